This design comes from an exercise in tuning for a short achievable clock period and few clock cycles on the open sky130 flow, not from production work.
Where RTL was checked, it was by simulation tests only, not by an equivalence proof against the original.
The runs stand in the order in which they began. Some may have run side by side, so a run need not build on the results above it, and the first need not be the original design.
Not every run is shown, and edits may drop behaviour that the tests do not exercise.
For runs 2 to 5, 7 to 12, 14 to 32, 34 and 35, only the layout was checked, not whether the RTL still works.
The flow treats the clock pin as an ideal source, which a real chip does not have.
Power figures rest on the tool's default switching activity, not on a simulated workload.

File: flow/config.mk
export PLATFORM = sky130hd
export DESIGN_NAME = mipsCore
export DESIGN_NICKNAME = mipsCore
export VERILOG_FILES = /design/flow/design.v
export SDC_FILE = /design/flow/constraint.sdc
export NUM_CORES = 8
export LEC_CHECK = 0
export CAP_MARGIN = 20
export CORE_MARGIN = 2
export CORE_UTILIZATION = 40
export SLEW_MARGIN = 20
File: flow/design.v
`default_nettype none
package mipsPkg;
    typedef logic [32-1:0]     word_t;
    typedef logic [5-1:0] regAddr_t;
    typedef enum logic [2:0] {
        ALU_AND = 3'b000,
        ALU_OR  = 3'b001,
        ALU_ADD = 3'b010,
        ALU_SUB = 3'b110,
        ALU_SLT = 3'b111
    } aluOp_t;
    typedef enum logic [1:0] {
        FWD_REG = 2'b00,     
        FWD_WB  = 2'b01,     
        FWD_MEM = 2'b10      
    } fwdSel_t;
    typedef struct packed {
        logic   regWrite;
        logic   memToReg;
        logic   memWrite;
        logic   aluSrc;      
        logic   regDst;      
        logic   branch;
        logic   jump;
        aluOp_t aluOp;
    } ctrl_t;
    typedef struct packed {
        word_t instr;
        word_t pcPlus4;
    } ifId_t;
    typedef struct packed {
        logic     regWrite;
        logic     memToReg;
        logic     memWrite;
        logic     aluSrc;
        logic     regDst;
        aluOp_t   aluOp;
        word_t    rd1;
        word_t    rd2;
        word_t    signImm;
        regAddr_t rs;
        regAddr_t rt;
        regAddr_t rd;
    } idEx_t;
    typedef struct packed {
        logic     regWrite;
        logic     memToReg;
        logic     memWrite;
        word_t    aluOut;
        word_t    writeData;
        regAddr_t writeReg;
    } exMem_t;
    typedef struct packed {
        logic     regWrite;
        logic     memToReg;
        word_t    readData;
        word_t    aluOut;
        regAddr_t writeReg;
    } memWb_t;
    localparam int IFID_W  = 2*32;
    localparam int IDEX_W  = 8 + 3*32 + 3*5;
    localparam int EXMEM_W = 3 + 2*32 + 5;
    localparam int MEMWB_W = 2 + 2*32 + 5;
endpackage
`default_nettype wire
`timescale 1ns/100ps
`default_nettype none
module pipeStageReg #(
    parameter int W = 32
) (
    input  logic clk,
    input  logic rst,
    input  logic en,
    input  logic clear,
    input  logic [W-1:0] d,
    output logic [W-1:0] q
);
    always_ff @(posedge clk or posedge rst) begin
        if (rst) begin
            q <= '0;
        end else if (clear) begin
            q <= '0;         
        end else if (en) begin
            q <= d;
        end
    end
endmodule
`default_nettype wire
`timescale 1ns/100ps
`default_nettype none
module controlDecoder
(
    input  mipsPkg::word_t instr,
    output mipsPkg::ctrl_t ctrl
);
    logic [5:0] opcode;
    logic [5:0] funct;
    assign opcode = instr[31:26];
    assign funct  = instr[5:0];
    always_comb begin
        ctrl = '0;
        case (opcode)
            6'b000000: begin
                ctrl.regWrite = 1'b1;
                ctrl.regDst   = 1'b1;
                case (funct)
                    6'b100000: ctrl.aluOp = mipsPkg::ALU_ADD;
                    6'b100010: ctrl.aluOp = mipsPkg::ALU_SUB;
                    6'b100100: ctrl.aluOp = mipsPkg::ALU_AND;
                    6'b100101:  ctrl.aluOp = mipsPkg::ALU_OR;
                    6'b101010: ctrl.aluOp = mipsPkg::ALU_SLT;
                    default: ctrl = '0;      
                endcase
            end
            6'b100011: begin
                ctrl.regWrite = 1'b1;
                ctrl.memToReg = 1'b1;
                ctrl.aluSrc   = 1'b1;
                ctrl.aluOp    = mipsPkg::ALU_ADD;     
            end
            6'b101011: begin
                ctrl.memWrite = 1'b1;
                ctrl.aluSrc   = 1'b1;
                ctrl.aluOp    = mipsPkg::ALU_ADD;
            end
            6'b000100: begin
                ctrl.branch = 1'b1;
                ctrl.aluOp  = mipsPkg::ALU_SUB;
            end
            6'b001000: begin
                ctrl.regWrite = 1'b1;
                ctrl.aluSrc   = 1'b1;
                ctrl.aluOp    = mipsPkg::ALU_ADD;
            end
            6'b000010: begin
                ctrl.jump = 1'b1;
            end
            default: begin
                ctrl = '0;
            end
        endcase
    end
endmodule
`default_nettype wire
`timescale 1ns/100ps
`default_nettype none
module regFile
(
    input  logic     clk,
    input  logic     rst,
    input  mipsPkg::regAddr_t ra1,
    input  mipsPkg::regAddr_t ra2,
    output mipsPkg::word_t    rd1,
    output mipsPkg::word_t    rd2,
    input  logic     we,
    input  mipsPkg::regAddr_t wa,
    input  mipsPkg::word_t    wd
);
    mipsPkg::word_t regs [0:2**5-1];
    always_ff @(posedge clk or posedge rst) begin
        if (rst) begin
            for (int i = 0; i < 2**5; i++) begin
                regs[i] <= '0;
            end
        end else if (we && wa != '0) begin     
            regs[wa] <= wd;
        end
    end
    assign rd1 = (ra1 == '0) ? '0 : (we && wa == ra1) ? wd : regs[ra1];
    assign rd2 = (ra2 == '0) ? '0 : (we && wa == ra2) ? wd : regs[ra2];
endmodule
`default_nettype wire
`timescale 1ns/100ps
`default_nettype none
module fetchStage
(
    input  logic  clk,
    input  logic  rst,
    input  logic  stallF,
    input  logic  redirect,      
    input  mipsPkg::word_t target,
    output mipsPkg::word_t pcF,
    output mipsPkg::word_t pcPlus4
);
    mipsPkg::word_t pcNext;
    assign pcPlus4 = pcF + 32'd4;
    assign pcNext  = redirect ? target : pcPlus4;
    always_ff @(posedge clk or posedge rst) begin
        if (rst) begin
            pcF <= 32'h0000_0000;
        end else if (!stallF) begin
            pcF <= pcNext;
        end
    end
endmodule
`default_nettype wire
`timescale 1ns/100ps
`default_nettype none
module decodeStage
(
    input  logic     clk,
    input  logic     rst,
    input  logic     stallD,
    input  mipsPkg::ifId_t    ifIdIn,
    input  mipsPkg::word_t    rd1,
    input  mipsPkg::word_t    rd2,
    input  mipsPkg::word_t    memAluOut,
    input  logic     fwdAD,
    input  logic     fwdBD,
    output mipsPkg::ctrl_t    ctrl,
    output mipsPkg::regAddr_t rs,
    output mipsPkg::regAddr_t rt,
    output logic     redirect,
    output mipsPkg::word_t    target,
    output mipsPkg::idEx_t    idEx
);
    mipsPkg::ifId_t ifIdQ;
    mipsPkg::word_t signImm;
    mipsPkg::word_t cmpA;
    mipsPkg::word_t cmpB;
    mipsPkg::word_t branchTarget;
    mipsPkg::word_t jumpTarget;
    logic  equalD;
    pipeStageReg #(.W(mipsPkg::IFID_W)) ifIdReg (
        .clk   (clk),
        .rst   (rst),
        .en    (!stallD),
        .clear (redirect),
        .d     (ifIdIn),
        .q     (ifIdQ)
    );
    controlDecoder decoder (
        .instr (ifIdQ.instr),
        .ctrl  (ctrl)
    );
    assign rs      = ifIdQ.instr[25:21];
    assign rt      = ifIdQ.instr[20:16];
    assign signImm = {{16{ifIdQ.instr[15]}}, ifIdQ.instr[15:0]};
    assign cmpA   = fwdAD ? memAluOut : rd1;
    assign cmpB   = fwdBD ? memAluOut : rd2;
    assign equalD = (cmpA == cmpB);
    assign branchTarget = ifIdQ.pcPlus4 + {signImm[29:0], 2'b00};
    assign jumpTarget   = {ifIdQ.pcPlus4[31:28], ifIdQ.instr[25:0], 2'b00};
    assign redirect = !stallD && ((ctrl.branch && equalD) || ctrl.jump);
    assign target   = ctrl.jump ? jumpTarget : branchTarget;
    assign idEx.regWrite = ctrl.regWrite;
    assign idEx.memToReg = ctrl.memToReg;
    assign idEx.memWrite = ctrl.memWrite;
    assign idEx.aluSrc = ctrl.aluSrc;
    assign idEx.regDst = ctrl.regDst;
    assign idEx.aluOp = ctrl.aluOp;
    assign idEx.rd1 = rd1;
    assign idEx.rd2 = rd2;
    assign idEx.signImm = signImm;
    assign idEx.rs = rs;
    assign idEx.rt = rt;
    assign idEx.rd = ifIdQ.instr[15:11];
endmodule
`default_nettype wire
`timescale 1ns/100ps
`default_nettype none
module executeStage
(
    input  logic     clk,
    input  logic     rst,
    input  logic     flushE,
    input  mipsPkg::idEx_t    idEx,
    input  mipsPkg::word_t    result,         
    input  mipsPkg::word_t    memAluOut,
    input  mipsPkg::fwdSel_t  fwdAE,
    input  mipsPkg::fwdSel_t  fwdBE,
    output mipsPkg::regAddr_t rsE,
    output mipsPkg::regAddr_t rtE,
    output mipsPkg::regAddr_t writeRegE,
    output logic     regWriteE,
    output logic     memToRegE,
    output mipsPkg::exMem_t   exMem
);
    mipsPkg::idEx_t idExQ;
    mipsPkg::word_t srcA;
    mipsPkg::word_t srcB;
    mipsPkg::word_t writeDataE;
    mipsPkg::word_t aluOut;
    pipeStageReg #(.W(mipsPkg::IDEX_W)) idExReg (
        .clk   (clk),
        .rst   (rst),
        .en    (1'b1),
        .clear (flushE),         
        .d     (idEx),
        .q     (idExQ)
    );
    always_comb begin
        case (fwdAE)
            mipsPkg::FWD_WB:  srcA = result;
            mipsPkg::FWD_MEM: srcA = memAluOut;
            default: srcA = idExQ.rd1;
        endcase
        case (fwdBE)
            mipsPkg::FWD_WB:  writeDataE = result;
            mipsPkg::FWD_MEM: writeDataE = memAluOut;
            default: writeDataE = idExQ.rd2;
        endcase
    end
    assign srcB = idExQ.aluSrc ? idExQ.signImm : writeDataE;
    always_comb begin
        case (idExQ.aluOp)
            mipsPkg::ALU_AND: aluOut = srcA & srcB;
            mipsPkg::ALU_OR:  aluOut = srcA | srcB;
            mipsPkg::ALU_ADD: aluOut = srcA + srcB;
            mipsPkg::ALU_SUB: aluOut = srcA - srcB;
            mipsPkg::ALU_SLT: aluOut = ($signed(srcA) < $signed(srcB)) ? 32'd1 : 32'd0;
            default: aluOut = '0;
        endcase
    end
    assign rsE       = idExQ.rs;
    assign rtE       = idExQ.rt;
    assign writeRegE = idExQ.regDst ? idExQ.rd : idExQ.rt;
    assign regWriteE = idExQ.regWrite;
    assign memToRegE = idExQ.memToReg;
    assign exMem.regWrite = idExQ.regWrite;
    assign exMem.memToReg = idExQ.memToReg;
    assign exMem.memWrite = idExQ.memWrite;
    assign exMem.aluOut = aluOut;
    assign exMem.writeData = writeDataE;
    assign exMem.writeReg = writeRegE;
endmodule
`default_nettype wire
`timescale 1ns/100ps
`default_nettype none
module memWbStage
(
    input  logic   clk,
    input  logic   rst,
    input  mipsPkg::exMem_t exMem,
    input  mipsPkg::word_t  readData,
    output logic   memWrite,
    output mipsPkg::word_t  dataAddr,
    output mipsPkg::word_t  writeData,
    output mipsPkg::word_t  memAluOut,
    output mipsPkg::word_t  result,
    output mipsPkg::exMem_t exMemView,        
    output mipsPkg::memWb_t memWbView
);
    mipsPkg::exMem_t exMemQ;
    mipsPkg::memWb_t memWbD;
    mipsPkg::memWb_t memWbQ;
    pipeStageReg #(.W(mipsPkg::EXMEM_W)) exMemReg (
        .clk   (clk),
        .rst   (rst),
        .en    (1'b1),
        .clear (1'b0),
        .d     (exMem),
        .q     (exMemQ)
    );
    assign memWrite  = exMemQ.memWrite;
    assign dataAddr  = exMemQ.aluOut;
    assign writeData = exMemQ.writeData;
    assign memAluOut = exMemQ.aluOut;
    assign exMemView = exMemQ;
    assign memWbD.regWrite = exMemQ.regWrite;
    assign memWbD.memToReg = exMemQ.memToReg;
    assign memWbD.readData = readData;
    assign memWbD.aluOut = exMemQ.aluOut;
    assign memWbD.writeReg = exMemQ.writeReg;
    pipeStageReg #(.W(mipsPkg::MEMWB_W)) memWbReg (
        .clk   (clk),
        .rst   (rst),
        .en    (1'b1),
        .clear (1'b0),
        .d     (memWbD),
        .q     (memWbQ)
    );
    assign result    = memWbQ.memToReg ? memWbQ.readData : memWbQ.aluOut;
    assign memWbView = memWbQ;
endmodule
`default_nettype wire
`timescale 1ns/100ps
`default_nettype none
module hazardUnit
(
    input  mipsPkg::regAddr_t rsD,
    input  mipsPkg::regAddr_t rtD,
    input  mipsPkg::regAddr_t rsE,
    input  mipsPkg::regAddr_t rtE,
    input  mipsPkg::regAddr_t writeRegE,
    input  mipsPkg::regAddr_t writeRegM,
    input  mipsPkg::regAddr_t writeRegW,
    input  logic     branchD,
    input  logic     regWriteE,
    input  logic     memToRegE,
    input  logic     regWriteM,
    input  logic     memToRegM,
    input  logic     regWriteW,
    output logic     stallF,
    output logic     stallD,
    output logic     flushE,
    output logic     fwdAD,
    output logic     fwdBD,
    output mipsPkg::fwdSel_t  fwdAE,
    output mipsPkg::fwdSel_t  fwdBE
);
    logic loadUseStall;
    logic branchStall;
    function automatic logic [1:0] pickSource(logic [4:0] src, logic [4:0] regM, logic weM,
                                              logic [4:0] regW, logic weW);
        if (src != '0 && weM && src == regM) begin
            pickSource = mipsPkg::FWD_MEM;
        end else if (src != '0 && weW && src == regW) begin
            pickSource = mipsPkg::FWD_WB;
        end else begin
            pickSource = mipsPkg::FWD_REG;
        end
    endfunction
    assign fwdAE = mipsPkg::fwdSel_t'(pickSource(rsE, writeRegM, regWriteM, writeRegW, regWriteW));
    assign fwdBE = mipsPkg::fwdSel_t'(pickSource(rtE, writeRegM, regWriteM, writeRegW, regWriteW));
    assign fwdAD = (rsD != '0) && regWriteM && (rsD == writeRegM);   
    assign fwdBD = (rtD != '0) && regWriteM && (rtD == writeRegM);
    assign loadUseStall = memToRegE && (rtE == rsD || rtE == rtD);
    assign branchStall = branchD &&
        ((regWriteE && writeRegE != '0 && (writeRegE == rsD || writeRegE == rtD)) ||
         (memToRegM && writeRegM != '0 && (writeRegM == rsD || writeRegM == rtD)));
    assign stallD = loadUseStall || branchStall;
    assign stallF = stallD;
    assign flushE = stallD;      
endmodule
`default_nettype wire
`timescale 1ns/100ps
`default_nettype none
module mipsCore
(
    input  logic  clk,
    input  logic  rst,
    output mipsPkg::word_t pcF,
    input  mipsPkg::word_t instr,
    output logic  memWrite,
    output mipsPkg::word_t dataAddr,
    output mipsPkg::word_t writeData,
    input  mipsPkg::word_t readData
);
    mipsPkg::word_t    pcPlus4F;
    mipsPkg::ifId_t    ifIdF;
    logic     redirectD;
    mipsPkg::word_t    targetD;
    mipsPkg::ctrl_t    ctrlD;
    mipsPkg::regAddr_t rsD;
    mipsPkg::regAddr_t rtD;
    mipsPkg::word_t    rd1D;
    mipsPkg::word_t    rd2D;
    mipsPkg::idEx_t    idExD;
    mipsPkg::regAddr_t rsE;
    mipsPkg::regAddr_t rtE;
    mipsPkg::regAddr_t writeRegE;
    logic     regWriteE;
    logic     memToRegE;
    mipsPkg::exMem_t   exMemE;
    mipsPkg::word_t    memAluOut;
    mipsPkg::word_t    resultW;
    mipsPkg::exMem_t   exMemView;
    mipsPkg::memWb_t   memWbView;
    logic     stallF;
    logic     stallD;
    logic     flushE;
    logic     fwdAD;
    logic     fwdBD;
    mipsPkg::fwdSel_t  fwdAE;
    mipsPkg::fwdSel_t  fwdBE;
    assign ifIdF.instr = instr;
    assign ifIdF.pcPlus4 = pcPlus4F;
    fetchStage fetch (
        .clk      (clk),
        .rst      (rst),
        .stallF   (stallF),
        .redirect (redirectD),
        .target   (targetD),
        .pcF      (pcF),
        .pcPlus4  (pcPlus4F)
    );
    decodeStage decode (
        .clk       (clk),
        .rst       (rst),
        .stallD    (stallD),
        .ifIdIn    (ifIdF),
        .rd1       (rd1D),
        .rd2       (rd2D),
        .memAluOut (memAluOut),
        .fwdAD     (fwdAD),
        .fwdBD     (fwdBD),
        .ctrl      (ctrlD),
        .rs        (rsD),
        .rt        (rtD),
        .redirect  (redirectD),
        .target    (targetD),
        .idEx      (idExD)
    );
    regFile regs (
        .clk (clk),
        .rst (rst),
        .ra1 (rsD),
        .ra2 (rtD),
        .rd1 (rd1D),
        .rd2 (rd2D),
        .we  (memWbView.regWrite),
        .wa  (memWbView.writeReg),
        .wd  (resultW)
    );
    executeStage execute (
        .clk       (clk),
        .rst       (rst),
        .flushE    (flushE),
        .idEx      (idExD),
        .result    (resultW),
        .memAluOut (memAluOut),
        .fwdAE     (fwdAE),
        .fwdBE     (fwdBE),
        .rsE       (rsE),
        .rtE       (rtE),
        .writeRegE (writeRegE),
        .regWriteE (regWriteE),
        .memToRegE (memToRegE),
        .exMem     (exMemE)
    );
    memWbStage memWb (
        .clk       (clk),
        .rst       (rst),
        .exMem     (exMemE),
        .readData  (readData),
        .memWrite  (memWrite),
        .dataAddr  (dataAddr),
        .writeData (writeData),
        .memAluOut (memAluOut),
        .result    (resultW),
        .exMemView (exMemView),
        .memWbView (memWbView)
    );
    hazardUnit hazard (
        .rsD       (rsD),
        .rtD       (rtD),
        .rsE       (rsE),
        .rtE       (rtE),
        .writeRegE (writeRegE),
        .writeRegM (exMemView.writeReg),
        .writeRegW (memWbView.writeReg),
        .branchD   (ctrlD.branch),
        .regWriteE (regWriteE),
        .memToRegE (memToRegE),
        .regWriteM (exMemView.regWrite),
        .memToRegM (exMemView.memToReg),
        .regWriteW (memWbView.regWrite),
        .stallF    (stallF),
        .stallD    (stallD),
        .flushE    (flushE),
        .fwdAD     (fwdAD),
        .fwdBD     (fwdBD),
        .fwdAE     (fwdAE),
        .fwdBE     (fwdBE)
    );
endmodule
`default_nettype wire
File: flow/constraint.sdc
create_clock -name core_clock -period 10.0 [get_ports {clk}]
set_input_delay 2.0000 -clock core_clock [delete_from_list [all_inputs] [get_ports {clk}]]
set_output_delay 2.0000 -clock core_clock [all_outputs]
set_load 0.01 [all_outputs]
File: flow/run.sh
#!/bin/bash
# synth_recipe.tcl (not shown) runs the flow's synth.tcl, then flattens the netlist and writes it again
# the make line also repeats each setting of config.mk as NAME=value (left out here)
make -C /OpenROAD-flow-scripts/flow DESIGN_CONFIG=/design/flow/config.mk WORK_HOME=/design/flow/orfs CLKGATE_MAP_FILE= SYNTH_SCRIPT=/design/flow/synth_recipe.tcl finish
==> results of run 1 <==
-- final timing paths --
path,from,endpoint,slack [ns],depth (start not counted)
hold / removal,execute.idExReg.q[116]$_DFF_PP0_,memWb.exMemReg.q[69]$_DFF_PP0_,0.36,0
setup reg to reg,decode.ifIdReg.q[48]$_DFFE_PP0P_,fetch.pcF[3]$_DFFE_PP0P_,1.28,18
setup / recovery,decode.ifIdReg.q[48]$_DFFE_PP0P_,fetch.pcF[3]$_DFFE_PP0P_,1.28,18
max in group asynchronous,rst,regs.regs[11][15]$_DFFE_PP0P_,6.03,4
min in group asynchronous,rst,regs.regs[6][26]$_DFFE_PP0P_,1.68,2
hold reg to reg,execute.idExReg.q[116]$_DFF_PP0_,memWb.exMemReg.q[69]$_DFF_PP0_,0.36,0
-- cell usage after synthesis (31+ instances only) --
master	instances
sky130_fd_sc_hd__buf_4	88
sky130_fd_sc_hd__nor3_1	55
sky130_fd_sc_hd__a2111oi_0	96
sky130_fd_sc_hd__o21ai_0	659
sky130_fd_sc_hd__mux2i_1	75
sky130_fd_sc_hd__o21a_1	53
sky130_fd_sc_hd__dfrtp_1	1329
sky130_fd_sc_hd__clkbuf_1	533
sky130_fd_sc_hd__nand4_1	168
sky130_fd_sc_hd__a22oi_1	534
sky130_fd_sc_hd__inv_1	146
sky130_fd_sc_hd__o22a_1	31
sky130_fd_sc_hd__nor4_1	67
sky130_fd_sc_hd__xnor2_1	120
sky130_fd_sc_hd__nand2_1	756
sky130_fd_sc_hd__a221oi_1	81
sky130_fd_sc_hd__ha_1	128
sky130_fd_sc_hd__o22ai_1	70
sky130_fd_sc_hd__xor2_1	52
sky130_fd_sc_hd__buf_2	128
sky130_fd_sc_hd__and2_1	35
sky130_fd_sc_hd__and3_1	305
sky130_fd_sc_hd__nor2_1	852
sky130_fd_sc_hd__a22o_1	125
sky130_fd_sc_hd__a21oi_1	746
sky130_fd_sc_hd__nand3_1	232
sky130_fd_sc_hd__mux2_2	32
-- stage by stage --
stage	power (mW)	cells
after detailed placement	7.90	10000
final	13.8	10300
after CTS	13.7	10300
after global placement	7.87	10000
after global routing	14.2	10300
after floorplan	7.11	8054
-- where the power goes --
group	switching (mW)	leakage [nW]	internal (mW)
clock	2.46	2.52	3.40
combinational	1.22	14.8	0.701
sequential	0.364	18.1	5.64
total	4.04	35.4	9.73
-- logic make-up after synthesis --
group,count (synthesis)
flops,1329
buf+inv,934
simple gates,2702
xor+xnor,172
compound gates,2679
fa+ha+maj,131
mux,107
-- cell type report --
cell class,instances,share of cell area
repair buffers,414,0.0469
inverters,150,0.00698
well taps,2355,0.0363
clock buffers,216,0.0551
multi-input cells,5791,0.436
diodes,33,0.00102
clock inverters,55,0.00777
flip-flops and latches,1329,0.410
-- critical path, cell delays in order, from the launching register on --
cell	delay, ns
sky130_fd_sc_hd__dfrtp_2	0.77
sky130_fd_sc_hd__buf_4	0.41
sky130_fd_sc_hd__nand2b_1	0.82
sky130_fd_sc_hd__nor2_2	0.50
sky130_fd_sc_hd__buf_4	0.41
sky130_fd_sc_hd__a22oi_1	0.18
sky130_fd_sc_hd__nand2_1	0.06
sky130_fd_sc_hd__nor4_1	0.92
sky130_fd_sc_hd__buf_4	0.27
sky130_fd_sc_hd__o22a_1	0.21
sky130_fd_sc_hd__or3_1	0.12
sky130_fd_sc_hd__a21oi_1	0.22
sky130_fd_sc_hd__a2111oi_1	1.15
sky130_fd_sc_hd__nand4b_1	0.22
sky130_fd_sc_hd__nand4b_4	0.65
sky130_fd_sc_hd__nor2_8	0.61
sky130_fd_sc_hd__nor2_4	0.28
sky130_fd_sc_hd__buf_4	0.34
sky130_fd_sc_hd__a221o_1	0.38
-- registers in the layout, indices dropped and copies added, names as in the netlist --
register / cells
regs.regs: 992
execute.idExReg.q: 98
memWb.exMemReg.q: 72
memWb.memWbReg.q: 71
decode.ifIdReg.q: 64
fetch.pcF: 32
-- per-layer routing --
layer  wire length [um]  share of wire
met1             146000           0.38
met2             150000           0.39
met3              57500           0.15
met4              31400          0.081
met5                303        0.00079
==> run summary, run 1 <==
Timing
The final period utilization is 0.872. Setup violations remaining at the end of the flow were counted as 0. The final setup slack of the worst path is approximately 1.3 ns. The clock tree skew after final layout is ~0.052 ns. The maximum clock rate is roughly 110 MHz. The hold violation total from the final report is 0. After layout, the minimum clock period comes to just under 9 ns. After routing, the total negative slack on setup checks comes to 0 ns. For the pin with the worst max-slew slack, the measured transition is ~1.5 ns.

Setup repair after global routing left no endpoint under its margin. Final hold analysis gives a worst-case slack of roughly 0.36 ns. The worst pin sits at a relative slew slack of 0.0236.

The final number of max-transition violations was 0.

Clock network
In this run, post-CTS repair resized a total of 0 instances. In this run the post-CTS setup repair buffer count came out at 0. In this run the number of H-tree levels came out at 4. CTS saw between 1k and 1.5k sinks. In this run, CTS created clock tree buffers numbering around 150. The maximum number of buffers from clock root to sink is 3. In this run the clock root is driven by a sky130_fd_sc_hd__clkbuf_16. The number of hold buffers added after CTS was 0. Clock-pin slew was measured on the worst setup and hold paths at ~0.06 ns. The later pin in the worst-skew pair is clocked with a latency of approximately 0.85 ns.

TritonCTS built the clock tree.

Placed design
Timing analysis after detailed placement gives a worst setup slack of roughly 2.1 ns. In this run the cell area measured after placement is 75800 um2. During placement, the flow inserted port buffers numbering about 160.

The post-detailed-placement half-perimeter wirelength is 252 mm. The routability-driven placement congestion ratio is 1.07.

Global routing
The maximum number of pins on one net before global-route repair is around 170. The overall track demand over capacity in global routing is 0.413. Summed over all layers, the global routing overflow is 0. For this run, global-route usage on met1 was measured as 0.542. The met2 demand-to-capacity share in global routing is 0.554.

The met3 usage is 0.175. The via count of the first global-routing pass was around 67k. The number of antenna violations at the first check in global routing is 40. The most utilized layer in the global route result is met2. The global-route wire length before repair is about 530 mm.

Yosys
The dominant combinational cell family by area after synthesis is compound AO/OA/AOI/OAI gates. The number of synthesized flops with an enable pin is 0. The share of synthesized cell area in full adder, half adder and majority cells is 0.0232. Synthesis inferred about 1.3k register bits. A synthesized cell averages between 8 and 9 um2. The count of unique library cells instantiated by Yosys is approximately 100. The proportion of netlist area held by the largest area contributor is 0.464. The sequential fraction of the synthesis area is 0.464.

For this run, the leading register cell type out of synthesis is sky130_fd_sc_hd__dfrtp_1. The cell area after synthesis is approximately 72000 um2. Of the total synthesized cell area, the portion taken by AND, OR, NAND and NOR gates is 0.179. For this run, the number of Yosys warnings is 10.

The compound-gate portion of the synthesized area is 0.241. Measured against the total synthesized area, the mux share comes to 0.0155. The dominant cell type by area after synthesis is sky130_fd_sc_hd__dfrtp_1. The post-synthesis async set-or-reset flop share is 1.00. Sorting the synthesized cells by area gives the leading types as sky130_fd_sc_hd__dfrtp_1 (46%), sky130_fd_sc_hd__a22oi_1 (5.6%), sky130_fd_sc_hd__a21oi_1 (5.2%), sky130_fd_sc_hd__o21ai_0 (4.6%), sky130_fd_sc_hd__nor2_1 (4.5%). The xor-xnor portion of the synthesized cell area is 0.0210. The synthesized instance count is approximately 8.1k.

Pwr
The power density normalized to cell area is 170 nW/um2. The maximum resistive drop on vdd is between 100 and 150 uV. For this design the static power due to leakage is roughly 35 nW.

Floorplan
From bottom edge to top edge, the die measures 427 um. The total die area is 183000 um2. The number of top-level pins is ~160. In this run the standard cell core region covers between 150000 and 200000 um2. After floorplanning, the core was divided into between 150 and 200 placement rows. The effective utilization at floorplan is 0.402. In this run the horizontal extent of the chip is between 400 and 500 um.

Detailed routing
The final wirelength is 386 mm. The remaining antenna violation count is 0. The violation count after the first detailed-route iteration is between 10k and 15k. The number of iterations in the first detailed-routing pass is 17. After detailed routing, the average wire length per cell comes to between 30 and 40 um.

The count of vias placed by the detailed router is 72.7k. After detailed routing, the number of remaining DRC violations is 0. After detailed routing, the number of vias per cell comes to around 7.

Final layout
The filler cells instantiated in the layout total roughly 17k. Across the whole layout, storage elements account for approximately 33000 um2. The commonest non-fill, non-tap cell in the layout is sky130_fd_sc_hd__dfrtp_1. The synthesis-to-finish area growth is 13.3%. The top cell types in the final layout, fill and taps aside, are sky130_fd_sc_hd__dfrtp_1 (1318), sky130_fd_sc_hd__nor2_1 (804), sky130_fd_sc_hd__nand2_1 (747). In the final layout, the share of cells above drive strength 1 is 0.0963. Once layout is complete, the utilization of the core stands at 0.456. The summed area of non-filler cells in the final layout is about 81000 um2. Summing all multi-input logic gate instances after layout gives roughly 35000 um2. The final layout net count is ~8k.

Worst hold path
The min-delay analysis places its worst path in the category reg2reg.

Critical path
Data on the critical path is required at its endpoint by between 10 and 15 ns. Data on the critical path arrives at its endpoint at roughly 9.4 ns. The critical path capture point type is a flip-flop. The critical path in this run is classified as reg2reg. STA classifies the critical path startpoint as a flip-flop. The largest driver fanout on the critical path is 34.

Job
The max-cap violation count is 0.

Outcome
The flow ran to the end and the layout has no timing, DRC or antenna violations.
Testbench counts, summed over its fixed seeds: cycles 34,360.
==> run 2: changes to the inputs <==
==> flow/design.v (replaced) <==
`default_nettype none
package mipsPkg;
    typedef logic [32-1:0]     word_t;
    typedef logic [5-1:0] regAddr_t;
    typedef enum logic [2:0] {
        ALU_AND = 3'b000,
        ALU_OR  = 3'b001,
        ALU_ADD = 3'b010,
        ALU_SUB = 3'b110,
        ALU_SLT = 3'b111
    } aluOp_t;
    typedef enum logic [1:0] {
        FWD_REG = 2'b00,     
        FWD_WB  = 2'b01,     
        FWD_MEM = 2'b10      
    } fwdSel_t;
    typedef struct packed {
        logic   regWrite;
        logic   memToReg;
        logic   memWrite;
        logic   aluSrc;      
        logic   regDst;      
        logic   branch;
        logic   jump;
        aluOp_t aluOp;
    } ctrl_t;
    typedef struct packed {
        word_t instr;
        word_t pcPlus4;
    } ifId_t;
    typedef struct packed {
        logic     regWrite;
        logic     memToReg;
        logic     memWrite;
        logic     aluSrc;
        logic     regDst;
        aluOp_t   aluOp;
        word_t    rd1;
        word_t    rd2;
        word_t    signImm;
        regAddr_t rs;
        regAddr_t rt;
        regAddr_t rd;
    } idEx_t;
    typedef struct packed {
        logic     regWrite;
        logic     memToReg;
        logic     memWrite;
        word_t    aluOut;
        word_t    writeData;
        regAddr_t writeReg;
    } exMem_t;
    typedef struct packed {
        logic     regWrite;
        logic     memToReg;
        word_t    readData;
        word_t    aluOut;
        regAddr_t writeReg;
    } memWb_t;
    localparam int IFID_W  = 2*32;
    localparam int IDEX_W  = 8 + 3*32 + 3*5;
    localparam int EXMEM_W = 3 + 2*32 + 5;
    localparam int MEMWB_W = 2 + 2*32 + 5;
endpackage
`default_nettype wire
`timescale 1ns/100ps
`default_nettype none
module mipsCore
(
    input  logic        clk,
    input  logic        rst,
    output logic [31:0] pcF,
    input  logic [31:0] instr,
    output logic        memWrite,
    output logic [31:0] dataAddr,
    output logic [31:0] writeData,
    input  logic [31:0] readData
);
    localparam logic [2:0] ALU_AND = 3'd0;
    localparam logic [2:0] ALU_OR  = 3'd1;
    localparam logic [2:0] ALU_ADD = 3'd2;
    localparam logic [2:0] ALU_SUB = 3'd3;
    localparam logic [2:0] ALU_SLT = 3'd4;
    logic        weM;            
    logic        memToRegM;
    logic        memWriteM;
    logic [4:0]  destM;
    logic [31:0] aluOutM;
    logic [31:0] wdataM;
    logic [31:0] resultM;
    logic        vE;
    logic        weE;
    logic        memToRegE;
    logic        memWriteE;
    logic        aluSrcE;
    logic [2:0]  aluOpE;
    logic [4:0]  destE;
    logic [31:0] aE;
    logic [31:0] bE;
    logic [31:0] immE;
    logic        fwdAE;
    logic        fwdBE;
    logic        beqE;           
    logic        predTE;
    logic [31:0] altE;
    logic        vD;
    logic [31:0] instrD;
    logic        predTD;
    logic [31:0] altD;
    logic [31:0] rd1D;
    logic [31:0] rd2D;
    logic        bypAD;          
    logic        bypBD;
    logic [31:0] regs [0:31];
    logic [31:1] rvalid;
    assign memWrite  = memWriteM;
    assign dataAddr  = aluOutM;
    assign writeData = wdataM;
    assign resultM   = memToRegM ? readData : aluOutM;
    always_ff @(posedge clk) begin
        for (int i = 1; i < 32; i++) begin
            if (weM && destM == 5'(i)) regs[i] <= resultM;
        end
    end
    always_ff @(posedge clk or posedge rst) begin
        if (rst) begin
            rvalid <= '0;
        end else begin
            for (int i = 1; i < 32; i++) begin
                if (weM && destM == 5'(i)) rvalid[i] <= 1'b1;
            end
        end
    end
    logic [31:0] srcA;
    logic [31:0] rtvE;
    logic [31:0] srcB;
    logic [31:0] aluOut;
    logic        redirectE;
    assign srcA = fwdAE ? resultM : aE;
    assign rtvE = fwdBE ? resultM : bE;
    assign srcB = aluSrcE ? immE : rtvE;
    always_comb begin
        case (aluOpE)
            ALU_AND: aluOut = srcA & srcB;
            ALU_OR:  aluOut = srcA | srcB;
            ALU_SUB: aluOut = srcA - srcB;
            ALU_SLT: aluOut = ($signed(srcA) < $signed(srcB)) ? 32'd1 : 32'd0;
            default: aluOut = srcA + srcB;
        endcase
    end
    assign redirectE = vE && beqE && ((srcA == rtvE) != predTE);
    always_ff @(posedge clk or posedge rst) begin
        if (rst) begin
            weM       <= 1'b0;
            memToRegM <= 1'b0;
            memWriteM <= 1'b0;
            destM     <= '0;
        end else begin
            weM       <= vE && weE;
            memToRegM <= memToRegE;
            memWriteM <= vE && memWriteE;
            destM     <= destE;
        end
    end
    always_ff @(posedge clk) begin
        aluOutM <= aluOut;
        wdataM  <= rtvE;
    end
    logic [5:0]  opD;
    logic [5:0]  fnD;
    logic [4:0]  rsD;
    logic [4:0]  rtD;
    logic        isRD;
    logic        isAddiD;
    logic        isLwD;
    logic        isSwD;
    logic        isBeqD;
    logic [2:0]  aluOpD;
    logic [4:0]  destD;
    logic        weD;
    logic [31:0] aD;
    logic [31:0] bD;
    logic        depAD;          
    logic        depBD;
    logic        beqInD;
    logic        redirectD;
    assign opD = instrD[31:26];
    assign fnD = instrD[5:0];
    assign rsD = instrD[25:21];
    assign rtD = instrD[20:16];
    always_comb begin
        isRD   = 1'b0;
        aluOpD = ALU_ADD;
        if (opD == 6'b000000) begin
            case (fnD)
                6'b100000: begin isRD = 1'b1; aluOpD = ALU_ADD; end
                6'b100010: begin isRD = 1'b1; aluOpD = ALU_SUB; end
                6'b100100: begin isRD = 1'b1; aluOpD = ALU_AND; end
                6'b100101:  begin isRD = 1'b1; aluOpD = ALU_OR;  end
                6'b101010: begin isRD = 1'b1; aluOpD = ALU_SLT; end
                default: ;
            endcase
        end
    end
    assign isAddiD = opD == 6'b001000;
    assign isLwD   = opD == 6'b100011;
    assign isSwD   = opD == 6'b101011;
    assign isBeqD  = opD == 6'b000100;
    assign destD   = isRD ? instrD[15:11] : rtD;
    assign weD     = (isRD || isAddiD || isLwD) && destD != 5'd0;
    assign aD = bypAD ? resultM : rd1D;
    assign bD = bypBD ? resultM : rd2D;
    assign depAD = vE && weE && destE == rsD;
    assign depBD = vE && weE && destE == rtD;
    assign beqInD    = isBeqD && !depAD && !depBD;
    assign redirectD = vD && beqInD && ((aD == bD) != predTD);
    always_ff @(posedge clk or posedge rst) begin
        if (rst) begin
            vE <= 1'b0;
        end else begin
            vE <= vD && !redirectE;
        end
    end
    always_ff @(posedge clk) begin
        weE       <= weD;
        memToRegE <= isLwD;
        memWriteE <= isSwD;
        aluSrcE   <= isAddiD || isLwD || isSwD;
        aluOpE    <= aluOpD;
        destE     <= destD;
        aE        <= aD;
        bE        <= bD;
        immE      <= {{16{instrD[15]}}, instrD[15:0]};
        fwdAE     <= depAD;
        fwdBE     <= depBD;
        beqE      <= isBeqD && !beqInD;
        predTE    <= predTD;
        altE      <= altD;
    end
    logic [31:0] pc4F;
    logic [31:0] brTargetF;
    logic [31:0] jTargetF;
    logic        isJF;
    logic        isBeqF;
    logic        predTF;
    logic [31:0] predNextF;
    logic [31:0] pcNext;
    logic [4:0]  rsF;
    logic [4:0]  rtF;
    logic [31:0] rd1F;
    logic [31:0] rd2F;
    assign rsF    = instr[25:21];
    assign rtF    = instr[20:16];
    assign isJF   = instr[31:26] == 6'b000010;
    assign isBeqF = instr[31:26] == 6'b000100;
    assign predTF = isBeqF && (instr[15] || rsF == rtF);
    assign pc4F      = pcF + 32'd4;
    assign brTargetF = pc4F + {{14{instr[15]}}, instr[15:0], 2'b00};
    assign jTargetF  = {pc4F[31:28], instr[25:0], 2'b00};
    assign predNextF = isJF ? jTargetF : predTF ? brTargetF : pc4F;
    assign pcNext = redirectE ? altE : redirectD ? altD : predNextF;
    assign rd1F = (weM && destM == rsF) ? resultM : (rsF != 5'd0 && rvalid[rsF]) ? regs[rsF] : 32'd0;
    assign rd2F = (weM && destM == rtF) ? resultM : (rtF != 5'd0 && rvalid[rtF]) ? regs[rtF] : 32'd0;
    always_ff @(posedge clk or posedge rst) begin
        if (rst) begin
            pcF <= 32'h0000_0000;
            vD  <= 1'b0;
        end else begin
            pcF <= pcNext;
            vD  <= !redirectE && !redirectD;
        end
    end
    always_ff @(posedge clk) begin
        instrD <= instr;
        predTD <= predTF;
        altD   <= predTF ? pc4F : brTargetF;
        rd1D   <= rd1F;
        rd2D   <= rd2F;
        bypAD  <= vE && weE && destE == rsF;
        bypBD  <= vE && weE && destE == rtF;
    end
endmodule
`default_nettype wire
--- a/flow/config.mk
+++ b/flow/config.mk
@@ -7,2 +7,3 @@
 export LEC_CHECK = 0
+export ABC_CLOCK_PERIOD_IN_PS = 2500
 export CAP_MARGIN = 20
@@ -10,2 +11,3 @@
 export CORE_UTILIZATION = 40
+export SETUP_SLACK_MARGIN = 5
 export SLEW_MARGIN = 20
==> run summary, run 2 <==
Global routing
The overall track demand over capacity in global routing is 0.349 (was 0.413). The maximum number of pins on one net before global-route repair is 69 (was 168). The global-route wire length before repair is 398 mm (was 530 mm). The total grt overflow was 0 (unchanged). The number of antenna violations at the first check in global routing is 9 (was 40). The via count of the first global-routing pass is 51.2k (was 66.8k).

Critical path
The cell occurring most often along the worst timing path is sky130_fd_sc_hd__buf_4 (unchanged). List of cells traversed by the critical path: clkdlybuf4s50_1, buf_6, inv_1, ha_1, nand2_1, nor2_4, buf_4, a221oi_1, nand4_1, a211oi_1, buf_4, o22ai_1 (was buf_4, nand2b_1, nor2_2, buf_4, a22oi_1, nand2_1, nor4_1, buf_4, o22a_1, or3_1, a21oi_1, a2111oi_1, nand4b_1, nand4b_4, nor2_8, nor2_4, buf_4, a221o_1). The endpoint of the worst register-to-register path was aluOutM[28]$_DFF_P_ (was fetch.pcF[3]$_DFFE_PP0P_). The reg-to-reg critical path startpoint is memToRegM$_DFF_PP0_ (was decode.ifIdReg.q[48]$_DFFE_PP0P_). The setup slack of the worst register-to-register path is 5.23 ns (was 1.28 ns). The critical path capture point type was a flip-flop (unchanged). The kind of start point of the critical path is an input port (was flip-flop). The largest driver fanout on the critical path was 17 (was 34).

The critical setup path kind is in2reg (was reg2reg). The signal arrival time at the worst endpoint is 5.79 ns (was 9.42 ns). The worst path required time is 10.68 ns (was 10.70 ns). The buffering stage count on the worst path with inverters included came to 5 (was 4). The depth of the worst register-to-register path is 19 (was 18).

The cell family contributing the most delay on the critical path was buffers and inverters (was simple AND/OR/NAND/NOR gates). The maximum cell stage delay along the critical path was 1.04 ns (was 1.15 ns). The critical-path cell with the highest stage delay is sky130_fd_sc_hd__nor2_4 (was sky130_fd_sc_hd__a2111oi_1).

Clock network
The TritonCTS clock tree is built (unchanged). The maximum number of buffers from clock root to sink is 3 (unchanged). The TritonCTS buffer count was 149 (was 153). The buffer type at the clock tree root is sky130_fd_sc_hd__clkbuf_16 (unchanged).

The H-tree depth reported by CTS is 4 (unchanged). The clock latency at the later pin of the worst-skew pair is 0.82 ns (was 0.85 ns). The number of hold-repair buffers added at the cts stage was 0 (unchanged). The clock edge transition at the registers on the reported setup and hold paths is 0.06 ns (about the same). The CTS sink count is 1388 (was 1329).

Yosys
The multiplexer share of the synthesized area is 0.0192 (was 0.0155). The sequential fraction of the synthesis area is 0.598 (was 0.464). The predominant post-synthesis flop cell is sky130_fd_sc_hd__edfxtp_1 (was sky130_fd_sc_hd__dfrtp_1). The share of synthesized cell area in full adder, half adder and majority cells is 0.0291 (was 0.0232). Commonest cells in the netlist: sky130_fd_sc_hd__edfxtp_1 (992), sky130_fd_sc_hd__a221oi_1 (434), sky130_fd_sc_hd__nor2_1 (403) (was sky130_fd_sc_hd__dfrtp_1 (1329), sky130_fd_sc_hd__nor2_1 (852), sky130_fd_sc_hd__nand2_1 (756)). The dominant combinational cell family by area after synthesis is compound AO/OA/AOI/OAI gates (unchanged). The proportion of netlist area held by the largest area contributor came to 0.468 (was 0.464). The flip-flop and latch count after synthesis came to 1388 (was 1329). Synth top area cells: sky130_fd_sc_hd__edfxtp_1 (47%), sky130_fd_sc_hd__dfxtp_1 (10%), sky130_fd_sc_hd__a221oi_1 (6.0%), sky130_fd_sc_hd__a22o_1 (5.4%), sky130_fd_sc_hd__dfrtp_1 (2.9%) (was sky130_fd_sc_hd__dfrtp_1 (46%), sky130_fd_sc_hd__a22oi_1 (5.6%), sky130_fd_sc_hd__a21oi_1 (5.2%), sky130_fd_sc_hd__o21ai_0 (4.6%), sky130_fd_sc_hd__nor2_1 (4.5%)). The xor-xnor portion of the synthesized cell area is 0.0256 (was 0.0210). The count of warnings emitted by yosys is 34 (was 10). The compound-gate portion of the synthesized area came to 0.216 (was 0.241).

The post-synthesis async set-or-reset flop share was 0.0526 (was 1.00). The fraction of the mapped netlist area in simple logic gates is 0.0783 (was 0.179). The most common cell in the synthesized netlist is sky130_fd_sc_hd__edfxtp_1 (was sky130_fd_sc_hd__dfrtp_1). The mean cell area of the mapped netlist is 12.2 um2 (was 8.90 um2). The cell area after synthesis is 63600 um2 (was 71700 um2). The dominant cell type by area after synthesis is sky130_fd_sc_hd__edfxtp_1 (was sky130_fd_sc_hd__dfrtp_1). The synthesized instance count was 5220 (was 8054). The number of synthesized flops with an enable pin was 992 (was 0). The count of unique library cells instantiated by Yosys is 84 (was 104).

Timing
The maximum clock rate is 196 MHz (was 115 MHz). The worst-case hold slack was 0.323 ns (was 0.362 ns). The actual transition at the worst max-transition pin was 1.34 ns (was 1.46 ns). Unrepaired setup endpoints after global routing: true (was false). The worst slew margin relative to its limit came to 0.104 (was 0.0236). The clock tree skew after final layout is 0.0393 ns (was 0.0522 ns). The final number of max-transition violations is 0 (unchanged). The final period utilization is 0.511 (was 0.872). The total negative slack is 0 ns (unchanged). The final critical-path required period is 5.11 ns (was 8.72 ns).

The final setup violation count is 0 (unchanged). The hold violation total from the final report is 0 (unchanged).

Floorplan
The cell row count is 146 (was 155). The vertical extent of the die is 403 um (was 427 um). The width of the die is 403 um (was 427 um). The effective utilization at floorplan is 0.402 (about the same). The total die area is 162000 um2 (was 183000 um2). The placeable core area is 158000 um2 (was 178000 um2). The number of top-level pins is 163 (unchanged).

Placed design
The post-place instance area is 68400 um2 (was 75800 um2). The routability-driven placement congestion ratio is 0.944 (was 1.07). The post-detailed-placement half-perimeter wirelength came to 163 mm (was 252 mm). The quantity of I/O buffers inserted on ports came to 162 (unchanged).

Detailed routing
The number of iterations in the first detailed-routing pass is 10 (was 17). The remaining antenna violation count is 0 (unchanged). The detailed-route DRC error count is 0 (unchanged). The violation count after the first detailed-route iteration is 11.8k (was 13.8k). The final wirelength is 293 mm (was 386 mm). The count of vias placed by the detailed router is 54.7k (was 72.7k).

The detail-routed net length per standard cell is 38.6 um (was 37.3 um). The sum of met2 wire segment lengths after detailed routing is 117 mm (was 150 mm). The per-cell via count in the routed design is 7.19 (was 7.03). The top metal layer carrying routed signals was met5 (unchanged). The wire length on met1 is 104 mm (was 146 mm).

The met3 wire length is 49.2 mm (was 57.5 mm).

Worst hold path
The cell depth of the worst hold path is 0 (unchanged). The worst hold path class is reg2reg (unchanged). The worst-case hold path end point is memToRegM$_DFF_PP0_ (was memWb.exMemReg.q[69]$_DFF_PP0_). The hold path startpoint is memToRegE$_DFF_P_ (was execute.idExReg.q[116]$_DFF_PP0_).

Pwr
The static leakage is 26.5 nW (was 35.4 nW). The maximum resistive drop on vdd is 199 uV (was 123 uV). The power density normalized to cell area is 204 nW/um2 (was 170 nW/um2).

Final layout
The summed area of non-filler cells in the final layout is 75200 um2 (was 81200 um2). The final layout net count is 5624 (was 8036). Top library cells by usage in the layout, fill and taps aside: sky130_fd_sc_hd__edfxtp_1 (992), sky130_fd_sc_hd__a221oi_1 (431), sky130_fd_sc_hd__a22o_1 (395) (was sky130_fd_sc_hd__dfrtp_1 (1318), sky130_fd_sc_hd__nor2_1 (804), sky130_fd_sc_hd__nand2_1 (747)).

The number of flip-flops under the largest register name is 992 (unchanged). The register containing the most flip-flops in the final layout is regs (was regs.regs). The fraction of layout instances using a drive strength above 1 came to 0.149 (was 0.0963). The share of the core filled with cells is 0.475 (was 0.456). The total of fill cells in the finished design came to 14.0k (was 17.1k). The commonest non-fill, non-tap cell in the layout is sky130_fd_sc_hd__edfxtp_1 (was sky130_fd_sc_hd__dfrtp_1). The area taken by flip-flops and latches is 38100 um2 (was 33300 um2).

The footprint of the multi-input gates was 25300 um2 (was 35400 um2). The synthesis-to-finish area growth was 18.2% (was 13.3%).

Job
The max-cap violation count is 0 (unchanged).

Outcome
Status: finished clean (unchanged).
-- run 2: cells by family after synthesis --
kind of cell	after synthesis
compound gates	1814
xor+xnor	186
fa+ha+maj	146
buf+inv	554
flops	1388
mux	84
simple gates	1048
-- run 2: how the worst max path moves through the flow --
stage	start	endpoint	slack, ns	cells past startpoint
after floorplan	readData[0]	aluOutM[30]$_DFF_P_	4.62	16
after global placement	readData[9]	aluOutM[28]$_DFF_P_	3.37	15
after detailed placement	readData[1]	aluOutM[28]$_DFF_P_	3.32	16
after CTS	readData[11]	aluOutM[28]$_DFF_P_	4.78	15
after global routing	readData[6]	aluOutM[28]$_DFF_P_	4.85	17
final	instr[16]	rd2D[2]$_DFF_P_	4.89	12
-- run 2: final cells by class --
cell class / instances / area share
flip-flops and latches: 1388 / 0.507
well taps: 2072 / 0.0345
inverters: 202 / 0.0102
multi-input cells: 3278 / 0.337
clock inverters: 77 / 0.0101
repair buffers: 390 / 0.0470
repair inverters: 3 / 0.000200
diodes: 8 / 0.000266
clock buffers: 192 / 0.0543
-- run 2: per-layer routing --
metal / vias up / track usage
li1: 21100 / -
met1: 26600 / 0.445
met2: 5490 / 0.486
met3: 1496 / 0.157
met4: 18 / 0.199
met5: - / 0.00833
-- run 2: metrics by stage --
stage          total power [mW]  setup WS, ns  cells
2_1_floorplan              8.50          4.62   5220
3_3_place_gp               9.50          3.37   7250
3_5_place_dp               9.52          3.32   7250
4_1_cts                    15.1          4.78   7559
5_1_grt                    15.8          4.85   7603
6_report                   15.3          4.89   7610
-- run 2: what timing repair did --
action	CTS	global route
gates resized for setup	117	123
pin swaps	16	41
setup buffers	35	40
setup endpoints to repair	113	102
cloned	5	0
hold endpoints to repair	0	0
-- run 2: where the power goes --
group          leakage (nW)  switching (mW)  internal [mW]
sequential             12.7           0.212           6.65
combinational          11.5            1.80           1.08
clock                  2.36            2.41           3.18
==> run 3: changes to the inputs <==
==> flow/design.v (replaced) <==
`default_nettype none
package mipsPkg;
    typedef logic [32-1:0]     word_t;
    typedef logic [5-1:0] regAddr_t;
    typedef enum logic [2:0] {
        ALU_AND = 3'b000,
        ALU_OR  = 3'b001,
        ALU_ADD = 3'b010,
        ALU_SUB = 3'b110,
        ALU_SLT = 3'b111
    } aluOp_t;
    typedef enum logic [1:0] {
        FWD_REG = 2'b00,     
        FWD_WB  = 2'b01,     
        FWD_MEM = 2'b10      
    } fwdSel_t;
    typedef struct packed {
        logic   regWrite;
        logic   memToReg;
        logic   memWrite;
        logic   aluSrc;      
        logic   regDst;      
        logic   branch;
        logic   jump;
        aluOp_t aluOp;
    } ctrl_t;
    typedef struct packed {
        word_t instr;
        word_t pcPlus4;
    } ifId_t;
    typedef struct packed {
        logic     regWrite;
        logic     memToReg;
        logic     memWrite;
        logic     aluSrc;
        logic     regDst;
        aluOp_t   aluOp;
        word_t    rd1;
        word_t    rd2;
        word_t    signImm;
        regAddr_t rs;
        regAddr_t rt;
        regAddr_t rd;
    } idEx_t;
    typedef struct packed {
        logic     regWrite;
        logic     memToReg;
        logic     memWrite;
        word_t    aluOut;
        word_t    writeData;
        regAddr_t writeReg;
    } exMem_t;
    typedef struct packed {
        logic     regWrite;
        logic     memToReg;
        word_t    readData;
        word_t    aluOut;
        regAddr_t writeReg;
    } memWb_t;
    localparam int IFID_W  = 2*32;
    localparam int IDEX_W  = 8 + 3*32 + 3*5;
    localparam int EXMEM_W = 3 + 2*32 + 5;
    localparam int MEMWB_W = 2 + 2*32 + 5;
endpackage
`default_nettype wire
`timescale 1ns/100ps
`default_nettype none
module addKS #(
    parameter int W = 32
) (
    input  logic [W-1:0] a,
    input  logic [W-1:0] b,
    input  logic         cin,
    output logic [W-1:0] s,
    output logic         cout
);
    localparam int L = $clog2(W);
    logic [W-1:0] g [0:L];
    logic [W-1:0] p [0:L];
    always_comb begin
        g[0] = a & b;
        p[0] = a ^ b;
        for (int l = 0; l < L; l++) begin
            for (int i = 0; i < W; i++) begin
                if (i >= (1 << l)) begin
                    g[l+1][i] = g[l][i] | (p[l][i] & g[l][i - (1 << l)]);
                    p[l+1][i] = p[l][i] & p[l][i - (1 << l)];
                end else begin
                    g[l+1][i] = g[l][i];
                    p[l+1][i] = p[l][i];
                end
            end
        end
        s[0] = p[0][0] ^ cin;
        for (int i = 1; i < W; i++) begin
            s[i] = p[0][i] ^ (g[L][i-1] | (p[L][i-1] & cin));
        end
        cout = g[L][W-1] | (p[L][W-1] & cin);
    end
endmodule
module aluCore
(
    input  logic [31:0] a,
    input  logic [31:0] b,
    input  logic        cin,
    input  logic        opAdd,
    input  logic        opAnd,
    input  logic        opOr,
    input  logic        opSlt,
    output logic [31:0] y
);
    logic [31:0] sum;
    logic        cout;
    logic        slt;
    addKS #(.W(32)) adder (
        .a    (a),
        .b    (b),
        .cin  (cin),
        .s    (sum),
        .cout (cout)
    );
    assign slt = (a[31] & b[31]) | ((a[31] ^ b[31]) & sum[31]);
    assign y = ({32{opAdd}} & sum)
             | ({32{opAnd}} & (a & b))
             | ({32{opOr}}  & (a | b))
             | {31'd0, opSlt & slt};
endmodule
`default_nettype wire
`timescale 1ns/100ps
`default_nettype none
module mipsCore
(
    input  logic        clk,
    input  logic        rst,
    output logic [31:0] pcF,
    input  logic [31:0] instr,
    output logic        memWrite,
    output logic [31:0] dataAddr,
    output logic [31:0] writeData,
    input  logic [31:0] readData
);
    logic        weM;            
    logic        memToRegM;
    logic        memWriteM;
    logic [4:0]  destM;
    logic [31:0] aluOutM;
    logic [31:0] aluOutNM;       
    logic [31:0] wdataM;
    logic [31:0] resultM;
    logic        vE;
    logic        weE;
    logic        memToRegE;
    logic        memWriteE;
    logic        beqE;
    logic [4:0]  destE;
    logic [31:0] aE;             
    logic [31:0] opBE;           
    logic [31:0] rtE;            
    logic        fwdAE;          
    logic        bSelME;         
    logic        bSelNME;
    logic        bSelRE;
    logic        fwdRtE;         
    logic        cinE;           
    logic        opAddE;
    logic        opAndE;
    logic        opOrE;
    logic        opSltE;
    logic        predTE;
    logic [31:0] altE;           
    logic        vD;
    logic [31:0] instrD;
    logic        predTD;
    logic [31:0] altD;
    logic [31:0] regs [0:31];
    logic [31:1] rvalid;
    assign memWrite  = memWriteM;
    assign dataAddr  = aluOutM;
    assign writeData = wdataM;
    assign resultM   = memToRegM ? readData : aluOutM;
    always_ff @(posedge clk) begin
        for (int i = 1; i < 32; i++) begin
            if (weM && destM == 5'(i)) regs[i] <= resultM;
        end
    end
    always_ff @(posedge clk or posedge rst) begin
        if (rst) begin
            rvalid <= '0;
        end else begin
            for (int i = 1; i < 32; i++) begin
                if (weM && destM == 5'(i)) rvalid[i] <= 1'b1;
            end
        end
    end
    logic [31:0] srcA;
    logic [31:0] srcB;
    logic [31:0] rtvE;
    logic [31:0] aluOut;
    logic        redirectE;
    assign srcA = fwdAE ? aluOutM : aE;
    assign srcB = ({32{bSelME}} & aluOutM) | ({32{bSelNME}} & aluOutNM) | ({32{bSelRE}} & opBE);
    assign rtvE = fwdRtE ? aluOutM : rtE;
    aluCore alu (
        .a     (srcA),
        .b     (srcB),
        .cin   (cinE),
        .opAdd (opAddE),
        .opAnd (opAndE),
        .opOr  (opOrE),
        .opSlt (opSltE),
        .y     (aluOut)
    );
    assign redirectE = beqE && ((srcA == rtvE) != predTE);
    always_ff @(posedge clk or posedge rst) begin
        if (rst) begin
            weM       <= 1'b0;
            memToRegM <= 1'b0;
            memWriteM <= 1'b0;
            destM     <= '0;
        end else begin
            weM       <= vE && weE;
            memToRegM <= vE && memToRegE;
            memWriteM <= vE && memWriteE;
            destM     <= destE;
        end
    end
    always_ff @(posedge clk) begin
        aluOutM  <= aluOut;
        aluOutNM <= ~aluOut;
        wdataM   <= rtvE;
    end
    logic [5:0]  opD;
    logic [5:0]  fnD;
    logic [4:0]  rsD;
    logic [4:0]  rtD;
    logic        isAddD;
    logic        isSubD;
    logic        isAndD;
    logic        isOrD;
    logic        isSltD;
    logic        isRD;
    logic        isAddiD;
    logic        isLwD;
    logic        isSwD;
    logic        isBeqD;
    logic        useRsD;
    logic        useRtD;
    logic        immD;           
    logic        invD;           
    logic [31:0] immValD;
    logic [4:0]  destD;
    logic        weD;
    logic [31:0] rd1D;
    logic [31:0] rd2D;
    logic [31:0] aD;
    logic [31:0] bD;
    logic        depAD;          
    logic        depBD;
    logic        stallD;         
    assign opD = instrD[31:26];
    assign fnD = instrD[5:0];
    assign rsD = instrD[25:21];
    assign rtD = instrD[20:16];
    assign isAddD  = opD == 6'b000000 && fnD == 6'b100000;
    assign isSubD  = opD == 6'b000000 && fnD == 6'b100010;
    assign isAndD  = opD == 6'b000000 && fnD == 6'b100100;
    assign isOrD   = opD == 6'b000000 && fnD == 6'b100101;
    assign isSltD  = opD == 6'b000000 && fnD == 6'b101010;
    assign isRD    = isAddD || isSubD || isAndD || isOrD || isSltD;
    assign isAddiD = opD == 6'b001000;
    assign isLwD   = opD == 6'b100011;
    assign isSwD   = opD == 6'b101011;
    assign isBeqD  = opD == 6'b000100;
    assign useRsD  = isRD || isAddiD || isLwD || isSwD || isBeqD;
    assign useRtD  = isRD || isSwD || isBeqD;
    assign immD    = isAddiD || isLwD || isSwD;
    assign invD    = isSubD || isSltD;
    assign immValD = {{16{instrD[15]}}, instrD[15:0]};
    assign destD   = isRD ? instrD[15:11] : rtD;
    assign weD     = (isRD || isAddiD || isLwD) && destD != 5'd0;
    assign rd1D = (rsD != 5'd0 && rvalid[rsD]) ? regs[rsD] : 32'd0;
    assign rd2D = (rtD != 5'd0 && rvalid[rtD]) ? regs[rtD] : 32'd0;
    assign aD   = (weM && destM == rsD) ? resultM : rd1D;
    assign bD   = (weM && destM == rtD) ? resultM : rd2D;
    assign depAD = vE && weE && destE == rsD;
    assign depBD = vE && weE && destE == rtD;
    assign stallD = vD && memToRegE && ((useRsD && depAD) || (useRtD && depBD));
    always_ff @(posedge clk or posedge rst) begin
        if (rst) begin
            vE <= 1'b0;
        end else begin
            vE <= vD && !redirectE && !stallD;
        end
    end
    always_ff @(posedge clk) begin
        weE       <= weD;
        memToRegE <= isLwD;
        memWriteE <= isSwD;
        beqE      <= vD && !redirectE && !stallD && isBeqD;
        destE     <= destD;
        aE        <= aD;
        opBE      <= immD ? immValD : invD ? ~bD : bD;
        rtE       <= bD;
        fwdAE     <= depAD;
        bSelME    <= depBD && !immD && !invD;
        bSelNME   <= depBD && !immD && invD;
        bSelRE    <= !(depBD && !immD);
        fwdRtE    <= depBD;
        cinE      <= invD;
        opAddE    <= isAddD || isSubD || immD;
        opAndE    <= isAndD;
        opOrE     <= isOrD;
        opSltE    <= isSltD;
        predTE    <= predTD;
        altE      <= altD;
    end
    logic [31:0] pc4F;
    logic [13:0] pcHiF;
    logic [13:0] pcHiIncF;
    logic [13:0] pcHiDecF;
    logic [15:0] brLoF;          
    logic        brCarryF;
    logic [13:0] brHiF;          
    logic [31:0] brTargetF;
    logic [31:0] jTargetF;
    logic        isJF;
    logic        isBeqF;
    logic        predTF;
    logic [31:0] pcNext;
    assign isJF   = instr[31:26] == 6'b000010;
    assign isBeqF = instr[31:26] == 6'b000100;
    assign predTF = isBeqF && (instr[15] || instr[25:21] == instr[20:16]);
    addKS #(.W(30)) pcInc (
        .a    (pcF[31:2]),
        .b    (30'd1),
        .cin  (1'b0),
        .s    (pc4F[31:2]),
        .cout ()
    );
    assign pc4F[1:0] = pcF[1:0];
    assign pcHiF = pcF[31:18];
    addKS #(.W(14)) hiInc (
        .a    (pcHiF),
        .b    (14'd1),
        .cin  (1'b0),
        .s    (pcHiIncF),
        .cout ()
    );
    addKS #(.W(14)) hiDec (
        .a    (pcHiF),
        .b    (14'h3fff),
        .cin  (1'b0),
        .s    (pcHiDecF),
        .cout ()
    );
    addKS #(.W(16)) brLo (
        .a    (pcF[17:2]),
        .b    (instr[15:0]),
        .cin  (1'b1),
        .s    (brLoF),
        .cout (brCarryF)
    );
    always_comb begin
        case ({instr[15], brCarryF})
            2'b01:   brHiF = pcHiIncF;
            2'b10:   brHiF = pcHiDecF;
            default: brHiF = pcHiF;
        endcase
    end
    assign brTargetF = {brHiF, brLoF, 2'b00};
    assign jTargetF  = {pc4F[31:28], instr[25:0], 2'b00};
    always_comb begin
        if (redirectE)   pcNext = altE;
        else if (stallD) pcNext = pcF;
        else if (isJF)   pcNext = jTargetF;
        else if (predTF) pcNext = brTargetF;
        else             pcNext = pc4F;
    end
    always_ff @(posedge clk or posedge rst) begin
        if (rst) begin
            pcF <= 32'h0000_0000;
            vD  <= 1'b0;
        end else begin
            pcF <= pcNext;
            vD  <= !redirectE;
        end
    end
    always_ff @(posedge clk) begin
        if (!stallD) begin
            instrD <= instr;
            predTD <= predTF;
            altD   <= predTF ? pc4F : brTargetF;
        end
    end
endmodule
`default_nettype wire
--- a/flow/config.mk
+++ b/flow/config.mk
@@ -13 +13,3 @@
 export SLEW_MARGIN = 20
+export SYNTH_HIERARCHICAL = 1
+export SYNTH_MINIMUM_KEEP_SIZE = 0
==> run summary, run 3 <==
Pwr
The power density normalized to cell area is 203 nW/um2 (was 204 nW/um2). The switching share of power is 0.294 (was 0.289). The maximum resistive drop on vdd is 164 uV (was 199 uV). The proportion of power drawn by the clock network is 0.363 (was 0.365).

The portion of total power attributed to sequential cells is 0.431 (was 0.447). The internal power of the cells is 10.9 mW (about the same). The combinational share of power is 0.207 (was 0.188). The switching power summed over all nets is 4.53 mW (was 4.43 mW). The static leakage is 26.3 nW (was 26.5 nW).

Timing
The actual transition at the worst max-transition pin was 1.29 ns (was 1.34 ns). The clock tree skew after final layout is 0.0378 ns (was 0.0393 ns). The final period utilization is 0.517 (was 0.511). The final setup violation count is 0 (unchanged).

The hold violation total from the final report is 0 (unchanged). Unrepaired setup endpoints after global routing: false (was true). The maximum clock rate is 193 MHz (was 196 MHz). The final number of max-transition violations is 0 (unchanged). The worst slew margin relative to its limit is 0.136 (was 0.104).

The total negative slack is 0 ns (unchanged). The final critical-path required period is 5.17 ns (was 5.11 ns).

Detailed routing
The top metal layer carrying routed signals was met5 (unchanged). The wire length on met1 is 108 mm (was 104 mm). The violation count after the first detailed-route iteration is 12.4k (was 11.8k). The final wirelength was 311 mm (was 293 mm). The detailed-route DRC error count is 0 (unchanged). The detail-routed net length per standard cell is 39.9 um (was 38.6 um). The remaining antenna violation count is 0 (unchanged). The sum of met2 wire segment lengths after detailed routing was 125 mm (was 117 mm).

The met3 wire length is 50.9 mm (was 49.2 mm). The number of iterations in the first detailed-routing pass is 15 (was 10). The count of vias placed by the detailed router is 56.9k (was 54.7k). The per-cell via count in the routed design is 7.32 (was 7.19).

Yosys
The cell area after synthesis is 65800 um2 (was 63600 um2). The mean cell area of the mapped netlist is 12.5 um2 (was 12.2 um2). The count of warnings emitted by yosys is 84 (was 34).

The synthesized instance count was 5253 (was 5220).

Final layout
The number of flip-flops under the largest register name came to 992 (unchanged). The synthesis-to-finish area growth is 15.2% (was 18.2%). The commonest non-fill, non-tap cell in the layout is sky130_fd_sc_hd__edfxtp_1 (unchanged). The area taken by flip-flops and latches is 38500 um2 (was 38100 um2).

The summed area of non-filler cells in the final layout came to 75900 um2 (was 75200 um2). The final layout net count is 5638 (was 5624). The fraction of layout instances using a drive strength above 1 is 0.145 (was 0.149). The register containing the most flip-flops in the final layout is regs (unchanged). The footprint of the multi-input gates is 26000 um2 (was 25300 um2). The total of fill cells in the finished design was 14.5k (was 14.0k).

Top library cells by usage in the layout, fill and taps aside: sky130_fd_sc_hd__edfxtp_1 (1057), sky130_fd_sc_hd__a22oi_1 (299), sky130_fd_sc_hd__a221oi_1 (297) (was sky130_fd_sc_hd__edfxtp_1 (992), sky130_fd_sc_hd__a221oi_1 (431), sky130_fd_sc_hd__a22o_1 (395)).

Critical path
The largest driver fanout on the critical path is 30 (was 17). The capture point of the worst path is opBE[21]$_DFF_P_ (was rd2D[2]$_DFF_P_). The start point of the critical path is instrD[17]$_DFFE_PP_ (was instr[16]). The critical path capture point type is a flip-flop (unchanged). The depth of the worst register-to-register path is 11 (was 19). The worst path required time was 10.71 ns (was 10.68 ns). The endpoint of the worst register-to-register path is opBE[21]$_DFF_P_ (was aluOutM[28]$_DFF_P_). The setup slack of the worst register-to-register path is 4.83 ns (was 5.23 ns).

The signal arrival time at the worst endpoint is 5.88 ns (was 5.79 ns). The critical setup path kind is reg2reg (was in2reg). The reg-to-reg critical path startpoint is instrD[17]$_DFFE_PP_ (was memToRegM$_DFF_PP0_). The kind of start point of the critical path is a flip-flop (was input port).

Clock network
The maximum number of buffers from clock root to sink is 3 (unchanged). The TritonCTS clock tree is built (unchanged). The TritonCTS buffer count is 147 (was 149). The CTS sink count came to 1374 (was 1388).

The H-tree depth reported by CTS is 4 (unchanged). The number of hold-repair buffers added at the cts stage is 0 (unchanged). The clock edge transition at the registers on the reported setup and hold paths came to 0.06 ns (about the same). The buffer type at the clock tree root is sky130_fd_sc_hd__clkbuf_16 (unchanged). The clock latency at the later pin of the worst-skew pair is 0.84 ns (was 0.82 ns).

Floorplan
The vertical extent of the die is 410 um (was 403 um). The cell row count is 148 (was 146). The placeable core area is 163000 um2 (was 158000 um2).

The width of the die was 410 um (was 403 um). The total die area is 168000 um2 (was 162000 um2). The effective utilization at floorplan was 0.404 (was 0.402). The number of top-level pins is 163 (unchanged).

Outcome
Status: finished clean (unchanged).

Global routing
The global-route wire length before repair came to 422 mm (was 398 mm). The maximum number of pins on one net before global-route repair is 98 (was 69). The overall track demand over capacity in global routing came to 0.357 (was 0.349). The total grt overflow is 0 (unchanged). The number of antenna violations at the first check in global routing is 22 (was 9). The via count of the first global-routing pass was 53.0k (was 51.2k).

Worst hold path
The worst hold path class is reg2reg (unchanged).

Placed design
The post-detailed-placement half-perimeter wirelength was 184 mm (was 163 mm). The routability-driven placement congestion ratio is 0.986 (was 0.944). The quantity of I/O buffers inserted on ports is 162 (unchanged).

The post-place instance area is 70800 um2 (was 68400 um2).

Job
The max-cap violation count is 0 (unchanged).
run 3: worst max-delay path, cell delays in order (launching register included):
cell and delay (ns):
sky130_fd_sc_hd__edfxtp_1 0.66, sky130_fd_sc_hd__ha_2 0.54, sky130_fd_sc_hd__buf_4 0.60, sky130_fd_sc_hd__nand2_1 0.68, sky130_fd_sc_hd__nor3_4 0.61, sky130_fd_sc_hd__buf_4 0.53, sky130_fd_sc_hd__a221oi_1 0.19, sky130_fd_sc_hd__and3_1 0.23
sky130_fd_sc_hd__nand4_1 0.46, sky130_fd_sc_hd__or3_1 0.19, sky130_fd_sc_hd__a21oi_1 0.06, sky130_fd_sc_hd__a211o_1 0.25
run 3: final cells by class:
type                            count  share of cell area
Timing Repair Buffer              336              0.0394
Tap cell                         2175              0.0359
Sequential cell                  1374               0.507
Inverter                          213              0.0106
Multi-Input combinational cell   3375               0.343
Antenna cell                       32             0.00106
Clock buffer                      181              0.0513
Clock inverter                     88              0.0119
run 3: power groups by stage:
stage	Sequential (mW)	Combinational [mW]	Clock, mW
global placement	6.75	3.00	0
floorplan	6.66	2.10	0
CTS	6.63	3.05	5.55
detailed placement	6.75	3.03	0
global route	6.65	3.43	5.78
finish	6.63	3.18	5.58
run 3: repair_timing:
item	in CTS	in global routing
gates resized for setup	4	11
setup buffers	3	0
gates cloned	0	0
pin swaps	0	0
endpoints found under the setup margin	43	49
run 3: worst min path at each step:
| stage | startpoint | endpoint | slack (ns) | cells after the start |
|---|---|---|---|---|
| finish | altD[3]$_DFFE_PP_ | altE[3]$_DFF_P_ | 0.34 | 0 |
| global route | altD[19]$_DFFE_PP_ | altE[19]$_DFF_P_ | 0.35 | 0 |
| CTS | altD[12]$_DFFE_PP_ | altE[12]$_DFF_P_ | 0.34 | 0 |
| detailed placement | altD[12]$_DFFE_PP_ | altE[12]$_DFF_P_ | 0.33 | 0 |
| global placement | altD[27]$_DFFE_PP_ | altE[27]$_DFF_P_ | 0.32 | 0 |
| floorplan | altD[0]$_SDFFCE_PN0P_ | altE[0]$_DFF_P_ | 0.32 | 0 |
run 3: metrics by stage:
stage                     power (mW)   util  instances  setup slack (ns)  hold WS (ns)
after global placement          9.74  0.434       7467              3.96         0.323
after CTS                       15.2  0.464       7739              5.01         0.340
after detailed placement        9.78  0.434       7467              3.90         0.327
after floorplan                 8.76      -       5320              5.28         0.323
after global routing            15.9  0.465       7746              5.02         0.347
final                           15.4  0.465       7774              4.83         0.338
run 3: per-layer routing:
metal	vias up	GRT usage
met5	-	0.00718
met4	16	0.233
met3	1651	0.147
met2	5949	0.497
met1	27700	0.453
li1	21600	-
==> run 4: changes to the inputs <==
==> flow/flow/run.sh (new file) <==
#!/bin/bash
set -euo pipefail
bash standard.sh SETUP_SLACK_MARGIN=6.8 finish > standard.log 2>&1
==> flow/standard.sh (new file) <==
#!/bin/bash
# synth_recipe.tcl (not shown) runs the flow's synth.tcl, then flattens the netlist and writes it again
# the make line also repeats each setting of config.mk as NAME=value (left out here)
make -C /OpenROAD-flow-scripts/flow DESIGN_CONFIG=/design/flow/config.mk WORK_HOME=/design/flow/orfs CLKGATE_MAP_FILE= SYNTH_SCRIPT=/design/flow/synth_recipe.tcl "${@:-finish}"
removed: flow/run.sh
==> run summary, run 4 <==
Critical path
The buffering stage count on the worst path with inverters included was 1 (was 2). The kind of start point of the critical path is an input port (was flip-flop). The setup slack of the worst register-to-register path is 6.44 ns (was 4.83 ns).

The largest driver fanout on the critical path is 5 (was 30). The reg-to-reg critical path startpoint is aluOutM[24]$_DFF_P_ (was instrD[17]$_DFFE_PP_). The critical path capture point type is a flip-flop (unchanged). The worst path required time is 10.70 ns (was 10.71 ns). The critical setup path kind is in2reg (was reg2reg). The critical-path cell with the highest stage delay is sky130_fd_sc_hd__mux2i_2 (was sky130_fd_sc_hd__nand2_1). The maximum cell stage delay along the critical path is 0.79 ns (was 0.68 ns).

The depth of the worst register-to-register path is 11 (unchanged). The endpoint of the worst register-to-register path was pcF[9]$_DFFE_PP0P_ (was opBE[21]$_DFF_P_). The signal arrival time at the worst endpoint was 4.39 ns (was 5.88 ns). The cell family contributing the most delay on the critical path is compound AO/OA/AOI/OAI gates (was simple AND/OR/NAND/NOR gates). List of cells traversed by the critical path: clkdlybuf4s50_1, mux2i_2, nor2_1, a211oi_1, o22ai_2, a211o_1 (was ha_2, buf_4, nand2_1, nor3_4, buf_4, a221oi_1, and3_1, nand4_1, or3_1, a21oi_1, a211o_1).

Final layout
Top library cells by usage in the layout, fill and taps aside: sky130_fd_sc_hd__edfxtp_1 (1057), sky130_fd_sc_hd__buf_4 (418), sky130_fd_sc_hd__a22oi_1 (269) (was sky130_fd_sc_hd__edfxtp_1 (1057), sky130_fd_sc_hd__a22oi_1 (299), sky130_fd_sc_hd__a221oi_1 (297)). The register containing the most flip-flops in the final layout was regs (unchanged). The share of the core filled with cells is 0.534 (was 0.465).

The final layout net count is 6191 (was 5638). The number of flip-flops under the largest register name is 992 (unchanged). The commonest non-fill, non-tap cell in the layout was sky130_fd_sc_hd__edfxtp_1 (unchanged).

The synthesis-to-finish area growth is 32.3% (was 15.2%). The fraction of layout instances using a drive strength above 1 is 0.341 (was 0.145).

Timing
The final critical-path required period is 3.70 ns (was 5.17 ns). The total negative slack is 0 ns (unchanged). The final period utilization was 0.370 (was 0.517).

The hold violation total from the final report is 0 (unchanged). The clock tree skew after final layout came to 0.0500 ns (was 0.0378 ns). The actual transition at the worst max-transition pin was 1.27 ns (was 1.29 ns).

The worst slew margin relative to its limit is 0.151 (was 0.136). The final number of max-transition violations is 0 (unchanged). The maximum clock rate is 270 MHz (was 193 MHz). Unrepaired setup endpoints after global routing: true (was false).

The final setup violation count is 0 (unchanged).

Global routing
The overall track demand over capacity in global routing is 0.399 (was 0.357). The total grt overflow is 0 (unchanged). The number of antenna violations at the first check in global routing is 31 (was 22).

The global-route wire length before repair came to 464 mm (was 422 mm). The via count of the first global-routing pass is 56.2k (was 53.0k). The maximum number of pins on one net before global-route repair was 72 (was 98).

Detailed routing
The remaining antenna violation count was 0 (unchanged). The sum of met2 wire segment lengths after detailed routing is 138 mm (was 125 mm). The top metal layer carrying routed signals is met5 (unchanged). The detailed-route DRC error count came to 0 (unchanged). The violation count after the first detailed-route iteration was 14.3k (was 12.4k). The final wirelength is 358 mm (was 311 mm).

The detail-routed net length per standard cell came to 42.9 um (was 39.9 um). The per-cell via count in the routed design is 7.49 (was 7.32). The count of vias placed by the detailed router came to 62.5k (was 56.9k).

The wire length on met1 is 117 mm (was 108 mm). The number of iterations in the first detailed-routing pass is 17 (was 15). The met3 wire length was 64.3 mm (was 50.9 mm).

Yosys
The count of warnings emitted by yosys is 84 (unchanged). The mean cell area of the mapped netlist is 12.5 um2 (unchanged). The synthesized instance count is 5253 (unchanged). The cell area after synthesis is 65800 um2 (unchanged).

Pwr
The maximum resistive drop on vdd is 164 uV (about the same). The power density normalized to cell area is 192 nW/um2 (was 203 nW/um2). The static leakage is 30.8 nW (was 26.3 nW).

Worst hold path
The cell depth of the worst hold path was 0 (unchanged). The worst-case hold path end point was altE[30]$_DFF_P_ (was altE[3]$_DFF_P_). The hold path startpoint is altD[30]$_DFFE_PP_ (was altD[3]$_DFFE_PP_). The worst hold path class is reg2reg (unchanged).

Placed design
The quantity of I/O buffers inserted on ports is 162 (unchanged). The routability-driven placement congestion ratio came to 1.01 (was 0.986). The post-detailed-placement half-perimeter wirelength is 190 mm (was 184 mm).

Clock network
The TritonCTS clock tree is built (unchanged). The CTS sink count is 1374 (unchanged). The H-tree depth reported by CTS is 4 (unchanged).

The clock edge transition at the registers on the reported setup and hold paths is 0.06 ns (about the same). The clock latency at the later pin of the worst-skew pair is 0.82 ns (was 0.84 ns). The number of hold-repair buffers added at the cts stage came to 0 (unchanged). The buffer type at the clock tree root is sky130_fd_sc_hd__clkbuf_16 (unchanged).

The maximum number of buffers from clock root to sink came to 3 (unchanged). The TritonCTS buffer count is 149 (was 147).

Floorplan
The width of the die is 410 um (unchanged). The total die area was 168000 um2 (unchanged). The effective utilization at floorplan is 0.404 (unchanged). The vertical extent of the die is 410 um (unchanged). The placeable core area is 163000 um2 (unchanged). The number of top-level pins is 163 (unchanged).

The cell row count is 148 (unchanged).

Outcome
Status: finished clean (unchanged).

Job
The max-cap violation count is 0 (unchanged).
run 4: how the worst max path moves through the flow:
stage | start | endpoint | slack (ns) | depth (start not counted)
after floorplan | instr[5] | altD[18]$_DFFE_PP_ | 5.75 | 13
after CTS | instr[0] | pcF[21]$_DFFE_PP0P_ | 6.33 | 17
final | readData[26] | opBE[26]$_DFF_P_ | 6.30 | 6
after global routing | instr[0] | pcF[21]$_DFFE_PP0P_ | 6.19 | 17
after global placement | instr[11] | pcF[31]$_DFFE_PP0P_ | 4.45 | 13
after detailed placement | instr[11] | pcF[31]$_DFFE_PP0P_ | 4.49 | 13
run 4: metrics by stage:
stage	std cells	setup slack (ns)	hold slack, ns	power (mW)	area [um2]
floorplan	5320	5.75	0.323	8.99	66700
global route	8308	6.19	0.345	17.1	87000
finish	8340	6.30	0.339	16.7	87100
global placement	7462	4.45	0.323	9.97	71200
CTS	8102	6.33	0.342	16.2	82700
detailed placement	7463	4.49	0.328	10.0	71200
run 4: cell type report:
| cell class | count | area, um2 |
|---|---|---|
| Timing Repair inverter | 30 | 243 |
| Multi-Input combinational cell | 3381 | 29900 |
| Antenna cell | 41 | 103 |
| Clock buffer | 187 | 4100 |
| Tap cell | 2175 | 2720 |
| Fill cell | 13400 | 76100 |
| Inverter | 213 | 956 |
| Clock inverter | 88 | 756 |
| Timing Repair Buffer | 851 | 9610 |
| Sequential cell | 1374 | 38700 |
run 4: worst register-to-register path, stage by stage (launching register included):
cell and delay (ns):
sky130_fd_sc_hd__dfxtp_4 0.37, sky130_fd_sc_hd__buf_4 0.16, sky130_fd_sc_hd__buf_4 0.16, sky130_fd_sc_hd__nand2b_1 0.09
sky130_fd_sc_hd__a41oi_1 0.30, sky130_fd_sc_hd__nor4_2 0.44, sky130_fd_sc_hd__nand2_1 0.11, sky130_fd_sc_hd__nor4b_2 0.30
sky130_fd_sc_hd__nor4b_4 0.47, sky130_fd_sc_hd__mux2i_4 0.48, sky130_fd_sc_hd__bufinv_16 0.24, sky130_fd_sc_hd__mux2_4 0.29
run 4: what timing repair did:
item,in CTS,in global routing
resized for setup,1343,505
pin swaps,181,237
setup endpoints to repair,789,777
setup buffers,314,167
cloned,50,26
run 4: per-layer routing:
| metal | vias to the layer above | GRT usage |
|---|---|---|
| met5 | - | 0.00259 |
| met4 | 37 | 0.294 |
| met3 | 2303 | 0.210 |
| met2 | 7235 | 0.538 |
| met1 | 30100 | 0.479 |
| li1 | 22800 | - |
run 4: where the power goes:
group,internal [mW],switching [mW],total (mW),leakage [nW]
Sequential,6.40,0.176,6.57,12.4
Combinational,2.03,2.46,4.48,16.0
Clock,3.17,2.45,5.63,2.38
Total,11.6,5.08,16.7,30.8
==> run 5: changes to the inputs <==
--- a/flow/design.v
+++ b/flow/design.v
@@ -67,2 +67,60 @@
 `default_nettype none
+module muxBank #(
+    parameter int W = 32
+) (
+    input  logic         sel,
+    input  logic [W-1:0] a,          
+    input  logic [W-1:0] b,
+    output logic [W-1:0] y
+);
+    assign y = sel ? a : b;
+endmodule
+module pcSelect
+(
+    input  logic        redirect,    
+    input  logic [31:0] alt,
+    input  logic        hold,        
+    input  logic [31:0] pc,
+    input  logic [31:0] pc4,
+    input  logic        isJ,
+    input  logic        predT,       
+    input  logic [25:0] jIndex,
+    input  logic [15:0] brLo,        
+    input  logic        brCarry,
+    input  logic        brSign,
+    input  logic [13:0] pcHiInc,     
+    input  logic [13:0] pcHiDec,
+    output logic [31:0] pcNext
+);
+    logic        selJ;
+    logic        selB;
+    logic [31:0] other;              
+    logic [13:0] hiC1;               
+    logic [13:0] hiC0;               
+    logic [13:0] brHi;
+    assign selJ = isJ && !hold && !redirect;
+    assign selB = predT && !hold && !redirect;
+    assign other = redirect ? alt
+                 : hold     ? pc
+                 : selJ     ? {pc4[31:28], jIndex, 2'b00}
+                 : pc4;
+    assign hiC1 = brSign ? pc[31:18] : pcHiInc;
+    assign hiC0 = brSign ? pcHiDec : pc[31:18];
+    muxBank #(.W(14)) carryMux (
+        .sel (brCarry),
+        .a   (hiC1),
+        .b   (hiC0),
+        .y   (brHi)
+    );
+    muxBank #(.W(30)) brMux (
+        .sel (selB),
+        .a   ({brHi, brLo}),
+        .b   (other[31:2]),
+        .y   (pcNext[31:2])
+    );
+    assign pcNext[1:0] = other[1:0];
+endmodule
+`default_nettype wire
+`timescale 1ns/100ps
+`default_nettype none
 module addKS #(
@@ -128,2 +186,12 @@
 `default_nettype wire
+`default_nettype none
+module eqCmp
+(
+    input  logic [31:0] a,
+    input  logic [31:0] b,
+    output logic        eq
+);
+    assign eq = a == b;
+endmodule
+`default_nettype wire
 `timescale 1ns/100ps
@@ -172,4 +240,3 @@
     logic [31:0] instrD;
-    logic        predTD;
-    logic [31:0] altD;
+    logic [31:0] pc4D;
     logic [31:0] regs [0:31];
@@ -212,3 +279,11 @@
     );
-    assign redirectE = beqE && ((srcA == rtvE) != predTE);
+    logic eqRR;
+    logic eqMR;
+    logic eqRM;
+    logic eqE;
+    eqCmp cmpRR (.a(aE),      .b(rtE),     .eq(eqRR));
+    eqCmp cmpMR (.a(aluOutM), .b(rtE),     .eq(eqMR));
+    eqCmp cmpRM (.a(aE),      .b(aluOutM), .eq(eqRM));
+    assign eqE  = fwdAE ? (fwdRtE || eqMR) : (fwdRtE ? eqRM : eqRR);
+    assign redirectE = beqE && (eqE != predTE);
     always_ff @(posedge clk or posedge rst) begin
@@ -259,2 +334,4 @@
     logic        stallD;         
+    logic        predTD;         
+    logic [31:0] brTargetD;
     assign opD = instrD[31:26];
@@ -287,2 +364,11 @@
     assign stallD = vD && memToRegE && ((useRsD && depAD) || (useRtD && depBD));
+    assign predTD = isBeqD && (instrD[15] || rsD == rtD);
+    addKS #(.W(30)) brAdd (
+        .a    (pc4D[31:2]),
+        .b    ({{14{instrD[15]}}, instrD[15:0]}),
+        .cin  (1'b0),
+        .s    (brTargetD[31:2]),
+        .cout ()
+    );
+    assign brTargetD[1:0] = 2'b00;
     always_ff @(posedge clk or posedge rst) begin
@@ -314,3 +400,3 @@
         predTE    <= predTD;
-        altE      <= altD;
+        altE      <= predTD ? pc4D : brTargetD;
     end
@@ -322,7 +408,3 @@
     logic        brCarryF;
-    logic [13:0] brHiF;          
-    logic [31:0] brTargetF;
-    logic [31:0] jTargetF;
     logic        isJF;
-    logic        isBeqF;
     logic        predTF;
@@ -330,4 +412,3 @@
     assign isJF   = instr[31:26] == 6'b000010;
-    assign isBeqF = instr[31:26] == 6'b000100;
-    assign predTF = isBeqF && (instr[15] || instr[25:21] == instr[20:16]);
+    assign predTF = instr[31:26] == 6'b000100 && (instr[15] || instr[25:21] == instr[20:16]);
     addKS #(.W(30)) pcInc (
@@ -362,18 +443,18 @@
     );
-    always_comb begin
-        case ({instr[15], brCarryF})
-            2'b01:   brHiF = pcHiIncF;
-            2'b10:   brHiF = pcHiDecF;
-            default: brHiF = pcHiF;
-        endcase
-    end
-    assign brTargetF = {brHiF, brLoF, 2'b00};
-    assign jTargetF  = {pc4F[31:28], instr[25:0], 2'b00};
-    always_comb begin
-        if (redirectE)   pcNext = altE;
-        else if (stallD) pcNext = pcF;
-        else if (isJF)   pcNext = jTargetF;
-        else if (predTF) pcNext = brTargetF;
-        else             pcNext = pc4F;
-    end
+    pcSelect pcSel (
+        .redirect (redirectE),
+        .alt      (altE),
+        .hold     (stallD),
+        .pc       (pcF),
+        .pc4      (pc4F),
+        .isJ      (isJF),
+        .predT    (predTF),
+        .jIndex   (instr[25:0]),
+        .brLo     (brLoF),
+        .brCarry  (brCarryF),
+        .brSign   (instr[15]),
+        .pcHiInc  (pcHiIncF),
+        .pcHiDec  (pcHiDecF),
+        .pcNext   (pcNext)
+    );
     always_ff @(posedge clk or posedge rst) begin
@@ -390,4 +471,3 @@
             instrD <= instr;
-            predTD <= predTF;
-            altD   <= predTF ? pc4F : brTargetF;
+            pc4D   <= pc4F;
         end
==> flow/flow/run.sh (replaced) <==
#!/bin/bash
set -euo pipefail
bash standard.sh SETUP_SLACK_MARGIN=6.8 MATCH_CELL_FOOTPRINT=0 \
    "BUFFER_PORTS_ARGS=-buffer_cell sky130_fd_sc_hd__buf_4" finish > standard.log 2>&1
==> run summary, run 5 <==
Pwr
The power density normalized to cell area is 200 nW/um2 (was 192 nW/um2). The switching share of power is 0.309 (was 0.305). The internal power of the cells is 12.0 mW (was 11.6 mW). The combinational share of power is 0.287 (was 0.269). The switching power summed over all nets was 5.39 mW (was 5.08 mW). The portion of total power attributed to sequential cells came to 0.382 (was 0.394). The proportion of power drawn by the clock network is 0.330 (was 0.337). The static leakage was 32.6 nW (was 30.8 nW). The maximum resistive drop on vdd is 199 uV (was 164 uV).

Placed design
The quantity of I/O buffers inserted on ports came to 162 (unchanged). The cell total after placement came to 7690 (was 7463). The post-detailed-placement half-perimeter wirelength is 192 mm (was 190 mm). The post-place instance area was 73100 um2 (was 71200 um2). The routability-driven placement congestion ratio is 0.989 (was 1.01).

The worst slack at placement is 4.91 ns (was 4.49 ns).

Critical path
List of cells traversed by the critical path: buf_12, clkinvlp_4, ha_4, buf_4, buf_4, and4b_2, a22oi_1, nand4_1, a2111oi_4, o22ai_1 (was clkdlybuf4s50_1, mux2i_2, nor2_1, a211oi_1, o22ai_2, a211o_1). In this design, the critical path's most frequently occurring cell is sky130_fd_sc_hd__buf_4. The cell family contributing the most delay on the critical path is simple AND/OR/NAND/NOR gates (was compound AO/OA/AOI/OAI gates). The critical path capture point type is a flip-flop (unchanged).

The buffering stage count on the worst path with inverters included is 4 (was 1). The maximum cell stage delay along the critical path is 0.74 ns (was 0.79 ns). The kind of start point of the critical path is a flip-flop (was input port). The signal arrival time at the worst endpoint is 4.15 ns (was 4.39 ns). The worst path required time came to 10.63 ns (was 10.70 ns). The critical setup path kind is reg2reg (was in2reg).

The critical-path cell with the highest stage delay is sky130_fd_sc_hd__nand4_1 (was sky130_fd_sc_hd__mux2i_2). The largest driver fanout on the critical path is 10 (was 5).

Timing
The final critical-path required period is 3.53 ns (was 3.70 ns). The final number of max-transition violations is 0 (unchanged). The worst-case hold slack is 0.384 ns (was 0.339 ns).

Unrepaired setup endpoints after global routing: true (unchanged). The clock tree skew after final layout is 0.0505 ns (was 0.0500 ns). The final setup slack of the worst path is 6.47 ns (was 6.30 ns).

The total negative slack was 0 ns (unchanged). The final setup violation count is 0 (unchanged). The worst slew margin relative to its limit is 0.115 (was 0.151). The actual transition at the worst max-transition pin is 1.33 ns (was 1.27 ns).

The maximum clock rate came to 284 MHz (was 270 MHz). The final period utilization is 0.353 (was 0.370). The hold violation total from the final report is 0 (unchanged).

Clock network
The CTS sink count was 1373 (was 1374). The H-tree depth reported by CTS is 4 (unchanged). The TritonCTS buffer count is 148 (was 149). The TritonCTS clock tree is built (unchanged).

The clock edge transition at the registers on the reported setup and hold paths is 0.06 ns (about the same). The buffer type at the clock tree root is sky130_fd_sc_hd__clkbuf_16 (unchanged). The clock latency at the later pin of the worst-skew pair is 0.82 ns (about the same).

The number of hold-repair buffers added at the cts stage is 0 (unchanged). The maximum number of buffers from clock root to sink came to 3 (unchanged).

Floorplan
The total die area is 174000 um2 (was 168000 um2). The placeable core area is 170000 um2 (was 163000 um2). The vertical extent of the die is 418 um (was 410 um). The effective utilization at floorplan is 0.403 (was 0.404). The width of the die is 418 um (was 410 um).

The cell row count is 151 (was 148). The number of top-level pins was 163 (unchanged).

Global routing
The most utilized layer in the global route result is met2 (unchanged). The met1 routing resource usage after global routing is 0.475 (was 0.479). The overall track demand over capacity in global routing is 0.384 (was 0.399). The via count of the first global-routing pass is 57.0k (was 56.2k). The maximum number of pins on one net before global-route repair is 64 (was 72). The total grt overflow was 0 (unchanged). The met2 demand-to-capacity share in global routing is 0.525 (was 0.538). The global-route wire length before repair was 466 mm (was 464 mm). The number of antenna violations at the first check in global routing came to 39 (was 31). The met3 usage is 0.193 (was 0.210).

Detailed routing
The remaining antenna violation count came to 0 (unchanged). The violation count after the first detailed-route iteration is 15.5k (was 14.3k). The count of vias placed by the detailed router is 63.3k (was 62.5k). The per-cell via count in the routed design came to 7.47 (was 7.49). The detail-routed net length per standard cell is 42.3 um (was 42.9 um). The number of iterations in the first detailed-routing pass is 15 (was 17). The final wirelength is 358 mm (about the same). The detailed-route DRC error count is 0 (unchanged).

Final layout
Top library cells by usage in the layout, fill and taps aside: sky130_fd_sc_hd__edfxtp_1 (1056), sky130_fd_sc_hd__buf_4 (495), sky130_fd_sc_hd__a22oi_1 (461) (was sky130_fd_sc_hd__edfxtp_1 (1057), sky130_fd_sc_hd__buf_4 (418), sky130_fd_sc_hd__a22oi_1 (269)). The synthesis-to-finish area growth is 27.2% (was 32.3%). The register containing the most flip-flops in the final layout is regs (unchanged). The final layout net count is 6316 (was 6191). The fraction of layout instances using a drive strength above 1 is 0.324 (was 0.341). The post-route non-filler standard cell count came to 8468 (was 8340). The number of flip-flops under the largest register name is 992 (unchanged). The commonest non-fill, non-tap cell in the layout is sky130_fd_sc_hd__edfxtp_1 (unchanged). The summed area of non-filler cells in the final layout is 87100 um2 (about the same).

Outcome
Status: finished clean (unchanged).

Yosys
The mean cell area of the mapped netlist is 12.6 um2 (was 12.5 um2). The count of warnings emitted by yosys is 84 (unchanged). The synthesized instance count is 5448 (was 5253).

The cell area after synthesis was 68400 um2 (was 65800 um2).

Worst hold path
The worst hold path class is reg2reg (unchanged).

Job
The max-cap violation count is 0 (unchanged).
run 5: layer usage:
layer	share of wire	wire, um
met5	0.0029	1050
met4	0.099	35400
met3	0.19	66500
met2	0.38	137000
met1	0.33	118000
run 5: worst reg2reg max path, delay by kind of cell, from the launching register on:
family                   cells  cell delay [ns]
AO/OA/AOI/OAI                3             0.93
adder cells (fa/ha/maj)      1             0.22
buffers and inverters        4             0.61
flip-flops                   1             0.38
AND/OR/NAND/NOR              2             1.24
run 5: worst paths after layout:
kind / startpoint / to / slack (ns) / cells after the start
min reg2reg: destE[2]$_DFF_P_ / destM[2]$_DFF_PP0_ / 0.38 / 0
min: destE[2]$_DFF_P_ / destM[2]$_DFF_PP0_ / 0.38 / 0
max: instrD[21]$_DFFE_PN_ / aE[12]$_DFF_P_ / 6.47 / 10
max in group asynchronous: rst / memToRegM$_DFF_PP0_ / 7.62 / 3
min in group asynchronous: rst / pcF[29]$_DFF_PP0_ / 1.17 / 2
max reg2reg: instrD[21]$_DFFE_PN_ / aE[12]$_DFF_P_ / 6.47 / 10
run 5: cell type report:
| cell class | instances | area [um2] |
|---|---|---|
| Timing Repair Buffer | 798 | 8510 |
| Clock buffer | 192 | 4070 |
| Timing Repair inverter | 3 | 21.3 |
| Antenna cell | 31 | 77.6 |
| Sequential cell | 1373 | 38600 |
| Clock inverter | 81 | 917 |
| Fill cell | 14300 | 82600 |
| Tap cell | 2218 | 2780 |
| Inverter | 209 | 876 |
| Multi-Input combinational cell | 3563 | 31200 |
run 5: through the flow:
stage | util | power (mW)
after detailed placement | 0.431 | 10.8
after CTS | 0.489 | 16.9
after global routing | 0.513 | 17.9
after floorplan | - | 9.66
final | 0.513 | 17.4
after global placement | 0.431 | 10.7
run 5: what timing repair did:
item,CTS,global route
cloned,27,24
endpoints found under the hold margin,0,0
setup buffers,219,201
setup endpoints to repair,371,333
gates resized for setup,673,415
pin swaps,119,168
run 5: power by group through the flow:
stage	sequential, mW	clock (mW)	combinational, mW
after floorplan	6.72	0	2.93
after global placement	6.82	0	3.90
after detailed placement	6.82	0	3.94
after CTS	6.65	5.72	4.56
after global routing	6.68	5.94	5.28
final	6.67	5.76	5.01
==> run 6: changes to the inputs <==
--- a/flow/design.v
+++ b/flow/design.v
@@ -67,2 +67,23 @@
 `default_nettype none
+module regRead
+(
+    input  logic [1023:0] regs,      
+    input  logic [31:1] valid,
+    input  logic [4:0]  addr,
+    output logic [31:0] data
+);
+    logic [31:1] sel;
+    always_comb begin
+        for (int i = 1; i < 32; i++) begin
+            sel[i] = valid[i] && addr == 5'(i);
+        end
+        data = '0;
+        for (int i = 1; i < 32; i++) begin
+            data = data | ({32{sel[i]}} & regs[32*i +: 32]);
+        end
+    end
+endmodule
+`default_nettype wire
+`timescale 1ns/100ps
+`default_nettype none
 module muxBank #(
@@ -82,2 +103,4 @@
     input  logic        hold,        
+    input  logic        redirectD,   
+    input  logic [31:0] altD,
     input  logic [31:0] pc,
@@ -100,6 +123,7 @@
     logic [13:0] brHi;
-    assign selJ = isJ && !hold && !redirect;
-    assign selB = predT && !hold && !redirect;
-    assign other = redirect ? alt
-                 : hold     ? pc
+    assign selJ = isJ && !hold && !redirect && !redirectD;
+    assign selB = predT && !hold && !redirect && !redirectD;
+    assign other = redirect  ? alt
+                 : hold      ? pc
+                 : redirectD ? altD
                  : selJ     ? {pc4[31:28], jIndex, 2'b00}
@@ -134,3 +158,3 @@
 );
-    localparam int L = $clog2(W);
+    localparam int L = (W > 16) ? 5 : (W > 8) ? 4 : (W > 4) ? 3 : (W > 2) ? 2 : 1;
     logic [W-1:0] g [0:L];
@@ -196,2 +220,17 @@
 `default_nettype wire
+`default_nettype none
+module sumZero
+(
+    input  logic [31:0] a,
+    input  logic [31:0] b,
+    input  logic        cin,
+    output logic        zero
+);
+    logic [31:0] p;
+    logic [31:0] cMade;          
+    assign p     = a ^ b;
+    assign cMade = {p[30:0] | a[30:0], cin};
+    assign zero  = &(~(p ^ cMade));
+endmodule
+`default_nettype wire
 `timescale 1ns/100ps
@@ -357,4 +396,8 @@
     assign weD     = (isRD || isAddiD || isLwD) && destD != 5'd0;
-    assign rd1D = (rsD != 5'd0 && rvalid[rsD]) ? regs[rsD] : 32'd0;
-    assign rd2D = (rtD != 5'd0 && rvalid[rtD]) ? regs[rtD] : 32'd0;
+    logic [1023:0] regsFlat;
+    always_comb begin
+        for (int i = 0; i < 32; i++) regsFlat[32*i +: 32] = regs[i];
+    end
+    regRead read1 (.regs(regsFlat), .valid(rvalid), .addr(rsD), .data(rd1D));
+    regRead read2 (.regs(regsFlat), .valid(rvalid), .addr(rtD), .data(rd2D));
     assign aD   = (weM && destM == rsD) ? resultM : rd1D;
@@ -364,2 +407,9 @@
     assign stallD = vD && memToRegE && ((useRsD && depAD) || (useRtD && depBD));
+    logic        zeroChkD;
+    logic        sumZeroD;
+    logic        redirectD;
+    assign zeroChkD  = isBeqD && opAddE && !memToRegE && !fwdAE && bSelRE
+                    && ((depAD && rtD == 5'd0) || (depBD && rsD == 5'd0));
+    sumZero zeroChk (.a(aE), .b(opBE), .cin(cinE), .zero(sumZeroD));
+    assign redirectD = vD && zeroChkD && !stallD && !redirectE && (sumZeroD != predTD);
     assign predTD = isBeqD && (instrD[15] || rsD == rtD);
@@ -384,3 +434,3 @@
         memWriteE <= isSwD;
-        beqE      <= vD && !redirectE && !stallD && isBeqD;
+        beqE      <= vD && !redirectE && !stallD && isBeqD && !zeroChkD;
         destE     <= destD;
@@ -447,2 +497,4 @@
         .hold     (stallD),
+        .redirectD(redirectD),
+        .altD     (predTD ? pc4D : brTargetD),
         .pc       (pcF),
@@ -465,3 +517,3 @@
             pcF <= pcNext;
-            vD  <= !redirectE;
+            vD  <= !redirectE && !redirectD;
         end
==> run summary, run 6 <==
Outcome
Status: finished clean (unchanged).

Timing
The final setup violation count is 0 (unchanged). The final number of max-transition violations is 0 (unchanged). The final period utilization is 0.397 (was 0.353).

The total negative slack is 0 ns (unchanged). The final critical-path required period is 3.97 ns (was 3.53 ns). The hold violation total from the final report is 0 (unchanged). The clock tree skew after final layout is 0.0696 ns (was 0.0505 ns). The actual transition at the worst max-transition pin is 1.26 ns (was 1.33 ns). The worst slew margin relative to its limit is 0.162 (was 0.115).

Unrepaired setup endpoints after global routing: true (unchanged). The worst-case hold slack is 0.387 ns (was 0.384 ns). The maximum clock rate came to 252 MHz (was 284 MHz).

Floorplan
The cell row count is 155 (was 151). The placeable core area is 179000 um2 (was 170000 um2). The vertical extent of the die is 428 um (was 418 um). The effective utilization at floorplan is 0.403 (about the same). The number of top-level pins is 163 (unchanged). The width of the die is 428 um (was 418 um). The total die area is 183000 um2 (was 174000 um2).

Final layout
The total of fill cells in the finished design is 15.2k (was 14.3k). The share of the core filled with cells is 0.518 (was 0.513). The post-route non-filler standard cell count came to 9653 (was 8468). The commonest non-fill, non-tap cell in the layout is sky130_fd_sc_hd__edfxtp_1 (unchanged). The synthesis-to-finish area growth was 28.6% (was 27.2%). The register containing the most flip-flops in the final layout is regs (unchanged). The footprint of the multi-input gates was 35500 um2 (was 31200 um2). The fraction of layout instances using a drive strength above 1 is 0.300 (was 0.324). Top library cells by usage in the layout, fill and taps aside: sky130_fd_sc_hd__edfxtp_1 (1056), sky130_fd_sc_hd__nand2_1 (766), sky130_fd_sc_hd__nor3_1 (604) (was sky130_fd_sc_hd__edfxtp_1 (1056), sky130_fd_sc_hd__buf_4 (495), sky130_fd_sc_hd__a22oi_1 (461)). The final layout net count was 7387 (was 6316). The area taken by flip-flops and latches is 38800 um2 (was 38600 um2).

The number of flip-flops under the largest register name is 992 (unchanged).

Pwr
The power density normalized to cell area is 185 nW/um2 (was 200 nW/um2). The static leakage is 32.7 nW (was 32.6 nW). The overall power of the completed layout came to 17.1 mW (was 17.4 mW). The maximum resistive drop on vdd is 190 uV (was 199 uV).

Job
The max-cap violation count is 0 (unchanged).

Global routing
The global-route wire length before repair is 495 mm (was 466 mm). The via count of the first global-routing pass came to 62.3k (was 57.0k). The total grt overflow is 0 (unchanged).

The number of antenna violations at the first check in global routing is 28 (was 39). The overall track demand over capacity in global routing is 0.385 (was 0.384). The maximum number of pins on one net before global-route repair is 64 (unchanged).

Detailed routing
The per-cell via count in the routed design is 7.15 (was 7.47). The remaining antenna violation count was 0 (unchanged). The detail-routed net length per standard cell is 40.2 um (was 42.3 um). The count of vias placed by the detailed router came to 69.0k (was 63.3k). The number of iterations in the first detailed-routing pass came to 20 (was 15). The detailed-route DRC error count is 0 (unchanged).

The violation count after the first detailed-route iteration is 15.9k (was 15.5k). The final wirelength is 388 mm (was 358 mm).

Yosys
The count of warnings emitted by yosys came to 85 (was 84). The mean cell area of the mapped netlist was 11.0 um2 (was 12.6 um2). The cell area after synthesis is 71900 um2 (was 68400 um2). The synthesized instance count was 6545 (was 5448).

Clock network
The TritonCTS buffer count is 153 (was 148). The buffer type at the clock tree root was sky130_fd_sc_hd__clkbuf_16 (unchanged). The clock edge transition at the registers on the reported setup and hold paths is 0.06 ns (about the same). The maximum number of buffers from clock root to sink came to 3 (unchanged). The clock latency at the later pin of the worst-skew pair is 0.85 ns (was 0.82 ns). The H-tree depth reported by CTS is 4 (unchanged). The number of hold-repair buffers added at the cts stage is 0 (unchanged). The TritonCTS clock tree is built (unchanged). The CTS sink count is 1373 (unchanged).

Critical path
The critical setup path kind is reg2reg (unchanged). The signal arrival time at the worst endpoint is 4.64 ns (was 4.15 ns). The worst path required time was 10.68 ns (was 10.63 ns).

The kind of start point of the critical path is a flip-flop (unchanged). The largest driver fanout on the critical path is 24 (was 10). The critical path capture point type is a flip-flop (unchanged).

Placed design
The quantity of I/O buffers inserted on ports is 162 (unchanged). The cell total after placement came to 8850 (was 7690). The post-detailed-placement half-perimeter wirelength was 207 mm (was 192 mm).

The routability-driven placement congestion ratio was 0.986 (was 0.989).

Worst hold path
The worst hold path class was reg2reg (unchanged).
run 6: changes by cell type in the layout (fill, tap and decap cells not counted), sizes merged, moves of 82 or more:
cell	previous run	this run
a22o	186	4
a21oi	187	269
nand2	216	784
nor3	40	620
a221oi	215	23
a2111oi	35	193
nand3	105	189
run 6: report_power, final:
group	internal [mW]	switching, mW	total, mW
Sequential	6.39	0.212	6.60
Combinational	2.24	2.64	4.88
Clock	3.08	2.52	5.60
run 6: per-stage QoR:
stage          setup slack (ns)  area (um2)
6_report                   6.03       92500
5_1_grt                    6.13       92500
4_1_cts                    6.53       87200
3_5_place_dp               4.53       76000
3_3_place_gp               4.48       76000
2_1_floorplan              6.02       72500
run 6: path summary, 6_finish.rpt:
check | start | end | slack [ns] | depth (start not counted)
min in group asynchronous | rst | rvalid[3]$_DFFE_PP0P_ | 1.19 | 2
max in group asynchronous | rst | pcF[4]$_DFF_PP0_ | 7.54 | 3
hold / removal | destE[1]$_DFF_P_ | destM[1]$_DFF_PP0_ | 0.39 | 0
setup reg to reg | instrD[18]$_DFFE_PN_ | opBE[4]$_DFF_P_ | 6.03 | 11
setup / recovery | instrD[18]$_DFFE_PN_ | opBE[4]$_DFF_P_ | 6.03 | 11
hold reg to reg | destE[1]$_DFF_P_ | destM[1]$_DFF_PP0_ | 0.39 | 0
run 6: per-layer routing:
layer	wire length [um]	track usage
met2	149000	0.531
met1	132000	0.478
met4	36700	0.261
met3	69000	0.177
met5	1560	0.0151
run 6: layout make-up:
type / count / area share
clock buffers: 227 / 0.0469
flip-flops and latches: 1373 / 0.419
repair buffers: 821 / 0.101
diodes: 28 / 0.000757
well taps: 2355 / 0.0318
multi-input cells: 4518 / 0.384
inverters: 275 / 0.0114
clock inverters: 52 / 0.00550
repair inverters: 4 / 0.000270
run 6: worst max-delay path, cell delays in order, from the launching register on:
cell and delay (ns):
sky130_fd_sc_hd__edfxtp_1 0.43, sky130_fd_sc_hd__buf_12 0.20, sky130_fd_sc_hd__or3b_4 0.29, sky130_fd_sc_hd__buf_6 0.16, sky130_fd_sc_hd__buf_4 0.19, sky130_fd_sc_hd__nor3_1 0.08, sky130_fd_sc_hd__a2111oi_1 0.52, sky130_fd_sc_hd__nand4_1 0.74
sky130_fd_sc_hd__or4_4 0.77, sky130_fd_sc_hd__a21oi_4 0.17, sky130_fd_sc_hd__o31a_1 0.15, sky130_fd_sc_hd__o21ai_1 0.05
run 6: repair_timing:
item                                    4_1_cts  5_1_grt
setup buffers                               224      197
endpoints found under the setup margin      414      330
gates cloned                                 39       33
pin swaps                                   200      273
gates resized for setup                    1045      545
Testbench counts for the RTL of run 6, summed over its fixed seeds: cycles 29,757.
==> run 7: changes to the inputs <==
--- a/flow/design.v
+++ b/flow/design.v
@@ -67,2 +67,15 @@
 `default_nettype none
+module selReg
+(
+    input  logic clk,
+    input  logic d,
+    output logic q
+);
+    always_ff @(posedge clk) begin
+        q <= d;
+    end
+endmodule
+`default_nettype wire
+`timescale 1ns/100ps
+`default_nettype none
 module regRead
@@ -123,9 +136,15 @@
     logic [13:0] brHi;
-    assign selJ = isJ && !hold && !redirect && !redirectD;
+    logic [31:0] other2;             
+    assign selJ = isJ && !hold && !redirect;
     assign selB = predT && !hold && !redirect && !redirectD;
-    assign other = redirect  ? alt
-                 : hold      ? pc
-                 : redirectD ? altD
-                 : selJ     ? {pc4[31:28], jIndex, 2'b00}
-                 : pc4;
+    assign other2 = redirect ? alt
+                  : hold     ? pc
+                  : selJ     ? {pc4[31:28], jIndex, 2'b00}
+                  : pc4;
+    muxBank #(.W(32)) dMux (
+        .sel (redirectD),
+        .a   (altD),
+        .b   (other2),
+        .y   (other)
+    );
     assign hiC1 = brSign ? pc[31:18] : pcHiInc;
@@ -253,3 +272,2 @@
     logic [31:0] aluOutM;
-    logic [31:0] aluOutNM;       
     logic [31:0] wdataM;
@@ -266,6 +284,8 @@
     logic        fwdAE;          
-    logic        bSelME;         
-    logic        bSelNME;
-    logic        bSelRE;
+    logic        fwdBE;          
+    logic [3:0]  fwdAQ;          
+    logic [3:0]  fwdBQ;
+    logic [3:0]  invBQ;
     logic        fwdRtE;         
+    logic        swLoadE;        
     logic        cinE;           
@@ -280,2 +300,5 @@
     logic [31:0] pc4D;
+    logic        depAD;          
+    logic        depBD;
+    logic        loadDepD;       
     logic [31:0] regs [0:31];
@@ -305,4 +328,12 @@
     logic        redirectE;
-    assign srcA = fwdAE ? aluOutM : aE;
-    assign srcB = ({32{bSelME}} & aluOutM) | ({32{bSelNME}} & aluOutNM) | ({32{bSelRE}} & opBE);
+    logic [31:0] srcBPre;
+    muxBank #(.W(8)) fwdA0 (.sel(fwdAQ[0]), .a(aluOutM[7:0]),   .b(aE[7:0]),   .y(srcA[7:0]));
+    muxBank #(.W(8)) fwdA1 (.sel(fwdAQ[1]), .a(aluOutM[15:8]),  .b(aE[15:8]),  .y(srcA[15:8]));
+    muxBank #(.W(8)) fwdA2 (.sel(fwdAQ[2]), .a(aluOutM[23:16]), .b(aE[23:16]), .y(srcA[23:16]));
+    muxBank #(.W(8)) fwdA3 (.sel(fwdAQ[3]), .a(aluOutM[31:24]), .b(aE[31:24]), .y(srcA[31:24]));
+    muxBank #(.W(8)) fwdB0 (.sel(fwdBQ[0]), .a(aluOutM[7:0]),   .b(opBE[7:0]),   .y(srcBPre[7:0]));
+    muxBank #(.W(8)) fwdB1 (.sel(fwdBQ[1]), .a(aluOutM[15:8]),  .b(opBE[15:8]),  .y(srcBPre[15:8]));
+    muxBank #(.W(8)) fwdB2 (.sel(fwdBQ[2]), .a(aluOutM[23:16]), .b(opBE[23:16]), .y(srcBPre[23:16]));
+    muxBank #(.W(8)) fwdB3 (.sel(fwdBQ[3]), .a(aluOutM[31:24]), .b(opBE[31:24]), .y(srcBPre[31:24]));
+    assign srcB = srcBPre ^ {{8{invBQ[3]}}, {8{invBQ[2]}}, {8{invBQ[1]}}, {8{invBQ[0]}}};
     assign rtvE = fwdRtE ? aluOutM : rtE;
@@ -342,4 +373,3 @@
         aluOutM  <= aluOut;
-        aluOutNM <= ~aluOut;
-        wdataM   <= rtvE;
+        wdataM   <= swLoadE ? readData : rtvE;
     end
@@ -370,4 +400,2 @@
     logic [31:0] bD;
-    logic        depAD;          
-    logic        depBD;
     logic        stallD;         
@@ -404,5 +432,3 @@
     assign bD   = (weM && destM == rtD) ? resultM : rd2D;
-    assign depAD = vE && weE && destE == rsD;
-    assign depBD = vE && weE && destE == rtD;
-    assign stallD = vD && memToRegE && ((useRsD && depAD) || (useRtD && depBD));
+    assign stallD = vD && loadDepD;
     logic        zeroChkD;
@@ -410,3 +436,3 @@
     logic        redirectD;
-    assign zeroChkD  = isBeqD && opAddE && !memToRegE && !fwdAE && bSelRE
+    assign zeroChkD  = isBeqD && opAddE && !memToRegE && !fwdAE && !fwdBE
                     && ((depAD && rtD == 5'd0) || (depBD && rsD == 5'd0));
@@ -430,2 +456,14 @@
     end
+    selReg fwdAReg0 (.clk(clk), .d(depAD),                 .q(fwdAQ[0]));
+    selReg fwdBReg0 (.clk(clk), .d(depBD && !immD),         .q(fwdBQ[0]));
+    selReg invBReg0 (.clk(clk), .d(depBD && !immD && invD), .q(invBQ[0]));
+    selReg fwdAReg1 (.clk(clk), .d(depAD),                 .q(fwdAQ[1]));
+    selReg fwdBReg1 (.clk(clk), .d(depBD && !immD),         .q(fwdBQ[1]));
+    selReg invBReg1 (.clk(clk), .d(depBD && !immD && invD), .q(invBQ[1]));
+    selReg fwdAReg2 (.clk(clk), .d(depAD),                 .q(fwdAQ[2]));
+    selReg fwdBReg2 (.clk(clk), .d(depBD && !immD),         .q(fwdBQ[2]));
+    selReg invBReg2 (.clk(clk), .d(depBD && !immD && invD), .q(invBQ[2]));
+    selReg fwdAReg3 (.clk(clk), .d(depAD),                 .q(fwdAQ[3]));
+    selReg fwdBReg3 (.clk(clk), .d(depBD && !immD),         .q(fwdBQ[3]));
+    selReg invBReg3 (.clk(clk), .d(depBD && !immD && invD), .q(invBQ[3]));
     always_ff @(posedge clk) begin
@@ -440,6 +478,5 @@
         fwdAE     <= depAD;
-        bSelME    <= depBD && !immD && !invD;
-        bSelNME   <= depBD && !immD && invD;
-        bSelRE    <= !(depBD && !immD);
+        fwdBE     <= depBD && !immD;
         fwdRtE    <= depBD;
+        swLoadE   <= isSwD && depBD && memToRegE;
         cinE      <= invD;
@@ -520,6 +557,22 @@
     end
+    logic        useRsF;
+    logic        useRtF;         
+    logic        depAF;
+    logic        depBF;
+    assign useRsF = instr[31:26] == 6'b000000 || instr[31:26] == 6'b001000 || instr[31:26] == 6'b100011
+                 || instr[31:26] == 6'b101011    || instr[31:26] == 6'b000100;
+    assign useRtF = instr[31:26] == 6'b000000 || instr[31:26] == 6'b000100;
+    assign depAF  = vD && weD && !redirectE && destD == instr[25:21];
+    assign depBF  = vD && weD && !redirectE && destD == instr[20:16];
     always_ff @(posedge clk) begin
-        if (!stallD) begin
-            instrD <= instr;
-            pc4D   <= pc4F;
+        if (stallD) begin
+            depAD    <= 1'b0;
+            depBD    <= 1'b0;
+            loadDepD <= 1'b0;
+        end else begin
+            instrD   <= instr;
+            pc4D     <= pc4F;
+            depAD    <= depAF;
+            depBD    <= depBF;
+            loadDepD <= isLwD && ((useRsF && depAF) || (useRtF && depBF));
         end
==> flow/flow/run.sh (replaced) <==
#!/bin/bash
set -euo pipefail
F=$PWD/flow
K=(MATCH_CELL_FOOTPRINT=0 "BUFFER_PORTS_ARGS=-buffer_cell sky130_fd_sc_hd__buf_4" FASTROUTE_TCL=$F/fastroute.tcl)
bash standard.sh SETUP_SLACK_MARGIN=5 POST_CTS_TCL=$F/ramp_cts.tcl "${K[@]}" cts > standard_cts.log 2>&1
bash standard.sh SETUP_SLACK_MARGIN=6.5 "${K[@]}" finish > standard_finish.log 2>&1
==> flow/flow/fastroute.tcl (new file) <==
set_global_routing_layer_adjustment met1 0.6
set_global_routing_layer_adjustment met2 0.3
set_global_routing_layer_adjustment met3-$::env(MAX_ROUTING_LAYER) 0.2

set_routing_layers -clock $::env(MIN_CLK_ROUTING_LAYER)-$::env(MAX_ROUTING_LAYER)
set_routing_layers -signal $::env(MIN_ROUTING_LAYER)-$::env(MAX_ROUTING_LAYER)
==> flow/flow/ramp_cts.tcl (new file) <==
# Timing repair in steps: each step repairs every endpoint below its margin,
# so a path that cannot be improved further stops only the last steps.
set_propagated_clock [all_clocks]
estimate_parasitics -placement
foreach m {5.8 6.0 6.2 6.3 6.4 6.5 6.6 6.7 6.8} {
  repair_timing -setup -setup_margin $m -repair_tns 100 -max_passes 50
  puts "ramp_cts margin $m: worst slack [worst_slack -max]"
}
detailed_placement
check_placement -verbose
estimate_parasitics -placement
puts "ramp_cts done: worst slack [worst_slack -max]"
==> run summary, run 7 <==
Worst hold path
The cell depth of the worst hold path is 0 (unchanged). The worst hold path class is reg2reg (unchanged).

Global routing
The maximum number of pins on one net before global-route repair is 67 (was 64). The global-route wire length before repair came to 516 mm (was 495 mm). The number of antenna violations at the first check in global routing is 48 (was 28). The via count of the first global-routing pass came to 68.7k (was 62.3k). The overall track demand over capacity in global routing came to 0.512 (was 0.385). The total grt overflow came to 0 (unchanged).

Final layout
The post-route non-filler standard cell count is 9631 (was 9653). The final layout net count is 7327 (was 7387). The commonest non-fill, non-tap cell in the layout is sky130_fd_sc_hd__edfxtp_1 (unchanged). The register containing the most flip-flops in the final layout was regs (unchanged). The fraction of layout instances using a drive strength above 1 is 0.293 (was 0.300). The share of the core filled with cells came to 0.508 (was 0.518). Top library cells by usage in the layout, fill and taps aside: sky130_fd_sc_hd__edfxtp_1 (1056), sky130_fd_sc_hd__nand2_1 (736), sky130_fd_sc_hd__nor3_1 (596) (was sky130_fd_sc_hd__edfxtp_1 (1056), sky130_fd_sc_hd__nand2_1 (766), sky130_fd_sc_hd__nor3_1 (604)). The synthesis-to-finish area growth is 26.6% (was 28.6%).

The number of flip-flops under the largest register name is 992 (unchanged).

Critical path
The worst path required time came to 10.66 ns (was 10.68 ns). The depth of the worst register-to-register path was 10 (was 11). The largest driver fanout on the critical path is 18 (was 24). The kind of start point of the critical path is a flip-flop (unchanged). The signal arrival time at the worst endpoint was 4.55 ns (was 4.64 ns). The critical path capture point type was a flip-flop (unchanged). The critical setup path kind is reg2reg (unchanged).

Detailed routing
The final wirelength is 379 mm (was 388 mm). The violation count after the first detailed-route iteration was 5549 (was 15.9k). The count of vias placed by the detailed router is 65.4k (was 69.0k). The remaining antenna violation count is 0 (unchanged). The number of iterations in the first detailed-routing pass came to 9 (was 20). The detailed-route DRC error count was 0 (unchanged). The detail-routed net length per standard cell is 39.4 um (was 40.2 um). The per-cell via count in the routed design came to 6.79 (was 7.15).

Timing
The final period utilization is 0.388 (was 0.397). The final setup violation count is 0 (unchanged). Unrepaired setup endpoints after global routing: true (unchanged).

The hold violation total from the final report was 0 (unchanged). The actual transition at the worst max-transition pin is 1.26 ns (about the same). The final setup slack of the worst path was 6.12 ns (was 6.03 ns). The final critical-path required period is 3.88 ns (was 3.97 ns). The total negative slack is 0 ns (unchanged). The clock tree skew after final layout was 0.0515 ns (was 0.0696 ns).

The maximum clock rate is 257 MHz (was 252 MHz). The worst slew margin relative to its limit is 0.157 (was 0.162). The final number of max-transition violations is 0 (unchanged).

Yosys
The count of warnings emitted by yosys is 86 (was 85). The synthesized instance count is 6461 (was 6545). The mean cell area of the mapped netlist is 11.2 um2 (was 11.0 um2). The cell area after synthesis is 72300 um2 (was 71900 um2).

Placed design
The post-detailed-placement half-perimeter wirelength is 200 mm (was 207 mm). The worst slack at placement is 5.13 ns (was 4.53 ns). The cell total after placement is 8770 (was 8850).

The routability-driven placement congestion ratio was 1.02 (was 0.986). The quantity of I/O buffers inserted on ports is 162 (unchanged).

Pwr
The power density normalized to cell area came to 187 nW/um2 (was 185 nW/um2). The switching power summed over all nets is 5.18 mW (was 5.37 mW). The internal power of the cells is 11.9 mW (was 11.7 mW). The switching share of power is 0.303 (was 0.314). The portion of total power attributed to sequential cells is 0.381 (was 0.387). The proportion of power drawn by the clock network was 0.341 (was 0.328). The maximum resistive drop on vdd was 162 uV (was 190 uV). The combinational share of power is 0.278 (was 0.286). The static leakage came to 34.1 nW (was 32.7 nW).

Outcome
Status: finished clean (unchanged).

Floorplan
The placeable core area was 180000 um2 (was 179000 um2). The total die area is 184000 um2 (was 183000 um2). The vertical extent of the die is 429 um (was 428 um).

The number of top-level pins came to 163 (unchanged). The cell row count is 156 (was 155). The width of the die is 429 um (was 428 um).

The effective utilization at floorplan was 0.401 (was 0.403).

Clock network
The clock edge transition at the registers on the reported setup and hold paths is 0.06 ns (about the same). The clock latency at the later pin of the worst-skew pair is 0.83 ns (was 0.85 ns). The TritonCTS clock tree is built (unchanged). The CTS sink count is 1355 (was 1373).

Job
The max-cap violation count is 0 (unchanged).
run 7: layout make-up:
class                           count  area [um2]
Fill cell                       15600       88700
Sequential cell                  1355       38400
Multi-Input combinational cell   4482       34700
Timing Repair Buffer              852        9270
Clock buffer                      215        4240
Tap cell                         2370        2970
Inverter                          241         926
Clock inverter                     69         873
Antenna cell                       45         113
Timing Repair inverter              2        12.5
run 7: metrics by stage:
stage / cell area [um2] / hold WS [ns] / total power, mW
after global placement: 75900 / 0.319 / 10.5
final: 91500 / 0.327 / 17.1
after global routing: 91400 / 0.333 / 17.7
after detailed placement: 75900 / 0.320 / 10.5
after floorplan: 72500 / 0.316 / 9.52
run 7: worst paths after layout:
kind                                           start                     end  slack (ns)
worst min register to register      destE[0]$_DFF_P_      destM[0]$_DFF_PP0_        0.33
worst max register to register  instrD[18]$_DFFE_PN_        opBE[31]$_DFF_P_        6.12
max in group asynchronous                        rst       pcF[15]$_DFF_PP0_        7.39
worst min-delay path                destE[0]$_DFF_P_      destM[0]$_DFF_PP0_        0.33
worst max-delay path            instrD[18]$_DFFE_PN_        opBE[31]$_DFF_P_        6.12
min in group asynchronous                        rst  rvalid[30]$_DFFE_PP0P_        1.29
run 7: critical path, stage by stage (launching register included):
cell,delay [ns]
sky130_fd_sc_hd__edfxtp_1,0.41
sky130_fd_sc_hd__buf_12,0.20
sky130_fd_sc_hd__and3b_1,0.24
sky130_fd_sc_hd__and3_4,0.22
sky130_fd_sc_hd__buf_8,0.21
sky130_fd_sc_hd__a221o_1,0.42
sky130_fd_sc_hd__nor4_4,0.26
sky130_fd_sc_hd__nand4_1,0.90
sky130_fd_sc_hd__mux2i_2,0.55
sky130_fd_sc_hd__xnor2_1,0.17
sky130_fd_sc_hd__a21oi_1,0.08
run 7: routing by layer:
metal | track usage | vias to the layer above | wire (um)
li1 | - | 26000 | -
met1 | 0.627 | 30200 | 107000
met2 | 0.606 | 6771 | 143000
met3 | 0.467 | 2229 | 85900
met4 | 0.349 | 152 | 38800
met5 | 0.164 | - | 4020
run 7: power by group through the flow:
stage,Combinational [mW],Sequential (mW),Clock (mW)
global placement,3.77,6.71,0
finish,4.75,6.52,5.84
detailed placement,3.82,6.71,0
floorplan,2.91,6.61,0
global route,5.08,6.54,6.04
==> run 8: changes to the inputs <==
--- a/flow/config.mk
+++ b/flow/config.mk
@@ -8,7 +8,7 @@
 export ABC_CLOCK_PERIOD_IN_PS = 2500
-export CAP_MARGIN = 20
+export CAP_MARGIN = 40
 export CORE_MARGIN = 2
-export CORE_UTILIZATION = 40
+export CORE_UTILIZATION = 50
 export SETUP_SLACK_MARGIN = 5
-export SLEW_MARGIN = 20
+export SLEW_MARGIN = 50
 export SYNTH_HIERARCHICAL = 1
==> run summary, run 8 <==
Pwr
The static leakage is 33.5 nW (was 34.1 nW). The overall power of the completed layout came to 16.7 mW (was 17.1 mW). The power density normalized to cell area is 186 nW/um2 (was 187 nW/um2). The maximum resistive drop on vdd is 188 uV (was 162 uV).

Critical path
The kind of start point of the critical path is a flip-flop (unchanged). The signal arrival time at the worst endpoint came to 4.28 ns (was 4.55 ns). The worst path required time is 10.70 ns (was 10.66 ns).

The largest driver fanout on the critical path was 9 (was 18). The critical setup path kind is reg2reg (unchanged). The critical path capture point type was a flip-flop (unchanged).

Final layout
Top library cells by usage in the layout, fill and taps aside: sky130_fd_sc_hd__edfxtp_1 (1056), sky130_fd_sc_hd__nand2_1 (736), sky130_fd_sc_hd__nor3_1 (593) (was sky130_fd_sc_hd__edfxtp_1 (1056), sky130_fd_sc_hd__nand2_1 (736), sky130_fd_sc_hd__nor3_1 (596)). The register containing the most flip-flops in the final layout is regs (unchanged). The commonest non-fill, non-tap cell in the layout is sky130_fd_sc_hd__edfxtp_1 (unchanged). The synthesis-to-finish area growth is 24.7% (was 26.6%). The number of flip-flops under the largest register name is 992 (unchanged). The fraction of layout instances using a drive strength above 1 is 0.293 (about the same). The final layout net count is 7232 (was 7327). The summed area of non-filler cells in the final layout is 90100 um2 (was 91500 um2). The post-route non-filler standard cell count came to 9062 (was 9631).

The total of fill cells in the finished design is 11.2k (was 15.6k).

Timing
The worst slew margin relative to its limit is 0.438 (was 0.157). The final period utilization came to 0.359 (was 0.388). The clock tree skew after final layout is 0.0327 ns (was 0.0515 ns).

The final setup violation count is 0 (unchanged). The final number of max-transition violations was 0 (unchanged). The maximum clock rate was 279 MHz (was 257 MHz). Unrepaired setup endpoints after global routing: true (unchanged). The actual transition at the worst max-transition pin is 0.844 ns (was 1.26 ns). The final critical-path required period is 3.59 ns (was 3.88 ns). The total negative slack is 0 ns (unchanged). The hold violation total from the final report is 0 (unchanged). The final setup slack of the worst path is 6.41 ns (was 6.12 ns).

Yosys
The count of warnings emitted by yosys is 86 (unchanged). The cell area after synthesis is 72300 um2 (unchanged). The synthesized instance count was 6461 (unchanged). The mean cell area of the mapped netlist is 11.2 um2 (unchanged).

Clock network
The clock latency at the later pin of the worst-skew pair is 0.84 ns (was 0.83 ns). The TritonCTS clock tree is built (unchanged). The clock edge transition at the registers on the reported setup and hold paths was 0.06 ns (about the same). The CTS sink count is 1355 (unchanged).

Global routing
The maximum number of pins on one net before global-route repair was 67 (unchanged). The via count of the first global-routing pass was 68.3k (was 68.7k). The total grt overflow came to 0 (unchanged).

The global-route wire length before repair is 501 mm (was 516 mm). The number of antenna violations at the first check in global routing is 45 (was 48). The overall track demand over capacity in global routing came to 0.626 (was 0.512).

Detailed routing
The detailed-route DRC error count was 0 (unchanged). The remaining antenna violation count is 0 (unchanged). The number of iterations in the first detailed-routing pass is 10 (was 9). The per-cell via count in the routed design is 7.12 (was 6.79). The final wirelength is 362 mm (was 379 mm). The count of vias placed by the detailed router is 64.5k (was 65.4k). The violation count after the first detailed-route iteration is 5594 (was 5549). The detail-routed net length per standard cell is 39.9 um (was 39.4 um).

Placed design
The worst slack at placement is 5.11 ns (was 5.13 ns). The cell total after placement is 8324 (was 8770). The post-place instance area came to 75900 um2 (about the same). The post-detailed-placement half-perimeter wirelength is 201 mm (was 200 mm). The routability-driven placement congestion ratio is 1.05 (was 1.02).

The quantity of I/O buffers inserted on ports is 162 (unchanged).

Floorplan
The placeable core area is 143000 um2 (was 180000 um2). The cell row count came to 139 (was 156). The effective utilization at floorplan came to 0.504 (was 0.401). The vertical extent of the die is 384 um (was 429 um). The width of the die came to 384 um (was 429 um). The number of top-level pins is 163 (unchanged). The total die area is 148000 um2 (was 184000 um2).

Job
The max-cap violation count is 0 (unchanged).

Outcome
Status: finished clean (unchanged).

Worst hold path
The worst hold path class is reg2reg (unchanged).
## run 8: changes by cell type in the layout (fill, tap and decap cells not counted), sizes merged, moves of 2 or more
cell,change
and3,-2
inv,+6
diode,-7
clkbuf,-15
clkinvlp,-7
clkinv,+14
bufinv,-8
buf,-78
or3b,-3
## run 8: final timing paths
check / start / endpoint / slack [ns] / cells after the start
max: instrD[18]$_DFFE_PN_ / opBE[29]$_DFF_P_ / 6.41 / 12
min: destE[1]$_DFF_P_ / destM[1]$_DFF_PP0_ / 0.33 / 0
max reg2reg: instrD[18]$_DFFE_PN_ / opBE[29]$_DFF_P_ / 6.41 / 12
min reg2reg: destE[1]$_DFF_P_ / destM[1]$_DFF_PP0_ / 0.33 / 0
max in group asynchronous: rst / pcF[4]$_DFF_PP0_ / 7.72 / 3
min in group asynchronous: rst / rvalid[11]$_DFFE_PP0P_ / 1.21 / 2
## run 8: final cells by class
class	count	area (um2)	area share
Sequential cell	1355	38500	0.427
Multi-Input combinational cell	4475	34700	0.385
Timing Repair Buffer	765	8700	0.0965
Clock buffer	209	4250	0.0471
Tap cell	1903	2380	0.0264
Inverter	241	912	0.0101
Clock inverter	76	629	0.00698
Antenna cell	38	95.1	0.00106
## run 8: metrics by stage
step                       util  hold slack [ns]
after floorplan               -            0.316
after global placement    0.525            0.319
after detailed placement  0.529            0.322
after global routing      0.628            0.336
final                     0.628            0.329
## run 8: power breakdown
| part | internal, mW | total, mW | switching, mW |
|---|---|---|---|
| registers | 6.31 | 6.53 | 0.212 |
| clock network | 3.12 | 5.57 | 2.44 |
| logic | 2.21 | 4.63 | 2.42 |
| total | 11.6 | 16.7 | 5.08 |
## run 8: critical path, cell delays in order, from the launching register on
cell	delay, ns
sky130_fd_sc_hd__edfxtp_1	0.52
sky130_fd_sc_hd__buf_12	0.20
sky130_fd_sc_hd__buf_4	0.14
sky130_fd_sc_hd__nand3_4	0.20
sky130_fd_sc_hd__buf_12	0.18
sky130_fd_sc_hd__buf_4	0.20
sky130_fd_sc_hd__nor3_1	0.11
sky130_fd_sc_hd__a2111oi_4	0.33
sky130_fd_sc_hd__nand4_1	0.39
sky130_fd_sc_hd__or4_4	0.75
sky130_fd_sc_hd__mux2i_4	0.20
sky130_fd_sc_hd__xnor2_1	0.14
sky130_fd_sc_hd__a21oi_1	0.08
## run 8: metal layers
metal,wire (um),GRT usage
met1,102000,0.767
met2,138000,0.730
met3,82400,0.572
met4,35600,0.432
met5,3620,0.293
==> run 9: changes to the inputs <==
--- a/flow/design.v
+++ b/flow/design.v
@@ -436,3 +436,3 @@
     logic        redirectD;
-    assign zeroChkD  = isBeqD && opAddE && !memToRegE && !fwdAE && !fwdBE
+    assign zeroChkD  = isBeqD && opAddE && !cinE && !memToRegE && !fwdAE && !fwdBE
                     && ((depAD && rtD == 5'd0) || (depBD && rsD == 5'd0));
@@ -458,12 +458,12 @@
     selReg fwdBReg0 (.clk(clk), .d(depBD && !immD),         .q(fwdBQ[0]));
-    selReg invBReg0 (.clk(clk), .d(depBD && !immD && invD), .q(invBQ[0]));
+    selReg invBReg0 (.clk(clk), .d(invD),                   .q(invBQ[0]));
     selReg fwdAReg1 (.clk(clk), .d(depAD),                 .q(fwdAQ[1]));
     selReg fwdBReg1 (.clk(clk), .d(depBD && !immD),         .q(fwdBQ[1]));
-    selReg invBReg1 (.clk(clk), .d(depBD && !immD && invD), .q(invBQ[1]));
+    selReg invBReg1 (.clk(clk), .d(invD),                   .q(invBQ[1]));
     selReg fwdAReg2 (.clk(clk), .d(depAD),                 .q(fwdAQ[2]));
     selReg fwdBReg2 (.clk(clk), .d(depBD && !immD),         .q(fwdBQ[2]));
-    selReg invBReg2 (.clk(clk), .d(depBD && !immD && invD), .q(invBQ[2]));
+    selReg invBReg2 (.clk(clk), .d(invD),                   .q(invBQ[2]));
     selReg fwdAReg3 (.clk(clk), .d(depAD),                 .q(fwdAQ[3]));
     selReg fwdBReg3 (.clk(clk), .d(depBD && !immD),         .q(fwdBQ[3]));
-    selReg invBReg3 (.clk(clk), .d(depBD && !immD && invD), .q(invBQ[3]));
+    selReg invBReg3 (.clk(clk), .d(invD),                   .q(invBQ[3]));
     always_ff @(posedge clk) begin
@@ -475,3 +475,3 @@
         aE        <= aD;
-        opBE      <= immD ? immValD : invD ? ~bD : bD;
+        opBE      <= immD ? immValD : bD;
         rtE       <= bD;
==> run summary, run 9 <==
Global routing
The global-route wire length before repair is 480 mm (was 501 mm). The maximum number of pins on one net before global-route repair is 68 (was 67). The total grt overflow came to 0 (unchanged). The overall track demand over capacity in global routing is 0.600 (was 0.626).

The via count of the first global-routing pass is 66.2k (was 68.3k). The number of antenna violations at the first check in global routing was 43 (was 45).

Floorplan
The placeable core area is 143000 um2 (about the same). The width of the die was 384 um (about the same). The vertical extent of the die was 384 um (about the same).

The total die area came to 147000 um2 (was 148000 um2). The effective utilization at floorplan is 0.503 (was 0.504). The number of top-level pins came to 163 (unchanged). The cell row count is 139 (unchanged).

Timing
The final period utilization was 0.361 (was 0.359). Unrepaired setup endpoints after global routing: true (unchanged). The hold violation total from the final report is 0 (unchanged). The worst slew margin relative to its limit is 0.413 (was 0.438).

The actual transition at the worst max-transition pin is 0.881 ns (was 0.844 ns). The total negative slack is 0 ns (unchanged). The clock tree skew after final layout is 0.0480 ns (was 0.0327 ns). The final critical-path required period was 3.61 ns (was 3.59 ns). The final number of max-transition violations is 0 (unchanged).

The maximum clock rate is 277 MHz (was 279 MHz). The final setup violation count is 0 (unchanged).

Critical path
The critical path capture point type is a flip-flop (unchanged). The signal arrival time at the worst endpoint is 4.23 ns (was 4.28 ns). The kind of start point of the critical path is a flip-flop (unchanged). The largest driver fanout on the critical path is 22 (was 9). The critical setup path kind was reg2reg (unchanged). The worst path required time is 10.63 ns (was 10.70 ns).

Outcome
Status: finished clean (unchanged).

Pwr
The overall power of the completed layout is 16.6 mW (was 16.7 mW). The power density normalized to cell area is 193 nW/um2 (was 186 nW/um2). The maximum resistive drop on vdd is 184 uV (was 188 uV). The proportion of power drawn by the clock network is 0.338 (was 0.333). The combinational share of power is 0.271 (was 0.277).

The internal power of the cells is 11.7 mW (was 11.6 mW). The switching share of power is 0.297 (was 0.304). The static leakage was 32.0 nW (was 33.5 nW). The portion of total power attributed to sequential cells was 0.391 (was 0.390). The switching power summed over all nets was 4.93 mW (was 5.08 mW).

Detailed routing
The per-cell via count in the routed design is 7.02 (was 7.12). The count of vias placed by the detailed router is 61.9k (was 64.5k). The final wirelength is 347 mm (was 362 mm).

The violation count after the first detailed-route iteration is 5112 (was 5594). The detailed-route DRC error count is 0 (unchanged). The number of iterations in the first detailed-routing pass is 9 (was 10).

The detail-routed net length per standard cell came to 39.3 um (was 39.9 um). The remaining antenna violation count came to 0 (unchanged).

Final layout
The final layout net count came to 6996 (was 7232). Top library cells by usage in the layout, fill and taps aside: sky130_fd_sc_hd__edfxtp_1 (1056), sky130_fd_sc_hd__nand2_1 (739), sky130_fd_sc_hd__nor3_1 (602) (was sky130_fd_sc_hd__edfxtp_1 (1056), sky130_fd_sc_hd__nand2_1 (736), sky130_fd_sc_hd__nor3_1 (593)). The fraction of layout instances using a drive strength above 1 was 0.259 (was 0.293).

The synthesis-to-finish area growth is 19.7% (was 24.7%). The commonest non-fill, non-tap cell in the layout is sky130_fd_sc_hd__edfxtp_1 (unchanged). The number of flip-flops under the largest register name is 992 (unchanged). The register containing the most flip-flops in the final layout was regs (unchanged).

Yosys
The cell area after synthesis is 72100 um2 (was 72300 um2). The count of warnings emitted by yosys is 86 (unchanged). The synthesized instance count was 6380 (was 6461). The mean cell area of the mapped netlist came to 11.3 um2 (was 11.2 um2).

Job
The max-cap violation count is 0 (unchanged).

Worst hold path
The worst hold path class is reg2reg (unchanged).

Placed design
The quantity of I/O buffers inserted on ports came to 162 (unchanged). The routability-driven placement congestion ratio is 1.03 (was 1.05). The post-detailed-placement half-perimeter wirelength was 201 mm (about the same).

Clock network
The TritonCTS clock tree was built (unchanged). The clock edge transition at the registers on the reported setup and hold paths is 0.06 ns (about the same). The CTS sink count is 1355 (unchanged). The clock latency at the later pin of the worst-skew pair is 0.84 ns (about the same).
-- run 9: worst paths after layout --
path,from,cells past startpoint,slack [ns],endpoint
worst min register to register,destE[4]$_DFF_P_,0,0.32,destM[4]$_DFF_PP0_
min in group asynchronous,rst,2,1.22,rvalid[18]$_DFFE_PP0P_
worst min-delay path,destE[4]$_DFF_P_,0,0.32,destM[4]$_DFF_PP0_
worst max register to register,instrD[21]$_DFFE_PN_,9,6.39,aE[17]$_DFF_P_
max in group asynchronous,rst,3,7.78,pcF[3]$_DFF_PP0_
worst max-delay path,instrD[21]$_DFFE_PN_,9,6.39,aE[17]$_DFF_P_
-- run 9: worst max-delay path, stage by stage (launching register included) --
cell and delay [ns]:
sky130_fd_sc_hd__edfxtp_1 0.47, sky130_fd_sc_hd__buf_6 0.23, sky130_fd_sc_hd__nor2_1 0.48, sky130_fd_sc_hd__and3_4 0.51, sky130_fd_sc_hd__buf_6 0.46, sky130_fd_sc_hd__a2111oi_0 0.22, sky130_fd_sc_hd__nand3_1 0.12, sky130_fd_sc_hd__or4_1 0.22
sky130_fd_sc_hd__nor2_1 0.07, sky130_fd_sc_hd__a21oi_1 0.57
-- run 9: area by class of cell --
type	instances	area, um2
fillers	11700	57000
flip-flops and latches	1355	38400
multi-input cells	4454	33200
repair buffers	607	6620
clock buffers	216	4350
well taps	1903	2380
inverters	186	701
clock inverters	63	563
diodes	34	85.1
-- run 9: power by group through the flow --
stage | logic (mW) | clock network, mW | registers, mW
after global placement | 3.79 | 0 | 6.70
after floorplan | 2.89 | 0 | 6.61
after global routing | 4.84 | 5.84 | 6.53
after detailed placement | 3.82 | 0 | 6.69
final | 4.51 | 5.63 | 6.51
-- run 9: through the flow --
step	instance area (um2)	utilization	worst slack, ns	hold WS [ns]	cells
6_report	86300	0.602	6.39	0.320	8818
5_1_grt	86300	0.602	6.44	0.321	8807
3_5_place_dp	75800	0.529	5.28	0.320	8246
3_3_place_gp	75100	0.524	5.34	0.317	8228
2_1_floorplan	72300	-	5.51	0.316	6449
-- run 9: routing by layer --
metal | GRT usage | up-vias | routed length (um)
met5 | 0.242 | - | 3460
met4 | 0.415 | 126 | 34000
met3 | 0.540 | 1917 | 78600
met2 | 0.703 | 6211 | 132000
met1 | 0.750 | 28400 | 98200
li1 | - | 25200 | -
==> run 10: changes to the inputs <==
--- a/flow/config.mk
+++ b/flow/config.mk
@@ -10,3 +10,3 @@
 export CORE_MARGIN = 2
-export CORE_UTILIZATION = 50
+export CORE_UTILIZATION = 60
 export SETUP_SLACK_MARGIN = 5
==> run summary, run 10 <==
Global routing
The via count of the first global-routing pass came to 68.8k (was 66.2k). The global-route wire length before repair was 484 mm (was 480 mm). The total grt overflow was 0 (unchanged). The maximum number of pins on one net before global-route repair was 65 (was 68). The overall track demand over capacity in global routing is 0.712 (was 0.600). The number of antenna violations at the first check in global routing is 35 (was 43).

Outcome
Status: finished clean (unchanged).

Yosys
The mean cell area of the mapped netlist is 11.3 um2 (unchanged). The cell area after synthesis came to 72100 um2 (unchanged). The synthesized instance count is 6380 (unchanged). The count of warnings emitted by yosys came to 86 (unchanged).

Placed design
The quantity of I/O buffers inserted on ports came to 162 (unchanged). The post-detailed-placement half-perimeter wirelength is 193 mm (was 201 mm). The routability-driven placement congestion ratio is 1.04 (was 1.03).

Detailed routing
The top metal layer carrying routed signals is met5 (unchanged). The number of iterations in the first detailed-routing pass is 10 (was 9). The remaining antenna violation count came to 0 (unchanged). The wire length on met1 is 91.7 mm (was 98.2 mm). The detail-routed net length per standard cell came to 40.0 um (was 39.3 um). The detailed-route DRC error count is 0 (unchanged). The sum of met2 wire segment lengths after detailed routing is 127 mm (was 132 mm). The final wirelength was 340 mm (was 347 mm). The violation count after the first detailed-route iteration is 6550 (was 5112). The met3 wire length was 78.4 mm (was 78.6 mm).

The per-cell via count in the routed design came to 7.55 (was 7.02). The count of vias placed by the detailed router was 64.3k (was 61.9k).

Critical path
The maximum cell stage delay along the critical path is 0.58 ns (was 0.57 ns). List of cells traversed by the critical path: buf_8, nor3b_1, and3_4, buf_4, a22oi_1, and3_1, nand4_1, buf_4, buf_4, nor2_1, o31ai_1 (was buf_6, nor2_1, and3_4, buf_6, a2111oi_0, nand3_1, or4_1, nor2_1, a21oi_1). The kind of start point of the critical path is a flip-flop (unchanged). The critical setup path kind is reg2reg (unchanged).

The worst path required time is 10.71 ns (was 10.63 ns). The critical-path cell with the highest stage delay is sky130_fd_sc_hd__and3_4 (was sky130_fd_sc_hd__a21oi_1). The setup slack of the worst register-to-register path is 6.42 ns (was 6.39 ns). The depth of the worst register-to-register path is 11 (was 9). The critical path capture point type is a flip-flop (unchanged). The largest driver fanout on the critical path is 24 (was 22).

The cell that appears most often on the critical path is sky130_fd_sc_hd__buf_4. The signal arrival time at the worst endpoint is 4.29 ns (was 4.23 ns).

Pwr
The maximum resistive drop on vdd is 199 uV (was 184 uV). The overall power of the completed layout is 16.5 mW (was 16.6 mW). The power density normalized to cell area is 193 nW/um2 (about the same). The static leakage came to 31.9 nW (was 32.0 nW).

Floorplan
The cell row count came to 127 (was 139). The total die area is 123000 um2 (was 147000 um2). The width of the die came to 351 um (was 384 um).

The number of top-level pins is 163 (unchanged). The vertical extent of the die came to 351 um (was 384 um). The placeable core area is 119000 um2 (was 143000 um2). The effective utilization at floorplan came to 0.603 (was 0.503).

Clock network
The clock edge transition at the registers on the reported setup and hold paths is 0.06 ns (about the same). The CTS sink count is 1355 (unchanged). The clock latency at the later pin of the worst-skew pair is 0.83 ns (was 0.84 ns). The TritonCTS clock tree is built (unchanged).

Timing
The actual transition at the worst max-transition pin is 0.843 ns (was 0.881 ns). The final number of max-transition violations is 0 (unchanged). The maximum clock rate is 280 MHz (was 277 MHz). The worst slew margin relative to its limit is 0.438 (was 0.413).

The final critical-path required period is 3.58 ns (was 3.61 ns). The hold violation total from the final report is 0 (unchanged). The clock tree skew after final layout is 0.0440 ns (was 0.0480 ns). The total negative slack is 0 ns (unchanged). The final setup violation count is 0 (unchanged).

The final period utilization is 0.358 (was 0.361). Unrepaired setup endpoints after global routing: true (unchanged).

Worst hold path
The cell depth of the worst hold path was 0 (unchanged). The worst hold path class was reg2reg (unchanged).

Final layout
The fraction of layout instances using a drive strength above 1 is 0.256 (was 0.259). Top library cells by usage in the layout, fill and taps aside: sky130_fd_sc_hd__edfxtp_1 (1056), sky130_fd_sc_hd__nand2_1 (737), sky130_fd_sc_hd__nor3_1 (602) (was sky130_fd_sc_hd__edfxtp_1 (1056), sky130_fd_sc_hd__nand2_1 (739), sky130_fd_sc_hd__nor3_1 (602)). The number of flip-flops under the largest register name is 992 (unchanged). The final layout net count is 6978 (was 6996). The commonest non-fill, non-tap cell in the layout is sky130_fd_sc_hd__edfxtp_1 (unchanged). The synthesis-to-finish area growth is 18.6% (was 19.7%). The register containing the most flip-flops in the final layout was regs (unchanged).

Job
The max-cap violation count is 0 (unchanged).
run 10: changes by cell type in the layout (fill, tap and decap cells not counted), moves of 12 or more:
| cell | previous run | this run |
|---|---|---|
| sky130_fd_sc_hd__dfxtp_4 | 55 | 69 |
| sky130_fd_sc_hd__a2111oi_0 | 69 | 97 |
| sky130_fd_sc_hd__buf_12 | 65 | 51 |
| sky130_fd_sc_hd__diode_2 | 34 | 46 |
| sky130_fd_sc_hd__a2111oi_2 | 69 | 51 |
run 10: area by class of cell:
| class | instances | area, um2 |
|---|---|---|
| Sequential cell | 1355 | 38400 |
| Fill cell | 8454 | 34000 |
| Multi-Input combinational cell | 4452 | 33100 |
| Timing Repair Buffer | 597 | 6440 |
| Clock buffer | 203 | 4160 |
| Tap cell | 1612 | 2020 |
| Inverter | 186 | 701 |
| Clock inverter | 64 | 541 |
| Antenna cell | 46 | 115 |
run 10: routing by layer:
layer  global-route usage  vias up
met5                0.363        -
met4                0.544      165
met3                0.673     2574
met2                0.807     7135
met1                0.829    29200
li1                     -    25200
run 10: path summary, 6_finish.rpt:
check                                     start                      to
max reg2reg                instrD[18]$_DFFE_PN_        opBE[31]$_DFF_P_
min in group asynchronous                   rst  rvalid[18]$_DFFE_PP0P_
min                            destE[2]$_DFF_P_      destM[2]$_DFF_PP0_
max in group asynchronous                   rst        pcF[2]$_DFF_PP0_
max                        instrD[18]$_DFFE_PN_        opBE[31]$_DFF_P_
min reg2reg                    destE[2]$_DFF_P_      destM[2]$_DFF_PP0_
run 10: power breakdown:
group          switching [mW]  leakage (nW)  total [mW]  internal [mW]
Sequential              0.199          13.9        6.51           6.31
Combinational            2.40          15.7        4.58           2.18
Clock                    2.38          2.30        5.43           3.05
Total                    4.98          31.9        16.5           11.5
run 10: stage by stage:
stage | utilization | instance area [um2] | worst slack [ns] | hold slack, ns | cells
global route | 0.715 | 85500 | 6.45 | 0.333 | 8502
floorplan | - | 72300 | 5.51 | 0.316 | 6449
global placement | 0.625 | 74700 | 5.25 | 0.318 | 7929
detailed placement | 0.629 | 75200 | 5.23 | 0.320 | 7938
finish | 0.716 | 85500 | 6.42 | 0.329 | 8515
run 10: worst max-delay path: cells and delay by family, from the launching register on:
family | cells | cell delay, ns
and+or+nand+nor | 5 | 1.64
buffers and inverters | 4 | 1.06
DFF | 1 | 0.39
AOI/OAI and AO/OA | 2 | 0.34
==> run 11: changes to the inputs <==
--- a/flow/config.mk
+++ b/flow/config.mk
@@ -8,7 +8,7 @@
 export ABC_CLOCK_PERIOD_IN_PS = 2500
-export CAP_MARGIN = 40
+export CAP_MARGIN = 60
 export CORE_MARGIN = 2
-export CORE_UTILIZATION = 60
+export CORE_UTILIZATION = 50
 export SETUP_SLACK_MARGIN = 5
-export SLEW_MARGIN = 50
+export SLEW_MARGIN = 60
 export SYNTH_HIERARCHICAL = 1
==> run summary, run 11 <==
Outcome
Status: finished clean (unchanged).

Timing
The final period utilization is 0.348 (was 0.358). Unrepaired setup endpoints after global routing: true (unchanged). The actual transition at the worst max-transition pin is 0.679 ns (was 0.843 ns). The worst slew margin relative to its limit was 0.547 (was 0.438).

The final setup violation count is 0 (unchanged). The total negative slack is 0 ns (unchanged). The final setup slack of the worst path is 6.52 ns (was 6.42 ns). The final critical-path required period came to 3.48 ns (was 3.58 ns).

The maximum clock rate is 287 MHz (was 280 MHz). The clock tree skew after final layout is 0.0454 ns (was 0.0440 ns). The final number of max-transition violations is 0 (unchanged).

The hold violation total from the final report is 0 (unchanged). The worst-case hold slack is 0.327 ns (was 0.329 ns).

Critical path
The critical path capture point type is a flip-flop (unchanged). The largest driver fanout on the critical path came to 14 (was 24). The kind of start point of the critical path is a flip-flop (unchanged). The worst path required time is 10.70 ns (was 10.71 ns). The reg-to-reg critical path startpoint is instrD[19]$_DFFE_PN_ (was instrD[18]$_DFFE_PN_).

The start point of the critical path is instrD[19]$_DFFE_PN_ (was instrD[18]$_DFFE_PN_). The signal arrival time at the worst endpoint is 4.18 ns (was 4.29 ns). The critical setup path kind is reg2reg (unchanged).

Detailed routing
The violation count after the first detailed-route iteration is 4859 (was 6550). The final wirelength came to 342 mm (was 340 mm). The detailed-route DRC error count was 0 (unchanged).

The number of iterations in the first detailed-routing pass is 9 (was 10). The per-cell via count in the routed design is 6.99 (was 7.55). The remaining antenna violation count came to 0 (unchanged). The detail-routed net length per standard cell is 38.7 um (was 40.0 um). The count of vias placed by the detailed router was 61.8k (was 64.3k).

Floorplan
The total die area is 147000 um2 (was 123000 um2). The placeable core area is 143000 um2 (was 119000 um2). The effective utilization at floorplan is 0.503 (was 0.603). The vertical extent of the die is 384 um (was 351 um). The number of top-level pins is 163 (unchanged). The width of the die came to 384 um (was 351 um). The cell row count is 139 (was 127).

Pwr
The maximum resistive drop on vdd came to 191 uV (was 199 uV). The static leakage is 32.4 nW (was 31.9 nW). The power density normalized to cell area was 193 nW/um2 (about the same). The overall power of the completed layout came to 16.9 mW (was 16.5 mW).

Final layout
The fraction of layout instances using a drive strength above 1 is 0.268 (was 0.256). The register containing the most flip-flops in the final layout was regs (unchanged). The commonest non-fill, non-tap cell in the layout is sky130_fd_sc_hd__edfxtp_1 (unchanged). Top library cells by usage in the layout, fill and taps aside: sky130_fd_sc_hd__edfxtp_1 (1056), sky130_fd_sc_hd__nand2_1 (739), sky130_fd_sc_hd__nor3_1 (600) (was sky130_fd_sc_hd__edfxtp_1 (1056), sky130_fd_sc_hd__nand2_1 (737), sky130_fd_sc_hd__nor3_1 (602)). The summed area of non-filler cells in the final layout was 87400 um2 (was 85500 um2). The number of flip-flops under the largest register name is 992 (unchanged). The post-route non-filler standard cell count came to 8835 (was 8515).

The share of the core filled with cells is 0.610 (was 0.716). The synthesis-to-finish area growth was 21.3% (was 18.6%). The total of fill cells in the finished design is 11.5k (was 8454). The final layout net count is 7013 (was 6978).

Clock network
The clock latency at the later pin of the worst-skew pair is 0.85 ns (was 0.83 ns). The TritonCTS clock tree was built (unchanged). The CTS sink count was 1355 (unchanged). The clock edge transition at the registers on the reported setup and hold paths is 0.06 ns (about the same).

Placed design
The worst slack at placement is 5.28 ns (was 5.23 ns). The quantity of I/O buffers inserted on ports is 162 (unchanged). The routability-driven placement congestion ratio is 1.03 (was 1.04).

The cell total after placement came to 8267 (was 7938). The post-detailed-placement half-perimeter wirelength came to 205 mm (was 193 mm). The post-place instance area is 76600 um2 (was 75200 um2).

Global routing
The via count of the first global-routing pass is 66.1k (was 68.8k). The met2 demand-to-capacity share in global routing is 0.693 (was 0.807). The overall track demand over capacity in global routing is 0.590 (was 0.712). The global-route wire length before repair was 474 mm (was 484 mm). The maximum number of pins on one net before global-route repair is 68 (was 65). The total grt overflow was 0 (unchanged). The most utilized layer in the global route result was met1 (unchanged).

The met3 usage is 0.528 (was 0.673). The met1 routing resource usage after global routing is 0.748 (was 0.829). The number of antenna violations at the first check in global routing is 36 (was 35).

Worst hold path
The hold path startpoint was destE[2]$_DFF_P_ (unchanged). The worst hold path class is reg2reg (unchanged).

Yosys
The count of warnings emitted by yosys is 86 (unchanged). The mean cell area of the mapped netlist is 11.3 um2 (unchanged). The cell area after synthesis came to 72100 um2 (unchanged).

The synthesized instance count was 6380 (unchanged).

Job
The max-cap violation count is 0 (unchanged).
-- run 11: cell types whose count changed in the layout (fill, tap and decap cells not counted), sizes merged, moves of 5 or more --
cell / before / now
clkinv: 42 / 56
diode: 46 / 29
clkbuf: 228 / 233
buf: 572 / 596
inv: 199 / 191
bufinv: 5 / 15
-- run 11: path summary, 6_finish.rpt --
| path | endpoint | slack [ns] | cells after the start |
|---|---|---|---|
| setup / recovery | opBE[27]$_DFF_P_ | 6.52 | 8 |
| hold / removal | destM[2]$_DFF_PP0_ | 0.33 | 0 |
| setup reg to reg | opBE[27]$_DFF_P_ | 6.52 | 8 |
| hold reg to reg | destM[2]$_DFF_PP0_ | 0.33 | 0 |
| max in group asynchronous | memToRegM$_DFF_PP0_ | 7.96 | 4 |
| min in group asynchronous | rvalid[15]$_DFFE_PP0P_ | 1.16 | 2 |
-- run 11: power by group --
| group | switching, mW | leakage [nW] | internal (mW) |
|---|---|---|---|
| Sequential | 0.194 | 13.9 | 6.31 |
| Combinational | 2.33 | 15.9 | 2.15 |
| Clock | 2.47 | 2.54 | 3.42 |
-- run 11: layout make-up --
type,instances,area (um2),area share
Antenna cell,29,72.6,0.000830
Clock buffer,204,4290,0.0491
Clock inverter,82,925,0.0106
Inverter,186,707,0.00809
Multi-Input combinational cell,4451,33500,0.383
Sequential cell,1355,38400,0.440
Tap cell,1903,2380,0.0272
Timing Repair Buffer,625,7110,0.0814
-- run 11: worst max-delay path: stages (launching register included) --
cell and delay, ns:
sky130_fd_sc_hd__edfxtp_1 0.43, sky130_fd_sc_hd__buf_12 0.19, sky130_fd_sc_hd__nor2b_2 0.23, sky130_fd_sc_hd__and3_4 0.34, sky130_fd_sc_hd__a2111oi_1 0.57, sky130_fd_sc_hd__nand4_1 0.43, sky130_fd_sc_hd__or4_4 0.81, sky130_fd_sc_hd__nor2_1 0.21
sky130_fd_sc_hd__o31ai_1 0.09
-- run 11: layer usage --
metal	wire, um	share of wire
met5	2470	0.0072
met4	34100	0.10
met3	76300	0.22
met2	131000	0.38
met1	98000	0.29
==> run 12: changes to the inputs <==
--- a/flow/design.v
+++ b/flow/design.v
@@ -80,2 +80,31 @@
 `default_nettype none
+module aoi22Bank #(
+    parameter int W = 32
+) (
+    input  logic [W-1:0] a0,
+    input  logic [W-1:0] a1,
+    input  logic [W-1:0] b0,
+    input  logic [W-1:0] b1,
+    output logic [W-1:0] y
+);
+    assign y = ~((a0 & a1) | (b0 & b1));
+endmodule
+module nand2Bank #(
+    parameter int W = 32
+) (
+    input  logic [W-1:0] a,
+    input  logic [W-1:0] b,
+    output logic [W-1:0] y
+);
+    assign y = ~(a & b);
+endmodule
+module nor2Bank #(
+    parameter int W = 32
+) (
+    input  logic [W-1:0] a,
+    input  logic [W-1:0] b,
+    output logic [W-1:0] y
+);
+    assign y = ~(a | b);
+endmodule
 module regRead
@@ -83,8 +112,13 @@
     input  logic [1023:0] regs,      
-    input  logic [31:1] valid,
-    input  logic [4:0]  addr,
-    output logic [31:0] data
+    input  logic [31:1]   valid,
+    input  logic [4:0]    addr,
+    output logic [31:0]   data
 );
-    logic [31:1] sel;
+    logic [31:0]  sel;
+    logic [511:0] t1;                
+    logic [255:0] t2;                
+    logic [127:0] t3;                
+    logic [63:0]  t4;                
     always_comb begin
+        sel[0] = 1'b0;
         for (int i = 1; i < 32; i++) begin
@@ -92,7 +126,20 @@
         end
-        data = '0;
-        for (int i = 1; i < 32; i++) begin
-            data = data | ({32{sel[i]}} & regs[32*i +: 32]);
-        end
     end
+    for (genvar j = 0; j < 16; j++) begin : l1
+        aoi22Bank g (
+            .a0 ({32{sel[2*j]}}),   .a1 (regs[32*(2*j) +: 32]),
+            .b0 ({32{sel[2*j+1]}}), .b1 (regs[32*(2*j+1) +: 32]),
+            .y  (t1[32*j +: 32])
+        );
+    end
+    for (genvar j = 0; j < 8; j++) begin : l2
+        nand2Bank g (.a(t1[64*j +: 32]), .b(t1[64*j+32 +: 32]), .y(t2[32*j +: 32]));
+    end
+    for (genvar j = 0; j < 4; j++) begin : l3
+        nor2Bank g (.a(t2[64*j +: 32]), .b(t2[64*j+32 +: 32]), .y(t3[32*j +: 32]));
+    end
+    for (genvar j = 0; j < 2; j++) begin : l4
+        nand2Bank g (.a(t3[64*j +: 32]), .b(t3[64*j+32 +: 32]), .y(t4[32*j +: 32]));
+    end
+    assign data = t4[31:0] | t4[63:32];
 endmodule
==> run summary, run 12 <==
Critical path
The worst path required time is 10.65 ns (was 10.70 ns). List of cells traversed by the critical path: buf_8, ha_4, a21o_1, nand4_1, a211oi_4, nor2_2, o21ai_4, buf_6, mux2_4, mux2_4 (was buf_12, nor2b_2, and3_4, a2111oi_1, nand4_1, or4_4, nor2_1, o31ai_1). The endpoint of the worst register-to-register path is pcF[10]$_DFF_PP0_ (was opBE[27]$_DFF_P_). The setup slack of the worst register-to-register path is 6.59 ns (was 6.52 ns). The critical setup path kind is in2reg (was reg2reg). The reg-to-reg critical path startpoint is aluOutM[2]$_DFF_P_ (was instrD[19]$_DFFE_PN_). The buffering stage count on the worst path with inverters included is 2 (was 1). The number of cells on the critical path is 10 (was 8). Counting stages on the worst path, the most repeated cell is sky130_fd_sc_hd__mux2_4. The kind of start point of the critical path was an input port (was flip-flop). The depth of the worst register-to-register path is 15 (was 8). The critical path capture point type is a flip-flop (unchanged). The cell family contributing the most delay on the critical path is compound AO/OA/AOI/OAI gates (was simple AND/OR/NAND/NOR gates). The capture point of the worst path is pcF[31]$_DFF_PP0_ (was opBE[27]$_DFF_P_). The critical-path cell with the highest stage delay is sky130_fd_sc_hd__a211oi_4 (was sky130_fd_sc_hd__or4_4). The start point of the critical path is instr[0] (was instrD[19]$_DFFE_PN_). The largest driver fanout on the critical path was 7 (was 14). The signal arrival time at the worst endpoint is 4.18 ns (about the same). The maximum cell stage delay along the critical path is 0.40 ns (was 0.81 ns).

Final layout
The share of the core filled with cells is 0.600 (was 0.610). The total of fill cells in the finished design came to 11.8k (was 11.5k). The number of flip-flops under the largest register name came to 992 (unchanged). The register containing the most flip-flops in the final layout is regs (unchanged). Top library cells by usage in the layout, fill and taps aside: sky130_fd_sc_hd__edfxtp_1 (1056), sky130_fd_sc_hd__a22oi_2 (1055), sky130_fd_sc_hd__nand2_1 (772) (was sky130_fd_sc_hd__edfxtp_1 (1056), sky130_fd_sc_hd__nand2_1 (739), sky130_fd_sc_hd__nor3_1 (600)). The fraction of layout instances using a drive strength above 1 is 0.394 (was 0.268).

The synthesis-to-finish area growth is 18.9% (was 21.3%). The final layout net count was 6741 (was 7013). The commonest non-fill, non-tap cell in the layout was sky130_fd_sc_hd__edfxtp_1 (unchanged). The footprint of the multi-input gates is 36200 um2 (was 33500 um2). The area taken by flip-flops and latches was 38400 um2 (about the same).

Worst hold path
The worst hold path class is reg2reg (unchanged).

Outcome
Status: finished clean (unchanged).

Floorplan
The number of top-level pins was 163 (unchanged). The placeable core area is 146000 um2 (was 143000 um2). The vertical extent of the die is 388 um (was 384 um). The effective utilization at floorplan was 0.505 (was 0.503).

The total die area is 150000 um2 (was 147000 um2). The width of the die is 388 um (was 384 um). The cell row count is 140 (was 139).

Yosys
The count of warnings emitted by yosys is 86 (unchanged). The mean cell area of the mapped netlist is 12.7 um2 (was 11.3 um2). The cell area after synthesis is 73700 um2 (was 72100 um2). The synthesized instance count is 5792 (was 6380).

Global routing
The number of antenna violations at the first check in global routing is 13 (was 36). The via count of the first global-routing pass is 56.9k (was 66.1k). The total grt overflow came to 0 (unchanged).

The overall track demand over capacity in global routing is 0.440 (was 0.590). The maximum number of pins on one net before global-route repair is 68 (unchanged). The global-route wire length before repair was 373 mm (was 474 mm).

Timing
The actual transition at the worst max-transition pin is 0.601 ns (was 0.679 ns). The hold violation total from the final report is 0 (unchanged). The clock tree skew after final layout was 0.0347 ns (was 0.0454 ns). The final setup violation count came to 0 (unchanged). The final number of max-transition violations is 0 (unchanged). The final period utilization was 0.353 (was 0.348). The final setup slack of the worst path was 6.47 ns (was 6.52 ns). The maximum clock rate is 283 MHz (was 287 MHz). The total negative slack is 0 ns (unchanged). Unrepaired setup endpoints after global routing: true (unchanged). The final critical-path required period came to 3.53 ns (was 3.48 ns).

The worst slew margin relative to its limit is 0.600 (was 0.547).

Clock network
The CTS sink count is 1355 (unchanged). The clock latency at the later pin of the worst-skew pair is 0.79 ns (was 0.85 ns). The TritonCTS clock tree is built (unchanged). The clock edge transition at the registers on the reported setup and hold paths is 0.05 ns (was 0.06 ns).

Pwr
The static leakage came to 33.7 nW (was 32.4 nW). The maximum resistive drop on vdd is 157 uV (was 191 uV). The power density normalized to cell area is 192 nW/um2 (was 193 nW/um2). The overall power of the completed layout came to 16.8 mW (was 16.9 mW).

Detailed routing
The final wirelength was 261 mm (was 342 mm). The detailed-route DRC error count came to 0 (unchanged). The remaining antenna violation count is 0 (unchanged). The count of vias placed by the detailed router is 52.5k (was 61.8k). The detail-routed net length per standard cell is 30.5 um (was 38.7 um). The violation count after the first detailed-route iteration came to 2667 (was 4859). The per-cell via count in the routed design is 6.13 (was 6.99). The number of iterations in the first detailed-routing pass is 7 (was 9).

Placed design
The post-detailed-placement half-perimeter wirelength is 166 mm (was 205 mm). The quantity of I/O buffers inserted on ports is 162 (unchanged). The worst slack at placement is 5.19 ns (was 5.28 ns). The routability-driven placement congestion ratio came to 0.985 (was 1.03).

Job
The max-cap violation count came to 0 (unchanged).
## run 12: changes by cell type in the layout (fill, tap and decap cells not counted), moves of 50 or more
cell,delta
sky130_fd_sc_hd__nand4_1,-53
sky130_fd_sc_hd__buf_4,-89
sky130_fd_sc_hd__or2_2,+64
sky130_fd_sc_hd__a2111oi_1,-50
sky130_fd_sc_hd__nand3_1,-167
sky130_fd_sc_hd__a22oi_2,+1024
sky130_fd_sc_hd__a222oi_1,-58
sky130_fd_sc_hd__a2111oi_2,-64
sky130_fd_sc_hd__nor2_1,+273
sky130_fd_sc_hd__a22oi_1,-486
sky130_fd_sc_hd__conb_1,+128
sky130_fd_sc_hd__a2111oi_0,-65
sky130_fd_sc_hd__nor3_1,-581
## run 12: through the flow
step | hold slack, ns | std cells | instance area (um2)
6_report | 0.326 | 8552 | 87600
5_1_grt | 0.338 | 8547 | 87600
2_1_floorplan | 0.316 | 5987 | 74400
3_3_place_gp | 0.319 | 8069 | 78500
3_5_place_dp | 0.320 | 8075 | 79100
## run 12: where the power goes
group / switching [mW] / internal (mW)
clock network: 2.34 / 3.31
logic: 2.37 / 2.23
registers: 0.214 / 6.36
## run 12: worst reg2reg max path, cell delays in order, from the launching register on
cell and delay, ns:
sky130_fd_sc_hd__dfxtp_4 0.36, sky130_fd_sc_hd__buf_6 0.12, sky130_fd_sc_hd__xor2_2 0.17, sky130_fd_sc_hd__nor4_2 0.33
sky130_fd_sc_hd__nand4_1 0.20, sky130_fd_sc_hd__nor2_4 0.19, sky130_fd_sc_hd__nor2_2 0.07, sky130_fd_sc_hd__xnor2_2 0.15
sky130_fd_sc_hd__a221o_1 0.39, sky130_fd_sc_hd__inv_1 0.08, sky130_fd_sc_hd__and3_4 0.21, sky130_fd_sc_hd__buf_6 0.13
sky130_fd_sc_hd__clkbuf_16 0.15, sky130_fd_sc_hd__buf_12 0.16, sky130_fd_sc_hd__mux2_4 0.30, sky130_fd_sc_hd__mux2_4 0.26
## run 12: worst min path at each step
stage	startpoint	to	slack [ns]	cells after the start
5_1_grt	destE[3]$_DFF_P_	destM[3]$_DFF_PP0_	0.34	0
3_5_place_dp	destE[1]$_DFF_P_	destM[1]$_DFF_PP0_	0.32	0
6_report	destE[1]$_DFF_P_	destM[1]$_DFF_PP0_	0.33	0
2_1_floorplan	destE[0]$_DFF_P_	destM[0]$_DFF_PP0_	0.32	0
3_3_place_gp	destE[0]$_DFF_P_	destM[0]$_DFF_PP0_	0.32	0
## run 12: per-layer routing
layer  up-vias  share of wire  wire length, um  global-route usage
met5         -         0.0020              516              0.0195
met4        20          0.074            19200               0.228
met1     25200           0.33            84900               0.665
met3       853           0.16            41300               0.266
li1      23400              -                -                   -
met2      2928           0.44           115000               0.619
## run 12: cell type report
type,count,share of cell area
inverter,180,0.00803
clock inverter,70,0.00754
clock buffer,210,0.0497
multi-input combinational,4338,0.414
antenna,11,0.000314
timing repair buffer,471,0.0549
sequential,1355,0.438
tap,1917,0.0274
==> run 13: changes to the inputs <==
--- a/flow/design.v
+++ b/flow/design.v
@@ -224,8 +224,44 @@
 );
+    logic [W-1:0] p;
+    logic [W-1:0] g;
+    logic [W-1:0] c;                 
+    pgGen    #(.W(W)) pg  (.a(a), .b(b), .p(p), .g(g));
+    prefixKS #(.W(W)) pre (.p(p), .g(g), .cin(cin), .c(c), .cout(cout));
+    xorBank  #(.W(W)) sum (.a(p), .b(c), .y(s));
+endmodule
+module pgGen #(
+    parameter int W = 32
+) (
+    input  logic [W-1:0] a,
+    input  logic [W-1:0] b,
+    output logic [W-1:0] p,
+    output logic [W-1:0] g
+);
+    assign p = a ^ b;
+    assign g = a & b;
+endmodule
+module xorBank #(
+    parameter int W = 32
+) (
+    input  logic [W-1:0] a,
+    input  logic [W-1:0] b,
+    output logic [W-1:0] y
+);
+    assign y = a ^ b;
+endmodule
+module prefixKS #(
+    parameter int W = 32
+) (
+    input  logic [W-1:0] p,
+    input  logic [W-1:0] g,
+    input  logic         cin,
+    output logic [W-1:0] c,
+    output logic         cout
+);
     localparam int L = (W > 16) ? 5 : (W > 8) ? 4 : (W > 4) ? 3 : (W > 2) ? 2 : 1;
-    logic [W-1:0] g [0:L];
-    logic [W-1:0] p [0:L];
+    logic [W-1:0] gg [0:L];
+    logic [W-1:0] pp [0:L];
     always_comb begin
-        g[0] = a & b;
-        p[0] = a ^ b;
+        gg[0] = g;
+        pp[0] = p;
         for (int l = 0; l < L; l++) begin
@@ -233,7 +269,7 @@
                 if (i >= (1 << l)) begin
-                    g[l+1][i] = g[l][i] | (p[l][i] & g[l][i - (1 << l)]);
-                    p[l+1][i] = p[l][i] & p[l][i - (1 << l)];
+                    gg[l+1][i] = gg[l][i] | (pp[l][i] & gg[l][i - (1 << l)]);
+                    pp[l+1][i] = pp[l][i] & pp[l][i - (1 << l)];
                 end else begin
-                    g[l+1][i] = g[l][i];
-                    p[l+1][i] = p[l][i];
+                    gg[l+1][i] = gg[l][i];
+                    pp[l+1][i] = pp[l][i];
                 end
@@ -241,7 +277,7 @@
         end
-        s[0] = p[0][0] ^ cin;
+        c[0] = cin;
         for (int i = 1; i < W; i++) begin
-            s[i] = p[0][i] ^ (g[L][i-1] | (p[L][i-1] & cin));
+            c[i] = gg[L][i-1] | (pp[L][i-1] & cin);
         end
-        cout = g[L][W-1] | (p[L][W-1] & cin);
+        cout = gg[L][W-1] | (pp[L][W-1] & cin);
     end
==> run summary, run 13 <==
Outcome
Status: finished clean (unchanged).

Detailed routing
The number of iterations in the first detailed-routing pass is 5 (was 7). The per-cell via count in the routed design came to 6.13 (about the same). The detailed-route DRC error count is 0 (unchanged). The violation count after the first detailed-route iteration is 2543 (was 2667). The remaining antenna violation count is 0 (unchanged). The count of vias placed by the detailed router is 52.2k (was 52.5k). The final wirelength is 262 mm (was 261 mm). The detail-routed net length per standard cell is 30.8 um (was 30.5 um).

Timing
The hold violation total from the final report is 0 (unchanged). The worst-case hold slack is 0.328 ns (was 0.326 ns). The final number of max-transition violations is 0 (unchanged). The final critical-path required period is 3.44 ns (was 3.53 ns). The final period utilization is 0.344 (was 0.353). The total negative slack is 0 ns (unchanged).

The worst slew margin relative to its limit is 0.605 (was 0.600). The final setup violation count is 0 (unchanged). The maximum clock rate is 291 MHz (was 283 MHz). The final setup slack of the worst path came to 6.56 ns (was 6.47 ns). The actual transition at the worst max-transition pin is 0.592 ns (was 0.601 ns). The clock tree skew after final layout is 0.0376 ns (was 0.0347 ns). Unrepaired setup endpoints after global routing: false (was true).

Global routing
The total grt overflow is 0 (unchanged). The number of antenna violations at the first check in global routing is 12 (was 13). The overall track demand over capacity in global routing is 0.446 (was 0.440). The maximum number of pins on one net before global-route repair is 64 (was 68). The via count of the first global-routing pass is 56.7k (was 56.9k). The global-route wire length before repair came to 375 mm (was 373 mm).

Floorplan
The cell row count is 140 (unchanged). The vertical extent of the die is 386 um (was 388 um). The width of the die is 386 um (was 388 um). The effective utilization at floorplan was 0.503 (was 0.505). The placeable core area is 145000 um2 (was 146000 um2). The total die area is 149000 um2 (was 150000 um2). The number of top-level pins was 163 (unchanged).

Critical path
List of cells traversed by the critical path: buf_8, ha_4, and4_4, a21o_1, o21ai_4, a32oi_4, a21o_4, mux2_4, mux2_4 (was buf_8, ha_4, a21o_1, nand4_1, a211oi_4, nor2_2, o21ai_4, buf_6, mux2_4, mux2_4). The kind of start point of the critical path is an input port (unchanged). The signal arrival time at the worst endpoint is 4.11 ns (was 4.18 ns). The maximum cell stage delay along the critical path is 0.36 ns (was 0.40 ns). The cell occurring most often along the worst timing path is sky130_fd_sc_hd__mux2_4 (unchanged). The largest driver fanout on the critical path is 7 (unchanged). The worst path required time was 10.67 ns (was 10.65 ns).

The critical path capture point type is a flip-flop (unchanged). The critical setup path kind is in2reg (unchanged). The critical-path cell with the highest stage delay is sky130_fd_sc_hd__a32oi_4 (was sky130_fd_sc_hd__a211oi_4). The reg-to-reg critical path startpoint is instrD[11]$_DFFE_PN_ (was aluOutM[2]$_DFF_P_). The start point of the critical path is instr[3] (was instr[0]).

Yosys
The synthesized instance count is 5736 (was 5792). The cell area after synthesis came to 73100 um2 (was 73700 um2). The mean cell area of the mapped netlist is 12.7 um2 (about the same). The count of warnings emitted by yosys is 86 (unchanged).

Final layout
The synthesis-to-finish area growth is 19.6% (was 18.9%). Top library cells by usage in the layout, fill and taps aside: sky130_fd_sc_hd__edfxtp_1 (1056), sky130_fd_sc_hd__a22oi_2 (1055), sky130_fd_sc_hd__nand2_1 (786) (was sky130_fd_sc_hd__edfxtp_1 (1056), sky130_fd_sc_hd__a22oi_2 (1055), sky130_fd_sc_hd__nand2_1 (772)). The commonest non-fill, non-tap cell in the layout was sky130_fd_sc_hd__edfxtp_1 (unchanged). The number of flip-flops under the largest register name is 992 (unchanged). The final layout net count is 6705 (was 6741).

The register containing the most flip-flops in the final layout was regs (unchanged). The fraction of layout instances using a drive strength above 1 is 0.399 (was 0.394).

Pwr
The power density normalized to cell area was 190 nW/um2 (was 192 nW/um2). The maximum resistive drop on vdd is 158 uV (was 157 uV). The static leakage is 33.9 nW (was 33.7 nW).

Clock network
The clock edge transition at the registers on the reported setup and hold paths came to 0.06 ns (was 0.05 ns). The CTS sink count came to 1355 (unchanged). The clock latency at the later pin of the worst-skew pair is 0.80 ns (was 0.79 ns). The TritonCTS clock tree was built (unchanged).

Job
The max-cap violation count is 0 (unchanged).

Worst hold path
The hold path startpoint is destE[2]$_DFF_P_ (was destE[1]$_DFF_P_). The worst hold path class is reg2reg (unchanged).

Placed design
The quantity of I/O buffers inserted on ports is 162 (unchanged). The routability-driven placement congestion ratio is 0.992 (was 0.985). The post-detailed-placement half-perimeter wirelength is 163 mm (was 166 mm). The worst slack at placement is 5.19 ns (about the same).
[run 13: path summary, 6_finish.rpt]
check	end	slack, ns	cells past startpoint
worst max-delay path	pcF[20]$_DFF_PP0_	6.56	9
worst min-delay path	destM[2]$_DFF_PP0_	0.33	0
worst max register to register	pcF[28]$_DFF_PP0_	6.61	10
worst min register to register	destM[2]$_DFF_PP0_	0.33	0
max in group asynchronous	memToRegM$_DFF_PP0_	7.94	3
min in group asynchronous	pcF[23]$_DFF_PP0_	1.22	2
[run 13: layout make-up]
cell class | instances | area [um2]
multi-input combinational | 4303 | 36200
timing repair buffer | 492 | 5200
clock buffer | 204 | 4100
antenna | 8 | 20.0
fill | 11700 | 57900
tap | 1917 | 2400
inverter | 166 | 656
clock inverter | 60 | 505
sequential | 1355 | 38400
[run 13: per-stage QoR]
| stage | instances | instance area [um2] | utilization | power, mW |
|---|---|---|---|---|
| after detailed placement | 8021 | 78800 | 0.542 | 10.7 |
| after floorplan | 5928 | 73800 | - | 9.56 |
| after global routing | 8499 | 87400 | 0.601 | 17.3 |
| final | 8505 | 87400 | 0.601 | 16.6 |
| after global placement | 8010 | 77900 | 0.536 | 10.7 |
[run 13: critical path, delay by kind of cell]
| kind | cells | cell delay [ns] |
|---|---|---|
| AO/OA/AOI/OAI | 4 | 0.92 |
| adder cells (fa/ha/maj) | 1 | 0.28 |
| multiplexers | 2 | 0.59 |
| buffers and inverters | 1 | 0.10 |
| AND/OR/NAND/NOR | 1 | 0.19 |
[run 13: power breakdown]
group / switching, mW / internal (mW) / leakage, nW / total, mW
combinational: 2.44 / 2.27 / 18.2 / 4.71
sequential: 0.240 / 6.36 / 13.5 / 6.60
clock: 2.30 / 3.00 / 2.26 / 5.31
total: 4.99 / 11.6 / 33.9 / 16.6
[run 13: routing by layer]
metal	vias up	part of all wire	GRT usage	wire (um)
li1	23200	-	-	-
met5	-	0.00010	0	27
met2	3017	0.44	0.618	114000
met3	866	0.16	0.278	42600
met1	25000	0.33	0.675	85500
met4	4	0.075	0.238	19600
Testbench counts for the RTL of run 13, summed over its fixed seeds: cycles 29,634.
==> run 14: changes to the inputs <==
--- a/flow/design.v
+++ b/flow/design.v
@@ -158,2 +158,12 @@
 endmodule
+module selGate
+(
+    input  logic a,
+    input  logic b,
+    input  logic c,
+    input  logic d,
+    output logic y
+);
+    assign y = a && !b && !c && !d;
+endmodule
 module pcSelect
@@ -178,3 +188,3 @@
     logic        selJ;
-    logic        selB;
+    logic [3:0]  selB;               
     logic [31:0] other;              
@@ -185,3 +195,5 @@
     assign selJ = isJ && !hold && !redirect;
-    assign selB = predT && !hold && !redirect && !redirectD;
+    for (genvar k = 0; k < 4; k++) begin : selCopy
+        selGate g (.a(predT), .b(hold), .c(redirect), .d(redirectD), .y(selB[k]));
+    end
     assign other2 = redirect ? alt
@@ -204,8 +216,6 @@
     );
-    muxBank #(.W(30)) brMux (
-        .sel (selB),
-        .a   ({brHi, brLo}),
-        .b   (other[31:2]),
-        .y   (pcNext[31:2])
-    );
+    muxBank #(.W(8)) brMux0 (.sel(selB[0]), .a(brLo[7:0]),  .b(other[9:2]),   .y(pcNext[9:2]));
+    muxBank #(.W(8)) brMux1 (.sel(selB[1]), .a(brLo[15:8]), .b(other[17:10]), .y(pcNext[17:10]));
+    muxBank #(.W(7)) brMux2 (.sel(selB[2]), .a(brHi[6:0]),  .b(other[24:18]), .y(pcNext[24:18]));
+    muxBank #(.W(7)) brMux3 (.sel(selB[3]), .a(brHi[13:7]), .b(other[31:25]), .y(pcNext[31:25]));
     assign pcNext[1:0] = other[1:0];
==> run summary, run 14 <==
Outcome
Status: finished clean (unchanged).

Detailed routing
The number of iterations in the first detailed-routing pass is 7 (was 5). The detailed-route DRC error count came to 0 (unchanged). The remaining antenna violation count is 0 (unchanged). The count of vias placed by the detailed router is 52.8k (was 52.2k). The violation count after the first detailed-route iteration was 2541 (was 2543).

The final wirelength is 266 mm (was 262 mm). The detail-routed net length per standard cell is 31.1 um (was 30.8 um). The per-cell via count in the routed design is 6.17 (was 6.13).

Worst hold path
The worst hold path class is reg2reg (unchanged). The hold path startpoint was destE[0]$_DFF_P_ (was destE[2]$_DFF_P_). The worst-case hold path end point is destM[0]$_DFF_PP0_ (was destM[2]$_DFF_PP0_). The cell depth of the worst hold path was 0 (unchanged).

Placed design
The routability-driven placement congestion ratio is 0.977 (was 0.992). The quantity of I/O buffers inserted on ports is 162 (unchanged). The post-detailed-placement half-perimeter wirelength is 170 mm (was 163 mm).

Timing
The clock tree skew after final layout is 0.0455 ns (was 0.0376 ns). The final period utilization came to 0.350 (was 0.344). The worst-case hold slack is 0.323 ns (was 0.328 ns). The total negative slack is 0 ns (unchanged).

The final number of max-transition violations is 0 (unchanged). The final critical-path required period is 3.50 ns (was 3.44 ns). The maximum clock rate is 286 MHz (was 291 MHz). The final setup violation count was 0 (unchanged). Unrepaired setup endpoints after global routing: true (was false). The worst slew margin relative to its limit is 0.590 (was 0.605). The hold violation total from the final report is 0 (unchanged).

The actual transition at the worst max-transition pin is 0.615 ns (was 0.592 ns).

Final layout
The register containing the most flip-flops in the final layout is regs (unchanged). The final layout net count was 6729 (was 6705). The fraction of layout instances using a drive strength above 1 came to 0.401 (was 0.399). The number of flip-flops under the largest register name is 992 (unchanged). Top library cells by usage in the layout, fill and taps aside: sky130_fd_sc_hd__edfxtp_1 (1056), sky130_fd_sc_hd__a22oi_2 (1055), sky130_fd_sc_hd__nand2_1 (782) (was sky130_fd_sc_hd__edfxtp_1 (1056), sky130_fd_sc_hd__a22oi_2 (1055), sky130_fd_sc_hd__nand2_1 (786)).

The synthesis-to-finish area growth is 20.7% (was 19.6%). The commonest non-fill, non-tap cell in the layout was sky130_fd_sc_hd__edfxtp_1 (unchanged).

Critical path
The critical setup path kind is in2reg (unchanged). List of cells traversed by the critical path: buf_6, or4_4, nor3b_4, clkbuf_16, buf_12, mux2i_1, a211oi_2, mux2_4, mux2_4 (was buf_8, ha_4, and4_4, a21o_1, o21ai_4, a32oi_4, a21o_4, mux2_4, mux2_4). The cell occurring most often along the worst timing path is sky130_fd_sc_hd__mux2_4 (unchanged). The critical-path cell with the highest stage delay is sky130_fd_sc_hd__or4_4 (was sky130_fd_sc_hd__a32oi_4). The critical path capture point type is a flip-flop (unchanged).

The kind of start point of the critical path is an input port (unchanged). The signal arrival time at the worst endpoint is 4.18 ns (was 4.11 ns). The maximum cell stage delay along the critical path is 0.56 ns (was 0.36 ns).

The depth of the worst register-to-register path is 10 (unchanged). The worst path required time was 10.68 ns (was 10.67 ns). The setup slack of the worst register-to-register path is 6.57 ns (was 6.61 ns).

The endpoint of the worst register-to-register path is pcF[28]$_DFF_PP0_ (unchanged). The largest driver fanout on the critical path is 8 (was 7). The reg-to-reg critical path startpoint is instrD[8]$_DFFE_PN_ (was instrD[11]$_DFFE_PN_).

Yosys
The count of warnings emitted by yosys is 86 (unchanged). The synthesized instance count is 5740 (was 5736). The mean cell area of the mapped netlist is 12.8 um2 (was 12.7 um2). The cell area after synthesis came to 73200 um2 (was 73100 um2).

Global routing
The overall track demand over capacity in global routing was 0.451 (was 0.446). The maximum number of pins on one net before global-route repair is 65 (was 64). The most utilized layer in the global route result was met1 (unchanged). The met2 demand-to-capacity share in global routing is 0.611 (was 0.618). The met3 usage was 0.290 (was 0.278). The number of antenna violations at the first check in global routing came to 19 (was 12).

The met1 routing resource usage after global routing was 0.676 (was 0.675). The global-route wire length before repair is 379 mm (was 375 mm). The via count of the first global-routing pass is 57.3k (was 56.7k).

The total grt overflow came to 0 (unchanged).

Job
The max-cap violation count came to 0 (unchanged).

Floorplan
The vertical extent of the die was 387 um (was 386 um). The effective utilization at floorplan is 0.503 (about the same). The width of the die was 387 um (was 386 um). The cell row count is 140 (unchanged).

The total die area is 150000 um2 (was 149000 um2). The placeable core area came to 146000 um2 (was 145000 um2). The number of top-level pins is 163 (unchanged).

Pwr
The maximum resistive drop on vdd came to 164 uV (was 158 uV). The static leakage came to 34.3 nW (was 33.9 nW). The power density normalized to cell area is 191 nW/um2 (was 190 nW/um2).

Clock network
The CTS sink count is 1355 (unchanged). The clock edge transition at the registers on the reported setup and hold paths came to 0.06 ns (about the same). The TritonCTS clock tree is built (unchanged). The clock latency at the later pin of the worst-skew pair is 0.82 ns (was 0.80 ns).
-- run 14: worst max path at each step --
| stage | start | to | slack (ns) | cells after the start |
|---|---|---|---|---|
| finish | instr[30] | pcF[16]$_DFF_PP0_ | 6.50 | 9 |
| global route | aE[30]$_DFF_P_ | pcF[25]$_DFF_PP0_ | 6.44 | 13 |
| detailed placement | instr[26] | pcF[30]$_DFF_PP0_ | 5.44 | 9 |
| global placement | instr[26] | pcF[29]$_DFF_PP0_ | 5.16 | 7 |
| floorplan | instr[2] | pcF[20]$_DFF_PP0_ | 5.96 | 9 |
-- run 14: stage by stage --
step / utilization / cells / power (mW) / worst slack (ns) / instance area [um2]
2_1_floorplan: - / 5932 / 9.58 / 5.96 / 74000
3_3_place_gp: 0.535 / 8002 / 10.7 / 5.16 / 77900
3_5_place_dp: 0.546 / 8049 / 10.8 / 5.44 / 79500
5_1_grt: 0.607 / 8555 / 17.6 / 6.44 / 88400
6_report: 0.607 / 8560 / 16.9 / 6.50 / 88400
-- run 14: critical path: cells and delay by family --
kind,cells,cell delay (ns)
AOI/OAI and AO/OA,1,0.09
and+or+nand+nor,2,0.83
buffers and inverters,3,0.50
muxes,3,0.75
-- run 14: layout make-up --
class                           count  area, um2
Fill cell                       11600      57200
Sequential cell                  1355      38400
Tap cell                         1917       2400
Multi-Input combinational cell   4306      36400
Clock buffer                      220       4330
Inverter                          166        647
Clock inverter                     59        563
Antenna cell                       26       65.1
Timing Repair Buffer              511       5650
-- run 14: report_power, final --
group	leakage, nW	switching (mW)	total, mW	internal [mW]
Clock	2.38	2.34	5.52	3.17
Sequential	13.5	0.244	6.61	6.36
Combinational	18.4	2.51	4.78	2.26
Total	34.3	5.10	16.9	11.8
-- run 14: layer usage --
layer	vias to the layer above	wire length (um)
met3	916	44900
met4	14	21000
li1	23300	-
met2	3249	115000
met1	25300	85200
met5	-	270
==> run 15: changes to the inputs <==
--- a/flow/design.v
+++ b/flow/design.v
@@ -234,7 +234,8 @@
 );
-    logic [W-1:0] p;
+    logic [W-1:0] p;                 
+    logic [W-1:0] t;                 
     logic [W-1:0] g;
     logic [W-1:0] c;                 
-    pgGen    #(.W(W)) pg  (.a(a), .b(b), .p(p), .g(g));
-    prefixKS #(.W(W)) pre (.p(p), .g(g), .cin(cin), .c(c), .cout(cout));
+    pgGen    #(.W(W)) pg  (.a(a), .b(b), .p(p), .t(t), .g(g));
+    prefixKS #(.W(W)) pre (.p(t), .g(g), .cin(cin), .c(c), .cout(cout));
     xorBank  #(.W(W)) sum (.a(p), .b(c), .y(s));
@@ -247,2 +248,3 @@
     output logic [W-1:0] p,
+    output logic [W-1:0] t,
     output logic [W-1:0] g
@@ -250,2 +252,3 @@
     assign p = a ^ b;
+    assign t = a | b;
     assign g = a & b;
==> run summary, run 15 <==
Outcome
Status: finished clean (unchanged).

Timing
The final setup violation count is 0 (unchanged). Unrepaired setup endpoints after global routing: true (unchanged). The final period utilization came to 0.349 (was 0.350). The total negative slack is 0 ns (unchanged).

The actual transition at the worst max-transition pin came to 0.603 ns (was 0.615 ns). The worst-case hold slack is 0.322 ns (was 0.323 ns). The maximum clock rate is 286 MHz (about the same).

The final critical-path required period was 3.49 ns (was 3.50 ns). The hold violation total from the final report is 0 (unchanged). The worst slew margin relative to its limit was 0.598 (was 0.590). The final number of max-transition violations is 0 (unchanged).

The clock tree skew after final layout is 0.0298 ns (was 0.0455 ns).

Detailed routing
The remaining antenna violation count came to 0 (unchanged). The wire length on met1 was 86.9 mm (was 85.2 mm). The met3 wire length is 43.8 mm (was 44.9 mm). The sum of met2 wire segment lengths after detailed routing is 116 mm (was 115 mm). The detail-routed net length per standard cell is 29.1 um (was 31.1 um). The final wirelength is 269 mm (was 266 mm). The per-cell via count in the routed design was 5.94 (was 6.17).

The violation count after the first detailed-route iteration is 2518 (was 2541). The top metal layer carrying routed signals is met5 (unchanged). The detailed-route DRC error count is 0 (unchanged). The count of vias placed by the detailed router is 54.8k (was 52.8k). The number of iterations in the first detailed-routing pass is 7 (unchanged).

Critical path
List of cells traversed by the critical path: buf_12, buf_6, xor2_1, nor4_2, nand4_1, nor2_2, mux2i_4, xnor2_2, a221o_1, inv_1, and3_4, buf_16, buf_12, nor4b_4, buf_6, mux2_4 (was buf_6, or4_4, nor3b_4, clkbuf_16, buf_12, mux2i_1, a211oi_2, mux2_4, mux2_4). The signal arrival time at the worst endpoint was 4.15 ns (was 4.18 ns). The start point of the critical path is aluOutM[15]$_DFF_P_ (was instr[30]).

The maximum cell stage delay along the critical path came to 0.36 ns (was 0.56 ns). The critical setup path kind is reg2reg (was in2reg). The kind of start point of the critical path is a flip-flop (was input port). The critical path capture point type is a flip-flop (unchanged).

The worst path required time is 10.66 ns (was 10.68 ns). The critical-path cell with the highest stage delay was sky130_fd_sc_hd__dfxtp_4 (was sky130_fd_sc_hd__or4_4). The largest driver fanout on the critical path is 8 (unchanged).

The reg-to-reg critical path startpoint is aluOutM[15]$_DFF_P_ (was instrD[8]$_DFFE_PN_).

Final layout
The number of flip-flops under the largest register name is 992 (unchanged). The final layout net count is 7430 (was 6729). Top library cells by usage in the layout, fill and taps aside: sky130_fd_sc_hd__edfxtp_1 (1056), sky130_fd_sc_hd__a22oi_2 (1055), sky130_fd_sc_hd__nand2_1 (784) (was sky130_fd_sc_hd__edfxtp_1 (1056), sky130_fd_sc_hd__a22oi_2 (1055), sky130_fd_sc_hd__nand2_1 (782)). The summed area of non-filler cells in the final layout is 91200 um2 (was 88400 um2). The synthesis-to-finish area growth is 19.4% (was 20.7%). The register containing the most flip-flops in the final layout was regs (unchanged). The commonest non-fill, non-tap cell in the layout is sky130_fd_sc_hd__edfxtp_1 (unchanged). The fraction of layout instances using a drive strength above 1 is 0.365 (was 0.401).

Floorplan
The effective utilization at floorplan was 0.503 (about the same). The width of the die is 395 um (was 387 um). The placeable core area is 152000 um2 (was 146000 um2). The total die area is 156000 um2 (was 150000 um2).

The number of top-level pins was 163 (unchanged). The vertical extent of the die is 395 um (was 387 um). The cell row count is 143 (was 140).

Global routing
The total grt overflow came to 0 (unchanged). The global-route wire length before repair was 387 mm (was 379 mm). The number of antenna violations at the first check in global routing is 20 (was 19). The via count of the first global-routing pass is 59.5k (was 57.3k). The maximum number of pins on one net before global-route repair is 65 (unchanged). The overall track demand over capacity in global routing is 0.439 (was 0.451).

Placed design
The post-detailed-placement half-perimeter wirelength was 172 mm (was 170 mm). The post-place instance area is 82400 um2 (was 79500 um2). The routability-driven placement congestion ratio is 0.982 (was 0.977). The quantity of I/O buffers inserted on ports is 162 (unchanged).

Job
The max-cap violation count is 0 (unchanged).

Worst hold path
The hold path startpoint is destE[2]$_DFF_P_ (was destE[0]$_DFF_P_). The worst hold path class is reg2reg (unchanged).

Pwr
The power density normalized to cell area is 187 nW/um2 (was 191 nW/um2). The static leakage is 36.9 nW (was 34.3 nW). The maximum resistive drop on vdd was 151 uV (was 164 uV).

Yosys
The synthesized instance count is 6274 (was 5740). The cell area after synthesis is 76400 um2 (was 73200 um2). The count of warnings emitted by yosys is 86 (unchanged). The mean cell area of the mapped netlist came to 12.2 um2 (was 12.8 um2).

Clock network
The TritonCTS clock tree is built (unchanged). The CTS sink count is 1355 (unchanged). The clock edge transition at the registers on the reported setup and hold paths was 0.06 ns (about the same).

The clock latency at the later pin of the worst-skew pair is 0.79 ns (was 0.82 ns).
-- run 15: worst paths after layout --
| path | endpoint | slack [ns] | depth (start not counted) |
|---|---|---|---|
| setup / recovery | pcF[8]$_DFF_PP0_ | 6.51 | 16 |
| hold / removal | destM[2]$_DFF_PP0_ | 0.32 | 0 |
| setup reg to reg | pcF[8]$_DFF_PP0_ | 6.51 | 16 |
| hold reg to reg | destM[2]$_DFF_PP0_ | 0.32 | 0 |
| max in group asynchronous | rvalid[18]$_DFFE_PP0P_ | 7.87 | 4 |
| min in group asynchronous | rvalid[6]$_DFFE_PP0P_ | 1.21 | 2 |
-- run 15: report_power, final --
part	internal [mW]	switching [mW]	leakage, nW	total, mW
Clock	3.31	2.38	2.47	5.69
Combinational	2.22	2.48	21.0	4.70
Sequential	6.37	0.250	13.5	6.62
Total	11.9	5.12	36.9	17.0
-- run 15: metal layers --
layer,vias up,GRT usage
met4,16,0.246
met1,26100,0.667
met2,3220,0.601
met3,997,0.270
met5,-,0.00800
li1,24500,-
-- run 15: layout make-up --
class / instances / area (um2)
inverter: 569 / 2180
multi-input combinational: 4493 / 37900
sequential: 1355 / 38300
clock buffer: 207 / 4290
clock inverter: 74 / 757
fill: 12300 / 60700
antenna: 11 / 27.5
tap: 2030 / 2540
timing repair buffer: 491 / 5140
-- run 15: metrics by stage --
stage                     std cells  setup slack (ns)   util  total power, mW
final                          9230              6.51  0.600             17.0
after global routing           9226              6.42  0.600             17.8
after detailed placement       8738              5.36  0.542             10.9
after global placement         8719              5.06  0.537             10.8
after floorplan                6521              5.98      -             9.66
-- run 15: critical path, delay by kind of cell (launching register included) --
family | cells | cell delay (ns)
flip-flops | 1 | 0.36
XOR/XNOR | 2 | 0.34
buffers and inverters | 6 | 0.82
multiplexers | 2 | 0.44
AO/OA/AOI/OAI | 1 | 0.23
AND/OR/NAND/NOR | 5 | 1.17
==> run 16: changes to the inputs <==
--- a/flow/design.v
+++ b/flow/design.v
@@ -202,4 +202,6 @@
                   : pc4;
+    logic        selD;
+    assign selD = redirectD && !redirect;
     muxBank #(.W(32)) dMux (
-        .sel (redirectD),
+        .sel (selD),
         .a   (altD),
@@ -535,3 +537,3 @@
     sumZero zeroChk (.a(aE), .b(opBE), .cin(cinE), .zero(sumZeroD));
-    assign redirectD = vD && zeroChkD && !stallD && !redirectE && (sumZeroD != predTD);
+    assign redirectD = vD && zeroChkD && !stallD && (sumZeroD != predTD);
     assign predTD = isBeqD && (instrD[15] || rsD == rtD);
==> run summary, run 16 <==
Timing
The final setup violation count is 0 (unchanged). The final number of max-transition violations was 0 (unchanged). The maximum clock rate is 284 MHz (was 286 MHz). The actual transition at the worst max-transition pin is 0.682 ns (was 0.603 ns). The worst slew margin relative to its limit came to 0.544 (was 0.598).

The final setup slack of the worst path came to 6.48 ns (was 6.51 ns). The final period utilization is 0.352 (was 0.349). The hold violation total from the final report is 0 (unchanged).

The final critical-path required period is 3.52 ns (was 3.49 ns). The worst-case hold slack is 0.312 ns (was 0.322 ns). Unrepaired setup endpoints after global routing: true (unchanged).

The clock tree skew after final layout is 0.0519 ns (was 0.0298 ns). The total negative slack came to 0 ns (unchanged).

Critical path
The critical setup path kind is reg2reg (unchanged). The cell family contributing the most delay on the critical path is simple AND/OR/NAND/NOR gates (unchanged). The reg-to-reg critical path startpoint was opBE[29]$_DFF_P_ (was aluOutM[15]$_DFF_P_). The largest driver fanout on the critical path came to 6 (was 8). The buffering stage count on the worst path with inverters included is 3 (was 6).

The maximum cell stage delay along the critical path is 0.46 ns (was 0.36 ns). The signal arrival time at the worst endpoint is 4.16 ns (was 4.15 ns). List of cells traversed by the critical path: inv_2, ha_4, xnor2_4, nor4_4, nand3_2, nor4_4, xor2_1, and4_4, nor2b_4, buf_12, clkbuf_16, mux2_4, mux2_4 (was buf_12, buf_6, xor2_1, nor4_2, nand4_1, nor2_2, mux2i_4, xnor2_2, a221o_1, inv_1, and3_4, buf_16, buf_12, nor4b_4, buf_6, mux2_4). The endpoint of the worst register-to-register path is pcF[17]$_DFF_PP0_ (was pcF[8]$_DFF_PP0_).

The setup slack of the worst register-to-register path is 6.48 ns (was 6.51 ns). The depth of the worst register-to-register path is 13 (was 16). The critical path capture point type is a flip-flop (unchanged). The worst path required time was 10.64 ns (was 10.66 ns). The critical-path cell with the highest stage delay is sky130_fd_sc_hd__nor4_4 (was sky130_fd_sc_hd__dfxtp_4). The kind of start point of the critical path is a flip-flop (unchanged).

Final layout
The synthesis-to-finish area growth is 19.4% (about the same). The commonest non-fill, non-tap cell in the layout is sky130_fd_sc_hd__edfxtp_1 (unchanged). The final layout net count is 7493 (was 7430). The register containing the most flip-flops in the final layout is regs (unchanged). The post-route non-filler standard cell count is 9282 (was 9230). The fraction of layout instances using a drive strength above 1 is 0.373 (was 0.365). The number of flip-flops under the largest register name is 992 (unchanged). Top library cells by usage in the layout, fill and taps aside: sky130_fd_sc_hd__edfxtp_1 (1056), sky130_fd_sc_hd__a22oi_2 (1055), sky130_fd_sc_hd__nand2_1 (772) (was sky130_fd_sc_hd__edfxtp_1 (1056), sky130_fd_sc_hd__a22oi_2 (1055), sky130_fd_sc_hd__nand2_1 (784)).

Floorplan
The number of top-level pins is 163 (unchanged). The effective utilization at floorplan came to 0.503 (about the same). The placeable core area came to 152000 um2 (about the same). The vertical extent of the die was 395 um (about the same). The width of the die is 395 um (about the same). The total die area is 156000 um2 (about the same).

The cell row count is 143 (unchanged).

Yosys
The mean cell area of the mapped netlist is 12.1 um2 (was 12.2 um2). The cell area after synthesis is 76300 um2 (was 76400 um2). The synthesized instance count is 6313 (was 6274). The count of warnings emitted by yosys is 86 (unchanged).

Pwr
The combinational share of power is 0.288 (was 0.276). The internal power of the cells came to 11.7 mW (was 11.9 mW). The static leakage is 36.3 nW (was 36.9 nW). The maximum resistive drop on vdd is 144 uV (was 151 uV). The proportion of power drawn by the clock network was 0.321 (was 0.335). The power density normalized to cell area is 187 nW/um2 (about the same). The switching power summed over all nets was 5.27 mW (was 5.12 mW). The portion of total power attributed to sequential cells came to 0.390 (was 0.389).

The switching share of power is 0.310 (was 0.301).

Placed design
The cell total after placement is 8800 (was 8738). The quantity of I/O buffers inserted on ports came to 162 (unchanged). The routability-driven placement congestion ratio is 1.02 (was 0.982). The worst slack at placement is 5.34 ns (was 5.36 ns). The post-detailed-placement half-perimeter wirelength was 170 mm (was 172 mm).

Worst hold path
The worst hold path class is reg2reg (unchanged). The hold path startpoint is destE[1]$_DFF_P_ (was destE[2]$_DFF_P_). The cell depth of the worst hold path is 0 (unchanged).

The worst-case hold path end point was destM[1]$_DFF_PP0_ (was destM[2]$_DFF_PP0_).

Global routing
The maximum number of pins on one net before global-route repair is 65 (unchanged). The number of antenna violations at the first check in global routing is 13 (was 20). The total grt overflow was 0 (unchanged).

The via count of the first global-routing pass is 58.4k (was 59.5k). The overall track demand over capacity in global routing is 0.429 (was 0.439). The global-route wire length before repair is 379 mm (was 387 mm).

Clock network
The clock edge transition at the registers on the reported setup and hold paths is 0.06 ns (about the same). The clock latency at the later pin of the worst-skew pair came to 0.80 ns (was 0.79 ns). The TritonCTS clock tree is built (unchanged). The CTS sink count is 1355 (unchanged).

Detailed routing
The number of iterations in the first detailed-routing pass came to 6 (was 7). The detail-routed net length per standard cell is 28.4 um (was 29.1 um). The count of vias placed by the detailed router is 54.2k (was 54.8k). The violation count after the first detailed-route iteration is 2577 (was 2518). The final wirelength is 264 mm (was 269 mm). The per-cell via count in the routed design is 5.83 (was 5.94). The remaining antenna violation count is 0 (unchanged).

The detailed-route DRC error count is 0 (unchanged).

Job
The max-cap violation count came to 0 (unchanged).

Outcome
Status: finished clean (unchanged).
[run 16: cell type report]
class	instances	area, um2
flip-flops and latches	1355	38400
diodes	3	7.51
clock inverters	76	679
well taps	2030	2540
inverters	594	2240
clock buffers	199	4190
repair buffers	519	5140
multi-input cells	4506	37900
fillers	12400	60600
[run 16: power groups by stage]
stage / combinational [mW] / sequential [mW] / clock, mW
after floorplan: 3.03 / 6.72 / 0
after global routing: 5.33 / 6.66 / 5.76
after detailed placement: 4.15 / 6.86 / 0
after global placement: 4.10 / 6.85 / 0
final: 4.90 / 6.63 / 5.46
[run 16: worst max path at each step]
stage	slack, ns	cells past startpoint	to	startpoint
after floorplan	5.98	8	pcF[24]$_DFF_PP0_	instr[26]
after global placement	4.93	8	pcF[24]$_DFF_PP0_	instr[26]
after detailed placement	5.34	8	pcF[23]$_DFF_PP0_	instr[26]
after global routing	6.36	13	pcF[16]$_DFF_PP0_	aE[28]$_DFF_P_
final	6.48	13	pcF[17]$_DFF_PP0_	opBE[29]$_DFF_P_
[run 16: metal layers]
layer | routed length (um) | track usage | vias up
met5 | 103 | 0 | -
li1 | - | - | 24700
met4 | 23100 | 0.259 | 16
met1 | 85900 | 0.652 | 26100
met3 | 37500 | 0.234 | 779
met2 | 117000 | 0.607 | 2605
[run 16: worst register-to-register path: stages, from the launching register on]
cell                        delay (ns)
sky130_fd_sc_hd__dfxtp_2          0.33
sky130_fd_sc_hd__inv_2            0.04
sky130_fd_sc_hd__ha_4             0.25
sky130_fd_sc_hd__xnor2_4          0.14
sky130_fd_sc_hd__nor4_4           0.43
sky130_fd_sc_hd__nand3_2          0.15
sky130_fd_sc_hd__nor4_4           0.46
sky130_fd_sc_hd__xor2_1           0.24
sky130_fd_sc_hd__and4_4           0.25
sky130_fd_sc_hd__nor2b_4          0.17
sky130_fd_sc_hd__buf_12           0.15
sky130_fd_sc_hd__clkbuf_16        0.18
sky130_fd_sc_hd__mux2_4           0.30
sky130_fd_sc_hd__mux2_4           0.27
[run 16: stage by stage]
stage / utilization / cell area [um2] / power [mW]
after floorplan: - / 77300 / 9.74
after global placement: 0.538 / 81700 / 11.0
after detailed placement: 0.543 / 82300 / 11.0
after global routing: 0.600 / 91100 / 17.8
final: 0.600 / 91100 / 17.0
==> run 17: changes to the inputs <==
--- a/flow/design.v
+++ b/flow/design.v
@@ -158,12 +158,2 @@
 endmodule
-module selGate
-(
-    input  logic a,
-    input  logic b,
-    input  logic c,
-    input  logic d,
-    output logic y
-);
-    assign y = a && !b && !c && !d;
-endmodule
 module pcSelect
@@ -188,3 +178,3 @@
     logic        selJ;
-    logic [3:0]  selB;               
+    logic        selB;
     logic [31:0] other;              
@@ -195,5 +185,3 @@
     assign selJ = isJ && !hold && !redirect;
-    for (genvar k = 0; k < 4; k++) begin : selCopy
-        selGate g (.a(predT), .b(hold), .c(redirect), .d(redirectD), .y(selB[k]));
-    end
+    assign selB = predT && !hold && !redirect && !redirectD;
     assign other2 = redirect ? alt
@@ -218,6 +206,8 @@
     );
-    muxBank #(.W(8)) brMux0 (.sel(selB[0]), .a(brLo[7:0]),  .b(other[9:2]),   .y(pcNext[9:2]));
-    muxBank #(.W(8)) brMux1 (.sel(selB[1]), .a(brLo[15:8]), .b(other[17:10]), .y(pcNext[17:10]));
-    muxBank #(.W(7)) brMux2 (.sel(selB[2]), .a(brHi[6:0]),  .b(other[24:18]), .y(pcNext[24:18]));
-    muxBank #(.W(7)) brMux3 (.sel(selB[3]), .a(brHi[13:7]), .b(other[31:25]), .y(pcNext[31:25]));
+    muxBank #(.W(30)) brMux (
+        .sel (selB),
+        .a   ({brHi, brLo}),
+        .b   (other[31:2]),
+        .y   (pcNext[31:2])
+    );
     assign pcNext[1:0] = other[1:0];
@@ -236,8 +226,7 @@
 );
-    logic [W-1:0] p;                 
-    logic [W-1:0] t;                 
+    logic [W-1:0] p;
     logic [W-1:0] g;
     logic [W-1:0] c;                 
-    pgGen    #(.W(W)) pg  (.a(a), .b(b), .p(p), .t(t), .g(g));
-    prefixKS #(.W(W)) pre (.p(t), .g(g), .cin(cin), .c(c), .cout(cout));
+    pgGen    #(.W(W)) pg  (.a(a), .b(b), .p(p), .g(g));
+    prefixKS #(.W(W)) pre (.p(p), .g(g), .cin(cin), .c(c), .cout(cout));
     xorBank  #(.W(W)) sum (.a(p), .b(c), .y(s));
@@ -250,3 +239,2 @@
     output logic [W-1:0] p,
-    output logic [W-1:0] t,
     output logic [W-1:0] g
@@ -254,3 +242,2 @@
     assign p = a ^ b;
-    assign t = a | b;
     assign g = a & b;
==> run summary, run 17 <==
Timing
The clock tree skew after final layout came to 0.0337 ns (was 0.0519 ns). The final critical-path required period was 3.44 ns (was 3.52 ns). The actual transition at the worst max-transition pin was 0.622 ns (was 0.682 ns). The total negative slack was 0 ns (unchanged). The final period utilization is 0.344 (was 0.352).

The hold violation total from the final report came to 0 (unchanged). The final setup violation count is 0 (unchanged). The final number of max-transition violations is 0 (unchanged).

Unrepaired setup endpoints after global routing: true (unchanged). The worst-case hold slack is 0.327 ns (was 0.312 ns). The worst slew margin relative to its limit was 0.584 (was 0.544).

The maximum clock rate is 291 MHz (was 284 MHz).

Clock network
The CTS sink count is 1355 (unchanged). The TritonCTS clock tree is built (unchanged). The clock edge transition at the registers on the reported setup and hold paths was 0.06 ns (about the same). The clock latency at the later pin of the worst-skew pair is 0.81 ns (was 0.80 ns).

Critical path
The worst path required time is 10.67 ns (was 10.64 ns). The start point of the critical path is instrD[2]$_DFFE_PN_ (was opBE[29]$_DFF_P_). The reg-to-reg critical path startpoint is instrD[2]$_DFFE_PN_ (was opBE[29]$_DFF_P_). The largest driver fanout on the critical path is 4 (was 6).

List of cells traversed by the critical path: ha_4, a21oi_4, nor2b_2, o31ai_4, nand3b_1, a311o_1, a221o_1, xor2_1, mux2_4, mux2_4, mux2_4 (was inv_2, ha_4, xnor2_4, nor4_4, nand3_2, nor4_4, xor2_1, and4_4, nor2b_4, buf_12, clkbuf_16, mux2_4, mux2_4). The critical path capture point type is a flip-flop (unchanged). The signal arrival time at the worst endpoint is 4.11 ns (was 4.16 ns). The critical setup path kind is reg2reg (unchanged). The setup slack of the worst register-to-register path came to 6.56 ns (was 6.48 ns). The endpoint of the worst register-to-register path is pcF[28]$_DFF_PP0_ (was pcF[17]$_DFF_PP0_).

The depth of the worst register-to-register path is 11 (was 13). The kind of start point of the critical path is a flip-flop (unchanged). The maximum cell stage delay along the critical path is 0.50 ns (was 0.46 ns). The cell occurring most often along the worst timing path is sky130_fd_sc_hd__mux2_4. The critical-path cell with the highest stage delay is sky130_fd_sc_hd__edfxtp_1 (was sky130_fd_sc_hd__nor4_4).

Worst hold path
The cell depth of the worst hold path is 0 (unchanged). The hold path startpoint was destE[0]$_DFF_P_ (was destE[1]$_DFF_P_). The worst hold path class is reg2reg (unchanged). The worst-case hold path end point is destM[0]$_DFF_PP0_ (was destM[1]$_DFF_PP0_).

Pwr
The maximum resistive drop on vdd is 156 uV (was 144 uV). The power density normalized to cell area came to 193 nW/um2 (was 187 nW/um2). The static leakage is 33.4 nW (was 36.3 nW).

Floorplan
The cell row count came to 140 (was 143). The placeable core area was 145000 um2 (was 152000 um2). The total die area came to 149000 um2 (was 156000 um2). The number of top-level pins is 163 (unchanged). The vertical extent of the die was 386 um (was 395 um).

The effective utilization at floorplan came to 0.503 (about the same). The width of the die was 386 um (was 395 um).

Final layout
The number of flip-flops under the largest register name is 992 (unchanged). The fraction of layout instances using a drive strength above 1 was 0.417 (was 0.373). The commonest non-fill, non-tap cell in the layout is sky130_fd_sc_hd__edfxtp_1 (unchanged). The share of the core filled with cells is 0.608 (was 0.600). The final layout net count came to 6787 (was 7493). The post-route non-filler standard cell count came to 8589 (was 9282). The register containing the most flip-flops in the final layout is regs (unchanged). Top library cells by usage in the layout, fill and taps aside: sky130_fd_sc_hd__edfxtp_1 (1056), sky130_fd_sc_hd__a22oi_2 (1055), sky130_fd_sc_hd__nand2_1 (738) (was sky130_fd_sc_hd__edfxtp_1 (1056), sky130_fd_sc_hd__a22oi_2 (1055), sky130_fd_sc_hd__nand2_1 (772)). The summed area of non-filler cells in the final layout is 88300 um2 (was 91100 um2). The synthesis-to-finish area growth came to 20.9% (was 19.4%).

Placed design
The routability-driven placement congestion ratio is 1.04 (was 1.02). The post-detailed-placement half-perimeter wirelength is 165 mm (was 170 mm). The quantity of I/O buffers inserted on ports came to 162 (unchanged).

The cell total after placement is 8102 (was 8800). The post-place instance area came to 78800 um2 (was 82300 um2).

Yosys
The cell area after synthesis came to 73100 um2 (was 76300 um2). The count of warnings emitted by yosys is 86 (unchanged). The synthesized instance count is 5775 (was 6313).

The mean cell area of the mapped netlist is 12.7 um2 (was 12.1 um2).

Detailed routing
The number of iterations in the first detailed-routing pass is 8 (was 6). The detail-routed net length per standard cell is 30.0 um (was 28.4 um). The count of vias placed by the detailed router was 51.8k (was 54.2k). The detailed-route DRC error count is 0 (unchanged). The remaining antenna violation count is 0 (unchanged). The violation count after the first detailed-route iteration is 2391 (was 2577). The per-cell via count in the routed design is 6.03 (was 5.83).

The final wirelength is 258 mm (was 264 mm).

Global routing
The via count of the first global-routing pass is 56.0k (was 58.4k). The overall track demand over capacity in global routing is 0.439 (was 0.429). The global-route wire length before repair is 367 mm (was 379 mm). The number of antenna violations at the first check in global routing is 7 (was 13). The maximum number of pins on one net before global-route repair is 67 (was 65). The total grt overflow is 0 (unchanged).

Job
The max-cap violation count is 0 (unchanged).

Outcome
Status: finished clean (unchanged).
==> run 17: worst max-delay path: cells and delay by family, from the launching register on <==
| family | cells | cell delay (ns) |
|---|---|---|
| compound gates | 4 | 1.23 |
| mux | 3 | 0.83 |
| flops | 1 | 0.50 |
| fa+ha+maj | 1 | 0.31 |
| simple gates | 2 | 0.26 |
| xor+xnor | 1 | 0.16 |
==> run 17: metrics by stage <==
stage          total power, mW  setup WS (ns)
2_1_floorplan             9.66           5.96
3_3_place_gp              10.8           5.28
3_5_place_dp              10.8           5.51
5_1_grt                   17.8           6.48
6_report                  17.1           6.56
==> run 17: area by class of cell <==
| type | count | area [um2] |
|---|---|---|
| inverter | 191 | 727 |
| timing repair buffer | 534 | 5320 |
| sequential | 1355 | 38400 |
| tap | 1917 | 2400 |
| antenna | 4 | 10.0 |
| clock buffer | 209 | 4200 |
| multi-input combinational | 4317 | 36600 |
| fill | 11700 | 57100 |
| clock inverter | 62 | 658 |
==> run 17: per-layer routing <==
layer / up-vias / global-route usage / part of all wire
met5: - / 0.0143 / 0.0014
met3: 715 / 0.250 / 0.15
met2: 2500 / 0.608 / 0.44
met1: 25100 / 0.683 / 0.33
met4: 12 / 0.250 / 0.081
li1: 23400 / - / -
==> run 17: worst max-delay path by stage <==
stage                             end  cells after the start
detailed placement  pcF[19]$_DFF_PP0_                      9
global placement    pcF[25]$_DFF_PP0_                      9
finish              pcF[28]$_DFF_PP0_                     11
global route        pcF[28]$_DFF_PP0_                     11
floorplan           pcF[20]$_DFF_PP0_                      9
==> run 17: where the power goes <==
part / total [mW] / leakage [nW] / internal [mW] / switching (mW)
registers: 6.60 / 12.1 / 6.37 / 0.230
logic: 4.94 / 19.0 / 2.38 / 2.56
clock network: 5.54 / 2.37 / 3.19 / 2.35
total: 17.1 / 33.4 / 11.9 / 5.13
==> run 18: changes to the inputs <==
--- a/flow/design.v
+++ b/flow/design.v
@@ -175,3 +175,4 @@
     input  logic [13:0] pcHiDec,
-    output logic [31:0] pcNext
+    output logic [31:0] pcNext,
+    output logic [31:0] brTarget     
 );
@@ -213,2 +214,3 @@
     assign pcNext[1:0] = other[1:0];
+    assign brTarget    = {brHi, brLo, 2'b00};
 endmodule
@@ -385,2 +387,3 @@
     logic [31:0] pc4D;
+    logic [31:0] brTargetF;
     logic        depAD;          
@@ -487,3 +490,3 @@
     logic        predTD;         
-    logic [31:0] brTargetD;
+    logic [31:0] brTargetD;      
     assign opD = instrD[31:26];
@@ -526,10 +529,2 @@
     assign predTD = isBeqD && (instrD[15] || rsD == rtD);
-    addKS #(.W(30)) brAdd (
-        .a    (pc4D[31:2]),
-        .b    ({{14{instrD[15]}}, instrD[15:0]}),
-        .cin  (1'b0),
-        .s    (brTargetD[31:2]),
-        .cout ()
-    );
-    assign brTargetD[1:0] = 2'b00;
     always_ff @(posedge clk or posedge rst) begin
@@ -631,3 +626,4 @@
         .pcHiDec  (pcHiDecF),
-        .pcNext   (pcNext)
+        .pcNext   (pcNext),
+        .brTarget (brTargetF)
     );
@@ -659,2 +655,3 @@
             pc4D     <= pc4F;
+            brTargetD <= brTargetF;
             depAD    <= depAF;
==> run summary, run 18 <==
Floorplan
The total die area is 148000 um2 (was 149000 um2). The placeable core area is 144000 um2 (was 145000 um2). The cell row count is 139 (was 140).

The width of the die is 385 um (was 386 um). The number of top-level pins is 163 (unchanged). The vertical extent of the die was 385 um (was 386 um). The effective utilization at floorplan is 0.505 (was 0.503).

Critical path
The critical-path cell with the highest stage delay was sky130_fd_sc_hd__or4_4 (was sky130_fd_sc_hd__edfxtp_1). The largest driver fanout on the critical path was 7 (was 4). The endpoint of the worst register-to-register path is vD$_DFF_PP0_ (was pcF[28]$_DFF_PP0_). The kind of start point of the critical path is an input port (was flip-flop).

The number of cells on the critical path is 9 (was 11). The signal arrival time at the worst endpoint is 4.12 ns (was 4.11 ns). The worst path required time came to 10.68 ns (was 10.67 ns). The depth of the worst register-to-register path is 20 (was 11). The critical path capture point type was a flip-flop (unchanged).

The cell family contributing the most delay on the critical path was simple AND/OR/NAND/NOR gates (was compound AO/OA/AOI/OAI gates). The setup slack of the worst register-to-register path came to 6.57 ns (was 6.56 ns). The critical setup path kind is in2reg (was reg2reg). List of cells traversed by the critical path: buf_6, or4_4, nor3b_4, buf_12, clkbuf_16, mux2i_2, a221oi_2, mux2_4, mux2_4 (was ha_4, a21oi_4, nor2b_2, o31ai_4, nand3b_1, a311o_1, a221o_1, xor2_1, mux2_4, mux2_4, mux2_4). The maximum cell stage delay along the critical path is 0.55 ns (was 0.50 ns).

The cell occurring most often along the worst timing path is sky130_fd_sc_hd__mux2_4 (unchanged). The reg-to-reg critical path startpoint was opBE[0]$_DFF_P_ (was instrD[2]$_DFFE_PN_). The buffering stage count on the worst path with inverters included was 3 (was 0).

Detailed routing
The per-cell via count in the routed design is 6.04 (was 6.03). The remaining antenna violation count was 0 (unchanged). The detail-routed net length per standard cell is 30.7 um (was 30.0 um). The detailed-route DRC error count was 0 (unchanged). The violation count after the first detailed-route iteration was 2601 (was 2391).

The number of iterations in the first detailed-routing pass is 7 (was 8). The count of vias placed by the detailed router is 50.5k (was 51.8k). The final wirelength was 257 mm (was 258 mm).

Global routing
The number of antenna violations at the first check in global routing is 8 (was 7). The met1 routing resource usage after global routing is 0.690 (was 0.683). The maximum number of pins on one net before global-route repair was 65 (was 67). The via count of the first global-routing pass is 54.4k (was 56.0k). The overall track demand over capacity in global routing is 0.443 (was 0.439). The met2 demand-to-capacity share in global routing is 0.602 (was 0.608). The met3 usage was 0.261 (was 0.250). The most utilized layer in the global route result is met1 (unchanged). The total grt overflow came to 0 (unchanged). The global-route wire length before repair is 365 mm (was 367 mm).

Timing
The total negative slack is 0 ns (unchanged). The final number of max-transition violations is 0 (unchanged). The hold violation total from the final report came to 0 (unchanged). The final setup violation count is 0 (unchanged). The worst slew margin relative to its limit is 0.591 (was 0.584). The maximum clock rate is 291 MHz (about the same).

The clock tree skew after final layout is 0.0323 ns (was 0.0337 ns). The final critical-path required period is 3.44 ns (about the same). The final period utilization is 0.344 (about the same). Unrepaired setup endpoints after global routing: true (unchanged). The actual transition at the worst max-transition pin came to 0.596 ns (was 0.622 ns).

Clock network
The clock edge transition at the registers on the reported setup and hold paths is 0.06 ns (about the same). The TritonCTS clock tree is built (unchanged). The CTS sink count is 1387 (was 1355). The clock latency at the later pin of the worst-skew pair came to 0.81 ns (about the same).

Yosys
The cell area after synthesis is 72600 um2 (was 73100 um2). The synthesized instance count is 5590 (was 5775). The count of warnings emitted by yosys was 86 (unchanged).

The mean cell area of the mapped netlist is 13.0 um2 (was 12.7 um2).

Placed design
The post-detailed-placement half-perimeter wirelength is 162 mm (was 165 mm). The quantity of I/O buffers inserted on ports is 162 (unchanged). The post-place instance area came to 78100 um2 (was 78800 um2). The routability-driven placement congestion ratio is 0.994 (was 1.04).

Final layout
The share of the core filled with cells is 0.603 (was 0.608). The register containing the most flip-flops in the final layout is regs (unchanged). The summed area of non-filler cells in the final layout is 86800 um2 (was 88300 um2). Top library cells by usage in the layout, fill and taps aside: sky130_fd_sc_hd__edfxtp_1 (1088), sky130_fd_sc_hd__a22oi_2 (1055), sky130_fd_sc_hd__nand2_1 (725) (was sky130_fd_sc_hd__edfxtp_1 (1056), sky130_fd_sc_hd__a22oi_2 (1055), sky130_fd_sc_hd__nand2_1 (738)). The fraction of layout instances using a drive strength above 1 was 0.415 (was 0.417). The synthesis-to-finish area growth is 19.5% (was 20.9%). The final layout net count is 6513 (was 6787). The number of flip-flops under the largest register name is 992 (unchanged).

The commonest non-fill, non-tap cell in the layout is sky130_fd_sc_hd__edfxtp_1 (unchanged).

Pwr
The switching share of power is 0.283 (was 0.301). The proportion of power drawn by the clock network is 0.337 (was 0.324). The internal power of the cells is 11.7 mW (was 11.9 mW). The switching power summed over all nets was 4.62 mW (was 5.13 mW).

The static leakage is 32.7 nW (was 33.4 nW). The maximum resistive drop on vdd is 185 uV (was 156 uV). The portion of total power attributed to sequential cells was 0.418 (was 0.387). The power density normalized to cell area came to 189 nW/um2 (was 193 nW/um2). The combinational share of power is 0.245 (was 0.289).

Worst hold path
The cell depth of the worst hold path is 0 (unchanged). The worst-case hold path end point is destM[0]$_DFF_PP0_ (unchanged). The worst hold path class was reg2reg (unchanged).

The hold path startpoint is destE[0]$_DFF_P_ (unchanged).

Outcome
Status: finished clean (unchanged).

Job
The max-cap violation count is 0 (unchanged).
==> run 18: cell type report <==
cell class,count,area (um2)
diodes,18,45.0
clock buffers,215,4300
flip-flops and latches,1387,39400
clock inverters,63,549
well taps,1903,2380
repair buffers,491,4880
multi-input cells,4092,34500
inverters,182,693
fillers,11500,57100
==> run 18: through the flow <==
| stage | hold slack, ns | total power [mW] | setup WS [ns] | instances |
|---|---|---|---|---|
| global route | 0.331 | 17.0 | 6.39 | 8348 |
| floorplan | 0.316 | 9.48 | 5.94 | 5781 |
| finish | 0.328 | 16.4 | 6.56 | 8351 |
| detailed placement | 0.321 | 10.3 | 5.44 | 7881 |
| global placement | 0.321 | 10.3 | 5.15 | 7867 |
==> run 18: routing by layer <==
| metal | vias up | wire, um |
|---|---|---|
| met3 | 744 | 40000 |
| met4 | 8 | 21200 |
| li1 | 22600 | - |
| met2 | 2686 | 111000 |
| met5 | - | 375 |
| met1 | 24400 | 84000 |
==> run 18: worst reg2reg max path, stage by stage, from the launching register on <==
cell and delay (ns):
sky130_fd_sc_hd__dfxtp_2 0.33, sky130_fd_sc_hd__inv_2 0.04, sky130_fd_sc_hd__ha_4 0.25, sky130_fd_sc_hd__xor2_4 0.20, sky130_fd_sc_hd__nor4_2 0.29, sky130_fd_sc_hd__nand4_1 0.18, sky130_fd_sc_hd__nor4_4 0.46, sky130_fd_sc_hd__xor2_1 0.17
sky130_fd_sc_hd__buf_4 0.17, sky130_fd_sc_hd__buf_4 0.13, sky130_fd_sc_hd__buf_6 0.10, sky130_fd_sc_hd__buf_6 0.10, sky130_fd_sc_hd__buf_6 0.10, sky130_fd_sc_hd__buf_6 0.10, sky130_fd_sc_hd__buf_6 0.10, sky130_fd_sc_hd__buf_6 0.10
sky130_fd_sc_hd__buf_6 0.10, sky130_fd_sc_hd__buf_6 0.10, sky130_fd_sc_hd__buf_6 0.10, sky130_fd_sc_hd__buf_6 0.10, sky130_fd_sc_hd__a31oi_1 0.11
==> run 18: worst max-delay path by stage <==
| stage | from | to | slack, ns |
|---|---|---|---|
| final | instr[29] | pcF[24]$_DFF_PP0_ | 6.56 |
| after global routing | opBE[0]$_DFF_P_ | pcF[8]$_DFF_PP0_ | 6.39 |
| after detailed placement | instr[3] | pcF[18]$_DFF_PP0_ | 5.44 |
| after global placement | instr[8] | pcF[19]$_DFF_PP0_ | 5.15 |
| after floorplan | vD$_DFF_PP0_ | pcF[10]$_DFF_PP0_ | 5.94 |
==> run 18: power groups by stage <==
stage               Clock [mW]  Combinational (mW)  Sequential (mW)
finish                    5.51                4.01             6.83
global route              5.81                4.36             6.87
detailed placement           0                3.31             7.01
global placement             0                3.27             7.01
floorplan                    0                2.55             6.92
==> run 19: changes to the inputs <==
--- a/flow/design.v
+++ b/flow/design.v
@@ -158,2 +158,71 @@
 endmodule
+module gNor2 (input logic a, input logic b, output logic y);
+    assign y = !(a || b);
+endmodule
+module gAndNot (input logic a, input logic b, output logic y);
+    assign y = a && !b;
+endmodule
+module gAnd3 (input logic a, input logic b, input logic c, output logic y);
+    assign y = a && b && c;
+endmodule
+module gAnd2 (input logic a, input logic b, output logic y);
+    assign y = a && b;
+endmodule
+module gXnor2 (input logic a, input logic b, output logic y);
+    assign y = a == b;
+endmodule
+module gAo21 (input logic a, input logic b, input logic c, output logic y);
+    assign y = a && (b || c);
+endmodule
+module fetchDecode
+(
+    input  logic [5:0] op,
+    input  logic [4:0] rs,
+    input  logic [4:0] rt,
+    input  logic       sign,
+    output logic       isJ,
+    output logic       predT
+);
+    logic       n54;             
+    logic       n32;             
+    logic       n31;             
+    logic       j10;             
+    logic       b20;             
+    logic       isBeq;
+    logic [4:0] x;               
+    logic       x012;
+    logic       x34;
+    logic       same;
+    gNor2   g0 (.a(op[5]), .b(op[4]), .y(n54));
+    gNor2   g1 (.a(op[3]), .b(op[2]), .y(n32));
+    gNor2   g2 (.a(op[3]), .b(op[1]), .y(n31));
+    gAndNot g3 (.a(op[1]), .b(op[0]), .y(j10));
+    gAndNot g4 (.a(op[2]), .b(op[0]), .y(b20));
+    gAnd3   g5 (.a(n54), .b(n32), .c(j10), .y(isJ));
+    gAnd3   g6 (.a(n54), .b(n31), .c(b20), .y(isBeq));
+    for (genvar i = 0; i < 5; i++) begin : cmp
+        gXnor2 gx (.a(rs[i]), .b(rt[i]), .y(x[i]));
+    end
+    gAnd3   g7 (.a(x[0]), .b(x[1]), .c(x[2]), .y(x012));
+    gAnd2   g8 (.a(x[3]), .b(x[4]), .y(x34));
+    gAnd2   g9 (.a(x012), .b(x34), .y(same));
+    gAo21   g10 (.a(isBeq), .b(sign), .c(same), .y(predT));
+endmodule
+module ao5Bank #(
+    parameter int W = 32
+) (
+    input  logic         s0,
+    input  logic [W-1:0] a0,
+    input  logic         s1,
+    input  logic [W-1:0] a1,
+    input  logic         s2,
+    input  logic [W-1:0] a2,
+    input  logic         s3,
+    input  logic [W-1:0] a3,
+    input  logic         s4,
+    input  logic [W-1:0] a4,
+    output logic [W-1:0] y
+);
+    assign y = ({W{s0}} & a0) | ({W{s1}} & a1) | ({W{s2}} & a2) | ({W{s3}} & a3) | ({W{s4}} & a4);
+endmodule
 module pcSelect
@@ -178,3 +247,2 @@
 );
-    logic        selJ;
     logic        selB;
@@ -184,16 +252,20 @@
     logic [13:0] brHi;
-    logic [31:0] other2;             
-    assign selJ = isJ && !hold && !redirect;
+    logic        sE;                 
+    logic        sH;
+    logic        sD;
+    logic        sJ;
+    logic        sS;
     assign selB = predT && !hold && !redirect && !redirectD;
-    assign other2 = redirect ? alt
-                  : hold     ? pc
-                  : selJ     ? {pc4[31:28], jIndex, 2'b00}
-                  : pc4;
-    logic        selD;
-    assign selD = redirectD && !redirect;
-    muxBank #(.W(32)) dMux (
-        .sel (selD),
-        .a   (altD),
-        .b   (other2),
-        .y   (other)
+    assign sE = redirect;
+    assign sH = hold && !redirect;
+    assign sD = redirectD && !redirect && !hold;
+    assign sJ = isJ && !redirect && !hold && !redirectD;
+    assign sS = !isJ && !redirect && !hold && !redirectD;
+    ao5Bank #(.W(32)) otherMux (
+        .s0 (sE), .a0 (alt),
+        .s1 (sH), .a1 (pc),
+        .s2 (sD), .a2 (altD),
+        .s3 (sJ), .a3 ({pc4[31:28], jIndex, 2'b00}),
+        .s4 (sS), .a4 (pc4),
+        .y  (other)
     );
@@ -578,4 +650,10 @@
     logic [31:0] pcNext;
-    assign isJF   = instr[31:26] == 6'b000010;
-    assign predTF = instr[31:26] == 6'b000100 && (instr[15] || instr[25:21] == instr[20:16]);
+    fetchDecode fDec (
+        .op    (instr[31:26]),
+        .rs    (instr[25:21]),
+        .rt    (instr[20:16]),
+        .sign  (instr[15]),
+        .isJ   (isJF),
+        .predT (predTF)
+    );
     addKS #(.W(30)) pcInc (
==> run summary, run 19 <==
Detailed routing
The final wirelength is 248 mm (was 257 mm). The detail-routed net length per standard cell was 29.9 um (was 30.7 um). The per-cell via count in the routed design is 6.00 (was 6.04). The count of vias placed by the detailed router came to 49.8k (was 50.5k). The number of iterations in the first detailed-routing pass is 6 (was 7). The violation count after the first detailed-route iteration is 2438 (was 2601). The remaining antenna violation count is 0 (unchanged). The detailed-route DRC error count is 0 (unchanged).

Timing
The worst-case hold slack is 0.327 ns (was 0.328 ns). The maximum clock rate is 281 MHz (was 291 MHz). The actual transition at the worst max-transition pin is 0.578 ns (was 0.596 ns). The worst slew margin relative to its limit is 0.604 (was 0.591).

The clock tree skew after final layout is 0.0278 ns (was 0.0323 ns). The final period utilization came to 0.356 (was 0.344). The final number of max-transition violations is 0 (unchanged).

The final setup violation count came to 0 (unchanged). The hold violation total from the final report is 0 (unchanged). The final critical-path required period is 3.56 ns (was 3.44 ns). The total negative slack is 0 ns (unchanged).

Unrepaired setup endpoints after global routing: true (unchanged).

Placed design
The routability-driven placement congestion ratio came to 1.05 (was 0.994). The post-detailed-placement half-perimeter wirelength is 157 mm (was 162 mm). The cell total after placement is 7830 (was 7881). The quantity of I/O buffers inserted on ports is 162 (unchanged).

Critical path
The critical path capture point type is a flip-flop (unchanged). The largest driver fanout on the critical path is 4 (was 7). The setup slack of the worst register-to-register path is 6.44 ns (was 6.57 ns).

The reg-to-reg critical path startpoint is opBE[21]$_DFF_P_ (was opBE[0]$_DFF_P_). The cell family contributing the most delay on the critical path is simple AND/OR/NAND/NOR gates (unchanged). The worst path required time came to 10.66 ns (was 10.68 ns).

The maximum cell stage delay along the critical path is 0.43 ns (was 0.55 ns). The start point of the critical path is opBE[21]$_DFF_P_ (was instr[29]). List of cells traversed by the critical path: inv_2, ha_4, xnor2_2, nor4_4, nand3_2, nor4_4, xor2_1, and4b_2, buf_4, buf_6, buf_4, nor4b_4, buf_6, clkbuf_16, mux2_4 (was buf_6, or4_4, nor3b_4, buf_12, clkbuf_16, mux2i_2, a221oi_2, mux2_4, mux2_4). The capture point of the worst path is pcF[10]$_DFF_PP0_ (was pcF[24]$_DFF_PP0_). The signal arrival time at the worst endpoint is 4.21 ns (was 4.12 ns). The endpoint of the worst register-to-register path is pcF[10]$_DFF_PP0_ (was vD$_DFF_PP0_). The number of cells on the critical path is 15 (was 9). The critical setup path kind is reg2reg (was in2reg). The depth of the worst register-to-register path was 15 (was 20). The kind of start point of the critical path is a flip-flop (was input port). The buffering stage count on the worst path with inverters included is 6 (was 3). The critical-path cell with the highest stage delay is sky130_fd_sc_hd__nor4_4 (was sky130_fd_sc_hd__or4_4).

Final layout
The register containing the most flip-flops in the final layout was regs (unchanged). The commonest non-fill, non-tap cell in the layout is sky130_fd_sc_hd__edfxtp_1 (unchanged). The fraction of layout instances using a drive strength above 1 is 0.410 (was 0.415).

The final layout net count is 6463 (was 6513). The synthesis-to-finish area growth is 19.8% (was 19.5%). The number of flip-flops under the largest register name was 992 (unchanged).

The post-route non-filler standard cell count is 8301 (was 8351). Top library cells by usage in the layout, fill and taps aside: sky130_fd_sc_hd__edfxtp_1 (1088), sky130_fd_sc_hd__a22oi_2 (1066), sky130_fd_sc_hd__nand2_1 (756) (was sky130_fd_sc_hd__edfxtp_1 (1088), sky130_fd_sc_hd__a22oi_2 (1055), sky130_fd_sc_hd__nand2_1 (725)).

Yosys
The cell area after synthesis is 71800 um2 (was 72600 um2). The count of warnings emitted by yosys is 86 (unchanged). The mean cell area of the mapped netlist is 13.0 um2 (about the same). The synthesized instance count is 5529 (was 5590).

Floorplan
The cell row count is 139 (unchanged). The vertical extent of the die was 383 um (was 385 um). The placeable core area came to 143000 um2 (was 144000 um2). The effective utilization at floorplan is 0.502 (was 0.505). The total die area is 147000 um2 (was 148000 um2). The width of the die is 383 um (was 385 um). The number of top-level pins was 163 (unchanged).

Global routing
The global-route wire length before repair is 354 mm (was 365 mm). The total grt overflow is 0 (unchanged). The maximum number of pins on one net before global-route repair is 65 (unchanged). The overall track demand over capacity in global routing was 0.430 (was 0.443). The number of antenna violations at the first check in global routing is 13 (was 8). The via count of the first global-routing pass is 53.7k (was 54.4k).

Clock network
The clock latency at the later pin of the worst-skew pair is 0.79 ns (was 0.81 ns). The CTS sink count is 1387 (unchanged). The TritonCTS clock tree is built (unchanged). The clock edge transition at the registers on the reported setup and hold paths came to 0.06 ns (about the same).

Pwr
The proportion of power drawn by the clock network is 0.347 (was 0.337). The internal power of the cells came to 11.6 mW (was 11.7 mW). The switching power summed over all nets is 4.49 mW (was 4.62 mW). The combinational share of power is 0.227 (was 0.245).

The switching share of power is 0.279 (was 0.283). The static leakage is 32.6 nW (was 32.7 nW). The maximum resistive drop on vdd is 171 uV (was 185 uV). The overall power of the completed layout is 16.1 mW (was 16.4 mW).

The power density normalized to cell area is 187 nW/um2 (was 189 nW/um2). The portion of total power attributed to sequential cells is 0.426 (was 0.418).

Job
The max-cap violation count was 0 (unchanged).

Worst hold path
The cell depth of the worst hold path is 0 (unchanged). The worst hold path class is reg2reg (unchanged).

Outcome
Status: finished clean (unchanged).
[run 19: final cells by class]
class / instances / area [um2]
timing repair buffer: 494 / 4900
antenna: 17 / 42.5
sequential: 1387 / 39400
tap: 1903 / 2380
inverter: 169 / 636
multi-input combinational: 4051 / 33800
clock buffer: 205 / 4270
clock inverter: 75 / 651
fill: 11300 / 57100
[run 19: stage by stage]
| step | util | setup WS [ns] | area [um2] |
|---|---|---|---|
| floorplan | - | 5.76 | 72500 |
| global route | 0.601 | 6.22 | 86000 |
| global placement | 0.537 | 5.14 | 76800 |
| detailed placement | 0.541 | 5.43 | 77400 |
| finish | 0.601 | 6.44 | 86000 |
[run 19: power by group through the flow]
stage,combinational (mW),clock [mW],sequential (mW)
5_1_grt,3.96,5.89,6.87
3_5_place_dp,3.02,0,7.02
6_report,3.65,5.58,6.84
2_1_floorplan,2.30,0,6.92
3_3_place_gp,2.99,0,7.02
[run 19: worst min-delay path by stage]
stage / start / slack [ns] / end
after global placement: destE[1]$_DFF_P_ / 0.32 / destM[1]$_DFF_PP0_
final: destE[1]$_DFF_P_ / 0.33 / destM[1]$_DFF_PP0_
after global routing: destE[4]$_DFF_P_ / 0.33 / destM[4]$_DFF_PP0_
after detailed placement: destE[1]$_DFF_P_ / 0.32 / destM[1]$_DFF_PP0_
after floorplan: destE[0]$_DFF_P_ / 0.32 / destM[0]$_DFF_PP0_
[run 19: per-layer routing]
metal,track usage,wire length (um),part of all wire
met1,0.665,81500,0.33
met2,0.599,109000,0.44
met3,0.234,35200,0.14
met4,0.257,21300,0.086
met5,0.0235,480,0.0019
==> run 20: changes to the inputs <==
==> flow/design.v: back to that of run 18 <==
--- a/flow/flow/ramp_cts.tcl
+++ b/flow/flow/ramp_cts.tcl
@@ -4,3 +4,3 @@
 estimate_parasitics -placement
-foreach m {5.8 6.0 6.2 6.3 6.4 6.5 6.6 6.7 6.8} {
+foreach m {5.8 6.0 6.2 6.3 6.4 6.45 6.5 6.55 6.6 6.65 6.7 6.8} {
   repair_timing -setup -setup_margin $m -repair_tns 100 -max_passes 50
==> run summary, run 20 <==
Critical path
The number of cells on the critical path came to 9 (was 15). The critical setup path kind is in2reg (was reg2reg). The critical path capture point type is a flip-flop (unchanged). The depth of the worst register-to-register path came to 13 (was 15). The kind of start point of the critical path was an input port (was flip-flop). The cell occurring most often along the worst timing path is sky130_fd_sc_hd__mux2_4. The critical-path cell with the highest stage delay is sky130_fd_sc_hd__a32oi_4 (was sky130_fd_sc_hd__nor4_4). The cell family contributing the most delay on the critical path is compound AO/OA/AOI/OAI gates (was simple AND/OR/NAND/NOR gates). The buffering stage count on the worst path with inverters included was 1 (was 6). The worst path required time was 10.67 ns (was 10.66 ns). The maximum cell stage delay along the critical path came to 0.38 ns (was 0.43 ns). List of cells traversed by the critical path: buf_8, ha_4, nand3_1, a21boi_2, o21ai_4, a32oi_4, a21o_4, mux2_4, mux2_4 (was inv_2, ha_4, xnor2_2, nor4_4, nand3_2, nor4_4, xor2_1, and4b_2, buf_4, buf_6, buf_4, nor4b_4, buf_6, clkbuf_16, mux2_4).

The largest driver fanout on the critical path came to 7 (was 4). The signal arrival time at the worst endpoint is 4.16 ns (was 4.21 ns).

Outcome
Status: finished clean (unchanged).

Timing
The total negative slack is 0 ns (unchanged). The final number of max-transition violations is 0 (unchanged). The worst-case hold slack is 0.328 ns (was 0.327 ns). The final critical-path required period is 3.49 ns (was 3.56 ns).

The final period utilization came to 0.349 (was 0.356). The actual transition at the worst max-transition pin is 0.586 ns (was 0.578 ns). The maximum clock rate is 287 MHz (was 281 MHz). The worst slew margin relative to its limit is 0.598 (was 0.604).

The clock tree skew after final layout came to 0.0332 ns (was 0.0278 ns). The final setup violation count is 0 (unchanged). The hold violation total from the final report is 0 (unchanged). Unrepaired setup endpoints after global routing: true (unchanged).

Global routing
The overall track demand over capacity in global routing was 0.444 (was 0.430). The global-route wire length before repair was 366 mm (was 354 mm). The number of antenna violations at the first check in global routing is 10 (was 13). The maximum number of pins on one net before global-route repair was 65 (unchanged). The total grt overflow is 0 (unchanged). The via count of the first global-routing pass is 54.8k (was 53.7k).

Detailed routing
The number of iterations in the first detailed-routing pass is 5 (was 6). The detail-routed net length per standard cell was 30.6 um (was 29.9 um). The detailed-route DRC error count is 0 (unchanged). The final wirelength came to 257 mm (was 248 mm). The remaining antenna violation count is 0 (unchanged). The per-cell via count in the routed design is 6.04 (was 6.00). The violation count after the first detailed-route iteration is 2538 (was 2438).

The count of vias placed by the detailed router is 50.6k (was 49.8k).

Clock network
The clock latency at the later pin of the worst-skew pair is 0.81 ns (was 0.79 ns). The clock edge transition at the registers on the reported setup and hold paths is 0.06 ns (about the same). The CTS sink count is 1387 (unchanged). The TritonCTS clock tree was built (unchanged).

Final layout
The synthesis-to-finish area growth was 20.1% (was 19.8%). The fraction of layout instances using a drive strength above 1 came to 0.419 (was 0.410). The share of the core filled with cells is 0.606 (was 0.601). The register containing the most flip-flops in the final layout was regs (unchanged).

The number of flip-flops under the largest register name was 992 (unchanged). Top library cells by usage in the layout, fill and taps aside: sky130_fd_sc_hd__edfxtp_1 (1088), sky130_fd_sc_hd__a22oi_2 (1055), sky130_fd_sc_hd__nand2_1 (724) (was sky130_fd_sc_hd__edfxtp_1 (1088), sky130_fd_sc_hd__a22oi_2 (1066), sky130_fd_sc_hd__nand2_1 (756)). The commonest non-fill, non-tap cell in the layout is sky130_fd_sc_hd__edfxtp_1 (unchanged). The final layout net count was 6546 (was 6463).

The post-route non-filler standard cell count came to 8386 (was 8301).

Floorplan
The cell row count is 139 (unchanged). The effective utilization at floorplan is 0.505 (was 0.502). The total die area was 148000 um2 (was 147000 um2).

The placeable core area was 144000 um2 (was 143000 um2). The number of top-level pins was 163 (unchanged). The width of the die is 385 um (was 383 um). The vertical extent of the die is 385 um (was 383 um).

Worst hold path
The cell depth of the worst hold path came to 0 (unchanged). The worst hold path class was reg2reg (unchanged).

Placed design
The routability-driven placement congestion ratio is 0.994 (was 1.05). The post-detailed-placement half-perimeter wirelength is 162 mm (was 157 mm). The quantity of I/O buffers inserted on ports is 162 (unchanged).

The cell total after placement is 7881 (was 7830).

Yosys
The cell area after synthesis is 72600 um2 (was 71800 um2). The mean cell area of the mapped netlist is 13.0 um2 (about the same). The synthesized instance count is 5590 (was 5529). The count of warnings emitted by yosys is 86 (unchanged).

Pwr
The power density normalized to cell area was 188 nW/um2 (was 187 nW/um2). The maximum resistive drop on vdd came to 185 uV (was 171 uV). The static leakage is 32.9 nW (was 32.6 nW).

Job
The max-cap violation count is 0 (unchanged).
==> run 20: routing by layer <==
layer | global-route usage | wire length [um] | vias up
li1 | - | - | 22700
met1 | 0.689 | 84000 | 24500
met2 | 0.601 | 111000 | 2652
met3 | 0.263 | 39800 | 727
met4 | 0.260 | 21500 | 16
met5 | 0.0374 | 655 | -
==> run 20: report_power, final <==
group	internal, mW	switching [mW]	leakage [nW]
Sequential	6.62	0.208	12.5
Combinational	1.98	2.04	18.0
Clock	3.14	2.37	2.37
Total	11.7	4.62	32.9
==> run 20: final timing paths <==
kind / from / end / slack [ns]
min in group asynchronous: rst / pcF[22]$_DFF_PP0_ / 1.22
worst min register to register: destE[4]$_DFF_P_ / destM[4]$_DFF_PP0_ / 0.33
worst max register to register: aE[30]$_DFF_P_ / pcF[6]$_DFF_PP0_ / 6.58
max in group asynchronous: rst / memToRegM$_DFF_PP0_ / 7.98
worst max-delay path: instr[2] / pcF[19]$_DFF_PP0_ / 6.51
worst min-delay path: destE[4]$_DFF_P_ / destM[4]$_DFF_PP0_ / 0.33
==> run 20: final cells by class <==
cell class                      instances  area (um2)
Fill cell                           11400       56700
Sequential cell                      1387       39400
Multi-Input combinational cell       4092       34600
Timing Repair Buffer                  524        5190
Clock buffer                          215        4300
Tap cell                             1903        2380
Inverter                              182         691
Clock inverter                         63         549
Antenna cell                           20        50.0
==> run 20: through the flow <==
stage               setup slack [ns]  cell area, um2  total power, mW
floorplan                       5.94           73300             9.48
global placement                5.15           77500             10.3
detailed placement              5.44           78100             10.3
global route                    6.41           87100             17.0
finish                          6.51           87100             16.4
==> run 21: changes to the inputs <==
==> flow/design.v: back to that of run 19 <==
==> run summary, run 21 <==
Yosys
The count of warnings emitted by yosys is 86 (unchanged). The mean cell area of the mapped netlist is 13.0 um2 (about the same). The synthesized instance count is 5529 (was 5590). The cell area after synthesis is 71800 um2 (was 72600 um2).

Final layout
The register containing the most flip-flops in the final layout is regs (unchanged). The synthesis-to-finish area growth was 20.5% (was 20.1%). The fraction of layout instances using a drive strength above 1 was 0.417 (was 0.419). The commonest non-fill, non-tap cell in the layout is sky130_fd_sc_hd__edfxtp_1 (unchanged). The total of fill cells in the finished design is 11.3k (was 11.4k). The final layout net count is 6484 (was 6546).

The number of flip-flops under the largest register name is 992 (unchanged). The share of the core filled with cells came to 0.604 (was 0.606). Top library cells by usage in the layout, fill and taps aside: sky130_fd_sc_hd__edfxtp_1 (1088), sky130_fd_sc_hd__a22oi_2 (1083), sky130_fd_sc_hd__nand2_1 (756) (was sky130_fd_sc_hd__edfxtp_1 (1088), sky130_fd_sc_hd__a22oi_2 (1055), sky130_fd_sc_hd__nand2_1 (724)).

The post-route non-filler standard cell count is 8331 (was 8386). The summed area of non-filler cells in the final layout came to 86500 um2 (was 87100 um2).

Timing
The actual transition at the worst max-transition pin is 0.613 ns (was 0.586 ns). The total negative slack was 0 ns (unchanged). The final critical-path required period is 3.53 ns (was 3.49 ns).

The final number of max-transition violations was 0 (unchanged). The maximum clock rate came to 283 MHz (was 287 MHz). The clock tree skew after final layout is 0.0199 ns (was 0.0332 ns). The final setup slack of the worst path is 6.47 ns (was 6.51 ns).

The worst-case hold slack is 0.327 ns (was 0.328 ns). The worst slew margin relative to its limit came to 0.580 (was 0.598). The final period utilization is 0.353 (was 0.349).

The hold violation total from the final report is 0 (unchanged). The final setup violation count is 0 (unchanged). Unrepaired setup endpoints after global routing: true (unchanged).

Critical path
The start point of the critical path is aE[5]$_DFF_P_ (was instr[2]). The critical path capture point type was a flip-flop (unchanged). The depth of the worst register-to-register path was 15 (was 13).

The cell occurring most often along the worst timing path is sky130_fd_sc_hd__buf_6 (was sky130_fd_sc_hd__mux2_4). The worst path required time came to 10.72 ns (was 10.67 ns). List of cells traversed by the critical path: inv_1, ha_4, xnor2_2, nor4_1, nand4_1, nor4_4, xor2_1, and4b_2, buf_6, nor3b_4, buf_6, clkbuf_16, a22oi_2, nand2_1, mux2_4 (was buf_8, ha_4, nand3_1, a21boi_2, o21ai_4, a32oi_4, a21o_4, mux2_4, mux2_4).

The maximum cell stage delay along the critical path is 0.47 ns (was 0.38 ns). The signal arrival time at the worst endpoint came to 4.25 ns (was 4.16 ns). The kind of start point of the critical path is a flip-flop (was input port). The setup slack of the worst register-to-register path is 6.47 ns (was 6.58 ns). The endpoint of the worst register-to-register path is pcF[16]$_DFF_PP0_ (was pcF[6]$_DFF_PP0_). The critical-path cell with the highest stage delay is sky130_fd_sc_hd__nor4_4 (was sky130_fd_sc_hd__a32oi_4). The critical setup path kind is reg2reg (was in2reg). The reg-to-reg critical path startpoint is aE[5]$_DFF_P_ (was aE[30]$_DFF_P_). The largest driver fanout on the critical path was 7 (unchanged).

Global routing
The global-route wire length before repair was 354 mm (was 366 mm). The total grt overflow is 0 (unchanged). The via count of the first global-routing pass is 54.0k (was 54.8k). The overall track demand over capacity in global routing was 0.430 (was 0.444).

The number of antenna violations at the first check in global routing is 16 (was 10). The maximum number of pins on one net before global-route repair is 65 (unchanged).

Placed design
The post-place instance area is 77400 um2 (was 78100 um2). The cell total after placement was 7830 (was 7881). The post-detailed-placement half-perimeter wirelength is 157 mm (was 162 mm).

The worst slack at placement was 5.43 ns (was 5.44 ns). The quantity of I/O buffers inserted on ports is 162 (unchanged). The routability-driven placement congestion ratio is 1.05 (was 0.994).

Floorplan
The number of top-level pins is 163 (unchanged). The cell row count was 139 (unchanged). The placeable core area is 143000 um2 (was 144000 um2).

The total die area is 147000 um2 (was 148000 um2). The vertical extent of the die came to 383 um (was 385 um). The effective utilization at floorplan is 0.502 (was 0.505). The width of the die is 383 um (was 385 um).

Job
The max-cap violation count is 0 (unchanged).

Pwr
The maximum resistive drop on vdd is 171 uV (was 185 uV). The power density normalized to cell area is 187 nW/um2 (was 188 nW/um2). The overall power of the completed layout is 16.2 mW (was 16.4 mW). The static leakage is 32.7 nW (was 32.9 nW).

Detailed routing
The number of iterations in the first detailed-routing pass is 7 (was 5). The violation count after the first detailed-route iteration is 2176 (was 2538). The count of vias placed by the detailed router came to 50.0k (was 50.6k). The detail-routed net length per standard cell came to 29.8 um (was 30.6 um). The detailed-route DRC error count is 0 (unchanged). The remaining antenna violation count came to 0 (unchanged). The per-cell via count in the routed design was 6.00 (was 6.04). The final wirelength is 248 mm (was 257 mm).

Clock network
The clock latency at the later pin of the worst-skew pair was 0.78 ns (was 0.81 ns). The TritonCTS clock tree is built (unchanged). The clock edge transition at the registers on the reported setup and hold paths is 0.06 ns (about the same).

The CTS sink count came to 1387 (unchanged).

Worst hold path
The worst hold path class is reg2reg (unchanged). The cell depth of the worst hold path is 0 (unchanged). The hold path startpoint is destE[1]$_DFF_P_ (was destE[4]$_DFF_P_). The worst-case hold path end point is destM[1]$_DFF_PP0_ (was destM[4]$_DFF_PP0_).

Outcome
Status: finished clean (unchanged).
==> run 21: metal layers <==
metal  track usage  share of wire
met5        0.0298         0.0018
met4         0.264          0.088
met3         0.236           0.14
met1         0.661           0.33
met2         0.596           0.44
==> run 21: worst max-delay path by stage <==
stage	to	slack (ns)	cells after the start
final	pcF[16]$_DFF_PP0_	6.47	15
after global placement	pcF[21]$_DFF_PP0_	5.14	9
after detailed placement	pcF[20]$_DFF_PP0_	5.43	9
after global routing	pcF[16]$_DFF_PP0_	6.30	15
after floorplan	pcF[10]$_DFF_PP0_	5.76	5
==> run 21: layout make-up <==
class / count / area [um2] / share of cell area
Tap cell: 1903 / 2380 / 0.0275
Sequential cell: 1387 / 39400 / 0.455
Antenna cell: 26 / 65.1 / 0.000752
Inverter: 169 / 636 / 0.00735
Clock inverter: 75 / 651 / 0.00752
Clock buffer: 205 / 4270 / 0.0494
Multi-Input combinational cell: 4051 / 34000 / 0.393
Timing Repair Buffer: 515 / 5120 / 0.0592
==> run 21: critical path: cells and delay by family, from the launching register on <==
kind,cells,cell delay (ns)
compound gates,1,0.06
mux,1,0.13
buf+inv,4,0.65
flops,1,0.34
simple gates,6,1.71
xor+xnor,2,0.35
fa+ha+maj,1,0.21
==> run 21: power by group <==
group	switching, mW	internal [mW]	total [mW]	leakage (nW)
clock	2.32	3.25	5.58	2.41
sequential	0.213	6.62	6.83	12.4
combinational	1.98	1.77	3.75	17.9
==> run 22: changes to the inputs <==
--- a/flow/design.v
+++ b/flow/design.v
@@ -158,70 +158,11 @@
 endmodule
-module gNor2 (input logic a, input logic b, output logic y);
-    assign y = !(a || b);
-endmodule
-module gAndNot (input logic a, input logic b, output logic y);
-    assign y = a && !b;
-endmodule
-module gAnd3 (input logic a, input logic b, input logic c, output logic y);
-    assign y = a && b && c;
-endmodule
-module gAnd2 (input logic a, input logic b, output logic y);
-    assign y = a && b;
-endmodule
-module gXnor2 (input logic a, input logic b, output logic y);
-    assign y = a == b;
-endmodule
-module gAo21 (input logic a, input logic b, input logic c, output logic y);
-    assign y = a && (b || c);
-endmodule
-module fetchDecode
+module selGate
 (
-    input  logic [5:0] op,
-    input  logic [4:0] rs,
-    input  logic [4:0] rt,
-    input  logic       sign,
-    output logic       isJ,
-    output logic       predT
+    input  logic a,
+    input  logic b,
+    input  logic c,
+    input  logic d,
+    output logic y
 );
-    logic       n54;             
-    logic       n32;             
-    logic       n31;             
-    logic       j10;             
-    logic       b20;             
-    logic       isBeq;
-    logic [4:0] x;               
-    logic       x012;
-    logic       x34;
-    logic       same;
-    gNor2   g0 (.a(op[5]), .b(op[4]), .y(n54));
-    gNor2   g1 (.a(op[3]), .b(op[2]), .y(n32));
-    gNor2   g2 (.a(op[3]), .b(op[1]), .y(n31));
-    gAndNot g3 (.a(op[1]), .b(op[0]), .y(j10));
-    gAndNot g4 (.a(op[2]), .b(op[0]), .y(b20));
-    gAnd3   g5 (.a(n54), .b(n32), .c(j10), .y(isJ));
-    gAnd3   g6 (.a(n54), .b(n31), .c(b20), .y(isBeq));
-    for (genvar i = 0; i < 5; i++) begin : cmp
-        gXnor2 gx (.a(rs[i]), .b(rt[i]), .y(x[i]));
-    end
-    gAnd3   g7 (.a(x[0]), .b(x[1]), .c(x[2]), .y(x012));
-    gAnd2   g8 (.a(x[3]), .b(x[4]), .y(x34));
-    gAnd2   g9 (.a(x012), .b(x34), .y(same));
-    gAo21   g10 (.a(isBeq), .b(sign), .c(same), .y(predT));
-endmodule
-module ao5Bank #(
-    parameter int W = 32
-) (
-    input  logic         s0,
-    input  logic [W-1:0] a0,
-    input  logic         s1,
-    input  logic [W-1:0] a1,
-    input  logic         s2,
-    input  logic [W-1:0] a2,
-    input  logic         s3,
-    input  logic [W-1:0] a3,
-    input  logic         s4,
-    input  logic [W-1:0] a4,
-    output logic [W-1:0] y
-);
-    assign y = ({W{s0}} & a0) | ({W{s1}} & a1) | ({W{s2}} & a2) | ({W{s3}} & a3) | ({W{s4}} & a4);
+    assign y = a && !b && !c && !d;
 endmodule
@@ -247,3 +188,4 @@
 );
-    logic        selB;
+    logic        selJ;
+    logic [3:0]  selB;               
     logic [31:0] other;              
@@ -252,20 +194,18 @@
     logic [13:0] brHi;
-    logic        sE;                 
-    logic        sH;
-    logic        sD;
-    logic        sJ;
-    logic        sS;
-    assign selB = predT && !hold && !redirect && !redirectD;
-    assign sE = redirect;
-    assign sH = hold && !redirect;
-    assign sD = redirectD && !redirect && !hold;
-    assign sJ = isJ && !redirect && !hold && !redirectD;
-    assign sS = !isJ && !redirect && !hold && !redirectD;
-    ao5Bank #(.W(32)) otherMux (
-        .s0 (sE), .a0 (alt),
-        .s1 (sH), .a1 (pc),
-        .s2 (sD), .a2 (altD),
-        .s3 (sJ), .a3 ({pc4[31:28], jIndex, 2'b00}),
-        .s4 (sS), .a4 (pc4),
-        .y  (other)
+    logic [31:0] other2;             
+    assign selJ = isJ && !hold && !redirect;
+    for (genvar k = 0; k < 4; k++) begin : selCopy
+        selGate g (.a(predT), .b(hold), .c(redirect), .d(redirectD), .y(selB[k]));
+    end
+    assign other2 = redirect ? alt
+                  : hold     ? pc
+                  : selJ     ? {pc4[31:28], jIndex, 2'b00}
+                  : pc4;
+    logic        selD;
+    assign selD = redirectD && !redirect;
+    muxBank #(.W(32)) dMux (
+        .sel (selD),
+        .a   (altD),
+        .b   (other2),
+        .y   (other)
     );
@@ -279,8 +219,6 @@
     );
-    muxBank #(.W(30)) brMux (
-        .sel (selB),
-        .a   ({brHi, brLo}),
-        .b   (other[31:2]),
-        .y   (pcNext[31:2])
-    );
+    muxBank #(.W(8)) brMux0 (.sel(selB[0]), .a(brLo[7:0]),  .b(other[9:2]),   .y(pcNext[9:2]));
+    muxBank #(.W(8)) brMux1 (.sel(selB[1]), .a(brLo[15:8]), .b(other[17:10]), .y(pcNext[17:10]));
+    muxBank #(.W(7)) brMux2 (.sel(selB[2]), .a(brHi[6:0]),  .b(other[24:18]), .y(pcNext[24:18]));
+    muxBank #(.W(7)) brMux3 (.sel(selB[3]), .a(brHi[13:7]), .b(other[31:25]), .y(pcNext[31:25]));
     assign pcNext[1:0] = other[1:0];
@@ -650,10 +588,4 @@
     logic [31:0] pcNext;
-    fetchDecode fDec (
-        .op    (instr[31:26]),
-        .rs    (instr[25:21]),
-        .rt    (instr[20:16]),
-        .sign  (instr[15]),
-        .isJ   (isJF),
-        .predT (predTF)
-    );
+    assign isJF   = instr[31:26] == 6'b000010;
+    assign predTF = instr[31:26] == 6'b000100 && (instr[15] || instr[25:21] == instr[20:16]);
     addKS #(.W(30)) pcInc (
--- a/flow/flow/ramp_cts.tcl
+++ b/flow/flow/ramp_cts.tcl
@@ -4,3 +4,3 @@
 estimate_parasitics -placement
-foreach m {5.8 6.0 6.2 6.3 6.4 6.45 6.5 6.55 6.6 6.65 6.7 6.8} {
+foreach m {5.8 6.0 6.2 6.3 6.4 6.5 6.6 6.7 6.8} {
   repair_timing -setup -setup_margin $m -repair_tns 100 -max_passes 50
==> run summary, run 22 <==
Yosys
The cell area after synthesis came to 72700 um2 (was 71800 um2). The count of warnings emitted by yosys came to 86 (unchanged). The mean cell area of the mapped netlist is 13.0 um2 (about the same).

The synthesized instance count is 5594 (was 5529).

Final layout
The summed area of non-filler cells in the final layout is 87100 um2 (was 86500 um2). The post-route non-filler standard cell count is 8382 (was 8331). The fraction of layout instances using a drive strength above 1 is 0.418 (was 0.417). The synthesis-to-finish area growth is 19.8% (was 20.5%). The number of flip-flops under the largest register name came to 992 (unchanged).

The area taken by flip-flops and latches was 39400 um2 (about the same). Top library cells by usage in the layout, fill and taps aside: sky130_fd_sc_hd__edfxtp_1 (1088), sky130_fd_sc_hd__a22oi_2 (1055), sky130_fd_sc_hd__nand2_1 (734) (was sky130_fd_sc_hd__edfxtp_1 (1088), sky130_fd_sc_hd__a22oi_2 (1083), sky130_fd_sc_hd__nand2_1 (756)). The footprint of the multi-input gates is 34600 um2 (was 34000 um2). The commonest non-fill, non-tap cell in the layout is sky130_fd_sc_hd__edfxtp_1 (unchanged). The register containing the most flip-flops in the final layout was regs (unchanged). The total of fill cells in the finished design is 11.4k (was 11.3k).

The final layout net count is 6533 (was 6484).

Job
The max-cap violation count is 0 (unchanged).

Critical path
The depth of the worst register-to-register path came to 13 (was 15). The worst path required time is 10.67 ns (was 10.72 ns). The reg-to-reg critical path startpoint is opBE[21]$_DFF_P_ (was aE[5]$_DFF_P_). The signal arrival time at the worst endpoint is 4.14 ns (was 4.25 ns). The start point of the critical path is instr[29] (was aE[5]$_DFF_P_).

The critical setup path kind is in2reg (was reg2reg). The capture point of the worst path is pcF[15]$_DFF_PP0_ (was pcF[16]$_DFF_PP0_). The kind of start point of the critical path was an input port (was flip-flop). The critical path capture point type was a flip-flop (unchanged). The setup slack of the worst register-to-register path is 6.63 ns (was 6.47 ns). The endpoint of the worst register-to-register path is pcF[6]$_DFF_PP0_ (was pcF[16]$_DFF_PP0_). The largest driver fanout on the critical path is 6 (was 7).

Clock network
The clock latency at the later pin of the worst-skew pair was 0.80 ns (was 0.78 ns). The TritonCTS clock tree was built (unchanged). The clock edge transition at the registers on the reported setup and hold paths is 0.06 ns (about the same). The CTS sink count came to 1387 (unchanged).

Global routing
The number of antenna violations at the first check in global routing is 15 (was 16). The global-route wire length before repair is 354 mm (about the same). The via count of the first global-routing pass came to 54.0k (about the same).

The total grt overflow was 0 (unchanged). The maximum number of pins on one net before global-route repair is 65 (unchanged). The overall track demand over capacity in global routing is 0.426 (was 0.430).

Detailed routing
The final wirelength is 247 mm (was 248 mm). The per-cell via count in the routed design was 5.98 (was 6.00). The number of iterations in the first detailed-routing pass is 5 (was 7). The violation count after the first detailed-route iteration is 2489 (was 2176). The remaining antenna violation count is 0 (unchanged). The detailed-route DRC error count is 0 (unchanged). The count of vias placed by the detailed router is 50.1k (was 50.0k). The detail-routed net length per standard cell is 29.5 um (was 29.8 um).

Pwr
The power density normalized to cell area was 189 nW/um2 (was 187 nW/um2). The maximum resistive drop on vdd came to 155 uV (was 171 uV). The static leakage is 32.8 nW (was 32.7 nW).

Floorplan
The placeable core area is 144000 um2 (was 143000 um2). The effective utilization at floorplan was 0.505 (was 0.502). The cell row count was 139 (unchanged).

The total die area is 148000 um2 (was 147000 um2). The width of the die is 385 um (was 383 um). The number of top-level pins is 163 (unchanged). The vertical extent of the die came to 385 um (was 383 um).

Timing
The final setup violation count is 0 (unchanged). The worst-case hold slack is 0.328 ns (was 0.327 ns). The maximum clock rate is 288 MHz (was 283 MHz). The hold violation total from the final report is 0 (unchanged). The worst slew margin relative to its limit is 0.576 (was 0.580). The clock tree skew after final layout is 0.0233 ns (was 0.0199 ns).

The total negative slack is 0 ns (unchanged). Unrepaired setup endpoints after global routing: true (unchanged). The final critical-path required period came to 3.48 ns (was 3.53 ns). The final setup slack of the worst path is 6.52 ns (was 6.47 ns). The final number of max-transition violations is 0 (unchanged). The actual transition at the worst max-transition pin was 0.634 ns (was 0.613 ns). The final period utilization is 0.348 (was 0.353).

Worst hold path
The worst hold path class is reg2reg (unchanged).

Placed design
The post-place instance area is 78200 um2 (was 77400 um2). The worst slack at placement is 5.18 ns (was 5.43 ns). The routability-driven placement congestion ratio was 1.03 (was 1.05).

The post-detailed-placement half-perimeter wirelength came to 156 mm (was 157 mm). The quantity of I/O buffers inserted on ports was 162 (unchanged). The cell total after placement came to 7889 (was 7830).

Outcome
Status: finished clean (unchanged).
## run 22: per-layer routing
layer | up-vias | part of all wire | wire [um] | global-route usage
li1 | 22700 | - | - | -
met1 | 24200 | 0.33 | 81300 | 0.659
met2 | 2510 | 0.44 | 108000 | 0.589
met3 | 721 | 0.15 | 37100 | 0.245
met4 | 20 | 0.083 | 20500 | 0.241
met5 | - | 0.0015 | 373 | 0.0318
## run 22: layout make-up
type | instances | area share
diodes | 25 | 0.000719
inverters | 182 | 0.00789
clock buffers | 218 | 0.0495
clock inverters | 65 | 0.00687
repair buffers | 507 | 0.0573
flip-flops and latches | 1387 | 0.452
multi-input cells | 4095 | 0.398
well taps | 1903 | 0.0273
## run 22: worst min path at each step
stage	slack, ns	start	end	cells past startpoint
6_report	0.33	destE[0]$_DFF_P_	destM[0]$_DFF_PP0_	0
5_1_grt	0.33	destE[0]$_DFF_P_	destM[0]$_DFF_PP0_	0
3_5_place_dp	0.32	destE[0]$_DFF_P_	destM[0]$_DFF_PP0_	0
3_3_place_gp	0.32	destE[4]$_DFF_P_	destM[4]$_DFF_PP0_	0
2_1_floorplan	0.32	destE[0]$_DFF_P_	destM[0]$_DFF_PP0_	0
## run 22: power by group
| part | internal [mW] | switching [mW] |
|---|---|---|
| clock network | 3.19 | 2.37 |
| registers | 6.62 | 0.209 |
| logic | 2.00 | 2.06 |
| total | 11.8 | 4.63 |
## run 22: critical path, stage by stage
cell and delay (ns):
sky130_fd_sc_hd__buf_6 0.09, sky130_fd_sc_hd__or4_4 0.57, sky130_fd_sc_hd__nor3b_4 0.24, sky130_fd_sc_hd__buf_6 0.18, sky130_fd_sc_hd__clkbuf_16 0.20, sky130_fd_sc_hd__mux2i_2 0.23, sky130_fd_sc_hd__a211oi_2 0.09, sky130_fd_sc_hd__mux2_4 0.27
sky130_fd_sc_hd__mux2_4 0.26
## run 22: per-stage QoR
step | power (mW) | util
detailed placement | 10.3 | 0.543
global placement | 10.3 | 0.539
finish | 16.4 | 0.605
floorplan | 9.49 | -
global route | 17.1 | 0.605
==> run 23: changes to the inputs <==
--- a/flow/design.v
+++ b/flow/design.v
@@ -158,12 +158,2 @@
 endmodule
-module selGate
-(
-    input  logic a,
-    input  logic b,
-    input  logic c,
-    input  logic d,
-    output logic y
-);
-    assign y = a && !b && !c && !d;
-endmodule
 module pcSelect
@@ -189,3 +179,3 @@
     logic        selJ;
-    logic [3:0]  selB;               
+    logic        selB;
     logic [31:0] other;              
@@ -196,5 +186,3 @@
     assign selJ = isJ && !hold && !redirect;
-    for (genvar k = 0; k < 4; k++) begin : selCopy
-        selGate g (.a(predT), .b(hold), .c(redirect), .d(redirectD), .y(selB[k]));
-    end
+    assign selB = predT && !hold && !redirect && !redirectD;
     assign other2 = redirect ? alt
@@ -219,6 +207,8 @@
     );
-    muxBank #(.W(8)) brMux0 (.sel(selB[0]), .a(brLo[7:0]),  .b(other[9:2]),   .y(pcNext[9:2]));
-    muxBank #(.W(8)) brMux1 (.sel(selB[1]), .a(brLo[15:8]), .b(other[17:10]), .y(pcNext[17:10]));
-    muxBank #(.W(7)) brMux2 (.sel(selB[2]), .a(brHi[6:0]),  .b(other[24:18]), .y(pcNext[24:18]));
-    muxBank #(.W(7)) brMux3 (.sel(selB[3]), .a(brHi[13:7]), .b(other[31:25]), .y(pcNext[31:25]));
+    muxBank #(.W(30)) brMux (
+        .sel (selB),
+        .a   ({brHi, brLo}),
+        .b   (other[31:2]),
+        .y   (pcNext[31:2])
+    );
     assign pcNext[1:0] = other[1:0];
@@ -532,8 +522,5 @@
     logic        zeroChkD;
-    logic        sumZeroD;
     logic        redirectD;
-    assign zeroChkD  = isBeqD && opAddE && !cinE && !memToRegE && !fwdAE && !fwdBE
-                    && ((depAD && rtD == 5'd0) || (depBD && rsD == 5'd0));
-    sumZero zeroChk (.a(aE), .b(opBE), .cin(cinE), .zero(sumZeroD));
-    assign redirectD = vD && zeroChkD && !stallD && (sumZeroD != predTD);
+    assign zeroChkD  = 1'b0;
+    assign redirectD = 1'b0;
     assign predTD = isBeqD && (instrD[15] || rsD == rtD);
==> run summary, run 23 <==
Final layout
Top library cells by usage in the layout, fill and taps aside: sky130_fd_sc_hd__edfxtp_1 (1088), sky130_fd_sc_hd__a22oi_2 (1055), sky130_fd_sc_hd__nand2_1 (739) (was sky130_fd_sc_hd__edfxtp_1 (1088), sky130_fd_sc_hd__a22oi_2 (1055), sky130_fd_sc_hd__nand2_1 (734)). The number of flip-flops under the largest register name was 992 (unchanged). The final layout net count was 6331 (was 6533).

The fraction of layout instances using a drive strength above 1 is 0.407 (was 0.418). The commonest non-fill, non-tap cell in the layout is sky130_fd_sc_hd__edfxtp_1 (unchanged). The register containing the most flip-flops in the final layout is regs (unchanged). The synthesis-to-finish area growth came to 19.0% (was 19.8%).

Critical path
List of cells traversed by the critical path: buf_8, ha_4, and4_4, a21o_1, o21ai_2, a32oi_4, a21o_4, mux2_4, mux2_4 (was buf_6, or4_4, nor3b_4, buf_6, clkbuf_16, mux2i_2, a211oi_2, mux2_4, mux2_4). The kind of start point of the critical path was an input port (unchanged). The most numerous cell type found on the critical path is sky130_fd_sc_hd__mux2_4. The critical path capture point type is a flip-flop (unchanged). The buffering stage count on the worst path with inverters included is 1 (was 3).

The largest driver fanout on the critical path is 7 (was 6). The cell family contributing the most delay on the critical path was compound AO/OA/AOI/OAI gates (was simple AND/OR/NAND/NOR gates). The worst path required time was 10.65 ns (was 10.67 ns). The signal arrival time at the worst endpoint is 4.13 ns (was 4.14 ns). The maximum cell stage delay along the critical path is 0.38 ns (was 0.57 ns). The critical setup path kind is in2reg (unchanged).

The critical-path cell with the highest stage delay was sky130_fd_sc_hd__a32oi_4 (was sky130_fd_sc_hd__or4_4).

Timing
Unrepaired setup endpoints after global routing: false (was true). The final setup violation count is 0 (unchanged). The final number of max-transition violations was 33 (was 0). The actual transition at the worst max-transition pin was 4.96 ns (was 0.634 ns).

The worst slew margin relative to its limit is -2.31 (was 0.576). The total negative slack is 0 ns (unchanged). The maximum clock rate is 288 MHz (about the same).

The final period utilization is 0.347 (was 0.348). The worst-case hold slack is 0.327 ns (was 0.328 ns). The final setup slack of the worst path is 6.53 ns (was 6.52 ns). The clock tree skew after final layout is 0.0396 ns (was 0.0233 ns). The final critical-path required period is 3.47 ns (was 3.48 ns). The hold violation total from the final report is 0 (unchanged).

Placed design
The quantity of I/O buffers inserted on ports was 162 (unchanged). The routability-driven placement congestion ratio is 1.01 (was 1.03). The worst slack at placement is 5.17 ns (was 5.18 ns). The post-detailed-placement half-perimeter wirelength is 154 mm (was 156 mm).

Worst hold path
The worst hold path class is reg2reg (unchanged).

Yosys
The mean cell area of the mapped netlist is 13.1 um2 (was 13.0 um2). The count of warnings emitted by yosys came to 86 (unchanged). The cell area after synthesis came to 71600 um2 (was 72700 um2). The synthesized instance count was 5447 (was 5594).

Outcome
Status: failed layout checks (was finished clean). The layout checks failed on slew limit.

Pwr
The internal power of the cells is 11.6 mW (was 11.8 mW). The switching power summed over all nets is 4.51 mW (was 4.63 mW). The combinational share of power is 0.230 (was 0.247). The switching share of power was 0.281 (was 0.282). The power density normalized to cell area is 189 nW/um2 (about the same). The static leakage was 31.9 nW (was 32.8 nW). The maximum resistive drop on vdd is 163 uV (was 155 uV).

The proportion of power drawn by the clock network came to 0.345 (was 0.338). The portion of total power attributed to sequential cells is 0.425 (was 0.415).

Detailed routing
The remaining antenna violation count was 0 (unchanged). The violation count after the first detailed-route iteration was 2517 (was 2489). The detail-routed net length per standard cell was 30.2 um (was 29.5 um). The final wirelength is 247 mm (about the same). The count of vias placed by the detailed router is 49.3k (was 50.1k). The per-cell via count in the routed design is 6.02 (was 5.98). The detailed-route DRC error count is 0 (unchanged). The number of iterations in the first detailed-routing pass came to 5 (unchanged).

Job
The max-cap violation count came to 0 (unchanged).

Global routing
The global-route wire length before repair is 353 mm (was 354 mm). The via count of the first global-routing pass is 53.7k (was 54.0k). The maximum number of pins on one net before global-route repair came to 69 (was 65).

The total grt overflow is 0 (unchanged). The overall track demand over capacity in global routing is 0.431 (was 0.426). The number of antenna violations at the first check in global routing is 9 (was 15).

Floorplan
The effective utilization at floorplan is 0.505 (about the same). The vertical extent of the die was 382 um (was 385 um). The number of top-level pins is 163 (unchanged). The placeable core area is 142000 um2 (was 144000 um2). The total die area is 146000 um2 (was 148000 um2). The width of the die is 382 um (was 385 um). The cell row count is 138 (was 139).

Clock network
The clock latency at the later pin of the worst-skew pair was 0.80 ns (about the same). The clock edge transition at the registers on the reported setup and hold paths was 0.05 ns (was 0.06 ns). The CTS sink count is 1386 (was 1387). The TritonCTS clock tree was built (unchanged).
run 23: per-stage QoR:
stage               area, um2  utilization  instances  power (mW)
finish                  85100        0.601       8195        16.1
floorplan               72300            -       5640        9.29
global placement        76400        0.539       7708        10.1
detailed placement      77100        0.544       7727        10.1
global route            85100        0.600       8188        16.7
run 23: power groups by stage:
stage               registers [mW]  clock network, mW  logic [mW]
detailed placement            7.00                  0        3.11
finish                        6.82               5.54        3.70
global route                  6.86               5.84        4.02
global placement              7.00                  0        3.08
floorplan                     6.90                  0        2.39
run 23: worst paths after layout:
check,from,endpoint,slack [ns],depth (start not counted)
setup reg to reg,aluOutM[28]$_DFF_P_,pcF[8]$_DFF_PP0_,6.63,18
hold reg to reg,destE[0]$_DFF_P_,destM[0]$_DFF_PP0_,0.33,0
hold / removal,destE[0]$_DFF_P_,destM[0]$_DFF_PP0_,0.33,0
min in group asynchronous,rst,pcF[9]$_DFF_PP0_,1.25,2
max in group asynchronous,rst,rvalid[8]$_DFFE_PP0P_,7.82,4
setup / recovery,instr[3],pcF[20]$_DFF_PP0_,6.53,9
run 23: layout make-up:
type	instances	area (um2)
clock buffer	208	4270
antenna	22	55.1
multi-input combinational	4017	33300
timing repair buffer	486	4880
tap	1890	2360
inverter	112	425
fill	11300	56600
clock inverter	74	627
sequential	1386	39200
run 23: routing by layer:
layer  GRT usage  wire [um]  vias up
met4       0.264      21900        8
met3       0.249      36800      748
met2       0.588     107000     2673
met5      0.0265        211        -
met1       0.665      81500    23700
li1            -          -    22200
==> run 24: changes to the inputs <==
--- a/flow/design.v
+++ b/flow/design.v
@@ -77,2 +77,27 @@
 endmodule
+module pcRegCopy
+(
+    input  logic        clk,
+    input  logic        rst,
+    input  logic [31:0] d,
+    output logic [31:0] q
+);
+    always_ff @(posedge clk or posedge rst) begin
+        if (rst) begin
+            q <= '0;
+        end else begin
+            q <= d;
+        end
+    end
+endmodule
+module dataRegCopy
+(
+    input  logic        clk,
+    input  logic [31:0] d,
+    output logic [31:0] q
+);
+    always_ff @(posedge clk) begin
+        q <= d;
+    end
+endmodule
 `default_nettype wire
@@ -347,3 +372,3 @@
     input  logic        rst,
-    output logic [31:0] pcF,
+    output logic [31:0] pcF,           
     input  logic [31:0] instr,
@@ -354,2 +379,3 @@
 );
+    logic [31:0] pcQ;
     logic        weM;            
@@ -394,3 +420,3 @@
     assign memWrite  = memWriteM;
-    assign dataAddr  = aluOutM;
+    dataRegCopy addrCopy (.clk(clk), .d(aluOut), .q(dataAddr));
     assign writeData = wdataM;
@@ -522,5 +548,8 @@
     logic        zeroChkD;
+    logic        sumZeroD;
     logic        redirectD;
-    assign zeroChkD  = 1'b0;
-    assign redirectD = 1'b0;
+    assign zeroChkD  = isBeqD && opAddE && !cinE && !memToRegE && !fwdAE && !fwdBE
+                    && ((depAD && rtD == 5'd0) || (depBD && rsD == 5'd0));
+    sumZero zeroChk (.a(aE), .b(opBE), .cin(cinE), .zero(sumZeroD));
+    assign redirectD = vD && zeroChkD && !stallD && (sumZeroD != predTD);
     assign predTD = isBeqD && (instrD[15] || rsD == rtD);
@@ -578,3 +607,3 @@
     addKS #(.W(30)) pcInc (
-        .a    (pcF[31:2]),
+        .a    (pcQ[31:2]),
         .b    (30'd1),
@@ -584,4 +613,4 @@
     );
-    assign pc4F[1:0] = pcF[1:0];
-    assign pcHiF = pcF[31:18];
+    assign pc4F[1:0] = pcQ[1:0];
+    assign pcHiF = pcQ[31:18];
     addKS #(.W(14)) hiInc (
@@ -601,3 +630,3 @@
     addKS #(.W(16)) brLo (
-        .a    (pcF[17:2]),
+        .a    (pcQ[17:2]),
         .b    (instr[15:0]),
@@ -613,3 +642,3 @@
         .altD     (predTD ? pc4D : brTargetD),
-        .pc       (pcF),
+        .pc       (pcQ),
         .pc4      (pc4F),
@@ -626,8 +655,9 @@
     );
+    pcRegCopy pcCopy (.clk(clk), .rst(rst), .d(pcNext), .q(pcF));
     always_ff @(posedge clk or posedge rst) begin
         if (rst) begin
-            pcF <= 32'h0000_0000;
+            pcQ <= 32'h0000_0000;
             vD  <= 1'b0;
         end else begin
-            pcF <= pcNext;
+            pcQ <= pcNext;
             vD  <= !redirectE && !redirectD;
==> run summary, run 24 <==
Critical path
The critical-path cell with the highest stage delay is sky130_fd_sc_hd__or4_4 (was sky130_fd_sc_hd__a32oi_4). The start point of the critical path is instr[29] (was instr[3]). The setup slack of the worst register-to-register path is 6.57 ns (was 6.63 ns).

The buffering stage count on the worst path with inverters included came to 4 (was 1). The capture point of the worst path is pcCopy.q[26]$_DFF_PP0_ (was pcF[20]$_DFF_PP0_). The depth of the worst register-to-register path was 13 (was 18). The signal arrival time at the worst endpoint is 4.18 ns (was 4.13 ns). The number of cells on the critical path is 10 (was 9).

The reg-to-reg critical path startpoint is aE[26]$_DFF_P_ (was aluOutM[28]$_DFF_P_). The endpoint of the worst register-to-register path is pcQ[22]$_DFF_PP0_ (was pcF[8]$_DFF_PP0_). The critical setup path kind is in2reg (unchanged). The kind of start point of the critical path is an input port (unchanged). The worst path required time is 10.65 ns (about the same). List of cells traversed by the critical path: buf_6, or4_4, nor2_4, nand2_2, nor2_1, nor4b_4, buf_4, buf_12, clkbuf_16, mux2_4 (was buf_8, ha_4, and4_4, a21o_1, o21ai_2, a32oi_4, a21o_4, mux2_4, mux2_4). The maximum cell stage delay along the critical path came to 0.57 ns (was 0.38 ns).

The cell family contributing the most delay on the critical path is simple AND/OR/NAND/NOR gates (was compound AO/OA/AOI/OAI gates). The largest driver fanout on the critical path is 7 (unchanged). The critical path capture point type is a flip-flop (unchanged).

Detailed routing
The detailed-route DRC error count was 0 (unchanged). The violation count after the first detailed-route iteration was 2222 (was 2517). The per-cell via count in the routed design came to 5.97 (was 6.02). The count of vias placed by the detailed router is 50.2k (was 49.3k).

The number of iterations in the first detailed-routing pass is 8 (was 5). The detail-routed net length per standard cell was 29.9 um (was 30.2 um). The final wirelength is 251 mm (was 247 mm). The remaining antenna violation count was 0 (unchanged).

Timing
The final critical-path required period was 3.53 ns (was 3.47 ns). The worst-case hold slack was 0.321 ns (was 0.327 ns). The worst slew margin relative to its limit is 0.560 (was -2.31).

The actual transition at the worst max-transition pin is 0.642 ns (was 4.96 ns). The total negative slack is 0 ns (unchanged). The maximum clock rate is 284 MHz (was 288 MHz).

Unrepaired setup endpoints after global routing: true (was false). The clock tree skew after final layout is 0.0245 ns (was 0.0396 ns). The final setup violation count is 0 (unchanged). The final number of max-transition violations is 0 (was 33).

The final setup slack of the worst path is 6.47 ns (was 6.53 ns). The hold violation total from the final report is 0 (unchanged). The final period utilization was 0.353 (was 0.347).

Global routing
The total grt overflow came to 0 (unchanged). The global-route wire length before repair was 359 mm (was 353 mm). The maximum number of pins on one net before global-route repair is 65 (was 69). The number of antenna violations at the first check in global routing is 15 (was 9). The via count of the first global-routing pass came to 53.9k (was 53.7k). The overall track demand over capacity in global routing is 0.423 (was 0.431).

Clock network
The clock latency at the later pin of the worst-skew pair is 0.79 ns (was 0.80 ns). The TritonCTS clock tree is built (unchanged). The CTS sink count is 1451 (was 1386).

The clock edge transition at the registers on the reported setup and hold paths is 0.06 ns (was 0.05 ns).

Final layout
The total of fill cells in the finished design is 11.7k (was 11.3k). The commonest non-fill, non-tap cell in the layout is sky130_fd_sc_hd__edfxtp_1 (unchanged). The final layout net count was 6528 (was 6331). The fraction of layout instances using a drive strength above 1 is 0.406 (was 0.407). Top library cells by usage in the layout, fill and taps aside: sky130_fd_sc_hd__edfxtp_1 (1088), sky130_fd_sc_hd__a22oi_2 (1056), sky130_fd_sc_hd__nand2_1 (716) (was sky130_fd_sc_hd__edfxtp_1 (1088), sky130_fd_sc_hd__a22oi_2 (1055), sky130_fd_sc_hd__nand2_1 (739)). The share of the core filled with cells is 0.597 (was 0.601). The register containing the most flip-flops in the final layout is regs (unchanged). The summed area of non-filler cells in the final layout is 87900 um2 (was 85100 um2). The post-route non-filler standard cell count was 8407 (was 8195). The number of flip-flops under the largest register name is 992 (unchanged). The synthesis-to-finish area growth is 18.8% (was 19.0%).

Placed design
The post-detailed-placement half-perimeter wirelength is 162 mm (was 154 mm). The worst slack at placement is 4.81 ns (was 5.17 ns). The cell total after placement is 7984 (was 7727).

The routability-driven placement congestion ratio is 1.03 (was 1.01). The quantity of I/O buffers inserted on ports is 162 (unchanged). The post-place instance area is 79600 um2 (was 77100 um2).

Job
The max-cap violation count is 0 (unchanged).

Pwr
The static leakage was 33.1 nW (was 31.9 nW). The combinational share of power was 0.229 (was 0.230). The switching power summed over all nets is 4.65 mW (was 4.51 mW). The proportion of power drawn by the clock network is 0.338 (was 0.345). The portion of total power attributed to sequential cells came to 0.433 (was 0.425). The switching share of power came to 0.277 (was 0.281). The internal power of the cells is 12.1 mW (was 11.6 mW). The maximum resistive drop on vdd is 149 uV (was 163 uV). The power density normalized to cell area was 191 nW/um2 (was 189 nW/um2). The overall power of the completed layout is 16.8 mW (was 16.1 mW).

Worst hold path
The worst hold path class was reg2reg (unchanged).

Floorplan
The width of the die was 389 um (was 382 um). The vertical extent of the die is 389 um (was 382 um). The placeable core area was 147000 um2 (was 142000 um2). The total die area is 151000 um2 (was 146000 um2). The cell row count is 141 (was 138).

The effective utilization at floorplan is 0.502 (was 0.505). The number of top-level pins was 163 (unchanged).

Outcome
Status: finished clean (was failed layout checks).

Yosys
The mean cell area of the mapped netlist came to 13.1 um2 (about the same). The cell area after synthesis is 74000 um2 (was 71600 um2). The count of warnings emitted by yosys was 88 (was 86).

The synthesized instance count is 5653 (was 5447).
## run 24: cell types whose count changed in the layout (fill, tap and decap cells not counted), sizes merged, moves of 7 or more
cell,delta
ha,+31
inv,+65
dfrtp,+32
clkbuf,+23
dfxtp,+33
xor2,+10
nor4,+10
clkinv,-8
buf,-53
diode,+7
xnor2,+17
## run 24: worst reg2reg max path, delay by kind of cell, from the launching register on
| family | cells | cell delay, ns |
|---|---|---|
| adder cells (fa/ha/maj) | 1 | 0.26 |
| AND/OR/NAND/NOR | 5 | 1.37 |
| flip-flops | 1 | 0.34 |
| multiplexers | 2 | 0.58 |
| XOR/XNOR | 2 | 0.37 |
| buffers and inverters | 3 | 0.39 |
## run 24: worst min path at each step
| stage | start | endpoint | slack [ns] | cells past startpoint |
|---|---|---|---|---|
| 3_3_place_gp | destE[2]$_DFF_P_ | destM[2]$_DFF_PP0_ | 0.32 | 0 |
| 3_5_place_dp | destE[2]$_DFF_P_ | destM[2]$_DFF_PP0_ | 0.32 | 0 |
| 5_1_grt | destE[3]$_DFF_P_ | destM[3]$_DFF_PP0_ | 0.33 | 0 |
| 2_1_floorplan | destE[0]$_DFF_P_ | destM[0]$_DFF_PP0_ | 0.32 | 0 |
| 6_report | destE[3]$_DFF_P_ | destM[3]$_DFF_PP0_ | 0.32 | 0 |
## run 24: cell type report
| cell class | count | area [um2] | share of cell area |
|---|---|---|---|
| multi-input cells | 4092 | 34600 | 0.394 |
| flip-flops and latches | 1451 | 40700 | 0.463 |
| clock buffers | 228 | 4530 | 0.0515 |
| well taps | 1930 | 2410 | 0.0275 |
| clock inverters | 58 | 449 | 0.00511 |
| inverters | 183 | 689 | 0.00784 |
| repair buffers | 436 | 4430 | 0.0504 |
| diodes | 29 | 72.6 | 0.000825 |
## run 24: layer usage
metal  global-route usage  vias up  part of all wire
li1                     -    22700                 -
met1                0.676    24300              0.33
met2                0.579     2378              0.44
met3                0.229      710              0.14
met4                0.247       16             0.084
met5               0.0399        -            0.0021
## run 24: power by group through the flow
stage / sequential (mW) / combinational, mW / clock (mW)
6_report: 7.26 / 3.84 / 5.68
2_1_floorplan: 7.26 / 2.58 / 0
5_1_grt: 7.31 / 4.19 / 6.01
3_3_place_gp: 7.37 / 3.32 / 0
3_5_place_dp: 7.36 / 3.36 / 0
==> run 25: changes to the inputs <==
--- a/flow/design.v
+++ b/flow/design.v
@@ -77,27 +77,2 @@
 endmodule
-module pcRegCopy
-(
-    input  logic        clk,
-    input  logic        rst,
-    input  logic [31:0] d,
-    output logic [31:0] q
-);
-    always_ff @(posedge clk or posedge rst) begin
-        if (rst) begin
-            q <= '0;
-        end else begin
-            q <= d;
-        end
-    end
-endmodule
-module dataRegCopy
-(
-    input  logic        clk,
-    input  logic [31:0] d,
-    output logic [31:0] q
-);
-    always_ff @(posedge clk) begin
-        q <= d;
-    end
-endmodule
 `default_nettype wire
@@ -195,9 +170,8 @@
     input  logic [25:0] jIndex,
-    input  logic [15:0] brLo,        
+    input  logic [9:0]  brLo,        
     input  logic        brCarry,
     input  logic        brSign,
-    input  logic [13:0] pcHiInc,     
-    input  logic [13:0] pcHiDec,
-    output logic [31:0] pcNext,
-    output logic [31:0] brTarget     
+    input  logic [19:0] pcHiInc,     
+    input  logic [19:0] pcHiDec,
+    output logic [31:0] pcNext
 );
@@ -206,5 +180,5 @@
     logic [31:0] other;              
-    logic [13:0] hiC1;               
-    logic [13:0] hiC0;               
-    logic [13:0] brHi;
+    logic [19:0] hiC1;               
+    logic [19:0] hiC0;               
+    logic [19:0] brHi;
     logic [31:0] other2;             
@@ -224,5 +198,5 @@
     );
-    assign hiC1 = brSign ? pc[31:18] : pcHiInc;
-    assign hiC0 = brSign ? pcHiDec : pc[31:18];
-    muxBank #(.W(14)) carryMux (
+    assign hiC1 = brSign ? pc[31:12] : pcHiInc;
+    assign hiC0 = brSign ? pcHiDec : pc[31:12];
+    muxBank #(.W(20)) carryMux (
         .sel (brCarry),
@@ -239,3 +213,2 @@
     assign pcNext[1:0] = other[1:0];
-    assign brTarget    = {brHi, brLo, 2'b00};
 endmodule
@@ -372,3 +345,3 @@
     input  logic        rst,
-    output logic [31:0] pcF,           
+    output logic [31:0] pcF,
     input  logic [31:0] instr,
@@ -379,3 +352,2 @@
 );
-    logic [31:0] pcQ;
     logic        weM;            
@@ -414,2 +386,3 @@
     logic [31:0] brTargetF;
+    logic        fastD;          
     logic        depAD;          
@@ -420,3 +393,3 @@
     assign memWrite  = memWriteM;
-    dataRegCopy addrCopy (.clk(clk), .d(aluOut), .q(dataAddr));
+    assign dataAddr  = aluOutM;
     assign writeData = wdataM;
@@ -553,3 +526,5 @@
     sumZero zeroChk (.a(aE), .b(opBE), .cin(cinE), .zero(sumZeroD));
-    assign redirectD = vD && zeroChkD && !stallD && (sumZeroD != predTD);
+    logic        wantTD;
+    assign wantTD    = zeroChkD ? sumZeroD : predTD;
+    assign redirectD = vD && !stallD && (wantTD != fastD);
     assign predTD = isBeqD && (instrD[15] || rsD == rtD);
@@ -607,3 +582,3 @@
     addKS #(.W(30)) pcInc (
-        .a    (pcQ[31:2]),
+        .a    (pcF[31:2]),
         .b    (30'd1),
@@ -613,4 +588,5 @@
     );
-    assign pc4F[1:0] = pcQ[1:0];
-    assign pcHiF = pcQ[31:18];
+    assign pc4F[1:0] = pcF[1:0];
+    logic [13:0] brHiF;
+    assign pcHiF = pcF[31:18];
     addKS #(.W(14)) hiInc (
@@ -630,3 +606,3 @@
     addKS #(.W(16)) brLo (
-        .a    (pcQ[17:2]),
+        .a    (pcF[17:2]),
         .b    (instr[15:0]),
@@ -636,2 +612,41 @@
     );
+    always_comb begin
+        case ({instr[15], brCarryF})
+            2'b01:   brHiF = pcHiIncF;
+            2'b10:   brHiF = pcHiDecF;
+            default: brHiF = pcHiF;
+        endcase
+    end
+    assign brTargetF = {brHiF, brLoF, 2'b00};
+    logic [19:0] pcMidF;
+    logic [19:0] pcMidIncF;
+    logic [19:0] pcMidDecF;
+    logic [9:0]  brLo10F;
+    logic        brCarry10F;
+    logic        shortF;         
+    logic        predTFastF;     
+    assign pcMidF = pcF[31:12];
+    addKS #(.W(20)) midInc (
+        .a    (pcMidF),
+        .b    (20'd1),
+        .cin  (1'b0),
+        .s    (pcMidIncF),
+        .cout ()
+    );
+    addKS #(.W(20)) midDec (
+        .a    (pcMidF),
+        .b    (20'hfffff),
+        .cin  (1'b0),
+        .s    (pcMidDecF),
+        .cout ()
+    );
+    addKS #(.W(10)) brLo10 (
+        .a    (pcF[11:2]),
+        .b    (instr[9:0]),
+        .cin  (1'b1),
+        .s    (brLo10F),
+        .cout (brCarry10F)
+    );
+    assign shortF     = instr[15:9] == 7'h7f || instr[15:9] == 7'h00;
+    assign predTFastF = predTF && shortF;
     pcSelect pcSel (
@@ -641,23 +656,21 @@
         .redirectD(redirectD),
-        .altD     (predTD ? pc4D : brTargetD),
-        .pc       (pcQ),
+        .altD     ((predTD && fastD) ? pc4D : brTargetD),
+        .pc       (pcF),
         .pc4      (pc4F),
         .isJ      (isJF),
-        .predT    (predTF),
+        .predT    (predTFastF),
         .jIndex   (instr[25:0]),
-        .brLo     (brLoF),
-        .brCarry  (brCarryF),
+        .brLo     (brLo10F),
+        .brCarry  (brCarry10F),
         .brSign   (instr[15]),
-        .pcHiInc  (pcHiIncF),
-        .pcHiDec  (pcHiDecF),
-        .pcNext   (pcNext),
-        .brTarget (brTargetF)
+        .pcHiInc  (pcMidIncF),
+        .pcHiDec  (pcMidDecF),
+        .pcNext   (pcNext)
     );
-    pcRegCopy pcCopy (.clk(clk), .rst(rst), .d(pcNext), .q(pcF));
     always_ff @(posedge clk or posedge rst) begin
         if (rst) begin
-            pcQ <= 32'h0000_0000;
+            pcF <= 32'h0000_0000;
             vD  <= 1'b0;
         end else begin
-            pcQ <= pcNext;
+            pcF <= pcNext;
             vD  <= !redirectE && !redirectD;
@@ -683,2 +696,3 @@
             brTargetD <= brTargetF;
+            fastD     <= predTFastF;
             depAD    <= depAF;
==> run summary, run 25 <==
Outcome
Status: finished clean (unchanged).

Detailed routing
The detail-routed net length per standard cell is 29.8 um (was 29.9 um). The per-cell via count in the routed design is 6.01 (was 5.97). The count of vias placed by the detailed router is 53.7k (was 50.2k). The remaining antenna violation count is 0 (unchanged). The detailed-route DRC error count came to 0 (unchanged). The violation count after the first detailed-route iteration was 2391 (was 2222).

The final wirelength is 266 mm (was 251 mm). The number of iterations in the first detailed-routing pass is 8 (unchanged).

Critical path
In this design, the critical path's most frequently occurring cell is sky130_fd_sc_hd__mux2_4. The kind of start point of the critical path is a flip-flop (was input port). The buffering stage count on the worst path with inverters included is 4 (unchanged).

The reg-to-reg critical path startpoint was opBE[21]$_DFF_P_ (was aE[26]$_DFF_P_). The largest driver fanout on the critical path is 8 (was 7). The setup slack of the worst register-to-register path is 6.30 ns (was 6.57 ns). List of cells traversed by the critical path: inv_2, ha_4, xnor2_4, nor4_4, nand3_2, nor4_4, inv_1, a2111o_1, o31ai_2, mux2_4, nor2b_4, buf_12, clkbuf_16, mux2_4, mux2_4 (was buf_6, or4_4, nor2_4, nand2_2, nor2_1, nor4b_4, buf_4, buf_12, clkbuf_16, mux2_4). The worst path required time is 10.66 ns (was 10.65 ns). The critical path capture point type is a flip-flop (unchanged). The critical setup path kind is reg2reg (was in2reg). The cell family contributing the most delay on the critical path is simple AND/OR/NAND/NOR gates (unchanged). The critical-path cell with the highest stage delay was sky130_fd_sc_hd__nor4_4 (was sky130_fd_sc_hd__or4_4). The maximum cell stage delay along the critical path is 0.36 ns (was 0.57 ns). The endpoint of the worst register-to-register path was pcF[4]$_DFF_PP0_ (was pcQ[22]$_DFF_PP0_). The depth of the worst register-to-register path is 15 (was 13).

The signal arrival time at the worst endpoint came to 4.36 ns (was 4.18 ns).

Timing
The final period utilization was 0.370 (was 0.353). The total negative slack was 0 ns (unchanged). The final setup violation count was 0 (unchanged). The final number of max-transition violations is 0 (unchanged). The worst slew margin relative to its limit was 0.610 (was 0.560). The final setup slack of the worst path is 6.30 ns (was 6.47 ns).

The clock tree skew after final layout is 0.0353 ns (was 0.0245 ns). Unrepaired setup endpoints after global routing: true (unchanged). The maximum clock rate was 270 MHz (was 284 MHz). The hold violation total from the final report is 0 (unchanged). The actual transition at the worst max-transition pin is 0.585 ns (was 0.642 ns). The final critical-path required period was 3.70 ns (was 3.53 ns).

Floorplan
The placeable core area is 150000 um2 (was 147000 um2). The cell row count is 142 (was 141). The vertical extent of the die is 393 um (was 389 um).

The effective utilization at floorplan came to 0.504 (was 0.502). The width of the die is 393 um (was 389 um). The number of top-level pins is 163 (unchanged). The total die area is 155000 um2 (was 151000 um2).

Final layout
The fraction of layout instances using a drive strength above 1 is 0.396 (was 0.406). The number of flip-flops under the largest register name is 992 (unchanged). The commonest non-fill, non-tap cell in the layout is sky130_fd_sc_hd__edfxtp_1 (unchanged).

The post-route non-filler standard cell count is 8931 (was 8407). The synthesis-to-finish area growth is 20.2% (was 18.8%). The final layout net count is 7012 (was 6528). The total of fill cells in the finished design was 12.0k (was 11.7k).

Top library cells by usage in the layout, fill and taps aside: sky130_fd_sc_hd__edfxtp_1 (1087), sky130_fd_sc_hd__a22oi_2 (1068), sky130_fd_sc_hd__nand2_1 (752) (was sky130_fd_sc_hd__edfxtp_1 (1088), sky130_fd_sc_hd__a22oi_2 (1056), sky130_fd_sc_hd__nand2_1 (716)). The register containing the most flip-flops in the final layout is regs (unchanged).

Clock network
The clock latency at the later pin of the worst-skew pair came to 0.80 ns (was 0.79 ns). The CTS sink count is 1386 (was 1451). The clock edge transition at the registers on the reported setup and hold paths is 0.06 ns (about the same). The TritonCTS clock tree is built (unchanged).

Placed design
The post-detailed-placement half-perimeter wirelength was 171 mm (was 162 mm). The quantity of I/O buffers inserted on ports came to 162 (unchanged). The cell total after placement is 8448 (was 7984). The worst slack at placement came to 5.20 ns (was 4.81 ns). The routability-driven placement congestion ratio came to 1.05 (was 1.03).

Global routing
The via count of the first global-routing pass is 57.5k (was 53.9k). The global-route wire length before repair is 381 mm (was 359 mm). The maximum number of pins on one net before global-route repair is 72 (was 65). The overall track demand over capacity in global routing came to 0.440 (was 0.423). The total grt overflow is 0 (unchanged).

The number of antenna violations at the first check in global routing is 14 (was 15).

Worst hold path
The hold path startpoint is destE[0]$_DFF_P_ (was destE[3]$_DFF_P_). The worst-case hold path end point is destM[0]$_DFF_PP0_ (was destM[3]$_DFF_PP0_). The cell depth of the worst hold path was 0 (unchanged).

The worst hold path class is reg2reg (unchanged).

Yosys
The count of warnings emitted by yosys came to 92 (was 88). The mean cell area of the mapped netlist is 12.6 um2 (was 13.1 um2). The synthesized instance count is 5985 (was 5653). The cell area after synthesis came to 75700 um2 (was 74000 um2).

Pwr
The maximum resistive drop on vdd is 161 uV (was 149 uV). The static leakage is 34.7 nW (was 33.1 nW). The power density normalized to cell area is 199 nW/um2 (was 191 nW/um2).

Job
The max-cap violation count came to 0 (unchanged).
-- run 25: stage by stage --
| stage | power, mW | cell area (um2) | util | hold slack (ns) |
|---|---|---|---|---|
| 2_1_floorplan | 10.3 | 76600 | - | 0.316 |
| 3_3_place_gp | 11.6 | 81000 | 0.539 | 0.318 |
| 3_5_place_dp | 11.7 | 81700 | 0.544 | 0.322 |
| 5_1_grt | 18.9 | 91000 | 0.606 | 0.335 |
| 6_report | 18.1 | 91000 | 0.606 | 0.329 |
-- run 25: worst max-delay path by stage --
stage,startpoint,to,cells after the start
2_1_floorplan,instr[4],brTargetD[23]$_DFFE_PN_,10
3_3_place_gp,instr[12],pcF[31]$_DFF_PP0_,9
3_5_place_dp,instr[12],pcF[30]$_DFF_PP0_,9
5_1_grt,opBE[21]$_DFF_P_,pcF[4]$_DFF_PP0_,15
6_report,opBE[21]$_DFF_P_,pcF[4]$_DFF_PP0_,15
-- run 25: metal layers --
layer | track usage | part of all wire | up-vias
met3 | 0.236 | 0.14 | 803
met2 | 0.619 | 0.44 | 2567
li1 | - | - | 24200
met5 | 0.0383 | 0.0010 | -
met1 | 0.679 | 0.33 | 26000
met4 | 0.258 | 0.085 | 12
-- run 25: report_power, final --
part           internal [mW]  switching, mW
logic                   2.60           2.92
clock network           3.28           2.41
registers               6.62          0.291
total                   12.5           5.63
-- run 25: cell type report --
type / count / area, um2 / share of cell area
Inverter: 199 / 754 / 0.00829
Clock buffer: 217 / 4330 / 0.0476
Timing Repair Buffer: 489 / 4960 / 0.0546
Multi-Input combinational cell: 4522 / 38300 / 0.420
Clock inverter: 72 / 713 / 0.00784
Sequential cell: 1386 / 39400 / 0.433
Tap cell: 2016 / 2520 / 0.0277
Antenna cell: 30 / 75.1 / 0.000825
==> run 26: changes to the inputs <==
--- a/flow/design.v
+++ b/flow/design.v
@@ -158,2 +158,71 @@
 endmodule
+module gNor2 (input logic a, input logic b, output logic y);
+    assign y = !(a || b);
+endmodule
+module gAndNot (input logic a, input logic b, output logic y);
+    assign y = a && !b;
+endmodule
+module gAnd3 (input logic a, input logic b, input logic c, output logic y);
+    assign y = a && b && c;
+endmodule
+module gAnd2 (input logic a, input logic b, output logic y);
+    assign y = a && b;
+endmodule
+module gXnor2 (input logic a, input logic b, output logic y);
+    assign y = a == b;
+endmodule
+module gAo21 (input logic a, input logic b, input logic c, output logic y);
+    assign y = a && (b || c);
+endmodule
+module fetchDecode
+(
+    input  logic [5:0] op,
+    input  logic [4:0] rs,
+    input  logic [4:0] rt,
+    input  logic       sign,
+    output logic       isJ,
+    output logic       predT
+);
+    logic       n54;             
+    logic       n32;             
+    logic       n31;             
+    logic       j10;             
+    logic       b20;             
+    logic       isBeq;
+    logic [4:0] x;               
+    logic       x012;
+    logic       x34;
+    logic       same;
+    gNor2   g0 (.a(op[5]), .b(op[4]), .y(n54));
+    gNor2   g1 (.a(op[3]), .b(op[2]), .y(n32));
+    gNor2   g2 (.a(op[3]), .b(op[1]), .y(n31));
+    gAndNot g3 (.a(op[1]), .b(op[0]), .y(j10));
+    gAndNot g4 (.a(op[2]), .b(op[0]), .y(b20));
+    gAnd3   g5 (.a(n54), .b(n32), .c(j10), .y(isJ));
+    gAnd3   g6 (.a(n54), .b(n31), .c(b20), .y(isBeq));
+    for (genvar i = 0; i < 5; i++) begin : cmp
+        gXnor2 gx (.a(rs[i]), .b(rt[i]), .y(x[i]));
+    end
+    gAnd3   g7 (.a(x[0]), .b(x[1]), .c(x[2]), .y(x012));
+    gAnd2   g8 (.a(x[3]), .b(x[4]), .y(x34));
+    gAnd2   g9 (.a(x012), .b(x34), .y(same));
+    gAo21   g10 (.a(isBeq), .b(sign), .c(same), .y(predT));
+endmodule
+module ao5Bank #(
+    parameter int W = 32
+) (
+    input  logic         s0,
+    input  logic [W-1:0] a0,
+    input  logic         s1,
+    input  logic [W-1:0] a1,
+    input  logic         s2,
+    input  logic [W-1:0] a2,
+    input  logic         s3,
+    input  logic [W-1:0] a3,
+    input  logic         s4,
+    input  logic [W-1:0] a4,
+    output logic [W-1:0] y
+);
+    assign y = ({W{s0}} & a0) | ({W{s1}} & a1) | ({W{s2}} & a2) | ({W{s3}} & a3) | ({W{s4}} & a4);
+endmodule
 module pcSelect
@@ -177,3 +246,2 @@
 );
-    logic        selJ;
     logic        selB;
@@ -183,16 +251,20 @@
     logic [19:0] brHi;
-    logic [31:0] other2;             
-    assign selJ = isJ && !hold && !redirect;
+    logic        sE;                 
+    logic        sH;
+    logic        sD;
+    logic        sJ;
+    logic        sS;
     assign selB = predT && !hold && !redirect && !redirectD;
-    assign other2 = redirect ? alt
-                  : hold     ? pc
-                  : selJ     ? {pc4[31:28], jIndex, 2'b00}
-                  : pc4;
-    logic        selD;
-    assign selD = redirectD && !redirect;
-    muxBank #(.W(32)) dMux (
-        .sel (selD),
-        .a   (altD),
-        .b   (other2),
-        .y   (other)
+    assign sE = redirect;
+    assign sH = hold && !redirect;
+    assign sD = redirectD && !redirect && !hold;
+    assign sJ = isJ && !redirect && !hold && !redirectD;
+    assign sS = !isJ && !redirect && !hold && !redirectD;
+    ao5Bank #(.W(32)) otherMux (
+        .s0 (sE), .a0 (alt),
+        .s1 (sH), .a1 (pc),
+        .s2 (sD), .a2 (altD),
+        .s3 (sJ), .a3 ({pc4[31:28], jIndex, 2'b00}),
+        .s4 (sS), .a4 (pc4),
+        .y  (other)
     );
@@ -579,4 +651,10 @@
     logic [31:0] pcNext;
-    assign isJF   = instr[31:26] == 6'b000010;
-    assign predTF = instr[31:26] == 6'b000100 && (instr[15] || instr[25:21] == instr[20:16]);
+    fetchDecode fDec (
+        .op    (instr[31:26]),
+        .rs    (instr[25:21]),
+        .rt    (instr[20:16]),
+        .sign  (instr[15]),
+        .isJ   (isJF),
+        .predT (predTF)
+    );
     addKS #(.W(30)) pcInc (
==> run summary, run 26 <==
Final layout
Top library cells by usage in the layout, fill and taps aside: sky130_fd_sc_hd__edfxtp_1 (1087), sky130_fd_sc_hd__a22oi_2 (1071), sky130_fd_sc_hd__nand2_1 (787) (was sky130_fd_sc_hd__edfxtp_1 (1087), sky130_fd_sc_hd__a22oi_2 (1068), sky130_fd_sc_hd__nand2_1 (752)). The fraction of layout instances using a drive strength above 1 is 0.406 (was 0.396). The synthesis-to-finish area growth is 20.8% (was 20.2%). The commonest non-fill, non-tap cell in the layout is sky130_fd_sc_hd__edfxtp_1 (unchanged). The final layout net count is 7002 (was 7012). The post-route non-filler standard cell count came to 8815 (was 8931).

The register containing the most flip-flops in the final layout is regs (unchanged). The number of flip-flops under the largest register name was 992 (unchanged). The summed area of non-filler cells in the final layout is 90400 um2 (was 91000 um2).

Detailed routing
The remaining antenna violation count is 0 (unchanged). The violation count after the first detailed-route iteration is 2642 (was 2391). The number of iterations in the first detailed-routing pass is 7 (was 8). The per-cell via count in the routed design was 6.07 (was 6.01). The count of vias placed by the detailed router is 53.5k (was 53.7k).

The detail-routed net length per standard cell came to 29.9 um (was 29.8 um). The final wirelength was 264 mm (was 266 mm). The detailed-route DRC error count came to 0 (unchanged).

Global routing
The overall track demand over capacity in global routing is 0.440 (about the same). The total grt overflow was 0 (unchanged). The via count of the first global-routing pass is 57.1k (was 57.5k). The maximum number of pins on one net before global-route repair is 69 (was 72). The global-route wire length before repair came to 377 mm (was 381 mm). The number of antenna violations at the first check in global routing is 13 (was 14).

Timing
The total negative slack is 0 ns (unchanged). The hold violation total from the final report was 0 (unchanged). The worst slew margin relative to its limit is 0.576 (was 0.610). The clock tree skew after final layout is 0.0232 ns (was 0.0353 ns). The final number of max-transition violations came to 0 (unchanged).

The final period utilization is 0.378 (was 0.370). The actual transition at the worst max-transition pin is 0.635 ns (was 0.585 ns). Unrepaired setup endpoints after global routing: true (unchanged).

The final setup violation count was 0 (unchanged). The maximum clock rate came to 264 MHz (was 270 MHz). The final critical-path required period is 3.78 ns (was 3.70 ns).

The worst-case hold slack is 0.329 ns (about the same).

Critical path
The signal arrival time at the worst endpoint is 4.44 ns (was 4.36 ns). The setup slack of the worst register-to-register path is 6.22 ns (was 6.30 ns). The critical path capture point type was a flip-flop (unchanged). The critical setup path kind is reg2reg (unchanged). The kind of start point of the critical path is a flip-flop (unchanged).

The largest driver fanout on the critical path is 8 (unchanged). The worst path required time is 10.66 ns (about the same).

Pwr
The power density normalized to cell area is 198 nW/um2 (was 199 nW/um2). The static leakage came to 34.6 nW (was 34.7 nW). The maximum resistive drop on vdd was 200 uV (was 161 uV).

Yosys
The count of warnings emitted by yosys was 92 (unchanged). The synthesized instance count came to 5933 (was 5985). The mean cell area of the mapped netlist is 12.6 um2 (about the same). The cell area after synthesis is 74800 um2 (was 75700 um2).

Clock network
The clock edge transition at the registers on the reported setup and hold paths is 0.06 ns (about the same). The clock latency at the later pin of the worst-skew pair is 0.78 ns (was 0.80 ns). The TritonCTS clock tree is built (unchanged). The CTS sink count came to 1386 (unchanged).

Outcome
Status: finished clean (unchanged).

Floorplan
The total die area came to 153000 um2 (was 155000 um2). The effective utilization at floorplan was 0.505 (was 0.504). The vertical extent of the die is 391 um (was 393 um). The width of the die came to 391 um (was 393 um). The number of top-level pins is 163 (unchanged).

The cell row count is 141 (was 142). The placeable core area is 148000 um2 (was 150000 um2).

Worst hold path
The worst hold path class is reg2reg (unchanged).

Placed design
The quantity of I/O buffers inserted on ports is 162 (unchanged). The post-detailed-placement half-perimeter wirelength was 167 mm (was 171 mm). The cell total after placement came to 8304 (was 8448).

The routability-driven placement congestion ratio was 1.01 (was 1.05). The post-place instance area is 80800 um2 (was 81700 um2).

Job
The max-cap violation count came to 0 (unchanged).
[run 26: layout make-up]
class                      count  area [um2]
tap                         1930        2410
clock buffer                 213        4320
inverter                     183         688
sequential                  1386       39400
clock inverter                65         739
antenna                       18        45.0
fill                       11800       57800
timing repair buffer         530        5270
multi-input combinational   4490       37600
[run 26: path summary, 6_finish.rpt]
| path | start | endpoint | cells after the start |
|---|---|---|---|
| worst max-delay path | aE[27]$_DFF_P_ | pcF[9]$_DFF_PP0_ | 15 |
| worst min-delay path | destE[0]$_DFF_P_ | destM[0]$_DFF_PP0_ | 0 |
| worst max register to register | aE[27]$_DFF_P_ | pcF[9]$_DFF_PP0_ | 15 |
| worst min register to register | destE[0]$_DFF_P_ | destM[0]$_DFF_PP0_ | 0 |
| max in group asynchronous | rst | rvalid[20]$_DFFE_PP0P_ | 4 |
| min in group asynchronous | rst | pcF[15]$_DFF_PP0_ | 2 |
[run 26: metal layers]
layer / part of all wire / wire length [um] / up-vias / global-route usage
li1: - / - / 24200 / -
met1: 0.32 / 84900 / 25800 / 0.669
met2: 0.44 / 117000 / 2642 / 0.612
met3: 0.15 / 38800 / 806 / 0.244
met4: 0.089 / 23400 / 6 / 0.270
met5: 0.00085 / 225 / - / 0.0198
[run 26: critical path, stage by stage, from the launching register on]
cell and delay [ns]:
sky130_fd_sc_hd__dfxtp_4 0.35, sky130_fd_sc_hd__inv_1 0.04, sky130_fd_sc_hd__ha_1 0.29, sky130_fd_sc_hd__xor2_1 0.22, sky130_fd_sc_hd__nand4_1 0.26, sky130_fd_sc_hd__nor4_4 0.48, sky130_fd_sc_hd__inv_1 0.08, sky130_fd_sc_hd__a2111o_1 0.35
sky130_fd_sc_hd__o31ai_4 0.10, sky130_fd_sc_hd__mux2i_4 0.36, sky130_fd_sc_hd__nor4b_4 0.08, sky130_fd_sc_hd__buf_4 0.18, sky130_fd_sc_hd__buf_12 0.15, sky130_fd_sc_hd__a222oi_1 0.33, sky130_fd_sc_hd__nand2_1 0.11, sky130_fd_sc_hd__mux2_4 0.28
[run 26: power by group]
part,internal [mW],switching [mW],total (mW)
sequential,6.62,0.283,6.90
combinational,2.41,2.84,5.25
clock,3.34,2.38,5.72
[run 26: per-stage QoR]
stage | setup WS (ns) | util | power (mW)
finish | 6.22 | 0.610 | 17.9
global route | 6.01 | 0.610 | 18.7
detailed placement | 5.30 | 0.545 | 11.4
global placement | 5.17 | 0.541 | 11.3
floorplan | 5.73 | - | 10.1
==> run 27: changes to the inputs <==
==> flow/design.v: back to that of run 18 <==
--- a/flow/config.mk
+++ b/flow/config.mk
@@ -8,3 +8,3 @@
 export ABC_CLOCK_PERIOD_IN_PS = 2500
-export CAP_MARGIN = 60
+export CAP_MARGIN = 70
 export CORE_MARGIN = 2
@@ -12,3 +12,3 @@
 export SETUP_SLACK_MARGIN = 5
-export SLEW_MARGIN = 60
+export SLEW_MARGIN = 70
 export SYNTH_HIERARCHICAL = 1
==> run summary, run 27 <==
Outcome
Status: finished clean (unchanged).

Global routing
The number of antenna violations at the first check in global routing is 13 (unchanged). The via count of the first global-routing pass came to 54.8k (was 57.1k). The maximum number of pins on one net before global-route repair came to 65 (was 69). The overall track demand over capacity in global routing was 0.445 (was 0.440).

The global-route wire length before repair is 367 mm (was 377 mm). The total grt overflow is 0 (unchanged).

Final layout
Top library cells by usage in the layout, fill and taps aside: sky130_fd_sc_hd__edfxtp_1 (1088), sky130_fd_sc_hd__a22oi_2 (1055), sky130_fd_sc_hd__nand2_1 (718) (was sky130_fd_sc_hd__edfxtp_1 (1087), sky130_fd_sc_hd__a22oi_2 (1071), sky130_fd_sc_hd__nand2_1 (787)). The register containing the most flip-flops in the final layout is regs (unchanged). The synthesis-to-finish area growth is 22.5% (was 20.8%). The number of flip-flops under the largest register name is 992 (unchanged). The commonest non-fill, non-tap cell in the layout was sky130_fd_sc_hd__edfxtp_1 (unchanged). The post-route non-filler standard cell count is 8425 (was 8815). The fraction of layout instances using a drive strength above 1 is 0.431 (was 0.406).

The final layout net count came to 6581 (was 7002).

Placed design
The routability-driven placement congestion ratio is 0.994 (was 1.01). The quantity of I/O buffers inserted on ports was 162 (unchanged). The cell total after placement came to 7918 (was 8304).

The post-detailed-placement half-perimeter wirelength is 165 mm (was 167 mm).

Pwr
The proportion of power drawn by the clock network was 0.339 (was 0.320). The internal power of the cells is 11.8 mW (was 12.4 mW). The switching share of power was 0.284 (was 0.308). The switching power summed over all nets came to 4.69 mW (was 5.50 mW). The power density normalized to cell area is 186 nW/um2 (was 198 nW/um2). The combinational share of power is 0.247 (was 0.294). The static leakage is 33.4 nW (was 34.6 nW).

The portion of total power attributed to sequential cells came to 0.414 (was 0.386). The maximum resistive drop on vdd is 158 uV (was 200 uV).

Critical path
List of cells traversed by the critical path: buf_8, or4_4, nor3b_4, buf_6, clkbuf_16, mux2i_2, a211oi_2, mux2_4, mux2_4 (was inv_1, ha_1, xor2_1, nand4_1, nor4_4, inv_1, a2111o_1, o31ai_4, mux2i_4, nor4b_4, buf_4, buf_12, a222oi_1, nand2_1, mux2_4). The signal arrival time at the worst endpoint is 4.13 ns (was 4.44 ns). The kind of start point of the critical path is an input port (was flip-flop).

The critical setup path kind is in2reg (was reg2reg). The critical-path cell with the highest stage delay is sky130_fd_sc_hd__or4_4 (was sky130_fd_sc_hd__nor4_4). The worst path required time is 10.67 ns (was 10.66 ns). The critical path capture point type is a flip-flop (unchanged). The largest driver fanout on the critical path is 7 (was 8).

The cell family contributing the most delay on the critical path was simple AND/OR/NAND/NOR gates (unchanged). The buffering stage count on the worst path with inverters included came to 3 (was 4). The maximum cell stage delay along the critical path is 0.55 ns (was 0.48 ns). The cell occurring most often along the worst timing path was sky130_fd_sc_hd__mux2_4 (was sky130_fd_sc_hd__inv_1).

Timing
The final number of max-transition violations is 0 (unchanged). The final period utilization is 0.346 (was 0.378). The final critical-path required period is 3.46 ns (was 3.78 ns). The final setup violation count is 0 (unchanged).

The clock tree skew after final layout was 0.0474 ns (was 0.0232 ns). The total negative slack is 0 ns (unchanged). Unrepaired setup endpoints after global routing: false (was true). The hold violation total from the final report is 0 (unchanged). The maximum clock rate came to 289 MHz (was 264 MHz).

Yosys
The count of warnings emitted by yosys was 86 (was 92). The mean cell area of the mapped netlist was 13.0 um2 (was 12.6 um2). The synthesized instance count is 5590 (was 5933). The cell area after synthesis came to 72600 um2 (was 74800 um2).

Clock network
The CTS sink count is 1387 (was 1386). The TritonCTS clock tree is built (unchanged). The clock edge transition at the registers on the reported setup and hold paths was 0.06 ns (about the same). The clock latency at the later pin of the worst-skew pair was 0.82 ns (was 0.78 ns).

Job
The max-cap violation count was 0 (unchanged).

Floorplan
The total die area is 148000 um2 (was 153000 um2). The cell row count came to 139 (was 141). The placeable core area is 144000 um2 (was 148000 um2).

The number of top-level pins is 163 (unchanged). The width of the die is 385 um (was 391 um). The effective utilization at floorplan is 0.505 (about the same). The vertical extent of the die is 385 um (was 391 um).

Detailed routing
The detailed-route DRC error count is 0 (unchanged). The final wirelength is 258 mm (was 264 mm). The remaining antenna violation count is 0 (unchanged). The per-cell via count in the routed design is 6.03 (was 6.07). The violation count after the first detailed-route iteration is 2510 (was 2642). The number of iterations in the first detailed-routing pass is 5 (was 7). The detail-routed net length per standard cell was 30.6 um (was 29.9 um). The count of vias placed by the detailed router is 50.8k (was 53.5k).

Worst hold path
The worst hold path class is reg2reg (unchanged).
==> run 27: area by class of cell <==
class	count	area (um2)
antenna	15	37.5
clock buffer	216	4290
clock inverter	71	654
fill	11200	54900
inverter	182	693
multi-input combinational	4092	35100
sequential	1387	39400
tap	1903	2380
timing repair buffer	559	6370
==> run 27: path summary, 6_finish.rpt <==
check	slack (ns)	start	cells after the start	to
worst max-delay path	6.54	instr[31]	9	pcF[10]$_DFF_PP0_
worst min-delay path	0.32	destE[3]$_DFF_P_	0	destM[3]$_DFF_PP0_
worst max register to register	6.64	aluOutM[1]$_DFF_P_	17	pcF[2]$_DFF_PP0_
worst min register to register	0.32	destE[3]$_DFF_P_	0	destM[3]$_DFF_PP0_
max in group asynchronous	8.04	rst	3	rvalid[11]$_DFFE_PP0P_
min in group asynchronous	1.18	rst	2	pcF[23]$_DFF_PP0_
==> run 27: per-layer routing <==
layer	GRT usage	vias to the layer above	routed length [um]	share of wire
met5	0.0146	-	303	0.0012
li1	-	22800	-	-
met4	0.254	16	20800	0.081
met1	0.690	24600	84900	0.33
met3	0.268	760	39900	0.15
met2	0.606	2604	112000	0.43
==> run 27: metrics by stage <==
stage	total power, mW	instance area, um2	setup WS, ns	hold WS [ns]	util
5_1_grt	17.2	88900	6.50	0.328	0.618
6_report	16.5	88900	6.54	0.321	0.618
3_3_place_gp	10.3	77500	5.15	0.321	0.539
2_1_floorplan	9.48	73300	5.94	0.316	-
3_5_place_dp	10.4	79200	5.55	0.324	0.551
==> run 27: power groups by stage <==
stage          logic [mW]  registers [mW]  clock network [mW]
6_report             4.08            6.83                5.59
5_1_grt              4.41            6.86                5.89
3_5_place_dp         3.34            7.01                   0
3_3_place_gp         3.27            7.01                   0
2_1_floorplan        2.55            6.92                   0
==> run 28: changes to the inputs <==
--- a/flow/config.mk
+++ b/flow/config.mk
@@ -8,7 +8,7 @@
 export ABC_CLOCK_PERIOD_IN_PS = 2500
-export CAP_MARGIN = 70
+export CAP_MARGIN = 60
 export CORE_MARGIN = 2
-export CORE_UTILIZATION = 50
+export CORE_UTILIZATION = 45
 export SETUP_SLACK_MARGIN = 5
-export SLEW_MARGIN = 70
+export SLEW_MARGIN = 60
 export SYNTH_HIERARCHICAL = 1
==> run summary, run 28 <==
Critical path
The maximum cell stage delay along the critical path is 0.52 ns (was 0.55 ns). The setup slack of the worst register-to-register path is 6.45 ns (was 6.64 ns). The cell occurring most often along the worst timing path was sky130_fd_sc_hd__mux2_4 (unchanged).

The endpoint of the worst register-to-register path is pcF[21]$_DFF_PP0_ (was pcF[2]$_DFF_PP0_). List of cells traversed by the critical path: inv_2, ha_4, xnor2_2, nor4_1, nand4_1, nor4_4, xor2_1, and3_4, nor2b_4, buf_6, clkbuf_16, mux2_4, mux2_4 (was buf_8, or4_4, nor3b_4, buf_6, clkbuf_16, mux2i_2, a211oi_2, mux2_4, mux2_4). The buffering stage count on the worst path with inverters included was 3 (unchanged).

The depth of the worst register-to-register path is 13 (was 17). The critical setup path kind is reg2reg (was in2reg). The reg-to-reg critical path startpoint is opBE[1]$_DFF_P_ (was aluOutM[1]$_DFF_P_). The critical-path cell with the highest stage delay is sky130_fd_sc_hd__nor4_4 (was sky130_fd_sc_hd__or4_4).

The signal arrival time at the worst endpoint is 4.21 ns (was 4.13 ns). The worst path required time is 10.66 ns (was 10.67 ns). The cell family contributing the most delay on the critical path is simple AND/OR/NAND/NOR gates (unchanged). The critical path capture point type is a flip-flop (unchanged).

The kind of start point of the critical path is a flip-flop (was input port). The largest driver fanout on the critical path is 8 (was 7).

Pwr
The internal power of the cells was 11.7 mW (was 11.8 mW). The maximum resistive drop on vdd is 167 uV (was 158 uV). The portion of total power attributed to sequential cells was 0.417 (was 0.414). The static leakage is 32.7 nW (was 33.4 nW). The proportion of power drawn by the clock network is 0.339 (about the same).

The combinational share of power came to 0.244 (was 0.247). The power density normalized to cell area was 188 nW/um2 (was 186 nW/um2). The switching power summed over all nets is 4.65 mW (was 4.69 mW).

The switching share of power is 0.284 (about the same).

Timing
Unrepaired setup endpoints after global routing: true (was false). At the pin with the least slew margin, the transition time is roughly 0.66 ns. The final period utilization is 0.355 (was 0.346). The total negative slack is 0 ns (unchanged).

The maximum clock rate is 281 MHz (was 289 MHz). The hold violation total from the final report is 0 (unchanged). The clock tree skew after final layout was 0.0388 ns (was 0.0474 ns). The final setup violation count was 0 (unchanged). The final critical-path required period came to 3.55 ns (was 3.46 ns). The final number of max-transition violations is 0 (unchanged). The worst slew margin relative to its limit is 0.560.

The worst-case hold slack is 0.327 ns (was 0.321 ns).

Global routing
The overall track demand over capacity in global routing came to 0.387 (was 0.445). The maximum number of pins on one net before global-route repair was 65 (unchanged). The global-route wire length before repair is 357 mm (was 367 mm). The total grt overflow was 0 (unchanged). The via count of the first global-routing pass is 53.8k (was 54.8k). The number of antenna violations at the first check in global routing was 7 (was 13).

Clock network
The TritonCTS clock tree is built (unchanged). The CTS sink count is 1387 (unchanged). The clock edge transition at the registers on the reported setup and hold paths was 0.06 ns (about the same). The clock latency at the later pin of the worst-skew pair is 0.81 ns (was 0.82 ns).

Detailed routing
The remaining antenna violation count is 0 (unchanged). The count of vias placed by the detailed router is 50.2k (was 50.8k). The final wirelength is 251 mm (was 258 mm). The detailed-route DRC error count is 0 (unchanged).

The per-cell via count in the routed design is 5.82 (was 6.03). The number of iterations in the first detailed-routing pass came to 5 (unchanged). The detail-routed net length per standard cell is 29.1 um (was 30.6 um). The violation count after the first detailed-route iteration is 2707 (was 2510).

Worst hold path
The hold path startpoint was destE[3]$_DFF_P_ (unchanged). The cell depth of the worst hold path is 0 (unchanged). The worst-case hold path end point is destM[3]$_DFF_PP0_ (unchanged). The worst hold path class is reg2reg (unchanged).

Job
The max-cap violation count was 0 (unchanged).

Final layout
The register containing the most flip-flops in the final layout is regs (unchanged). The synthesis-to-finish area growth came to 20.0% (was 22.5%). The final layout net count is 6520 (was 6581). The number of flip-flops under the largest register name is 992 (unchanged). Top library cells by usage in the layout, fill and taps aside: sky130_fd_sc_hd__edfxtp_1 (1088), sky130_fd_sc_hd__a22oi_2 (1055), sky130_fd_sc_hd__nand2_1 (723) (was sky130_fd_sc_hd__edfxtp_1 (1088), sky130_fd_sc_hd__a22oi_2 (1055), sky130_fd_sc_hd__nand2_1 (718)). The commonest non-fill, non-tap cell in the layout is sky130_fd_sc_hd__edfxtp_1 (unchanged).

The fraction of layout instances using a drive strength above 1 is 0.420 (was 0.431). The total of fill cells in the finished design is 13.4k (was 11.2k).

Floorplan
The placeable core area is 160000 um2 (was 144000 um2). The width of the die was 406 um (was 385 um). The vertical extent of the die is 406 um (was 385 um). The cell row count was 147 (was 139).

The number of top-level pins is 163 (unchanged). The total die area is 165000 um2 (was 148000 um2). The effective utilization at floorplan came to 0.453 (was 0.505).

Yosys
The cell area after synthesis is 72600 um2 (unchanged). The count of warnings emitted by yosys is 86 (unchanged). The synthesized instance count is 5590 (unchanged). The mean cell area of the mapped netlist is 13.0 um2 (unchanged).

Placed design
The routability-driven placement congestion ratio was 1.02 (was 0.994). The post-detailed-placement half-perimeter wirelength came to 160 mm (was 165 mm). The quantity of I/O buffers inserted on ports was 162 (unchanged).

Outcome
Status: finished clean (unchanged).
-- run 28: cell types whose count changed in the layout (fill, tap and decap cells not counted), moves of 20 or more --
| cell | change |
|---|---|
| sky130_fd_sc_hd__nor2_1 | +25 |
| sky130_fd_sc_hd__clkbuf_8 | -20 |
| sky130_fd_sc_hd__buf_8 | -49 |
| sky130_fd_sc_hd__buf_12 | -38 |
| sky130_fd_sc_hd__buf_6 | +43 |
| sky130_fd_sc_hd__buf_4 | +38 |
| sky130_fd_sc_hd__nor2_4 | -35 |
-- run 28: worst max-delay path by stage --
stage	end	cells past startpoint	slack, ns	startpoint
floorplan	pcF[10]$_DFF_PP0_	7	5.94	vD$_DFF_PP0_
global placement	pcF[23]$_DFF_PP0_	9	5.27	instr[3]
detailed placement	pcF[18]$_DFF_PP0_	9	5.46	instr[3]
global route	pcF[21]$_DFF_PP0_	13	6.33	opBE[9]$_DFF_P_
finish	pcF[21]$_DFF_PP0_	13	6.45	opBE[1]$_DFF_P_
-- run 28: stage by stage --
stage               utilization  setup slack (ns)  total power, mW  std cells  cell area, um2
floorplan                     -              5.94             9.48       5781           73300
global placement          0.485              5.27             10.3       8125           77800
detailed placement        0.489              5.46             10.3       8139           78500
global route              0.543              6.33             17.1       8610           87100
finish                    0.543              6.45             16.4       8616           87100
-- run 28: power by group through the flow --
stage          registers [mW]  clock network (mW)  logic (mW)
2_1_floorplan            6.92                   0        2.55
3_3_place_gp             7.01                   0        3.28
3_5_place_dp             7.02                   0        3.32
5_1_grt                  6.87                5.88        4.32
6_report                 6.83                5.56        3.99
-- run 28: per-layer routing --
metal	global-route usage	part of all wire	up-vias	routed length, um
li1	-	-	22700	-
met1	0.596	0.33	24300	82400
met2	0.531	0.43	2492	109000
met3	0.226	0.15	724	38500
met4	0.226	0.084	0	21000
met5	0.0101	0	-	0
-- run 28: cell type report --
cell class                 count  area [um2]  area share
antenna                       16        40.0    0.000460
clock buffer                 210        4260      0.0489
clock inverter                70         646     0.00741
inverter                     182         686     0.00787
multi-input combinational   4092       34500       0.396
sequential                  1387       39400       0.452
tap                         2160        2700      0.0310
timing repair buffer         499        4890      0.0561
-- run 28: worst register-to-register path, stage by stage, from the launching register on --
cell,delay [ns]
sky130_fd_sc_hd__dfxtp_4,0.37
sky130_fd_sc_hd__inv_2,0.05
sky130_fd_sc_hd__ha_4,0.21
sky130_fd_sc_hd__xnor2_2,0.14
sky130_fd_sc_hd__nor4_1,0.29
sky130_fd_sc_hd__nand4_1,0.19
sky130_fd_sc_hd__nor4_4,0.52
sky130_fd_sc_hd__xor2_1,0.26
sky130_fd_sc_hd__and3_4,0.24
sky130_fd_sc_hd__nor2b_4,0.25
sky130_fd_sc_hd__buf_6,0.14
sky130_fd_sc_hd__clkbuf_16,0.19
sky130_fd_sc_hd__mux2_4,0.31
sky130_fd_sc_hd__mux2_4,0.26
==> run 29: changes to the inputs <==
--- a/flow/config.mk
+++ b/flow/config.mk
@@ -10,3 +10,3 @@
 export CORE_MARGIN = 2
-export CORE_UTILIZATION = 45
+export CORE_UTILIZATION = 55
 export SETUP_SLACK_MARGIN = 5
==> run summary, run 29 <==
Placed design
The routability-driven placement congestion ratio was 1.04 (was 1.02). The quantity of I/O buffers inserted on ports is 162 (unchanged). The post-detailed-placement half-perimeter wirelength is 157 mm (was 160 mm).

Critical path
The depth of the worst register-to-register path is 12 (was 13). The cell occurring most often along the worst timing path is sky130_fd_sc_hd__mux2_4 (unchanged). The kind of start point of the critical path was an input port (was flip-flop).

The setup slack of the worst register-to-register path is 6.55 ns (was 6.45 ns). The buffering stage count on the worst path with inverters included is 3 (unchanged). The endpoint of the worst register-to-register path is pcF[6]$_DFF_PP0_ (was pcF[21]$_DFF_PP0_).

List of cells traversed by the critical path: buf_6, or4_4, nor3b_4, buf_12, clkbuf_16, mux2i_1, a211oi_2, mux2_4, mux2_4 (was inv_2, ha_4, xnor2_2, nor4_1, nand4_1, nor4_4, xor2_1, and3_4, nor2b_4, buf_6, clkbuf_16, mux2_4, mux2_4). The reg-to-reg critical path startpoint is aE[7]$_DFF_P_ (was opBE[1]$_DFF_P_). The critical path capture point type was a flip-flop (unchanged). The largest driver fanout on the critical path was 7 (was 8).

The critical setup path kind is in2reg (was reg2reg). The critical-path cell with the highest stage delay is sky130_fd_sc_hd__or4_4 (was sky130_fd_sc_hd__nor4_4). The maximum cell stage delay along the critical path is 0.56 ns (was 0.52 ns). The worst path required time came to 10.66 ns (about the same). The signal arrival time at the worst endpoint was 4.15 ns (was 4.21 ns).

The cell family contributing the most delay on the critical path is simple AND/OR/NAND/NOR gates (unchanged).

Yosys
The mean cell area of the mapped netlist was 13.0 um2 (unchanged). The cell area after synthesis came to 72600 um2 (unchanged). The count of warnings emitted by yosys is 86 (unchanged).

The synthesized instance count is 5590 (unchanged).

Global routing
The total grt overflow is 0 (unchanged). The met3 usage was 0.259 (was 0.226). The overall track demand over capacity in global routing was 0.470 (was 0.387). The met2 demand-to-capacity share in global routing is 0.647 (was 0.531). The maximum number of pins on one net before global-route repair came to 65 (unchanged).

The global-route wire length before repair came to 358 mm (was 357 mm). The met1 routing resource usage after global routing came to 0.719 (was 0.596). The number of antenna violations at the first check in global routing is 16 (was 7). The via count of the first global-routing pass is 54.8k (was 53.8k). The most utilized layer in the global route result is met1 (unchanged).

Timing
The final critical-path required period is 3.49 ns (was 3.55 ns). Unrepaired setup endpoints after global routing: true (unchanged). The final number of max-transition violations was 0 (unchanged). The total negative slack is 0 ns (unchanged). The actual transition at the worst max-transition pin came to 0.639 ns (was 0.658 ns). The worst slew margin relative to its limit is 0.562 (was 0.560).

The worst-case hold slack is 0.329 ns (was 0.327 ns). The hold violation total from the final report is 0 (unchanged). The maximum clock rate was 287 MHz (was 281 MHz). The final period utilization was 0.349 (was 0.355). The final setup violation count is 0 (unchanged). The clock tree skew after final layout came to 0.0331 ns (was 0.0388 ns).

Pwr
The power density normalized to cell area came to 188 nW/um2 (about the same). The proportion of power drawn by the clock network is 0.340 (was 0.339). The static leakage came to 32.8 nW (was 32.7 nW).

The portion of total power attributed to sequential cells was 0.417 (about the same). The internal power of the cells came to 11.8 mW (was 11.7 mW). The combinational share of power is 0.243 (was 0.244).

The switching power summed over all nets is 4.60 mW (was 4.65 mW). The maximum resistive drop on vdd is 184 uV (was 167 uV). The switching share of power is 0.281 (was 0.284).

Outcome
Status: finished clean (unchanged).

Detailed routing
The detail-routed net length per standard cell came to 30.2 um (was 29.1 um). The violation count after the first detailed-route iteration is 2701 (was 2707). The number of iterations in the first detailed-routing pass is 6 (was 5). The per-cell via count in the routed design is 6.16 (was 5.82). The remaining antenna violation count is 0 (unchanged). The final wirelength is 249 mm (was 251 mm). The count of vias placed by the detailed router was 50.7k (was 50.2k).

The detailed-route DRC error count was 0 (unchanged).

Final layout
The register containing the most flip-flops in the final layout is regs (unchanged). The final layout net count is 6525 (was 6520). The number of flip-flops under the largest register name is 992 (unchanged). The fraction of layout instances using a drive strength above 1 is 0.423 (was 0.420). The synthesis-to-finish area growth is 19.9% (was 20.0%). The commonest non-fill, non-tap cell in the layout is sky130_fd_sc_hd__edfxtp_1 (unchanged). Top library cells by usage in the layout, fill and taps aside: sky130_fd_sc_hd__edfxtp_1 (1088), sky130_fd_sc_hd__a22oi_2 (1055), sky130_fd_sc_hd__nand2_1 (718) (was sky130_fd_sc_hd__edfxtp_1 (1088), sky130_fd_sc_hd__a22oi_2 (1055), sky130_fd_sc_hd__nand2_1 (723)).

Floorplan
The total die area was 135000 um2 (was 165000 um2). The width of the die was 367 um (was 406 um). The cell row count came to 133 (was 147).

The placeable core area was 131000 um2 (was 160000 um2). The number of top-level pins came to 163 (unchanged). The effective utilization at floorplan came to 0.553 (was 0.453).

The vertical extent of the die was 367 um (was 406 um).

Clock network
The TritonCTS clock tree is built (unchanged). The CTS sink count is 1387 (unchanged). The clock latency at the later pin of the worst-skew pair came to 0.80 ns (was 0.81 ns). The clock edge transition at the registers on the reported setup and hold paths is 0.06 ns (about the same).

Worst hold path
The worst hold path class is reg2reg (unchanged). The worst-case hold path end point is destM[2]$_DFF_PP0_ (was destM[3]$_DFF_PP0_). The cell depth of the worst hold path came to 0 (unchanged). The hold path startpoint is destE[2]$_DFF_P_ (was destE[3]$_DFF_P_).

Job
The max-cap violation count is 0 (unchanged).
## run 29: layer usage
| metal | vias to the layer above | part of all wire |
|---|---|---|
| met2 | 2664 | 0.44 |
| li1 | 22700 | - |
| met5 | - | 0.0015 |
| met1 | 24600 | 0.32 |
| met3 | 824 | 0.15 |
| met4 | 12 | 0.091 |
## run 29: power groups by stage
stage               sequential (mW)  clock (mW)  combinational (mW)
floorplan                      6.92           0                2.55
global placement               7.01           0                3.25
finish                         6.83        5.56                3.99
detailed placement             7.02           0                3.29
global route                   6.86        5.84                4.33
## run 29: layout make-up
cell class / instances / area, um2
fill: 9701 / 44300
sequential: 1387 / 39400
multi-input combinational: 4092 / 34700
timing repair buffer: 505 / 5010
clock buffer: 206 / 4170
tap: 1755 / 2200
clock inverter: 72 / 743
inverter: 182 / 687
antenna: 37 / 92.6
## run 29: worst max path at each step
stage	slack [ns]	end	from	cells past startpoint
after global routing	6.38	pcF[6]$_DFF_PP0_	aE[7]$_DFF_P_	12
final	6.51	pcF[13]$_DFF_PP0_	instr[31]	9
after global placement	5.19	pcF[21]$_DFF_PP0_	instr[7]	9
after detailed placement	5.48	pcF[20]$_DFF_PP0_	instr[2]	9
after floorplan	5.94	pcF[10]$_DFF_PP0_	vD$_DFF_PP0_	7
## run 29: per-stage QoR
step | utilization | setup WS [ns] | instances | total power, mW | instance area [um2]
after floorplan | - | 5.94 | 5781 | 9.48 | 73300
after global placement | 0.589 | 5.19 | 7718 | 10.3 | 77300
after detailed placement | 0.593 | 5.48 | 7731 | 10.3 | 77900
after global routing | 0.663 | 6.38 | 8229 | 17.0 | 87000
final | 0.663 | 6.51 | 8236 | 16.4 | 87000
==> run 30: changes to the inputs <==
--- a/flow/design.v
+++ b/flow/design.v
@@ -323,3 +323,20 @@
 );
-    assign eq = a == b;
+    logic [31:0] x;
+    xorBank #(.W(32)) diff (.a(a), .b(b), .y(x));
+    zeroTree32 all (.x(x), .zero(eq));
+endmodule
+module zeroTree32
+(
+    input  logic [31:0] x,
+    output logic        zero
+);
+    logic [15:0] n1;             
+    logic [7:0]  a2;             
+    logic [3:0]  n3;             
+    logic [1:0]  a4;             
+    nor2Bank  #(.W(16)) l1 (.a(x[31:16]),  .b(x[15:0]),  .y(n1));
+    nand2Bank #(.W(8))  l2 (.a(n1[15:8]),  .b(n1[7:0]),  .y(a2));
+    nor2Bank  #(.W(4))  l3 (.a(a2[7:4]),   .b(a2[3:0]),  .y(n3));
+    nand2Bank #(.W(2))  l4 (.a(n3[3:2]),   .b(n3[1:0]),  .y(a4));
+    nor2Bank  #(.W(1))  l5 (.a(a4[1]),     .b(a4[0]),    .y(zero));
 endmodule
@@ -336,5 +353,7 @@
     logic [31:0] cMade;          
+    logic [31:0] bad;            
     assign p     = a ^ b;
     assign cMade = {p[30:0] | a[30:0], cin};
-    assign zero  = &(~(p ^ cMade));
+    xorBank #(.W(32)) chk (.a(p), .b(cMade), .y(bad));
+    zeroTree32 all (.x(bad), .zero(zero));
 endmodule
--- a/flow/config.mk
+++ b/flow/config.mk
@@ -10,3 +10,3 @@
 export CORE_MARGIN = 2
-export CORE_UTILIZATION = 55
+export CORE_UTILIZATION = 50
 export SETUP_SLACK_MARGIN = 5
==> run summary, run 30 <==
Outcome
Status: finished clean (unchanged).

Clock network
The CTS sink count is 1387 (unchanged). The clock latency at the later pin of the worst-skew pair is 0.79 ns (was 0.80 ns). The TritonCTS clock tree is built (unchanged). The clock edge transition at the registers on the reported setup and hold paths is 0.06 ns (about the same).

Detailed routing
The final wirelength is 252 mm (was 249 mm). The detail-routed net length per standard cell is 29.9 um (was 30.2 um). The per-cell via count in the routed design is 5.97 (was 6.16).

The violation count after the first detailed-route iteration is 2643 (was 2701). The count of vias placed by the detailed router is 50.5k (was 50.7k). The number of iterations in the first detailed-routing pass is 5 (was 6). The detailed-route DRC error count is 0 (unchanged). The remaining antenna violation count is 0 (unchanged).

Global routing
The total grt overflow is 0 (unchanged). The global-route wire length before repair is 357 mm (was 358 mm). The met2 demand-to-capacity share in global routing was 0.580 (was 0.647).

The number of antenna violations at the first check in global routing is 10 (was 16). The met1 routing resource usage after global routing came to 0.652 (was 0.719). The met3 usage is 0.260 (was 0.259). The overall track demand over capacity in global routing is 0.430 (was 0.470). The most utilized layer in the global route result is met1 (unchanged). The maximum number of pins on one net before global-route repair is 72 (was 65). The via count of the first global-routing pass is 53.9k (was 54.8k).

Critical path
The maximum cell stage delay along the critical path is 0.44 ns (was 0.56 ns). The critical-path cell with the highest stage delay is sky130_fd_sc_hd__dfrtp_2 (was sky130_fd_sc_hd__or4_4). The critical path capture point type is a primary output (was flip-flop). The largest driver fanout on the critical path was 3 (was 7). List of cells traversed by the critical path: buf_4, buf_6 (was buf_6, or4_4, nor3b_4, buf_12, clkbuf_16, mux2i_1, a211oi_2, mux2_4, mux2_4).

The signal arrival time at the worst endpoint is 1.48 ns (was 4.15 ns). The critical setup path kind was reg2out (was in2reg). The worst path required time is 8.00 ns (was 10.66 ns). The kind of start point of the critical path is a flip-flop (was input port).

Timing
The final period utilization is 0.348 (was 0.349). The hold violation total from the final report is 0 (unchanged). The total negative slack is 0 ns (unchanged).

The worst slew margin relative to its limit is 0.582 (was 0.562). The clock tree skew after final layout is 0.0192 ns (was 0.0331 ns). The worst-case hold slack is 0.325 ns (was 0.329 ns). The final critical-path required period is 3.48 ns (was 3.49 ns).

The maximum clock rate is 288 MHz (was 287 MHz). Unrepaired setup endpoints after global routing: true (unchanged). The final setup violation count was 0 (unchanged). The final number of max-transition violations is 0 (unchanged).

The actual transition at the worst max-transition pin is 0.609 ns (was 0.639 ns).

Final layout
Top library cells by usage in the layout, fill and taps aside: sky130_fd_sc_hd__edfxtp_1 (1088), sky130_fd_sc_hd__a22oi_2 (1055), sky130_fd_sc_hd__nand2_1 (777) (was sky130_fd_sc_hd__edfxtp_1 (1088), sky130_fd_sc_hd__a22oi_2 (1055), sky130_fd_sc_hd__nand2_1 (718)). The number of flip-flops under the largest register name was 992 (unchanged). The post-route non-filler standard cell count was 8456 (was 8236). The commonest non-fill, non-tap cell in the layout is sky130_fd_sc_hd__edfxtp_1 (unchanged).

The share of the core filled with cells was 0.595 (was 0.663). The final layout net count is 6603 (was 6525). The synthesis-to-finish area growth is 18.5% (was 19.9%). The fraction of layout instances using a drive strength above 1 came to 0.388 (was 0.423). The total of fill cells in the finished design is 11.6k (was 9701). The summed area of non-filler cells in the final layout is 86400 um2 (was 87000 um2). The register containing the most flip-flops in the final layout was regs (unchanged).

Pwr
The combinational share of power is 0.238 (was 0.243). The switching power summed over all nets is 4.62 mW (was 4.60 mW). The proportion of power drawn by the clock network is 0.347 (was 0.340). The internal power of the cells was 11.9 mW (was 11.8 mW). The maximum resistive drop on vdd is 160 uV (was 184 uV).

The switching share of power is 0.280 (was 0.281). The portion of total power attributed to sequential cells came to 0.415 (was 0.417). The static leakage came to 32.9 nW (was 32.8 nW). The power density normalized to cell area is 191 nW/um2 (was 188 nW/um2).

Floorplan
The vertical extent of the die is 386 um (was 367 um). The number of top-level pins is 163 (unchanged). The total die area is 149000 um2 (was 135000 um2). The effective utilization at floorplan is 0.502 (was 0.553).

The placeable core area is 145000 um2 (was 131000 um2). The cell row count was 140 (was 133). The width of the die is 386 um (was 367 um).

Yosys
The count of warnings emitted by yosys came to 86 (unchanged). The synthesized instance count is 5701 (was 5590). The mean cell area of the mapped netlist came to 12.8 um2 (was 13.0 um2).

The cell area after synthesis came to 72900 um2 (was 72600 um2).

Placed design
The quantity of I/O buffers inserted on ports came to 162 (unchanged). The post-place instance area is 78400 um2 (was 77900 um2). The cell total after placement is 8005 (was 7731). The post-detailed-placement half-perimeter wirelength is 159 mm (was 157 mm). The routability-driven placement congestion ratio is 0.994 (was 1.04).

Worst hold path
The worst hold path class was reg2reg (unchanged).

Job
The max-cap violation count was 0 (unchanged).
[run 30: changes by cell type in the layout (fill, tap and decap cells not counted), moves of 30 or more]
cell                      delta
sky130_fd_sc_hd__inv_1      +46
sky130_fd_sc_hd__dfxtp_4    -30
sky130_fd_sc_hd__dfxtp_1    +42
sky130_fd_sc_hd__nand2_1    +59
sky130_fd_sc_hd__nor2_1    +114
sky130_fd_sc_hd__buf_4      -36
[run 30: path summary, 6_finish.rpt]
kind                                           start                endpoint  slack (ns)  depth (start not counted)
min in group asynchronous                        rst       pcF[20]$_DFF_PP0_        1.24                          2
max in group asynchronous                        rst  rvalid[17]$_DFFE_PP0P_        7.83                          3
worst max-delay path                pcF[5]$_DFF_PP0_                  pcF[5]        6.52                          2
worst min-delay path                destE[1]$_DFF_P_      destM[1]$_DFF_PP0_        0.33                          0
worst max register to register  instrD[17]$_DFFE_PN_        opBE[21]$_DFF_P_        6.66                         12
worst min register to register      destE[1]$_DFF_P_      destM[1]$_DFF_PP0_        0.33                          0
[run 30: power groups by stage]
| stage | Combinational [mW] | Sequential, mW | Clock, mW |
|---|---|---|---|
| 2_1_floorplan | 2.57 | 6.92 | 0 |
| 3_3_place_gp | 3.27 | 7.04 | 0 |
| 3_5_place_dp | 3.30 | 7.04 | 0 |
| 5_1_grt | 4.26 | 6.88 | 6.03 |
| 6_report | 3.92 | 6.85 | 5.74 |
[run 30: metrics by stage]
stage | worst slack (ns) | power, mW
floorplan | 5.94 | 9.49
detailed placement | 5.43 | 10.3
global placement | 5.19 | 10.3
global route | 6.48 | 17.2
finish | 6.52 | 16.5
[run 30: per-layer routing]
metal,part of all wire,vias up
met5,0.0021,-
met3,0.16,786
met4,0.088,14
met1,0.32,24200
li1,-,22800
met2,0.43,2662
[run 30: critical path, delay by kind of cell, from the launching register on]
kind	cells	cell delay [ns]
buf+inv	2	0.25
flops	1	0.44
[run 30: area by class of cell]
cell class / instances / area (um2) / share of cell area
Clock inverter: 65 / 758 / 0.00878
Antenna cell: 17 / 42.5 / 0.000492
Sequential cell: 1387 / 39300 / 0.454
Timing Repair Buffer: 469 / 4670 / 0.0541
Multi-Input combinational cell: 4172 / 34100 / 0.395
Inverter: 213 / 807 / 0.00934
Clock buffer: 216 / 4310 / 0.0499
Tap cell: 1917 / 2400 / 0.0278
==> run 31: changes to the inputs <==
--- a/flow/design.v
+++ b/flow/design.v
@@ -158,2 +158,18 @@
 endmodule
+module hiStep #(
+    parameter int W = 14
+) (
+    input  logic         carry,
+    input  logic         sign,
+    input  logic [W-1:0] hi,
+    input  logic [W-1:0] hiInc,
+    input  logic [W-1:0] hiDec,
+    output logic [W-1:0] y
+);
+    logic [W-1:0] c1;
+    logic [W-1:0] c0;
+    assign c1 = sign ? hi : hiInc;
+    assign c0 = sign ? hiDec : hi;
+    muxBank #(.W(W)) carryMux (.sel(carry), .a(c1), .b(c0), .y(y));
+endmodule
 module pcSelect
@@ -170,9 +186,8 @@
     input  logic [25:0] jIndex,
-    input  logic [15:0] brLo,        
+    input  logic [9:0]  brLo,        
     input  logic        brCarry,
     input  logic        brSign,
-    input  logic [13:0] pcHiInc,     
-    input  logic [13:0] pcHiDec,
-    output logic [31:0] pcNext,
-    output logic [31:0] brTarget     
+    input  logic [19:0] pcHiInc,     
+    input  logic [19:0] pcHiDec,
+    output logic [31:0] pcNext
 );
@@ -181,5 +196,3 @@
     logic [31:0] other;              
-    logic [13:0] hiC1;               
-    logic [13:0] hiC0;               
-    logic [13:0] brHi;
+    logic [19:0] brHi;               
     logic [31:0] other2;             
@@ -199,9 +212,9 @@
     );
-    assign hiC1 = brSign ? pc[31:18] : pcHiInc;
-    assign hiC0 = brSign ? pcHiDec : pc[31:18];
-    muxBank #(.W(14)) carryMux (
-        .sel (brCarry),
-        .a   (hiC1),
-        .b   (hiC0),
-        .y   (brHi)
+    hiStep #(.W(20)) hiSel (
+        .carry (brCarry),
+        .sign  (brSign),
+        .hi    (pc[31:12]),
+        .hiInc (pcHiInc),
+        .hiDec (pcHiDec),
+        .y     (brHi)
     );
@@ -214,3 +227,2 @@
     assign pcNext[1:0] = other[1:0];
-    assign brTarget    = {brHi, brLo, 2'b00};
 endmodule
@@ -547,3 +559,4 @@
     assign redirectD = vD && zeroChkD && !stallD && (sumZeroD != predTD);
-    assign predTD = isBeqD && (instrD[15] || rsD == rtD);
+    assign predTD = isBeqD && (instrD[15] || rsD == rtD)
+                 && (instrD[15:9] == 7'h7f || instrD[15:9] == 7'h00);
     always_ff @(posedge clk or posedge rst) begin
@@ -629,2 +642,40 @@
     );
+    hiStep #(.W(14)) brHiSel (
+        .carry (brCarryF),
+        .sign  (instr[15]),
+        .hi    (pcHiF),
+        .hiInc (pcHiIncF),
+        .hiDec (pcHiDecF),
+        .y     (brTargetF[31:18])
+    );
+    assign brTargetF[17:0] = {brLoF, 2'b00};
+    logic [19:0] pcMidF;
+    logic [19:0] pcMidIncF;
+    logic [19:0] pcMidDecF;
+    logic [9:0]  brLo10F;
+    logic        brCarry10F;
+    logic        predTShortF;
+    assign pcMidF = pcF[31:12];
+    addKS #(.W(20)) midInc (
+        .a    (pcMidF),
+        .b    (20'd1),
+        .cin  (1'b0),
+        .s    (pcMidIncF),
+        .cout ()
+    );
+    addKS #(.W(20)) midDec (
+        .a    (pcMidF),
+        .b    (20'hfffff),
+        .cin  (1'b0),
+        .s    (pcMidDecF),
+        .cout ()
+    );
+    addKS #(.W(10)) brLo10 (
+        .a    (pcF[11:2]),
+        .b    (instr[9:0]),
+        .cin  (1'b1),
+        .s    (brLo10F),
+        .cout (brCarry10F)
+    );
+    assign predTShortF = predTF && (instr[15:9] == 7'h7f || instr[15:9] == 7'h00);
     pcSelect pcSel (
@@ -638,11 +689,10 @@
         .isJ      (isJF),
-        .predT    (predTF),
+        .predT    (predTShortF),
         .jIndex   (instr[25:0]),
-        .brLo     (brLoF),
-        .brCarry  (brCarryF),
+        .brLo     (brLo10F),
+        .brCarry  (brCarry10F),
         .brSign   (instr[15]),
-        .pcHiInc  (pcHiIncF),
-        .pcHiDec  (pcHiDecF),
-        .pcNext   (pcNext),
-        .brTarget (brTargetF)
+        .pcHiInc  (pcMidIncF),
+        .pcHiDec  (pcMidDecF),
+        .pcNext   (pcNext)
     );
==> run summary, run 31 <==
Pwr
The portion of total power attributed to sequential cells is 0.388 (was 0.415). The static leakage is 34.3 nW (was 32.9 nW). The switching share of power is 0.303 (was 0.280). The maximum resistive drop on vdd came to 222 uV (was 160 uV). The power density normalized to cell area is 199 nW/um2 (was 191 nW/um2). The switching power summed over all nets is 5.39 mW (was 4.62 mW). The internal power of the cells was 12.4 mW (was 11.9 mW). The combinational share of power is 0.298 (was 0.238). The proportion of power drawn by the clock network is 0.314 (was 0.347).

Critical path
The depth of the worst register-to-register path was 12 (unchanged). The reg-to-reg critical path startpoint was pcF[5]$_DFF_PP0_ (was instrD[17]$_DFFE_PN_). The critical setup path kind is in2reg (was reg2out). The kind of start point of the critical path is an input port (was flip-flop). The critical path capture point type is a flip-flop (was primary output). The setup slack of the worst register-to-register path is 6.38 ns (was 6.66 ns). The signal arrival time at the worst endpoint was 4.37 ns (was 1.48 ns). The worst path required time is 10.65 ns (was 8.00 ns).

The endpoint of the worst register-to-register path was pcF[28]$_DFF_PP0_ (was opBE[21]$_DFF_P_). The largest driver fanout on the critical path is 7 (was 3).

Final layout
The total of fill cells in the finished design is 12.5k (was 11.6k). The synthesis-to-finish area growth is 17.7% (was 18.5%). The number of flip-flops under the largest register name is 992 (unchanged). The fraction of layout instances using a drive strength above 1 is 0.378 (was 0.388). Top library cells by usage in the layout, fill and taps aside: sky130_fd_sc_hd__edfxtp_1 (1086), sky130_fd_sc_hd__a22oi_2 (1055), sky130_fd_sc_hd__nand2_1 (788) (was sky130_fd_sc_hd__edfxtp_1 (1088), sky130_fd_sc_hd__a22oi_2 (1055), sky130_fd_sc_hd__nand2_1 (777)).

The footprint of the multi-input gates is 37600 um2 (was 34100 um2). The final layout net count was 7029 (was 6603). The area taken by flip-flops and latches is 39200 um2 (was 39300 um2). The commonest non-fill, non-tap cell in the layout is sky130_fd_sc_hd__edfxtp_1 (unchanged). The register containing the most flip-flops in the final layout is regs (unchanged).

Timing
The hold violation total from the final report came to 0 (unchanged). The final critical-path required period is 3.72 ns (was 3.48 ns). The clock tree skew after final layout is 0.0299 ns (was 0.0192 ns). The worst-case hold slack is 0.320 ns (was 0.325 ns). The maximum clock rate is 269 MHz (was 288 MHz).

The final setup violation count came to 0 (unchanged). The total negative slack was 0 ns (unchanged). The final period utilization is 0.372 (was 0.348). The final number of max-transition violations is 0 (unchanged). The worst slew margin relative to its limit is 0.583 (was 0.582). The actual transition at the worst max-transition pin came to 0.624 ns (was 0.609 ns). Unrepaired setup endpoints after global routing: true (unchanged).

Detailed routing
The top metal layer carrying routed signals was met5 (unchanged). The count of vias placed by the detailed router came to 53.1k (was 50.5k). The detailed-route DRC error count was 0 (unchanged). The violation count after the first detailed-route iteration is 2422 (was 2643). The wire length on met1 is 85.5 mm (was 81.8 mm). The detail-routed net length per standard cell is 28.8 um (was 29.9 um).

The met3 wire length came to 35.5 mm (was 40.1 mm). The sum of met2 wire segment lengths after detailed routing is 113 mm (was 108 mm). The remaining antenna violation count is 0 (unchanged).

The final wirelength is 258 mm (was 252 mm). The number of iterations in the first detailed-routing pass came to 5 (unchanged). The per-cell via count in the routed design came to 5.94 (was 5.97).

Floorplan
The effective utilization at floorplan was 0.502 (about the same). The placeable core area is 151000 um2 (was 145000 um2). The width of the die is 394 um (was 386 um). The number of top-level pins came to 163 (unchanged). The total die area came to 155000 um2 (was 149000 um2). The vertical extent of the die is 394 um (was 386 um).

The cell row count came to 143 (was 140).

Worst hold path
The hold path startpoint is destE[4]$_DFF_P_ (was destE[1]$_DFF_P_). The worst hold path class is reg2reg (unchanged). The cell depth of the worst hold path is 0 (unchanged). The worst-case hold path end point is destM[4]$_DFF_PP0_ (was destM[1]$_DFF_PP0_).

Global routing
The via count of the first global-routing pass is 57.0k (was 53.9k). The overall track demand over capacity in global routing was 0.421 (was 0.430). The number of antenna violations at the first check in global routing is 12 (was 10).

The global-route wire length before repair was 371 mm (was 357 mm). The maximum number of pins on one net before global-route repair is 71 (was 72). The total grt overflow is 0 (unchanged).

Clock network
The clock edge transition at the registers on the reported setup and hold paths came to 0.06 ns (about the same). The CTS sink count is 1385 (was 1387). The TritonCTS clock tree was built (unchanged). The clock latency at the later pin of the worst-skew pair is 0.79 ns (about the same).

Placed design
The quantity of I/O buffers inserted on ports is 162 (unchanged). The routability-driven placement congestion ratio is 1.03 (was 0.994). The post-detailed-placement half-perimeter wirelength is 166 mm (was 159 mm).

Yosys
The count of warnings emitted by yosys is 92 (was 86). The synthesized instance count was 6051 (was 5701). The cell area after synthesis is 75900 um2 (was 72900 um2). The mean cell area of the mapped netlist is 12.6 um2 (was 12.8 um2).

Outcome
Status: finished clean (unchanged).

Job
The max-cap violation count was 0 (unchanged).
[run 31: cell count changes in the layout (fill, tap and decap cells not counted), moves of 29 or more]
cell                      previous run  this run
sky130_fd_sc_hd__ha_1              122       173
sky130_fd_sc_hd__xor2_1            278       325
sky130_fd_sc_hd__conb_1            196       242
sky130_fd_sc_hd__mux2_4            138       178
sky130_fd_sc_hd__a21oi_1           170       199
[run 31: stage by stage]
stage               utilization  instances  total power [mW]  instance area [um2]  worst slack (ns)
detailed placement        0.541       8529              11.7                81900              4.90
global placement          0.536       8507              11.7                81200              4.25
global route              0.591       8934              18.6                89400              6.25
finish                    0.591       8937              17.8                89400              6.28
floorplan                     -       6289              10.4                76800              5.64
[run 31: final cells by class]
type | instances | share of cell area
Clock buffer | 222 | 0.0497
Antenna cell | 11 | 0.000308
Tap cell | 2030 | 0.0284
Clock inverter | 58 | 0.00568
Timing Repair Buffer | 441 | 0.0481
Inverter | 205 | 0.00869
Sequential cell | 1385 | 0.439
Multi-Input combinational cell | 4585 | 0.420
[run 31: power groups by stage]
stage,clock (mW),sequential [mW],combinational (mW)
global route,5.90,6.93,5.76
floorplan,0,6.95,3.49
global placement,0,7.16,4.53
finish,5.59,6.90,5.30
detailed placement,0,7.16,4.58
[run 31: metal layers]
layer,vias up,track usage
li1,24200,-
met4,10,0.261
met3,828,0.226
met1,25600,0.650
met5,-,0.00893
met2,2506,0.585
[run 31: worst max-delay path, cell delays in order]
cell	delay [ns]
sky130_fd_sc_hd__buf_8	0.10
sky130_fd_sc_hd__or4_4	0.54
sky130_fd_sc_hd__nor3_4	0.16
sky130_fd_sc_hd__nand4_1	0.12
sky130_fd_sc_hd__o41ai_2	0.32
sky130_fd_sc_hd__and3_1	0.23
sky130_fd_sc_hd__nor4b_4	0.20
sky130_fd_sc_hd__buf_6	0.22
sky130_fd_sc_hd__clkbuf_16	0.19
sky130_fd_sc_hd__mux2_4	0.30
[run 31: worst max-delay path by stage]
stage / startpoint / endpoint / slack, ns / depth (start not counted)
finish: instr[12] / pcF[19]$_DFF_PP0_ / 6.28 / 10
detailed placement: instr[12] / pcF[28]$_DFF_PP0_ / 4.90 / 9
global placement: instr[12] / pcF[30]$_DFF_PP0_ / 4.25 / 9
floorplan: vD$_DFF_PP0_ / pcF[10]$_DFF_PP0_ / 5.64 / 7
global route: instr[12] / pcF[19]$_DFF_PP0_ / 6.25 / 10
==> run 32: changes to the inputs <==
--- a/flow/design.v
+++ b/flow/design.v
@@ -555,8 +555,11 @@
     logic        redirectD;
-    assign zeroChkD  = isBeqD && opAddE && !cinE && !memToRegE && !fwdAE && !fwdBE
+    logic        longD;          
+    logic        longFixD;       
+    assign longD     = !(instrD[15:9] == 7'h7f || instrD[15:9] == 7'h00);
+    assign longFixD  = vD && !stallD && predTD && longD;
+    assign zeroChkD  = isBeqD && !longD && opAddE && !cinE && !memToRegE && !fwdAE && !fwdBE
                     && ((depAD && rtD == 5'd0) || (depBD && rsD == 5'd0));
     sumZero zeroChk (.a(aE), .b(opBE), .cin(cinE), .zero(sumZeroD));
-    assign redirectD = vD && zeroChkD && !stallD && (sumZeroD != predTD);
-    assign predTD = isBeqD && (instrD[15] || rsD == rtD)
-                 && (instrD[15:9] == 7'h7f || instrD[15:9] == 7'h00);
+    assign redirectD = (vD && zeroChkD && !stallD && (sumZeroD != predTD)) || longFixD;
+    assign predTD = isBeqD && (instrD[15] || rsD == rtD);
     always_ff @(posedge clk or posedge rst) begin
@@ -656,3 +659,2 @@
     logic        brCarry10F;
-    logic        predTShortF;
     assign pcMidF = pcF[31:12];
@@ -679,3 +681,2 @@
     );
-    assign predTShortF = predTF && (instr[15:9] == 7'h7f || instr[15:9] == 7'h00);
     pcSelect pcSel (
@@ -685,3 +686,3 @@
         .redirectD(redirectD),
-        .altD     (predTD ? pc4D : brTargetD),
+        .altD     ((predTD && !longFixD) ? pc4D : brTargetD),
         .pc       (pcF),
@@ -689,3 +690,3 @@
         .isJ      (isJF),
-        .predT    (predTShortF),
+        .predT    (predTF),
         .jIndex   (instr[25:0]),
==> run summary, run 32 <==
Final layout
Top library cells by usage in the layout, fill and taps aside: sky130_fd_sc_hd__edfxtp_1 (1086), sky130_fd_sc_hd__a22oi_2 (1055), sky130_fd_sc_hd__nand2_1 (804) (was sky130_fd_sc_hd__edfxtp_1 (1086), sky130_fd_sc_hd__a22oi_2 (1055), sky130_fd_sc_hd__nand2_1 (788)). The summed area of non-filler cells in the final layout is 91200 um2 (was 89400 um2). The number of flip-flops under the largest register name is 992 (unchanged). The commonest non-fill, non-tap cell in the layout was sky130_fd_sc_hd__edfxtp_1 (unchanged). The total of fill cells in the finished design was 12.3k (was 12.5k). The synthesis-to-finish area growth is 19.1% (was 17.7%).

The register containing the most flip-flops in the final layout is regs (unchanged). The footprint of the multi-input gates came to 38400 um2 (was 37600 um2). The final layout net count is 7139 (was 7029). The area taken by flip-flops and latches is 39200 um2 (about the same). The fraction of layout instances using a drive strength above 1 is 0.393 (was 0.378).

Floorplan
The vertical extent of the die came to 395 um (was 394 um). The placeable core area is 152000 um2 (was 151000 um2). The number of top-level pins came to 163 (unchanged). The effective utilization at floorplan is 0.504 (was 0.502). The cell row count came to 143 (unchanged). The total die area came to 156000 um2 (was 155000 um2).

The width of the die was 395 um (was 394 um).

Global routing
The maximum number of pins on one net before global-route repair is 65 (was 71). The number of antenna violations at the first check in global routing is 15 (was 12). The overall track demand over capacity in global routing is 0.430 (was 0.421).

The global-route wire length before repair came to 380 mm (was 371 mm). The total grt overflow was 0 (unchanged). The via count of the first global-routing pass is 58.0k (was 57.0k).

Critical path
The critical path capture point type is a flip-flop (unchanged). The critical setup path kind is in2reg (unchanged). List of cells traversed by the critical path: buf_6, or4_4, nor3b_4, buf_6, buf_6, clkbuf_16, mux2i_2, a211oi_2, mux2_4, mux2_4 (was buf_8, or4_4, nor3_4, nand4_1, o41ai_2, and3_1, nor4b_4, buf_6, clkbuf_16, mux2_4). The signal arrival time at the worst endpoint came to 4.20 ns (was 4.37 ns). The buffering stage count on the worst path with inverters included is 4 (was 3). The maximum cell stage delay along the critical path came to 0.56 ns (was 0.54 ns).

The cell family contributing the most delay on the critical path is simple AND/OR/NAND/NOR gates (unchanged). The start point of the critical path was instr[30] (was instr[12]). The cell occurring most often along the worst timing path is sky130_fd_sc_hd__buf_6. The reg-to-reg critical path startpoint is aE[26]$_DFF_P_ (was pcF[5]$_DFF_PP0_). The kind of start point of the critical path is an input port (unchanged). The worst path required time was 10.67 ns (was 10.65 ns). The largest driver fanout on the critical path was 6 (was 7).

The critical-path cell with the highest stage delay is sky130_fd_sc_hd__or4_4 (unchanged).

Placed design
The post-detailed-placement half-perimeter wirelength is 169 mm (was 166 mm). The routability-driven placement congestion ratio is 1.01 (was 1.03). The post-place instance area is 82400 um2 (was 81900 um2). The quantity of I/O buffers inserted on ports is 162 (unchanged).

Clock network
The clock latency at the later pin of the worst-skew pair is 0.80 ns (was 0.79 ns). The CTS sink count was 1385 (unchanged). The TritonCTS clock tree is built (unchanged). The clock edge transition at the registers on the reported setup and hold paths came to 0.06 ns (about the same).

Detailed routing
The final wirelength came to 265 mm (was 258 mm). The count of vias placed by the detailed router is 53.7k (was 53.1k). The number of iterations in the first detailed-routing pass is 5 (unchanged). The per-cell via count in the routed design is 5.91 (was 5.94).

The violation count after the first detailed-route iteration came to 2282 (was 2422). The remaining antenna violation count came to 0 (unchanged). The detailed-route DRC error count is 0 (unchanged). The detail-routed net length per standard cell is 29.1 um (was 28.8 um).

Timing
The final number of max-transition violations is 0 (unchanged). The actual transition at the worst max-transition pin is 0.661 ns (was 0.624 ns). The final setup violation count came to 0 (unchanged). The hold violation total from the final report is 0 (unchanged).

The maximum clock rate came to 284 MHz (was 269 MHz). The worst slew margin relative to its limit was 0.558 (was 0.583). The clock tree skew after final layout was 0.0386 ns (was 0.0299 ns).

The total negative slack was 0 ns (unchanged). The final critical-path required period is 3.53 ns (was 3.72 ns). The final period utilization is 0.353 (was 0.372).

Unrepaired setup endpoints after global routing: true (unchanged).

Yosys
The synthesized instance count is 6100 (was 6051). The mean cell area of the mapped netlist came to 12.6 um2 (about the same). The count of warnings emitted by yosys is 92 (unchanged).

The cell area after synthesis came to 76600 um2 (was 75900 um2).

Job
The max-cap violation count was 0 (unchanged).

Pwr
The maximum resistive drop on vdd is 166 uV (was 222 uV). The power density normalized to cell area was 199 nW/um2 (about the same). The static leakage came to 35.1 nW (was 34.3 nW). The overall power of the completed layout is 18.1 mW (was 17.8 mW).

Outcome
Status: finished clean (unchanged).

Worst hold path
The worst hold path class was reg2reg (unchanged). The hold path startpoint is destE[0]$_DFF_P_ (was destE[4]$_DFF_P_).
-- run 32: power breakdown --
group          total, mW  switching, mW  internal (mW)  leakage [nW]
combinational       5.53           2.76           2.76          20.2
sequential          6.92          0.300           6.62          12.4
clock               5.68           2.44           3.24          2.47
total               18.1           5.50           12.6          35.1
-- run 32: area by class of cell --
type	count	share of cell area
clock buffers	204	0.0463
diodes	46	0.00126
inverters	210	0.00869
clock inverters	79	0.00880
multi-input cells	4626	0.421
flip-flops and latches	1385	0.430
well taps	2030	0.0278
repair buffers	506	0.0560
-- run 32: layer usage --
| layer | track usage | part of all wire | vias to the layer above |
|---|---|---|---|
| met2 | 0.598 | 0.44 | 2660 |
| met3 | 0.247 | 0.15 | 756 |
| met5 | 0.0292 | 0.0011 | - |
| met1 | 0.661 | 0.33 | 25800 |
| li1 | - | - | 24500 |
| met4 | 0.244 | 0.082 | 14 |
-- run 32: final timing paths --
path	slack, ns	depth (start not counted)	endpoint
max	6.47	10	pcF[4]$_DFF_PP0_
min	0.32	0	destM[0]$_DFF_PP0_
max reg2reg	6.60	16	pcF[31]$_DFF_PP0_
min reg2reg	0.32	0	destM[0]$_DFF_PP0_
max in group asynchronous	7.93	4	pcF[29]$_DFF_PP0_
min in group asynchronous	1.20	2	pcF[12]$_DFF_PP0_
-- run 32: metrics by stage --
step | utilization | setup WS [ns] | hold slack, ns | std cells
final | 0.600 | 6.47 | 0.322 | 9086
after global routing | 0.600 | 6.46 | 0.325 | 9085
after detailed placement | 0.542 | 5.46 | 0.321 | 8573
after global placement | 0.537 | 5.24 | 0.320 | 8555
after floorplan | - | 5.56 | 0.316 | 6338
==> run 33: changes to the inputs <==
--- a/flow/design.v
+++ b/flow/design.v
@@ -174,2 +174,74 @@
 endmodule
+module gNor2 (input logic a, input logic b, output logic y);
+    assign y = !(a || b);
+endmodule
+module gAndNot (input logic a, input logic b, output logic y);
+    assign y = a && !b;
+endmodule
+module gAnd3 (input logic a, input logic b, input logic c, output logic y);
+    assign y = a && b && c;
+endmodule
+module gAnd2 (input logic a, input logic b, output logic y);
+    assign y = a && b;
+endmodule
+module gXnor2 (input logic a, input logic b, output logic y);
+    assign y = a == b;
+endmodule
+module gAo21 (input logic a, input logic b, input logic c, output logic y);
+    assign y = a && (b || c);
+endmodule
+module fetchDecode
+(
+    input  logic [5:0] op,
+    input  logic [4:0] rs,
+    input  logic [4:0] rt,
+    input  logic       sign,
+    output logic       isJ,
+    output logic       predT
+);
+    logic       n54;             
+    logic       n32;             
+    logic       n31;             
+    logic       j10;             
+    logic       b20;             
+    logic       isBeq;
+    logic [4:0] x;               
+    logic       x012;
+    logic       x34;
+    logic       same;
+    gNor2   g0 (.a(op[5]), .b(op[4]), .y(n54));
+    gNor2   g1 (.a(op[3]), .b(op[2]), .y(n32));
+    gNor2   g2 (.a(op[3]), .b(op[1]), .y(n31));
+    gAndNot g3 (.a(op[1]), .b(op[0]), .y(j10));
+    gAndNot g4 (.a(op[2]), .b(op[0]), .y(b20));
+    gAnd3   g5 (.a(n54), .b(n32), .c(j10), .y(isJ));
+    gAnd3   g6 (.a(n54), .b(n31), .c(b20), .y(isBeq));
+    for (genvar i = 0; i < 5; i++) begin : cmp
+        gXnor2 gx (.a(rs[i]), .b(rt[i]), .y(x[i]));
+    end
+    gAnd3   g7 (.a(x[0]), .b(x[1]), .c(x[2]), .y(x012));
+    gAnd2   g8 (.a(x[3]), .b(x[4]), .y(x34));
+    gAnd2   g9 (.a(x012), .b(x34), .y(same));
+    gAo21   g10 (.a(isBeq), .b(sign), .c(same), .y(predT));
+endmodule
+module ao6Bank #(
+    parameter int W = 32
+) (
+    input  logic         s0,
+    input  logic [W-1:0] a0,
+    input  logic         s1,
+    input  logic [W-1:0] a1,
+    input  logic         s2,
+    input  logic [W-1:0] a2,
+    input  logic         s3,
+    input  logic [W-1:0] a3,
+    input  logic         s4,
+    input  logic [W-1:0] a4,
+    input  logic         s5,
+    input  logic [W-1:0] a5,
+    output logic [W-1:0] y
+);
+    assign y = ({W{s0}} & a0) | ({W{s1}} & a1) | ({W{s2}} & a2)
+             | ({W{s3}} & a3) | ({W{s4}} & a4) | ({W{s5}} & a5);
+endmodule
 module pcSelect
@@ -193,21 +265,9 @@
 );
-    logic        selJ;
-    logic        selB;
-    logic [31:0] other;              
     logic [19:0] brHi;               
-    logic [31:0] other2;             
-    assign selJ = isJ && !hold && !redirect;
-    assign selB = predT && !hold && !redirect && !redirectD;
-    assign other2 = redirect ? alt
-                  : hold     ? pc
-                  : selJ     ? {pc4[31:28], jIndex, 2'b00}
-                  : pc4;
-    logic        selD;
-    assign selD = redirectD && !redirect;
-    muxBank #(.W(32)) dMux (
-        .sel (selD),
-        .a   (altD),
-        .b   (other2),
-        .y   (other)
-    );
+    logic        sE;                 
+    logic        sH;
+    logic        sD;
+    logic        sB;
+    logic        sJ;
+    logic        sS;
     hiStep #(.W(20)) hiSel (
@@ -220,9 +280,17 @@
     );
-    muxBank #(.W(30)) brMux (
-        .sel (selB),
-        .a   ({brHi, brLo}),
-        .b   (other[31:2]),
-        .y   (pcNext[31:2])
+    assign sE = redirect;
+    assign sH = hold && !redirect;
+    assign sD = redirectD && !redirect && !hold;
+    assign sB = predT && !redirect && !hold && !redirectD;
+    assign sJ = isJ && !redirect && !hold && !redirectD;
+    assign sS = !predT && !isJ && !redirect && !hold && !redirectD;
+    ao6Bank #(.W(32)) nextMux (
+        .s0 (sE), .a0 (alt),
+        .s1 (sH), .a1 (pc),
+        .s2 (sD), .a2 (altD),
+        .s3 (sB), .a3 ({brHi, brLo, 2'b00}),
+        .s4 (sJ), .a4 ({pc4[31:28], jIndex, 2'b00}),
+        .s5 (sS), .a5 (pc4),
+        .y  (pcNext)
     );
-    assign pcNext[1:0] = other[1:0];
 endmodule
@@ -613,4 +681,10 @@
     logic [31:0] pcNext;
-    assign isJF   = instr[31:26] == 6'b000010;
-    assign predTF = instr[31:26] == 6'b000100 && (instr[15] || instr[25:21] == instr[20:16]);
+    fetchDecode fDec (
+        .op    (instr[31:26]),
+        .rs    (instr[25:21]),
+        .rt    (instr[20:16]),
+        .sign  (instr[15]),
+        .isJ   (isJF),
+        .predT (predTF)
+    );
     addKS #(.W(30)) pcInc (
==> run summary, run 33 <==
Clock network
The TritonCTS clock tree is built (unchanged). The clock latency at the later pin of the worst-skew pair is 0.83 ns (was 0.80 ns). The clock edge transition at the registers on the reported setup and hold paths came to 0.06 ns (about the same). The CTS sink count is 1385 (unchanged).

Detailed routing
The per-cell via count in the routed design was 6.05 (was 5.91). The detail-routed net length per standard cell is 29.7 um (was 29.1 um). The number of iterations in the first detailed-routing pass came to 5 (unchanged). The count of vias placed by the detailed router is 54.1k (was 53.7k). The violation count after the first detailed-route iteration is 2684 (was 2282). The remaining antenna violation count is 0 (unchanged). The final wirelength is 266 mm (was 265 mm). The detailed-route DRC error count was 0 (unchanged).

Final layout
The final layout net count was 7039 (was 7139). The post-route non-filler standard cell count is 8939 (was 9086). Top library cells by usage in the layout, fill and taps aside: sky130_fd_sc_hd__edfxtp_1 (1086), sky130_fd_sc_hd__a22oi_2 (1076), sky130_fd_sc_hd__nand2_1 (830) (was sky130_fd_sc_hd__edfxtp_1 (1086), sky130_fd_sc_hd__a22oi_2 (1055), sky130_fd_sc_hd__nand2_1 (804)). The register containing the most flip-flops in the final layout is regs (unchanged). The number of flip-flops under the largest register name is 992 (unchanged). The synthesis-to-finish area growth is 18.4% (was 19.1%).

The commonest non-fill, non-tap cell in the layout is sky130_fd_sc_hd__edfxtp_1 (unchanged). The total of fill cells in the finished design came to 12.3k (about the same). The fraction of layout instances using a drive strength above 1 is 0.372 (was 0.393). The footprint of the multi-input gates came to 37100 um2 (was 38400 um2). The share of the core filled with cells was 0.596 (was 0.600). The area taken by flip-flops and latches is 39200 um2 (about the same).

Yosys
The count of warnings emitted by yosys is 92 (unchanged). The cell area after synthesis is 75400 um2 (was 76600 um2). The mean cell area of the mapped netlist was 12.5 um2 (was 12.6 um2).

The synthesized instance count is 6046 (was 6100).

Floorplan
The cell row count is 142 (was 143). The number of top-level pins was 163 (unchanged). The total die area was 154000 um2 (was 156000 um2). The width of the die was 392 um (was 395 um). The placeable core area is 150000 um2 (was 152000 um2). The vertical extent of the die is 392 um (was 395 um). The effective utilization at floorplan is 0.503 (was 0.504).

Global routing
The overall track demand over capacity in global routing was 0.442 (was 0.430). The total grt overflow is 0 (unchanged). The via count of the first global-routing pass is 58.0k (about the same). The maximum number of pins on one net before global-route repair is 64 (was 65). The number of antenna violations at the first check in global routing is 14 (was 15). The global-route wire length before repair was 379 mm (was 380 mm).

Timing
The hold violation total from the final report is 0 (unchanged). The final period utilization is 0.347 (was 0.353). The clock tree skew after final layout was 0.0467 ns (was 0.0386 ns). The actual transition at the worst max-transition pin was 0.607 ns (was 0.661 ns). The final critical-path required period is 3.47 ns (was 3.53 ns). The worst slew margin relative to its limit is 0.588 (was 0.558). The maximum clock rate is 288 MHz (was 284 MHz). Unrepaired setup endpoints after global routing: true (unchanged). The final setup violation count came to 0 (unchanged).

The total negative slack is 0 ns (unchanged). The final number of max-transition violations is 0 (unchanged).

Critical path
List of cells traversed by the critical path: buf_6 (was buf_6, or4_4, nor3b_4, buf_6, buf_6, clkbuf_16, mux2i_2, a211oi_2, mux2_4, mux2_4). The critical-path cell with the highest stage delay was sky130_fd_sc_hd__dfrtp_4 (was sky130_fd_sc_hd__or4_4). The critical path capture point type is a primary output (was flip-flop). The signal arrival time at the worst endpoint is 1.47 ns (was 4.20 ns). The maximum cell stage delay along the critical path is 0.53 ns (was 0.56 ns). The buffering stage count on the worst path with inverters included is 1 (was 4). The cell family contributing the most delay on the critical path is flip-flops (was simple AND/OR/NAND/NOR gates). The worst path required time was 8.00 ns (was 10.67 ns). The kind of start point of the critical path is a flip-flop (was input port). The critical setup path kind is reg2out (was in2reg). The largest driver fanout on the critical path came to 2 (was 6).

Pwr
The power density normalized to cell area is 194 nW/um2 (was 199 nW/um2). The maximum resistive drop on vdd is 156 uV (was 166 uV). The overall power of the completed layout came to 17.3 mW (was 18.1 mW).

The static leakage is 34.3 nW (was 35.1 nW).

Placed design
The post-detailed-placement half-perimeter wirelength is 168 mm (was 169 mm). The routability-driven placement congestion ratio is 0.988 (was 1.01). The quantity of I/O buffers inserted on ports came to 162 (unchanged). The cell total after placement came to 8499 (was 8573).

Outcome
Status: finished clean (unchanged).

Job
The max-cap violation count came to 0 (unchanged).

Worst hold path
The worst hold path class was reg2reg (unchanged).
run 33: final cells by class:
| cell class | instances | area share |
|---|---|---|
| repair buffers | 453 | 0.0510 |
| clock buffers | 207 | 0.0475 |
| well taps | 2016 | 0.0283 |
| multi-input cells | 4579 | 0.416 |
| inverters | 212 | 0.00927 |
| diodes | 8 | 0.000224 |
| flip-flops and latches | 1385 | 0.440 |
| clock inverters | 79 | 0.00811 |
run 33: per-stage QoR:
stage	hold slack, ns	area, um2	worst slack (ns)
floorplan	0.316	76300	6.07
global placement	0.320	80600	5.21
finish	0.323	89200	6.53
detailed placement	0.320	81300	5.40
global route	0.328	89200	6.49
run 33: worst reg2reg max path, stage by stage (launching register included):
cell and delay [ns]:
sky130_fd_sc_hd__edfxtp_1 0.62, sky130_fd_sc_hd__and3b_2 0.38, sky130_fd_sc_hd__and3_2 0.21, sky130_fd_sc_hd__buf_6 0.27
sky130_fd_sc_hd__a22oi_2 0.23, sky130_fd_sc_hd__nand2_1 0.08, sky130_fd_sc_hd__nor2_1 0.39, sky130_fd_sc_hd__nand2_1 0.43
sky130_fd_sc_hd__or2_2 0.43, sky130_fd_sc_hd__nor2_1 0.11, sky130_fd_sc_hd__a21oi_1 0.05
run 33: routing by layer:
layer | up-vias | share of wire | track usage | wire, um
met5 | - | 0.0028 | 0.0236 | 739
met3 | 848 | 0.16 | 0.280 | 43500
met2 | 3032 | 0.43 | 0.596 | 114000
li1 | 24200 | - | - | -
met1 | 26000 | 0.32 | 0.668 | 86000
met4 | 20 | 0.081 | 0.252 | 21400
run 33: final timing paths:
path | startpoint | to | slack (ns) | cells past startpoint
worst max-delay path | pcF[24]$_DFF_PP0_ | pcF[24] | 6.53 | 1
worst min-delay path | destE[3]$_DFF_P_ | destM[3]$_DFF_PP0_ | 0.32 | 0
worst max register to register | instrD[22]$_DFFE_PN_ | aE[19]$_DFF_P_ | 6.66 | 10
worst min register to register | destE[3]$_DFF_P_ | destM[3]$_DFF_PP0_ | 0.32 | 0
max in group asynchronous | rst | rvalid[11]$_DFFE_PP0P_ | 8.06 | 4
min in group asynchronous | rst | pcF[30]$_DFF_PP0_ | 1.13 | 2
run 33: report_power, final:
group	switching (mW)	internal [mW]	leakage (nW)
logic	2.62	2.23	19.4
clock network	2.41	3.15	2.41
registers	0.301	6.62	12.5
Testbench counts for the RTL of run 33, summed over its fixed seeds: cycles 29,634.
==> run 34: changes to the inputs <==
--- a/flow/design.v
+++ b/flow/design.v
@@ -77,2 +77,17 @@
 endmodule
+module pcRegCopy
+(
+    input  logic        clk,
+    input  logic        rst,
+    input  logic [31:0] d,
+    output logic [31:0] q
+);
+    always_ff @(posedge clk or posedge rst) begin
+        if (rst) begin
+            q <= 32'h0000_0000;
+        end else begin
+            q <= d;
+        end
+    end
+endmodule
 `default_nettype wire
@@ -446,3 +461,3 @@
     input  logic        rst,
-    output logic [31:0] pcF,
+    output logic [31:0] pcF,           
     input  logic [31:0] instr,
@@ -453,2 +468,3 @@
 );
+    logic [31:0] pcQ;
     logic        weM;            
@@ -690,3 +706,3 @@
     addKS #(.W(30)) pcInc (
-        .a    (pcF[31:2]),
+        .a    (pcQ[31:2]),
         .b    (30'd1),
@@ -696,4 +712,4 @@
     );
-    assign pc4F[1:0] = pcF[1:0];
-    assign pcHiF = pcF[31:18];
+    assign pc4F[1:0] = pcQ[1:0];
+    assign pcHiF = pcQ[31:18];
     addKS #(.W(14)) hiInc (
@@ -713,3 +729,3 @@
     addKS #(.W(16)) brLo (
-        .a    (pcF[17:2]),
+        .a    (pcQ[17:2]),
         .b    (instr[15:0]),
@@ -733,3 +749,3 @@
     logic        brCarry10F;
-    assign pcMidF = pcF[31:12];
+    assign pcMidF = pcQ[31:12];
     addKS #(.W(20)) midInc (
@@ -749,3 +765,3 @@
     addKS #(.W(10)) brLo10 (
-        .a    (pcF[11:2]),
+        .a    (pcQ[11:2]),
         .b    (instr[9:0]),
@@ -761,3 +777,3 @@
         .altD     ((predTD && !longFixD) ? pc4D : brTargetD),
-        .pc       (pcF),
+        .pc       (pcQ),
         .pc4      (pc4F),
@@ -773,8 +789,9 @@
     );
+    pcRegCopy pcCopy (.clk(clk), .rst(rst), .d(pcNext), .q(pcF));
     always_ff @(posedge clk or posedge rst) begin
         if (rst) begin
-            pcF <= 32'h0000_0000;
+            pcQ <= 32'h0000_0000;
             vD  <= 1'b0;
         end else begin
-            pcF <= pcNext;
+            pcQ <= pcNext;
             vD  <= !redirectE && !redirectD;
==> run summary, run 34 <==
Outcome
Status: finished clean (unchanged).

Detailed routing
The final wirelength is 265 mm (was 266 mm). The per-cell via count in the routed design was 5.98 (was 6.05). The detail-routed net length per standard cell is 29.4 um (was 29.7 um).

The number of iterations in the first detailed-routing pass is 7 (was 5). The violation count after the first detailed-route iteration is 2712 (was 2684). The remaining antenna violation count is 0 (unchanged). The count of vias placed by the detailed router is 54.0k (was 54.1k).

The detailed-route DRC error count is 0 (unchanged).

Clock network
The CTS sink count is 1417 (was 1385). The clock edge transition at the registers on the reported setup and hold paths is 0.06 ns (about the same). The TritonCTS clock tree is built (unchanged). The clock latency at the later pin of the worst-skew pair is 0.81 ns (was 0.83 ns).

Timing
The worst slew margin relative to its limit is 0.578 (was 0.588). The final critical-path required period is 3.53 ns (was 3.47 ns). The final setup slack of the worst path came to 6.47 ns (was 6.53 ns). The final number of max-transition violations is 0 (unchanged). The final setup violation count is 0 (unchanged).

Unrepaired setup endpoints after global routing: true (unchanged). The hold violation total from the final report is 0 (unchanged). The final period utilization is 0.353 (was 0.347). The total negative slack came to 0 ns (unchanged). The clock tree skew after final layout is 0.0339 ns (was 0.0467 ns). The maximum clock rate was 283 MHz (was 288 MHz).

The worst-case hold slack is 0.328 ns (was 0.323 ns). The actual transition at the worst max-transition pin is 0.631 ns (was 0.607 ns).

Placed design
The worst slack at placement came to 5.16 ns (was 5.40 ns). The routability-driven placement congestion ratio is 1.01 (was 0.988). The post-detailed-placement half-perimeter wirelength is 170 mm (was 168 mm). The quantity of I/O buffers inserted on ports is 162 (unchanged).

Yosys
The synthesized instance count is 6077 (was 6046). The mean cell area of the mapped netlist came to 12.5 um2 (about the same). The cell area after synthesis is 76100 um2 (was 75400 um2). The count of warnings emitted by yosys is 93 (was 92).

Floorplan
The placeable core area was 152000 um2 (was 150000 um2). The total die area was 155000 um2 (was 154000 um2). The vertical extent of the die was 394 um (was 392 um). The number of top-level pins is 163 (unchanged). The width of the die was 394 um (was 392 um).

The cell row count is 143 (was 142). The effective utilization at floorplan came to 0.502 (was 0.503).

Pwr
The power density normalized to cell area is 196 nW/um2 (was 194 nW/um2). The internal power of the cells is 12.3 mW (was 12.0 mW). The switching share of power is 0.307 (was 0.308). The maximum resistive drop on vdd came to 160 uV (was 156 uV). The switching power summed over all nets is 5.46 mW (was 5.33 mW). The overall power of the completed layout was 17.8 mW (was 17.3 mW). The proportion of power drawn by the clock network is 0.325 (was 0.321). The portion of total power attributed to sequential cells is 0.412 (was 0.399).

The combinational share of power is 0.263 (was 0.280). The static leakage is 34.9 nW (was 34.3 nW).

Critical path
The worst path required time is 10.67 ns (was 8.00 ns). The critical setup path kind is in2reg (was reg2out). The largest driver fanout on the critical path came to 3 (was 2). The critical path capture point type is a flip-flop (was primary output). The kind of start point of the critical path is an input port (was flip-flop).

The signal arrival time at the worst endpoint was 4.20 ns (was 1.47 ns).

Final layout
Top library cells by usage in the layout, fill and taps aside: sky130_fd_sc_hd__edfxtp_1 (1086), sky130_fd_sc_hd__a22oi_2 (1077), sky130_fd_sc_hd__nand2_1 (813) (was sky130_fd_sc_hd__edfxtp_1 (1086), sky130_fd_sc_hd__a22oi_2 (1076), sky130_fd_sc_hd__nand2_1 (830)). The final layout net count is 7087 (was 7039). The fraction of layout instances using a drive strength above 1 is 0.377 (was 0.372).

The total of fill cells in the finished design was 12.3k (about the same). The synthesis-to-finish area growth is 18.8% (was 18.4%). The register containing the most flip-flops in the final layout is regs (unchanged). The commonest non-fill, non-tap cell in the layout is sky130_fd_sc_hd__edfxtp_1 (unchanged). The number of flip-flops under the largest register name came to 992 (unchanged).

Global routing
The number of antenna violations at the first check in global routing is 26 (was 14). The via count of the first global-routing pass is 58.0k (about the same). The total grt overflow was 0 (unchanged). The overall track demand over capacity in global routing is 0.432 (was 0.442). The global-route wire length before repair is 380 mm (was 379 mm). The maximum number of pins on one net before global-route repair came to 64 (unchanged).

Job
The max-cap violation count was 0 (unchanged).

Worst hold path
The worst hold path class is reg2reg (unchanged).
[run 34: cell type report]
cell class                 instances  area [um2]  area share
timing repair buffer             462        4680      0.0517
antenna                           34        85.1    0.000940
tap                             2030        2540      0.0281
multi-input combinational       4580       37200       0.412
clock inverter                    68         694     0.00768
clock buffer                     224        4430      0.0490
sequential                      1417       40000       0.442
inverter                         213         808     0.00893
[run 34: final timing paths]
check                                     start                      to  slack (ns)  cells past startpoint
setup / recovery                       instr[5]       pcQ[12]$_DFF_PP0_        6.47                     13
hold / removal                 destE[4]$_DFF_P_      destM[4]$_DFF_PP0_        0.33                      0
setup reg to reg           instrD[17]$_DFFE_PN_        opBE[19]$_DFF_P_        6.52                     12
hold reg to reg                destE[4]$_DFF_P_      destM[4]$_DFF_PP0_        0.33                      0
max in group asynchronous                   rst  rvalid[22]$_DFFE_PP0P_        7.99                      4
min in group asynchronous                   rst       pcQ[13]$_DFF_PP0_        1.21                      2
[run 34: power by group through the flow]
stage               clock, mW  sequential [mW]  combinational, mW
floorplan                   0             7.18               3.06
finish                   5.76             7.32               4.67
global placement            0             7.42               4.07
detailed placement          0             7.43               4.12
global route             6.08             7.36               5.12
[run 34: stage by stage]
stage / area [um2] / util / instances
floorplan: 77000 / - / 6318
global placement: 81400 / 0.537 / 8540
detailed placement: 82300 / 0.543 / 8558
global route: 90400 / 0.597 / 9022
finish: 90500 / 0.597 / 9028
[run 34: routing by layer]
layer	global-route usage	wire (um)	up-vias
li1	-	-	24400
met1	0.666	87500	26000
met2	0.595	116000	2752
met3	0.237	38400	884
met4	0.270	23500	16
met5	0.0388	296	-
[run 34: worst max-delay path: stages]
cell and delay, ns:
sky130_fd_sc_hd__buf_8 0.11, sky130_fd_sc_hd__ha_4 0.23, sky130_fd_sc_hd__a21o_1 0.17, sky130_fd_sc_hd__a221o_1 0.36, sky130_fd_sc_hd__nor3_2 0.20, sky130_fd_sc_hd__a21oi_4 0.10
sky130_fd_sc_hd__buf_4 0.14, sky130_fd_sc_hd__buf_6 0.10, sky130_fd_sc_hd__buf_6 0.10, sky130_fd_sc_hd__buf_6 0.12, sky130_fd_sc_hd__mux2_4 0.29, sky130_fd_sc_hd__a22oi_2 0.15
sky130_fd_sc_hd__nand3_1 0.11
==> run 35: changes to the inputs <==
--- a/flow/design.v
+++ b/flow/design.v
@@ -77,17 +77,2 @@
 endmodule
-module pcRegCopy
-(
-    input  logic        clk,
-    input  logic        rst,
-    input  logic [31:0] d,
-    output logic [31:0] q
-);
-    always_ff @(posedge clk or posedge rst) begin
-        if (rst) begin
-            q <= 32'h0000_0000;
-        end else begin
-            q <= d;
-        end
-    end
-endmodule
 `default_nettype wire
@@ -128,3 +113,3 @@
     input  logic [31:1]   valid,
-    input  logic [4:0]    addr,
+    input  logic [31:1]   oh,        
     output logic [31:0]   data
@@ -139,3 +124,3 @@
         for (int i = 1; i < 32; i++) begin
-            sel[i] = valid[i] && addr == 5'(i);
+            sel[i] = valid[i] && oh[i];
         end
@@ -455,2 +440,22 @@
 `default_nettype wire
+`default_nettype none
+module addEq
+(
+    input  logic [31:0] a,
+    input  logic [31:0] b,
+    input  logic        cin,
+    input  logic [31:0] k,
+    output logic        eq
+);
+    logic [31:0] p;
+    logic [31:0] cNeed;          
+    logic [31:0] cMade;          
+    logic [31:0] bad;
+    assign p     = a ^ b;
+    assign cNeed = p ^ k;
+    assign cMade = {(p[30:0] & ~k[30:0]) | (~p[30:0] & a[30:0]), cin};
+    xorBank #(.W(32)) chk (.a(cNeed), .b(cMade), .y(bad));
+    zeroTree32 all (.x(bad), .zero(eq));
+endmodule
+`default_nettype wire
 `timescale 1ns/100ps
@@ -461,3 +466,3 @@
     input  logic        rst,
-    output logic [31:0] pcF,           
+    output logic [31:0] pcF,
     input  logic [31:0] instr,
@@ -468,3 +473,2 @@
 );
-    logic [31:0] pcQ;
     logic        weM;            
@@ -502,2 +506,4 @@
     logic [31:0] pc4D;
+    logic [31:1] rsOHD;          
+    logic [31:1] rtOHD;
     logic [31:0] brTargetF;
@@ -631,4 +637,4 @@
     end
-    regRead read1 (.regs(regsFlat), .valid(rvalid), .addr(rsD), .data(rd1D));
-    regRead read2 (.regs(regsFlat), .valid(rvalid), .addr(rtD), .data(rd2D));
+    regRead read1 (.regs(regsFlat), .valid(rvalid), .oh(rsOHD), .data(rd1D));
+    regRead read2 (.regs(regsFlat), .valid(rvalid), .oh(rtOHD), .data(rd2D));
     assign aD   = (weM && destM == rsD) ? resultM : rd1D;
@@ -636,13 +642,29 @@
     assign stallD = vD && loadDepD;
-    logic        zeroChkD;
-    logic        sumZeroD;
-    logic        redirectD;
     logic        longD;          
     logic        longFixD;       
+    logic [31:0] cmpAD;          
+    logic [31:0] cmpBD;
+    logic        loadAD;         
+    logic        loadBD;
+    logic        noDepD;
+    logic        addDepD;
+    logic        resolvedD;
+    logic        eqPlainD;
+    logic        eqAddD;
+    logic        takenD;
+    logic        redirectD;
     assign longD     = !(instrD[15:9] == 7'h7f || instrD[15:9] == 7'h00);
     assign longFixD  = vD && !stallD && predTD && longD;
-    assign zeroChkD  = isBeqD && !longD && opAddE && !cinE && !memToRegE && !fwdAE && !fwdBE
-                    && ((depAD && rtD == 5'd0) || (depBD && rsD == 5'd0));
-    sumZero zeroChk (.a(aE), .b(opBE), .cin(cinE), .zero(sumZeroD));
-    assign redirectD = (vD && zeroChkD && !stallD && (sumZeroD != predTD)) || longFixD;
+    assign cmpAD  = (weM && destM == rsD) ? aluOutM : rd1D;
+    assign cmpBD  = (weM && destM == rtD) ? aluOutM : rd2D;
+    assign loadAD = weM && memToRegM && destM == rsD;
+    assign loadBD = weM && memToRegM && destM == rtD;
+    assign noDepD  = !depAD && !depBD && !loadAD && !loadBD;
+    assign addDepD = opAddE && !cinE && !memToRegE && !fwdAE && !fwdBE
+                  && (depAD ? (!depBD && !loadBD) : (depBD && !loadAD));
+    eqCmp cmpD (.a(cmpAD), .b(cmpBD), .eq(eqPlainD));
+    addEq addChk (.a(aE), .b(opBE), .cin(cinE), .k(depAD ? cmpBD : cmpAD), .eq(eqAddD));
+    assign resolvedD = isBeqD && !longD && (noDepD || addDepD);
+    assign takenD    = noDepD ? eqPlainD : eqAddD;
+    assign redirectD = (vD && !stallD && resolvedD && (takenD != predTD)) || longFixD;
     assign predTD = isBeqD && (instrD[15] || rsD == rtD);
@@ -671,3 +693,3 @@
         memWriteE <= isSwD;
-        beqE      <= vD && !redirectE && !stallD && isBeqD && !zeroChkD;
+        beqE      <= vD && !redirectE && !stallD && isBeqD && !resolvedD;
         destE     <= destD;
@@ -706,3 +728,3 @@
     addKS #(.W(30)) pcInc (
-        .a    (pcQ[31:2]),
+        .a    (pcF[31:2]),
         .b    (30'd1),
@@ -712,4 +734,4 @@
     );
-    assign pc4F[1:0] = pcQ[1:0];
-    assign pcHiF = pcQ[31:18];
+    assign pc4F[1:0] = pcF[1:0];
+    assign pcHiF = pcF[31:18];
     addKS #(.W(14)) hiInc (
@@ -729,3 +751,3 @@
     addKS #(.W(16)) brLo (
-        .a    (pcQ[17:2]),
+        .a    (pcF[17:2]),
         .b    (instr[15:0]),
@@ -749,3 +771,3 @@
     logic        brCarry10F;
-    assign pcMidF = pcQ[31:12];
+    assign pcMidF = pcF[31:12];
     addKS #(.W(20)) midInc (
@@ -765,3 +787,3 @@
     addKS #(.W(10)) brLo10 (
-        .a    (pcQ[11:2]),
+        .a    (pcF[11:2]),
         .b    (instr[9:0]),
@@ -777,3 +799,3 @@
         .altD     ((predTD && !longFixD) ? pc4D : brTargetD),
-        .pc       (pcQ),
+        .pc       (pcF),
         .pc4      (pc4F),
@@ -789,9 +811,8 @@
     );
-    pcRegCopy pcCopy (.clk(clk), .rst(rst), .d(pcNext), .q(pcF));
     always_ff @(posedge clk or posedge rst) begin
         if (rst) begin
-            pcQ <= 32'h0000_0000;
+            pcF <= 32'h0000_0000;
             vD  <= 1'b0;
         end else begin
-            pcQ <= pcNext;
+            pcF <= pcNext;
             vD  <= !redirectE && !redirectD;
@@ -815,2 +836,6 @@
             instrD   <= instr;
+            for (int i = 1; i < 32; i++) begin
+                rsOHD[i] <= instr[25:21] == 5'(i);
+                rtOHD[i] <= instr[20:16] == 5'(i);
+            end
             pc4D     <= pc4F;
==> run summary, run 35 <==
Floorplan
The cell row count is 145 (was 143). The number of top-level pins is 163 (unchanged). The effective utilization at floorplan came to 0.504 (was 0.502). The vertical extent of the die is 401 um (was 394 um).

The total die area was 161000 um2 (was 155000 um2). The placeable core area is 156000 um2 (was 152000 um2). The width of the die is 401 um (was 394 um).

Global routing
The global-route wire length before repair came to 421 mm (was 380 mm). The number of antenna violations at the first check in global routing is 7 (was 26). The overall track demand over capacity in global routing is 0.465 (was 0.432). The total grt overflow is 0 (unchanged). The maximum number of pins on one net before global-route repair was 72 (was 64). The via count of the first global-routing pass came to 63.2k (was 58.0k).

Critical path
The critical setup path kind is reg2reg (was in2reg). The worst path required time is 10.69 ns (was 10.67 ns). The signal arrival time at the worst endpoint is 5.36 ns (was 4.20 ns). The maximum cell stage delay along the critical path is 0.39 ns (was 0.36 ns). The largest driver fanout on the critical path came to 32 (was 3). The critical-path cell with the highest stage delay is sky130_fd_sc_hd__dfrtp_1 (was sky130_fd_sc_hd__a221o_1).

The critical path capture point type was a flip-flop (unchanged). The cell occurring most often along the worst timing path is sky130_fd_sc_hd__nand2_1 (was sky130_fd_sc_hd__buf_6). The kind of start point of the critical path is a flip-flop (was input port). The buffering stage count on the worst path with inverters included is 3 (was 5). The cell family contributing the most delay on the critical path is simple AND/OR/NAND/NOR gates (was compound AO/OA/AOI/OAI gates).

Placed design
The cell total after placement is 9049 (was 8558). The routability-driven placement congestion ratio is 0.998 (was 1.01). The post-detailed-placement half-perimeter wirelength was 182 mm (was 170 mm). The quantity of I/O buffers inserted on ports is 162 (unchanged).

Timing
The worst slew margin relative to its limit came to 0.604 (was 0.578). The actual transition at the worst max-transition pin is 0.583 ns (was 0.631 ns). The hold violation total from the final report is 0 (unchanged). The final setup violation count is 0 (unchanged). The clock tree skew after final layout is 0.0344 ns (was 0.0339 ns). Unrepaired setup endpoints after global routing: true (unchanged). The final critical-path required period is 4.67 ns (was 3.53 ns). The maximum clock rate is 214 MHz (was 283 MHz).

The final number of max-transition violations is 0 (unchanged). The total negative slack is 0 ns (unchanged). The final period utilization is 0.467 (was 0.353).

Detailed routing
The final wirelength was 296 mm (was 265 mm). The number of iterations in the first detailed-routing pass is 6 (was 7). The detail-routed net length per standard cell is 30.8 um (was 29.4 um). The remaining antenna violation count is 0 (unchanged). The violation count after the first detailed-route iteration is 3233 (was 2712). The count of vias placed by the detailed router is 58.7k (was 54.0k). The detailed-route DRC error count was 0 (unchanged). The per-cell via count in the routed design was 6.12 (was 5.98).

Clock network
The clock latency at the later pin of the worst-skew pair is 0.83 ns (was 0.81 ns). The TritonCTS clock tree is built (unchanged). The CTS sink count was 1447 (was 1417). The clock edge transition at the registers on the reported setup and hold paths came to 0.06 ns (about the same).

Yosys
The mean cell area of the mapped netlist is 12.0 um2 (was 12.5 um2). The synthesized instance count is 6570 (was 6077). The count of warnings emitted by yosys is 92 (was 93). The cell area after synthesis is 78800 um2 (was 76100 um2).

Pwr
The proportion of power drawn by the clock network is 0.338 (was 0.325). The internal power of the cells was 12.5 mW (was 12.3 mW). The switching power summed over all nets is 5.35 mW (was 5.46 mW).

The switching share of power is 0.299 (was 0.307). The static leakage is 39.1 nW (was 34.9 nW). The power density normalized to cell area is 186 nW/um2 (was 196 nW/um2). The maximum resistive drop on vdd came to 178 uV (was 160 uV). The portion of total power attributed to sequential cells is 0.401 (was 0.412). The combinational share of power came to 0.262 (was 0.263).

Worst hold path
The worst hold path class is reg2reg (unchanged).

Final layout
The fraction of layout instances using a drive strength above 1 is 0.367 (was 0.377). The post-route non-filler standard cell count came to 9600 (was 9028). The commonest non-fill, non-tap cell in the layout is sky130_fd_sc_hd__edfxtp_1 (unchanged).

The number of flip-flops under the largest register name came to 992 (unchanged). The register containing the most flip-flops in the final layout is regs (unchanged). Top library cells by usage in the layout, fill and taps aside: sky130_fd_sc_hd__edfxtp_1 (1148), sky130_fd_sc_hd__nand2_1 (1103), sky130_fd_sc_hd__a22oi_2 (1088) (was sky130_fd_sc_hd__edfxtp_1 (1086), sky130_fd_sc_hd__a22oi_2 (1077), sky130_fd_sc_hd__nand2_1 (813)). The synthesis-to-finish area growth was 22.1% (was 18.8%). The final layout net count came to 7632 (was 7087).

Job
The max-cap violation count is 0 (unchanged).

Outcome
Status: finished clean (unchanged).
run 35: final timing paths:
kind                            cells past startpoint  slack, ns                    from                      to
worst max register to register                     25       5.33  rvalid[21]$_DFFE_PP0P_       pcF[11]$_DFF_PP0_
worst min-delay path                                0       0.32        destE[2]$_DFF_P_      destM[2]$_DFF_PP0_
worst min register to register                      0       0.32        destE[2]$_DFF_P_      destM[2]$_DFF_PP0_
worst max-delay path                               25       5.33  rvalid[21]$_DFFE_PP0P_       pcF[11]$_DFF_PP0_
min in group asynchronous                           2       1.19                     rst  rvalid[17]$_DFFE_PP0P_
max in group asynchronous                           4       7.97                     rst        pcF[2]$_DFF_PP0_
run 35: worst reg2reg max path: cells and delay by family, from the launching register on:
kind	cells	cell delay, ns
simple gates	15	2.12
compound gates	6	1.19
buf+inv	3	0.55
flops	1	0.39
xor+xnor	1	0.31
run 35: area by class of cell:
class	instances	area, um2
diodes	8	20.0
clock buffers	211	4340
clock inverters	77	960
fillers	12400	60200
inverters	118	464
multi-input cells	5109	40000
flip-flops and latches	1447	41000
well taps	2058	2570
repair buffers	572	6830
run 35: power groups by stage:
stage                     sequential (mW)  clock, mW  combinational (mW)
after floorplan                      7.24          0                2.94
after global placement               7.41          0                3.84
after detailed placement             7.43          0                3.89
after global routing                 7.20       6.33                5.11
final                                7.17       6.04                4.68
run 35: layer usage:
metal / up-vias / routed length (um) / share of wire / track usage
met1: 27900 / 92900 / 0.31 / 0.684
met3: 932 / 55700 / 0.19 / 0.331
met2: 3709 / 124000 / 0.42 / 0.615
met4: 18 / 22300 / 0.075 / 0.248
met5: - / 1100 / 0.0037 / 0.0535
li1: 26200 / - / - / -
run 35: metrics by stage:
| step | util | hold slack, ns | total power, mW | cell area [um2] | worst slack (ns) |
|---|---|---|---|---|---|
| after global placement | 0.537 | 0.319 | 11.3 | 84000 | 4.20 |
| after detailed placement | 0.543 | 0.320 | 11.3 | 84900 | 4.52 |
| final | 0.615 | 0.323 | 17.9 | 96200 | 5.33 |
| after floorplan | - | 0.316 | 10.2 | 79700 | 5.54 |
| after global routing | 0.615 | 0.329 | 18.6 | 96200 | 5.07 |
==> run 36: changes to the inputs <==
==> flow/design.v: back to that of run 33 <==
--- a/flow/flow/run.sh
+++ b/flow/flow/run.sh
@@ -5,2 +5,2 @@
 bash standard.sh SETUP_SLACK_MARGIN=5 POST_CTS_TCL=$F/ramp_cts.tcl "${K[@]}" cts > standard_cts.log 2>&1
-bash standard.sh SETUP_SLACK_MARGIN=6.5 "${K[@]}" finish > standard_finish.log 2>&1
+bash standard.sh SETUP_SLACK_MARGIN=6.4 "${K[@]}" finish > standard_finish.log 2>&1
==> run summary, run 36 <==
Clock network
The TritonCTS clock tree is built (unchanged). The CTS sink count is 1385 (was 1447). The clock edge transition at the registers on the reported setup and hold paths is 0.06 ns (about the same). The clock latency at the later pin of the worst-skew pair is 0.83 ns (about the same).

Critical path
The signal arrival time at the worst endpoint is 1.48 ns (was 5.36 ns). The maximum cell stage delay along the critical path is 0.53 ns (was 0.39 ns). The largest driver fanout on the critical path was 2 (was 32). The critical path goes through buf_6. The cell family contributing the most delay on the critical path is flip-flops (was simple AND/OR/NAND/NOR gates). The critical-path cell with the highest stage delay was sky130_fd_sc_hd__dfrtp_4 (was sky130_fd_sc_hd__dfrtp_1).

The worst path required time came to 8.00 ns (was 10.69 ns). The critical path capture point type is a primary output (was flip-flop). The critical setup path kind is reg2out (was reg2reg). The kind of start point of the critical path is a flip-flop (unchanged). The buffering stage count on the worst path with inverters included is 1 (was 3).

Timing
The clock tree skew after final layout is 0.0485 ns (was 0.0344 ns). Unrepaired setup endpoints after global routing: false (was true). The hold violation total from the final report came to 0 (unchanged). The final setup violation count came to 0 (unchanged). The final period utilization is 0.348 (was 0.467). The worst slew margin relative to its limit is 0.585 (was 0.604). The worst-case hold slack is 0.324 ns (was 0.323 ns).

The final number of max-transition violations is 0 (unchanged). The total negative slack is 0 ns (unchanged). The actual transition at the worst max-transition pin is 0.610 ns (was 0.583 ns). The maximum clock rate was 288 MHz (was 214 MHz). The final critical-path required period was 3.48 ns (was 4.67 ns).

Detailed routing
The remaining antenna violation count came to 0 (unchanged). The violation count after the first detailed-route iteration came to 2679 (was 3233). The detail-routed net length per standard cell is 29.7 um (was 30.8 um). The per-cell via count in the routed design is 6.05 (was 6.12).

The final wirelength is 265 mm (was 296 mm). The detailed-route DRC error count came to 0 (unchanged). The count of vias placed by the detailed router is 54.1k (was 58.7k). The number of iterations in the first detailed-routing pass is 7 (was 6).

Pwr
The power density normalized to cell area is 194 nW/um2 (was 186 nW/um2). The maximum resistive drop on vdd is 156 uV (was 178 uV). The static leakage is 34.2 nW (was 39.1 nW). The combinational share of power is 0.280 (was 0.262). The switching power summed over all nets came to 5.33 mW (was 5.35 mW). The internal power of the cells was 12.0 mW (was 12.5 mW). The portion of total power attributed to sequential cells is 0.399 (was 0.401). The overall power of the completed layout is 17.3 mW (was 17.9 mW).

The proportion of power drawn by the clock network is 0.321 (was 0.338). The switching share of power is 0.307 (was 0.299).

Floorplan
The width of the die came to 392 um (was 401 um). The vertical extent of the die is 392 um (was 401 um). The number of top-level pins came to 163 (unchanged).

The cell row count was 142 (was 145). The effective utilization at floorplan came to 0.503 (was 0.504). The total die area is 154000 um2 (was 161000 um2).

The placeable core area is 150000 um2 (was 156000 um2).

Placed design
The post-detailed-placement half-perimeter wirelength is 168 mm (was 182 mm). The quantity of I/O buffers inserted on ports is 162 (unchanged). The routability-driven placement congestion ratio is 0.988 (was 0.998).

Final layout
The fraction of layout instances using a drive strength above 1 is 0.371 (was 0.367). The total of fill cells in the finished design is 12.3k (was 12.4k). Top library cells by usage in the layout, fill and taps aside: sky130_fd_sc_hd__edfxtp_1 (1086), sky130_fd_sc_hd__a22oi_2 (1076), sky130_fd_sc_hd__nand2_1 (830) (was sky130_fd_sc_hd__edfxtp_1 (1148), sky130_fd_sc_hd__nand2_1 (1103), sky130_fd_sc_hd__a22oi_2 (1088)). The synthesis-to-finish area growth came to 18.3% (was 22.1%).

The final layout net count came to 7039 (was 7632). The register containing the most flip-flops in the final layout is regs (unchanged). The commonest non-fill, non-tap cell in the layout is sky130_fd_sc_hd__edfxtp_1 (unchanged). The number of flip-flops under the largest register name came to 992 (unchanged).

Worst hold path
The worst hold path class is reg2reg (unchanged).

Global routing
The global-route wire length before repair is 379 mm (was 421 mm). The overall track demand over capacity in global routing was 0.442 (was 0.465). The maximum number of pins on one net before global-route repair is 64 (was 72).

The via count of the first global-routing pass is 58.0k (was 63.2k). The total grt overflow is 0 (unchanged). The number of antenna violations at the first check in global routing was 14 (was 7).

Yosys
The count of warnings emitted by yosys was 92 (unchanged). The cell area after synthesis is 75400 um2 (was 78800 um2). The synthesized instance count is 6046 (was 6570). The mean cell area of the mapped netlist is 12.5 um2 (was 12.0 um2).

Job
The max-cap violation count is 0 (unchanged).

Outcome
Status: finished clean (unchanged).
## run 36: changes by cell type in the layout (fill, tap and decap cells not counted), moves of 39 or more
cell and change:
sky130_fd_sc_hd__and2_4 -39, sky130_fd_sc_hd__edfxtp_1 -62, sky130_fd_sc_hd__or2_2 +63, sky130_fd_sc_hd__buf_12 -51, sky130_fd_sc_hd__inv_1 +88, sky130_fd_sc_hd__nand2_1 -273
sky130_fd_sc_hd__o21ai_0 -70, sky130_fd_sc_hd__nand2_2 -68, sky130_fd_sc_hd__nor2_4 -64, sky130_fd_sc_hd__and3_2 +59, sky130_fd_sc_hd__xnor2_1 -61
## run 36: routing by layer
| layer | share of wire | GRT usage |
|---|---|---|
| met1 | 0.32 | 0.668 |
| met2 | 0.43 | 0.596 |
| met3 | 0.16 | 0.280 |
| met4 | 0.080 | 0.252 |
| met5 | 0.0029 | 0.0236 |
## run 36: final timing paths
check	from	endpoint	slack [ns]	depth (start not counted)
worst max register to register	instrD[19]$_DFFE_PN_	opBE[5]$_DFF_P_	6.66	12
min in group asynchronous	rst	pcF[30]$_DFF_PP0_	1.13	2
worst min-delay path	destE[3]$_DFF_P_	destM[3]$_DFF_PP0_	0.32	0
worst min register to register	destE[3]$_DFF_P_	destM[3]$_DFF_PP0_	0.32	0
worst max-delay path	pcF[24]$_DFF_PP0_	pcF[24]	6.52	1
max in group asynchronous	rst	rvalid[11]$_DFFE_PP0P_	8.06	4
## run 36: layout make-up
type	count	area [um2]	area share
diodes	6	15.0	0.000168
clock buffers	207	4240	0.0475
clock inverters	79	723	0.00811
inverters	212	827	0.00927
multi-input cells	4579	37100	0.416
flip-flops and latches	1385	39200	0.440
well taps	2016	2520	0.0283
repair buffers	453	4550	0.0510
## run 36: through the flow
stage	utilization	instances	area, um2	worst slack (ns)
after floorplan	-	6287	76300	6.07
after global placement	0.538	8484	80600	5.21
after detailed placement	0.543	8499	81300	5.40
after global routing	0.595	8934	89200	6.45
final	0.595	8937	89200	6.52
## run 36: power groups by stage
stage	registers, mW	clock network (mW)	logic, mW
2_1_floorplan	6.97	0	3.04
3_3_place_gp	7.17	0	3.99
3_5_place_dp	7.17	0	4.03
5_1_grt	6.96	5.88	5.32
6_report	6.92	5.56	4.85
Testbench counts for the RTL of run 36, summed over its fixed seeds: cycles 29,634.
==> run 37: changes to the inputs <==
--- a/flow/flow/run.sh
+++ b/flow/flow/run.sh
@@ -5,2 +5,2 @@
 bash standard.sh SETUP_SLACK_MARGIN=5 POST_CTS_TCL=$F/ramp_cts.tcl "${K[@]}" cts > standard_cts.log 2>&1
-bash standard.sh SETUP_SLACK_MARGIN=6.4 "${K[@]}" finish > standard_finish.log 2>&1
+bash standard.sh SETUP_SLACK_MARGIN=6.6 "${K[@]}" finish > standard_finish.log 2>&1
==> run summary, run 37 <==
Critical path
The signal arrival time at the worst endpoint is 1.48 ns (about the same). The critical-path cell with the highest stage delay is sky130_fd_sc_hd__dfrtp_4 (unchanged). The worst path required time was 8.00 ns (about the same).

The critical setup path kind is reg2out (unchanged). The critical path capture point type is a primary output (unchanged). The depth of the worst register-to-register path is 11 (was 12). The cell family contributing the most delay on the critical path is flip-flops (unchanged).

The kind of start point of the critical path is a flip-flop (unchanged). The number of cells on the critical path came to 1 (unchanged). The maximum cell stage delay along the critical path is 0.53 ns (about the same). The largest driver fanout on the critical path is 2 (unchanged).

The buffering stage count on the worst path with inverters included is 1 (unchanged). List of cells traversed by the critical path: buf_6 (unchanged).

Floorplan
The effective utilization at floorplan was 0.503 (unchanged). The number of top-level pins came to 163 (unchanged). The vertical extent of the die is 392 um (unchanged). The width of the die is 392 um (unchanged). The placeable core area was 150000 um2 (unchanged). The total die area came to 154000 um2 (unchanged). The cell row count came to 142 (unchanged).

Final layout
The number of flip-flops under the largest register name is 992 (unchanged). The final layout net count is 7048 (was 7039). The total of fill cells in the finished design is 12.2k (was 12.3k).

The synthesis-to-finish area growth is 18.6% (was 18.3%). The commonest non-fill, non-tap cell in the layout is sky130_fd_sc_hd__edfxtp_1 (unchanged). Top library cells by usage in the layout, fill and taps aside: sky130_fd_sc_hd__edfxtp_1 (1086), sky130_fd_sc_hd__a22oi_2 (1078), sky130_fd_sc_hd__nand2_1 (829) (was sky130_fd_sc_hd__edfxtp_1 (1086), sky130_fd_sc_hd__a22oi_2 (1076), sky130_fd_sc_hd__nand2_1 (830)). The register containing the most flip-flops in the final layout is regs (unchanged). The fraction of layout instances using a drive strength above 1 came to 0.375 (was 0.371).

The share of the core filled with cells is 0.597 (was 0.595).

Yosys
The cell area after synthesis is 75400 um2 (unchanged). The synthesized instance count came to 6046 (unchanged). The mean cell area of the mapped netlist is 12.5 um2 (unchanged).

The count of warnings emitted by yosys is 92 (unchanged).

Timing
The final number of max-transition violations came to 0 (unchanged). The final period utilization is 0.348 (about the same). The hold violation total from the final report is 0 (unchanged). Unrepaired setup endpoints after global routing: true (was false). The total negative slack is 0 ns (unchanged). The final critical-path required period is 3.48 ns (about the same).

The clock tree skew after final layout is 0.0473 ns (was 0.0485 ns). The worst slew margin relative to its limit came to 0.588 (was 0.585). The final setup violation count is 0 (unchanged). The actual transition at the worst max-transition pin is 0.606 ns (was 0.610 ns). The maximum clock rate was 288 MHz (about the same).

Detailed routing
The final wirelength is 266 mm (was 265 mm). The number of iterations in the first detailed-routing pass was 8 (was 7). The violation count after the first detailed-route iteration is 2692 (was 2679). The count of vias placed by the detailed router is 53.9k (was 54.1k).

The per-cell via count in the routed design is 6.03 (was 6.05). The remaining antenna violation count is 0 (unchanged). The detail-routed net length per standard cell was 29.7 um (about the same).

The detailed-route DRC error count is 0 (unchanged).

Clock network
The clock latency at the later pin of the worst-skew pair was 0.83 ns (about the same). The CTS sink count is 1385 (unchanged). The TritonCTS clock tree was built (unchanged). The clock edge transition at the registers on the reported setup and hold paths came to 0.06 ns (about the same).

Global routing
The global-route wire length before repair is 379 mm (unchanged). The overall track demand over capacity in global routing is 0.442 (unchanged). The maximum number of pins on one net before global-route repair is 64 (unchanged). The number of antenna violations at the first check in global routing came to 14 (unchanged). The total grt overflow is 0 (unchanged). The via count of the first global-routing pass is 58.0k (unchanged).

Pwr
The switching share of power is 0.308 (was 0.307). The internal power of the cells was 12.0 mW (about the same). The switching power summed over all nets is 5.34 mW (was 5.33 mW). The overall power of the completed layout came to 17.3 mW (about the same). The proportion of power drawn by the clock network is 0.321 (about the same). The combinational share of power was 0.280 (about the same). The static leakage is 34.3 nW (was 34.2 nW).

The power density normalized to cell area is 194 nW/um2 (about the same). The maximum resistive drop on vdd came to 156 uV (about the same). The portion of total power attributed to sequential cells is 0.399 (about the same).

Worst hold path
The cell depth of the worst hold path is 0 (unchanged). The worst hold path class is reg2reg (unchanged).

Job
The max-cap violation count is 0 (unchanged).

Placed design
The post-detailed-placement half-perimeter wirelength came to 168 mm (unchanged). The routability-driven placement congestion ratio was 0.988 (unchanged). The quantity of I/O buffers inserted on ports was 162 (unchanged).

Outcome
Status: finished clean (unchanged).
==> run 37: cell count changes in the layout (fill, tap and decap cells not counted), moves of 3 or more <==
cell	before	now
sky130_fd_sc_hd__buf_4	225	230
sky130_fd_sc_hd__dfxtp_1	141	131
sky130_fd_sc_hd__dfxtp_4	38	46
sky130_fd_sc_hd__ha_1	164	161
sky130_fd_sc_hd__ha_2	1	4
==> run 37: cell type report <==
| type | count | area (um2) | area share |
|---|---|---|---|
| sequential | 1385 | 39200 | 0.439 |
| multi-input combinational | 4579 | 37100 | 0.416 |
| timing repair buffer | 462 | 4660 | 0.0522 |
| clock buffer | 207 | 4240 | 0.0474 |
| tap | 2016 | 2520 | 0.0282 |
| inverter | 212 | 827 | 0.00925 |
| clock inverter | 79 | 723 | 0.00809 |
| antenna | 5 | 12.5 | 0.000140 |
==> run 37: worst reg2reg max path, stage by stage, from the launching register on <==
cell and delay, ns:
sky130_fd_sc_hd__edfxtp_1 0.55, sky130_fd_sc_hd__and3b_2 0.32, sky130_fd_sc_hd__and3_2 0.21, sky130_fd_sc_hd__buf_6 0.26, sky130_fd_sc_hd__a22oi_2 0.24, sky130_fd_sc_hd__nand2_1 0.08
sky130_fd_sc_hd__nor2_1 0.29, sky130_fd_sc_hd__nand2_1 0.36, sky130_fd_sc_hd__or2_2 0.41, sky130_fd_sc_hd__nor2_1 0.15, sky130_fd_sc_hd__a21oi_2 0.06, sky130_fd_sc_hd__mux2_2 0.27
==> run 37: per-layer routing <==
layer,track usage,vias up,wire [um]
met3,0.280,868,44100
met2,0.596,3022,114000
li1,-,24300,-
met5,0.0236,-,760
met4,0.252,20,21500
met1,0.668,25800,85800
==> run 37: path summary, 6_finish.rpt <==
kind	startpoint	to	slack, ns
setup / recovery	pcF[24]$_DFF_PP0_	pcF[24]	6.52
hold / removal	destE[3]$_DFF_P_	destM[3]$_DFF_PP0_	0.32
setup reg to reg	instrD[16]$_DFFE_PN_	opBE[2]$_DFF_P_	6.69
hold reg to reg	destE[3]$_DFF_P_	destM[3]$_DFF_PP0_	0.32
max in group asynchronous	rst	rvalid[11]$_DFFE_PP0P_	8.06
min in group asynchronous	rst	pcF[30]$_DFF_PP0_	1.14
==> run 37: per-stage QoR <==
stage,setup slack (ns),cells,area (um2),hold slack [ns]
2_1_floorplan,6.07,6287,76300,0.316
6_report,6.52,8945,89400,0.322
3_5_place_dp,5.40,8499,81300,0.320
5_1_grt,6.49,8943,89400,0.328
3_3_place_gp,5.21,8484,80600,0.320
==> run 37: power groups by stage <==
stage	clock network, mW	logic [mW]	registers, mW
2_1_floorplan	0	3.04	6.97
3_3_place_gp	0	3.99	7.17
3_5_place_dp	0	4.03	7.17
5_1_grt	5.88	5.33	6.96
6_report	5.56	4.86	6.92

==> what the ideal ports hide <==
How much do the figures lean on ideal ports? The routed layouts below were timed once more, with nothing changed but the port constraints.
Step 1 sets driving cells, clkbuf_16 on the clock port and buf_2 on the other inputs (assumed; they add their load-dependent delay and slew).
Step 2 moves the port delays by t, midway between the first and last clock arrival at a register: inputs arrive t later, outputs are due t later. That takes back most of the time a late clock gives input paths.
Three values: ideal ports, drivers, drivers and shift; two values: the first two.
run | shift t [ns] | setup slack, ns | worst data-port slew with drivers (ns)
run 1 | 0.911 | 1.284 / 1.284 / 1.284 | 0.07
run 2 | 0.885 | 4.890 / 4.960 / 4.074 | 0.08
run 3 | 0.894 | 4.831 / 4.831 / 4.471 | 0.11
run 4 | 0.891 | 6.303 / 6.359 / 5.467 | 0.11
run 5 | 0.895 | 6.474 / 6.474 / 5.757 | 0.15
run 6 | 0.908 | 6.035 / 6.035 / 5.663 | 0.10
run 7 | 0.895 | 6.116 / 6.116 / 5.690 | 0.06
run 8 | 0.905 | 6.412 / 6.412 / 5.744 | 0.06
run 9 | 0.903 | 6.395 / 6.395 / 5.743 | 0.10
run 10 | 0.887 | 6.423 / 6.423 / 5.730 | 0.08
run 11 | 0.914 | 6.518 / 6.510 / 5.659 | 0.12
run 12 | 0.849 | 6.467 / 6.505 / 5.656 | 0.07
run 13 | 0.857 | 6.559 / 6.499 / 5.741 | 0.10
run 14 | 0.885 | 6.499 / 6.475 / 5.669 | 0.09
run 15 | 0.855 | 6.505 / 6.505 / 5.708 | 0.10
run 16 | 0.851 | 6.484 / 6.484 / 5.695 | 0.11
run 17 | 0.877 | 6.562 / 6.529 / 5.743 | 0.10
run 18 | 0.875 | 6.563 / 6.533 / 5.722 | 0.09
run 19 | 0.857 | 6.445 / 6.445 / 5.745 | 0.11
run 20 | 0.875 | 6.512 / 6.533 / 5.667 | 0.09
run 21 | 0.854 | 6.468 / 6.468 / 5.784 | 0.11
run 22 | 0.873 | 6.523 / 6.513 / 5.705 | 0.11
run 23 | 0.858 | 6.527 / 6.525 / 5.707 | 0.11
run 24 | 0.849 | 6.473 / 6.517 / 5.668 | 0.12
run 25 | 0.861 | 6.300 / 6.300 / 5.490 | 0.11
run 26 | 0.851 | 6.218 / 6.218 / 5.551 | 0.12
run 27 | 0.886 | 6.545 / 6.506 / 5.706 | 0.09
run 28 | 0.871 | 6.446 / 6.446 / 5.725 | 0.10
run 29 | 0.855 | 6.513 / 6.511 / 5.701 | 0.10
run 30 | 0.859 | 6.522 / 6.443 / 5.747 | 0.10
run 31 | 0.867 | 6.280 / 6.326 / 5.458 | 0.12
run 32 | 0.851 | 6.473 / 6.461 / 5.665 | 0.13
run 33 | 0.881 | 6.526 / 6.447 / 5.777 | 0.11
run 34 | 0.873 | 6.472 / 6.511 / 5.638 | 0.11
run 35 | 0.892 | 5.326 / 5.326 / 5.031 | 0.07
run 36 | 0.881 | 6.523 / 6.445 / 5.784 | 0.11
run 37 | 0.883 | 6.522 / 6.442 / 5.795 | 0.10
For run 11, which loses most, drivers alone change the setup slack by -0.008 ns; drivers and shift together by -0.859 ns.
